Context: an optimization exercise on an open-source flow, tuned for small area and a short achievable clock period. The choices shown serve that exercise and are no tape-out recipe. Where RTL was checked, it was by simulation tests only, not by an equivalence proof against the original. Order is by start time. A run may have started before the one above it ended, and the first run may already hold edits. The series may have gaps, and a smaller design here may also do less where the tests do not look. Function not checked in runs 1, 7, 9, 10, 12, 13, 15 to 23 and 26: the RTL went through the layout flow alone. Power is estimated from default activity; no workload was simulated.

### flow/run.sh
#!/bin/bash
# synth_recipe.tcl (not shown) runs the flow's synth.tcl, then flattens the netlist and writes it again
# the make line also repeats each setting of config.mk as NAME=value (left out here)
make -C /OpenROAD-flow-scripts/flow DESIGN_CONFIG=/design/flow/config.mk WORK_HOME=/design/flow/orfs CLKGATE_MAP_FILE= SYNTH_SCRIPT=/design/flow/synth_recipe.tcl finish
### flow/config.mk
export PLATFORM = sky130hd
export DESIGN_NAME = region
export DESIGN_NICKNAME = region
export VERILOG_FILES = /design/flow/design.v
export SDC_FILE = /design/flow/constraint.sdc
export NUM_CORES = 4
export LEC_CHECK = 0
export CAP_MARGIN = 20
export CORE_MARGIN = 2
export CORE_UTILIZATION = 40
export SETUP_SLACK_MARGIN = 2.0
export SLEW_MARGIN = 20
### flow/constraint.sdc
create_clock -name core_clock -period 4.0 [get_ports {clk}]
set_input_delay 0.8000 -clock core_clock [delete_from_list [all_inputs] [get_ports {clk}]]
set_output_delay 0.8000 -clock core_clock [all_outputs]
set_load 0.01 [all_outputs]
### flow/design.v
`timescale 1ns/1ns
module region_ram (
    input  logic                      clk,
    input  logic [5-1:0] raddr,
    output logic [16-1:0] rword,
    input  logic                      we,
    input  logic [5-1:0] waddr,
    input  logic [16-1:0] wdata
);
    localparam int unsigned DEPTH = 1 << 5;
    logic [DEPTH-1:0][16-1:0] mem;
    logic [DEPTH-1:0]                     wrow;
    logic [DEPTH-1:0]                     rrow;
    always_comb begin
        for (int i = 0; i < DEPTH; i++) begin
            wrow[i] = we && (waddr == 5'(i));
            rrow[i] = (raddr == 5'(i));
        end
    end
    always_ff @(posedge clk) begin
        for (int i = 0; i < DEPTH; i++) begin
            if (wrow[i]) begin
                mem[i] <= wdata;
            end
        end
    end
    always_comb begin
        rword = '0;
        for (int i = 0; i < DEPTH; i++) begin
            rword |= {16{rrow[i]}} & mem[i];
        end
    end
endmodule
`timescale 1ns/1ns
module region_fifo (
    input  logic                      clk,
    input  logic                      rst_n,
    input  logic                      re,
    output logic [16-1:0] head,
    input  logic                      we,
    input  logic [16-1:0] wdata,
    output logic                      empty,
    output logic                      almostfull
);
    localparam int unsigned DEPTH = 1 << 5;
    localparam logic [5:0] AFULL_LEVEL = (5+1)'(DEPTH - 4);
    logic [DEPTH-1:0][16-1:0] mem;
    logic [5:0]   count;
    logic [5-1:0] head_idx;
    logic                      do_wr;
    logic [DEPTH-1:0]          hrow;
    logic [5:0]   count_up, count_dn, count_nxt;
    assign do_wr = we && !count[5];
    assign count_up = count + 1'b1;
    assign count_dn = count - 1'b1;
    always_comb begin
        if (re) begin
            count_nxt = do_wr ? count : count_dn;
        end else begin
            count_nxt = do_wr ? count_up : count;
        end
    end
    always_ff @(posedge clk) begin
        if (!rst_n) begin
            count      <= '0;
            empty      <= 1'b1;
            almostfull <= 1'b0;
        end else begin
            count      <= count_nxt;
            empty      <= (count_nxt == '0);
            almostfull <= (count_nxt >= AFULL_LEVEL);
        end
    end
    always_ff @(posedge clk) begin
        if (do_wr) begin
            mem <= {mem[DEPTH-2:0], wdata};
        end
    end
    assign head_idx = count[5-1:0] - 1'b1;
    always_comb begin
        for (int i = 0; i < DEPTH; i++) begin
            hrow[i] = (head_idx == 5'(i));
        end
        head = '0;
        for (int i = 0; i < DEPTH; i++) begin
            head |= {16{hrow[i]}} & mem[i];
        end
    end
endmodule
`timescale 1ns/1ns
module read_arbiter (
    input  logic                                     clk,
    input  logic                                     rst_n,
    input  logic [4-1:0]                re,
    input  logic [2*4-1:0]              rsel,
    input  logic [5*4-1:0] raddr,
    output logic [4-1:0]                rvalid,
    output logic [16*4-1:0] rdata,
    output logic [5-1:0]                ram_raddr,
    input  logic [16-1:0]                ram_rdata,
    output logic                                     fifo_re,
    input  logic [16-1:0]                fifo_rdata,
    input  logic                                     fifo_empty
);
    logic [4-1:0] ram_req;
    logic [4-1:0] fifo_req;
    logic [4-1:0] rvalid_q;
    logic [16*4-1:0] rdata_q;
    always_comb begin
        ram_raddr = '0;
        for (int c = 0; c < 4; c++) begin
            ram_req[c]  = re[c] && (rsel[2*c +: 2] == 2'd1);
            fifo_req[c] = re[c] && (rsel[2*c +: 2] == 2'd2);
            ram_raddr  |= {5{ram_req[c]}} & raddr[c*5 +: 5];
        end
    end
    assign fifo_re = |fifo_req && !fifo_empty;
    always_ff @(posedge clk) begin
        if (!rst_n) begin
            rvalid_q <= '0;
        end else begin
            for (int c = 0; c < 4; c++) begin
                rvalid_q[c] <= ram_req[c] || (fifo_req[c] && !fifo_empty);
            end
        end
    end
    always_ff @(posedge clk) begin
        for (int c = 0; c < 4; c++) begin
            rdata_q[c*16 +: 16] <= rsel[2*c + 1] ? fifo_rdata : ram_rdata;
        end
    end
    assign rvalid = rvalid_q;
    assign rdata  = rdata_q;
endmodule
`timescale 1ns/1ns
module write_arbiter (
    input  logic                                     clk,
    input  logic                                     rst_n,
    input  logic [4-1:0]                we,
    input  logic [2*4-1:0]              wsel,
    input  logic [5*4-1:0] waddr,
    input  logic [16*4-1:0] wdata,
    output logic                                     ram_we,
    output logic [5-1:0]                ram_waddr,
    output logic [16-1:0]                ram_wdata,
    output logic                                     fifo_we,
    output logic [16-1:0]                fifo_wdata
);
    logic [4-1:0] ram_req;
    logic [4-1:0] fifo_req;
    logic [5-1:0] ram_waddr_d;
    logic [16-1:0] ram_wdata_d;
    logic [16-1:0] fifo_wdata_d;
    always_comb begin
        ram_waddr_d  = '0;
        ram_wdata_d  = '0;
        fifo_wdata_d = '0;
        for (int c = 0; c < 4; c++) begin
            ram_req[c]  = we[c] && wsel[2*c + 0];
            fifo_req[c] = we[c] && wsel[2*c + 1];
            ram_waddr_d  |= {5{ram_req[c]}}  & waddr[c*5 +: 5];
            ram_wdata_d  |= {16{ram_req[c]}}  & wdata[c*16 +: 16];
            fifo_wdata_d |= {16{fifo_req[c]}} & wdata[c*16 +: 16];
        end
    end
    always_ff @(posedge clk) begin
        if (!rst_n) begin
            ram_we  <= 1'b0;
            fifo_we <= 1'b0;
        end else begin
            ram_we  <= |ram_req;
            fifo_we <= |fifo_req;
        end
    end
    always_ff @(posedge clk) begin
        ram_waddr  <= ram_waddr_d;
        ram_wdata  <= ram_wdata_d;
        fifo_wdata <= fifo_wdata_d;
    end
endmodule
`timescale 1ns/1ns
module region (
    input  logic                                     clk,
    input  logic                                     rst_n,
    input  logic [4-1:0]                re,
    input  logic [2*4-1:0]              rsel,
    input  logic [5*4-1:0] raddr,
    input  logic [4-1:0]                we,
    input  logic [2*4-1:0]              wsel,
    input  logic [5*4-1:0] waddr,
    input  logic [16*4-1:0] wdata,
    output logic [4-1:0]                rvalid,
    output logic [16*4-1:0] rdata,
    output logic                                     empty,
    output logic                                     almostfull
);
    logic [5-1:0] ram_raddr;
    logic [16-1:0] ram_rdata;
    logic                      ram_we;
    logic [5-1:0] ram_waddr;
    logic [16-1:0] ram_wdata;
    logic                      fifo_re;
    logic [16-1:0] fifo_rdata;
    logic                      fifo_we;
    logic [16-1:0] fifo_wdata;
    read_arbiter i_read_arbiter (
        .clk        (clk),
        .rst_n      (rst_n),
        .re         (re),
        .rsel       (rsel),
        .raddr      (raddr),
        .rvalid     (rvalid),
        .rdata      (rdata),
        .ram_raddr  (ram_raddr),
        .ram_rdata  (ram_rdata),
        .fifo_re    (fifo_re),
        .fifo_rdata (fifo_rdata),
        .fifo_empty (empty)
    );
    write_arbiter i_write_arbiter (
        .clk        (clk),
        .rst_n      (rst_n),
        .we         (we),
        .wsel       (wsel),
        .waddr      (waddr),
        .wdata      (wdata),
        .ram_we     (ram_we),
        .ram_waddr  (ram_waddr),
        .ram_wdata  (ram_wdata),
        .fifo_we    (fifo_we),
        .fifo_wdata (fifo_wdata)
    );
    region_ram i_region_ram (
        .clk    (clk),
        .raddr  (ram_raddr),
        .rword  (ram_rdata),
        .we     (ram_we),
        .waddr  (ram_waddr),
        .wdata  (ram_wdata)
    );
    region_fifo i_region_fifo (
        .clk        (clk),
        .rst_n      (rst_n),
        .re         (fifo_re),
        .head       (fifo_rdata),
        .we         (fifo_we),
        .wdata      (fifo_wdata),
        .empty      (empty),
        .almostfull (almostfull)
    );
endmodule
==> results.ini, run 1 <==
[status]
outcome = finished clean

[synth]
synthDistinctLibCells = 68
mappedNetlistArea_um2 = 43300
ys.flop_type = edfxtp_1
postSynthAreaPerCell_um2 = 15.9
synth_edf_count = 1024
async_flop_share_pct = 0
syn_nets = 2859
seq_area_frac_synth_pct = 76.3
yosys_register_bits = 1139
synth_warnings = 4
netlist_instances = 2723

[power]
p_leak_uw = 0.0204
ir_worst_vdd_v = 0.000378
p_total_uw = 36300
power_density_nw_per_um2 = 625

[route]
top_layer = met4
dr.pass1.iters = 8
vias_per_cell = 6.19
vias = 30627
met1_length_um = 59200
drc = 0
wl_um = 164000
wire_per_inst_um = 33.1
ant_nets = 0
wl_met2_um = 77800
detail_route.iter0.violations = 4599
dr_wl_met3_um = 16500

[grt]
grt_pass1_wl_um = 227000
antenna_found_initial = 0
grt_overflow = 0
grt_pass1_vias = 30217
grt_max_degree = 128
track_usage_pct = 28.7

[worst_hold_path]
whs_path_depth = 0
holdPathEnd = i_region_fifo.mem[11]
worstHoldStart = i_write_arbiter.fifo_wdata[11]
holdCritPathClass = register to register

[clock_tree]
cts_inserted_buffers = 117
clock_sinks = 1139
ctsHoldBuffers = 0
root_buffer = clkbuf_16
cts.htree.levels = 3
insertion_delay_ns = 0.73
cts_tree = done
path_clk_slew_ns = 0.06
clockBufferDepth = 3

[sta]
final_max_slew_viol_count = 0
setup_viol = 0
rsz0062_at_grt = true
layout_setup_ws_ns = 0.765
fmax_mhz = 309
fin_crit_ns = 3.23
worstMarginPinSlew_ns = 0.972
tns_ns = 0
relSlewSlack_pct = 35.1
hold_viol = 0
min_period_over_period_pct = 80.9
skew_ns = 0.0515

[die]
rows = 120
die_h_um = 333
start_util_pct = 40.4
io_pins = 200
die-area_um2 = 111000
die_x_um = 333
core_area_um2 = 107000

[setup_path]
cp-end-kind = register
start_kind = register
r2r-end = i_read_arbiter.rdata_q[19]
r2r_cells = 13
critPathMaxFanout = 7
r2r_start = i_region_fifo.count[0]
reg2reg_setup_slack_ns = 0.77
criticalPathCategory = register to register
arrival_ns = 3.82
critPathRequiredTime_ns = 4.58

[cells_and_area]
area_growth_pct = 34.1
num_antenna_cells = 0
nets = 3578
drive_above_1_share_pct = 34.5

[flow_run]
cap_violations = 0

[placed_design]
place_ws_ns = -0.577
gp_congestion = 0.928
portBuffers = 199
dpl.hpwl_um = 105000

==> worst max-delay path, cell delays in order, from the launching register on <==
cell and delay, ns:
dfxtp_4 0.36, inv_4 0.07, ha_4 0.16, nor3b_4 0.30, xnor2_4 0.17, buf_6 0.18
nor2b_2 0.11, buf_6 0.16, buf_12 0.14, and3_1 0.20, a2111oi_4 0.28, nand3_1 0.11
or4_4 0.59, mux2_4 0.28
==> layout make-up <==
cell class,instances,area [um2]
inverters,7,37.5
clock buffers,153,3220
flip-flops and latches,1139,33100
repair buffers,759,7580
clock inverters,67,653
well taps,1403,1760
multi-input cells,1418,11700
fillers,8489,49100
==> layout by cell type, fill, tap and decap left out, types with 18 or more instances in the layout <==
cell,n
buf_4,387
a2111oi_4,24
nand4b_1,23
mux2_4,40
edfxtp_1,1024
clkdlybuf4s50_1,97
nand2_1,129
clkinv_2,23
dfxtp_2,30
clkbuf_16,121
clkbuf_1,23
nor2_1,31
buf_6,94
nand3_1,157
and3_1,77
buf_2,50
mux2i_1,37
a22o_1,38
a32oi_1,19
mux2_2,23
or4_4,18
nor2_2,18
a22oi_2,22
and3_4,25
a21oi_1,34
dfxtp_1,76
and2_4,29
buf_12,80
nand4_1,86
nor2_4,36
a22oi_1,271
clkinv_1,22
==> cell usage after synthesis (all sizes together) (3+ instances only) <==
cell type / instances / area (um2)
a2111oi: 38 / 395
a211oi: 5 / 37.5
a21oi: 39 / 195
a221o: 4 / 40.0
a221oi: 15 / 131
a22o: 38 / 333
a22oi: 293 / 2200
a2bb2oi: 3 / 26.3
a31oi: 5 / 31.3
a32o: 6 / 60.1
a32oi: 21 / 184
and2: 47 / 302
and3: 102 / 638
and4: 14 / 123
buf: 50 / 253
clkbuf: 114 / 429
dfxtp: 115 / 2300
edfxtp: 1024 / 30700
ha: 6 / 75.1
inv: 6 / 22.5
mux2: 63 / 709
mux2i: 43 / 430
nand2: 143 / 537
nand2b: 5 / 31.3
nand3: 173 / 866
nand3b: 4 / 30.0
nand4: 86 / 538
nand4b: 23 / 201
nor2: 85 / 319
nor2b: 9 / 56.3
nor3: 23 / 120
nor4: 17 / 113
o211ai: 4 / 30.0
o21a: 4 / 30.0
o21ai: 13 / 65.1
o22a: 3 / 26.3
o22ai: 15 / 93.8
o2bb2ai: 7 / 61.3
o31ai: 4 / 30.0
o32ai: 9 / 78.8
or2: 4 / 25.0
or4: 18 / 150
xnor2: 3 / 33.8
==> kinds of logic after synthesis <==
family | after synthesis | synth area share, %
adders and majority gates | 6 | 0.173
and+or+nand+nor | 756 | 9.42
buffers and inverters | 171 | 1.64
DFF | 1139 | 76.3
muxes | 106 | 2.63
AOI/OAI and AO/OA | 541 | 9.69
xor gates and xnor gates | 4 | 0.0983
==> state kept, by name (all words and copies together), names as in the netlist <==
| signal | cells |
|---|---|
| i_region_fifo.empty | 1 |
| i_region_fifo.mem | 512 |
| i_write_arbiter.fifo_wdata | 16 |
| i_read_arbiter.rvalid_q | 4 |
| i_region_fifo.count | 6 |
| i_write_arbiter.fifo_we | 1 |
| i_write_arbiter.ram_waddr | 5 |
| i_region_ram.mem | 512 |
| i_write_arbiter.ram_we | 1 |
| i_write_arbiter.ram_wdata | 16 |
| i_region_fifo.almostfull | 1 |
| i_read_arbiter.rdata_q | 64 |
==> power breakdown <==
part | switching [uW] | internal, uW
logic | 5620 | 4590
registers | 724 | 14400
clock network | 4660 | 6310
==> timing repair <==
action / in CTS / in global routing
endpoints found under the setup margin: 717 / 150
resized for setup: 726 / 185
pin swaps: 97 / 97
setup buffers: 150 / 64
cloned: 12 / 1
==> metrics by stage <==
step | area [um2] | hold slack, ns | cells | util, %
after global routing | 58100 | 0.422 | 4946 | 54.2
after CTS | 56900 | 0.408 | 4881 | 53.1
final | 58100 | 0.403 | 4946 | 54.2
after detailed placement | 50000 | 0.391 | 4499 | 46.6
after floorplan | 44000 | 0.386 | 2723 | -
after global placement | 50000 | 0.399 | 4499 | 46.6
==> routing by layer <==
layer,vias up,track usage (%)
li1,12543,-
met3,512,5.41
met4,0,14.9
met2,2127,47.1
met5,-,0
met1,15445,36.4
==> how the worst max path moves through the flow <==
stage                             from                         end  slack [ns]  depth (start not counted)
3_5_place_dp                   rsel[5]  i_read_arbiter.rdata_q[48]       -0.58                         14
6_report        i_region_fifo.count[0]  i_read_arbiter.rdata_q[19]        0.77                         13
5_1_grt         i_region_fifo.count[0]  i_read_arbiter.rdata_q[19]        0.66                         13
4_1_cts         i_region_fifo.count[0]   i_read_arbiter.rdata_q[0]        0.80                         14
3_3_place_gp                   rsel[7]  i_read_arbiter.rdata_q[16]       -0.59                         14
2_1_floorplan  i_write_arbiter.fifo_we    i_region_fifo.almostfull        0.98                          7
==> inputs of run 2 (changes only) <==
--- a/flow/design.v
+++ b/flow/design.v
@@ -1,7 +1,7 @@
 `timescale 1ns/1ns
 module region_ram (
     input  logic                      clk,
-    input  logic [5-1:0] raddr,
+    input  logic [(1<<5)-1:0] rrow,
     output logic [16-1:0] rword,
     input  logic                      we,
     input  logic [5-1:0] waddr,
@@ -10,11 +10,9 @@
     localparam int unsigned DEPTH = 1 << 5;
     logic [DEPTH-1:0][16-1:0] mem;
     logic [DEPTH-1:0]                     wrow;
-    logic [DEPTH-1:0]                     rrow;
     always_comb begin
         for (int i = 0; i < DEPTH; i++) begin
             wrow[i] = we && (waddr == 5'(i));
-            rrow[i] = (raddr == 5'(i));
         end
     end
     always_ff @(posedge clk) begin
@@ -46,7 +44,8 @@
     localparam logic [5:0] AFULL_LEVEL = (5+1)'(DEPTH - 4);
     logic [DEPTH-1:0][16-1:0] mem;
     logic [5:0]   count;
-    logic [5-1:0] head_idx;
+    logic [3:0]                head_lo, head_lo_nxt;
+    logic [DEPTH/4-1:0]        head_hi, head_hi_nxt;
     logic                      do_wr;
     logic [DEPTH-1:0]          hrow;
     logic [5:0]   count_up, count_dn, count_nxt;
@@ -60,13 +59,32 @@
             count_nxt = do_wr ? count_up : count;
         end
     end
+    always_comb begin
+        head_lo_nxt = head_lo;
+        head_hi_nxt = head_hi;
+        if (do_wr && !re) begin
+            head_lo_nxt = {head_lo[2:0], head_lo[3]};
+            if (head_lo[3]) begin
+                head_hi_nxt = {head_hi[DEPTH/4-2:0], head_hi[DEPTH/4-1]};
+            end
+        end else if (re && !do_wr) begin
+            head_lo_nxt = {head_lo[0], head_lo[3:1]};
+            if (head_lo[0]) begin
+                head_hi_nxt = {head_hi[0], head_hi[DEPTH/4-1:1]};
+            end
+        end
+    end
     always_ff @(posedge clk) begin
         if (!rst_n) begin
             count      <= '0;
+            head_lo    <= 4'b1000;
+            head_hi    <= {1'b1, {(DEPTH/4-1){1'b0}}};
             empty      <= 1'b1;
             almostfull <= 1'b0;
         end else begin
             count      <= count_nxt;
+            head_lo    <= head_lo_nxt;
+            head_hi    <= head_hi_nxt;
             empty      <= (count_nxt == '0);
             almostfull <= (count_nxt >= AFULL_LEVEL);
         end
@@ -76,10 +94,9 @@
             mem <= {mem[DEPTH-2:0], wdata};
         end
     end
-    assign head_idx = count[5-1:0] - 1'b1;
-    always_comb begin
-        for (int i = 0; i < DEPTH; i++) begin
-            hrow[i] = (head_idx == 5'(i));
+    always_comb begin
+        for (int i = 0; i < DEPTH; i++) begin
+            hrow[i] = head_lo[i%4] && head_hi[i/4];
         end
         head = '0;
         for (int i = 0; i < DEPTH; i++) begin
@@ -96,7 +113,7 @@
     input  logic [5*4-1:0] raddr,
     output logic [4-1:0]                rvalid,
     output logic [16*4-1:0] rdata,
-    output logic [5-1:0]                ram_raddr,
+    output logic [(1<<5)-1:0]           ram_rrow,
     input  logic [16-1:0]                ram_rdata,
     output logic                                     fifo_re,
     input  logic [16-1:0]                fifo_rdata,
@@ -107,11 +124,14 @@
     logic [4-1:0] rvalid_q;
     logic [16*4-1:0] rdata_q;
     always_comb begin
-        ram_raddr = '0;
+        ram_rrow = '0;
         for (int c = 0; c < 4; c++) begin
             ram_req[c]  = re[c] && (rsel[2*c +: 2] == 2'd1);
             fifo_req[c] = re[c] && (rsel[2*c +: 2] == 2'd2);
-            ram_raddr  |= {5{ram_req[c]}} & raddr[c*5 +: 5];
+            for (int i = 0; i < (1 << 5); i++) begin
+                ram_rrow[i] = ram_rrow[i] ||
+                    (ram_req[c] && raddr[c*5 +: 5] == 5'(i));
+            end
         end
     end
     assign fifo_re = |fifo_req && !fifo_empty;
@@ -194,7 +214,7 @@
     output logic                                     empty,
     output logic                                     almostfull
 );
-    logic [5-1:0] ram_raddr;
+    logic [(1<<5)-1:0] ram_rrow;
     logic [16-1:0] ram_rdata;
     logic                      ram_we;
     logic [5-1:0] ram_waddr;
@@ -211,7 +231,7 @@
         .raddr      (raddr),
         .rvalid     (rvalid),
         .rdata      (rdata),
-        .ram_raddr  (ram_raddr),
+        .ram_rrow   (ram_rrow),
         .ram_rdata  (ram_rdata),
         .fifo_re    (fifo_re),
         .fifo_rdata (fifo_rdata),
@@ -232,7 +252,7 @@
     );
     region_ram i_region_ram (
         .clk    (clk),
-        .raddr  (ram_raddr),
+        .rrow   (ram_rrow),
         .rword  (ram_rdata),
         .we     (ram_we),
         .waddr  (ram_waddr),
--- a/flow/config.mk
+++ b/flow/config.mk
@@ -8,5 +8,5 @@
 export CAP_MARGIN = 20
 export CORE_MARGIN = 2
 export CORE_UTILIZATION = 40
-export SETUP_SLACK_MARGIN = 2.0
+export SETUP_SLACK_MARGIN = 1.7
 export SLEW_MARGIN = 20
==> results.ini, run 2 <==
[clock_tree]
cts_tree = done  ; unchanged
cts.htree.levels = 3  ; unchanged
root_buffer = clkbuf_16  ; unchanged
insertion_delay_ns = 0.73  ; about the same
clock_sinks = 1151  ; was 1139
ctsHoldBuffers = 0  ; unchanged
clockBufferDepth = 3  ; unchanged
cts_inserted_buffers = 115  ; was 117
path_clk_slew_ns = 0.06  ; about the same

[grt]
grt_overflow = 0  ; unchanged
antenna_found_initial = 7  ; was 0
grt_pass1_wl_um = 221000  ; was 227000 um
grt_max_degree = 173  ; was 128
grt_pass1_vias = 30893  ; was 30217
track_usage_pct = 26.9  ; was 28.7%

[die]
io_pins = 200  ; unchanged
die_x_um = 337  ; was 333 um
core_area_um2 = 110000  ; was 107000 um2
rows = 122  ; was 120
die-area_um2 = 114000  ; was 111000 um2
die_h_um = 337  ; was 333 um
start_util_pct = 40.2  ; was 40.4%

[synth]
synthDistinctLibCells = 54  ; was 68
synth_compound_area_share_pct = 12.6  ; was 9.69%
yosys_register_bits = 1151  ; was 1139
synth_top_area_share_pct = 69.3  ; was 71.0%
synth_mux_area_share_pct = 0.338  ; was 2.63%
async_flop_share_pct = 0  ; unchanged
yosysMostFrequentCell = edfxtp_1  ; unchanged
synth_edf_count = 1024  ; unchanged
synth_fa_ha_area_share_pct = 0.0846  ; was 0.173%
synth_top_cells_by_count = edfxtp_1, o21ai_0, nand4_1  ; was edfxtp_1, a22oi_1, nand3_1
synth_comb_area_leader = compound AO/OA/AOI/OAI gates  ; unchanged
seq_area_frac_synth_pct = 75.0  ; was 76.3%
synth_warnings = 4  ; unchanged
synthTopCellsByArea = edfxtp_1, dfxtp_1, o21ai_0, a22oi_1, nand4_1  ; was edfxtp_1, dfxtp_1, a22oi_1, nand3_1, mux2_2
postSynthAreaPerCell_um2 = 14.6  ; was 15.9 um2
syn_nets = 3177  ; was 2859
yosys.area.top_type = edfxtp_1  ; unchanged
netlist_instances = 3044  ; was 2723
mappedNetlistArea_um2 = 44400  ; was 43300 um2
ys.flop_type = edfxtp_1  ; unchanged
synth_xor_area_share_pct = 0.0789  ; was 0.0983%
synthSimpleGateAreaFrac_pct = 10.0  ; was 9.42%

[setup_path]
r2r-end = i_read_arbiter.rdata_q[33]  ; was i_read_arbiter.rdata_q[19]
r2r_start = i_region_fifo.head_lo[3]  ; was i_region_fifo.count[0]
crit_start = raddr[18]  ; was i_region_fifo.count[0]
r2r_cells = 6  ; was 13
reg2reg_setup_slack_ns = 1.67  ; was 0.77 ns
cp-end-kind = register  ; unchanged
critPathMaxStageDelay_ns = 0.39  ; was 0.59 ns
critPathRequiredTime_ns = 4.58  ; about the same
arrival_ns = 3.02  ; was 3.82 ns
criticalPathCategory = input pin to register  ; was register to register
cp_slowest_cell = nor4_4  ; was or4_4
crit_path_frequent_cell = buf_4  ; was buf_6
crit_chain = clkbuf_4 > nand4b_1 > buf_4 > o22ai_4 > buf_6 > buf_4 > o21ai_0 > nand4_1 > nor4_4 > buf_4 > a31oi_1  ; was inv_4 > ha_4 > nor3b_4 > xnor2_4 > buf_6 > nor2b_2 > buf_6 > buf_12 > and3_1 > a2111oi_4 > nand3_1 > or4_4 > mux2_4
start_kind = input pin  ; was register
critical-path-top-delay-family = buffers and inverters  ; was simple AND/OR/NAND/NOR gates
path_depth = 11  ; was 13
critPathMaxFanout = 8  ; was 7
path_buf_inv = 5  ; was 4

[power]
ir_worst_vdd_v = 0.000426  ; was 0.000378 V
p_leak_uw = 0.0192  ; was 0.0204 uW
power_density_nw_per_um2 = 541  ; was 625 nW/um2

[placed_design]
portBuffers = 199  ; unchanged
place_ws_ns = 0.136  ; was -0.577 ns
placed_cells = 4703  ; was 4499
gp_congestion = 0.913  ; was 0.928
dpl.hpwl_um = 94700  ; was 105000 um

[route]
vias_per_cell = 6.35  ; was 6.19
dr.pass1.iters = 6  ; was 8
drc = 0  ; unchanged
wl_um = 161000  ; was 164000 um
detail_route.iter0.violations = 5148  ; was 4599
ant_nets = 0  ; unchanged
wire_per_inst_um = 31.0  ; was 33.1 um
vias = 32997  ; was 30627

[worst_hold_path]
whs_path_depth = 3  ; was 0
holdCritPathClass = input pin to register  ; was register to register
holdPathEnd = i_read_arbiter.rvalid_q[2]  ; was i_region_fifo.mem[11]
worstHoldStart = rsel[4]  ; was i_write_arbiter.fifo_wdata[11]

[cells_and_area]
utilization_pct = 52.3  ; was 54.2%
fill_cells = 8912  ; was 8489
area_growth_pct = 30.0  ; was 34.1%
drive_above_1_share_pct = 24.1  ; was 34.5%
stdcell_count = 5196  ; was 4946
final_cell_mix = edfxtp_1, buf_4, o21ai_0, o21ai_1, nand4_1  ; was edfxtp_1, buf_4, a22oi_1, nand3_1, nand2_1
largest_registers = i_region_fifo.mem (512), i_region_ram.mem (512), i_read_arbiter.rdata_q (64)  ; unchanged
multi_input_area_um2 = 12200  ; was 11700 um2
nets = 3741  ; was 3578
regArea_um2 = 33400  ; was 33100 um2
layout_commonest_cell = edfxtp_1  ; unchanged
num_antenna_cells = 0  ; unchanged

[sta]
layout_setup_ws_ns = 1.56  ; was 0.765 ns
whs_ns = 0.329  ; was 0.403 ns
relSlewSlack_pct = 24.4  ; was 35.1%
rsz0062_at_grt = true  ; unchanged
setup_viol = 0  ; unchanged
min_period_over_period_pct = 61.0  ; was 80.9%
final_max_slew_viol_count = 0  ; unchanged
skew_ns = 0.0431  ; was 0.0515 ns
fmax_mhz = 410  ; was 309 MHz
fin_crit_ns = 2.44  ; was 3.23 ns
hold_viol = 0  ; unchanged
worstMarginPinSlew_ns = 1.13  ; was 0.972 ns
tns_ns = 0  ; unchanged

[flow_run]
cap_violations = 0  ; unchanged

[status]
outcome = finished clean  ; unchanged

==> run 2: changes by cell type after synthesis, moves of 21 or more <==
cell and change:
mux2i_1 -28, o22ai_2 +29, clkbuf_1 +35, a31oi_1 +60, a21oi_1 -32, a22oi_1 -115
a32oi_1 -21, mux2_2 -63, o21ai_0 +322, o21ai_1 +183, and3_1 -72, nand2_1 -80
nand4_1 +113
==> run 2: worst max path at each step <==
stage                                       endpoint  slack [ns]
after detailed placement  i_read_arbiter.rdata_q[24]        0.14
after global routing      i_read_arbiter.rdata_q[10]        1.55
after floorplan             i_region_fifo.head_hi[7]        1.24
after CTS                 i_read_arbiter.rdata_q[35]        1.65
final                     i_read_arbiter.rdata_q[18]        1.56
after global placement    i_read_arbiter.rdata_q[40]        0.15
==> run 2: what timing repair did <==
action | 4_1_cts | 5_1_grt
setup endpoints to repair | 154 | 164
gates resized for setup | 435 | 284
setup buffers | 153 | 98
cloned | 14 | 11
pin swaps | 111 | 169
==> run 2: worst reg2reg max path, stage by stage (launching register included) <==
cell,delay [ns]
dfxtp_4,0.43
and2_1,0.44
a22oi_1,0.32
nand4_1,0.15
or4_4,0.64
nor2_2,0.17
a31oi_4,0.05
==> run 2: logic make-up after synthesis <==
kind of cell / after synthesis
simple gates: 760
xor+xnor: 4
compound gates: 902
flops: 1151
fa+ha+maj: 3
mux: 15
buf+inv: 209
==> run 2: metrics by stage <==
step           total power (uW)  cell area [um2]
6_report                  31200            57700
5_1_grt                   32000            57700
4_1_cts                   30700            55800
3_5_place_dp              19600            49500
3_3_place_gp              19600            49400
2_1_floorplan             17100            45400
==> run 2: power by group <==
group | total (uW) | switching, uW | internal (uW)
clock network | 11000 | 4650 | 6350
logic | 4880 | 3150 | 1730
registers | 15300 | 840 | 14500
==> run 2: cell type report <==
cell class / count / area share (%)
Tap cell: 1488 / 3.23
Timing Repair inverter: 1 / 0.0195
Clock inverter: 64 / 1.23
Timing Repair Buffer: 634 / 11.1
Multi-Input combinational cell: 1695 / 21.2
Inverter: 10 / 0.111
Sequential cell: 1151 / 57.8
Clock buffer: 153 / 5.38
==> run 2: routing by layer <==
| layer | track usage, % | vias to the layer above | wire [um] |
|---|---|---|---|
| met5 | 0 | - | 27 |
| met4 | 11.6 | 4 | 8660 |
| met3 | 7.24 | 575 | 19800 |
| met2 | 40.8 | 2386 | 71400 |
| met1 | 36.6 | 16510 | 61200 |
| li1 | - | 13522 | - |
==> inputs of run 3 (changes only) <==
--- a/flow/config.mk
+++ b/flow/config.mk
@@ -7,6 +7,8 @@
 export LEC_CHECK = 0
 export CAP_MARGIN = 20
 export CORE_MARGIN = 2
-export CORE_UTILIZATION = 40
-export SETUP_SLACK_MARGIN = 1.7
+export CORE_UTILIZATION = 45
+export CTS_CLUSTER_DIAMETER = 80
+export CTS_CLUSTER_SIZE = 25
+export SETUP_SLACK_MARGIN = 1.75
 export SLEW_MARGIN = 20
==> results.ini, run 3 <==
[status]
outcome = finished clean  ; unchanged

[die]
core_area_um2 = 98100  ; was 110000 um2
die_h_um = 318  ; was 337 um
die-area_um2 = 101000  ; was 114000 um2
io_pins = 200  ; unchanged
rows = 115  ; was 122
die_x_um = 318  ; was 337 um
start_util_pct = 45.2  ; was 40.2%

[clock_tree]
clock_sinks = 1151  ; unchanged
root_buffer = clkbuf_16  ; unchanged
cts.htree.levels = 2  ; was 3
insertion_delay_ns = 0.69  ; was 0.73 ns
cts_inserted_buffers = 53  ; was 115
path_clk_slew_ns = 0.10  ; was 0.06 ns
clockBufferDepth = 3  ; unchanged
cts_tree = done  ; unchanged

[power]
power_density_nw_per_um2 = 484  ; was 541 nW/um2
p_leak_uw = 0.0182  ; was 0.0192 uW
ir_worst_vdd_v = 0.000355  ; was 0.000426 V

[cells_and_area]
fill_cells = 7636  ; was 8912
final_cell_mix = edfxtp_1, buf_4, o21ai_0, o21ai_1, nand4_1  ; unchanged
layout_commonest_cell = edfxtp_1  ; unchanged
regArea_um2 = 33400  ; about the same
multi_input_area_um2 = 12400  ; was 12200 um2
area_growth_pct = 25.1  ; was 30.0%
num_antenna_cells = 0  ; unchanged
nets = 3679  ; was 3741
utilization_pct = 56.6  ; was 52.3%
fin_area_um2 = 55500  ; was 57700 um2
largest_registers = i_region_fifo.mem (512), i_region_ram.mem (512), i_read_arbiter.rdata_q (64)  ; unchanged
drive_above_1_share_pct = 23.3  ; was 24.1%

[sta]
fin_crit_ns = 2.48  ; was 2.44 ns
tns_ns = 0  ; unchanged
setup_viol = 0  ; unchanged
final_max_slew_viol_count = 0  ; unchanged
worstMarginPinSlew_ns = 1.14  ; was 1.13 ns
relSlewSlack_pct = 24.1  ; was 24.4%
rsz0062_at_grt = true  ; unchanged
min_period_over_period_pct = 62.1  ; was 61.0%
hold_viol = 0  ; unchanged
skew_ns = 0.0292  ; was 0.0431 ns
fmax_mhz = 403  ; was 410 MHz

[synth]
seq_area_frac_synth_pct = 75.0  ; unchanged
synth_top_area_share_pct = 69.3  ; unchanged
synth_edf_count = 1024  ; unchanged
ys.flop_type = edfxtp_1  ; unchanged
postSynthAreaPerCell_um2 = 14.6  ; unchanged
synthTopCellsByArea = edfxtp_1, dfxtp_1, o21ai_0, a22oi_1, nand4_1  ; unchanged
netlist_instances = 3044  ; unchanged
synth_warnings = 4  ; unchanged
yosys.area.top_type = edfxtp_1  ; unchanged
async_flop_share_pct = 0  ; unchanged
mappedNetlistArea_um2 = 44400  ; unchanged
yosys_register_bits = 1151  ; unchanged
syn_nets = 3177  ; unchanged
synthDistinctLibCells = 54  ; unchanged
yosysMostFrequentCell = edfxtp_1  ; unchanged
synth_top_cells_by_count = edfxtp_1, o21ai_0, nand4_1  ; unchanged

[worst_hold_path]
holdCritPathClass = input pin to register  ; unchanged
holdPathEnd = i_read_arbiter.rvalid_q[2]  ; unchanged
whs_path_depth = 3  ; unchanged
worstHoldStart = re[2]  ; was rsel[4]

[route]
vias_per_cell = 6.60  ; was 6.35
top_layer = met5  ; unchanged
drc = 0  ; unchanged
wl_um = 154000  ; was 161000 um
dr_wl_met3_um = 17400  ; was 19800 um
dr.pass1.iters = 6  ; unchanged
wire_per_inst_um = 31.7  ; was 31.0 um
met1_length_um = 57100  ; was 61200 um
wl_met2_um = 72200  ; was 71400 um
ant_nets = 0  ; unchanged
vias = 32178  ; was 32997
detail_route.iter0.violations = 4824  ; was 5148

[placed_design]
place_area_um2 = 49000  ; was 49500 um2
portBuffers = 199  ; unchanged
gp_congestion = 0.967  ; was 0.913
dpl.hpwl_um = 94700  ; about the same

[setup_path]
r2r_start = i_region_fifo.head_lo[1]  ; was i_region_fifo.head_lo[3]
start_kind = input pin  ; unchanged
arrival_ns = 3.08  ; was 3.02 ns
cp-end-kind = register  ; unchanged
critPathRequiredTime_ns = 4.59  ; was 4.58 ns
reg2reg_setup_slack_ns = 1.70  ; was 1.67 ns
criticalPathCategory = input pin to register  ; unchanged
crit_start = raddr[16]  ; was raddr[18]
r2r-end = i_read_arbiter.rdata_q[31]  ; was i_read_arbiter.rdata_q[33]
critPathMaxFanout = 8  ; unchanged
r2r_cells = 7  ; was 6

[grt]
track_usage_pct = 29.1  ; was 26.9%
grt_pass1_wl_um = 216000  ; was 221000 um
grt_overflow = 0  ; unchanged
grt_max_degree = 183  ; was 173
grt_pass1_vias = 30482  ; was 30893
antenna_found_initial = 8  ; was 7

[flow_run]
cap_violations = 0  ; unchanged

==> run 3: cell counts after synthesis <==
No cell type changed its count.
==> run 3: layer usage <==
layer	GRT usage [%]	vias to the layer above
met5	0	-
met4	11.6	6
met3	6.60	448
li1	-	13294
met2	46.6	2174
met1	38.8	16256
==> run 3: how the worst max path moves through the flow <==
| stage | to | cells past startpoint |
|---|---|---|
| floorplan | i_region_fifo.head_hi[7] | 11 |
| global placement | i_read_arbiter.rdata_q[16] | 9 |
| detailed placement | i_read_arbiter.rdata_q[48] | 9 |
| CTS | i_read_arbiter.rdata_q[48] | 12 |
| global route | i_read_arbiter.rdata_q[18] | 10 |
| finish | i_read_arbiter.rdata_q[2] | 10 |
==> run 3: layout make-up <==
cell class | count | share of cell area (%)
clock buffers | 92 | 2.78
flip-flops and latches | 1151 | 60.2
repair buffers | 639 | 11.6
inverters | 10 | 0.115
well taps | 1287 | 2.90
clock inverters | 7 | 0.155
multi-input cells | 1691 | 22.3
==> run 3: report_power, final <==
| part | internal (uW) | leakage, uW | switching [uW] |
|---|---|---|---|
| logic | 1780 | 0.00709 | 3170 |
| registers | 14500 | 0.0103 | 931 |
| clock network | 2740 | 0.000784 | 3760 |
| total | 19000 | 0.0182 | 7860 |
==> run 3: through the flow <==
stage / total power (uW) / cells / hold WS (ns) / worst slack (ns)
2_1_floorplan: 17100 / 3044 / 0.386 / 1.24
3_3_place_gp: 19700 / 4478 / 0.389 / 0.137
3_5_place_dp: 19700 / 4478 / 0.389 / 0.0437
4_1_cts: 26400 / 4788 / 0.343 / 1.69
5_1_grt: 27600 / 4877 / 0.363 / 1.54
6_report: 26900 / 4877 / 0.346 / 1.52
==> run 3: what timing repair did <==
item / in CTS / in global routing
pin swaps: 156 / 106
hold endpoints to repair: 0 / 0
resized for setup: 552 / 162
setup buffers: 200 / 85
cloned: 11 / 4
hold buffers: 0 / 0
endpoints found under the setup margin: 179 / 122
==> run 3: cell families (layout without fill, tap and decap cells) <==
group	after synthesis	count (layout)	synth area share [%]
AOI/OAI and AO/OA	902	909	12.6
xor gates and xnor gates	4	4	0.0790
adders and majority gates	3	3	0.0846
buffers and inverters	209	748	1.89
DFF	1151	1151	75.0
muxes	15	15	0.338
and+or+nand+nor	760	760	10.0
==> run 3: worst max-delay path, cell delays in order <==
cell     delay, ns
buf_2         0.14
or4b_4        0.68
buf_4         0.20
o22ai_4       0.23
buf_6         0.16
o21ai_0       0.15
nand4_1       0.32
nor4_4        0.08
buf_6         0.15
a31oi_4       0.16
==> inputs of run 4 (changes only) <==
--- a/flow/config.mk
+++ b/flow/config.mk
@@ -7,8 +7,6 @@
 export LEC_CHECK = 0
 export CAP_MARGIN = 20
 export CORE_MARGIN = 2
-export CORE_UTILIZATION = 45
-export CTS_CLUSTER_DIAMETER = 80
-export CTS_CLUSTER_SIZE = 25
-export SETUP_SLACK_MARGIN = 1.75
+export CORE_UTILIZATION = 40
+export SETUP_SLACK_MARGIN = 2.0
 export SLEW_MARGIN = 20
==> results.ini, run 4 <==
[die]
core_area_um2 = 110000  ; was 98100 um2
io_pins = 200  ; unchanged
rows = 122  ; was 115
die_h_um = 337  ; was 318 um
die-area_um2 = 114000  ; was 101000 um2
die_x_um = 337  ; was 318 um
start_util_pct = 40.2  ; was 45.2%

[cells_and_area]
final_cell_mix = edfxtp_1, buf_4, o21ai_1, o21ai_0, nand4_1  ; was edfxtp_1, buf_4, o21ai_0, o21ai_1, nand4_1
nets = 3797  ; was 3679
largest_registers = i_region_fifo.mem (512), i_region_ram.mem (512), i_read_arbiter.rdata_q (64)  ; unchanged
drive_above_1_share_pct = 28.7  ; was 23.3%
fin_area_um2 = 58700  ; was 55500 um2
layout_commonest_cell = edfxtp_1  ; unchanged
fill_cells = 8859  ; was 7636
area_growth_pct = 32.2  ; was 25.1%

[synth]
ys.flop_type = edfxtp_1  ; unchanged
syn_nets = 3177  ; unchanged
netlist_instances = 3044  ; unchanged
yosys.area.top_type = edfxtp_1  ; unchanged
yosysMostFrequentCell = edfxtp_1  ; unchanged
synthDistinctLibCells = 54  ; unchanged
synth_top_cells_by_count = edfxtp_1, o21ai_0, nand4_1  ; unchanged
yosys_register_bits = 1151  ; unchanged
synthTopCellsByArea = edfxtp_1, dfxtp_1, o21ai_0, a22oi_1, nand4_1  ; unchanged
mappedNetlistArea_um2 = 44400  ; unchanged
synth_warnings = 4  ; unchanged
synth_top_area_share_pct = 69.3  ; unchanged
seq_area_frac_synth_pct = 75.0  ; unchanged
postSynthAreaPerCell_um2 = 14.6  ; unchanged
async_flop_share_pct = 0  ; unchanged
synth_edf_count = 1024  ; unchanged

[grt]
grt_busiest_layer = met2  ; unchanged
grt_util_met1_pct = 37.7  ; was 38.8%
track_usage_pct = 27.4  ; was 29.1%
grt_overflow = 0  ; unchanged
grt_pass1_wl_um = 224000  ; was 216000 um
grt_pass1_vias = 31169  ; was 30482
antenna_found_initial = 2  ; was 8
grt_max_degree = 96  ; was 183
use_met2_pct = 41.8  ; was 46.6%
grtUsageMet3_pct = 5.72  ; was 6.60%

[setup_path]
r2r-end = i_read_arbiter.rdata_q[44]  ; was i_read_arbiter.rdata_q[31]
critPathMaxStageDelay_ns = 0.51  ; was 0.68 ns
crit_path_frequent_cell = buf_4  ; was buf_6
criticalPathCategory = input pin to register  ; unchanged
r2r_cells = 10  ; was 7
cp-end-kind = register  ; unchanged
reg2reg_setup_slack_ns = 1.74  ; was 1.70 ns
cp_slowest_cell = nor4_4  ; was or4b_4
r2r_start = i_region_fifo.head_lo[3]  ; was i_region_fifo.head_lo[1]
arrival_ns = 2.90  ; was 3.08 ns
critPathRequiredTime_ns = 4.55  ; was 4.59 ns
start_kind = input pin  ; unchanged
critPathMaxFanout = 8  ; unchanged
crit_chain = buf_6 > nand4b_1 > buf_4 > buf_4 > o22ai_4 > buf_4 > o21ai_2 > nand4_1 > nor4_4 > a31oi_1  ; was buf_2 > or4b_4 > buf_4 > o22ai_4 > buf_6 > o21ai_0 > nand4_1 > nor4_4 > buf_6 > a31oi_4

[route]
dr.pass1.iters = 6  ; unchanged
detail_route.iter0.violations = 5056  ; was 4824
ant_nets = 0  ; unchanged
vias_per_cell = 6.34  ; was 6.60
wl_um = 162000  ; was 154000 um
drc = 0  ; unchanged
vias = 33292  ; was 32178
wire_per_inst_um = 30.9  ; was 31.7 um

[clock_tree]
cts_tree = done  ; unchanged
clock_sinks = 1151  ; unchanged
clockBufferDepth = 3  ; unchanged
cts_inserted_buffers = 111  ; was 53
root_buffer = clkbuf_16  ; unchanged
ctsHoldBuffers = 0  ; unchanged
insertion_delay_ns = 0.71  ; was 0.69 ns
path_clk_slew_ns = 0.07  ; was 0.10 ns
cts.htree.levels = 3  ; was 2

[power]
combPwrFrac_pct = 17.0  ; was 18.4%
power_density_nw_per_um2 = 547  ; was 484 nW/um2
internal_power_uw = 23200  ; was 19000 uW
seqPwrFrac_pct = 47.6  ; was 57.4%
power_frac_clock_pct = 35.4  ; was 24.2%
p_switching_uw = 8860  ; was 7860 uW
p_leak_uw = 0.0197  ; was 0.0182 uW
ir_worst_vdd_v = 0.000369  ; was 0.000355 V
swShare_pct = 27.6  ; was 29.3%

[flow_run]
cap_violations = 0  ; unchanged

[placed_design]
dpl.hpwl_um = 94500  ; was 94700 um
place_area_um2 = 49600  ; was 49000 um2
portBuffers = 199  ; unchanged
gp_congestion = 0.898  ; was 0.967

[sta]
final_max_slew_viol_count = 0  ; unchanged
fin_crit_ns = 2.35  ; was 2.48 ns
hold_viol = 0  ; unchanged
fmax_mhz = 425  ; was 403 MHz
min_period_over_period_pct = 58.8  ; was 62.1%
worstMarginPinSlew_ns = 1.20  ; was 1.14 ns
rsz0062_at_grt = true  ; unchanged
tns_ns = 0  ; unchanged
skew_ns = 0.0215  ; was 0.0292 ns
setup_viol = 0  ; unchanged
relSlewSlack_pct = 19.7  ; was 24.1%

[worst_hold_path]
holdPathEnd = i_read_arbiter.rvalid_q[0]  ; was i_read_arbiter.rvalid_q[2]
holdCritPathClass = input pin to register  ; unchanged
worstHoldStart = re[0]  ; was re[2]
whs_path_depth = 3  ; unchanged

[status]
outcome = finished clean  ; unchanged

[run 4: cell count changes in the layout (fill, tap and decap cells not counted), sizes merged]
| cell | delta |
|---|---|
| bufinv | +18 |
| inv | +3 |
| buf | +127 |
| or4b | +1 |
| clkinvlp | +3 |
| bufbuf | +3 |
| dlygate4sd2 | -69 |
| clkinv | +35 |
| clkbuf | +52 |
| diode | +1 |
[run 4: area by class of cell]
type	instances	area [um2]	share of cell area [%]
antenna	1	2.50	0.00426
clock buffer	148	3080	5.25
clock inverter	64	863	1.47
inverter	10	63.8	0.109
multi-input combinational	1692	12300	21.0
sequential	1151	33400	56.9
tap	1488	1860	3.17
timing repair buffer	696	7070	12.0
timing repair inverter	2	27.5	0.0469
[run 4: layer usage]
metal,routed length [um],vias up,part of all wire (%)
li1,-,13639,-
met1,61600,16703,38
met2,72400,2454,45
met3,19400,496,12
met4,8850,0,5.5
met5,0,-,0
[run 4: cells by family (layout without fill, tap and decap cells)]
group / count (synthesis) / count (layout) / synth area share [%]
AOI/OAI and AO/OA: 902 / 909 / 12.6
xor gates and xnor gates: 4 / 4 / 0.0790
adders and majority gates: 3 / 3 / 0.0846
buffers and inverters: 209 / 920 / 1.89
DFF: 1151 / 1151 / 75.0
muxes: 15 / 15 / 0.338
other: 0 / 1 / 0
and+or+nand+nor: 760 / 761 / 10.0
[run 4: what timing repair did]
item | CTS | global route
pin swaps | 176 | 105
setup buffers | 230 | 64
endpoints found under the setup margin | 556 | 286
cloned | 22 | 6
resized for setup | 892 | 177
[run 4: how the worst max path moves through the flow]
stage,depth (start not counted),slack (ns),endpoint,startpoint
6_report,10,1.65,i_read_arbiter.rdata_q[13],raddr[0]
5_1_grt,12,1.65,i_read_arbiter.rdata_q[44],rsel[1]
4_1_cts,12,1.81,i_read_arbiter.rdata_q[28],raddr[14]
3_5_place_dp,9,0.13,i_read_arbiter.rdata_q[55],re[2]
3_3_place_gp,9,0.14,i_read_arbiter.rdata_q[39],re[2]
2_1_floorplan,11,1.24,i_region_fifo.head_hi[7],i_region_fifo.count[5]
[run 4: critical path, delay by kind of cell]
| kind | cells | cell delay [ns] |
|---|---|---|
| buffers and inverters | 4 | 0.65 |
| AO/OA/AOI/OAI | 3 | 0.44 |
| AND/OR/NAND/NOR | 3 | 1.00 |
[run 4: through the flow]
| step | hold WS, ns | total power (uW) | utilization (%) | setup slack (ns) | cells |
|---|---|---|---|---|---|
| after CTS | 0.330 | 31700 | 52.0 | 1.81 | 5181 |
| after floorplan | 0.386 | 17100 | - | 1.24 | 3044 |
| final | 0.369 | 32100 | 53.2 | 1.65 | 5252 |
| after detailed placement | 0.391 | 19700 | 44.9 | 0.128 | 4717 |
| after global routing | 0.366 | 32900 | 53.2 | 1.65 | 5251 |
| after global placement | 0.390 | 19600 | 44.9 | 0.140 | 4717 |
[run 4: power groups by stage]
stage               clock network (uW)  logic [uW]  registers, uW
global placement                     0        4090          15500
floorplan                            0        1920          15200
global route                     11900        5650          15300
CTS                              11400        5000          15200
detailed placement                   0        4130          15500
finish                           11400        5450          15300
==> inputs of run 5 (changes only) <==
==> flow/flow/run.sh (new file) <==
#!/bin/bash
# Layout flow: the standard ORFS flow (standard.sh), unchanged synthesis,
# with plain buffers on the ports instead of the delay cells buffer_ports
# picks by default. Each step's output goes to a log of its own here.
set -euo pipefail
export BUFFER_PORTS_ARGS="-buffer_cell sky130_fd_sc_hd__buf_2"
bash standard.sh synth > synth.log 2>&1
bash standard.sh floorplan > floorplan.log 2>&1
bash standard.sh place > place.log 2>&1
bash standard.sh cts > cts.log 2>&1
bash standard.sh route > route.log 2>&1
bash standard.sh finish > finish.log 2>&1
==> flow/standard.sh (new file) <==
#!/bin/bash
# synth_recipe.tcl (not shown) runs the flow's synth.tcl, then flattens the netlist and writes it again
# the make line also repeats each setting of config.mk as NAME=value (left out here)
make -C /OpenROAD-flow-scripts/flow DESIGN_CONFIG=/design/flow/config.mk WORK_HOME=/design/flow/orfs CLKGATE_MAP_FILE= SYNTH_SCRIPT=/design/flow/synth_recipe.tcl "${@:-finish}"
--- a/flow/config.mk
+++ b/flow/config.mk
@@ -7,6 +7,8 @@
 export LEC_CHECK = 0
 export CAP_MARGIN = 20
 export CORE_MARGIN = 2
-export CORE_UTILIZATION = 40
-export SETUP_SLACK_MARGIN = 2.0
+export CORE_UTILIZATION = 45
+export CTS_CLUSTER_DIAMETER = 80
+export CTS_CLUSTER_SIZE = 25
+export SETUP_SLACK_MARGIN = 1.75
 export SLEW_MARGIN = 20
removed: flow/run.sh
==> results.ini, run 5 <==
[synth]
ys.flop_type = edfxtp_1  ; unchanged
yosys.area.top_type = edfxtp_1  ; unchanged
synth_top_cells_by_count = edfxtp_1, o21ai_0, nand4_1  ; unchanged
synth_warnings = 4  ; unchanged
synth_top_area_share_pct = 69.3  ; unchanged
async_flop_share_pct = 0  ; unchanged
yosysMostFrequentCell = edfxtp_1  ; unchanged
postSynthAreaPerCell_um2 = 14.6  ; unchanged
syn_nets = 3177  ; unchanged
synth_compound_area_share_pct = 12.6  ; unchanged
synth_xor_area_share_pct = 0.0789  ; unchanged
synthSimpleGateAreaFrac_pct = 10.0  ; unchanged
synth_mux_area_share_pct = 0.338  ; unchanged
synth_comb_area_leader = compound AO/OA/AOI/OAI gates  ; unchanged
synthTopCellsByArea = edfxtp_1, dfxtp_1, o21ai_0, a22oi_1, nand4_1  ; unchanged
yosys_register_bits = 1151  ; unchanged
synthDistinctLibCells = 54  ; unchanged
seq_area_frac_synth_pct = 75.0  ; unchanged
mappedNetlistArea_um2 = 44400  ; unchanged
synth_fa_ha_area_share_pct = 0.0846  ; unchanged
netlist_instances = 3044  ; unchanged
synth_edf_count = 1024  ; unchanged

[clock_tree]
cts.htree.levels = 2  ; was 3
clock_sinks = 1151  ; unchanged
root_buffer = clkbuf_16  ; unchanged
clockBufferDepth = 3  ; unchanged
cts_tree = done  ; unchanged
insertion_delay_ns = 0.68  ; was 0.71 ns
cts_inserted_buffers = 54  ; was 111
ctsHoldBuffers = 0  ; unchanged
path_clk_slew_ns = 0.09  ; was 0.07 ns

[cells_and_area]
fin_area_um2 = 54400  ; was 58700 um2
layout_commonest_cell = edfxtp_1  ; unchanged
num_antenna_cells = 0  ; was 1
largest_registers = i_region_fifo.mem (512), i_region_ram.mem (512), i_read_arbiter.rdata_q (64)  ; unchanged
drive_above_1_share_pct = 26.3  ; was 28.7%
final_cell_mix = edfxtp_1, buf_4, o21ai_0, o21ai_1, nand4_1  ; was edfxtp_1, buf_4, o21ai_1, o21ai_0, nand4_1
regArea_um2 = 33300  ; was 33400 um2
area_growth_pct = 22.6  ; was 32.2%
multi_input_area_um2 = 12500  ; was 12300 um2
fill_cells = 7734  ; was 8859
nets = 3644  ; was 3797

[power]
power_density_nw_per_um2 = 487  ; was 547 nW/um2
p_leak_uw = 0.0179  ; was 0.0197 uW
ir_worst_vdd_v = 0.000353  ; was 0.000369 V

[worst_hold_path]
worstHoldStart = waddr[14]  ; was re[0]
holdCritPathClass = input pin to register  ; unchanged
whs_path_depth = 3  ; unchanged

[route]
drc = 0  ; unchanged
detail_route.iter0.violations = 5001  ; was 5056
wl_um = 154000  ; was 162000 um
dr.pass1.iters = 6  ; unchanged
ant_nets = 0  ; unchanged
vias_per_cell = 6.66  ; was 6.34
wire_per_inst_um = 31.9  ; was 30.9 um
vias = 32240  ; was 33292

[placed_design]
dpl.hpwl_um = 92000  ; was 94500 um
place_ws_ns = 0.385  ; was 0.128 ns
portBuffers = 199  ; unchanged
gp_congestion = 0.928  ; was 0.898
place_area_um2 = 48000  ; was 49600 um2

[grt]
grt_pass1_wl_um = 210000  ; was 224000 um
grt_overflow = 0  ; unchanged
grt_max_degree = 178  ; was 96
antenna_found_initial = 2  ; unchanged
grt_pass1_vias = 30135  ; was 31169
track_usage_pct = 28.2  ; was 27.4%

[die]
rows = 115  ; was 122
start_util_pct = 45.2  ; was 40.2%
core_area_um2 = 98100  ; was 110000 um2
die_h_um = 318  ; was 337 um
die-area_um2 = 101000  ; was 114000 um2
die_x_um = 318  ; was 337 um
io_pins = 200  ; unchanged

[setup_path]
start_kind = input pin  ; unchanged
critPathMaxStageDelay_ns = 0.38  ; was 0.51 ns
path_depth = 11  ; was 10
critPathRequiredTime_ns = 4.54  ; was 4.55 ns
crit_start = rsel[2]  ; was raddr[0]
arrival_ns = 2.96  ; was 2.90 ns
crit_chain = buf_12 > nand4b_1 > buf_4 > buf_6 > o22ai_4 > buf_12 > o21ai_1 > nand4_1 > nor4_4 > buf_6 > a31oi_4  ; was buf_6 > nand4b_1 > buf_4 > buf_4 > o22ai_4 > buf_4 > o21ai_2 > nand4_1 > nor4_4 > a31oi_1
cp_slowest_cell = nor4_4  ; unchanged
r2r_start = i_region_fifo.head_lo[1]  ; was i_region_fifo.head_lo[3]
path_buf_inv = 5  ; was 4
criticalPathCategory = input pin to register  ; unchanged
critPathMaxFanout = 8  ; unchanged
critical-path-top-delay-family = simple AND/OR/NAND/NOR gates  ; unchanged
r2r_cells = 7  ; was 10
cp-end-kind = register  ; unchanged

[sta]
hold_viol = 0  ; unchanged
fmax_mhz = 414  ; was 425 MHz
skew_ns = 0.0199  ; was 0.0215 ns
rsz0062_at_grt = true  ; unchanged
relSlewSlack_pct = 30.5  ; was 19.7%
worstMarginPinSlew_ns = 1.04  ; was 1.20 ns
min_period_over_period_pct = 60.5  ; was 58.8%
setup_viol = 0  ; unchanged
layout_setup_ws_ns = 1.58  ; was 1.65 ns
tns_ns = 0  ; unchanged
final_max_slew_viol_count = 0  ; unchanged
fin_crit_ns = 2.42  ; was 2.35 ns

[flow_run]
cap_violations = 0  ; unchanged

[status]
outcome = finished clean  ; unchanged

[run 5: cell counts after synthesis]
Identical to the previous run, type by type.
[run 5: power breakdown]
| group | total [uW] | switching [uW] | internal (uW) | leakage, uW |
|---|---|---|---|---|
| sequential | 15200 | 769 | 14400 | 0.0103 |
| combinational | 4880 | 3160 | 1720 | 0.00676 |
| clock | 6420 | 3760 | 2660 | 0.000776 |
| total | 26500 | 7690 | 18800 | 0.0179 |
[run 5: final cells by class]
class                   instances  share of cell area [%]
clock buffers                  86                    2.78
clock inverters                11                   0.172
inverters                      10                   0.117
multi-input cells            1700                    23.0
flip-flops and latches       1151                    61.3
well taps                    1287                    2.96
repair buffers                594                    9.73
[run 5: cell families (layout without fill, tap and decap cells)]
kind of cell / Yosys count / in the layout
compound gates: 902 / 914
xor+xnor: 4 / 4
fa+ha+maj: 3 / 3
buf+inv: 209 / 701
flops: 1151 / 1151
mux: 15 / 15
simple gates: 760 / 764
[run 5: per-layer routing]
layer  GRT usage, %  vias to the layer above  share of wire [%]
li1               -                    13256                  -
met1           38.3                    16100                 37
met2           45.1                     2367                 46
met3           5.21                      517                 12
met4           11.3                        0                5.8
met5              0                        -                  0
[run 5: path summary, 6_finish.rpt]
check / slack, ns / end
max reg2reg: 1.72 / i_read_arbiter.rdata_q[34]
min: 0.35 / i_write_arbiter.ram_waddr[4]
max: 1.58 / i_read_arbiter.rdata_q[42]
min reg2reg: 0.41 / i_region_fifo.mem[14]
[run 5: metrics by stage]
step | utilization [%] | std cells | hold WS, ns | total power [uW]
3_3_place_gp | 48.9 | 4466 | 0.389 | 19100
4_1_cts | 52.8 | 4706 | 0.326 | 25900
5_1_grt | 55.5 | 4839 | 0.354 | 27200
3_5_place_dp | 48.9 | 4466 | 0.392 | 19200
2_1_floorplan | - | 3044 | 0.386 | 17100
6_report | 55.5 | 4839 | 0.353 | 26500
[run 5: what timing repair did]
action | in CTS | in global routing
cloned | 10 | 19
resized for setup | 168 | 326
setup buffers | 133 | 114
endpoints found under the setup margin | 123 | 156
pin swaps | 82 | 155
[run 5: worst reg2reg max path: cells and delay by family, from the launching register on]
family,cells,cell delay [ns]
buffers and inverters,1,0.17
flip-flops,1,0.42
AO/OA/AOI/OAI,2,0.33
AND/OR/NAND/NOR,4,1.23
==> inputs of run 6 (changes only) <==
--- a/flow/config.mk
+++ b/flow/config.mk
@@ -7,8 +7,8 @@
 export LEC_CHECK = 0
 export CAP_MARGIN = 20
 export CORE_MARGIN = 2
-export CORE_UTILIZATION = 45
+export CORE_UTILIZATION = 50
 export CTS_CLUSTER_DIAMETER = 80
 export CTS_CLUSTER_SIZE = 25
-export SETUP_SLACK_MARGIN = 1.75
+export SETUP_SLACK_MARGIN = 2.0
 export SLEW_MARGIN = 20
==> results.ini, run 6 <==
[die]
die_x_um = 302  ; was 318 um
io_pins = 200  ; unchanged
core_area_um2 = 88200  ; was 98100 um2
die-area_um2 = 91200  ; was 101000 um2
rows = 109  ; was 115
die_h_um = 302  ; was 318 um
start_util_pct = 50.3  ; was 45.2%

[clock_tree]
cts_inserted_buffers = 54  ; unchanged
cts.htree.levels = 2  ; unchanged
cts_tree = done  ; unchanged
path_clk_slew_ns = 0.10  ; was 0.09 ns
clockBufferDepth = 3  ; unchanged
insertion_delay_ns = 0.69  ; was 0.68 ns
root_buffer = clkbuf_16  ; unchanged
clock_sinks = 1151  ; unchanged
ctsHoldBuffers = 0  ; unchanged

[grt]
grt_util_met1_pct = 44.3  ; was 38.3%
grt_pass1_vias = 30259  ; was 30135
antenna_found_initial = 10  ; was 2
grt_overflow = 0  ; unchanged
grt_pass1_wl_um = 214000  ; was 210000 um
grt_max_degree = 198  ; was 178
use_met2_pct = 50.8  ; was 45.1%
track_usage_pct = 32.6  ; was 28.2%
grtUsageMet3_pct = 6.95  ; was 5.21%
grt_busiest_layer = met2  ; unchanged

[synth]
postSynthAreaPerCell_um2 = 14.6  ; unchanged
netlist_instances = 3044  ; unchanged
yosysMostFrequentCell = edfxtp_1  ; unchanged
syn_nets = 3177  ; unchanged
ys.flop_type = edfxtp_1  ; unchanged
async_flop_share_pct = 0  ; unchanged
yosys.area.top_type = edfxtp_1  ; unchanged
seq_area_frac_synth_pct = 75.0  ; unchanged
synth_top_cells_by_count = edfxtp_1, o21ai_0, nand4_1  ; unchanged
mappedNetlistArea_um2 = 44400  ; unchanged
synthTopCellsByArea = edfxtp_1, dfxtp_1, o21ai_0, a22oi_1, nand4_1  ; unchanged
synth_top_area_share_pct = 69.3  ; unchanged
synthDistinctLibCells = 54  ; unchanged
synth_edf_count = 1024  ; unchanged
yosys_register_bits = 1151  ; unchanged
synth_warnings = 4  ; unchanged

[setup_path]
cp-end-kind = register  ; unchanged
critPathRequiredTime_ns = 4.54  ; about the same
setup.worst_path.end = i_read_arbiter.rdata_q[14]  ; was i_read_arbiter.rdata_q[42]
r2r_start = i_region_fifo.head_lo[0]  ; was i_region_fifo.head_lo[1]
r2r-end = i_read_arbiter.rdata_q[49]  ; was i_read_arbiter.rdata_q[34]
reg2reg_setup_slack_ns = 1.75  ; was 1.72 ns
arrival_ns = 2.90  ; was 2.96 ns
crit_start = rsel[0]  ; was rsel[2]
critPathMaxFanout = 8  ; unchanged
r2r_cells = 8  ; was 7
criticalPathCategory = input pin to register  ; unchanged
start_kind = input pin  ; unchanged

[cells_and_area]
layout_commonest_cell = edfxtp_1  ; unchanged
drive_above_1_share_pct = 26.7  ; was 26.3%
fin_area_um2 = 54300  ; was 54400 um2
fill_cells = 6426  ; was 7734
area_growth_pct = 22.3  ; was 22.6%
final_cell_mix = edfxtp_1, buf_4, o21ai_0, o21ai_1, nand4_1  ; unchanged
largest_registers = i_region_fifo.mem (512), i_region_ram.mem (512), i_read_arbiter.rdata_q (64)  ; unchanged
utilization_pct = 61.5  ; was 55.5%
nets = 3646  ; was 3644

[sta]
skew_ns = 0.0498  ; was 0.0199 ns
hold_viol = 0  ; unchanged
fin_crit_ns = 2.36  ; was 2.42 ns
tns_ns = 0  ; unchanged
setup_viol = 0  ; unchanged
min_period_over_period_pct = 59.1  ; was 60.5%
relSlewSlack_pct = 15.2  ; was 30.5%
fmax_mhz = 423  ; was 414 MHz
worstMarginPinSlew_ns = 1.27  ; was 1.04 ns
final_max_slew_viol_count = 0  ; unchanged
rsz0062_at_grt = true  ; unchanged

[route]
drc = 0  ; unchanged
ant_nets = 0  ; unchanged
wire_per_inst_um = 32.6  ; was 31.9 um
wl_um = 154000  ; about the same
detail_route.iter0.violations = 4685  ; was 5001
vias_per_cell = 6.81  ; was 6.66
dr.pass1.iters = 6  ; unchanged
vias = 32163  ; was 32240

[worst_hold_path]
holdCritPathClass = input pin to register  ; unchanged

[placed_design]
gp_congestion = 0.950  ; was 0.928
place_area_um2 = 47900  ; was 48000 um2
portBuffers = 199  ; unchanged
dpl.hpwl_um = 93800  ; was 92000 um

[status]
outcome = finished clean  ; unchanged

[flow_run]
cap_violations = 0  ; unchanged

[power]
p_leak_uw = 0.0180  ; was 0.0179 uW
ir_worst_vdd_v = 0.000468  ; was 0.000353 V
power_density_nw_per_um2 = 498  ; was 487 nW/um2

-- run 6: repair_timing --
action,4_1_cts,5_1_grt
gates resized for setup,383,114
setup endpoints to repair,522,472
gates cloned,22,6
setup buffers,189,51
pin swaps,193,74
-- run 6: metrics by stage --
step | setup WS (ns) | power [uW] | hold slack (ns) | cells
floorplan | 1.24 | 17100 | 0.386 | 3044
global placement | 0.443 | 19200 | 0.390 | 4353
detailed placement | 0.380 | 19300 | 0.391 | 4354
CTS | 1.78 | 26700 | 0.304 | 4667
global route | 1.67 | 27700 | 0.335 | 4726
finish | 1.64 | 27000 | 0.333 | 4726
-- run 6: power by group --
part           switching [uW]  total (uW)  internal, uW
Combinational            3230        5200          1960
Sequential                804       15300         14500
Clock                    3800        6550          2750
-- run 6: area by class of cell --
class / instances / area [um2] / share of cell area (%)
Antenna cell: 2 / 5.00 / 0.00922
Clock buffer: 91 / 1530 / 2.82
Clock inverter: 11 / 140 / 0.258
Inverter: 10 / 63.8 / 0.118
Multi-Input combinational cell: 1698 / 12100 / 22.4
Sequential cell: 1151 / 33400 / 61.6
Tap cell: 1165 / 1460 / 2.69
Timing Repair Buffer: 596 / 5510 / 10.1
Timing Repair inverter: 2 / 27.5 / 0.0507
-- run 6: layer usage --
metal	wire [um]	vias to the layer above
li1	-	13275
met1	57500	16177
met2	69900	2260
met3	17300	449
met4	9170	2
met5	12	-
-- run 6: worst min path at each step --
stage                                      to                           start  slack [ns]  cells past startpoint
6_report         i_write_arbiter.ram_waddr[1]                        waddr[6]        0.33                      3
5_1_grt        i_write_arbiter.fifo_wdata[11]                       wdata[59]        0.34                      3
4_1_cts          i_write_arbiter.ram_wdata[7]                       wdata[39]        0.30                      3
3_5_place_dp            i_region_fifo.mem[11]  i_write_arbiter.fifo_wdata[11]        0.39                      0
3_3_place_gp            i_region_fifo.mem[11]  i_write_arbiter.fifo_wdata[11]        0.39                      0
2_1_floorplan            i_region_fifo.mem[0]   i_write_arbiter.fifo_wdata[0]        0.39                      0
-- run 6: kinds of logic (layout without fill, tap and decap cells) --
logic type / Yosys count / in the layout / synth area share, %
adders and majority gates: 3 / 3 / 0.0846
AOI/OAI and AO/OA: 902 / 914 / 12.6
muxes: 15 / 15 / 0.338
DFF: 1151 / 1151 / 75.0
and+or+nand+nor: 760 / 762 / 10.0
xor gates and xnor gates: 4 / 4 / 0.0790
buffers and inverters: 209 / 710 / 1.89
other: 0 / 2 / 0
-- run 6: worst max-delay path, cell delays in order --
cell and delay, ns:
buf_6 0.12, or4b_4 0.27, buf_12 0.17, o22ai_4 0.08
buf_12 0.16, o21ai_2 0.11, nand4_1 0.43, nor4_4 0.44
buf_4 0.21, a31oi_1 0.09
==> inputs of run 7 (changes only) <==
--- a/flow/design.v
+++ b/flow/design.v
@@ -1,11 +1,11 @@
 `timescale 1ns/1ns
 module region_ram (
-    input  logic                      clk,
+    input  logic                           clk,
     input  logic [(1<<5)-1:0] rrow,
-    output logic [16-1:0] rword,
-    input  logic                      we,
-    input  logic [5-1:0] waddr,
-    input  logic [16-1:0] wdata
+    output logic [16-1:0]      rword,
+    input  logic                           we,
+    input  logic [5-1:0]      waddr,
+    input  logic [16-1:0]      wdata
 );
     localparam int unsigned DEPTH = 1 << 5;
     logic [DEPTH-1:0][16-1:0] mem;
@@ -22,13 +22,65 @@
             end
         end
     end
+    row_mux i_row_mux (
+        .row  (rrow),
+        .mem  (mem),
+        .word (rword)
+    );
+endmodule
+module row_mux (
+    input  logic [(1<<5)-1:0]                     row,
+    input  logic [(1<<5)-1:0][16-1:0] mem,
+    output logic [16-1:0]                          word
+);
+    logic [3:0][16-1:0] grp;
+    logic [1:0][16-1:0] half_n;
+    for (genvar g = 0; g < 4; g++) begin : g_grp
+        row_or8 i_or8 (
+            .row  (row[8*g +: 8]),
+            .mem  (mem[8*g +: 8]),
+            .word (grp[g])
+        );
+    end
+    for (genvar h = 0; h < 2; h++) begin : g_half
+        word_nor2 i_nor2 (
+            .a (grp[2*h]),
+            .b (grp[2*h+1]),
+            .y (half_n[h])
+        );
+    end
+    word_nand2 i_nand2 (
+        .a (half_n[0]),
+        .b (half_n[1]),
+        .y (word)
+    );
+endmodule
+module row_or8 (
+    input  logic [7:0]                     row,
+    input  logic [7:0][16-1:0] mem,
+    output logic [16-1:0]      word
+);
     always_comb begin
-        rword = '0;
-        for (int i = 0; i < DEPTH; i++) begin
-            rword |= {16{rrow[i]}} & mem[i];
+        word = '0;
+        for (int i = 0; i < 8; i++) begin
+            word |= {16{row[i]}} & mem[i];
         end
     end
 endmodule
+module word_nor2 (
+    input  logic [16-1:0] a,
+    input  logic [16-1:0] b,
+    output logic [16-1:0] y
+);
+    assign y = ~(a | b);
+endmodule
+module word_nand2 (
+    input  logic [16-1:0] a,
+    input  logic [16-1:0] b,
+    output logic [16-1:0] y
+);
+    assign y = ~(a & b);
+endmodule
 `timescale 1ns/1ns
 module region_fifo (
     input  logic                      clk,
@@ -98,11 +150,12 @@
         for (int i = 0; i < DEPTH; i++) begin
             hrow[i] = head_lo[i%4] && head_hi[i/4];
         end
-        head = '0;
-        for (int i = 0; i < DEPTH; i++) begin
-            head |= {16{hrow[i]}} & mem[i];
-        end
     end
+    row_mux i_row_mux (
+        .row  (hrow),
+        .mem  (mem),
+        .word (head)
+    );
 endmodule
 `timescale 1ns/1ns
 module read_arbiter (
@@ -124,16 +177,24 @@
     logic [4-1:0] rvalid_q;
     logic [16*4-1:0] rdata_q;
     always_comb begin
-        ram_rrow = '0;
         for (int c = 0; c < 4; c++) begin
             ram_req[c]  = re[c] && (rsel[2*c +: 2] == 2'd1);
             fifo_req[c] = re[c] && (rsel[2*c +: 2] == 2'd2);
-            for (int i = 0; i < (1 << 5); i++) begin
-                ram_rrow[i] = ram_rrow[i] ||
-                    (ram_req[c] && raddr[c*5 +: 5] == 5'(i));
-            end
         end
     end
+    logic [4-1:0][(1<<5)-1:0] chan_row_n;
+    for (genvar c = 0; c < 4; c++) begin : g_dec
+        chan_row_dec i_chan_row_dec (
+            .re    (re[c]),
+            .rsel  (rsel[2*c +: 2]),
+            .raddr (raddr[c*5 +: 5]),
+            .row_n (chan_row_n[c])
+        );
+    end
+    row_merge i_row_merge (
+        .row_n (chan_row_n),
+        .row   (ram_rrow)
+    );
     assign fifo_re = |fifo_req && !fifo_empty;
     always_ff @(posedge clk) begin
         if (!rst_n) begin
@@ -152,6 +213,29 @@
     assign rvalid = rvalid_q;
     assign rdata  = rdata_q;
 endmodule
+module chan_row_dec (
+    input  logic                           re,
+    input  logic [1:0]                     rsel,
+    input  logic [5-1:0]      raddr,
+    output logic [(1<<5)-1:0] row_n
+);
+    always_comb begin
+        for (int i = 0; i < (1 << 5); i++) begin
+            row_n[i] = !(re && rsel == 2'd1 && raddr == 5'(i));
+        end
+    end
+endmodule
+module row_merge (
+    input  logic [4-1:0][(1<<5)-1:0] row_n,
+    output logic [(1<<5)-1:0]                     row
+);
+    always_comb begin
+        row = '0;
+        for (int c = 0; c < 4; c++) begin
+            row |= ~row_n[c];
+        end
+    end
+endmodule
 `timescale 1ns/1ns
 module write_arbiter (
     input  logic                                     clk,
--- a/flow/config.mk
+++ b/flow/config.mk
@@ -12,3 +12,4 @@
 export CTS_CLUSTER_SIZE = 25
 export SETUP_SLACK_MARGIN = 2.0
 export SLEW_MARGIN = 20
+export SYNTH_HIERARCHICAL = 1
==> results.ini, run 7 <==
[cells_and_area]
nets = 3077  ; was 3646
largest_registers = i_region_fifo.mem (512), i_region_ram.mem (512), i_read_arbiter.rdata_q (64)  ; unchanged
fill_cells = 7094  ; was 6426
regArea_um2 = 33300  ; was 33400 um2
drive_above_1_share_pct = 24.5  ; was 26.7%
layout_commonest_cell = edfxtp_1  ; unchanged
area_growth_pct = 10.2  ; was 22.3%
utilization_pct = 55.4  ; was 61.5%
multi_input_area_um2 = 10700  ; was 12100 um2
final_cell_mix = edfxtp_1, a22oi_1, nand4_1, buf_2, nand3_1  ; was edfxtp_1, buf_4, o21ai_0, o21ai_1, nand4_1
stdcell_count = 4168  ; was 4726
fin_area_um2 = 49700  ; was 54300 um2

[synth]
yosys_register_bits = 1151  ; unchanged
seq_area_frac_synth_pct = 73.9  ; was 75.0%
ys.flop_type = edfxtp_1  ; unchanged
yosysMostFrequentCell = edfxtp_1  ; unchanged
synthTopCellsByArea = edfxtp_1, a22oi_1, dfxtp_1, buf_6, nand4_1  ; was edfxtp_1, dfxtp_1, o21ai_0, a22oi_1, nand4_1
syn_nets = 2895  ; was 3177
synthDistinctLibCells = 62  ; was 54
synth_top_cells_by_count = edfxtp_1, a22oi_1, nand4_1  ; was edfxtp_1, o21ai_0, nand4_1
synth_top_area_share_pct = 68.2  ; was 69.3%
netlist_instances = 2761  ; was 3044
synth_edf_count = 1024  ; unchanged
async_flop_share_pct = 0  ; unchanged
yosys.area.top_type = edfxtp_1  ; unchanged
postSynthAreaPerCell_um2 = 16.3  ; was 14.6 um2
mappedNetlistArea_um2 = 45100  ; was 44400 um2
synth_warnings = 13  ; was 4

[power]
seqPwrFrac_pct = 59.3  ; was 56.5%
swShare_pct = 26.6  ; was 29.0%
p_leak_uw = 0.0161  ; was 0.0180 uW
internal_power_uw = 18600  ; was 19200 uW
power_frac_clock_pct = 25.1  ; was 24.3%
combPwrFrac_pct = 15.6  ; was 19.2%
power_density_nw_per_um2 = 511  ; was 498 nW/um2
p_switching_uw = 6750  ; was 7840 uW
ir_worst_vdd_v = 0.000468  ; about the same

[flow_run]
cap_violations = 0  ; unchanged

[grt]
grt_pass1_vias = 25152  ; was 30259
grt_pass1_wl_um = 167000  ; was 214000 um
grt_overflow = 0  ; unchanged
grt_max_degree = 109  ; was 198
antenna_found_initial = 13  ; was 10
track_usage_pct = 24.1  ; was 32.6%

[setup_path]
crit_path_frequent_cell = nand4_1  ; was buf_12
start_kind = input pin  ; unchanged
arrival_ns = 3.08  ; was 2.90 ns
critPathMaxStageDelay_ns = 0.29  ; was 0.44 ns
criticalPathCategory = input pin to register  ; unchanged
cp-end-kind = register  ; unchanged
cp_slowest_cell = nand4_1  ; was nor4_4
critPathRequiredTime_ns = 4.55  ; was 4.54 ns
crit_chain = buf_12 > and4b_2 > nand4_1 > nand4_1 > buf_4 > buf_8 > a22oi_2 > nand4_1 > nor2_4 > nand2_4 > mux2_4  ; was buf_6 > or4b_4 > buf_12 > o22ai_4 > buf_12 > o21ai_2 > nand4_1 > nor4_4 > buf_4 > a31oi_1
critPathMaxFanout = 8  ; unchanged

[clock_tree]
cts_inserted_buffers = 54  ; unchanged
insertion_delay_ns = 0.66  ; was 0.69 ns
root_buffer = clkbuf_16  ; unchanged
cts.htree.levels = 2  ; unchanged
clockBufferDepth = 3  ; unchanged
path_clk_slew_ns = 0.10  ; about the same
cts_tree = done  ; unchanged
clock_sinks = 1151  ; unchanged

[sta]
setup_viol = 0  ; unchanged
min_period_over_period_pct = 63.2  ; was 59.1%
final_max_slew_viol_count = 0  ; unchanged
tns_ns = 0  ; unchanged
rsz0062_at_grt = true  ; unchanged
worstMarginPinSlew_ns = 0.874  ; was 1.27 ns
fmax_mhz = 396  ; was 423 MHz
whs_ns = 0.407  ; was 0.333 ns
skew_ns = 0.0289  ; was 0.0498 ns
relSlewSlack_pct = 41.8  ; was 15.2%
fin_crit_ns = 2.53  ; was 2.36 ns
hold_viol = 0  ; unchanged

[route]
drc = 0  ; unchanged
wl_um = 115000  ; was 154000 um
dr.pass1.iters = 5  ; was 6
vias = 26091  ; was 32163
vias_per_cell = 6.26  ; was 6.81
ant_nets = 0  ; unchanged
wire_per_inst_um = 27.5  ; was 32.6 um
detail_route.iter0.violations = 3309  ; was 4685

[placed_design]
portBuffers = 199  ; unchanged
placed_cells = 4006  ; was 4354
gp_congestion = 0.944  ; was 0.950
dpl.hpwl_um = 74800  ; was 93800 um
place_area_um2 = 46400  ; was 47900 um2

[worst_hold_path]
holdCritPathClass = input pin to register  ; unchanged

[die]
rows = 110  ; was 109
core_area_um2 = 89700  ; was 88200 um2
die_h_um = 304  ; was 302 um
io_pins = 200  ; unchanged
die_x_um = 304  ; was 302 um
die-area_um2 = 92600  ; was 91200 um2
start_util_pct = 50.2  ; was 50.3%

[status]
outcome = finished clean  ; unchanged

-- run 7: changes by cell type in the layout (fill, tap and decap cells not counted), moves of 51 or more --
cell     previous run  this run
a22oi_1           174       425
o21ai_1           249         1
o21ai_0           250         3
buf_4             270        89
a22oi_2             4        91
nand2_1            62       145
buf_6              86        21
a31oi_1            60         1
o22ai_4            51         0
-- run 7: cell type report --
class,instances,share of cell area (%)
tap,1176,2.96
multi-input combinational,1402,21.5
sequential,1151,67.1
clock buffer,94,3.15
timing repair buffer,328,5.04
antenna,4,0.0202
inverter,6,0.0605
clock inverter,7,0.174
-- run 7: path summary, 6_finish.rpt --
kind	slack, ns	cells past startpoint	from	to
hold reg to reg	0.41	0	i_write_arbiter.fifo_wdata[3]	i_region_fifo.mem[3]
setup / recovery	1.47	11	rsel[0]	i_read_arbiter.rdata_q[34]
hold / removal	0.41	3	wdata[28]	i_write_arbiter.ram_wdata[12]
setup reg to reg	1.64	6	i_region_fifo.head_lo[2]	i_read_arbiter.rdata_q[42]
-- run 7: cell families after synthesis --
family,share of synthesized area (%)
XOR/XNOR,0.0777
buffers and inverters,4.60
adder cells (fa/ha/maj),0.111
AO/OA/AOI/OAI,9.44
flip-flops,73.9
multiplexers,2.25
AND/OR/NAND/NOR,9.67
-- run 7: routing by layer --
layer	track usage, %	wire [um]	vias to the layer above
met4	6.33	3330	12
met2	34.9	49400	1198
met1	37.0	51300	13255
li1	-	-	11482
met5	0	125	-
met3	5.41	10600	144
-- run 7: per-module statistics from Yosys (local to each module, per instance), excerpt --
module         cells inside  flip-flops and latches
write_arbiter           262                      39
region_fifo             667                     532
chan_row_dec             53                       0
word_nand2               16                       0
region_ram              562                     512
word_nor2                16                       0
row_or8                  96                       0
read_arbiter            162                      68
-- run 7: power by group through the flow --
stage,Sequential (uW),Clock (uW),Combinational (uW)
after floorplan,15500,0,2050
after global placement,15200,0,3510
after detailed placement,15300,0,3590
after CTS,15100,6530,3870
after global routing,15200,6940,4240
final,15100,6360,3970
-- run 7: through the flow --
stage / setup WS (ns) / power [uW]
2_1_floorplan: -5.50 / 17500
3_3_place_gp: 0.491 / 18800
3_5_place_dp: 0.488 / 18900
4_1_cts: 1.57 / 25500
5_1_grt: 1.36 / 26400
6_report: 1.47 / 25400
-- run 7: worst max-delay path: cells and delay by family --
kind,cells,cell delay (ns)
AOI/OAI and AO/OA,1,0.14
buffers and inverters,3,0.44
muxes,1,0.28
and+or+nand+nor,6,1.39
-- run 7: repair_timing --
item,in CTS,in global routing
pin swaps,58,32
hold buffers,0,0
setup endpoints to repair,985,640
setup buffers,37,7
cloned,5,8
hold endpoints to repair,0,0
gates resized for setup,189,75
==> inputs of run 8 (changes only) <==
==> flow/design.v: back to that of run 2 <==
--- a/flow/config.mk
+++ b/flow/config.mk
@@ -7,9 +7,8 @@
 export LEC_CHECK = 0
 export CAP_MARGIN = 20
 export CORE_MARGIN = 2
-export CORE_UTILIZATION = 50
+export CORE_UTILIZATION = 55
 export CTS_CLUSTER_DIAMETER = 80
 export CTS_CLUSTER_SIZE = 25
 export SETUP_SLACK_MARGIN = 2.0
 export SLEW_MARGIN = 20
-export SYNTH_HIERARCHICAL = 1
==> results.ini, run 8 <==
[synth]
yosysMostFrequentCell = edfxtp_1  ; unchanged
syn_nets = 3177  ; was 2895
yosys_register_bits = 1151  ; unchanged
seq_area_frac_synth_pct = 75.0  ; was 73.9%
async_flop_share_pct = 0  ; unchanged
ys.flop_type = edfxtp_1  ; unchanged
synth_edf_count = 1024  ; unchanged
netlist_instances = 3044  ; was 2761
mappedNetlistArea_um2 = 44400  ; was 45100 um2
synth_top_cells_by_count = edfxtp_1, o21ai_0, nand4_1  ; was edfxtp_1, a22oi_1, nand4_1
synth_warnings = 4  ; was 13
synthTopCellsByArea = edfxtp_1, dfxtp_1, o21ai_0, a22oi_1, nand4_1  ; was edfxtp_1, a22oi_1, dfxtp_1, buf_6, nand4_1
synthDistinctLibCells = 54  ; was 62
yosys.area.top_type = edfxtp_1  ; unchanged
postSynthAreaPerCell_um2 = 14.6  ; was 16.3 um2
synth_top_area_share_pct = 69.3  ; was 68.2%

[cells_and_area]
area_growth_pct = 24.7  ; was 10.2%
largest_registers = i_region_fifo.mem (512), i_region_ram.mem (512), i_read_arbiter.rdata_q (64)  ; unchanged
final_cell_mix = edfxtp_1, buf_4, o21ai_1, o21ai_0, nand4_1  ; was edfxtp_1, a22oi_1, nand4_1, buf_2, nand3_1
fill_cells = 5494  ; was 7094
layout_commonest_cell = edfxtp_1  ; unchanged
fin_area_um2 = 55300  ; was 49700 um2
drive_above_1_share_pct = 28.8  ; was 24.5%
stdcell_count = 4714  ; was 4168
nets = 3743  ; was 3077

[setup_path]
arrival_ns = 2.92  ; was 3.08 ns
critical-path-top-delay-family = simple AND/OR/NAND/NOR gates  ; unchanged
critPathMaxFanout = 10  ; was 8
cp_slowest_cell = nor4_4  ; was nand4_1
path_buf_inv = 3  ; unchanged
start_kind = input pin  ; unchanged
criticalPathCategory = input pin to register  ; unchanged
critPathMaxStageDelay_ns = 0.63  ; was 0.29 ns
crit_chain = buf_6 > or4b_4 > o22ai_4 > buf_12 > o21ai_1 > nand4_1 > nor4_4 > buf_4 > a31oi_2  ; was buf_12 > and4b_2 > nand4_1 > nand4_1 > buf_4 > buf_8 > a22oi_2 > nand4_1 > nor2_4 > nand2_4 > mux2_4
critPathRequiredTime_ns = 4.54  ; was 4.55 ns
cp-end-kind = register  ; unchanged

[die]
start_util_pct = 55.4  ; was 50.2%
io_pins = 200  ; unchanged
die_h_um = 288  ; was 304 um
die_x_um = 288  ; was 304 um
die-area_um2 = 83000  ; was 92600 um2
rows = 104  ; was 110
core_area_um2 = 80200  ; was 89700 um2

[status]
outcome = finished clean  ; unchanged

[sta]
skew_ns = 0.0357  ; was 0.0289 ns
hold_viol = 0  ; unchanged
rsz0062_at_grt = true  ; unchanged
tns_ns = 0  ; unchanged
final_max_slew_viol_count = 0  ; unchanged
relSlewSlack_pct = 27.2  ; was 41.8%
fmax_mhz = 420  ; was 396 MHz
fin_crit_ns = 2.38  ; was 2.53 ns
min_period_over_period_pct = 59.6  ; was 63.2%
setup_viol = 0  ; unchanged
worstMarginPinSlew_ns = 1.09  ; was 0.874 ns
layout_setup_ws_ns = 1.62  ; was 1.47 ns

[clock_tree]
insertion_delay_ns = 0.67  ; was 0.66 ns
clockBufferDepth = 3  ; unchanged
cts_inserted_buffers = 53  ; was 54
ctsHoldBuffers = 0  ; unchanged
cts_tree = done  ; unchanged
root_buffer = clkbuf_16  ; unchanged
path_clk_slew_ns = 0.10  ; about the same
clock_sinks = 1151  ; unchanged
cts.htree.levels = 2  ; unchanged

[grt]
grt_overflow = 0  ; unchanged
grt_pass1_wl_um = 221000  ; was 167000 um
grt_max_degree = 184  ; was 109
grtUsageMet3_pct = 8.38  ; was 5.41%
grt_util_met1_pct = 49.3  ; was 37.0%
track_usage_pct = 37.4  ; was 24.1%
antenna_found_initial = 5  ; was 13
grt_pass1_vias = 30755  ; was 25152
use_met2_pct = 58.8  ; was 34.9%
grt_busiest_layer = met2  ; was met1

[route]
vias_per_cell = 7.08  ; was 6.26
wl_um = 162000  ; was 115000 um
detail_route.iter0.violations = 5064  ; was 3309
wire_per_inst_um = 34.4  ; was 27.5 um
drc = 0  ; unchanged
vias = 33377  ; was 26091
dr.pass1.iters = 6  ; was 5
ant_nets = 0  ; unchanged

[placed_design]
portBuffers = 199  ; unchanged
place_area_um2 = 47700  ; was 46400 um2
place_ws_ns = 0.283  ; was 0.488 ns
dpl.hpwl_um = 94100  ; was 74800 um
gp_congestion = 0.922  ; was 0.944
placed_cells = 4247  ; was 4006

[power]
p_leak_uw = 0.0185  ; was 0.0161 uW
power_frac_clock_pct = 23.7  ; was 25.1%
power_density_nw_per_um2 = 484  ; was 511 nW/um2
p_switching_uw = 7780  ; was 6750 uW
ir_worst_vdd_v = 0.000356  ; was 0.000468 V
combPwrFrac_pct = 19.5  ; was 15.6%
seqPwrFrac_pct = 56.9  ; was 59.3%
swShare_pct = 29.1  ; was 26.6%
internal_power_uw = 19000  ; was 18600 uW

[worst_hold_path]
holdCritPathClass = input pin to register  ; unchanged

[flow_run]
cap_violations = 0  ; unchanged

run 8: changes by cell type in the layout (fill, tap and decap cells not counted), moves of 60 or more:
cell / delta
buf_4: +229
o21ai_0: +213
buf_12: +60
o21ai_1: +267
nand2_1: -82
buf_6: +94
a22oi_2: -88
o22ai_4: +67
a22oi_1: -250
run 8: final cells by class:
class	count	area (um2)	share of cell area, %
inverter	10	63.8	0.115
clock buffer	89	1490	2.70
clock inverter	8	72.6	0.131
antenna	2	5.00	0.00904
multi-input combinational	1707	12500	22.6
tap	1060	1330	2.40
timing repair inverter	2	32.5	0.0588
sequential	1151	33400	60.3
timing repair buffer	685	6460	11.7
run 8: timing repair:
action	CTS	global route
gates resized for setup	442	192
gates cloned	28	6
pin swaps	173	114
setup endpoints to repair	544	170
setup buffers	257	77
run 8: routing by layer:
layer	part of all wire [%]	routed length [um]
met1	35	57200
met5	0.0062	10
met3	12	19700
met2	45	73500
met4	7.2	11600
run 8: cells by family after synthesis:
group / count (synthesis) / share of synthesized area (%)
AOI/OAI and AO/OA: 902 / 12.6
xor gates and xnor gates: 4 / 0.0790
DFF: 1151 / 75.0
muxes: 15 / 0.338
buffers and inverters: 209 / 1.89
and+or+nand+nor: 760 / 10.0
adders and majority gates: 3 / 0.0846
run 8: power groups by stage:
stage / sequential (uW) / combinational, uW / clock, uW
2_1_floorplan: 15200 / 1920 / 0
3_3_place_gp: 15400 / 3870 / 0
3_5_place_dp: 15400 / 3960 / 0
4_1_cts: 15200 / 4850 / 6340
5_1_grt: 15300 / 5410 / 6750
6_report: 15200 / 5210 / 6330
run 8: tightest hold or removal path, stage by stage:
cell and delay (ns):
buf_2 0.09, a22oi_1 0.06, nand2_1 0.05
run 8: worst paths after layout:
path / from / slack (ns) / cells past startpoint / to
setup / recovery: re[2] / 1.62 / 9 / i_read_arbiter.rdata_q[35]
hold / removal: wdata[57] / 0.37 / 3 / i_write_arbiter.fifo_wdata[9]
setup reg to reg: i_region_fifo.head_lo[3] / 1.77 / 8 / i_read_arbiter.rdata_q[63]
hold reg to reg: i_write_arbiter.fifo_wdata[15] / 0.41 / 0 / i_region_fifo.mem[15]
run 8: stage by stage:
| step | hold WS, ns | utilization, % | total power, uW |
|---|---|---|---|
| finish | 0.372 | 69.0 | 26800 |
| CTS | 0.350 | 67.2 | 26400 |
| floorplan | 0.386 | - | 17100 |
| detailed placement | 0.389 | 59.5 | 19400 |
| global placement | 0.387 | 59.5 | 19300 |
| global route | 0.359 | 69.0 | 27400 |
==> inputs of run 9 (changes only) <==
--- a/flow/design.v
+++ b/flow/design.v
@@ -1,11 +1,11 @@
 `timescale 1ns/1ns
 module region_ram (
-    input  logic                      clk,
+    input  logic                           clk,
     input  logic [(1<<5)-1:0] rrow,
-    output logic [16-1:0] rword,
-    input  logic                      we,
-    input  logic [5-1:0] waddr,
-    input  logic [16-1:0] wdata
+    output logic [16-1:0]      rword,
+    input  logic                           we,
+    input  logic [5-1:0]      waddr,
+    input  logic [16-1:0]      wdata
 );
     localparam int unsigned DEPTH = 1 << 5;
     logic [DEPTH-1:0][16-1:0] mem;
@@ -22,13 +22,65 @@
             end
         end
     end
+    row_mux i_row_mux (
+        .row  (rrow),
+        .mem  (mem),
+        .word (rword)
+    );
+endmodule
+module row_mux (
+    input  logic [(1<<5)-1:0]                     row,
+    input  logic [(1<<5)-1:0][16-1:0] mem,
+    output logic [16-1:0]                          word
+);
+    logic [3:0][16-1:0] grp;
+    logic [1:0][16-1:0] half_n;
+    for (genvar g = 0; g < 4; g++) begin : g_grp
+        row_or8 i_or8 (
+            .row  (row[8*g +: 8]),
+            .mem  (mem[8*g +: 8]),
+            .word (grp[g])
+        );
+    end
+    for (genvar h = 0; h < 2; h++) begin : g_half
+        word_nor2 i_nor2 (
+            .a (grp[2*h]),
+            .b (grp[2*h+1]),
+            .y (half_n[h])
+        );
+    end
+    word_nand2 i_nand2 (
+        .a (half_n[0]),
+        .b (half_n[1]),
+        .y (word)
+    );
+endmodule
+module row_or8 (
+    input  logic [7:0]                     row,
+    input  logic [7:0][16-1:0] mem,
+    output logic [16-1:0]      word
+);
     always_comb begin
-        rword = '0;
-        for (int i = 0; i < DEPTH; i++) begin
-            rword |= {16{rrow[i]}} & mem[i];
+        word = '0;
+        for (int i = 0; i < 8; i++) begin
+            word |= {16{row[i]}} & mem[i];
         end
     end
 endmodule
+module word_nor2 (
+    input  logic [16-1:0] a,
+    input  logic [16-1:0] b,
+    output logic [16-1:0] y
+);
+    assign y = ~(a | b);
+endmodule
+module word_nand2 (
+    input  logic [16-1:0] a,
+    input  logic [16-1:0] b,
+    output logic [16-1:0] y
+);
+    assign y = ~(a & b);
+endmodule
 `timescale 1ns/1ns
 module region_fifo (
     input  logic                      clk,
@@ -50,30 +102,48 @@
     logic [DEPTH-1:0]          hrow;
     logic [5:0]   count_up, count_dn, count_nxt;
     assign do_wr = we && !count[5];
+    localparam int unsigned SW = (5 + 1) + 4 + DEPTH/4 + 2;
+    logic [5:0] count_nord, count_rd;
+    logic [3:0]              head_lo_nord, head_lo_rd;
+    logic [DEPTH/4-1:0]      head_hi_nord, head_hi_rd;
+    logic                    empty_nord, empty_rd;
+    logic                    afull_nord, afull_rd;
+    logic [SW-1:0]           state_nxt;
+    logic                    empty_nxt, afull_nxt;
     assign count_up = count + 1'b1;
     assign count_dn = count - 1'b1;
     always_comb begin
-        if (re) begin
-            count_nxt = do_wr ? count : count_dn;
+        if (do_wr) begin
+            count_nord   = count_up;
+            head_lo_nord = {head_lo[2:0], head_lo[3]};
+            head_hi_nord = head_lo[3] ? {head_hi[DEPTH/4-2:0], head_hi[DEPTH/4-1]} : head_hi;
+            empty_nord   = 1'b0;
+            afull_nord   = (count_up >= AFULL_LEVEL);
+            count_rd     = count;
+            head_lo_rd   = head_lo;
+            head_hi_rd   = head_hi;
+            empty_rd     = 1'b0;
+            afull_rd     = almostfull;
         end else begin
-            count_nxt = do_wr ? count_up : count;
-        end
-    end
-    always_comb begin
-        head_lo_nxt = head_lo;
-        head_hi_nxt = head_hi;
-        if (do_wr && !re) begin
-            head_lo_nxt = {head_lo[2:0], head_lo[3]};
-            if (head_lo[3]) begin
-                head_hi_nxt = {head_hi[DEPTH/4-2:0], head_hi[DEPTH/4-1]};
-            end
-        end else if (re && !do_wr) begin
-            head_lo_nxt = {head_lo[0], head_lo[3:1]};
-            if (head_lo[0]) begin
-                head_hi_nxt = {head_hi[0], head_hi[DEPTH/4-1:1]};
-            end
-        end
-    end
+            count_nord   = count;
+            head_lo_nord = head_lo;
+            head_hi_nord = head_hi;
+            empty_nord   = empty;
+            afull_nord   = almostfull;
+            count_rd     = count_dn;
+            head_lo_rd   = {head_lo[0], head_lo[3:1]};
+            head_hi_rd   = head_lo[0] ? {head_hi[0], head_hi[DEPTH/4-1:1]} : head_hi;
+            empty_rd     = (count_dn == '0);
+            afull_rd     = (count_dn >= AFULL_LEVEL);
+        end
+    end
+    late_sel #(.W(SW)) i_late_sel (
+        .s (re),
+        .a ({count_rd,   head_lo_rd,   head_hi_rd,   empty_rd,   afull_rd}),
+        .b ({count_nord, head_lo_nord, head_hi_nord, empty_nord, afull_nord}),
+        .y (state_nxt)
+    );
+    assign {count_nxt, head_lo_nxt, head_hi_nxt, empty_nxt, afull_nxt} = state_nxt;
     always_ff @(posedge clk) begin
         if (!rst_n) begin
             count      <= '0;
@@ -85,8 +155,8 @@
             count      <= count_nxt;
             head_lo    <= head_lo_nxt;
             head_hi    <= head_hi_nxt;
-            empty      <= (count_nxt == '0);
-            almostfull <= (count_nxt >= AFULL_LEVEL);
+            empty      <= empty_nxt;
+            almostfull <= afull_nxt;
         end
     end
     always_ff @(posedge clk) begin
@@ -98,11 +168,22 @@
         for (int i = 0; i < DEPTH; i++) begin
             hrow[i] = head_lo[i%4] && head_hi[i/4];
         end
-        head = '0;
-        for (int i = 0; i < DEPTH; i++) begin
-            head |= {16{hrow[i]}} & mem[i];
-        end
     end
+    row_mux i_row_mux (
+        .row  (hrow),
+        .mem  (mem),
+        .word (head)
+    );
+endmodule
+module late_sel #(
+    parameter int unsigned W = 1
+) (
+    input  logic         s,
+    input  logic [W-1:0] a,
+    input  logic [W-1:0] b,
+    output logic [W-1:0] y
+);
+    assign y = s ? a : b;
 endmodule
 `timescale 1ns/1ns
 module read_arbiter (
@@ -122,18 +203,25 @@
     logic [4-1:0] ram_req;
     logic [4-1:0] fifo_req;
     logic [4-1:0] rvalid_q;
-    logic [16*4-1:0] rdata_q;
     always_comb begin
-        ram_rrow = '0;
         for (int c = 0; c < 4; c++) begin
             ram_req[c]  = re[c] && (rsel[2*c +: 2] == 2'd1);
             fifo_req[c] = re[c] && (rsel[2*c +: 2] == 2'd2);
-            for (int i = 0; i < (1 << 5); i++) begin
-                ram_rrow[i] = ram_rrow[i] ||
-                    (ram_req[c] && raddr[c*5 +: 5] == 5'(i));
-            end
         end
     end
+    logic [4-1:0][(1<<5)-1:0] chan_row_n;
+    for (genvar c = 0; c < 4; c++) begin : g_dec
+        chan_row_dec i_chan_row_dec (
+            .re    (re[c]),
+            .rsel  (rsel[2*c +: 2]),
+            .raddr (raddr[c*5 +: 5]),
+            .row_n (chan_row_n[c])
+        );
+    end
+    row_merge i_row_merge (
+        .row_n (chan_row_n),
+        .row   (ram_rrow)
+    );
     assign fifo_re = |fifo_req && !fifo_empty;
     always_ff @(posedge clk) begin
         if (!rst_n) begin
@@ -144,13 +232,62 @@
             end
         end
     end
-    always_ff @(posedge clk) begin
+    assign rvalid = rvalid_q;
+    for (genvar c = 0; c < 4; c++) begin : g_chan
+        for (genvar b = 0; b < 16; b += 4) begin : g_slice
+            rdata_slice i_slice (
+                .clk       (clk),
+                .from_ram  (ram_req[c]),
+                .from_fifo (rsel[2*c + 1]),
+                .ram_word  (ram_rdata[b +: 4]),
+                .fifo_word (fifo_rdata[b +: 4]),
+                .rdata     (rdata[c*16 + b +: 4])
+            );
+        end
+    end
+endmodule
+module chan_row_dec (
+    input  logic                           re,
+    input  logic [1:0]                     rsel,
+    input  logic [5-1:0]      raddr,
+    output logic [(1<<5)-1:0] row_n
+);
+    always_comb begin
+        for (int i = 0; i < (1 << 5); i++) begin
+            row_n[i] = !(re && rsel == 2'd1 && raddr == 5'(i));
+        end
+    end
+endmodule
+module row_merge (
+    input  logic [4-1:0][(1<<5)-1:0] row_n,
+    output logic [(1<<5)-1:0]                     row
+);
+    always_comb begin
+        row = '0;
         for (int c = 0; c < 4; c++) begin
-            rdata_q[c*16 +: 16] <= rsel[2*c + 1] ? fifo_rdata : ram_rdata;
+            row |= ~row_n[c];
         end
     end
-    assign rvalid = rvalid_q;
-    assign rdata  = rdata_q;
+endmodule
+module rdata_slice (
+    input  logic       clk,
+    input  logic       from_ram,
+    input  logic       from_fifo,
+    input  logic [3:0] ram_word,
+    input  logic [3:0] fifo_word,
+    output logic [3:0] rdata
+);
+    logic       from_ram_q;
+    logic       from_fifo_q;
+    logic [3:0] ram_word_q;
+    logic [3:0] fifo_word_q;
+    always_ff @(posedge clk) begin
+        from_ram_q  <= from_ram;
+        from_fifo_q <= from_fifo && !from_ram;
+        ram_word_q  <= ram_word;
+        fifo_word_q <= fifo_word;
+    end
+    assign rdata = ({4{from_ram_q}} & ram_word_q) | ({4{from_fifo_q}} & fifo_word_q);
 endmodule
 `timescale 1ns/1ns
 module write_arbiter (
--- a/flow/config.mk
+++ b/flow/config.mk
@@ -7,8 +7,9 @@
 export LEC_CHECK = 0
 export CAP_MARGIN = 20
 export CORE_MARGIN = 2
-export CORE_UTILIZATION = 55
+export CORE_UTILIZATION = 50
 export CTS_CLUSTER_DIAMETER = 80
 export CTS_CLUSTER_SIZE = 25
 export SETUP_SLACK_MARGIN = 2.0
 export SLEW_MARGIN = 20
+export SYNTH_HIERARCHICAL = 1
==> results.ini, run 9 <==
[cells_and_area]
nets = 3281  ; was 3743
fill_cells = 7253  ; was 5494
area_growth_pct = 13.3  ; was 24.7%
num_antenna_cells = 0  ; was 2
final_cell_mix = edfxtp_1, a22oi_1, nand4_1, dfxtp_1, nand3_1  ; was edfxtp_1, buf_4, o21ai_1, o21ai_0, nand4_1
largest_registers = i_region_fifo.mem (512), i_region_ram.mem (512)  ; was i_region_fifo.mem (512), i_region_ram.mem (512), i_read_arbiter.rdata_q (64)
drive_above_1_share_pct = 27.3  ; was 28.8%
layout_commonest_cell = edfxtp_1  ; unchanged
multi_input_area_um2 = 11200  ; was 12500 um2
fin_area_um2 = 53500  ; was 55300 um2
regArea_um2 = 35300  ; was 33400 um2

[die]
io_pins = 200  ; unchanged
die_x_um = 311  ; was 288 um
start_util_pct = 50.5  ; was 55.4%
die-area_um2 = 97000  ; was 83000 um2
die_h_um = 311  ; was 288 um
core_area_um2 = 93500  ; was 80200 um2
rows = 112  ; was 104

[sta]
hold_viol = 0  ; unchanged
min_period_over_period_pct = 57.0  ; was 59.6%
fin_crit_ns = 2.28  ; was 2.38 ns
rsz0062_at_grt = true  ; unchanged
setup_viol = 0  ; unchanged
skew_ns = 0.0437  ; was 0.0357 ns
whs_ns = 0.375  ; was 0.372 ns
fmax_mhz = 438  ; was 420 MHz
relSlewSlack_pct = 40.2  ; was 27.2%
worstMarginPinSlew_ns = 0.897  ; was 1.09 ns
final_max_slew_viol_count = 0  ; unchanged
tns_ns = 0  ; unchanged

[synth]
ys.flop_type = edfxtp_1  ; unchanged
seq_area_frac_synth_pct = 74.5  ; was 75.0%
syn_nets = 3040  ; was 3177
yosys.area.top_type = edfxtp_1  ; unchanged
synth_edf_count = 1024  ; unchanged
postSynthAreaPerCell_um2 = 16.3  ; was 14.6 um2
yosys_register_bits = 1247  ; was 1151
async_flop_share_pct = 0  ; unchanged
netlist_instances = 2907  ; was 3044
synth_top_cells_by_count = edfxtp_1, a22oi_1, dfxtp_1  ; was edfxtp_1, o21ai_0, nand4_1
synth_top_area_share_pct = 65.1  ; was 69.3%
mappedNetlistArea_um2 = 47200  ; was 44400 um2
synthTopCellsByArea = edfxtp_1, dfxtp_1, a22oi_1, buf_6, nand4_1  ; was edfxtp_1, dfxtp_1, o21ai_0, a22oi_1, nand4_1
synth_warnings = 14  ; was 4
synthDistinctLibCells = 54  ; unchanged
yosysMostFrequentCell = edfxtp_1  ; unchanged

[setup_path]
cp-end-kind = primary output  ; was register
critPathRequiredTime_ns = 3.20  ; was 4.54 ns
arrival_ns = 1.48  ; was 2.92 ns
r2r_cells = 5  ; was 8
start_kind = register  ; was input pin
criticalPathCategory = register to primary output  ; was input pin to register
critPathMaxFanout = 4  ; was 10

[route]
detail_route.iter0.violations = 3439  ; was 5064
wire_per_inst_um = 29.3  ; was 34.4 um
vias_per_cell = 6.25  ; was 7.08
wl_um = 130000  ; was 162000 um
vias = 27769  ; was 33377
dr.pass1.iters = 6  ; unchanged
ant_nets = 0  ; unchanged
drc = 0  ; unchanged

[grt]
grt_pass1_wl_um = 186000  ; was 221000 um
grt_overflow = 0  ; unchanged
grt_pass1_vias = 26494  ; was 30755
track_usage_pct = 26.0  ; was 37.4%
grt_max_degree = 134  ; was 184
antenna_found_initial = 2  ; was 5

[clock_tree]
path_clk_slew_ns = 0.10  ; about the same
cts_inserted_buffers = 58  ; was 53
cts.htree.levels = 2  ; unchanged
ctsHoldBuffers = 0  ; unchanged
clockBufferDepth = 3  ; unchanged
root_buffer = clkbuf_16  ; unchanged
clock_sinks = 1247  ; was 1151
cts_tree = done  ; unchanged
insertion_delay_ns = 0.70  ; was 0.67 ns

[power]
p_switching_uw = 5930  ; was 7780 uW
seqPwrFrac_pct = 63.2  ; was 56.9%
combPwrFrac_pct = 9.0  ; was 19.5%
power_frac_clock_pct = 27.8  ; was 23.7%
power_density_nw_per_um2 = 465  ; was 484 nW/um2
swShare_pct = 23.8  ; was 29.1%
p_leak_uw = 0.0176  ; was 0.0185 uW
internal_power_uw = 19000  ; about the same
ir_worst_vdd_v = 0.000361  ; was 0.000356 V
p_total_uw = 24900  ; was 26800 uW

[status]
outcome = finished clean  ; unchanged

[worst_hold_path]
whs_path_depth = 2  ; was 3
holdCritPathClass = input pin to register  ; unchanged

[placed_design]
gp_congestion = 0.961  ; was 0.922
portBuffers = 199  ; unchanged
place_area_um2 = 48800  ; was 47700 um2
dpl.hpwl_um = 83800  ; was 94100 um

[flow_run]
cap_violations = 0  ; unchanged

[run 9: worst max-delay path: stages (launching register included)]
cell and delay (ns):
dfxtp_2 0.35, a22o_1 0.29, buf_2 0.16
[run 9: per-layer routing]
| layer | up-vias | track usage [%] | routed length (um) |
|---|---|---|---|
| li1 | 12080 | - | - |
| met1 | 14306 | 36.6 | 54300 |
| met2 | 1199 | 41.5 | 61800 |
| met3 | 180 | 5.28 | 10500 |
| met4 | 4 | 6.53 | 3680 |
| met5 | - | 0 | 29 |
[run 9: path summary, 6_finish.rpt]
| path | from | to | slack [ns] |
|---|---|---|---|
| setup / recovery | register | rdata[61] | 1.72 |
| hold reg to reg | i_write_arbiter.fifo_wdata[12] | i_region_fifo.mem[12] | 0.40 |
| hold / removal | rsel[1] | register | 0.37 |
| setup reg to reg | i_region_fifo.head_lo[1] | register | 2.03 |
[run 9: modules after synthesis, one instance, submodules excluded, a selection]
| module | cells | area, um2 | flops+latches | times used |
|---|---|---|---|---|
| row_merge | 32 | 200 | 0 | 1 |
| region_ram | 562 | 15600 | 512 | 1 |
| word_nor2 | 16 | 60.1 | 0 | 4 |
| region_fifo | 680 | 16900 | 532 | 1 |
| write_arbiter | 262 | 2070 | 39 | 1 |
| word_nand2 | 16 | 60.1 | 0 | 2 |
| row_or8 | 96 | 779 | 0 | 8 |
[run 9: cell families (layout without fill, tap and decap cells)]
logic type               after synthesis  after routing  synth area share (%)
XOR/XNOR                              10             10                 0.201
buffers and inverters                207            487                  4.29
AO/OA/AOI/OAI                        598            598                  9.88
AND/OR/NAND/NOR                      806            807                  9.86
flip-flops                          1247           1247                  74.5
adder cells (fa/ha/maj)                3              3                0.0795
multiplexers                          36             36                  1.14
[run 9: final cells by class]
class / instances / area share (%)
sequential: 1247 / 66.0
multi-input combinational: 1454 / 21.0
timing repair buffer: 377 / 6.61
clock buffer: 93 / 3.12
tap: 1254 / 2.93
clock inverter: 7 / 0.213
inverter: 9 / 0.112
timing repair inverter: 1 / 0.0304
[run 9: repair_timing]
item	in CTS	in global routing
setup endpoints to repair	842	407
pin swaps	118	110
cloned	14	5
setup buffers	59	30
gates resized for setup	368	114
[run 9: power by group through the flow]
stage / Sequential [uW] / Clock [uW] / Combinational [uW]
after global placement: 15900 / 0 / 1870
after floorplan: 15800 / 0 / 1080
final: 15700 / 6930 / 2230
after detailed placement: 16000 / 0 / 1910
after global routing: 15800 / 7520 / 2350
after CTS: 15700 / 7070 / 2150
[run 9: through the flow]
stage	util, %	setup WS, ns	cells
3_5_place_dp	52.3	0.698	4234
5_1_grt	57.3	1.68	4442
2_1_floorplan	-	1.24	2907
3_3_place_gp	52.3	0.726	4234
4_1_cts	56.4	1.68	4407
6_report	57.3	1.72	4442
==> inputs of run 10 (changes only) <==
--- a/flow/design.v
+++ b/flow/design.v
@@ -67,17 +67,21 @@
         end
     end
 endmodule
-module word_nor2 (
-    input  logic [16-1:0] a,
-    input  logic [16-1:0] b,
-    output logic [16-1:0] y
+module word_nor2 #(
+    parameter int unsigned W = 16
+) (
+    input  logic [W-1:0] a,
+    input  logic [W-1:0] b,
+    output logic [W-1:0] y
 );
     assign y = ~(a | b);
 endmodule
-module word_nand2 (
-    input  logic [16-1:0] a,
-    input  logic [16-1:0] b,
-    output logic [16-1:0] y
+module word_nand2 #(
+    parameter int unsigned W = 16
+) (
+    input  logic [W-1:0] a,
+    input  logic [W-1:0] b,
+    output logic [W-1:0] y
 );
     assign y = ~(a & b);
 endmodule
@@ -203,6 +207,8 @@
     logic [4-1:0] ram_req;
     logic [4-1:0] fifo_req;
     logic [4-1:0] rvalid_q;
+    logic [16-1:0] ram_word_q;
+    logic [16-1:0] fifo_word_q;
     always_comb begin
         for (int c = 0; c < 4; c++) begin
             ram_req[c]  = re[c] && (rsel[2*c +: 2] == 2'd1);
@@ -232,6 +238,10 @@
             end
         end
     end
+    always_ff @(posedge clk) begin
+        ram_word_q  <= ram_rdata;
+        fifo_word_q <= fifo_rdata;
+    end
     assign rvalid = rvalid_q;
     for (genvar c = 0; c < 4; c++) begin : g_chan
         for (genvar b = 0; b < 16; b += 4) begin : g_slice
@@ -239,8 +249,8 @@
                 .clk       (clk),
                 .from_ram  (ram_req[c]),
                 .from_fifo (rsel[2*c + 1]),
-                .ram_word  (ram_rdata[b +: 4]),
-                .fifo_word (fifo_rdata[b +: 4]),
+                .ram_word  (ram_word_q[b +: 4]),
+                .fifo_word (fifo_word_q[b +: 4]),
                 .rdata     (rdata[c*16 + b +: 4])
             );
         end
@@ -277,17 +287,38 @@
     input  logic [3:0] fifo_word,
     output logic [3:0] rdata
 );
-    logic       from_ram_q;
-    logic       from_fifo_q;
-    logic [3:0] ram_word_q;
-    logic [3:0] fifo_word_q;
+    logic from_ram_q;
+    logic from_fifo_q;
     always_ff @(posedge clk) begin
         from_ram_q  <= from_ram;
         from_fifo_q <= from_fifo && !from_ram;
-        ram_word_q  <= ram_word;
-        fifo_word_q <= fifo_word;
     end
-    assign rdata = ({4{from_ram_q}} & ram_word_q) | ({4{from_fifo_q}} & fifo_word_q);
+    logic [3:0] ram_n;
+    logic [3:0] fifo_n;
+    word_and_n #(.W(4)) i_ram_gate (
+        .en  (from_ram_q),
+        .a   (ram_word),
+        .y_n (ram_n)
+    );
+    word_and_n #(.W(4)) i_fifo_gate (
+        .en  (from_fifo_q),
+        .a   (fifo_word),
+        .y_n (fifo_n)
+    );
+    word_nand2 #(.W(4)) i_nand2 (
+        .a (ram_n),
+        .b (fifo_n),
+        .y (rdata)
+    );
+endmodule
+module word_and_n #(
+    parameter int unsigned W = 16
+) (
+    input  logic         en,
+    input  logic [W-1:0] a,
+    output logic [W-1:0] y_n
+);
+    assign y_n = ~({W{en}} & a);
 endmodule
 `timescale 1ns/1ns
 module write_arbiter (
==> results.ini, run 10 <==
[status]
outcome = finished clean  ; unchanged

[die]
die_x_um = 306  ; was 311 um
core_area_um2 = 90100  ; was 93500 um2
die-area_um2 = 93600  ; was 97000 um2
start_util_pct = 50.6  ; was 50.5%
die_h_um = 306  ; was 311 um
io_pins = 200  ; unchanged
rows = 110  ; was 112

[route]
vias_per_cell = 6.26  ; was 6.25
wl_um = 128000  ; was 130000 um
vias = 27572  ; was 27769
drc = 0  ; unchanged
dr.pass1.iters = 6  ; unchanged
ant_nets = 0  ; unchanged
detail_route.iter0.violations = 3283  ; was 3439
wire_per_inst_um = 29.0  ; was 29.3 um

[synth]
yosysMostFrequentCell = edfxtp_1  ; unchanged
netlist_instances = 2939  ; was 2907
synth_edf_count = 1024  ; unchanged
synth_top_cells_by_count = edfxtp_1, a22oi_1, nand2_1  ; was edfxtp_1, a22oi_1, dfxtp_1
synth_warnings = 14  ; unchanged
yosys.area.top_type = edfxtp_1  ; unchanged
synth_top_area_share_pct = 67.4  ; was 65.1%
syn_nets = 3072  ; was 3040
synthTopCellsByArea = edfxtp_1, a22oi_1, dfxtp_1, buf_6, nand2_1  ; was edfxtp_1, dfxtp_1, a22oi_1, buf_6, nand4_1
postSynthAreaPerCell_um2 = 15.5  ; was 16.3 um2
async_flop_share_pct = 0  ; unchanged
yosys_register_bits = 1151  ; was 1247
mappedNetlistArea_um2 = 45600  ; was 47200 um2
synthDistinctLibCells = 52  ; was 54
ys.flop_type = edfxtp_1  ; unchanged
seq_area_frac_synth_pct = 73.0  ; was 74.5%

[clock_tree]
clock_sinks = 1151  ; was 1247
cts.htree.levels = 2  ; unchanged
cts_inserted_buffers = 56  ; was 58
cts_tree = done  ; unchanged
root_buffer = clkbuf_16  ; unchanged
path_clk_slew_ns = 0.10  ; about the same
clockBufferDepth = 3  ; unchanged
insertion_delay_ns = 0.67  ; was 0.70 ns

[cells_and_area]
layout_commonest_cell = edfxtp_1  ; unchanged
fin_area_um2 = 51700  ; was 53500 um2
area_growth_pct = 13.5  ; was 13.3%
drive_above_1_share_pct = 29.3  ; was 27.3%
nets = 3315  ; was 3281
final_cell_mix = edfxtp_1, a22oi_1, nand2_1, nand4_1, nand3_1  ; was edfxtp_1, a22oi_1, nand4_1, dfxtp_1, nand3_1
largest_registers = i_region_fifo.mem (512), i_region_ram.mem (512)  ; unchanged

[sta]
setup_viol = 0  ; unchanged
skew_ns = 0.0328  ; was 0.0437 ns
hold_viol = 0  ; unchanged
rsz0062_at_grt = true  ; unchanged
worstMarginPinSlew_ns = 1.11  ; was 0.897 ns
tns_ns = 0  ; unchanged
min_period_over_period_pct = 56.4  ; was 57.0%
fin_crit_ns = 2.26  ; was 2.28 ns
fmax_mhz = 443  ; was 438 MHz
final_max_slew_viol_count = 0  ; unchanged
relSlewSlack_pct = 25.8  ; was 40.2%

[placed_design]
place_area_um2 = 47000  ; was 48800 um2
dpl.hpwl_um = 82000  ; was 83800 um
portBuffers = 199  ; unchanged
gp_congestion = 0.920  ; was 0.961

[setup_path]
criticalPathCategory = register to primary output  ; unchanged
arrival_ns = 1.46  ; was 1.48 ns
cp-end-kind = primary output  ; unchanged
critPathMaxFanout = 4  ; unchanged
r2r_cells = 3  ; was 5
critPathRequiredTime_ns = 3.20  ; about the same
start_kind = register  ; unchanged

[grt]
grt_overflow = 0  ; unchanged
grt_max_degree = 144  ; was 134
track_usage_pct = 26.5  ; was 26.0%
grt_pass1_vias = 27071  ; was 26494
antenna_found_initial = 5  ; was 2
grt_pass1_wl_um = 183000  ; was 186000 um

[power]
power_density_nw_per_um2 = 450  ; was 465 nW/um2
p_leak_uw = 0.0171  ; was 0.0176 uW
ir_worst_vdd_v = 0.000406  ; was 0.000361 V

[flow_run]
cap_violations = 0  ; unchanged

[worst_hold_path]
whs_path_depth = 3  ; was 2
holdCritPathClass = input pin to register  ; unchanged

run 10: worst paths after layout:
check                           slack (ns)                            to                           start
worst max-delay path                  1.74                     rdata[61]   i_read_arbiter.ram_word_q[13]
worst min-delay path                  0.38  i_write_arbiter.ram_waddr[4]                        waddr[9]
worst max register to register        2.05         i_region_ram.mem[132]    i_write_arbiter.ram_waddr[4]
worst min register to register        0.40         i_region_fifo.mem[11]  i_write_arbiter.fifo_wdata[11]
run 10: critical path: stages, from the launching register on:
cell and delay (ns):
dfxtp_4 0.46, nand2_1 0.08, nand2_1 0.08, buf_2 0.14
run 10: kinds of logic after synthesis:
| group | after synthesis | share of synthesized area (%) |
|---|---|---|
| flip-flops | 1151 | 73.0 |
| adder cells (fa/ha/maj) | 3 | 0.0823 |
| AO/OA/AOI/OAI | 534 | 9.01 |
| AND/OR/NAND/NOR | 998 | 12.0 |
| multiplexers | 36 | 1.19 |
| buffers and inverters | 207 | 4.45 |
| XOR/XNOR | 10 | 0.209 |
run 10: layout make-up:
cell class	count	area [um2]
repair inverters	1	16.3
repair buffers	382	3600
flip-flops and latches	1151	33500
clock buffers	93	1600
clock inverters	11	154
well taps	1176	1470
diodes	1	2.50
fillers	6947	38400
multi-input cells	1581	11400
inverters	9	60.1
run 10: power breakdown:
part	switching (uW)	leakage (uW)	internal [uW]
Sequential	745	0.0104	14000
Combinational	1170	0.00590	746
Clock	3760	0.000847	2860
run 10: stage by stage:
step                      hold WS, ns  setup WS [ns]  power [uW]  cells  util, %
after global routing            0.360           1.70       24000   4404     57.4
after floorplan                 0.386           1.24       15600   2939        -
after global placement          0.389          0.830       16500   4176     52.2
after detailed placement        0.389          0.840       16600   4176     52.2
final                           0.377           1.74       23300   4405     57.4
after CTS                       0.338           1.70       23300   4337     55.9
run 10: metal layers:
metal | GRT usage (%) | up-vias | wire [um]
li1 | - | 12069 | -
met1 | 34.4 | 14220 | 50500
met2 | 44.9 | 1059 | 63800
met3 | 3.73 | 220 | 8500
met4 | 10.8 | 4 | 4970
met5 | 0 | - | 17
run 10: what timing repair did:
action,in CTS,in global routing
gates cloned,4,6
setup endpoints to repair,955,180
pin swaps,154,103
gates resized for setup,353,193
setup buffers,53,61
hold buffers,0,0
endpoints found under the hold margin,0,0
run 10: per-module statistics from Yosys, one instance, submodules excluded, a selection:
module	cells	times used	flip-flops and latches
region_fifo	680	1	532
word_nor2	16	4	0
write_arbiter	262	1	39
rdata_slice	3	16	2
row_merge	32	1	0
word_nand2	16	2	0
row_or8	96	8	0
read_arbiter	65	1	36
chan_row_dec	53	4	0
region_ram	562	1	512
==> inputs of run 11 (changes only) <==
--- a/flow/design.v
+++ b/flow/design.v
@@ -67,21 +67,17 @@
         end
     end
 endmodule
-module word_nor2 #(
-    parameter int unsigned W = 16
-) (
-    input  logic [W-1:0] a,
-    input  logic [W-1:0] b,
-    output logic [W-1:0] y
+module word_nor2 (
+    input  logic [16-1:0] a,
+    input  logic [16-1:0] b,
+    output logic [16-1:0] y
 );
     assign y = ~(a | b);
 endmodule
-module word_nand2 #(
-    parameter int unsigned W = 16
-) (
-    input  logic [W-1:0] a,
-    input  logic [W-1:0] b,
-    output logic [W-1:0] y
+module word_nand2 (
+    input  logic [16-1:0] a,
+    input  logic [16-1:0] b,
+    output logic [16-1:0] y
 );
     assign y = ~(a & b);
 endmodule
@@ -106,48 +102,30 @@
     logic [DEPTH-1:0]          hrow;
     logic [5:0]   count_up, count_dn, count_nxt;
     assign do_wr = we && !count[5];
-    localparam int unsigned SW = (5 + 1) + 4 + DEPTH/4 + 2;
-    logic [5:0] count_nord, count_rd;
-    logic [3:0]              head_lo_nord, head_lo_rd;
-    logic [DEPTH/4-1:0]      head_hi_nord, head_hi_rd;
-    logic                    empty_nord, empty_rd;
-    logic                    afull_nord, afull_rd;
-    logic [SW-1:0]           state_nxt;
-    logic                    empty_nxt, afull_nxt;
     assign count_up = count + 1'b1;
     assign count_dn = count - 1'b1;
     always_comb begin
-        if (do_wr) begin
-            count_nord   = count_up;
-            head_lo_nord = {head_lo[2:0], head_lo[3]};
-            head_hi_nord = head_lo[3] ? {head_hi[DEPTH/4-2:0], head_hi[DEPTH/4-1]} : head_hi;
-            empty_nord   = 1'b0;
-            afull_nord   = (count_up >= AFULL_LEVEL);
-            count_rd     = count;
-            head_lo_rd   = head_lo;
-            head_hi_rd   = head_hi;
-            empty_rd     = 1'b0;
-            afull_rd     = almostfull;
+        if (re) begin
+            count_nxt = do_wr ? count : count_dn;
         end else begin
-            count_nord   = count;
-            head_lo_nord = head_lo;
-            head_hi_nord = head_hi;
-            empty_nord   = empty;
-            afull_nord   = almostfull;
-            count_rd     = count_dn;
-            head_lo_rd   = {head_lo[0], head_lo[3:1]};
-            head_hi_rd   = head_lo[0] ? {head_hi[0], head_hi[DEPTH/4-1:1]} : head_hi;
-            empty_rd     = (count_dn == '0);
-            afull_rd     = (count_dn >= AFULL_LEVEL);
-        end
-    end
-    late_sel #(.W(SW)) i_late_sel (
-        .s (re),
-        .a ({count_rd,   head_lo_rd,   head_hi_rd,   empty_rd,   afull_rd}),
-        .b ({count_nord, head_lo_nord, head_hi_nord, empty_nord, afull_nord}),
-        .y (state_nxt)
-    );
-    assign {count_nxt, head_lo_nxt, head_hi_nxt, empty_nxt, afull_nxt} = state_nxt;
+            count_nxt = do_wr ? count_up : count;
+        end
+    end
+    always_comb begin
+        head_lo_nxt = head_lo;
+        head_hi_nxt = head_hi;
+        if (do_wr && !re) begin
+            head_lo_nxt = {head_lo[2:0], head_lo[3]};
+            if (head_lo[3]) begin
+                head_hi_nxt = {head_hi[DEPTH/4-2:0], head_hi[DEPTH/4-1]};
+            end
+        end else if (re && !do_wr) begin
+            head_lo_nxt = {head_lo[0], head_lo[3:1]};
+            if (head_lo[0]) begin
+                head_hi_nxt = {head_hi[0], head_hi[DEPTH/4-1:1]};
+            end
+        end
+    end
     always_ff @(posedge clk) begin
         if (!rst_n) begin
             count      <= '0;
@@ -159,8 +137,8 @@
             count      <= count_nxt;
             head_lo    <= head_lo_nxt;
             head_hi    <= head_hi_nxt;
-            empty      <= empty_nxt;
-            almostfull <= afull_nxt;
+            empty      <= (count_nxt == '0);
+            almostfull <= (count_nxt >= AFULL_LEVEL);
         end
     end
     always_ff @(posedge clk) begin
@@ -179,16 +157,6 @@
         .word (head)
     );
 endmodule
-module late_sel #(
-    parameter int unsigned W = 1
-) (
-    input  logic         s,
-    input  logic [W-1:0] a,
-    input  logic [W-1:0] b,
-    output logic [W-1:0] y
-);
-    assign y = s ? a : b;
-endmodule
 `timescale 1ns/1ns
 module read_arbiter (
     input  logic                                     clk,
@@ -247,7 +215,6 @@
         for (genvar b = 0; b < 16; b += 4) begin : g_slice
             rdata_slice i_slice (
                 .clk       (clk),
-                .from_ram  (ram_req[c]),
                 .from_fifo (rsel[2*c + 1]),
                 .ram_word  (ram_word_q[b +: 4]),
                 .fifo_word (fifo_word_q[b +: 4]),
@@ -281,44 +248,16 @@
 endmodule
 module rdata_slice (
     input  logic       clk,
-    input  logic       from_ram,
     input  logic       from_fifo,
     input  logic [3:0] ram_word,
     input  logic [3:0] fifo_word,
     output logic [3:0] rdata
 );
-    logic from_ram_q;
     logic from_fifo_q;
     always_ff @(posedge clk) begin
-        from_ram_q  <= from_ram;
-        from_fifo_q <= from_fifo && !from_ram;
+        from_fifo_q <= from_fifo;
     end
-    logic [3:0] ram_n;
-    logic [3:0] fifo_n;
-    word_and_n #(.W(4)) i_ram_gate (
-        .en  (from_ram_q),
-        .a   (ram_word),
-        .y_n (ram_n)
-    );
-    word_and_n #(.W(4)) i_fifo_gate (
-        .en  (from_fifo_q),
-        .a   (fifo_word),
-        .y_n (fifo_n)
-    );
-    word_nand2 #(.W(4)) i_nand2 (
-        .a (ram_n),
-        .b (fifo_n),
-        .y (rdata)
-    );
-endmodule
-module word_and_n #(
-    parameter int unsigned W = 16
-) (
-    input  logic         en,
-    input  logic [W-1:0] a,
-    output logic [W-1:0] y_n
-);
-    assign y_n = ~({W{en}} & a);
+    assign rdata = from_fifo_q ? fifo_word : ram_word;
 endmodule
 `timescale 1ns/1ns
 module write_arbiter (
==> results.ini, run 11 <==
[status]
outcome = finished clean  ; unchanged

[synth]
ys.flop_type = edfxtp_1  ; unchanged
syn_nets = 2869  ; was 3072
synth_warnings = 14  ; unchanged
async_flop_share_pct = 0  ; unchanged
yosys.area.top_type = edfxtp_1  ; unchanged
yosys_register_bits = 1135  ; was 1151
synthDistinctLibCells = 64  ; was 52
yosysMostFrequentCell = edfxtp_1  ; unchanged
synth_top_cells_by_count = edfxtp_1, a22oi_1, nand4_1  ; was edfxtp_1, a22oi_1, nand2_1
synth_edf_count = 1024  ; unchanged
seq_area_frac_synth_pct = 74.1  ; was 73.0%
postSynthAreaPerCell_um2 = 16.3  ; was 15.5 um2
mappedNetlistArea_um2 = 44500  ; was 45600 um2
synth_top_area_share_pct = 69.1  ; was 67.4%
synthTopCellsByArea = edfxtp_1, a22oi_1, dfxtp_1, buf_6, nand4_1  ; was edfxtp_1, a22oi_1, dfxtp_1, buf_6, nand2_1
netlist_instances = 2735  ; was 2939

[route]
wire_per_inst_um = 28.8  ; was 29.0 um
detail_route.iter0.violations = 3175  ; was 3283
vias = 26402  ; was 27572
ant_nets = 0  ; unchanged
vias_per_cell = 6.31  ; was 6.26
wl_um = 121000  ; was 128000 um
drc = 0  ; unchanged
dr.pass1.iters = 5  ; was 6

[die]
die-area_um2 = 91400  ; was 93600 um2
core_area_um2 = 88400  ; was 90100 um2
start_util_pct = 50.4  ; was 50.6%
die_h_um = 302  ; was 306 um
die_x_um = 302  ; was 306 um
rows = 109  ; was 110
io_pins = 200  ; unchanged

[sta]
tns_ns = 0  ; unchanged
skew_ns = 0.0567  ; was 0.0328 ns
setup_viol = 0  ; unchanged
final_max_slew_viol_count = 0  ; unchanged
whs_ns = 0.328  ; was 0.377 ns
hold_viol = 0  ; unchanged
rsz0062_at_grt = true  ; unchanged
fin_crit_ns = 2.34  ; was 2.26 ns
worstMarginPinSlew_ns = 0.813  ; was 1.11 ns
relSlewSlack_pct = 45.8  ; was 25.8%
min_period_over_period_pct = 58.4  ; was 56.4%
layout_setup_ws_ns = 1.66  ; was 1.74 ns
fmax_mhz = 428  ; was 443 MHz

[placed_design]
portBuffers = 199  ; unchanged
gp_congestion = 0.878  ; was 0.920
dpl.hpwl_um = 73900  ; was 82000 um
place_ws_ns = 0.748  ; was 0.840 ns
place_area_um2 = 45800  ; was 47000 um2

[power]
swShare_pct = 26.2  ; was 24.4%
power_density_nw_per_um2 = 493  ; was 450 nW/um2
p_switching_uw = 6540  ; was 5670 uW
internal_power_uw = 18500  ; was 17600 uW
combPwrFrac_pct = 14.6  ; was 8.2%
ir_worst_vdd_v = 0.000527  ; was 0.000406 V
seqPwrFrac_pct = 59.5  ; was 63.3%
p_leak_uw = 0.0166  ; was 0.0171 uW
power_frac_clock_pct = 25.9  ; was 28.4%

[grt]
use_met2_pct = 43.2  ; was 44.9%
grt_pass1_wl_um = 172000  ; was 183000 um
antenna_found_initial = 1  ; was 5
grt_util_met1_pct = 35.5  ; was 34.4%
grt_max_degree = 77  ; was 144
grtUsageMet3_pct = 2.54  ; was 3.73%
grt_busiest_layer = met2  ; unchanged
grt_overflow = 0  ; unchanged
grt_pass1_vias = 25571  ; was 27071
track_usage_pct = 25.6  ; was 26.5%

[cells_and_area]
area_growth_pct = 13.8  ; was 13.5%
drive_above_1_share_pct = 26.3  ; was 29.3%
fill_cells = 6812  ; was 6947
nets = 3106  ; was 3315
layout_commonest_cell = edfxtp_1  ; unchanged
fin_area_um2 = 50700  ; was 51700 um2
final_cell_mix = edfxtp_1, a22oi_1, nand4_1, nand2_1, nand3_1  ; was edfxtp_1, a22oi_1, nand2_1, nand4_1, nand3_1
largest_registers = i_region_fifo.mem (512), i_region_ram.mem (512)  ; unchanged
num_antenna_cells = 0  ; was 1

[setup_path]
critPathRequiredTime_ns = 3.20  ; about the same
cp-end-kind = primary output  ; unchanged
start_kind = register  ; unchanged
critPathMaxFanout = 4  ; unchanged
arrival_ns = 1.54  ; was 1.46 ns
criticalPathCategory = register to primary output  ; unchanged

[clock_tree]
insertion_delay_ns = 0.67  ; about the same
cts_tree = done  ; unchanged
root_buffer = clkbuf_16  ; unchanged
clockBufferDepth = 3  ; unchanged
clock_sinks = 1135  ; was 1151
ctsHoldBuffers = 0  ; unchanged
path_clk_slew_ns = 0.09  ; was 0.10 ns
cts_inserted_buffers = 54  ; was 56
cts.htree.levels = 2  ; unchanged

[flow_run]
cap_violations = 0  ; unchanged

[worst_hold_path]
holdCritPathClass = input pin to register  ; unchanged

run 11: changes by cell type after synthesis, moves of 6 or more:
| cell | delta |
|---|---|
| mux2i_1 | +15 |
| o211a_1 | +8 |
| and2_1 | -14 |
| xnor2_1 | -6 |
| nor2b_4 | -16 |
| mux2_2 | +65 |
| mux2_4 | -36 |
| nand2_1 | -197 |
| dfxtp_1 | -16 |
run 11: power groups by stage:
| stage | logic, uW | registers, uW | clock network [uW] |
|---|---|---|---|
| finish | 3640 | 14900 | 6470 |
| global placement | 2900 | 15000 | 0 |
| global route | 3870 | 15000 | 7020 |
| detailed placement | 2930 | 15100 | 0 |
| CTS | 3590 | 14900 | 6620 |
| floorplan | 1940 | 14900 | 0 |
run 11: cells by family (layout without fill, tap and decap cells):
kind of cell / Yosys count / in the layout / synth area share [%]
compound gates: 549 / 549 / 9.60
xor+xnor: 4 / 4 / 0.0787
mux: 80 / 80 / 1.98
flops: 1135 / 1135 / 74.1
fa+ha+maj: 4 / 4 / 0.112
buf+inv: 200 / 481 / 4.36
simple gates: 763 / 763 / 9.81
run 11: final timing paths:
| kind | from | endpoint | cells past startpoint | slack (ns) |
|---|---|---|---|---|
| worst max-delay path | register | rdata[46] | 2 | 1.66 |
| worst min-delay path | rsel[3] | register | 1 | 0.33 |
| worst max register to register | i_region_fifo.head_lo[1] | i_read_arbiter.fifo_word_q[2] | 5 | 2.05 |
| worst min register to register | i_write_arbiter.fifo_wdata[2] | i_region_fifo.mem[2] | 0 | 0.41 |
run 11: metrics by stage:
step / util [%] / total power, uW / std cells
floorplan: - / 16800 / 2735
global placement: 51.8 / 17900 / 3968
detailed placement: 51.8 / 18000 / 3968
CTS: 56.4 / 25100 / 4149
global route: 57.3 / 25900 / 4181
finish: 57.3 / 25000 / 4181
run 11: area by class of cell:
type | instances | area (um2) | share of cell area (%)
multi-input cells | 1400 | 10600 | 20.9
well taps | 1165 | 1460 | 2.88
clock buffers | 86 | 1500 | 2.97
flip-flops and latches | 1135 | 33100 | 65.3
clock inverters | 14 | 215 | 0.425
repair buffers | 376 | 3830 | 7.56
inverters | 5 | 22.5 | 0.0444
run 11: modules after synthesis, one instance, submodules excluded, excerpt:
module | times used | cells inside | area (um2)
read_arbiter | 1 | 56 | 855
row_or8 | 8 | 96 | 779
rdata_slice | 16 | 5 | 65.1
word_nor2 | 4 | 16 | 60.1
write_arbiter | 1 | 262 | 2070
chan_row_dec | 4 | 53 | 347
run 11: what timing repair did:
action,in CTS,in global routing
cloned,17,5
setup buffers,64,27
endpoints found under the setup margin,657,319
gates resized for setup,374,134
pin swaps,61,95
run 11: metal layers:
layer,share of wire [%],vias up
met5,0,-
li1,-,11511
met4,3.0,0
met3,6.1,170
met2,50,1090
met1,41,13631
run 11: critical path: stages, from the launching register on:
cell and delay (ns):
dfxtp_4 0.45, mux2_4 0.33, buf_6 0.13
==> inputs of run 12 (changes only) <==
--- a/flow/design.v
+++ b/flow/design.v
@@ -67,17 +67,21 @@
         end
     end
 endmodule
-module word_nor2 (
-    input  logic [16-1:0] a,
-    input  logic [16-1:0] b,
-    output logic [16-1:0] y
+module word_nor2 #(
+    parameter int unsigned W = 16
+) (
+    input  logic [W-1:0] a,
+    input  logic [W-1:0] b,
+    output logic [W-1:0] y
 );
     assign y = ~(a | b);
 endmodule
-module word_nand2 (
-    input  logic [16-1:0] a,
-    input  logic [16-1:0] b,
-    output logic [16-1:0] y
+module word_nand2 #(
+    parameter int unsigned W = 16
+) (
+    input  logic [W-1:0] a,
+    input  logic [W-1:0] b,
+    output logic [W-1:0] y
 );
     assign y = ~(a & b);
 endmodule
@@ -102,30 +106,48 @@
     logic [DEPTH-1:0]          hrow;
     logic [5:0]   count_up, count_dn, count_nxt;
     assign do_wr = we && !count[5];
+    localparam int unsigned SW = (5 + 1) + 4 + DEPTH/4 + 2;
+    logic [5:0] count_nord, count_rd;
+    logic [3:0]              head_lo_nord, head_lo_rd;
+    logic [DEPTH/4-1:0]      head_hi_nord, head_hi_rd;
+    logic                    empty_nord, empty_rd;
+    logic                    afull_nord, afull_rd;
+    logic [SW-1:0]           state_nxt;
+    logic                    empty_nxt, afull_nxt;
     assign count_up = count + 1'b1;
     assign count_dn = count - 1'b1;
     always_comb begin
-        if (re) begin
-            count_nxt = do_wr ? count : count_dn;
+        if (do_wr) begin
+            count_nord   = count_up;
+            head_lo_nord = {head_lo[2:0], head_lo[3]};
+            head_hi_nord = head_lo[3] ? {head_hi[DEPTH/4-2:0], head_hi[DEPTH/4-1]} : head_hi;
+            empty_nord   = 1'b0;
+            afull_nord   = (count_up >= AFULL_LEVEL);
+            count_rd     = count;
+            head_lo_rd   = head_lo;
+            head_hi_rd   = head_hi;
+            empty_rd     = 1'b0;
+            afull_rd     = almostfull;
         end else begin
-            count_nxt = do_wr ? count_up : count;
-        end
-    end
-    always_comb begin
-        head_lo_nxt = head_lo;
-        head_hi_nxt = head_hi;
-        if (do_wr && !re) begin
-            head_lo_nxt = {head_lo[2:0], head_lo[3]};
-            if (head_lo[3]) begin
-                head_hi_nxt = {head_hi[DEPTH/4-2:0], head_hi[DEPTH/4-1]};
-            end
-        end else if (re && !do_wr) begin
-            head_lo_nxt = {head_lo[0], head_lo[3:1]};
-            if (head_lo[0]) begin
-                head_hi_nxt = {head_hi[0], head_hi[DEPTH/4-1:1]};
-            end
-        end
-    end
+            count_nord   = count;
+            head_lo_nord = head_lo;
+            head_hi_nord = head_hi;
+            empty_nord   = empty;
+            afull_nord   = almostfull;
+            count_rd     = count_dn;
+            head_lo_rd   = {head_lo[0], head_lo[3:1]};
+            head_hi_rd   = head_lo[0] ? {head_hi[0], head_hi[DEPTH/4-1:1]} : head_hi;
+            empty_rd     = (count_dn == '0);
+            afull_rd     = (count_dn >= AFULL_LEVEL);
+        end
+    end
+    late_sel #(.W(SW)) i_late_sel (
+        .s (re),
+        .a ({count_rd,   head_lo_rd,   head_hi_rd,   empty_rd,   afull_rd}),
+        .b ({count_nord, head_lo_nord, head_hi_nord, empty_nord, afull_nord}),
+        .y (state_nxt)
+    );
+    assign {count_nxt, head_lo_nxt, head_hi_nxt, empty_nxt, afull_nxt} = state_nxt;
     always_ff @(posedge clk) begin
         if (!rst_n) begin
             count      <= '0;
@@ -137,8 +159,8 @@
             count      <= count_nxt;
             head_lo    <= head_lo_nxt;
             head_hi    <= head_hi_nxt;
-            empty      <= (count_nxt == '0);
-            almostfull <= (count_nxt >= AFULL_LEVEL);
+            empty      <= empty_nxt;
+            almostfull <= afull_nxt;
         end
     end
     always_ff @(posedge clk) begin
@@ -157,6 +179,16 @@
         .word (head)
     );
 endmodule
+module late_sel #(
+    parameter int unsigned W = 1
+) (
+    input  logic         s,
+    input  logic [W-1:0] a,
+    input  logic [W-1:0] b,
+    output logic [W-1:0] y
+);
+    assign y = s ? a : b;
+endmodule
 `timescale 1ns/1ns
 module read_arbiter (
     input  logic                                     clk,
@@ -175,8 +207,8 @@
     logic [4-1:0] ram_req;
     logic [4-1:0] fifo_req;
     logic [4-1:0] rvalid_q;
-    logic [16-1:0] ram_word_q;
-    logic [16-1:0] fifo_word_q;
+    logic [1:0][16-1:0] ram_word_q;
+    logic [1:0][16-1:0] fifo_word_q;
     always_comb begin
         for (int c = 0; c < 4; c++) begin
             ram_req[c]  = re[c] && (rsel[2*c +: 2] == 2'd1);
@@ -206,18 +238,27 @@
             end
         end
     end
-    always_ff @(posedge clk) begin
-        ram_word_q  <= ram_rdata;
-        fifo_word_q <= fifo_rdata;
+    for (genvar p = 0; p < 2; p++) begin : g_pair
+        word_reg i_ram_word (
+            .clk (clk),
+            .d   (ram_rdata),
+            .q   (ram_word_q[p])
+        );
+        word_reg i_fifo_word (
+            .clk (clk),
+            .d   (fifo_rdata),
+            .q   (fifo_word_q[p])
+        );
     end
     assign rvalid = rvalid_q;
     for (genvar c = 0; c < 4; c++) begin : g_chan
         for (genvar b = 0; b < 16; b += 4) begin : g_slice
             rdata_slice i_slice (
                 .clk       (clk),
+                .from_ram  (ram_req[c]),
                 .from_fifo (rsel[2*c + 1]),
-                .ram_word  (ram_word_q[b +: 4]),
-                .fifo_word (fifo_word_q[b +: 4]),
+                .ram_word  (ram_word_q[c/2][b +: 4]),
+                .fifo_word (fifo_word_q[c/2][b +: 4]),
                 .rdata     (rdata[c*16 + b +: 4])
             );
         end
@@ -248,16 +289,53 @@
 endmodule
 module rdata_slice (
     input  logic       clk,
+    input  logic       from_ram,
     input  logic       from_fifo,
     input  logic [3:0] ram_word,
     input  logic [3:0] fifo_word,
     output logic [3:0] rdata
 );
+    logic from_ram_q;
     logic from_fifo_q;
     always_ff @(posedge clk) begin
-        from_fifo_q <= from_fifo;
+        from_ram_q  <= from_ram;
+        from_fifo_q <= from_fifo && !from_ram;
+    end
+    logic [3:0] ram_n;
+    logic [3:0] fifo_n;
+    word_and_n #(.W(4)) i_ram_gate (
+        .en  (from_ram_q),
+        .a   (ram_word),
+        .y_n (ram_n)
+    );
+    word_and_n #(.W(4)) i_fifo_gate (
+        .en  (from_fifo_q),
+        .a   (fifo_word),
+        .y_n (fifo_n)
+    );
+    word_nand2 #(.W(4)) i_nand2 (
+        .a (ram_n),
+        .b (fifo_n),
+        .y (rdata)
+    );
+endmodule
+module word_and_n #(
+    parameter int unsigned W = 16
+) (
+    input  logic         en,
+    input  logic [W-1:0] a,
+    output logic [W-1:0] y_n
+);
+    assign y_n = ~({W{en}} & a);
+endmodule
+module word_reg (
+    input  logic                      clk,
+    input  logic [16-1:0] d,
+    output logic [16-1:0] q
+);
+    always_ff @(posedge clk) begin
+        q <= d;
     end
-    assign rdata = from_fifo_q ? fifo_word : ram_word;
 endmodule
 `timescale 1ns/1ns
 module write_arbiter (
==> results.ini, run 12 <==
[sta]
setup_viol = 0  ; unchanged
tns_ns = 0  ; unchanged
min_period_over_period_pct = 56.6  ; was 58.4%
fin_crit_ns = 2.26  ; was 2.34 ns
final_max_slew_viol_count = 0  ; unchanged
worstMarginPinSlew_ns = 0.895  ; was 0.813 ns
hold_viol = 0  ; unchanged
skew_ns = 0.0208  ; was 0.0567 ns
relSlewSlack_pct = 40.4  ; was 45.8%
fmax_mhz = 442  ; was 428 MHz
rsz0062_at_grt = true  ; unchanged

[grt]
track_usage_pct = 26.8  ; was 25.6%
antenna_found_initial = 7  ; was 1
grt_pass1_wl_um = 186000  ; was 172000 um
grt_overflow = 0  ; unchanged
grt_pass1_vias = 27363  ; was 25571
grt_max_degree = 158  ; was 77

[route]
drc = 0  ; unchanged
wl_um = 129000  ; was 121000 um
detail_route.iter0.violations = 3341  ; was 3175
wire_per_inst_um = 28.8  ; about the same
dr.pass1.iters = 6  ; was 5
ant_nets = 0  ; unchanged
vias_per_cell = 6.17  ; was 6.31
vias = 27716  ; was 26402

[cells_and_area]
area_growth_pct = 13.6  ; was 13.8%
largest_registers = i_region_fifo.mem (512), i_region_ram.mem (512)  ; unchanged
multi_input_area_um2 = 11800  ; was 10600 um2
nets = 3331  ; was 3106
fill_cells = 7145  ; was 6812
regArea_um2 = 34200  ; was 33100 um2
final_cell_mix = edfxtp_1, a22oi_1, nand2_1, nand4_1, nand3_1  ; was edfxtp_1, a22oi_1, nand4_1, nand2_1, nand3_1
drive_above_1_share_pct = 31.1  ; was 26.3%
layout_commonest_cell = edfxtp_1  ; unchanged

[die]
die_x_um = 308  ; was 302 um
rows = 111  ; was 109
io_pins = 200  ; unchanged
die-area_um2 = 95100  ; was 91400 um2
die_h_um = 308  ; was 302 um
start_util_pct = 50.5  ; was 50.4%
core_area_um2 = 91800  ; was 88400 um2

[power]
swShare_pct = 24.6  ; was 26.2%
p_total_uw = 23800  ; was 25000 uW
p_leak_uw = 0.0173  ; was 0.0166 uW
p_switching_uw = 5850  ; was 6540 uW
power_density_nw_per_um2 = 452  ; was 493 nW/um2
seqPwrFrac_pct = 63.2  ; was 59.5%
internal_power_uw = 17900  ; was 18500 uW
power_frac_clock_pct = 27.8  ; was 25.9%
combPwrFrac_pct = 8.9  ; was 14.6%
ir_worst_vdd_v = 0.000371  ; was 0.000527 V

[setup_path]
start_kind = input pin  ; was register
cp-end-kind = register  ; was primary output
critPathRequiredTime_ns = 4.55  ; was 3.20 ns
critPathMaxFanout = 7  ; was 4
arrival_ns = 2.81  ; was 1.54 ns
criticalPathCategory = input pin to register  ; was register to primary output

[synth]
yosysMostFrequentCell = edfxtp_1  ; unchanged
synth_warnings = 15  ; was 14
synth_top_area_share_pct = 66.4  ; was 69.1%
synthTopCellsByArea = edfxtp_1, a22oi_1, dfxtp_1, buf_6, nand2_1  ; was edfxtp_1, a22oi_1, dfxtp_1, buf_6, nand4_1
async_flop_share_pct = 0  ; unchanged
seq_area_frac_synth_pct = 73.2  ; was 74.1%
synthDistinctLibCells = 57  ; was 64
yosys.area.top_type = edfxtp_1  ; unchanged
ys.flop_type = edfxtp_1  ; unchanged
postSynthAreaPerCell_um2 = 15.6  ; was 16.3 um2
mappedNetlistArea_um2 = 46300  ; was 44500 um2
yosys_register_bits = 1183  ; was 1135
synth_top_cells_by_count = edfxtp_1, a22oi_1, nand2_1  ; was edfxtp_1, a22oi_1, nand4_1
syn_nets = 3103  ; was 2869
netlist_instances = 2970  ; was 2735
synth_edf_count = 1024  ; unchanged

[status]
outcome = finished clean  ; unchanged

[placed_design]
gp_congestion = 0.943  ; was 0.878
dpl.hpwl_um = 83300  ; was 73900 um
portBuffers = 199  ; unchanged

[flow_run]
cap_violations = 0  ; unchanged

[clock_tree]
insertion_delay_ns = 0.67  ; about the same
clockBufferDepth = 3  ; unchanged
clock_sinks = 1183  ; was 1135
root_buffer = clkbuf_16  ; unchanged
path_clk_slew_ns = 0.10  ; was 0.09 ns
cts_tree = done  ; unchanged
cts.htree.levels = 2  ; unchanged
cts_inserted_buffers = 56  ; was 54

[worst_hold_path]
holdCritPathClass = input pin to register  ; unchanged

-- run 12: changes by cell type after synthesis, sizes merged, moves of 4 or more --
| cell | previous run | this run |
|---|---|---|
| and2 | 38 | 51 |
| o211a | 8 | 0 |
| mux2 | 65 | 36 |
| nor2b | 4 | 16 |
| xnor2 | 3 | 8 |
| or3b | 0 | 4 |
| mux2i | 15 | 2 |
| nor2 | 95 | 99 |
| buf | 185 | 192 |
| nand2 | 163 | 364 |
| dfxtp | 111 | 159 |
-- run 12: metal layers --
layer	track usage, %	vias to the layer above	part of all wire, %	wire (um)
met5	0	-	0.042	54
met4	9.38	8	3.8	4940
met3	3.86	206	6.1	7850
met2	45.8	1020	50	64800
met1	35.2	14357	40	51500
li1	-	12125	-	-
-- run 12: Yosys stat by module (local to each module, per instance), excerpt --
module         cell area [um2]  flops+latches  times used
word_nand2                60.1              0           2
row_or8                    779              0           8
chan_row_dec               347              0           4
read_arbiter               254              4           1
word_nor2                 60.1              0           4
region_ram               15600            512           1
region_fifo              17000            532           1
rdata_slice               53.8              2          16
word_reg                   320             16           4
write_arbiter             2070             39           1
row_merge                  200              0           1
-- run 12: per-stage QoR --
step	util [%]	hold WS (ns)	setup WS [ns]	cells	area, um2
finish	57.3	0.385	1.74	4492	52600
global route	57.3	0.365	1.75	4491	52600
CTS	56.7	0.342	1.76	4472	52000
detailed placement	52.1	0.389	0.595	4282	47900
global placement	52.1	0.390	0.612	4282	47900
floorplan	-	0.386	1.18	2970	46800
-- run 12: cell families after synthesis --
group | Yosys count | synth area share [%]
DFF | 1183 | 73.2
and+or+nand+nor | 997 | 11.9
adders and majority gates | 3 | 0.0810
muxes | 38 | 1.21
buffers and inverters | 206 | 4.42
xor gates and xnor gates | 9 | 0.235
AOI/OAI and AO/OA | 534 | 8.86
-- run 12: power groups by stage --
stage	Clock (uW)	Sequential, uW	Combinational [uW]
3_3_place_gp	0	15200	1760
2_1_floorplan	0	15000	1080
5_1_grt	7170	15100	2250
4_1_cts	6770	15000	2060
6_report	6620	15000	2130
3_5_place_dp	0	15300	1800
-- run 12: worst paths after layout --
check	from	endpoint	slack (ns)	depth (start not counted)
hold reg to reg	i_write_arbiter.fifo_wdata[4]	i_region_fifo.mem[4]	0.39	0
setup reg to reg	i_write_arbiter.ram_we	i_region_ram.mem[252]	2.01	3
hold / removal	waddr[5]	i_write_arbiter.ram_waddr[0]	0.38	3
setup / recovery	re[3]	i_read_arbiter.g_pair[0].i_ram_word.q[11]	1.74	10
-- run 12: what timing repair did --
| action | 4_1_cts | 5_1_grt |
|---|---|---|
| hold endpoints to repair | 0 | 0 |
| pin swaps | 199 | 97 |
| resized for setup | 487 | 151 |
| setup endpoints to repair | 890 | 166 |
| hold buffers | 0 | 0 |
| setup buffers | 78 | 16 |
| gates cloned | 6 | 1 |
-- run 12: critical path, cell delays in order --
cell and delay, ns:
buf_12 0.12, and4b_1 0.23, nand2_1 0.09, nand4_1 0.19
buf_6 0.20, buf_12 0.14, a22oi_2 0.24, nand4_1 0.37
nor2_4 0.32, nand2_2 0.08
-- run 12: area by class of cell --
class	instances	area share, %
multi-input combinational	1581	22.3
antenna	3	0.0143
timing repair inverter	2	0.0618
sequential	1183	64.9
clock buffer	96	3.01
tap	1243	2.95
inverter	8	0.107
clock inverter	10	0.240
timing repair buffer	366	6.36
==> inputs of run 13 (changes only) <==
--- a/flow/design.v
+++ b/flow/design.v
@@ -1,18 +1,18 @@
 `timescale 1ns/1ns
 module region_ram (
-    input  logic                           clk,
-    input  logic [(1<<5)-1:0] rrow,
-    output logic [16-1:0]      rword,
-    input  logic                           we,
-    input  logic [5-1:0]      waddr,
-    input  logic [16-1:0]      wdata
+    input  logic                               clk,
+    input  logic [(1<<5)-1:0]     rrow,
+    output logic [16-1:0]          rword,
+    input  logic [(1<<(5-2))-1:0] whi,
+    input  logic [3:0]                         wlo,
+    input  logic [16-1:0]          wdata
 );
     localparam int unsigned DEPTH = 1 << 5;
     logic [DEPTH-1:0][16-1:0] mem;
     logic [DEPTH-1:0]                     wrow;
     always_comb begin
         for (int i = 0; i < DEPTH; i++) begin
-            wrow[i] = we && (waddr == 5'(i));
+            wrow[i] = whi[i/4] && wlo[i%4];
         end
     end
     always_ff @(posedge clk) begin
@@ -207,8 +207,8 @@
     logic [4-1:0] ram_req;
     logic [4-1:0] fifo_req;
     logic [4-1:0] rvalid_q;
-    logic [1:0][16-1:0] ram_word_q;
-    logic [1:0][16-1:0] fifo_word_q;
+    logic [16-1:0] ram_word_q;
+    logic [16-1:0] fifo_word_q;
     always_comb begin
         for (int c = 0; c < 4; c++) begin
             ram_req[c]  = re[c] && (rsel[2*c +: 2] == 2'd1);
@@ -238,17 +238,9 @@
             end
         end
     end
-    for (genvar p = 0; p < 2; p++) begin : g_pair
-        word_reg i_ram_word (
-            .clk (clk),
-            .d   (ram_rdata),
-            .q   (ram_word_q[p])
-        );
-        word_reg i_fifo_word (
-            .clk (clk),
-            .d   (fifo_rdata),
-            .q   (fifo_word_q[p])
-        );
+    always_ff @(posedge clk) begin
+        ram_word_q  <= ram_rdata;
+        fifo_word_q <= fifo_rdata;
     end
     assign rvalid = rvalid_q;
     for (genvar c = 0; c < 4; c++) begin : g_chan
@@ -257,8 +249,8 @@
                 .clk       (clk),
                 .from_ram  (ram_req[c]),
                 .from_fifo (rsel[2*c + 1]),
-                .ram_word  (ram_word_q[c/2][b +: 4]),
-                .fifo_word (fifo_word_q[c/2][b +: 4]),
+                .ram_word  (ram_word_q[b +: 4]),
+                .fifo_word (fifo_word_q[b +: 4]),
                 .rdata     (rdata[c*16 + b +: 4])
             );
         end
@@ -328,15 +320,6 @@
 );
     assign y_n = ~({W{en}} & a);
 endmodule
-module word_reg (
-    input  logic                      clk,
-    input  logic [16-1:0] d,
-    output logic [16-1:0] q
-);
-    always_ff @(posedge clk) begin
-        q <= d;
-    end
-endmodule
 `timescale 1ns/1ns
 module write_arbiter (
     input  logic                                     clk,
@@ -345,8 +328,8 @@
     input  logic [2*4-1:0]              wsel,
     input  logic [5*4-1:0] waddr,
     input  logic [16*4-1:0] wdata,
-    output logic                                     ram_we,
-    output logic [5-1:0]                ram_waddr,
+    output logic [(1<<(5-2))-1:0]       ram_whi,
+    output logic [3:0]                               ram_wlo,
     output logic [16-1:0]                ram_wdata,
     output logic                                     fifo_we,
     output logic [16-1:0]                fifo_wdata
@@ -370,15 +353,19 @@
     end
     always_ff @(posedge clk) begin
         if (!rst_n) begin
-            ram_we  <= 1'b0;
+            ram_whi <= '0;
             fifo_we <= 1'b0;
         end else begin
-            ram_we  <= |ram_req;
+            for (int j = 0; j < (1 << (5-2)); j++) begin
+                ram_whi[j] <= |ram_req && ram_waddr_d[5-1:2] == (5-2)'(j);
+            end
             fifo_we <= |fifo_req;
         end
     end
     always_ff @(posedge clk) begin
-        ram_waddr  <= ram_waddr_d;
+        for (int k = 0; k < 4; k++) begin
+            ram_wlo[k] <= ram_waddr_d[1:0] == 2'(k);
+        end
         ram_wdata  <= ram_wdata_d;
         fifo_wdata <= fifo_wdata_d;
     end
@@ -401,8 +388,8 @@
 );
     logic [(1<<5)-1:0] ram_rrow;
     logic [16-1:0] ram_rdata;
-    logic                      ram_we;
-    logic [5-1:0] ram_waddr;
+    logic [(1<<(5-2))-1:0] ram_whi;
+    logic [3:0]                ram_wlo;
     logic [16-1:0] ram_wdata;
     logic                      fifo_re;
     logic [16-1:0] fifo_rdata;
@@ -429,8 +416,8 @@
         .wsel       (wsel),
         .waddr      (waddr),
         .wdata      (wdata),
-        .ram_we     (ram_we),
-        .ram_waddr  (ram_waddr),
+        .ram_whi    (ram_whi),
+        .ram_wlo    (ram_wlo),
         .ram_wdata  (ram_wdata),
         .fifo_we    (fifo_we),
         .fifo_wdata (fifo_wdata)
@@ -439,8 +426,8 @@
         .clk    (clk),
         .rrow   (ram_rrow),
         .rword  (ram_rdata),
-        .we     (ram_we),
-        .waddr  (ram_waddr),
+        .whi    (ram_whi),
+        .wlo    (ram_wlo),
         .wdata  (ram_wdata)
     );
     region_fifo i_region_fifo (
==> results.ini, run 13 <==
[clock_tree]
clock_sinks = 1157  ; was 1183
insertion_delay_ns = 0.66  ; was 0.67 ns
cts_tree = done  ; unchanged
cts.htree.levels = 2  ; unchanged
cts_inserted_buffers = 53  ; was 56
path_clk_slew_ns = 0.10  ; about the same
root_buffer = clkbuf_16  ; unchanged
clockBufferDepth = 3  ; unchanged

[die]
die-area_um2 = 93300  ; was 95100 um2
rows = 110  ; was 111
io_pins = 200  ; unchanged
core_area_um2 = 90000  ; was 91800 um2
start_util_pct = 50.5  ; about the same
die_x_um = 306  ; was 308 um
die_h_um = 306  ; was 308 um

[sta]
worstMarginPinSlew_ns = 1.08  ; was 0.895 ns
rsz0062_at_grt = true  ; unchanged
min_period_over_period_pct = 55.8  ; was 56.6%
setup_viol = 0  ; unchanged
fin_crit_ns = 2.23  ; was 2.26 ns
final_max_slew_viol_count = 0  ; unchanged
layout_setup_ws_ns = 1.77  ; was 1.74 ns
relSlewSlack_pct = 28.2  ; was 40.4%
fmax_mhz = 448  ; was 442 MHz
tns_ns = 0  ; unchanged
skew_ns = 0.0174  ; was 0.0208 ns
hold_viol = 0  ; unchanged

[cells_and_area]
fill_cells = 7179  ; was 7145
layout_commonest_cell = edfxtp_1  ; unchanged
largest_registers = i_region_fifo.mem (512), i_region_ram.mem (512)  ; unchanged
final_cell_mix = edfxtp_1, a22oi_1, nand2_1, nand4_1, buf_2  ; was edfxtp_1, a22oi_1, nand2_1, nand4_1, nand3_1
area_growth_pct = 9.96  ; was 13.6%
drive_above_1_share_pct = 26.2  ; was 31.1%
nets = 3163  ; was 3331

[route]
drc = 0  ; unchanged
ant_nets = 0  ; unchanged
vias_per_cell = 6.26  ; was 6.17
wl_um = 122000  ; was 129000 um
detail_route.iter0.violations = 3150  ; was 3341
wire_per_inst_um = 28.6  ; was 28.8 um
vias = 26629  ; was 27716
dr.pass1.iters = 6  ; unchanged

[power]
swShare_pct = 24.0  ; was 24.6%
internal_power_uw = 17400  ; was 17900 uW
combPwrFrac_pct = 7.9  ; was 8.9%
p_leak_uw = 0.0164  ; was 0.0173 uW
seqPwrFrac_pct = 64.7  ; was 63.2%
ir_worst_vdd_v = 0.000335  ; was 0.000371 V
power_frac_clock_pct = 27.5  ; was 27.8%
power_density_nw_per_um2 = 458  ; was 452 nW/um2
p_switching_uw = 5490  ; was 5850 uW

[worst_hold_path]
holdCritPathClass = input pin to register  ; unchanged

[setup_path]
crit_chain = nand2_2 > nand2_1 > buf_2  ; was buf_12 > and4b_1 > nand2_1 > nand4_1 > buf_6 > buf_12 > a22oi_2 > nand4_1 > nor2_4 > nand2_2
cp-end-kind = primary output  ; was register
critPathMaxFanout = 4  ; was 7
critical-path-top-delay-family = flip-flops  ; was simple AND/OR/NAND/NOR gates
critPathMaxStageDelay_ns = 0.45  ; was 0.37 ns
critPathRequiredTime_ns = 3.20  ; was 4.55 ns
cp_slowest_cell = dfxtp_4  ; was nand4_1
path_buf_inv = 1  ; was 3
criticalPathCategory = register to primary output  ; was input pin to register
arrival_ns = 1.43  ; was 2.81 ns
start_kind = register  ; was input pin

[synth]
ys.flop_type = edfxtp_1  ; unchanged
postSynthAreaPerCell_um2 = 15.9  ; was 15.6 um2
synth_edf_count = 1024  ; unchanged
yosys.area.top_type = edfxtp_1  ; unchanged
async_flop_share_pct = 0  ; unchanged
synth_warnings = 14  ; was 15
synth_top_cells_by_count = edfxtp_1, a22oi_1, nand2_1  ; unchanged
netlist_instances = 2865  ; was 2970
syn_nets = 2998  ; was 3103
synthDistinctLibCells = 55  ; was 57
mappedNetlistArea_um2 = 45500  ; was 46300 um2
yosys_register_bits = 1157  ; was 1183
synth_top_area_share_pct = 67.6  ; was 66.4%
yosysMostFrequentCell = edfxtp_1  ; unchanged
synthTopCellsByArea = edfxtp_1, a22oi_1, dfxtp_1, buf_6, nand2_1  ; unchanged
seq_area_frac_synth_pct = 73.5  ; was 73.2%

[placed_design]
portBuffers = 199  ; unchanged
place_ws_ns = 0.900  ; was 0.595 ns
gp_congestion = 0.984  ; was 0.943
dpl.hpwl_um = 78200  ; was 83300 um

[status]
outcome = finished clean  ; unchanged

[grt]
grt_pass1_wl_um = 177000  ; was 186000 um
grt_pass1_vias = 26246  ; was 27363
grt_max_degree = 144  ; was 158
antenna_found_initial = 13  ; was 7
track_usage_pct = 25.4  ; was 26.8%
grt_overflow = 0  ; unchanged

[flow_run]
cap_violations = 0  ; unchanged

## run 13: changes by cell type after synthesis, sizes merged, moves of 4 or more
cell	change
dfxtp	-26
nand4	-33
nor2	-23
nor3	-8
buf	-17
and2	+41
nand3	-128
a22oi	+60
or2b	-4
nand2	+30
nor4	+8
## run 13: cell families (layout without fill, tap and decap cells)
group	after synthesis	in the layout	synth area share, %
and+or+nand+nor	878	878	10.7
other	0	3	0
buffers and inverters	186	394	4.17
adders and majority gates	3	3	0.0826
DFF	1157	1157	73.5
AOI/OAI and AO/OA	594	594	10.1
xor gates and xnor gates	9	9	0.239
muxes	38	38	1.23
## run 13: per-layer routing
metal | GRT usage (%) | wire, um | vias to the layer above | part of all wire [%]
li1 | - | - | 11628 | -
met1 | 33.8 | 49300 | 13806 | 41
met2 | 42.2 | 60300 | 966 | 50
met3 | 4.20 | 7260 | 213 | 6.0
met4 | 9.76 | 4560 | 16 | 3.8
met5 | 0 | 103 | - | 0.085
## run 13: worst min-delay path, stage by stage
cell	delay, ns
buf_2	0.10
a22oi_1	0.06
nand2_1	0.05
## run 13: power groups by stage
stage	Combinational [uW]	Clock, uW	Sequential [uW]
6_report	1800	6290	14800
5_1_grt	1930	6830	14900
4_1_cts	1710	6430	14800
3_3_place_gp	1530	0	15000
3_5_place_dp	1550	0	15000
2_1_floorplan	1020	0	14600
## run 13: modules after synthesis (local to each module, per instance), a selection
module         cells  area, um2
region_fifo      679      17000
write_arbiter    207       1920
region_ram       544      15600
chan_row_dec      53        347
row_merge         32        200
read_arbiter      65        885
word_nand2        16       60.1
word_nor2         16       60.1
rdata_slice        3       53.8
row_or8           96        779
## run 13: per-stage QoR
stage | std cells | area [um2] | hold WS, ns | utilization (%) | total power [uW]
detailed placement | 4105 | 46800 | 0.398 | 51.9 | 16600
global placement | 4105 | 46700 | 0.391 | 51.9 | 16500
finish | 4252 | 50000 | 0.376 | 55.5 | 22900
global route | 4250 | 50000 | 0.370 | 55.5 | 23600
CTS | 4215 | 49100 | 0.337 | 54.5 | 22900
floorplan | 2865 | 45800 | 0.386 | - | 15700
## run 13: path summary, 6_finish.rpt
path                                       from  cells after the start  slack, ns                            to
setup / recovery   i_read_arbiter.ram_word_q[9]                      3       1.77                     rdata[25]
hold / removal                        wdata[23]                      3       0.38  i_write_arbiter.ram_wdata[7]
setup reg to reg     i_write_arbiter.ram_wlo[3]                      1       2.08          i_region_ram.mem[56]
hold reg to reg   i_write_arbiter.fifo_wdata[8]                      0       0.42          i_region_fifo.mem[8]
## run 13: area by class of cell
class                      instances  area (um2)  share of cell area [%]
sequential                      1157       33600                    67.2
multi-input combinational       1522       11000                    21.9
timing repair buffer             286        2300                    4.61
clock buffer                      90        1520                    3.04
tap                             1176        1470                    2.94
clock inverter                     8        58.8                   0.118
inverter                           8        56.3                   0.113
timing repair inverter             2        32.5                  0.0651
antenna                            3        7.51                  0.0150
## run 13: repair_timing
item / in CTS / in global routing
pin swaps: 103 / 77
setup buffers: 9 / 31
hold buffers: 0 / 0
gates resized for setup: 222 / 227
endpoints found under the setup margin: 459 / 97
endpoints found under the hold margin: 0 / 0
gates cloned: 3 / 3
==> inputs of run 14 (changes only) <==
--- a/flow/design.v
+++ b/flow/design.v
@@ -207,8 +207,8 @@
     logic [4-1:0] ram_req;
     logic [4-1:0] fifo_req;
     logic [4-1:0] rvalid_q;
-    logic [16-1:0] ram_word_q;
-    logic [16-1:0] fifo_word_q;
+    logic [1:0][16-1:0] ram_word_q;
+    logic [1:0][16-1:0] fifo_word_q;
     always_comb begin
         for (int c = 0; c < 4; c++) begin
             ram_req[c]  = re[c] && (rsel[2*c +: 2] == 2'd1);
@@ -238,9 +238,17 @@
             end
         end
     end
-    always_ff @(posedge clk) begin
-        ram_word_q  <= ram_rdata;
-        fifo_word_q <= fifo_rdata;
+    for (genvar p = 0; p < 2; p++) begin : g_pair
+        word_reg i_ram_word (
+            .clk (clk),
+            .d   (ram_rdata),
+            .q   (ram_word_q[p])
+        );
+        word_reg i_fifo_word (
+            .clk (clk),
+            .d   (fifo_rdata),
+            .q   (fifo_word_q[p])
+        );
     end
     assign rvalid = rvalid_q;
     for (genvar c = 0; c < 4; c++) begin : g_chan
@@ -249,8 +257,8 @@
                 .clk       (clk),
                 .from_ram  (ram_req[c]),
                 .from_fifo (rsel[2*c + 1]),
-                .ram_word  (ram_word_q[b +: 4]),
-                .fifo_word (fifo_word_q[b +: 4]),
+                .ram_word  (ram_word_q[c/2][b +: 4]),
+                .fifo_word (fifo_word_q[c/2][b +: 4]),
                 .rdata     (rdata[c*16 + b +: 4])
             );
         end
@@ -320,6 +328,15 @@
 );
     assign y_n = ~({W{en}} & a);
 endmodule
+module word_reg (
+    input  logic                      clk,
+    input  logic [16-1:0] d,
+    output logic [16-1:0] q
+);
+    always_ff @(posedge clk) begin
+        q <= d;
+    end
+endmodule
 `timescale 1ns/1ns
 module write_arbiter (
     input  logic                                     clk,
==> results.ini, run 14 <==
[cells_and_area]
largest_registers = i_region_fifo.mem (512), i_region_ram.mem (512)  ; unchanged
num_antenna_cells = 0  ; was 3
layout_commonest_cell = edfxtp_1  ; unchanged
utilization_pct = 56.1  ; was 55.5%
fill_cells = 7135  ; was 7179
area_growth_pct = 11.3  ; was 9.96%
drive_above_1_share_pct = 27.5  ; was 26.2%
nets = 3205  ; was 3163
final_cell_mix = edfxtp_1, a22oi_1, nand2_1, nand4_1, buf_2  ; unchanged

[placed_design]
dpl.hpwl_um = 82800  ; was 78200 um
place_ws_ns = 0.696  ; was 0.900 ns
gp_congestion = 0.929  ; was 0.984
portBuffers = 199  ; unchanged

[clock_tree]
insertion_delay_ns = 0.68  ; was 0.66 ns
path_clk_slew_ns = 0.09  ; was 0.10 ns
cts.htree.levels = 2  ; unchanged
cts_inserted_buffers = 55  ; was 53
ctsHoldBuffers = 0  ; unchanged
clock_sinks = 1189  ; was 1157
cts_tree = done  ; unchanged
root_buffer = clkbuf_16  ; unchanged
clockBufferDepth = 3  ; unchanged

[synth]
synth_edf_count = 1024  ; unchanged
seq_area_frac_synth_pct = 73.9  ; was 73.5%
ys.flop_type = edfxtp_1  ; unchanged
yosysMostFrequentCell = edfxtp_1  ; unchanged
async_flop_share_pct = 0  ; unchanged
synth_top_cells_by_count = edfxtp_1, a22oi_1, nand2_1  ; unchanged
yosys.area.top_type = edfxtp_1  ; unchanged
synth_top_area_share_pct = 66.7  ; was 67.6%
synthTopCellsByArea = edfxtp_1, a22oi_1, dfxtp_1, buf_6, nand2_1  ; unchanged
postSynthAreaPerCell_um2 = 15.9  ; about the same
syn_nets = 3030  ; was 2998
netlist_instances = 2897  ; was 2865
yosys_register_bits = 1189  ; was 1157
synth_warnings = 15  ; was 14
synthDistinctLibCells = 56  ; was 55
mappedNetlistArea_um2 = 46100  ; was 45500 um2

[route]
dr.pass1.iters = 8  ; was 6
wl_um = 127000  ; was 122000 um
vias = 26811  ; was 26629
wire_per_inst_um = 29.6  ; was 28.6 um
drc = 0  ; unchanged
vias_per_cell = 6.23  ; was 6.26
ant_nets = 0  ; unchanged
detail_route.iter0.violations = 2916  ; was 3150

[power]
p_leak_uw = 0.0170  ; was 0.0164 uW
p_total_uw = 23800  ; was 22900 uW
ir_worst_vdd_v = 0.000395  ; was 0.000335 V
power_density_nw_per_um2 = 464  ; was 458 nW/um2

[setup_path]
critPathMaxFanout = 4  ; unchanged
arrival_ns = 1.38  ; was 1.43 ns
critPathMaxStageDelay_ns = 0.41  ; was 0.45 ns
crit_path_frequent_cell = nand2_2
reg2reg_setup_slack_ns = 2.02  ; was 2.08 ns
r2r-end = i_read_arbiter.g_pair[0].i_fifo_word.q[10]  ; was i_region_ram.mem[56]
path_buf_inv = 1  ; unchanged
crit_chain = nand2_2 > nand2_2 > buf_6  ; was nand2_2 > nand2_1 > buf_2
start_kind = register  ; unchanged
cp_slowest_cell = dfxtp_4  ; unchanged
cp-end-kind = primary output  ; unchanged
criticalPathCategory = register to primary output  ; unchanged
critical-path-top-delay-family = flip-flops  ; unchanged
r2r_start = i_region_fifo.head_lo[2]  ; was i_write_arbiter.ram_wlo[3]
critPathRequiredTime_ns = 3.20  ; about the same
r2r_cells = 5  ; was 1

[sta]
worstMarginPinSlew_ns = 1.06  ; was 1.08 ns
final_max_slew_viol_count = 0  ; unchanged
tns_ns = 0  ; unchanged
fin_crit_ns = 2.18  ; was 2.23 ns
skew_ns = 0.0389  ; was 0.0174 ns
setup_viol = 0  ; unchanged
whs_ns = 0.384  ; was 0.376 ns
layout_setup_ws_ns = 1.82  ; was 1.77 ns
relSlewSlack_pct = 29.5  ; was 28.2%
min_period_over_period_pct = 54.5  ; was 55.8%
rsz0062_at_grt = true  ; unchanged
hold_viol = 0  ; unchanged
fmax_mhz = 459  ; was 448 MHz

[die]
rows = 111  ; was 110
core_area_um2 = 91500  ; was 90000 um2
start_util_pct = 50.4  ; was 50.5%
io_pins = 200  ; unchanged
die_x_um = 308  ; was 306 um
die_h_um = 308  ; was 306 um
die-area_um2 = 94700  ; was 93300 um2

[grt]
grt_max_degree = 165  ; was 144
grt_pass1_wl_um = 183000  ; was 177000 um
track_usage_pct = 26.4  ; was 25.4%
grt_pass1_vias = 26532  ; was 26246
grt_overflow = 0  ; unchanged
antenna_found_initial = 3  ; was 13

[worst_hold_path]
worstHoldStart = wdata[56]  ; was wdata[23]
holdCritPathClass = input pin to register  ; unchanged
whs_path_depth = 3  ; unchanged
holdPathEnd = i_write_arbiter.fifo_wdata[8]  ; was i_write_arbiter.ram_wdata[7]

[flow_run]
cap_violations = 0  ; unchanged

[status]
outcome = finished clean  ; unchanged

run 14: cell count changes after synthesis:
cell | before | now
dfxtp_1 | 133 | 165
nand2b_1 | 7 | 3
or2b_2 | 0 | 4
run 14: per-module statistics from Yosys, one instance, submodules excluded, excerpt:
module | cell area (um2) | copies in the design
region_fifo | 17000 | 1
read_arbiter | 254 | 1
write_arbiter | 1920 | 1
row_or8 | 779 | 8
word_nor2 | 60.1 | 4
chan_row_dec | 347 | 4
word_reg | 320 | 4
word_nand2 | 60.1 | 2
region_ram | 15600 | 1
row_merge | 200 | 1
run 14: timing repair:
action / CTS / global route
setup buffers: 29 / 13
gates resized for setup: 326 / 248
pin swaps: 127 / 111
setup endpoints to repair: 502 / 102
gates cloned: 8 / 4
run 14: cells by family after synthesis:
| family | after synthesis | share of synthesized area (%) |
|---|---|---|
| buffers and inverters | 186 | 4.11 |
| AO/OA/AOI/OAI | 594 | 9.93 |
| XOR/XNOR | 9 | 0.236 |
| multiplexers | 38 | 1.22 |
| AND/OR/NAND/NOR | 878 | 10.6 |
| adder cells (fa/ha/maj) | 3 | 0.0814 |
| flip-flops | 1189 | 73.9 |
run 14: worst max-delay path by stage:
stage	cells after the start	slack, ns	end
5_1_grt	3	1.80	rdata[51]
3_3_place_gp	8	0.77	i_read_arbiter.g_pair[0].i_ram_word.q[7]
2_1_floorplan	8	1.18	i_region_fifo.count[3]
3_5_place_dp	8	0.70	i_read_arbiter.g_pair[1].i_ram_word.q[7]
6_report	3	1.82	rdata[12]
4_1_cts	3	1.81	rdata[28]
run 14: tightest hold or removal path: stages:
cell	delay, ns
buf_2	0.09
a22oi_1	0.06
nand2_1	0.07
run 14: through the flow:
| stage | cells | cell area, um2 |
|---|---|---|
| 2_1_floorplan | 2897 | 46500 |
| 3_3_place_gp | 4147 | 47400 |
| 3_5_place_dp | 4147 | 47400 |
| 4_1_cts | 4287 | 50400 |
| 5_1_grt | 4304 | 51300 |
| 6_report | 4304 | 51300 |
run 14: layout make-up:
cell class | count | area (um2) | share of cell area, %
flip-flops and latches | 1189 | 34300 | 66.8
multi-input cells | 1522 | 11200 | 21.7
repair buffers | 294 | 2600 | 5.06
clock buffers | 92 | 1600 | 3.12
well taps | 1186 | 1480 | 2.89
clock inverters | 11 | 111 | 0.217
inverters | 8 | 56.3 | 0.110
repair inverters | 2 | 32.5 | 0.0634
run 14: power by group:
| group | switching (uW) | internal [uW] |
|---|---|---|
| clock | 3790 | 2880 |
| combinational | 1230 | 733 |
| sequential | 728 | 14500 |
| total | 5740 | 18100 |
run 14: routing by layer:
metal	part of all wire [%]	GRT usage, %	vias to the layer above
met2	51	45.5	1027
li1	-	-	11745
met5	0.027	0	-
met1	39	34.2	13840
met4	3.5	8.38	4
met3	6.6	4.43	195
==> inputs of run 15 (changes only) <==
--- a/flow/design.v
+++ b/flow/design.v
@@ -1,7 +1,8 @@
 `timescale 1ns/1ns
 module region_ram (
     input  logic                               clk,
-    input  logic [(1<<5)-1:0]     rrow,
+    input  logic [(1<<5)-1:0]     rrow_lo,
+    input  logic [(1<<5)-1:0]     rrow_hi,
     output logic [16-1:0]          rword,
     input  logic [(1<<(5-2))-1:0] whi,
     input  logic [3:0]                         wlo,
@@ -22,48 +23,66 @@
             end
         end
     end
-    row_mux i_row_mux (
-        .row  (rrow),
-        .mem  (mem),
-        .word (rword)
+    localparam int unsigned HW = 16 / 2;
+    logic [DEPTH-1:0][HW-1:0]                mem_lo;
+    logic [DEPTH-1:0][16-HW-1:0] mem_hi;
+    always_comb begin
+        for (int i = 0; i < DEPTH; i++) begin
+            mem_lo[i] = mem[i][HW-1:0];
+            mem_hi[i] = mem[i][16-1:HW];
+        end
+    end
+    row_mux #(.W(HW)) i_row_mux_lo (
+        .row  (rrow_lo),
+        .mem  (mem_lo),
+        .word (rword[HW-1:0])
+    );
+    row_mux #(.W(16-HW)) i_row_mux_hi (
+        .row  (rrow_hi),
+        .mem  (mem_hi),
+        .word (rword[16-1:HW])
     );
 endmodule
-module row_mux (
+module row_mux #(
+    parameter int unsigned W = 16
+) (
     input  logic [(1<<5)-1:0]                     row,
-    input  logic [(1<<5)-1:0][16-1:0] mem,
-    output logic [16-1:0]                          word
+    input  logic [(1<<5)-1:0][W-1:0] mem,
+    output logic [W-1:0]                          word
 );
-    logic [3:0][16-1:0] grp;
-    logic [1:0][16-1:0] half_n;
+    logic [3:0][W-1:0] grp;
+    logic [1:0][W-1:0] half_n;
     for (genvar g = 0; g < 4; g++) begin : g_grp
-        row_or8 i_or8 (
+        row_or8 #(.W(W)) i_or8 (
             .row  (row[8*g +: 8]),
             .mem  (mem[8*g +: 8]),
             .word (grp[g])
         );
     end
     for (genvar h = 0; h < 2; h++) begin : g_half
-        word_nor2 i_nor2 (
+        word_nor2 #(.W(W)) i_nor2 (
             .a (grp[2*h]),
             .b (grp[2*h+1]),
             .y (half_n[h])
         );
     end
-    word_nand2 i_nand2 (
+    word_nand2 #(.W(W)) i_nand2 (
         .a (half_n[0]),
         .b (half_n[1]),
         .y (word)
     );
 endmodule
-module row_or8 (
+module row_or8 #(
+    parameter int unsigned W = 16
+) (
     input  logic [7:0]                     row,
-    input  logic [7:0][16-1:0] mem,
-    output logic [16-1:0]      word
+    input  logic [7:0][W-1:0] mem,
+    output logic [W-1:0]      word
 );
     always_comb begin
         word = '0;
         for (int i = 0; i < 8; i++) begin
-            word |= {16{row[i]}} & mem[i];
+            word |= {W{row[i]}} & mem[i];
         end
     end
 endmodule
@@ -198,7 +217,8 @@
     input  logic [5*4-1:0] raddr,
     output logic [4-1:0]                rvalid,
     output logic [16*4-1:0] rdata,
-    output logic [(1<<5)-1:0]           ram_rrow,
+    output logic [(1<<5)-1:0]           ram_rrow_lo,
+    output logic [(1<<5)-1:0]           ram_rrow_hi,
     input  logic [16-1:0]                ram_rdata,
     output logic                                     fifo_re,
     input  logic [16-1:0]                fifo_rdata,
@@ -224,9 +244,13 @@
             .row_n (chan_row_n[c])
         );
     end
-    row_merge i_row_merge (
+    row_merge i_row_merge_lo (
+        .row_n (chan_row_n),
+        .row   (ram_rrow_lo)
+    );
+    row_merge i_row_merge_hi (
         .row_n (chan_row_n),
-        .row   (ram_rrow)
+        .row   (ram_rrow_hi)
     );
     assign fifo_re = |fifo_req && !fifo_empty;
     always_ff @(posedge clk) begin
@@ -403,7 +427,8 @@
     output logic                                     empty,
     output logic                                     almostfull
 );
-    logic [(1<<5)-1:0] ram_rrow;
+    logic [(1<<5)-1:0] ram_rrow_lo;
+    logic [(1<<5)-1:0] ram_rrow_hi;
     logic [16-1:0] ram_rdata;
     logic [(1<<(5-2))-1:0] ram_whi;
     logic [3:0]                ram_wlo;
@@ -420,7 +445,8 @@
         .raddr      (raddr),
         .rvalid     (rvalid),
         .rdata      (rdata),
-        .ram_rrow   (ram_rrow),
+        .ram_rrow_lo (ram_rrow_lo),
+        .ram_rrow_hi (ram_rrow_hi),
         .ram_rdata  (ram_rdata),
         .fifo_re    (fifo_re),
         .fifo_rdata (fifo_rdata),
@@ -441,7 +467,8 @@
     );
     region_ram i_region_ram (
         .clk    (clk),
-        .rrow   (ram_rrow),
+        .rrow_lo (ram_rrow_lo),
+        .rrow_hi (ram_rrow_hi),
         .rword  (ram_rdata),
         .whi    (ram_whi),
         .wlo    (ram_wlo),
==> results.ini, run 15 <==
[sta]
relSlewSlack_pct = 35.0  ; was 29.5%
fmax_mhz = 462  ; was 459 MHz
setup_viol = 0  ; unchanged
hold_viol = 0  ; unchanged
tns_ns = 0  ; unchanged
fin_crit_ns = 2.17  ; was 2.18 ns
worstMarginPinSlew_ns = 0.975  ; was 1.06 ns
final_max_slew_viol_count = 0  ; unchanged
min_period_over_period_pct = 54.1  ; was 54.5%
skew_ns = 0.0360  ; was 0.0389 ns
rsz0062_at_grt = true  ; unchanged
whs_ns = 0.377  ; was 0.384 ns

[die]
die_x_um = 308  ; about the same
rows = 111  ; unchanged
die_h_um = 308  ; about the same
core_area_um2 = 91700  ; was 91500 um2
die-area_um2 = 94900  ; was 94700 um2
io_pins = 200  ; unchanged
start_util_pct = 50.4  ; about the same

[synth]
postSynthAreaPerCell_um2 = 15.8  ; was 15.9 um2
synth_warnings = 16  ; was 15
mappedNetlistArea_um2 = 46200  ; was 46100 um2
yosys_register_bits = 1189  ; unchanged
async_flop_share_pct = 0  ; unchanged
synth_top_area_share_pct = 66.5  ; was 66.7%
synth_edf_count = 1024  ; unchanged
synth_top_cells_by_count = edfxtp_1, a22oi_1, nand2_1  ; unchanged
seq_area_frac_synth_pct = 73.7  ; was 73.9%
yosysMostFrequentCell = edfxtp_1  ; unchanged
synthTopCellsByArea = edfxtp_1, a22oi_1, dfxtp_1, nand2_1, buf_6  ; was edfxtp_1, a22oi_1, dfxtp_1, buf_6, nand2_1
netlist_instances = 2929  ; was 2897
syn_nets = 3062  ; was 3030
ys.flop_type = edfxtp_1  ; unchanged
synthDistinctLibCells = 56  ; unchanged
yosys.area.top_type = edfxtp_1  ; unchanged

[cells_and_area]
final_cell_mix = edfxtp_1, a22oi_1, nand2_1, nand4_1, nand2_2  ; was edfxtp_1, a22oi_1, nand2_1, nand4_1, buf_2
largest_registers = i_region_fifo.mem (512), i_region_ram.mem (512)  ; unchanged
nets = 3303  ; was 3205
layout_commonest_cell = edfxtp_1  ; unchanged
num_antenna_cells = 0  ; unchanged
drive_above_1_share_pct = 31.3  ; was 27.5%
fill_cells = 7190  ; was 7135
fin_area_um2 = 52400  ; was 51300 um2
area_growth_pct = 13.4  ; was 11.3%

[power]
seqPwrFrac_pct = 63.6  ; was 63.8%
swShare_pct = 24.5  ; was 24.1%
p_switching_uw = 5860  ; was 5740 uW
power_density_nw_per_um2 = 455  ; was 464 nW/um2
p_leak_uw = 0.0176  ; was 0.0170 uW
ir_worst_vdd_v = 0.000328  ; was 0.000395 V
internal_power_uw = 18000  ; was 18100 uW
combPwrFrac_pct = 8.8  ; was 8.2%
power_frac_clock_pct = 27.6  ; was 28.0%

[route]
ant_nets = 0  ; unchanged
dr.pass1.iters = 7  ; was 8
detail_route.iter0.violations = 3461  ; was 2916
wl_um = 129000  ; was 127000 um
wire_per_inst_um = 29.3  ; was 29.6 um
drc = 0  ; unchanged
vias_per_cell = 6.30  ; was 6.23
vias = 27761  ; was 26811

[clock_tree]
cts.htree.levels = 2  ; unchanged
insertion_delay_ns = 0.68  ; about the same
cts_inserted_buffers = 56  ; was 55
clockBufferDepth = 3  ; unchanged
cts_tree = done  ; unchanged
clock_sinks = 1189  ; unchanged
path_clk_slew_ns = 0.10  ; was 0.09 ns
root_buffer = clkbuf_16  ; unchanged
ctsHoldBuffers = 0  ; unchanged

[grt]
grt_max_degree = 147  ; was 165
grt_pass1_vias = 27083  ; was 26532
grt_busiest_layer = met2  ; unchanged
grt_util_met1_pct = 36.5  ; was 34.2%
grtUsageMet3_pct = 3.25  ; was 4.43%
antenna_found_initial = 7  ; was 3
grt_pass1_wl_um = 185000  ; was 183000 um
grt_overflow = 0  ; unchanged
use_met2_pct = 44.8  ; was 45.5%
track_usage_pct = 26.7  ; was 26.4%

[placed_design]
portBuffers = 199  ; unchanged
dpl.hpwl_um = 86200  ; was 82800 um
place_area_um2 = 47600  ; was 47400 um2
gp_congestion = 0.926  ; was 0.929

[setup_path]
critPathRequiredTime_ns = 3.20  ; about the same
criticalPathCategory = register to primary output  ; unchanged
critPathMaxFanout = 4  ; unchanged
start_kind = register  ; unchanged
cp-end-kind = primary output  ; unchanged
arrival_ns = 1.37  ; was 1.38 ns

[worst_hold_path]
holdCritPathClass = input pin to register  ; unchanged

[status]
outcome = finished clean  ; unchanged

[flow_run]
cap_violations = 0  ; unchanged

-- run 15: changes by cell type in the layout (fill, tap and decap cells not counted), moves of 4 or more --
cell and change:
a22oi_2 +24, nand2_4 +13, a22oi_1 -24, buf_4 +57, nor2_4 +12, nand2_1 -46, nor2_1 -6, nand2_2 +33
buf_12 +8, nand4_1 +32, and2_1 -11, and2_2 +13, nor2_2 -6, dfxtp_4 -4
-- run 15: critical path, cell delays in order, from the launching register on --
cell and delay [ns]:
dfxtp_4 0.41, nand2_2 0.07, nand2_2 0.11, buf_6 0.11
-- run 15: final cells by class --
cell class              instances  area, um2  area share (%)
clock inverters                14        128           0.243
multi-input cells            1554      11700            22.4
repair inverters                2       32.5          0.0620
well taps                    1186       1480            2.83
repair buffers                359       3170            6.04
inverters                       8       56.3           0.107
flip-flops and latches       1189      34300            65.4
clock buffers                  92       1560            2.97
-- run 15: metrics by stage --
step	setup slack [ns]	std cells	power [uW]	utilization [%]
after floorplan	1.18	2929	16100	-
after global placement	0.208	4161	17000	51.9
after detailed placement	0.176	4161	17100	51.9
after CTS	1.80	4371	23900	56.1
after global routing	1.78	4404	24600	57.2
final	1.83	4404	23900	57.2
-- run 15: path summary, 6_finish.rpt --
check | start | endpoint | slack (ns) | cells after the start
setup / recovery | register | rdata[1] | 1.83 | 3
hold / removal | wdata[6] | i_write_arbiter.ram_wdata[6] | 0.38 | 3
setup reg to reg | i_write_arbiter.ram_wlo[0] | i_region_ram.mem[12] | 2.02 | 1
hold reg to reg | i_write_arbiter.fifo_wdata[8] | i_region_fifo.mem[8] | 0.39 | 0
-- run 15: power groups by stage --
stage | Combinational [uW] | Clock, uW | Sequential (uW)
detailed placement | 1720 | 0 | 15400
global placement | 1690 | 0 | 15300
global route | 2230 | 7130 | 15300
CTS | 1980 | 6730 | 15100
finish | 2110 | 6590 | 15200
floorplan | 1030 | 0 | 15000
-- run 15: cells by family after synthesis --
logic type	synth area share, %
compound gates	10.0
xor+xnor	0.235
fa+ha+maj	0.0812
buf+inv	3.78
flops	73.7
mux	1.21
simple gates	11.0
-- run 15: per-module statistics from Yosys (local to each module, per instance), a selection --
module,times used,flip-flops and latches
region_fifo,1,532
write_arbiter,1,45
chan_row_dec,4,0
rdata_slice,16,2
read_arbiter,1,4
row_merge,2,0
word_reg,4,16
region_ram,1,512
-- run 15: repair_timing --
item	in CTS	in global routing
gates cloned	4	3
gates resized for setup	454	209
pin swaps	191	140
setup buffers	100	30
endpoints found under the setup margin	520	244
-- run 15: metal layers --
layer,vias to the layer above,wire [um]
li1,12037,-
met2,1104,64400
met5,-,23
met3,191,7700
met4,4,4290
met1,14425,52700
==> inputs of run 16 (changes only) <==
==> flow/design.v: back to that of run 13 <==
--- a/flow/config.mk
+++ b/flow/config.mk
@@ -10,6 +10,6 @@
 export CORE_UTILIZATION = 50
 export CTS_CLUSTER_DIAMETER = 80
 export CTS_CLUSTER_SIZE = 25
-export SETUP_SLACK_MARGIN = 2.0
+export SETUP_SLACK_MARGIN = 1.8
 export SLEW_MARGIN = 20
 export SYNTH_HIERARCHICAL = 1
==> results.ini, run 16 <==
[status]
outcome = finished clean  ; unchanged

[route]
ant_nets = 0  ; unchanged
drc = 0  ; unchanged
vias = 26346  ; was 27761
vias_per_cell = 6.22  ; was 6.30
dr.pass1.iters = 9  ; was 7
wl_um = 120000  ; was 129000 um
detail_route.iter0.violations = 3077  ; was 3461
wire_per_inst_um = 28.3  ; was 29.3 um

[die]
core_area_um2 = 90000  ; was 91700 um2
io_pins = 200  ; unchanged
die-area_um2 = 93300  ; was 94900 um2
start_util_pct = 50.5  ; was 50.4%
die_h_um = 306  ; was 308 um
die_x_um = 306  ; was 308 um
rows = 110  ; was 111

[synth]
synthDistinctLibCells = 55  ; was 56
yosys_register_bits = 1157  ; was 1189
async_flop_share_pct = 0  ; unchanged
yosys.area.top_type = edfxtp_1  ; unchanged
yosysMostFrequentCell = edfxtp_1  ; unchanged
seq_area_frac_synth_pct = 73.5  ; was 73.7%
synth_warnings = 14  ; was 16
postSynthAreaPerCell_um2 = 15.9  ; was 15.8 um2
synth_top_cells_by_count = edfxtp_1, a22oi_1, nand2_1  ; unchanged
synth_top_area_share_pct = 67.6  ; was 66.5%
mappedNetlistArea_um2 = 45500  ; was 46200 um2
synthTopCellsByArea = edfxtp_1, a22oi_1, dfxtp_1, buf_6, nand2_1  ; was edfxtp_1, a22oi_1, dfxtp_1, nand2_1, buf_6
ys.flop_type = edfxtp_1  ; unchanged
synth_edf_count = 1024  ; unchanged
netlist_instances = 2865  ; was 2929
syn_nets = 2998  ; was 3062

[placed_design]
portBuffers = 199  ; unchanged
gp_congestion = 0.937  ; was 0.926
place_ws_ns = 0.799  ; was 0.176 ns
dpl.hpwl_um = 78300  ; was 86200 um

[clock_tree]
ctsHoldBuffers = 0  ; unchanged
path_clk_slew_ns = 0.10  ; about the same
root_buffer = clkbuf_16  ; unchanged
cts.htree.levels = 2  ; unchanged
clockBufferDepth = 3  ; unchanged
cts_tree = done  ; unchanged
cts_inserted_buffers = 55  ; was 56
insertion_delay_ns = 0.67  ; was 0.68 ns
clock_sinks = 1157  ; was 1189

[setup_path]
r2r-end = i_read_arbiter.fifo_word_q[15]  ; was i_region_ram.mem[12]
crit_path_frequent_cell = nand2_2  ; unchanged
reg2reg_setup_slack_ns = 1.89  ; was 2.02 ns
critPathMaxFanout = 4  ; unchanged
crit_chain = nand2_2 > nand2_2 > buf_6  ; unchanged
critPathMaxStageDelay_ns = 0.47  ; was 0.41 ns
cp_slowest_cell = dfxtp_4  ; unchanged
start_kind = register  ; unchanged
criticalPathCategory = register to primary output  ; unchanged
r2r_cells = 5  ; was 1
arrival_ns = 1.44  ; was 1.37 ns
critPathRequiredTime_ns = 3.20  ; about the same
cp-end-kind = primary output  ; unchanged
r2r_start = i_region_fifo.head_lo[1]  ; was i_write_arbiter.ram_wlo[0]

[cells_and_area]
regArea_um2 = 33600  ; was 34300 um2
area_growth_pct = 7.38  ; was 13.4%
multi_input_area_um2 = 10400  ; was 11700 um2
nets = 3134  ; was 3303
layout_commonest_cell = edfxtp_1  ; unchanged
largest_registers = i_region_fifo.mem (512), i_region_ram.mem (512)  ; unchanged
final_cell_mix = edfxtp_1, a22oi_1, nand2_1, buf_2, nand4_1  ; was edfxtp_1, a22oi_1, nand2_1, nand4_1, nand2_2
drive_above_1_share_pct = 19.9  ; was 31.3%
fill_cells = 7156  ; was 7190

[sta]
fmax_mhz = 446  ; was 462 MHz
fin_crit_ns = 2.24  ; was 2.17 ns
layout_setup_ws_ns = 1.76  ; was 1.83 ns
skew_ns = 0.0220  ; was 0.0360 ns
rsz0062_at_grt = true  ; unchanged
hold_viol = 0  ; unchanged
setup_viol = 0  ; unchanged
min_period_over_period_pct = 56.0  ; was 54.1%
final_max_slew_viol_count = 0  ; unchanged
tns_ns = 0  ; unchanged
worstMarginPinSlew_ns = 1.14  ; was 0.975 ns
relSlewSlack_pct = 24.0  ; was 35.0%

[worst_hold_path]
holdPathEnd = i_write_arbiter.fifo_wdata[2]  ; was i_write_arbiter.ram_wdata[6]
worstHoldStart = wdata[50]  ; was wdata[6]
holdCritPathClass = input pin to register  ; unchanged
whs_path_depth = 3  ; unchanged

[power]
power_density_nw_per_um2 = 470  ; was 455 nW/um2
ir_worst_vdd_v = 0.000388  ; was 0.000328 V
p_leak_uw = 0.0161  ; was 0.0176 uW

[grt]
grt_pass1_wl_um = 174000  ; was 185000 um
antenna_found_initial = 26  ; was 7
grt_pass1_vias = 25950  ; was 27083
track_usage_pct = 25.2  ; was 26.7%
grt_overflow = 0  ; unchanged
grt_max_degree = 148  ; was 147

[flow_run]
cap_violations = 0  ; unchanged

-- run 16: kinds of logic after synthesis --
family / Yosys count / share of synthesized area, %
buffers and inverters: 186 / 4.17
XOR/XNOR: 9 / 0.239
adder cells (fa/ha/maj): 3 / 0.0826
multiplexers: 38 / 1.23
flip-flops: 1157 / 73.5
AND/OR/NAND/NOR: 878 / 10.7
AO/OA/AOI/OAI: 594 / 10.1
-- run 16: through the flow --
stage	hold slack (ns)	area (um2)	std cells	utilization [%]	total power, uW
2_1_floorplan	0.386	45500	2865	-	15600
3_3_place_gp	0.391	46500	4110	51.7	16500
3_5_place_dp	0.389	46500	4110	51.7	16600
4_1_cts	0.333	48500	4216	53.9	23000
5_1_grt	0.369	48800	4225	54.2	23700
6_report	0.373	48800	4233	54.2	22900
-- run 16: repair_timing --
item                                    CTS  global route
endpoints found under the setup margin   93           105
setup buffers                             4             5
resized for setup                       103            84
pin swaps                                38            12
cloned                                    1             0
-- run 16: worst max-delay path, delay by kind of cell (launching register included) --
| family | cells | cell delay, ns |
|---|---|---|
| flops | 1 | 0.47 |
| simple gates | 2 | 0.18 |
| buf+inv | 1 | 0.10 |
-- run 16: report_power, final --
group	internal, uW	switching (uW)	leakage (uW)
logic	582	1060	0.00485
clock network	2820	3700	0.000814
registers	14100	700	0.0104
-- run 16: how the worst max path moves through the flow --
stage	start	end	slack, ns
after global placement	raddr[10]	i_read_arbiter.ram_word_q[10]	0.79
after detailed placement	raddr[10]	i_read_arbiter.ram_word_q[10]	0.80
after CTS	i_read_arbiter.ram_word_q[10]	rdata[10]	1.70
final	i_read_arbiter.ram_word_q[10]	rdata[26]	1.76
after floorplan	i_region_fifo.count[5]	i_region_fifo.count[3]	1.18
after global routing	i_read_arbiter.ram_word_q[5]	rdata[37]	1.72
-- run 16: routing by layer --
layer	vias up	wire length [um]	track usage (%)
li1	11587	-	-
met1	13497	47900	33.0
met2	1017	59000	42.4
met3	221	8580	4.78
met4	24	4320	8.73
met5	-	153	0
-- run 16: per-module statistics from Yosys (local to each module, per instance), excerpt --
module | copies in the design | cells | flops+latches
region_ram | 1 | 544 | 512
rdata_slice | 16 | 3 | 2
read_arbiter | 1 | 65 | 36
write_arbiter | 1 | 207 | 45
region_fifo | 1 | 679 | 532
word_nand2 | 2 | 16 | 0
row_merge | 1 | 32 | 0
word_nor2 | 4 | 16 | 0
row_or8 | 8 | 96 | 0
chan_row_dec | 4 | 53 | 0
-- run 16: final cells by class --
type	instances	share of cell area, %
sequential	1157	68.7
multi-input combinational	1522	21.3
timing repair buffer	256	3.23
clock buffer	89	3.21
tap	1176	3.01
clock inverter	12	0.279
inverter	8	0.115
antenna	12	0.0615
timing repair inverter	1	0.0333
==> inputs of run 17 (changes only) <==
--- a/flow/config.mk
+++ b/flow/config.mk
@@ -10,6 +10,6 @@
 export CORE_UTILIZATION = 50
 export CTS_CLUSTER_DIAMETER = 80
 export CTS_CLUSTER_SIZE = 25
-export SETUP_SLACK_MARGIN = 1.8
+export SETUP_SLACK_MARGIN = 2.3
 export SLEW_MARGIN = 20
 export SYNTH_HIERARCHICAL = 1
==> results.ini, run 17 <==
[clock_tree]
cts_tree = done  ; unchanged
clockBufferDepth = 3  ; unchanged
cts.htree.levels = 2  ; unchanged
insertion_delay_ns = 0.65  ; was 0.67 ns
cts_inserted_buffers = 54  ; was 55
clock_sinks = 1157  ; unchanged
root_buffer = clkbuf_16  ; unchanged
ctsHoldBuffers = 0  ; unchanged
path_clk_slew_ns = 0.10  ; about the same

[synth]
synth_top_area_share_pct = 67.6  ; unchanged
synth_top_cells_by_count = edfxtp_1, a22oi_1, nand2_1  ; unchanged
synthDistinctLibCells = 55  ; unchanged
yosys_register_bits = 1157  ; unchanged
yosysMostFrequentCell = edfxtp_1  ; unchanged
netlist_instances = 2865  ; unchanged
ys.flop_type = edfxtp_1  ; unchanged
mappedNetlistArea_um2 = 45500  ; unchanged
synthTopCellsByArea = edfxtp_1, a22oi_1, dfxtp_1, buf_6, nand2_1  ; unchanged
yosys.area.top_type = edfxtp_1  ; unchanged
postSynthAreaPerCell_um2 = 15.9  ; unchanged
synth_warnings = 14  ; unchanged
syn_nets = 2998  ; unchanged
synth_edf_count = 1024  ; unchanged
async_flop_share_pct = 0  ; unchanged
seq_area_frac_synth_pct = 73.5  ; unchanged

[route]
dr.pass1.iters = 7  ; was 9
vias = 27541  ; was 26346
wire_per_inst_um = 29.5  ; was 28.3 um
ant_nets = 0  ; unchanged
wl_um = 128000  ; was 120000 um
detail_route.iter0.violations = 3465  ; was 3077
vias_per_cell = 6.36  ; was 6.22
drc = 0  ; unchanged

[placed_design]
gp_congestion = 0.988  ; was 0.937
placed_cells = 4105  ; was 4110
place_ws_ns = 0.867  ; was 0.799 ns
dpl.hpwl_um = 78900  ; was 78300 um
portBuffers = 199  ; unchanged

[cells_and_area]
final_cell_mix = edfxtp_1, a22oi_1, nand2_1, nand4_1, a22oi_2  ; was edfxtp_1, a22oi_1, nand2_1, buf_2, nand4_1
area_growth_pct = 15.0  ; was 7.38%
stdcell_count = 4333  ; was 4233
nets = 3245  ; was 3134
utilization_pct = 58.1  ; was 54.2%
fill_cells = 6894  ; was 7156
drive_above_1_share_pct = 32.6  ; was 19.9%
layout_commonest_cell = edfxtp_1  ; unchanged
largest_registers = i_region_fifo.mem (512), i_region_ram.mem (512)  ; unchanged

[sta]
min_period_over_period_pct = 55.5  ; was 56.0%
relSlewSlack_pct = 23.1  ; was 24.0%
fin_crit_ns = 2.22  ; was 2.24 ns
worstMarginPinSlew_ns = 1.15  ; was 1.14 ns
final_max_slew_viol_count = 0  ; unchanged
hold_viol = 0  ; unchanged
fmax_mhz = 450  ; was 446 MHz
skew_ns = 0.0239  ; was 0.0220 ns
tns_ns = 0  ; unchanged
rsz0062_at_grt = true  ; unchanged
setup_viol = 0  ; unchanged
layout_setup_ws_ns = 1.78  ; was 1.76 ns

[setup_path]
critPathMaxFanout = 4  ; unchanged
crit_start = i_read_arbiter.ram_word_q[11]  ; was i_read_arbiter.ram_word_q[10]
criticalPathCategory = register to primary output  ; unchanged
cp-end-kind = primary output  ; unchanged
r2r_start = i_region_fifo.empty  ; was i_region_fifo.head_lo[1]
arrival_ns = 1.42  ; was 1.44 ns
critPathRequiredTime_ns = 3.20  ; about the same
start_kind = register  ; unchanged

[status]
outcome = finished clean  ; unchanged

[power]
p_leak_uw = 0.0173  ; was 0.0161 uW
ir_worst_vdd_v = 0.000341  ; was 0.000388 V
power_density_nw_per_um2 = 445  ; was 470 nW/um2

[die]
io_pins = 200  ; unchanged
start_util_pct = 50.5  ; unchanged
die_h_um = 306  ; unchanged
rows = 110  ; unchanged
core_area_um2 = 90000  ; unchanged
die_x_um = 306  ; unchanged
die-area_um2 = 93300  ; unchanged

[grt]
antenna_found_initial = 3  ; was 26
grt_pass1_vias = 26818  ; was 25950
grt_pass1_wl_um = 184000  ; was 174000 um
grt_overflow = 0  ; unchanged
track_usage_pct = 26.7  ; was 25.2%
grt_max_degree = 89  ; was 148

[flow_run]
cap_violations = 0  ; unchanged

[worst_hold_path]
holdCritPathClass = input pin to register  ; unchanged
worstHoldStart = wdata[48]  ; was wdata[50]

[run 17: cell counts after synthesis]
Identical to the previous run, type by type.
[run 17: cell type report]
type / count / area [um2] / area share, %
Tap cell: 1176 / 1470 / 2.81
Timing Repair Buffer: 366 / 3860 / 7.39
Multi-Input combinational cell: 1522 / 11600 / 22.2
Clock buffer: 90 / 1520 / 2.90
Clock inverter: 10 / 124 / 0.237
Antenna cell: 1 / 2.50 / 0.00478
Timing Repair inverter: 3 / 48.8 / 0.0933
Sequential cell: 1157 / 33600 / 64.3
Inverter: 8 / 56.3 / 0.108
[run 17: worst max-delay path, cell delays in order (launching register included)]
cell and delay [ns]:
dfxtp_4 0.46, nand2_1 0.08, nand2_1 0.10, buf_2 0.14
[run 17: path summary, 6_finish.rpt]
| kind | cells past startpoint | slack [ns] | endpoint |
|---|---|---|---|
| max | 3 | 1.78 | rdata[11] |
| min | 3 | 0.40 | i_write_arbiter.fifo_wdata[0] |
| min reg2reg | 0 | 0.41 | i_region_fifo.mem[15] |
| max reg2reg | 8 | 2.14 | i_region_fifo.head_lo[0] |
[run 17: repair_timing]
action                                   CTS  global route
cloned                                    25             2
gates resized for setup                  547           234
endpoints found under the setup margin  1016           119
pin swaps                                254           113
setup buffers                             88            12
endpoints found under the hold margin      0             0
[run 17: cell families (layout without fill, tap and decap cells)]
kind of cell | count (synthesis) | in the layout | synth area share (%)
other | 0 | 1 | 0
flip-flops | 1157 | 1157 | 73.5
AO/OA/AOI/OAI | 594 | 594 | 10.1
XOR/XNOR | 9 | 9 | 0.239
buffers and inverters | 186 | 477 | 4.17
adder cells (fa/ha/maj) | 3 | 3 | 0.0826
multiplexers | 38 | 38 | 1.23
AND/OR/NAND/NOR | 878 | 878 | 10.7
[run 17: per-stage QoR]
stage | hold slack [ns] | cell area [um2] | power [uW]
final | 0.396 | 52300 | 23300
after global routing | 0.384 | 52300 | 24000
after CTS | 0.353 | 51300 | 23200
after detailed placement | 0.389 | 46800 | 16600
after global placement | 0.390 | 46800 | 16500
after floorplan | 0.386 | 45900 | 15700
[run 17: per-layer routing]
| metal | GRT usage, % | vias to the layer above | wire, um |
|---|---|---|---|
| li1 | - | 11795 | - |
| met1 | 36.3 | 14363 | 51700 |
| met2 | 44.2 | 1147 | 62400 |
| met3 | 4.10 | 232 | 8780 |
| met4 | 9.23 | 4 | 5110 |
| met5 | 0 | - | 31 |
[run 17: modules after synthesis, one instance, submodules excluded, excerpt]
module         times used  area, um2  cells
read_arbiter            1        885     65
word_nand2              2       60.1     16
chan_row_dec            4        347     53
rdata_slice            16       53.8      3
row_merge               1        200     32
region_fifo             1      17000    679
row_or8                 8        779     96
region_ram              1      15600    544
word_nor2               4       60.1     16
write_arbiter           1       1920    207
[run 17: power breakdown]
part,switching (uW),internal (uW),total (uW)
sequential,715,14100,14800
combinational,1210,844,2050
clock,3690,2720,6410
total,5610,17600,23300
==> inputs of run 18 (changes only) <==
--- a/flow/config.mk
+++ b/flow/config.mk
@@ -10,6 +10,6 @@
 export CORE_UTILIZATION = 50
 export CTS_CLUSTER_DIAMETER = 80
 export CTS_CLUSTER_SIZE = 25
-export SETUP_SLACK_MARGIN = 2.3
+export SETUP_SLACK_MARGIN = 1.6
 export SLEW_MARGIN = 20
 export SYNTH_HIERARCHICAL = 1
==> results.ini, run 18 <==
[clock_tree]
cts_inserted_buffers = 55  ; was 54
cts_tree = done  ; unchanged
root_buffer = clkbuf_16  ; unchanged
path_clk_slew_ns = 0.10  ; about the same
clock_sinks = 1157  ; unchanged
insertion_delay_ns = 0.66  ; was 0.65 ns
clockBufferDepth = 3  ; unchanged
cts.htree.levels = 2  ; unchanged

[die]
die-area_um2 = 93300  ; unchanged
io_pins = 200  ; unchanged
die_h_um = 306  ; unchanged
die_x_um = 306  ; unchanged
rows = 110  ; unchanged
core_area_um2 = 90000  ; unchanged
start_util_pct = 50.5  ; unchanged

[sta]
worstMarginPinSlew_ns = 1.18  ; was 1.15 ns
setup_viol = 0  ; unchanged
fmax_mhz = 429  ; was 450 MHz
rsz0062_at_grt = false  ; was true
hold_viol = 0  ; unchanged
fin_crit_ns = 2.33  ; was 2.22 ns
final_max_slew_viol_count = 0  ; unchanged
tns_ns = 0  ; unchanged
skew_ns = 0.0200  ; was 0.0239 ns
relSlewSlack_pct = 21.0  ; was 23.1%
min_period_over_period_pct = 58.3  ; was 55.5%

[setup_path]
r2r_cells = 5  ; was 8
crit_path_frequent_cell = nand2_1  ; unchanged
critPathMaxFanout = 4  ; unchanged
r2r-end = i_read_arbiter.fifo_word_q[13]  ; was i_region_fifo.head_lo[0]
start_kind = register  ; unchanged
critPathRequiredTime_ns = 3.20  ; about the same
cp_slowest_cell = dfxtp_2  ; was dfxtp_4
crit_start = i_read_arbiter.ram_word_q[8]  ; was i_read_arbiter.ram_word_q[11]
cp-end-kind = primary output  ; unchanged
r2r_start = i_region_fifo.head_lo[0]  ; was i_region_fifo.empty
critPathMaxStageDelay_ns = 0.49  ; was 0.46 ns
reg2reg_setup_slack_ns = 1.72  ; was 2.14 ns
criticalPathCategory = register to primary output  ; unchanged
crit_chain = nand2_1 > nand2_1 > buf_2  ; unchanged
setup.worst_path.end = rdata[56]  ; was rdata[11]
arrival_ns = 1.53  ; was 1.42 ns

[power]
ir_worst_vdd_v = 0.000388  ; was 0.000341 V
power_density_nw_per_um2 = 472  ; was 445 nW/um2
p_leak_uw = 0.0159  ; was 0.0173 uW

[cells_and_area]
area_growth_pct = 6.25  ; was 15.0%
layout_commonest_cell = edfxtp_1  ; unchanged
utilization_pct = 53.7  ; was 58.1%
fill_cells = 7217  ; was 6894
final_cell_mix = edfxtp_1, a22oi_1, nand2_1, buf_2, nand4_1  ; was edfxtp_1, a22oi_1, nand2_1, nand4_1, a22oi_2
stdcell_count = 4227  ; was 4333
nets = 3128  ; was 3245
drive_above_1_share_pct = 15.8  ; was 32.6%
largest_registers = i_region_fifo.mem (512), i_region_ram.mem (512)  ; unchanged

[route]
detail_route.iter0.violations = 3150  ; was 3465
ant_nets = 0  ; unchanged
dr.pass1.iters = 6  ; was 7
vias = 26281  ; was 27541
wire_per_inst_um = 28.3  ; was 29.5 um
vias_per_cell = 6.22  ; was 6.36
wl_um = 120000  ; was 128000 um
drc = 0  ; unchanged

[placed_design]
portBuffers = 199  ; unchanged
placed_cells = 4110  ; was 4105
dpl.hpwl_um = 78300  ; was 78900 um
gp_congestion = 0.937  ; was 0.988

[synth]
seq_area_frac_synth_pct = 73.5  ; unchanged
ys.flop_type = edfxtp_1  ; unchanged
synth_warnings = 14  ; unchanged
yosys.area.top_type = edfxtp_1  ; unchanged
syn_nets = 2998  ; unchanged
netlist_instances = 2865  ; unchanged
yosysMostFrequentCell = edfxtp_1  ; unchanged
synthDistinctLibCells = 55  ; unchanged
synthTopCellsByArea = edfxtp_1, a22oi_1, dfxtp_1, buf_6, nand2_1  ; unchanged
yosys_register_bits = 1157  ; unchanged
mappedNetlistArea_um2 = 45500  ; unchanged
postSynthAreaPerCell_um2 = 15.9  ; unchanged
synth_top_cells_by_count = edfxtp_1, a22oi_1, nand2_1  ; unchanged
async_flop_share_pct = 0  ; unchanged
synth_edf_count = 1024  ; unchanged
synth_top_area_share_pct = 67.6  ; unchanged

[grt]
grt_overflow = 0  ; unchanged
antenna_found_initial = 26  ; was 3
grt_pass1_wl_um = 173000  ; was 184000 um
track_usage_pct = 25.1  ; was 26.7%
grt_pass1_vias = 25872  ; was 26818
grt_max_degree = 148  ; was 89

[worst_hold_path]
holdCritPathClass = input pin to register  ; unchanged

[status]
outcome = finished clean  ; unchanged

[flow_run]
cap_violations = 0  ; unchanged

run 18: cell types whose count changed in the layout (fill, tap and decap cells not counted), sizes merged:
| cell | change |
|---|---|
| bufbuf | -3 |
| inv | -2 |
| clkinv | -1 |
| clkbuf | -3 |
| buf | -110 |
| diode | +11 |
| clkinvlp | +2 |
run 18: critical path: cells and delay by family, from the launching register on:
family	cells	cell delay, ns
simple gates	2	0.22
buf+inv	1	0.15
flops	1	0.49
run 18: per-layer routing:
| layer | GRT usage (%) | routed length (um) | vias up | part of all wire (%) |
|---|---|---|---|---|
| li1 | - | - | 11567 | - |
| met2 | 42.0 | 58400 | 992 | 49 |
| met1 | 33.1 | 47900 | 13476 | 40 |
| met3 | 4.67 | 8490 | 220 | 7.1 |
| met4 | 8.84 | 4510 | 26 | 3.8 |
| met5 | 0 | 172 | - | 0.14 |
run 18: modules after synthesis (local to each module, per instance), excerpt:
module / times used / cell area, um2 / cells inside
row_merge: 1 / 200 / 32
read_arbiter: 1 / 885 / 65
word_nand2: 2 / 60.1 / 16
chan_row_dec: 4 / 347 / 53
row_or8: 8 / 779 / 96
write_arbiter: 1 / 1920 / 207
rdata_slice: 16 / 53.8 / 3
word_nor2: 4 / 60.1 / 16
region_ram: 1 / 15600 / 544
region_fifo: 1 / 17000 / 679
run 18: logic make-up (layout without fill, tap and decap cells):
family,count (synthesis),in the layout,synth area share [%]
buf+inv,186,360,4.17
xor+xnor,9,9,0.239
simple gates,878,878,10.7
mux,38,38,1.23
fa+ha+maj,3,3,0.0826
compound gates,594,594,10.1
flops,1157,1157,73.5
other cells,0,12,0
run 18: power breakdown:
group	internal (uW)	switching, uW
Clock	2820	3700
Sequential	14000	691
Combinational	519	1030
Total	17400	5420
run 18: worst min path at each step:
stage | startpoint | endpoint | depth (start not counted)
3_3_place_gp | i_write_arbiter.fifo_wdata[15] | i_region_fifo.mem[15] | 0
6_report | wdata[50] | i_write_arbiter.fifo_wdata[2] | 3
5_1_grt | wdata[50] | i_write_arbiter.fifo_wdata[2] | 3
3_5_place_dp | i_write_arbiter.fifo_wdata[0] | i_region_fifo.mem[0] | 0
2_1_floorplan | i_write_arbiter.fifo_wdata[0] | i_region_fifo.mem[0] | 0
4_1_cts | wdata[50] | i_write_arbiter.fifo_wdata[2] | 3
run 18: area by class of cell:
class	instances	area (um2)	area share [%]
Multi-Input combinational cell	1522	10200	21.1
Tap cell	1176	1470	3.05
Sequential cell	1157	33400	69.2
Clock inverter	12	136	0.282
Inverter	8	56.3	0.117
Clock buffer	89	1570	3.24
Antenna cell	12	30.0	0.0622
Timing Repair Buffer	251	1410	2.92
run 18: metrics by stage:
step / power [uW] / area (um2) / worst slack (ns) / hold slack [ns]
floorplan: 15600 / 45500 / 1.18 / 0.386
global placement: 16500 / 46500 / 0.792 / 0.391
detailed placement: 16600 / 46500 / 0.799 / 0.389
CTS: 23000 / 48300 / 1.61 / 0.333
global route: 23600 / 48300 / 1.62 / 0.369
finish: 22800 / 48300 / 1.67 / 0.377
run 18: what timing repair did:
action | 4_1_cts | 5_1_grt
hold buffers | 0 | 0
gates resized for setup | 8 | 4
endpoints found under the setup margin | 25 | 7
setup buffers | 4 | 0
pin swaps | 2 | 0
==> inputs of run 19 (changes only) <==
--- a/flow/config.mk
+++ b/flow/config.mk
@@ -10,6 +10,6 @@
 export CORE_UTILIZATION = 50
 export CTS_CLUSTER_DIAMETER = 80
 export CTS_CLUSTER_SIZE = 25
-export SETUP_SLACK_MARGIN = 1.6
+export SETUP_SLACK_MARGIN = 1.4
 export SLEW_MARGIN = 20
 export SYNTH_HIERARCHICAL = 1
==> results.ini, run 19 <==
[status]
outcome = finished clean  ; unchanged

[clock_tree]
root_buffer = clkbuf_16  ; unchanged
path_clk_slew_ns = 0.10  ; about the same
insertion_delay_ns = 0.66  ; about the same
ctsHoldBuffers = 0  ; unchanged
cts_tree = done  ; unchanged
clockBufferDepth = 3  ; unchanged
clock_sinks = 1157  ; unchanged
cts_inserted_buffers = 55  ; unchanged
cts.htree.levels = 2  ; unchanged

[power]
power_frac_clock_pct = 28.8  ; was 28.6%
p_switching_uw = 5440  ; was 5420 uW
p_leak_uw = 0.0160  ; was 0.0159 uW
p_total_uw = 22900  ; was 22800 uW
internal_power_uw = 17400  ; about the same
ir_worst_vdd_v = 0.000384  ; was 0.000388 V
combPwrFrac_pct = 6.8  ; about the same
seqPwrFrac_pct = 64.4  ; was 64.6%
power_density_nw_per_um2 = 473  ; was 472 nW/um2
swShare_pct = 23.8  ; about the same

[worst_hold_path]
holdCritPathClass = input pin to register  ; unchanged

[cells_and_area]
area_growth_pct = 6.28  ; was 6.25%
final_cell_mix = edfxtp_1, a22oi_1, nand2_1, buf_2, nand4_1  ; unchanged
stdcell_count = 4226  ; was 4227
layout_commonest_cell = edfxtp_1  ; unchanged
largest_registers = i_region_fifo.mem (512), i_region_ram.mem (512)  ; unchanged
fill_cells = 7301  ; was 7217
utilization_pct = 53.7  ; about the same
drive_above_1_share_pct = 15.3  ; was 15.8%
nets = 3127  ; was 3128

[grt]
track_usage_pct = 25.0  ; was 25.1%
grt_pass1_vias = 25960  ; was 25872
grt_pass1_wl_um = 174000  ; was 173000 um
grt_max_degree = 168  ; was 148
antenna_found_initial = 25  ; was 26
grt_overflow = 0  ; unchanged

[route]
ant_nets = 0  ; unchanged
wire_per_inst_um = 27.9  ; was 28.3 um
vias = 26176  ; was 26281
detail_route.iter0.violations = 3113  ; was 3150
dr.pass1.iters = 5  ; was 6
wl_um = 118000  ; was 120000 um
vias_per_cell = 6.19  ; was 6.22
drc = 0  ; unchanged

[setup_path]
start_kind = input pin  ; was register
criticalPathCategory = input pin to register  ; was register to primary output
critPathRequiredTime_ns = 4.53  ; was 3.20 ns
cp-end-kind = register  ; was primary output
arrival_ns = 3.04  ; was 1.53 ns
critPathMaxFanout = 16  ; was 4

[synth]
async_flop_share_pct = 0  ; unchanged
postSynthAreaPerCell_um2 = 15.9  ; unchanged
synth_top_cells_by_count = edfxtp_1, a22oi_1, nand2_1  ; unchanged
yosys.area.top_type = edfxtp_1  ; unchanged
seq_area_frac_synth_pct = 73.5  ; unchanged
yosys_register_bits = 1157  ; unchanged
synthTopCellsByArea = edfxtp_1, a22oi_1, dfxtp_1, buf_6, nand2_1  ; unchanged
yosysMostFrequentCell = edfxtp_1  ; unchanged
ys.flop_type = edfxtp_1  ; unchanged
mappedNetlistArea_um2 = 45500  ; unchanged
netlist_instances = 2865  ; unchanged
syn_nets = 2998  ; unchanged
synth_warnings = 14  ; unchanged
synth_edf_count = 1024  ; unchanged
synth_top_area_share_pct = 67.6  ; unchanged
synthDistinctLibCells = 55  ; unchanged

[sta]
min_period_over_period_pct = 62.9  ; was 58.3%
fmax_mhz = 398  ; was 429 MHz
worstMarginPinSlew_ns = 1.09  ; was 1.18 ns
relSlewSlack_pct = 27.0  ; was 21.0%
setup_viol = 0  ; unchanged
skew_ns = 0.0225  ; was 0.0200 ns
hold_viol = 0  ; unchanged
tns_ns = 0  ; unchanged
whs_ns = 0.375  ; was 0.377 ns
fin_crit_ns = 2.51  ; was 2.33 ns
rsz0062_at_grt = false  ; unchanged
final_max_slew_viol_count = 0  ; unchanged

[die]
rows = 110  ; unchanged
die_h_um = 306  ; unchanged
die-area_um2 = 93300  ; unchanged
start_util_pct = 50.5  ; unchanged
io_pins = 200  ; unchanged
die_x_um = 306  ; unchanged
core_area_um2 = 90000  ; unchanged

[placed_design]
gp_congestion = 0.926  ; was 0.937
placed_cells = 4105  ; was 4110
dpl.hpwl_um = 77700  ; was 78300 um
portBuffers = 199  ; unchanged

[flow_run]
cap_violations = 0  ; unchanged

-- run 19: changes by cell type in the layout (fill, tap and decap cells not counted), sizes merged --
cell	before	now
clkinv	6	5
diode	12	10
clkinvlp	2	0
buf	251	250
clkbuf	89	94
-- run 19: worst paths after layout --
check        depth (start not counted)                            end  slack [ns]                          start
min                                  3  i_write_arbiter.fifo_wdata[9]        0.37                      wdata[57]
min reg2reg                          0           i_region_fifo.mem[7]        0.41  i_write_arbiter.fifo_wdata[7]
max                                  9  i_read_arbiter.ram_word_q[15]        1.49                        rsel[7]
max reg2reg                          3         i_region_fifo.mem[413]        1.53         i_region_fifo.count[5]
-- run 19: layer usage --
metal,GRT usage [%],up-vias,routed length (um)
met5,0,-,163
met4,8.39,24,4100
met3,4.36,210,7340
met2,42.2,884,59100
met1,32.9,13484,47400
li1,-,11574,-
-- run 19: cell families after synthesis --
kind of cell / Yosys count / share of synthesized area [%]
adder cells (fa/ha/maj): 3 / 0.0826
buffers and inverters: 186 / 4.17
AO/OA/AOI/OAI: 594 / 10.1
flip-flops: 1157 / 73.5
multiplexers: 38 / 1.23
AND/OR/NAND/NOR: 878 / 10.7
XOR/XNOR: 9 / 0.239
-- run 19: through the flow --
stage / area [um2] / setup WS, ns
after CTS: 48300 / 1.44
after global routing: 48300 / 1.45
after floorplan: 45500 / 1.18
after detailed placement: 46500 / 0.611
final: 48300 / 1.49
after global placement: 46500 / 0.707
-- run 19: per-module statistics from Yosys (local to each module, per instance), excerpt --
module	cells inside	cell area (um2)	copies in the design
word_nor2	16	60.1	4
write_arbiter	207	1920	1
chan_row_dec	53	347	4
rdata_slice	3	53.8	16
row_merge	32	200	1
row_or8	96	779	8
region_fifo	679	17000	1
read_arbiter	65	885	1
-- run 19: cell type report --
cell class              count  area (um2)  area share (%)
flip-flops and latches   1157       33400            69.2
multi-input cells        1522       10200            21.1
clock buffers              94        1610            3.33
well taps                1176        1470            3.05
repair buffers            250        1410            2.92
clock inverters             9         129           0.267
inverters                   8        56.3           0.117
diodes                     10        25.0          0.0518
-- run 19: what timing repair did --
action | in CTS | in global routing
gates resized for setup | 0 | 1
pin swaps | 2 | 0
setup buffers | 7 | 0
endpoints found under the setup margin | 3 | 2
-- run 19: power groups by stage --
stage	clock (uW)	combinational (uW)	sequential (uW)
floorplan	0	1010	14600
global placement	0	1550	15000
detailed placement	0	1570	15000
CTS	6750	1580	14700
global route	7150	1690	14800
finish	6590	1560	14700
-- run 19: critical path: stages --
cell	delay (ns)
buf_2	0.28
and4b_1	0.38
nand2_1	0.13
nand4_1	0.20
buf_4	0.27
a22oi_1	0.20
nand4_1	0.20
nor2_1	0.46
nand2_1	0.11
==> inputs of run 20 (changes only) <==
==> flow/flow/run.sh (replaced) <==
#!/bin/bash
# Layout flow: the standard ORFS flow (standard.sh), unchanged synthesis,
# with plain buffers on the ports instead of the delay cells buffer_ports
# picks by default, and a clock tree without dummy loads. Each step's output
# goes to a log of its own here.
set -euo pipefail
export BUFFER_PORTS_ARGS="-buffer_cell sky130_fd_sc_hd__buf_2"
export CTS_ARGS="-sink_clustering_enable -repair_clock_nets -sink_clustering_size 25 -sink_clustering_max_diameter 80 -dont_use_dummy_load"
bash standard.sh synth > synth.log 2>&1
bash standard.sh floorplan > floorplan.log 2>&1
bash standard.sh place > place.log 2>&1
bash standard.sh cts > cts.log 2>&1
bash standard.sh route > route.log 2>&1
bash standard.sh finish > finish.log 2>&1
--- a/flow/config.mk
+++ b/flow/config.mk
@@ -10,6 +10,6 @@
 export CORE_UTILIZATION = 50
 export CTS_CLUSTER_DIAMETER = 80
 export CTS_CLUSTER_SIZE = 25
-export SETUP_SLACK_MARGIN = 1.4
+export SETUP_SLACK_MARGIN = 1.8
 export SLEW_MARGIN = 20
 export SYNTH_HIERARCHICAL = 1
==> results.ini, run 20 <==
[sta]
min_period_over_period_pct = 56.0  ; was 62.9%
fin_crit_ns = 2.24  ; was 2.51 ns
final_max_slew_viol_count = 0  ; unchanged
skew_ns = 0.0419  ; was 0.0225 ns
relSlewSlack_pct = 22.5  ; was 27.0%
hold_viol = 0  ; unchanged
setup_viol = 0  ; unchanged
worstMarginPinSlew_ns = 1.16  ; was 1.09 ns
layout_setup_ws_ns = 1.76  ; was 1.49 ns
fmax_mhz = 446  ; was 398 MHz
rsz0062_at_grt = true  ; was false
tns_ns = 0  ; unchanged

[status]
outcome = finished clean  ; unchanged

[die]
start_util_pct = 50.5  ; unchanged
die_h_um = 306  ; unchanged
core_area_um2 = 90000  ; unchanged
die-area_um2 = 93300  ; unchanged
io_pins = 200  ; unchanged
rows = 110  ; unchanged
die_x_um = 306  ; unchanged

[setup_path]
path_buf_inv = 1  ; was 2
critPathMaxFanout = 4  ; was 16
cp-end-kind = primary output  ; was register
critPathRequiredTime_ns = 3.20  ; was 4.53 ns
crit_chain = nand2_2 > nand2_2 > buf_6  ; was buf_2 > and4b_1 > nand2_1 > nand4_1 > buf_4 > a22oi_1 > nand4_1 > nor2_1 > nand2_1
cp_slowest_cell = dfxtp_4  ; was nor2_1
critical-path-top-delay-family = flip-flops  ; was simple AND/OR/NAND/NOR gates
start_kind = register  ; was input pin
crit_path_frequent_cell = nand2_2
arrival_ns = 1.44  ; was 3.04 ns
criticalPathCategory = register to primary output  ; was input pin to register
critPathMaxStageDelay_ns = 0.47  ; was 0.46 ns

[synth]
seq_area_frac_synth_pct = 73.5  ; unchanged
mappedNetlistArea_um2 = 45500  ; unchanged
syn_nets = 2998  ; unchanged
synth_top_area_share_pct = 67.6  ; unchanged
synth_edf_count = 1024  ; unchanged
yosysMostFrequentCell = edfxtp_1  ; unchanged
synthDistinctLibCells = 55  ; unchanged
postSynthAreaPerCell_um2 = 15.9  ; unchanged
synth_top_cells_by_count = edfxtp_1, a22oi_1, nand2_1  ; unchanged
synthTopCellsByArea = edfxtp_1, a22oi_1, dfxtp_1, buf_6, nand2_1  ; unchanged
yosys.area.top_type = edfxtp_1  ; unchanged
synth_warnings = 14  ; unchanged
yosys_register_bits = 1157  ; unchanged
async_flop_share_pct = 0  ; unchanged
netlist_instances = 2865  ; unchanged
ys.flop_type = edfxtp_1  ; unchanged

[placed_design]
portBuffers = 199  ; unchanged
dpl.hpwl_um = 78300  ; was 77700 um
place_ws_ns = 0.799  ; was 0.611 ns
gp_congestion = 0.937  ; was 0.926

[clock_tree]
cts_inserted_buffers = 55  ; unchanged
ctsHoldBuffers = 0  ; unchanged
cts_tree = done  ; unchanged
cts.htree.levels = 2  ; unchanged
path_clk_slew_ns = 0.10  ; about the same
root_buffer = clkbuf_16  ; unchanged
clockBufferDepth = 3  ; unchanged
insertion_delay_ns = 0.65  ; was 0.66 ns
clock_sinks = 1157  ; unchanged

[flow_run]
cap_violations = 0  ; unchanged

[route]
detail_route.iter0.violations = 3146  ; was 3113
dr_wl_met3_um = 9030  ; was 7340 um
wl_um = 120000  ; was 118000 um
ant_nets = 0  ; unchanged
dr.pass1.iters = 6  ; was 5
wl_met2_um = 59100  ; about the same
top_layer = met5  ; unchanged
drc = 0  ; unchanged
wire_per_inst_um = 28.6  ; was 27.9 um
vias_per_cell = 6.28  ; was 6.19
met1_length_um = 47200  ; was 47400 um
vias = 26314  ; was 26176

[power]
power_density_nw_per_um2 = 461  ; was 473 nW/um2
p_total_uw = 22300  ; was 22900 uW
ir_worst_vdd_v = 0.000384  ; about the same
p_leak_uw = 0.0159  ; was 0.0160 uW

[grt]
grt_overflow = 0  ; unchanged
track_usage_pct = 25.2  ; was 25.0%
grt_pass1_wl_um = 173000  ; was 174000 um
grt_max_degree = 148  ; was 168
grt_pass1_vias = 25879  ; was 25960
antenna_found_initial = 27  ; was 25

[cells_and_area]
final_cell_mix = edfxtp_1, a22oi_1, nand2_1, buf_2, nand4_1  ; unchanged
drive_above_1_share_pct = 19.5  ; was 15.3%
area_growth_pct = 6.57  ; was 6.28%
nets = 3134  ; was 3127
layout_commonest_cell = edfxtp_1  ; unchanged
largest_registers = i_region_fifo.mem (512), i_region_ram.mem (512)  ; unchanged

[worst_hold_path]
holdCritPathClass = input pin to register  ; unchanged

## run 20: cell types whose count changed in the layout (fill, tap and decap cells not counted), sizes merged
| cell | delta |
|---|---|
| clkbuf | -35 |
| inv | -4 |
| buf | +2 |
| bufinv | -1 |
| clkinv | -3 |
| diode | +3 |
## run 20: final cells by class
class                      instances  area (um2)
clock buffer                      55        1380
fill                            7179       41600
sequential                      1157       33500
tap                             1176        1470
multi-input combinational       1522       10400
antenna                           13        32.5
timing repair buffer             256        1550
timing repair inverter             1        16.3
inverter                           8        56.3
## run 20: kinds of logic after synthesis
family | Yosys count | synth area share [%]
compound gates | 594 | 10.1
xor+xnor | 9 | 0.239
fa+ha+maj | 3 | 0.0826
buf+inv | 186 | 4.17
flops | 1157 | 73.5
mux | 38 | 1.23
simple gates | 878 | 10.7
## run 20: path summary, 6_finish.rpt
check	startpoint	to	slack, ns	cells past startpoint
worst max-delay path	i_read_arbiter.ram_word_q[10]	rdata[26]	1.76	3
worst min register to register	i_write_arbiter.fifo_wdata[13]	i_region_fifo.mem[13]	0.38	0
worst max register to register	i_region_fifo.head_lo[3]	i_read_arbiter.fifo_word_q[5]	1.91	5
worst min-delay path	wdata[50]	i_write_arbiter.fifo_wdata[2]	0.38	3
## run 20: what timing repair did
| item | CTS | global route |
|---|---|---|
| setup endpoints to repair | 88 | 89 |
| resized for setup | 94 | 80 |
| cloned | 1 | 0 |
| setup buffers | 4 | 5 |
| pin swaps | 26 | 17 |
## run 20: layer usage
layer	global-route usage, %	vias to the layer above
met3	4.60	216
met2	42.4	1036
met5	0	-
met1	32.9	13493
met4	8.80	26
li1	-	11543
## run 20: metrics by stage
stage                     hold WS [ns]  util (%)  cell area, um2  instances
final                            0.379      53.8           48400       4188
after floorplan                  0.386         -           45500       2865
after detailed placement         0.389      51.7           46500       4110
after global placement           0.391      51.7           46500       4110
after global routing             0.375      53.8           48400       4180
after CTS                        0.335      53.5           48100       4170
## run 20: worst register-to-register path: cells and delay by family (launching register included)
family	cells	cell delay (ns)
compound gates	1	0.19
simple gates	4	1.17
flops	1	0.68
## run 20: power breakdown
| group | internal [uW] | leakage [uW] | total (uW) | switching (uW) |
|---|---|---|---|---|
| Clock | 2450 | 0.000678 | 5940 | 3490 |
| Sequential | 14100 | 0.0104 | 14800 | 700 |
| Combinational | 572 | 0.00485 | 1630 | 1060 |
## run 20: Yosys stat by module (local to each module, per instance), a selection
| module | flops+latches | copies in the design |
|---|---|---|
| region_fifo | 532 | 1 |
| region_ram | 512 | 1 |
| write_arbiter | 45 | 1 |
| row_or8 | 0 | 8 |
| chan_row_dec | 0 | 4 |
| word_nor2 | 0 | 4 |
| rdata_slice | 2 | 16 |
==> inputs of run 21 (changes only) <==
==> flow/flow/run.sh (replaced) <==
#!/bin/bash
# Layout flow: the standard ORFS flow (standard.sh), unchanged synthesis,
# with plain buffers on the ports instead of the delay cells buffer_ports
# picks by default. Each step's output goes to a log of its own here.
set -euo pipefail
export BUFFER_PORTS_ARGS="-buffer_cell sky130_fd_sc_hd__buf_2"
bash standard.sh synth > synth.log 2>&1
bash standard.sh floorplan > floorplan.log 2>&1
bash standard.sh place > place.log 2>&1
bash standard.sh cts > cts.log 2>&1
bash standard.sh route > route.log 2>&1
bash standard.sh finish > finish.log 2>&1
--- a/flow/config.mk
+++ b/flow/config.mk
@@ -7,7 +7,7 @@
 export LEC_CHECK = 0
 export CAP_MARGIN = 20
 export CORE_MARGIN = 2
-export CORE_UTILIZATION = 50
+export CORE_UTILIZATION = 55
 export CTS_CLUSTER_DIAMETER = 80
 export CTS_CLUSTER_SIZE = 25
 export SETUP_SLACK_MARGIN = 1.8
==> results.ini, run 21 <==
[route]
vias_per_cell = 6.32  ; was 6.28
drc = 0  ; unchanged
wire_per_inst_um = 29.3  ; was 28.6 um
wl_um = 121000  ; was 120000 um
vias = 26137  ; was 26314
dr.pass1.iters = 6  ; unchanged
detail_route.iter0.violations = 2743  ; was 3146
ant_nets = 0  ; unchanged

[power]
p_switching_uw = 5600  ; was 5250 uW
combPwrFrac_pct = 7.7  ; was 7.3%
swShare_pct = 24.2  ; was 23.5%
internal_power_uw = 17500  ; was 17100 uW
seqPwrFrac_pct = 63.4  ; was 66.1%
power_density_nw_per_um2 = 474  ; was 461 nW/um2
p_leak_uw = 0.0161  ; was 0.0159 uW
ir_worst_vdd_v = 0.000426  ; was 0.000384 V
power_frac_clock_pct = 28.9  ; was 26.6%

[sta]
final_max_slew_viol_count = 0  ; unchanged
fmax_mhz = 447  ; was 446 MHz
rsz0062_at_grt = true  ; unchanged
skew_ns = 0.0446  ; was 0.0419 ns
tns_ns = 0  ; unchanged
setup_viol = 0  ; unchanged
relSlewSlack_pct = 25.9  ; was 22.5%
fin_crit_ns = 2.24  ; about the same
worstMarginPinSlew_ns = 1.11  ; was 1.16 ns
hold_viol = 0  ; unchanged
min_period_over_period_pct = 55.9  ; was 56.0%

[clock_tree]
root_buffer = clkbuf_16  ; unchanged
path_clk_slew_ns = 0.09  ; was 0.10 ns
ctsHoldBuffers = 0  ; unchanged
cts_tree = done  ; unchanged
cts.htree.levels = 2  ; unchanged
cts_inserted_buffers = 57  ; was 55
insertion_delay_ns = 0.68  ; was 0.65 ns
clock_sinks = 1157  ; unchanged
clockBufferDepth = 3  ; unchanged

[die]
die-area_um2 = 85000  ; was 93300 um2
core_area_um2 = 82000  ; was 90000 um2
die_h_um = 291  ; was 306 um
rows = 105  ; was 110
io_pins = 200  ; unchanged
start_util_pct = 55.5  ; was 50.5%
die_x_um = 291  ; was 306 um

[synth]
synthTopCellsByArea = edfxtp_1, a22oi_1, dfxtp_1, buf_6, nand2_1  ; unchanged
synthDistinctLibCells = 55  ; unchanged
mappedNetlistArea_um2 = 45500  ; unchanged
seq_area_frac_synth_pct = 73.5  ; unchanged
ys.flop_type = edfxtp_1  ; unchanged
synth_warnings = 14  ; unchanged
yosys.area.top_type = edfxtp_1  ; unchanged
postSynthAreaPerCell_um2 = 15.9  ; unchanged
synth_edf_count = 1024  ; unchanged
syn_nets = 2998  ; unchanged
synth_top_area_share_pct = 67.6  ; unchanged
yosys_register_bits = 1157  ; unchanged
synth_top_cells_by_count = edfxtp_1, a22oi_1, nand2_1  ; unchanged
async_flop_share_pct = 0  ; unchanged
yosysMostFrequentCell = edfxtp_1  ; unchanged
netlist_instances = 2865  ; unchanged

[cells_and_area]
fill_cells = 6243  ; was 7179
final_cell_mix = edfxtp_1, a22oi_1, nand2_1, nand4_1, buf_2  ; was edfxtp_1, a22oi_1, nand2_1, buf_2, nand4_1
utilization_pct = 59.6  ; was 53.8%
fin_area_um2 = 48900  ; was 48400 um2
nets = 3139  ; was 3134
layout_commonest_cell = edfxtp_1  ; unchanged
area_growth_pct = 7.48  ; was 6.57%
drive_above_1_share_pct = 20.0  ; was 19.5%
largest_registers = i_region_fifo.mem (512), i_region_ram.mem (512)  ; unchanged

[placed_design]
place_area_um2 = 46400  ; was 46500 um2
gp_congestion = 0.883  ; was 0.937
dpl.hpwl_um = 79400  ; was 78300 um
portBuffers = 199  ; unchanged

[status]
outcome = finished clean  ; unchanged

[grt]
grt_pass1_vias = 25534  ; was 25879
grt_max_degree = 183  ; was 148
grt_pass1_wl_um = 174000  ; was 173000 um
grt_busiest_layer = met2  ; unchanged
antenna_found_initial = 16  ; was 27
use_met2_pct = 47.6  ; was 42.4%
grt_overflow = 0  ; unchanged
grt_util_met1_pct = 37.7  ; was 32.9%
track_usage_pct = 28.0  ; was 25.2%
grtUsageMet3_pct = 3.99  ; was 4.60%

[setup_path]
arrival_ns = 1.44  ; about the same
critPathMaxStageDelay_ns = 0.49  ; was 0.47 ns
critPathMaxFanout = 4  ; unchanged
cp-end-kind = primary output  ; unchanged
cp_slowest_cell = dfxtp_4  ; unchanged
critPathRequiredTime_ns = 3.20  ; about the same
start_kind = register  ; unchanged
criticalPathCategory = register to primary output  ; unchanged
crit_chain = nand2_1 > nand2_1 > buf_2  ; was nand2_2 > nand2_2 > buf_6
reg2reg_setup_slack_ns = 1.86  ; was 1.91 ns
crit_path_frequent_cell = nand2_1  ; was nand2_2

[worst_hold_path]
holdCritPathClass = input pin to register  ; unchanged

[flow_run]
cap_violations = 0  ; unchanged

[run 21: cell counts after synthesis]
No cell type changed its count.
[run 21: final timing paths]
| kind | start | depth (start not counted) | endpoint |
|---|---|---|---|
| setup reg to reg | i_region_fifo.head_lo[1] | 5 | i_read_arbiter.fifo_word_q[15] |
| hold / removal | wdata[63] | 3 | i_write_arbiter.fifo_wdata[15] |
| setup / recovery | i_read_arbiter.ram_word_q[13] | 3 | rdata[61] |
| hold reg to reg | i_write_arbiter.fifo_wdata[5] | 0 | i_region_fifo.mem[5] |
[run 21: final cells by class]
type / count / area (um2) / area share (%)
repair inverters: 1 / 16.3 / 0.0333
multi-input cells: 1522 / 10400 / 21.3
flip-flops and latches: 1157 / 33500 / 68.6
clock buffers: 94 / 1600 / 3.27
well taps: 1070 / 1340 / 2.74
diodes: 9 / 22.5 / 0.0461
repair buffers: 259 / 1660 / 3.40
inverters: 8 / 56.3 / 0.115
clock inverters: 13 / 216 / 0.443
[run 21: logic make-up after synthesis]
kind of cell | synth area share (%)
fa+ha+maj | 0.0826
buf+inv | 4.17
mux | 1.23
compound gates | 10.1
simple gates | 10.7
xor+xnor | 0.239
flops | 73.5
[run 21: routing by layer]
metal / part of all wire (%) / vias to the layer above
li1: - / 11583
met1: 40 / 13466
met2: 50 / 892
met3: 6.4 / 182
met4: 3.2 / 14
met5: 0.076 / -
[run 21: power by group through the flow]
stage / registers, uW / clock network [uW] / logic [uW]
floorplan: 14600 / 0 / 1010
CTS: 14600 / 6820 / 1750
finish: 14700 / 6690 / 1790
global placement: 14900 / 0 / 1660
global route: 14700 / 7220 / 1920
detailed placement: 14900 / 0 / 1690
[run 21: modules after synthesis (local to each module, per instance), excerpt]
module / times used / cells
word_nor2: 4 / 16
read_arbiter: 1 / 65
write_arbiter: 1 / 207
row_or8: 8 / 96
region_fifo: 1 / 679
chan_row_dec: 4 / 53
region_ram: 1 / 544
row_merge: 1 / 32
word_nand2: 2 / 16
rdata_slice: 16 / 3
[run 21: timing repair]
item,CTS,global route
setup buffers,1,2
resized for setup,119,94
cloned,1,1
endpoints found under the setup margin,350,78
pin swaps,86,26
hold endpoints to repair,0,0
[run 21: through the flow]
step	cells	total power (uW)	setup slack, ns	hold slack, ns
after detailed placement	4012	16600	1.00	0.389
final	4133	23100	1.76	0.358
after CTS	4121	23200	1.71	0.309
after global routing	4128	23900	1.70	0.343
after floorplan	2865	15600	1.18	0.386
after global placement	4012	16500	1.01	0.388
[run 21: critical path, delay by kind of cell, from the launching register on]
kind	cells	cell delay, ns
flops	1	0.49
simple gates	2	0.15
buf+inv	1	0.13
==> inputs of run 22 (changes only) <==
==> flow/flow/run.sh (replaced) <==
#!/bin/bash
# Layout flow: the standard ORFS flow (standard.sh), unchanged synthesis,
# with plain buffers on the ports instead of the delay cells buffer_ports
# picks by default, and a clock tree without dummy loads. Each step's output
# goes to a log of its own here.
set -euo pipefail
export BUFFER_PORTS_ARGS="-buffer_cell sky130_fd_sc_hd__buf_2"
export CTS_ARGS="-sink_clustering_enable -repair_clock_nets -sink_clustering_size 25 -sink_clustering_max_diameter 80 -dont_use_dummy_load"
bash standard.sh synth > synth.log 2>&1
bash standard.sh floorplan > floorplan.log 2>&1
bash standard.sh place > place.log 2>&1
bash standard.sh cts > cts.log 2>&1
bash standard.sh route > route.log 2>&1
bash standard.sh finish > finish.log 2>&1
--- a/flow/config.mk
+++ b/flow/config.mk
@@ -7,9 +7,9 @@
 export LEC_CHECK = 0
 export CAP_MARGIN = 20
 export CORE_MARGIN = 2
-export CORE_UTILIZATION = 55
+export CORE_UTILIZATION = 50
 export CTS_CLUSTER_DIAMETER = 80
 export CTS_CLUSTER_SIZE = 25
-export SETUP_SLACK_MARGIN = 1.8
+export SETUP_SLACK_MARGIN = 1.9
 export SLEW_MARGIN = 20
 export SYNTH_HIERARCHICAL = 1
==> results.ini, run 22 <==
[power]
seqPwrFrac_pct = 65.9  ; was 63.4%
power_density_nw_per_um2 = 457  ; was 474 nW/um2
combPwrFrac_pct = 7.9  ; was 7.7%
swShare_pct = 23.5  ; was 24.2%
power_frac_clock_pct = 26.2  ; was 28.9%
p_switching_uw = 5270  ; was 5600 uW
internal_power_uw = 17100  ; was 17500 uW
p_leak_uw = 0.0160  ; was 0.0161 uW
p_total_uw = 22400  ; was 23100 uW
ir_worst_vdd_v = 0.000337  ; was 0.000426 V

[sta]
whs_ns = 0.386  ; was 0.358 ns
skew_ns = 0.0423  ; was 0.0446 ns
fmax_mhz = 451  ; was 447 MHz
rsz0062_at_grt = true  ; unchanged
worstMarginPinSlew_ns = 1.10  ; was 1.11 ns
min_period_over_period_pct = 55.5  ; was 55.9%
hold_viol = 0  ; unchanged
fin_crit_ns = 2.22  ; was 2.24 ns
final_max_slew_viol_count = 0  ; unchanged
setup_viol = 0  ; unchanged
relSlewSlack_pct = 26.5  ; was 25.9%
layout_setup_ws_ns = 1.78  ; was 1.76 ns
tns_ns = 0  ; unchanged

[grt]
antenna_found_initial = 22  ; was 16
grt_overflow = 0  ; unchanged
track_usage_pct = 24.8  ; was 28.0%
grt_max_degree = 145  ; was 183
grt_pass1_vias = 25957  ; was 25534
grt_pass1_wl_um = 172000  ; was 174000 um

[route]
wire_per_inst_um = 28.3  ; was 29.3 um
drc = 0  ; unchanged
detail_route.iter0.violations = 2906  ; was 2743
dr.pass1.iters = 5  ; was 6
vias_per_cell = 6.24  ; was 6.32
wl_um = 118000  ; was 121000 um
vias = 26064  ; was 26137
ant_nets = 0  ; unchanged

[die]
rows = 110  ; was 105
start_util_pct = 50.5  ; was 55.5%
io_pins = 200  ; unchanged
die_h_um = 306  ; was 291 um
die-area_um2 = 93300  ; was 85000 um2
die_x_um = 306  ; was 291 um
core_area_um2 = 90000  ; was 82000 um2

[clock_tree]
clock_sinks = 1157  ; unchanged
insertion_delay_ns = 0.68  ; about the same
root_buffer = clkbuf_16  ; unchanged
cts_tree = done  ; unchanged
path_clk_slew_ns = 0.09  ; about the same
clockBufferDepth = 3  ; unchanged
cts_inserted_buffers = 54  ; was 57
cts.htree.levels = 2  ; unchanged

[setup_path]
arrival_ns = 1.42  ; was 1.44 ns
critPathMaxFanout = 4  ; unchanged
criticalPathCategory = register to primary output  ; unchanged
crit_path_frequent_cell = nand2_2  ; was nand2_1
critPathMaxStageDelay_ns = 0.47  ; was 0.49 ns
cp-end-kind = primary output  ; unchanged
critPathRequiredTime_ns = 3.20  ; about the same
cp_slowest_cell = dfxtp_4  ; unchanged
crit_chain = nand2_2 > nand2_2 > buf_6  ; was nand2_1 > nand2_1 > buf_2
start_kind = register  ; unchanged

[placed_design]
gp_congestion = 0.924  ; was 0.883
dpl.hpwl_um = 77900  ; was 79400 um
placed_cells = 4107  ; was 4012
portBuffers = 199  ; unchanged
place_ws_ns = 0.985  ; was 1.00 ns

[worst_hold_path]
holdCritPathClass = input pin to register  ; unchanged

[synth]
syn_nets = 2998  ; unchanged
synth_top_area_share_pct = 67.6  ; unchanged
synthTopCellsByArea = edfxtp_1, a22oi_1, dfxtp_1, buf_6, nand2_1  ; unchanged
seq_area_frac_synth_pct = 73.5  ; unchanged
yosys.area.top_type = edfxtp_1  ; unchanged
synthDistinctLibCells = 55  ; unchanged
async_flop_share_pct = 0  ; unchanged
postSynthAreaPerCell_um2 = 15.9  ; unchanged
synth_edf_count = 1024  ; unchanged
mappedNetlistArea_um2 = 45500  ; unchanged
yosysMostFrequentCell = edfxtp_1  ; unchanged
synth_top_cells_by_count = edfxtp_1, a22oi_1, nand2_1  ; unchanged
ys.flop_type = edfxtp_1  ; unchanged
netlist_instances = 2865  ; unchanged
yosys_register_bits = 1157  ; unchanged
synth_warnings = 14  ; unchanged

[cells_and_area]
final_cell_mix = edfxtp_1, a22oi_1, nand2_1, nand4_1, buf_2  ; unchanged
nets = 3128  ; was 3139
area_growth_pct = 7.83  ; was 7.48%
largest_registers = i_region_fifo.mem (512), i_region_ram.mem (512)  ; unchanged
fill_cells = 7258  ; was 6243
layout_commonest_cell = edfxtp_1  ; unchanged
stdcell_count = 4177  ; was 4133
drive_above_1_share_pct = 23.6  ; was 20.0%

[flow_run]
cap_violations = 0  ; unchanged

[status]
outcome = finished clean  ; unchanged

==> run 22: cell count changes in the layout (fill, tap and decap cells not counted), moves of 19 or more <==
cell	before	now
a22oi_2	24	68
nand2_2	81	101
dfxtp_1	82	59
buf_6	26	45
clkbuf_1	35	0
nand2_1	309	287
a22oi_1	552	508
==> run 22: cells by family after synthesis <==
kind of cell | after synthesis | synth area share [%]
compound gates | 594 | 10.1
xor+xnor | 9 | 0.239
fa+ha+maj | 3 | 0.0826
buf+inv | 186 | 4.17
flops | 1157 | 73.5
mux | 38 | 1.23
simple gates | 878 | 10.7
==> run 22: power groups by stage <==
stage / Clock [uW] / Sequential (uW) / Combinational, uW
global placement: 0 / 14900 / 1560
finish: 5880 / 14800 / 1760
global route: 6390 / 14900 / 1890
floorplan: 0 / 14600 / 1020
detailed placement: 0 / 15000 / 1580
CTS: 6020 / 14800 / 1670
==> run 22: per-layer routing <==
| layer | vias to the layer above | GRT usage [%] | part of all wire (%) |
|---|---|---|---|
| li1 | 11518 | - | - |
| met1 | 13412 | 32.7 | 40 |
| met2 | 925 | 42.4 | 50 |
| met3 | 187 | 3.56 | 6.4 |
| met4 | 22 | 8.55 | 3.3 |
| met5 | - | 0 | 0.12 |
==> run 22: layout make-up <==
cell class / count / area [um2] / share of cell area [%]
antenna: 8 / 20.0 / 0.0408
timing repair buffer: 251 / 1710 / 3.48
sequential: 1157 / 33600 / 68.5
clock buffer: 54 / 1350 / 2.76
tap: 1176 / 1470 / 3.00
timing repair inverter: 1 / 16.3 / 0.0332
multi-input combinational: 1522 / 10800 / 22.1
inverter: 8 / 56.3 / 0.115
==> run 22: worst max-delay path, delay by kind of cell, from the launching register on <==
family / cells / cell delay, ns
DFF: 1 / 0.47
and+or+nand+nor: 2 / 0.19
buffers and inverters: 1 / 0.10
==> run 22: stage by stage <==
step	util, %	area, um2
2_1_floorplan	-	45700
3_3_place_gp	51.9	46700
3_5_place_dp	51.9	46700
4_1_cts	54.0	48600
5_1_grt	54.4	49000
6_report	54.5	49000
==> run 22: worst paths after layout <==
path	startpoint	endpoint	slack, ns	depth (start not counted)
max	i_read_arbiter.ram_word_q[14]	rdata[30]	1.78	3
min	wdata[3]	i_write_arbiter.fifo_wdata[3]	0.39	3
max reg2reg	i_region_fifo.head_lo[0]	i_read_arbiter.fifo_word_q[6]	1.97	5
min reg2reg	i_write_arbiter.fifo_wdata[8]	i_region_fifo.mem[8]	0.41	0
==> run 22: Yosys stat by module, one instance, submodules excluded, a selection <==
module | area (um2) | flops+latches
row_merge | 200 | 0
region_fifo | 17000 | 532
write_arbiter | 1920 | 45
region_ram | 15600 | 512
row_or8 | 779 | 0
word_nand2 | 60.1 | 0
rdata_slice | 53.8 | 2
read_arbiter | 885 | 36
chan_row_dec | 347 | 0
word_nor2 | 60.1 | 0
==> run 22: timing repair <==
action	CTS	global route
setup buffers	2	4
gates cloned	1	1
endpoints found under the setup margin	254	85
resized for setup	191	123
hold buffers	0	0
pin swaps	112	35
==> inputs of run 23 (changes only) <==
--- a/flow/config.mk
+++ b/flow/config.mk
@@ -7,9 +7,9 @@
 export LEC_CHECK = 0
 export CAP_MARGIN = 20
 export CORE_MARGIN = 2
-export CORE_UTILIZATION = 50
+export CORE_UTILIZATION = 45
 export CTS_CLUSTER_DIAMETER = 80
 export CTS_CLUSTER_SIZE = 25
-export SETUP_SLACK_MARGIN = 1.9
+export SETUP_SLACK_MARGIN = 1.8
 export SLEW_MARGIN = 20
 export SYNTH_HIERARCHICAL = 1
==> results.ini, run 23 <==
[sta]
rsz0062_at_grt = true  ; unchanged
whs_ns = 0.359  ; was 0.386 ns
relSlewSlack_pct = 23.4  ; was 26.5%
hold_viol = 0  ; unchanged
tns_ns = 0  ; unchanged
layout_setup_ws_ns = 1.70  ; was 1.78 ns
min_period_over_period_pct = 57.5  ; was 55.5%
worstMarginPinSlew_ns = 1.15  ; was 1.10 ns
fmax_mhz = 435  ; was 451 MHz
skew_ns = 0.0805  ; was 0.0423 ns
setup_viol = 0  ; unchanged
fin_crit_ns = 2.30  ; was 2.22 ns
final_max_slew_viol_count = 0  ; unchanged

[route]
dr.pass1.iters = 6  ; was 5
vias = 26679  ; was 26064
detail_route.iter0.violations = 3415  ; was 2906
wire_per_inst_um = 29.1  ; was 28.3 um
drc = 0  ; unchanged
vias_per_cell = 6.18  ; was 6.24
ant_nets = 0  ; unchanged
wl_um = 126000  ; was 118000 um

[grt]
track_usage_pct = 23.8  ; was 24.8%
antenna_found_initial = 13  ; was 22
grt_max_degree = 154  ; was 145
grt_overflow = 0  ; unchanged
grt_pass1_vias = 26207  ; was 25957
grt_pass1_wl_um = 180000  ; was 172000 um

[power]
p_total_uw = 22600  ; was 22400 uW
seqPwrFrac_pct = 65.0  ; was 65.9%
power_frac_clock_pct = 26.7  ; was 26.2%
power_density_nw_per_um2 = 461  ; was 457 nW/um2
internal_power_uw = 17200  ; was 17100 uW
ir_worst_vdd_v = 0.000362  ; was 0.000337 V
p_switching_uw = 5430  ; was 5270 uW
combPwrFrac_pct = 8.4  ; was 7.9%
swShare_pct = 24.0  ; was 23.5%
p_leak_uw = 0.0161  ; was 0.0160 uW

[setup_path]
arrival_ns = 1.50  ; was 1.42 ns
start_kind = register  ; unchanged
cp-end-kind = primary output  ; unchanged
r2r_start = i_region_fifo.head_lo[1]  ; was i_region_fifo.head_lo[0]
r2r-end = i_read_arbiter.fifo_word_q[6]  ; unchanged
critPathMaxFanout = 3  ; was 4
criticalPathCategory = register to primary output  ; unchanged
critPathRequiredTime_ns = 3.20  ; about the same
r2r_cells = 5  ; unchanged
reg2reg_setup_slack_ns = 1.87  ; was 1.97 ns

[die]
die_h_um = 322  ; was 306 um
die-area_um2 = 104000  ; was 93300 um2
io_pins = 200  ; unchanged
start_util_pct = 45.4  ; was 50.5%
core_area_um2 = 100000  ; was 90000 um2
rows = 116  ; was 110
die_x_um = 322  ; was 306 um

[synth]
synth_top_cells_by_count = edfxtp_1, a22oi_1, nand2_1  ; unchanged
synth_warnings = 14  ; unchanged
synthTopCellsByArea = edfxtp_1, a22oi_1, dfxtp_1, buf_6, nand2_1  ; unchanged
yosys_register_bits = 1157  ; unchanged
seq_area_frac_synth_pct = 73.5  ; unchanged
yosys.area.top_type = edfxtp_1  ; unchanged
async_flop_share_pct = 0  ; unchanged
synthDistinctLibCells = 55  ; unchanged
synth_edf_count = 1024  ; unchanged
yosysMostFrequentCell = edfxtp_1  ; unchanged
mappedNetlistArea_um2 = 45500  ; unchanged
synth_top_area_share_pct = 67.6  ; unchanged
postSynthAreaPerCell_um2 = 15.9  ; unchanged
ys.flop_type = edfxtp_1  ; unchanged
syn_nets = 2998  ; unchanged
netlist_instances = 2865  ; unchanged

[worst_hold_path]
holdPathEnd = i_write_arbiter.ram_wdata[14]  ; was i_write_arbiter.fifo_wdata[3]
whs_path_depth = 3  ; unchanged
holdCritPathClass = input pin to register  ; unchanged
worstHoldStart = wdata[14]  ; was wdata[3]

[clock_tree]
cts_inserted_buffers = 56  ; was 54
cts_tree = done  ; unchanged
insertion_delay_ns = 0.70  ; was 0.68 ns
clock_sinks = 1157  ; unchanged
root_buffer = clkbuf_16  ; unchanged
cts.htree.levels = 2  ; unchanged
path_clk_slew_ns = 0.10  ; was 0.09 ns
clockBufferDepth = 3  ; unchanged

[cells_and_area]
final_cell_mix = edfxtp_1, a22oi_1, nand2_1, nand4_1, buf_2  ; unchanged
layout_commonest_cell = edfxtp_1  ; unchanged
area_growth_pct = 7.94  ; was 7.83%
fill_cells = 8402  ; was 7258
stdcell_count = 4316  ; was 4177
drive_above_1_share_pct = 21.0  ; was 23.6%
largest_registers = i_region_fifo.mem (512), i_region_ram.mem (512)  ; unchanged
nets = 3146  ; was 3128

[placed_design]
place_ws_ns = 0.872  ; was 0.985 ns
dpl.hpwl_um = 81700  ; was 77900 um
gp_congestion = 0.897  ; was 0.924
placed_cells = 4242  ; was 4107
portBuffers = 199  ; unchanged

[status]
outcome = finished clean  ; unchanged

[flow_run]
cap_violations = 0  ; unchanged

[run 23: routing by layer]
layer	GRT usage (%)	vias up	part of all wire (%)
li1	-	11555	-
met1	31.3	13779	40
met2	39.5	1120	49
met3	4.72	217	7.4
met4	8.09	8	3.4
met5	0	-	0.042
[run 23: kinds of logic (layout without fill, tap and decap cells)]
| kind of cell | Yosys count | after routing | share of synthesized area (%) |
|---|---|---|---|
| muxes | 38 | 38 | 1.23 |
| adders and majority gates | 3 | 3 | 0.0826 |
| xor gates and xnor gates | 9 | 9 | 0.239 |
| DFF | 1157 | 1157 | 73.5 |
| AOI/OAI and AO/OA | 594 | 594 | 10.1 |
| other | 0 | 7 | 0 |
| and+or+nand+nor | 878 | 878 | 10.7 |
| buffers and inverters | 186 | 332 | 4.17 |
[run 23: worst max-delay path by stage]
stage	startpoint	end	slack, ns	depth (start not counted)
2_1_floorplan	i_region_fifo.count[5]	i_region_fifo.count[3]	1.18	8
3_3_place_gp	rsel[7]	i_read_arbiter.ram_word_q[10]	0.89	9
3_5_place_dp	rsel[7]	i_read_arbiter.ram_word_q[10]	0.87	9
4_1_cts	i_read_arbiter.ram_word_q[3]	rdata[51]	1.66	3
5_1_grt	i_read_arbiter.ram_word_q[0]	rdata[48]	1.67	3
6_report	i_read_arbiter.ram_word_q[1]	rdata[1]	1.70	4
[run 23: power by group through the flow]
| stage | Clock [uW] | Combinational, uW | Sequential (uW) |
|---|---|---|---|
| after floorplan | 0 | 1010 | 14600 |
| final | 6040 | 1890 | 14700 |
| after detailed placement | 0 | 1700 | 14900 |
| after global routing | 6570 | 2010 | 14800 |
| after global placement | 0 | 1660 | 14900 |
| after CTS | 6180 | 1800 | 14700 |
[run 23: area by class of cell]
cell class	instances	area [um2]	share of cell area [%]
timing repair inverter	2	32.5	0.0663
sequential	1157	33500	68.3
multi-input combinational	1522	10600	21.6
timing repair buffer	266	1820	3.71
antenna	7	17.5	0.0357
tap	1298	1620	3.31
clock buffer	56	1400	2.86
inverter	8	56.3	0.115
[run 23: through the flow]
| step | utilization [%] | cell area (um2) |
|---|---|---|
| after floorplan | - | 45500 |
| after global placement | 46.6 | 46700 |
| after detailed placement | 46.7 | 46700 |
| after CTS | 48.6 | 48600 |
| after global routing | 49.0 | 49100 |
| final | 49.0 | 49100 |
[run 23: modules after synthesis, one instance, submodules excluded, excerpt]
module	cells	cell area, um2	flops+latches	times used
rdata_slice	3	53.8	2	16
row_or8	96	779	0	8
word_nand2	16	60.1	0	2
chan_row_dec	53	347	0	4
write_arbiter	207	1920	45	1
read_arbiter	65	885	36	1
row_merge	32	200	0	1
region_fifo	679	17000	532	1
region_ram	544	15600	512	1
word_nor2	16	60.1	0	4
[run 23: repair_timing]
item                       4_1_cts  5_1_grt
pin swaps                      103       21
setup buffers                    4        5
gates resized for setup        148      115
hold endpoints to repair         0        0
setup endpoints to repair      395      129
cloned                           2        0
hold buffers                     0        0
[run 23: critical path: stages, from the launching register on]
cell     delay [ns]
dfxtp_4        0.43
buf_12         0.14
nand2_4        0.05
nand2_2        0.08
buf_6          0.12
==> inputs of run 24 (changes only) <==
--- a/flow/design.v
+++ b/flow/design.v
@@ -99,67 +99,73 @@
     localparam int unsigned DEPTH = 1 << 5;
     localparam logic [5:0] AFULL_LEVEL = (5+1)'(DEPTH - 4);
     logic [DEPTH-1:0][16-1:0] mem;
-    logic [5:0]   count;
     logic [3:0]                head_lo, head_lo_nxt;
     logic [DEPTH/4-1:0]        head_hi, head_hi_nxt;
+    logic                      full, full_nxt;
     logic                      do_wr;
     logic [DEPTH-1:0]          hrow;
-    logic [5:0]   count_up, count_dn, count_nxt;
-    assign do_wr = we && !count[5];
-    localparam int unsigned SW = (5 + 1) + 4 + DEPTH/4 + 2;
-    logic [5:0] count_nord, count_rd;
-    logic [3:0]              head_lo_nord, head_lo_rd;
-    logic [DEPTH/4-1:0]      head_hi_nord, head_hi_rd;
-    logic                    empty_nord, empty_rd;
-    logic                    afull_nord, afull_rd;
-    logic [SW-1:0]           state_nxt;
-    logic                    empty_nxt, afull_nxt;
-    assign count_up = count + 1'b1;
-    assign count_dn = count - 1'b1;
+    assign do_wr = we && !full;
+    localparam int unsigned SW = 4 + DEPTH/4 + 3;
+    logic [3:0]         head_lo_nord, head_lo_rd;
+    logic [DEPTH/4-1:0] head_hi_nord, head_hi_rd;
+    logic               empty_nord, empty_rd;
+    logic               full_nord, full_rd;
+    logic               afull_nord, afull_rd;
+    logic               afull_up, afull_dn;
+    logic [SW-1:0]      state_nxt;
+    logic               empty_nxt, afull_nxt;
+    always_comb begin
+        afull_up = 1'b0;
+        afull_dn = 1'b0;
+        for (int i = 0; i < DEPTH; i++) begin
+            if (i >= int'(AFULL_LEVEL) - 2 && i <= DEPTH - 2) afull_up |= hrow[i];
+            if (i >= int'(AFULL_LEVEL)) afull_dn |= hrow[i];
+        end
+    end
     always_comb begin
         if (do_wr) begin
-            count_nord   = count_up;
             head_lo_nord = {head_lo[2:0], head_lo[3]};
             head_hi_nord = head_lo[3] ? {head_hi[DEPTH/4-2:0], head_hi[DEPTH/4-1]} : head_hi;
             empty_nord   = 1'b0;
-            afull_nord   = (count_up >= AFULL_LEVEL);
-            count_rd     = count;
+            full_nord    = hrow[DEPTH-2];
+            afull_nord   = afull_up;
             head_lo_rd   = head_lo;
             head_hi_rd   = head_hi;
             empty_rd     = 1'b0;
+            full_rd      = 1'b0;
             afull_rd     = almostfull;
         end else begin
-            count_nord   = count;
             head_lo_nord = head_lo;
             head_hi_nord = head_hi;
             empty_nord   = empty;
+            full_nord    = full;
             afull_nord   = almostfull;
-            count_rd     = count_dn;
             head_lo_rd   = {head_lo[0], head_lo[3:1]};
             head_hi_rd   = head_lo[0] ? {head_hi[0], head_hi[DEPTH/4-1:1]} : head_hi;
-            empty_rd     = (count_dn == '0);
-            afull_rd     = (count_dn >= AFULL_LEVEL);
+            empty_rd     = hrow[0];
+            full_rd      = 1'b0;
+            afull_rd     = afull_dn;
         end
     end
     late_sel #(.W(SW)) i_late_sel (
         .s (re),
-        .a ({count_rd,   head_lo_rd,   head_hi_rd,   empty_rd,   afull_rd}),
-        .b ({count_nord, head_lo_nord, head_hi_nord, empty_nord, afull_nord}),
+        .a ({head_lo_rd,   head_hi_rd,   empty_rd,   full_rd,   afull_rd}),
+        .b ({head_lo_nord, head_hi_nord, empty_nord, full_nord, afull_nord}),
         .y (state_nxt)
     );
-    assign {count_nxt, head_lo_nxt, head_hi_nxt, empty_nxt, afull_nxt} = state_nxt;
+    assign {head_lo_nxt, head_hi_nxt, empty_nxt, full_nxt, afull_nxt} = state_nxt;
     always_ff @(posedge clk) begin
         if (!rst_n) begin
-            count      <= '0;
             head_lo    <= 4'b1000;
             head_hi    <= {1'b1, {(DEPTH/4-1){1'b0}}};
             empty      <= 1'b1;
+            full       <= 1'b0;
             almostfull <= 1'b0;
         end else begin
-            count      <= count_nxt;
             head_lo    <= head_lo_nxt;
             head_hi    <= head_hi_nxt;
             empty      <= empty_nxt;
+            full       <= full_nxt;
             almostfull <= afull_nxt;
         end
     end
--- a/flow/config.mk
+++ b/flow/config.mk
@@ -7,7 +7,7 @@
 export LEC_CHECK = 0
 export CAP_MARGIN = 20
 export CORE_MARGIN = 2
-export CORE_UTILIZATION = 45
+export CORE_UTILIZATION = 50
 export CTS_CLUSTER_DIAMETER = 80
 export CTS_CLUSTER_SIZE = 25
 export SETUP_SLACK_MARGIN = 1.8
==> results.ini, run 24 <==
[status]
outcome = finished clean  ; unchanged

[synth]
synth_warnings = 14  ; unchanged
synth_xor_area_share_pct = 0  ; was 0.239%
synth_top_cells_by_count = edfxtp_1, a22oi_1, nand2_1  ; unchanged
synth_compound_area_share_pct = 10.2  ; was 10.1%
mappedNetlistArea_um2 = 44700  ; was 45500 um2
async_flop_share_pct = 0  ; unchanged
synth_edf_count = 1024  ; unchanged
seq_area_frac_synth_pct = 74.5  ; was 73.5%
synthTopCellsByArea = edfxtp_1, a22oi_1, dfxtp_1, buf_6, nand2_1  ; unchanged
synthSimpleGateAreaFrac_pct = 10.4  ; was 10.7%
yosys_register_bits = 1152  ; was 1157
ys.flop_type = edfxtp_1  ; unchanged
yosys.area.top_type = edfxtp_1  ; unchanged
synth_fa_ha_area_share_pct = 0  ; was 0.0826%
postSynthAreaPerCell_um2 = 16.0  ; was 15.9 um2
synth_comb_area_leader = simple AND/OR/NAND/NOR gates  ; unchanged
netlist_instances = 2802  ; was 2865
synth_top_area_share_pct = 68.7  ; was 67.6%
yosysMostFrequentCell = edfxtp_1  ; unchanged
syn_nets = 2932  ; was 2998
synth_mux_area_share_pct = 0.847  ; was 1.23%
synthDistinctLibCells = 46  ; was 55

[placed_design]
gp_congestion = 0.893  ; was 0.897
dpl.hpwl_um = 74400  ; was 81700 um
portBuffers = 199  ; unchanged
placed_cells = 4043  ; was 4242
place_area_um2 = 45800  ; was 46700 um2

[route]
wl_um = 112000  ; was 126000 um
wire_per_inst_um = 27.0  ; was 29.1 um
ant_nets = 0  ; unchanged
vias_per_cell = 6.26  ; was 6.18
detail_route.iter0.violations = 3563  ; was 3415
dr.pass1.iters = 6  ; unchanged
drc = 0  ; unchanged
vias = 25904  ; was 26679

[setup_path]
arrival_ns = 2.73  ; was 1.50 ns
critPathRequiredTime_ns = 4.49  ; was 3.20 ns
criticalPathCategory = input pin to register  ; was register to primary output
cp-end-kind = register  ; was primary output
start_kind = input pin  ; was register
critPathMaxFanout = 16  ; was 3

[cells_and_area]
nets = 3105  ; was 3146
num_antenna_cells = 0  ; was 7
layout_commonest_cell = edfxtp_1  ; unchanged
drive_above_1_share_pct = 20.0  ; was 21.0%
area_growth_pct = 7.97  ; was 7.94%
utilization_pct = 54.6  ; was 49.0%
final_cell_mix = edfxtp_1, a22oi_1, nand2_1, nand4_1, buf_2  ; unchanged
largest_registers = i_region_fifo.mem (512), i_region_ram.mem (512)  ; unchanged
stdcell_count = 4138  ; was 4316
fin_area_um2 = 48300  ; was 49100 um2

[sta]
fmax_mhz = 447  ; was 435 MHz
hold_viol = 0  ; unchanged
rsz0062_at_grt = true  ; unchanged
tns_ns = 0  ; unchanged
setup_viol = 0  ; unchanged
skew_ns = 0.0953  ; was 0.0805 ns
worstMarginPinSlew_ns = 1.08  ; was 1.15 ns
min_period_over_period_pct = 55.9  ; was 57.5%
final_max_slew_viol_count = 0  ; unchanged
relSlewSlack_pct = 27.5  ; was 23.4%
fin_crit_ns = 2.24  ; was 2.30 ns

[die]
die-area_um2 = 91900  ; was 104000 um2
rows = 109  ; was 116
core_area_um2 = 88500  ; was 100000 um2
io_pins = 200  ; unchanged
die_h_um = 303  ; was 322 um
start_util_pct = 50.5  ; was 45.4%
die_x_um = 303  ; was 322 um

[grt]
grt_overflow = 0  ; unchanged
grt_pass1_wl_um = 163000  ; was 180000 um
grt_max_degree = 118  ; was 154
grt_pass1_vias = 24725  ; was 26207
antenna_found_initial = 0  ; was 13
track_usage_pct = 23.9  ; was 23.8%

[power]
power_density_nw_per_um2 = 455  ; was 461 nW/um2
p_leak_uw = 0.0159  ; was 0.0161 uW
p_total_uw = 22000  ; was 22600 uW
ir_worst_vdd_v = 0.000307  ; was 0.000362 V

[clock_tree]
clock_sinks = 1152  ; was 1157
cts_inserted_buffers = 54  ; was 56
cts_tree = done  ; unchanged
cts.htree.levels = 2  ; unchanged
clockBufferDepth = 3  ; unchanged
root_buffer = clkbuf_16  ; unchanged
insertion_delay_ns = 0.65  ; was 0.70 ns
path_clk_slew_ns = 0.09  ; was 0.10 ns

[flow_run]
cap_violations = 0  ; unchanged

[worst_hold_path]
holdCritPathClass = input pin to register  ; unchanged

## run 24: path summary, 6_finish.rpt
kind | start | endpoint | slack (ns) | depth (start not counted)
setup / recovery | raddr[8] | i_read_arbiter.ram_word_q[4] | 1.76 | 9
hold / removal | wdata[26] | i_write_arbiter.fifo_wdata[10] | 0.39 | 3
setup reg to reg | i_region_fifo.head_lo[3] | i_read_arbiter.fifo_word_q[7] | 1.79 | 5
hold reg to reg | i_write_arbiter.fifo_wdata[0] | i_region_fifo.mem[0] | 0.41 | 0
## run 24: power breakdown
group          internal (uW)  leakage, uW  switching, uW
logic                    515      0.00486           1080
registers              14000       0.0103            558
clock network           2410     0.000665           3430
total                  16900       0.0159           5080
## run 24: final cells by class
type	instances	area (um2)
repair buffers	288	2130
clock buffers	54	1350
inverters	5	45.0
fillers	6996	40200
flip-flops and latches	1152	33400
well taps	1165	1460
repair inverters	1	16.3
multi-input cells	1473	9900
## run 24: cell families (layout without fill, tap and decap cells)
logic type,after synthesis,after routing
flops,1152,1152
simple gates,854,854
compound gates,590,590
buf+inv,177,348
mux,28,28
other cells,1,1
## run 24: modules after synthesis (local to each module, per instance), excerpt
module,cells inside,copies in the design,flip-flops and latches
write_arbiter,207,1,45
word_nor2,16,4,0
rdata_slice,3,16,2
region_fifo,621,1,527
row_merge,32,1,0
row_or8,96,8,0
region_ram,544,1,512
chan_row_dec,53,4,0
read_arbiter,65,1,36
word_nand2,16,2,0
## run 24: worst max-delay path, cell delays in order
cell and delay (ns):
buf_2 0.22, and4bb_2 0.35, nand2_1 0.09, nand4_1 0.15, buf_4 0.26, a22oi_2 0.22
nand4_1 0.24, nor2_2 0.27, nand2_1 0.10
## run 24: repair_timing
item | CTS | global route
gates resized for setup | 79 | 180
hold buffers | 0 | 0
cloned | 1 | 4
pin swaps | 20 | 68
endpoints found under the setup margin | 440 | 80
setup buffers | 0 | 36
## run 24: through the flow
stage | hold WS [ns] | worst slack [ns]
finish | 0.389 | 1.76
global route | 0.342 | 1.74
CTS | 0.327 | 1.76
detailed placement | 0.391 | 0.877
global placement | 0.390 | 0.918
floorplan | 0.386 | 1.35
## run 24: layer usage
layer  wire [um]  vias up  share of wire [%]  track usage [%]
met4        1730        0                1.5             4.22
li1            -    11374                  -                -
met1       49900    13090                 45             37.5
met5           0        -                  0                0
met2       49200     1319                 44             35.5
met3       11000      121                9.9             4.21
==> inputs of run 25 (changes only) <==
--- a/flow/config.mk
+++ b/flow/config.mk
@@ -10,6 +10,6 @@
 export CORE_UTILIZATION = 50
 export CTS_CLUSTER_DIAMETER = 80
 export CTS_CLUSTER_SIZE = 25
-export SETUP_SLACK_MARGIN = 1.8
+export SETUP_SLACK_MARGIN = 1.9
 export SLEW_MARGIN = 20
 export SYNTH_HIERARCHICAL = 1
==> results.ini, run 25 <==
[synth]
ys.flop_type = edfxtp_1  ; unchanged
synth_top_cells_by_count = edfxtp_1, a22oi_1, nand2_1  ; unchanged
postSynthAreaPerCell_um2 = 16.0  ; unchanged
synthDistinctLibCells = 46  ; unchanged
synth_top_area_share_pct = 68.7  ; unchanged
synth_warnings = 14  ; unchanged
yosysMostFrequentCell = edfxtp_1  ; unchanged
yosys.area.top_type = edfxtp_1  ; unchanged
async_flop_share_pct = 0  ; unchanged
mappedNetlistArea_um2 = 44700  ; unchanged
netlist_instances = 2802  ; unchanged
syn_nets = 2932  ; unchanged
seq_area_frac_synth_pct = 74.5  ; unchanged
synthTopCellsByArea = edfxtp_1, a22oi_1, dfxtp_1, buf_6, nand2_1  ; unchanged
yosys_register_bits = 1152  ; unchanged
synth_edf_count = 1024  ; unchanged

[route]
vias = 25736  ; was 25904
wire_per_inst_um = 27.2  ; was 27.0 um
wl_um = 112000  ; about the same
ant_nets = 0  ; unchanged
vias_per_cell = 6.22  ; was 6.26
dr.pass1.iters = 6  ; unchanged
detail_route.iter0.violations = 3028  ; was 3563
drc = 0  ; unchanged

[die]
die_h_um = 303  ; unchanged
io_pins = 200  ; unchanged
die_x_um = 303  ; unchanged
die-area_um2 = 91900  ; unchanged
core_area_um2 = 88500  ; unchanged
start_util_pct = 50.5  ; unchanged
rows = 109  ; unchanged

[grt]
antenna_found_initial = 0  ; unchanged
track_usage_pct = 23.8  ; was 23.9%
grt_overflow = 0  ; unchanged
grt_pass1_vias = 24585  ; was 24725
grt_pass1_wl_um = 162000  ; was 163000 um
grt_max_degree = 152  ; was 118

[power]
p_total_uw = 22100  ; was 22000 uW
power_density_nw_per_um2 = 453  ; was 455 nW/um2
ir_worst_vdd_v = 0.000318  ; was 0.000307 V
p_leak_uw = 0.0159  ; about the same

[sta]
final_max_slew_viol_count = 0  ; unchanged
fmax_mhz = 451  ; was 447 MHz
hold_viol = 0  ; unchanged
fin_crit_ns = 2.22  ; was 2.24 ns
min_period_over_period_pct = 55.4  ; was 55.9%
whs_ns = 0.394  ; was 0.389 ns
tns_ns = 0  ; unchanged
relSlewSlack_pct = 25.9  ; was 27.5%
setup_viol = 0  ; unchanged
layout_setup_ws_ns = 1.78  ; was 1.76 ns
worstMarginPinSlew_ns = 1.11  ; was 1.08 ns
rsz0062_at_grt = true  ; unchanged
skew_ns = 0.0804  ; was 0.0953 ns

[placed_design]
gp_congestion = 0.922  ; was 0.893
place_ws_ns = 1.00  ; was 0.877 ns
placed_cells = 4042  ; was 4043
dpl.hpwl_um = 74500  ; was 74400 um
portBuffers = 199  ; unchanged

[setup_path]
critPathMaxFanout = 4  ; was 16
crit_path_frequent_cell = nand2_2
criticalPathCategory = register to primary output  ; was input pin to register
start_kind = register  ; was input pin
arrival_ns = 1.42  ; was 2.73 ns
crit_chain = nand2_2 > nand2_2 > buf_6  ; was buf_2 > and4bb_2 > nand2_1 > nand4_1 > buf_4 > a22oi_2 > nand4_1 > nor2_2 > nand2_1
cp_slowest_cell = dfxtp_4  ; was and4bb_2
cp-end-kind = primary output  ; was register
critPathRequiredTime_ns = 3.20  ; was 4.49 ns
critPathMaxStageDelay_ns = 0.47  ; was 0.35 ns

[clock_tree]
path_clk_slew_ns = 0.09  ; about the same
cts_tree = done  ; unchanged
cts_inserted_buffers = 54  ; unchanged
clock_sinks = 1152  ; unchanged
ctsHoldBuffers = 0  ; unchanged
root_buffer = clkbuf_16  ; unchanged
clockBufferDepth = 3  ; unchanged
cts.htree.levels = 2  ; unchanged
insertion_delay_ns = 0.66  ; was 0.65 ns

[cells_and_area]
final_cell_mix = edfxtp_1, a22oi_1, nand2_1, nand4_1, buf_2  ; unchanged
drive_above_1_share_pct = 22.8  ; was 20.0%
area_growth_pct = 8.72  ; was 7.97%
largest_registers = i_region_fifo.mem (512), i_region_ram.mem (512)  ; unchanged
num_antenna_cells = 0  ; unchanged
layout_commonest_cell = edfxtp_1  ; unchanged
stdcell_count = 4136  ; was 4138
fill_cells = 7052  ; was 6996
nets = 3103  ; was 3105

[worst_hold_path]
holdCritPathClass = register to register  ; was input pin to register

[flow_run]
cap_violations = 0  ; unchanged

[status]
outcome = finished clean  ; unchanged

## run 25: kinds of logic after synthesis
logic type             after synthesis  share of synthesized area (%)
DFF                               1152                           74.5
buffers and inverters              177                           4.05
muxes                               28                          0.847
other                                1                        0.00838
AOI/OAI and AO/OA                  590                           10.2
and+or+nand+nor                    854                           10.4
## run 25: routing by layer
metal / GRT usage [%] / share of wire (%)
met1: 37.3 / 46
met2: 35.4 / 44
met3: 3.43 / 7.9
met4: 5.27 / 2.1
met5: 0 / 0
## run 25: modules after synthesis (local to each module, per instance), a selection
module	times used	area, um2
write_arbiter	1	1920
region_ram	1	15600
row_merge	1	200
chan_row_dec	4	347
word_nor2	4	60.1
word_nand2	2	60.1
region_fifo	1	16400
rdata_slice	16	53.8
read_arbiter	1	885
row_or8	8	779
## run 25: area by class of cell
| class | instances | area (um2) | share of cell area [%] |
|---|---|---|---|
| inverters | 5 | 45.0 | 0.0926 |
| multi-input cells | 1473 | 10300 | 21.1 |
| repair buffers | 286 | 2100 | 4.32 |
| flip-flops and latches | 1152 | 33400 | 68.7 |
| clock buffers | 54 | 1350 | 2.78 |
| well taps | 1165 | 1460 | 3.00 |
| repair inverters | 1 | 16.3 | 0.0334 |
## run 25: report_power, final
part,switching [uW],leakage [uW],internal (uW)
clock network,3430,0.000665,2410
logic,1110,0.00491,579
registers,579,0.0103,14000
total,5120,0.0159,16900
## run 25: stage by stage
step / utilization, % / instance area, um2
final: 54.9 / 48600
after global routing: 54.9 / 48600
after CTS: 54.1 / 47900
after detailed placement: 52.0 / 46000
after global placement: 52.0 / 46000
after floorplan: - / 45000
## run 25: worst paths after layout
kind,cells after the start,endpoint,slack [ns],start
worst max register to register,5,i_read_arbiter.fifo_word_q[11],1.95,i_region_fifo.head_lo[2]
worst min-delay path,0,i_region_fifo.mem[1],0.39,i_write_arbiter.fifo_wdata[1]
worst max-delay path,3,rdata[32],1.78,i_read_arbiter.ram_word_q[0]
worst min register to register,0,i_region_fifo.mem[1],0.39,i_write_arbiter.fifo_wdata[1]
## run 25: worst max-delay path, delay by kind of cell (launching register included)
family	cells	cell delay, ns
buffers and inverters	1	0.10
DFF	1	0.47
and+or+nand+nor	2	0.17
## run 25: what timing repair did
item | in CTS | in global routing
gates resized for setup | 138 | 147
pin swaps | 117 | 43
setup buffers | 15 | 15
setup endpoints to repair | 513 | 172
gates cloned | 6 | 4
==> inputs of run 26 (changes only) <==
--- a/flow/design.v
+++ b/flow/design.v
@@ -213,8 +213,8 @@
     logic [4-1:0] ram_req;
     logic [4-1:0] fifo_req;
     logic [4-1:0] rvalid_q;
-    logic [16-1:0] ram_word_q;
-    logic [16-1:0] fifo_word_q;
+    logic [1:0][16-1:0] ram_word_q;
+    logic [1:0][16-1:0] fifo_word_q;
     always_comb begin
         for (int c = 0; c < 4; c++) begin
             ram_req[c]  = re[c] && (rsel[2*c +: 2] == 2'd1);
@@ -244,9 +244,17 @@
             end
         end
     end
-    always_ff @(posedge clk) begin
-        ram_word_q  <= ram_rdata;
-        fifo_word_q <= fifo_rdata;
+    for (genvar p = 0; p < 2; p++) begin : g_pair
+        word_reg i_ram_word (
+            .clk (clk),
+            .d   (ram_rdata),
+            .q   (ram_word_q[p])
+        );
+        word_reg i_fifo_word (
+            .clk (clk),
+            .d   (fifo_rdata),
+            .q   (fifo_word_q[p])
+        );
     end
     assign rvalid = rvalid_q;
     for (genvar c = 0; c < 4; c++) begin : g_chan
@@ -255,8 +263,8 @@
                 .clk       (clk),
                 .from_ram  (ram_req[c]),
                 .from_fifo (rsel[2*c + 1]),
-                .ram_word  (ram_word_q[b +: 4]),
-                .fifo_word (fifo_word_q[b +: 4]),
+                .ram_word  (ram_word_q[c/2][b +: 4]),
+                .fifo_word (fifo_word_q[c/2][b +: 4]),
                 .rdata     (rdata[c*16 + b +: 4])
             );
         end
@@ -326,6 +334,15 @@
 );
     assign y_n = ~({W{en}} & a);
 endmodule
+module word_reg (
+    input  logic                      clk,
+    input  logic [16-1:0] d,
+    output logic [16-1:0] q
+);
+    always_ff @(posedge clk) begin
+        q <= d;
+    end
+endmodule
 `timescale 1ns/1ns
 module write_arbiter (
     input  logic                                     clk,
==> results.ini, run 26 <==
[status]
outcome = finished clean  ; unchanged

[synth]
synthTopCellsByArea = edfxtp_1, a22oi_1, dfxtp_1, buf_6, nand2_1  ; unchanged
ys.flop_type = edfxtp_1  ; unchanged
yosysMostFrequentCell = edfxtp_1  ; unchanged
yosys_register_bits = 1184  ; was 1152
synthDistinctLibCells = 47  ; was 46
synth_edf_count = 1024  ; unchanged
seq_area_frac_synth_pct = 74.8  ; was 74.5%
synth_top_cells_by_count = edfxtp_1, a22oi_1, nand2_1  ; unchanged
postSynthAreaPerCell_um2 = 16.0  ; about the same
synth_warnings = 15  ; was 14
syn_nets = 2964  ; was 2932
mappedNetlistArea_um2 = 45400  ; was 44700 um2
yosys.area.top_type = edfxtp_1  ; unchanged
synth_top_area_share_pct = 67.8  ; was 68.7%
netlist_instances = 2834  ; was 2802
async_flop_share_pct = 0  ; unchanged

[route]
drc = 0  ; unchanged
ant_nets = 0  ; unchanged
wl_um = 127000  ; was 112000 um
wire_per_inst_um = 30.0  ; was 27.2 um
detail_route.iter0.violations = 3469  ; was 3028
vias_per_cell = 6.32  ; was 6.22
vias = 26811  ; was 25736
dr.pass1.iters = 6  ; unchanged

[power]
p_switching_uw = 5470  ; was 5120 uW
power_density_nw_per_um2 = 453  ; about the same
seqPwrFrac_pct = 64.9  ; was 65.9%
combPwrFrac_pct = 8.8  ; was 7.7%
ir_worst_vdd_v = 0.000286  ; was 0.000318 V
swShare_pct = 23.8  ; was 23.2%
power_frac_clock_pct = 26.3  ; was 26.4%
p_leak_uw = 0.0169  ; was 0.0159 uW
internal_power_uw = 17500  ; was 16900 uW

[cells_and_area]
layout_commonest_cell = edfxtp_1  ; unchanged
stdcell_count = 4239  ; was 4136
nets = 3193  ; was 3103
final_cell_mix = edfxtp_1, a22oi_1, nand2_1, nand4_1, buf_2  ; unchanged
fill_cells = 7089  ; was 7052
largest_registers = i_region_fifo.mem (512), i_region_ram.mem (512)  ; unchanged
area_growth_pct = 12.0  ; was 8.72%
drive_above_1_share_pct = 28.2  ; was 22.8%

[placed_design]
place_ws_ns = 0.691  ; was 1.00 ns
gp_congestion = 0.898  ; was 0.922
dpl.hpwl_um = 82600  ; was 74500 um
portBuffers = 199  ; unchanged
placed_cells = 4097  ; was 4042

[die]
rows = 110  ; was 109
die_h_um = 305  ; was 303 um
die-area_um2 = 93200  ; was 91900 um2
die_x_um = 305  ; was 303 um
io_pins = 200  ; unchanged
core_area_um2 = 90000  ; was 88500 um2
start_util_pct = 50.4  ; was 50.5%

[sta]
relSlewSlack_pct = 26.3  ; was 25.9%
setup_viol = 0  ; unchanged
hold_viol = 0  ; unchanged
skew_ns = 0.0882  ; was 0.0804 ns
final_max_slew_viol_count = 0  ; unchanged
layout_setup_ws_ns = 1.82  ; was 1.78 ns
rsz0062_at_grt = true  ; unchanged
min_period_over_period_pct = 54.5  ; was 55.4%
tns_ns = 0  ; unchanged
fin_crit_ns = 2.18  ; was 2.22 ns
fmax_mhz = 458  ; was 451 MHz
worstMarginPinSlew_ns = 1.10  ; was 1.11 ns

[clock_tree]
insertion_delay_ns = 0.67  ; was 0.66 ns
clockBufferDepth = 3  ; unchanged
path_clk_slew_ns = 0.10  ; was 0.09 ns
cts_tree = done  ; unchanged
cts_inserted_buffers = 56  ; was 54
root_buffer = clkbuf_16  ; unchanged
clock_sinks = 1184  ; was 1152
cts.htree.levels = 2  ; unchanged

[grt]
track_usage_pct = 26.5  ; was 23.8%
antenna_found_initial = 4  ; was 0
grt_pass1_wl_um = 182000  ; was 162000 um
grt_pass1_vias = 26191  ; was 24585
grt_max_degree = 144  ; was 152
grt_overflow = 0  ; unchanged

[setup_path]
start_kind = register  ; unchanged
cp-end-kind = primary output  ; unchanged
r2r-end = i_read_arbiter.g_pair[0].i_fifo_word.q[11]  ; was i_read_arbiter.fifo_word_q[11]
r2r_start = i_region_fifo.head_lo[2]  ; unchanged
r2r_cells = 5  ; unchanged
critPathMaxFanout = 2  ; was 4
arrival_ns = 1.38  ; was 1.42 ns
critPathRequiredTime_ns = 3.20  ; about the same
reg2reg_setup_slack_ns = 1.98  ; was 1.95 ns
criticalPathCategory = register to primary output  ; unchanged

[flow_run]
cap_violations = 0  ; unchanged

[worst_hold_path]
holdCritPathClass = input pin to register  ; was register to register
whs_path_depth = 3  ; was 0
holdPathEnd = i_write_arbiter.fifo_wdata[14]  ; was i_region_fifo.mem[1]
worstHoldStart = wdata[30]  ; was i_write_arbiter.fifo_wdata[1]

==> run 26: changes by cell type after synthesis <==
cell      delta
dfxtp_1     +32
nand2b_1     -4
or2b_2       +4
==> run 26: logic make-up after synthesis <==
kind of cell	Yosys count	share of synthesized area, %
AO/OA/AOI/OAI	590	10.1
buffers and inverters	177	3.99
AND/OR/NAND/NOR	854	10.3
flip-flops	1184	74.8
multiplexers	28	0.835
other	1	0.00826
==> run 26: worst max-delay path by stage <==
stage | start | endpoint | cells after the start
2_1_floorplan | i_region_fifo.full | i_region_fifo.head_hi[0] | 7
3_3_place_gp | rsel[5] | i_read_arbiter.g_pair[0].i_ram_word.q[14] | 9
3_5_place_dp | rsel[5] | i_read_arbiter.g_pair[1].i_ram_word.q[14] | 9
4_1_cts | i_read_arbiter.g_pair[1].i_ram_word.q[6] | rdata[38] | 3
5_1_grt | i_read_arbiter.g_pair[1].i_ram_word.q[6] | rdata[38] | 3
6_report | i_read_arbiter.g_pair[0].i_ram_word.q[0] | rdata[0] | 3
==> run 26: worst max-delay path, cell delays in order (launching register included) <==
cell,delay [ns]
dfxtp_4,0.43
nand2_2,0.08
nand2_2,0.09
buf_6,0.11
==> run 26: area by class of cell <==
cell class                 count  area, um2  share of cell area (%)
timing repair buffer         341       2960                    5.82
clock buffer                  56       1400                    2.76
tap                         1176       1470                    2.90
sequential                  1184      34100                    67.2
multi-input combinational   1473      10800                    21.2
timing repair inverter         2       32.5                  0.0640
inverter                       5       45.0                  0.0886
antenna                        2       5.00                 0.00985
==> run 26: what timing repair did <==
item | CTS | global route
gates resized for setup | 381 | 242
pin swaps | 103 | 126
hold buffers | 0 | 0
cloned | 13 | 1
setup endpoints to repair | 454 | 121
setup buffers | 43 | 27
==> run 26: routing by layer <==
metal	global-route usage (%)	routed length, um	up-vias
met5	0	13	-
met4	6.87	3460	2
met3	2.77	7960	184
met2	43.6	62100	1094
met1	38.0	53500	13925
li1	-	-	11606
==> run 26: power by group through the flow <==
stage                     Sequential [uW]  Combinational (uW)  Clock [uW]
after detailed placement            15100                1700           0
final                               14900                2020        6060
after floorplan                     14900                 855           0
after global placement              15100                1670           0
after CTS                           14900                1920        6210
after global routing                15000                2120        6590
==> run 26: stage by stage <==
step	hold WS, ns	cell area [um2]	utilization (%)	total power [uW]
after global routing	0.360	50800	56.4	23700
after CTS	0.329	49800	55.3	23000
after floorplan	0.386	45700	-	15800
after global placement	0.387	46800	52.0	16700
final	0.372	50800	56.5	23000
after detailed placement	0.391	46800	52.0	16800
==> run 26: per-module statistics from Yosys, one instance, submodules excluded, excerpt <==
module,flops+latches,area (um2),cells inside,times used
word_reg,16,320,16,4
word_nand2,0,60.1,16,2
read_arbiter,4,254,33,1
region_fifo,527,16400,621,1
rdata_slice,2,53.8,3,16
word_nor2,0,60.1,16,4
row_or8,0,779,96,8
write_arbiter,45,1920,207,1
row_merge,0,200,32,1
region_ram,512,15600,544,1
chan_row_dec,0,347,53,4
==> inputs of run 27 (changes only) <==
--- a/flow/design.v
+++ b/flow/design.v
@@ -213,8 +213,8 @@
     logic [4-1:0] ram_req;
     logic [4-1:0] fifo_req;
     logic [4-1:0] rvalid_q;
-    logic [1:0][16-1:0] ram_word_q;
-    logic [1:0][16-1:0] fifo_word_q;
+    logic [16-1:0] ram_word_q;
+    logic [16-1:0] fifo_word_q;
     always_comb begin
         for (int c = 0; c < 4; c++) begin
             ram_req[c]  = re[c] && (rsel[2*c +: 2] == 2'd1);
@@ -244,28 +244,20 @@
             end
         end
     end
-    for (genvar p = 0; p < 2; p++) begin : g_pair
-        word_reg i_ram_word (
-            .clk (clk),
-            .d   (ram_rdata),
-            .q   (ram_word_q[p])
-        );
-        word_reg i_fifo_word (
-            .clk (clk),
-            .d   (fifo_rdata),
-            .q   (fifo_word_q[p])
-        );
+    always_ff @(posedge clk) begin
+        ram_word_q  <= ram_rdata;
+        fifo_word_q <= fifo_rdata;
     end
     assign rvalid = rvalid_q;
     for (genvar c = 0; c < 4; c++) begin : g_chan
-        for (genvar b = 0; b < 16; b += 4) begin : g_slice
+        for (genvar b = 0; b < 16; b += 8) begin : g_slice
             rdata_slice i_slice (
                 .clk       (clk),
                 .from_ram  (ram_req[c]),
                 .from_fifo (rsel[2*c + 1]),
-                .ram_word  (ram_word_q[c/2][b +: 4]),
-                .fifo_word (fifo_word_q[c/2][b +: 4]),
-                .rdata     (rdata[c*16 + b +: 4])
+                .ram_word  (ram_word_q[b +: 8]),
+                .fifo_word (fifo_word_q[b +: 8]),
+                .rdata     (rdata[c*16 + b +: 8])
             );
         end
     end
@@ -297,9 +289,9 @@
     input  logic       clk,
     input  logic       from_ram,
     input  logic       from_fifo,
-    input  logic [3:0] ram_word,
-    input  logic [3:0] fifo_word,
-    output logic [3:0] rdata
+    input  logic [7:0] ram_word,
+    input  logic [7:0] fifo_word,
+    output logic [7:0] rdata
 );
     logic from_ram_q;
     logic from_fifo_q;
@@ -307,19 +299,19 @@
         from_ram_q  <= from_ram;
         from_fifo_q <= from_fifo && !from_ram;
     end
-    logic [3:0] ram_n;
-    logic [3:0] fifo_n;
-    word_and_n #(.W(4)) i_ram_gate (
+    logic [7:0] ram_n;
+    logic [7:0] fifo_n;
+    word_and_n #(.W(8)) i_ram_gate (
         .en  (from_ram_q),
         .a   (ram_word),
         .y_n (ram_n)
     );
-    word_and_n #(.W(4)) i_fifo_gate (
+    word_and_n #(.W(8)) i_fifo_gate (
         .en  (from_fifo_q),
         .a   (fifo_word),
         .y_n (fifo_n)
     );
-    word_nand2 #(.W(4)) i_nand2 (
+    word_nand2 #(.W(8)) i_nand2 (
         .a (ram_n),
         .b (fifo_n),
         .y (rdata)
@@ -334,15 +326,6 @@
 );
     assign y_n = ~({W{en}} & a);
 endmodule
-module word_reg (
-    input  logic                      clk,
-    input  logic [16-1:0] d,
-    output logic [16-1:0] q
-);
-    always_ff @(posedge clk) begin
-        q <= d;
-    end
-endmodule
 `timescale 1ns/1ns
 module write_arbiter (
     input  logic                                     clk,
==> results.ini, run 27 <==
[status]
outcome = finished clean  ; unchanged

[clock_tree]
path_clk_slew_ns = 0.09  ; was 0.10 ns
clockBufferDepth = 3  ; unchanged
root_buffer = clkbuf_16  ; unchanged
cts_tree = done  ; unchanged
cts.htree.levels = 2  ; unchanged
clock_sinks = 1136  ; was 1184
insertion_delay_ns = 0.66  ; was 0.67 ns
cts_inserted_buffers = 55  ; was 56

[setup_path]
path_buf_inv = 1  ; unchanged
arrival_ns = 1.40  ; was 1.38 ns
start_kind = register  ; unchanged
cp_slowest_cell = dfxtp_4  ; unchanged
critPathMaxFanout = 4  ; was 2
r2r_cells = 5  ; unchanged
crit_start = i_read_arbiter.ram_word_q[15]  ; was i_read_arbiter.g_pair[0].i_ram_word.q[0]
crit_path_frequent_cell = nand2_1  ; was nand2_2
criticalPathCategory = register to primary output  ; unchanged
crit_chain = nand2_1 > nand2_1 > buf_2  ; was nand2_2 > nand2_2 > buf_6
critPathRequiredTime_ns = 3.20  ; about the same
r2r-end = i_read_arbiter.fifo_word_q[9]  ; was i_read_arbiter.g_pair[0].i_fifo_word.q[11]
reg2reg_setup_slack_ns = 1.97  ; was 1.98 ns
cp-end-kind = primary output  ; unchanged
path_depth = 3  ; unchanged
r2r_start = i_region_fifo.head_lo[0]  ; was i_region_fifo.head_lo[2]
critical-path-top-delay-family = flip-flops  ; unchanged
critPathMaxStageDelay_ns = 0.44  ; was 0.43 ns
setup.worst_path.end = rdata[47]  ; was rdata[0]

[power]
p_leak_uw = 0.0157  ; was 0.0169 uW
power_density_nw_per_um2 = 453  ; about the same
ir_worst_vdd_v = 0.000460  ; was 0.000286 V

[sta]
fmax_mhz = 454  ; was 458 MHz
tns_ns = 0  ; unchanged
final_max_slew_viol_count = 0  ; unchanged
worstMarginPinSlew_ns = 1.13  ; was 1.10 ns
hold_viol = 0  ; unchanged
fin_crit_ns = 2.20  ; was 2.18 ns
rsz0062_at_grt = true  ; unchanged
setup_viol = 0  ; unchanged
skew_ns = 0.0973  ; was 0.0882 ns
min_period_over_period_pct = 55.0  ; was 54.5%
relSlewSlack_pct = 25.0  ; was 26.3%
layout_setup_ws_ns = 1.80  ; was 1.82 ns

[die]
rows = 109  ; was 110
die-area_um2 = 91200  ; was 93200 um2
start_util_pct = 50.3  ; was 50.4%
die_x_um = 302  ; was 305 um
core_area_um2 = 88200  ; was 90000 um2
die_h_um = 302  ; was 305 um
io_pins = 200  ; unchanged

[route]
vias_per_cell = 6.32  ; about the same
wire_per_inst_um = 28.9  ; was 30.0 um
vias = 25972  ; was 26811
drc = 0  ; unchanged
detail_route.iter0.violations = 3020  ; was 3469
ant_nets = 0  ; unchanged
wl_um = 119000  ; was 127000 um
dr.pass1.iters = 6  ; unchanged

[cells_and_area]
area_growth_pct = 8.63  ; was 12.0%
final_cell_mix = edfxtp_1, a22oi_1, nand2_1, nand4_1, buf_2  ; unchanged
drive_above_1_share_pct = 23.1  ; was 28.2%
layout_commonest_cell = edfxtp_1  ; unchanged
utilization_pct = 54.6  ; was 56.5%
nets = 3078  ; was 3193
largest_registers = i_region_fifo.mem (512), i_region_ram.mem (512)  ; unchanged

[synth]
mappedNetlistArea_um2 = 44400  ; was 45400 um2
synth_top_area_share_pct = 69.3  ; was 67.8%
yosys.area.top_type = edfxtp_1  ; unchanged
synthTopCellsByArea = edfxtp_1, a22oi_1, dfxtp_1, buf_6, nand2_1  ; unchanged
seq_area_frac_synth_pct = 74.3  ; was 74.8%
async_flop_share_pct = 0  ; unchanged
syn_nets = 2924  ; was 2964
synth_warnings = 14  ; was 15
yosysMostFrequentCell = edfxtp_1  ; unchanged
ys.flop_type = edfxtp_1  ; unchanged
synth_edf_count = 1024  ; unchanged
netlist_instances = 2794  ; was 2834
yosys_register_bits = 1136  ; was 1184
postSynthAreaPerCell_um2 = 15.9  ; was 16.0 um2
synthDistinctLibCells = 46  ; was 47
synth_top_cells_by_count = edfxtp_1, a22oi_1, nand2_1  ; unchanged

[grt]
antenna_found_initial = 4  ; unchanged
grt_pass1_vias = 25187  ; was 26191
grt_max_degree = 128  ; was 144
track_usage_pct = 25.4  ; was 26.5%
grt_overflow = 0  ; unchanged
grt_pass1_wl_um = 171000  ; was 182000 um

[placed_design]
portBuffers = 199  ; unchanged
place_ws_ns = 1.09  ; was 0.691 ns
dpl.hpwl_um = 77200  ; was 82600 um
gp_congestion = 0.862  ; was 0.898

[worst_hold_path]
whs_path_depth = 3  ; unchanged
holdCritPathClass = input pin to register  ; unchanged

[flow_run]
cap_violations = 0  ; unchanged

-- run 27: cell count changes in the layout (fill, tap and decap cells not counted), sizes merged, moves of 3 or more --
cell,previous run,this run
buf,335,273
bufbuf,4,1
clkbuf,58,65
dfxtp,160,112
nand2b,4,8
nor2b,18,10
or2b,4,0
-- run 27: worst min-delay path: cells and delay by family --
family,cells,cell delay [ns]
simple gates,1,0.05
compound gates,1,0.06
buf+inv,1,0.09
-- run 27: repair_timing --
action,in CTS,in global routing
setup buffers,11,18
resized for setup,151,153
setup endpoints to repair,474,90
hold buffers,0,0
pin swaps,115,49
cloned,3,3
-- run 27: metrics by stage --
| step | hold WS [ns] | cell area (um2) | std cells | power [uW] |
|---|---|---|---|---|
| 3_5_place_dp | 0.389 | 45600 | 4021 | 16100 |
| 4_1_cts | 0.353 | 47500 | 4090 | 21900 |
| 6_report | 0.386 | 48200 | 4112 | 21900 |
| 2_1_floorplan | 0.386 | 44700 | 2794 | 15200 |
| 3_3_place_gp | 0.388 | 45600 | 4021 | 16000 |
| 5_1_grt | 0.383 | 48200 | 4112 | 22600 |
-- run 27: per-module statistics from Yosys, one instance, submodules excluded, a selection --
module | cells | copies in the design | flops+latches | area, um2
rdata_slice | 3 | 8 | 2 | 53.8
word_nor2 | 16 | 4 | 0 | 60.1
region_ram | 544 | 1 | 512 | 15600
read_arbiter | 65 | 1 | 36 | 885
chan_row_dec | 53 | 4 | 0 | 347
row_merge | 32 | 1 | 0 | 200
word_nand2 | 16 | 2 | 0 | 60.1
region_fifo | 621 | 1 | 527 | 16400
write_arbiter | 207 | 1 | 45 | 1920
-- run 27: kinds of logic (layout without fill, tap and decap cells) --
logic type             count (synthesis)  after routing  share of synthesized area, %
other                                  1              2                       0.00845
buffers and inverters                193            345                          4.26
DFF                                 1136           1136                          74.3
AOI/OAI and AO/OA                    590            590                          10.3
muxes                                 28             28                         0.854
and+or+nand+nor                      846            846                          10.3
-- run 27: routing by layer --
layer	part of all wire, %	global-route usage (%)
met5	0.019	0
met4	3.2	7.13
met3	6.4	3.84
met2	50	43.6
met1	40	33.9
-- run 27: how the worst min path moves through the flow --
stage | startpoint | endpoint | slack (ns)
after global routing | wdata[41] | i_write_arbiter.ram_wdata[9] | 0.38
after floorplan | i_write_arbiter.fifo_wdata[0] | i_region_fifo.mem[0] | 0.39
after global placement | i_write_arbiter.fifo_wdata[4] | i_region_fifo.mem[4] | 0.39
after detailed placement | i_write_arbiter.fifo_wdata[1] | i_region_fifo.mem[1] | 0.39
after CTS | wdata[41] | i_write_arbiter.ram_wdata[9] | 0.35
final | wdata[41] | i_write_arbiter.ram_wdata[9] | 0.39
-- run 27: cell type report --
cell class / instances / area [um2]
well taps: 1165 / 1460
inverters: 5 / 45.0
multi-input cells: 1465 / 10100
repair inverters: 1 / 16.3
fillers: 6944 / 40000
flip-flops and latches: 1136 / 33100
clock buffers: 55 / 1380
repair buffers: 284 / 2070
diodes: 1 / 2.50
-- run 27: where the power goes --
part	internal (uW)	switching, uW	total (uW)
clock network	2450	3420	5870
registers	13800	557	14300
logic	543	1100	1640
total	16800	5080	21900
==> inputs of run 28 (changes only) <==
--- a/flow/design.v
+++ b/flow/design.v
@@ -250,14 +250,14 @@
     end
     assign rvalid = rvalid_q;
     for (genvar c = 0; c < 4; c++) begin : g_chan
-        for (genvar b = 0; b < 16; b += 8) begin : g_slice
+        for (genvar b = 0; b < 16; b += 4) begin : g_slice
             rdata_slice i_slice (
                 .clk       (clk),
                 .from_ram  (ram_req[c]),
                 .from_fifo (rsel[2*c + 1]),
-                .ram_word  (ram_word_q[b +: 8]),
-                .fifo_word (fifo_word_q[b +: 8]),
-                .rdata     (rdata[c*16 + b +: 8])
+                .ram_word  (ram_word_q[b +: 4]),
+                .fifo_word (fifo_word_q[b +: 4]),
+                .rdata     (rdata[c*16 + b +: 4])
             );
         end
     end
@@ -289,9 +289,9 @@
     input  logic       clk,
     input  logic       from_ram,
     input  logic       from_fifo,
-    input  logic [7:0] ram_word,
-    input  logic [7:0] fifo_word,
-    output logic [7:0] rdata
+    input  logic [3:0] ram_word,
+    input  logic [3:0] fifo_word,
+    output logic [3:0] rdata
 );
     logic from_ram_q;
     logic from_fifo_q;
@@ -299,19 +299,19 @@
         from_ram_q  <= from_ram;
         from_fifo_q <= from_fifo && !from_ram;
     end
-    logic [7:0] ram_n;
-    logic [7:0] fifo_n;
-    word_and_n #(.W(8)) i_ram_gate (
+    logic [3:0] ram_n;
+    logic [3:0] fifo_n;
+    word_and_n #(.W(4)) i_ram_gate (
         .en  (from_ram_q),
         .a   (ram_word),
         .y_n (ram_n)
     );
-    word_and_n #(.W(8)) i_fifo_gate (
+    word_and_n #(.W(4)) i_fifo_gate (
         .en  (from_fifo_q),
         .a   (fifo_word),
         .y_n (fifo_n)
     );
-    word_nand2 #(.W(8)) i_nand2 (
+    word_nand2 #(.W(4)) i_nand2 (
         .a (ram_n),
         .b (fifo_n),
         .y (rdata)
--- a/flow/flow/run.sh
+++ b/flow/flow/run.sh
@@ -5,7 +5,7 @@
 # goes to a log of its own here.
 set -euo pipefail
 export BUFFER_PORTS_ARGS="-buffer_cell sky130_fd_sc_hd__buf_2"
-export CTS_ARGS="-sink_clustering_enable -repair_clock_nets -sink_clustering_size 25 -sink_clustering_max_diameter 80 -dont_use_dummy_load"
+export CTS_ARGS="-sink_clustering_enable -repair_clock_nets -sink_clustering_size 20 -sink_clustering_max_diameter 70 -dont_use_dummy_load"
 bash standard.sh synth > synth.log 2>&1
 bash standard.sh floorplan > floorplan.log 2>&1
 bash standard.sh place > place.log 2>&1
--- a/flow/config.mk
+++ b/flow/config.mk
@@ -8,8 +8,8 @@
 export CAP_MARGIN = 20
 export CORE_MARGIN = 2
 export CORE_UTILIZATION = 50
-export CTS_CLUSTER_DIAMETER = 80
-export CTS_CLUSTER_SIZE = 25
+export CTS_CLUSTER_DIAMETER = 70
+export CTS_CLUSTER_SIZE = 20
 export SETUP_SLACK_MARGIN = 1.9
 export SLEW_MARGIN = 20
 export SYNTH_HIERARCHICAL = 1
==> results.ini, run 28 <==
[status]
outcome = finished clean  ; unchanged

[placed_design]
placed_cells = 4042  ; was 4021
portBuffers = 199  ; unchanged
dpl.hpwl_um = 74500  ; was 77200 um
place_ws_ns = 1.00  ; was 1.09 ns
gp_congestion = 0.922  ; was 0.862

[synth]
netlist_instances = 2802  ; was 2794
synthTopCellsByArea = edfxtp_1, a22oi_1, dfxtp_1, buf_6, nand2_1  ; unchanged
ys.flop_type = edfxtp_1  ; unchanged
async_flop_share_pct = 0  ; unchanged
synth_warnings = 14  ; unchanged
synthDistinctLibCells = 46  ; unchanged
seq_area_frac_synth_pct = 74.5  ; was 74.3%
yosys_register_bits = 1152  ; was 1136
yosys.area.top_type = edfxtp_1  ; unchanged
mappedNetlistArea_um2 = 44700  ; was 44400 um2
syn_nets = 2932  ; was 2924
postSynthAreaPerCell_um2 = 16.0  ; was 15.9 um2
synth_top_area_share_pct = 68.7  ; was 69.3%
yosysMostFrequentCell = edfxtp_1  ; unchanged
synth_edf_count = 1024  ; unchanged
synth_top_cells_by_count = edfxtp_1, a22oi_1, nand2_1  ; unchanged

[clock_tree]
insertion_delay_ns = 0.63  ; was 0.66 ns
ctsHoldBuffers = 0  ; unchanged
clock_sinks = 1152  ; was 1136
cts_tree = done  ; unchanged
cts_inserted_buffers = 70  ; was 55
cts.htree.levels = 3  ; was 2
clockBufferDepth = 3  ; unchanged
root_buffer = clkbuf_16  ; unchanged
path_clk_slew_ns = 0.08  ; was 0.09 ns

[setup_path]
reg2reg_setup_slack_ns = 1.94  ; was 1.97 ns
setup.worst_path.end = rdata[5]  ; was rdata[47]
critical-path-top-delay-family = flip-flops  ; unchanged
start_kind = register  ; unchanged
critPathMaxStageDelay_ns = 0.46  ; was 0.44 ns
r2r_start = i_region_fifo.head_lo[3]  ; was i_region_fifo.head_lo[0]
path_depth = 3  ; unchanged
r2r_cells = 5  ; unchanged
path_buf_inv = 1  ; unchanged
criticalPathCategory = register to primary output  ; unchanged
arrival_ns = 1.38  ; was 1.40 ns
crit_chain = nand2_2 > nand2_4 > buf_6  ; was nand2_1 > nand2_1 > buf_2
r2r-end = i_read_arbiter.fifo_word_q[11]  ; was i_read_arbiter.fifo_word_q[9]
critPathRequiredTime_ns = 3.20  ; about the same
cp-end-kind = primary output  ; unchanged
cp_slowest_cell = dfxtp_4  ; unchanged
critPathMaxFanout = 4  ; unchanged
crit_start = i_read_arbiter.ram_word_q[5]  ; was i_read_arbiter.ram_word_q[15]

[die]
start_util_pct = 50.5  ; was 50.3%
die-area_um2 = 91900  ; was 91200 um2
rows = 109  ; unchanged
core_area_um2 = 88500  ; was 88200 um2
io_pins = 200  ; unchanged
die_x_um = 303  ; was 302 um
die_h_um = 303  ; was 302 um

[sta]
relSlewSlack_pct = 26.1  ; was 25.0%
final_max_slew_viol_count = 0  ; unchanged
tns_ns = 0  ; unchanged
min_period_over_period_pct = 54.6  ; was 55.0%
rsz0062_at_grt = true  ; unchanged
layout_setup_ws_ns = 1.82  ; was 1.80 ns
hold_viol = 0  ; unchanged
skew_ns = 0.0604  ; was 0.0973 ns
fmax_mhz = 458  ; was 454 MHz
fin_crit_ns = 2.18  ; was 2.20 ns
setup_viol = 0  ; unchanged
worstMarginPinSlew_ns = 1.11  ; was 1.13 ns

[route]
wl_um = 113000  ; was 119000 um
ant_nets = 0  ; unchanged
dr.pass1.iters = 6  ; unchanged
vias = 26018  ; was 25972
wire_per_inst_um = 27.2  ; was 28.9 um
drc = 0  ; unchanged
vias_per_cell = 6.25  ; was 6.32
detail_route.iter0.violations = 3011  ; was 3020

[cells_and_area]
nets = 3132  ; was 3078
area_growth_pct = 10.4  ; was 8.63%
drive_above_1_share_pct = 24.3  ; was 23.1%
final_cell_mix = edfxtp_1, a22oi_1, nand2_1, nand4_1, buf_2  ; unchanged
largest_registers = i_region_fifo.mem (512), i_region_ram.mem (512)  ; unchanged
layout_commonest_cell = edfxtp_1  ; unchanged
stdcell_count = 4166  ; was 4112

[grt]
grt_pass1_wl_um = 164000  ; was 171000 um
grt_overflow = 0  ; unchanged
grt_pass1_vias = 24870  ; was 25187
grt_max_degree = 77  ; was 128
antenna_found_initial = 1  ; was 4
track_usage_pct = 24.1  ; was 25.4%

[power]
ir_worst_vdd_v = 0.000260  ; was 0.000460 V
p_leak_uw = 0.0163  ; was 0.0157 uW
power_density_nw_per_um2 = 465  ; was 453 nW/um2

[worst_hold_path]
holdCritPathClass = register to register  ; was input pin to register
whs_path_depth = 0  ; was 3

[flow_run]
cap_violations = 0  ; unchanged

-- run 28: changes by cell type after synthesis, sizes merged --
cell,change
nor2b,+8
dfxtp,+16
buf,-16
-- run 28: worst register-to-register path: stages, from the launching register on --
cell and delay (ns):
dfxtp_1 0.53, and2_4 0.34, a22oi_1 0.24, nand4_1 0.21, nor2_1 0.34, nand2_1 0.23
-- run 28: layout make-up --
type / count / area [um2]
Fill cell: 6987 / 39100
Sequential cell: 1152 / 33400
Multi-Input combinational cell: 1473 / 10300
Timing Repair Buffer: 299 / 2380
Clock buffer: 70 / 1750
Tap cell: 1165 / 1460
Inverter: 5 / 45.0
Timing Repair inverter: 1 / 16.3
Antenna cell: 1 / 2.50
-- run 28: per-layer routing --
layer  vias up  GRT usage (%)  wire (um)
li1      11448              -          -
met1     13226           37.1      51300
met2      1184           35.6      50300
met3       158           4.32       9420
met4         2           6.06       2430
met5         -              0         13
-- run 28: where the power goes --
part / switching, uW / internal (uW)
logic: 1120 / 604
clock network: 3610 / 3110
registers: 586 / 14000
total: 5310 / 17700
-- run 28: worst min path at each step --
stage                                         startpoint                             to  slack [ns]
after CTS                                      wdata[56]  i_write_arbiter.fifo_wdata[8]        0.39
final                      i_write_arbiter.fifo_wdata[7]           i_region_fifo.mem[7]        0.39
after global placement     i_write_arbiter.fifo_wdata[7]           i_region_fifo.mem[7]        0.39
after floorplan            i_write_arbiter.fifo_wdata[0]           i_region_fifo.mem[0]        0.39
after global routing       i_write_arbiter.fifo_wdata[7]           i_region_fifo.mem[7]        0.39
after detailed placement  i_write_arbiter.fifo_wdata[15]          i_region_fifo.mem[15]        0.39
-- run 28: repair_timing --
| item | in CTS | in global routing |
|---|---|---|
| endpoints found under the setup margin | 513 | 97 |
| pin swaps | 116 | 72 |
| resized for setup | 164 | 208 |
| setup buffers | 18 | 24 |
| endpoints found under the hold margin | 0 | 0 |
| gates cloned | 8 | 3 |
-- run 28: Yosys stat by module, one instance, submodules excluded, a selection --
module / area [um2] / flops+latches / cells / copies in the design
word_nand2: 60.1 / 0 / 16 / 2
rdata_slice: 53.8 / 2 / 3 / 16
word_nor2: 60.1 / 0 / 16 / 4
row_merge: 200 / 0 / 32 / 1
read_arbiter: 885 / 36 / 65 / 1
region_ram: 15600 / 512 / 544 / 1
row_or8: 779 / 0 / 96 / 8
chan_row_dec: 347 / 0 / 53 / 4
region_fifo: 16400 / 527 / 621 / 1
write_arbiter: 1920 / 45 / 207 / 1
-- run 28: kinds of logic (layout without fill, tap and decap cells) --
kind of cell / after synthesis / after routing / share of synthesized area [%]
simple gates: 854 / 854 / 10.4
compound gates: 590 / 590 / 10.2
buf+inv: 177 / 375 / 4.05
other cells: 1 / 2 / 0.00838
mux: 28 / 28 / 0.847
flops: 1152 / 1152 / 74.5
-- run 28: through the flow --
stage               hold slack (ns)  area [um2]  utilization (%)  power (uW)
floorplan                     0.386       45000                -       15400
global placement              0.392       46000             52.0       16200
detailed placement            0.393       46000             52.0       16300
CTS                           0.387       48500             54.8       23000
global route                  0.389       49400             55.8       23700
finish                        0.390       49400             55.8       23000
==> inputs of run 29 (changes only) <==
--- a/flow/design.v
+++ b/flow/design.v
@@ -250,14 +250,14 @@
     end
     assign rvalid = rvalid_q;
     for (genvar c = 0; c < 4; c++) begin : g_chan
-        for (genvar b = 0; b < 16; b += 4) begin : g_slice
+        for (genvar b = 0; b < 16; b += 8) begin : g_slice
             rdata_slice i_slice (
                 .clk       (clk),
                 .from_ram  (ram_req[c]),
                 .from_fifo (rsel[2*c + 1]),
-                .ram_word  (ram_word_q[b +: 4]),
-                .fifo_word (fifo_word_q[b +: 4]),
-                .rdata     (rdata[c*16 + b +: 4])
+                .ram_word  (ram_word_q[b +: 8]),
+                .fifo_word (fifo_word_q[b +: 8]),
+                .rdata     (rdata[c*16 + b +: 8])
             );
         end
     end
@@ -289,9 +289,9 @@
     input  logic       clk,
     input  logic       from_ram,
     input  logic       from_fifo,
-    input  logic [3:0] ram_word,
-    input  logic [3:0] fifo_word,
-    output logic [3:0] rdata
+    input  logic [7:0] ram_word,
+    input  logic [7:0] fifo_word,
+    output logic [7:0] rdata
 );
     logic from_ram_q;
     logic from_fifo_q;
@@ -299,19 +299,19 @@
         from_ram_q  <= from_ram;
         from_fifo_q <= from_fifo && !from_ram;
     end
-    logic [3:0] ram_n;
-    logic [3:0] fifo_n;
-    word_and_n #(.W(4)) i_ram_gate (
+    logic [7:0] ram_n;
+    logic [7:0] fifo_n;
+    word_and_n #(.W(8)) i_ram_gate (
         .en  (from_ram_q),
         .a   (ram_word),
         .y_n (ram_n)
     );
-    word_and_n #(.W(4)) i_fifo_gate (
+    word_and_n #(.W(8)) i_fifo_gate (
         .en  (from_fifo_q),
         .a   (fifo_word),
         .y_n (fifo_n)
     );
-    word_nand2 #(.W(4)) i_nand2 (
+    word_nand2 #(.W(8)) i_nand2 (
         .a (ram_n),
         .b (fifo_n),
         .y (rdata)
==> results.ini, run 29 <==
[status]
outcome = finished clean  ; unchanged

[die]
io_pins = 200  ; unchanged
core_area_um2 = 88200  ; was 88500 um2
die-area_um2 = 91200  ; was 91900 um2
start_util_pct = 50.3  ; was 50.5%
die_x_um = 302  ; was 303 um
rows = 109  ; unchanged
die_h_um = 302  ; was 303 um

[clock_tree]
root_buffer = clkbuf_16  ; unchanged
clock_sinks = 1136  ; was 1152
path_clk_slew_ns = 0.08  ; about the same
cts.htree.levels = 3  ; unchanged
insertion_delay_ns = 0.66  ; was 0.63 ns
cts_tree = done  ; unchanged
cts_inserted_buffers = 71  ; was 70
clockBufferDepth = 3  ; unchanged

[cells_and_area]
stdcell_count = 4120  ; was 4166
regArea_um2 = 33100  ; was 33400 um2
utilization_pct = 54.9  ; was 55.8%
largest_registers = i_region_fifo.mem (512), i_region_ram.mem (512)  ; unchanged
multi_input_area_um2 = 10100  ; was 10300 um2
final_cell_mix = edfxtp_1, a22oi_1, nand2_1, nand4_1, buf_2  ; unchanged
nets = 3083  ; was 3132
drive_above_1_share_pct = 22.8  ; was 24.3%
layout_commonest_cell = edfxtp_1  ; unchanged
area_growth_pct = 9.16  ; was 10.4%
fill_cells = 6945  ; was 6987

[sta]
whs_ns = 0.380  ; was 0.390 ns
setup_viol = 0  ; unchanged
fmax_mhz = 457  ; was 458 MHz
min_period_over_period_pct = 54.7  ; was 54.6%
hold_viol = 0  ; unchanged
rsz0062_at_grt = true  ; unchanged
worstMarginPinSlew_ns = 1.09  ; was 1.11 ns
tns_ns = 0  ; unchanged
fin_crit_ns = 2.19  ; was 2.18 ns
relSlewSlack_pct = 27.1  ; was 26.1%
final_max_slew_viol_count = 0  ; unchanged
skew_ns = 0.0853  ; was 0.0604 ns

[synth]
mappedNetlistArea_um2 = 44400  ; was 44700 um2
synth_top_cells_by_count = edfxtp_1, a22oi_1, nand2_1  ; unchanged
synth_edf_count = 1024  ; unchanged
yosys.area.top_type = edfxtp_1  ; unchanged
postSynthAreaPerCell_um2 = 15.9  ; was 16.0 um2
synth_warnings = 14  ; unchanged
yosysMostFrequentCell = edfxtp_1  ; unchanged
seq_area_frac_synth_pct = 74.3  ; was 74.5%
synthTopCellsByArea = edfxtp_1, a22oi_1, dfxtp_1, buf_6, nand2_1  ; unchanged
netlist_instances = 2794  ; was 2802
synth_top_area_share_pct = 69.3  ; was 68.7%
syn_nets = 2924  ; was 2932
ys.flop_type = edfxtp_1  ; unchanged
yosys_register_bits = 1136  ; was 1152
synthDistinctLibCells = 46  ; unchanged
async_flop_share_pct = 0  ; unchanged

[placed_design]
portBuffers = 199  ; unchanged
gp_congestion = 0.862  ; was 0.922
placed_cells = 4021  ; was 4042
dpl.hpwl_um = 77200  ; was 74500 um

[route]
detail_route.iter0.violations = 3084  ; was 3011
dr.pass1.iters = 6  ; unchanged
vias_per_cell = 6.32  ; was 6.25
wl_um = 119000  ; was 113000 um
drc = 0  ; unchanged
wire_per_inst_um = 28.9  ; was 27.2 um
vias = 26037  ; was 26018
ant_nets = 0  ; unchanged

[grt]
grt_pass1_wl_um = 172000  ; was 164000 um
grt_max_degree = 128  ; was 77
grt_overflow = 0  ; unchanged
grt_pass1_vias = 25301  ; was 24870
track_usage_pct = 25.7  ; was 24.1%
antenna_found_initial = 7  ; was 1

[setup_path]
cp-end-kind = primary output  ; unchanged
criticalPathCategory = register to primary output  ; unchanged
critPathRequiredTime_ns = 3.20  ; about the same
r2r_cells = 5  ; unchanged
start_kind = register  ; unchanged
critPathMaxFanout = 8  ; was 4
reg2reg_setup_slack_ns = 1.93  ; was 1.94 ns
arrival_ns = 1.39  ; was 1.38 ns

[worst_hold_path]
holdCritPathClass = input pin to register  ; was register to register
whs_path_depth = 3  ; was 0

[power]
p_total_uw = 22700  ; was 23000 uW
power_density_nw_per_um2 = 469  ; was 465 nW/um2
ir_worst_vdd_v = 0.000443  ; was 0.000260 V
p_leak_uw = 0.0158  ; was 0.0163 uW

[flow_run]
cap_violations = 0  ; unchanged

-- run 29: per-module statistics from Yosys (local to each module, per instance), excerpt --
| module | area [um2] | times used | flops+latches |
|---|---|---|---|
| word_nor2 | 60.1 | 4 | 0 |
| region_ram | 15600 | 1 | 512 |
| row_merge | 200 | 1 | 0 |
| chan_row_dec | 347 | 4 | 0 |
| row_or8 | 779 | 8 | 0 |
| write_arbiter | 1920 | 1 | 45 |
| read_arbiter | 885 | 1 | 36 |
| word_nand2 | 60.1 | 2 | 0 |
| rdata_slice | 53.8 | 8 | 2 |
| region_fifo | 16400 | 1 | 527 |
-- run 29: critical path: stages (launching register included) --
cell and delay, ns:
dfxtp_4 0.46, nand2_1 0.07, nand2_1 0.09, buf_2 0.13
-- run 29: stage by stage --
step                      worst slack [ns]  instance area [um2]
after global placement                1.03                45600
final                                 1.81                48400
after floorplan                       1.35                44700
after global routing                  1.76                48400
after CTS                             1.76                48000
after detailed placement              1.09                45600
-- run 29: final timing paths --
kind,end,start
worst max-delay path,rdata[32],register
worst min-delay path,i_write_arbiter.fifo_wdata[4],wdata[52]
worst max register to register,i_read_arbiter.fifo_word_q[0],i_region_fifo.head_lo[1]
worst min register to register,i_region_fifo.mem[9],i_write_arbiter.fifo_wdata[9]
-- run 29: cell type report --
| cell class | count | share of cell area [%] |
|---|---|---|
| Sequential cell | 1136 | 68.4 |
| Multi-Input combinational cell | 1465 | 20.8 |
| Timing Repair Buffer | 273 | 3.98 |
| Clock buffer | 71 | 3.67 |
| Tap cell | 1165 | 3.01 |
| Inverter | 5 | 0.0930 |
| Timing Repair inverter | 1 | 0.0336 |
| Antenna cell | 4 | 0.0207 |
-- run 29: routing by layer --
metal	routed length [um]	global-route usage, %	vias up
met5	61	0	-
met4	3500	7.69	8
met3	7170	4.18	188
met2	60000	43.6	1049
met1	48500	34.2	13477
li1	-	-	11315
-- run 29: cell families after synthesis --
logic type      count (synthesis)  share of synthesized area, %
compound gates                590                          10.3
buf+inv                       193                          4.26
flops                        1136                          74.3
mux                            28                         0.854
other cells                     1                       0.00845
simple gates                  846                          10.3
-- run 29: timing repair --
action / CTS / global route
cloned: 4 / 2
hold buffers: 0 / 0
pin swaps: 117 / 47
resized for setup: 153 / 131
setup buffers: 13 / 5
setup endpoints to repair: 472 / 99
-- run 29: where the power goes --
part           total [uW]  internal (uW)  switching [uW]
registers           14300          13800             557
clock network        6750           3150            3590
logic                1650            546            1100
==> inputs of run 30 (changes only) <==
--- a/flow/flow/run.sh
+++ b/flow/flow/run.sh
@@ -5,7 +5,7 @@
 # goes to a log of its own here.
 set -euo pipefail
 export BUFFER_PORTS_ARGS="-buffer_cell sky130_fd_sc_hd__buf_2"
-export CTS_ARGS="-sink_clustering_enable -repair_clock_nets -sink_clustering_size 20 -sink_clustering_max_diameter 70 -dont_use_dummy_load"
+export CTS_ARGS="-sink_clustering_enable -repair_clock_nets -sink_clustering_size 22 -sink_clustering_max_diameter 75 -dont_use_dummy_load"
 bash standard.sh synth > synth.log 2>&1
 bash standard.sh floorplan > floorplan.log 2>&1
 bash standard.sh place > place.log 2>&1
--- a/flow/config.mk
+++ b/flow/config.mk
@@ -8,8 +8,8 @@
 export CAP_MARGIN = 20
 export CORE_MARGIN = 2
 export CORE_UTILIZATION = 50
-export CTS_CLUSTER_DIAMETER = 70
-export CTS_CLUSTER_SIZE = 20
+export CTS_CLUSTER_DIAMETER = 75
+export CTS_CLUSTER_SIZE = 22
 export SETUP_SLACK_MARGIN = 1.9
 export SLEW_MARGIN = 20
 export SYNTH_HIERARCHICAL = 1
==> results.ini, run 30 <==
[status]
outcome = finished clean  ; unchanged

[synth]
seq_area_frac_synth_pct = 74.3  ; unchanged
synthTopCellsByArea = edfxtp_1, a22oi_1, dfxtp_1, buf_6, nand2_1  ; unchanged
async_flop_share_pct = 0  ; unchanged
synthDistinctLibCells = 46  ; unchanged
synth_warnings = 14  ; unchanged
mappedNetlistArea_um2 = 44400  ; unchanged
synth_top_cells_by_count = edfxtp_1, a22oi_1, nand2_1  ; unchanged
syn_nets = 2924  ; unchanged
synth_top_area_share_pct = 69.3  ; unchanged
yosysMostFrequentCell = edfxtp_1  ; unchanged
yosys_register_bits = 1136  ; unchanged
postSynthAreaPerCell_um2 = 15.9  ; unchanged
yosys.area.top_type = edfxtp_1  ; unchanged
netlist_instances = 2794  ; unchanged
ys.flop_type = edfxtp_1  ; unchanged
synth_edf_count = 1024  ; unchanged

[sta]
rsz0062_at_grt = true  ; unchanged
fin_crit_ns = 2.20  ; was 2.19 ns
relSlewSlack_pct = 25.0  ; was 27.1%
worstMarginPinSlew_ns = 1.13  ; was 1.09 ns
setup_viol = 0  ; unchanged
min_period_over_period_pct = 54.9  ; was 54.7%
hold_viol = 0  ; unchanged
whs_ns = 0.383  ; was 0.380 ns
skew_ns = 0.0721  ; was 0.0853 ns
tns_ns = 0  ; unchanged
fmax_mhz = 455  ; was 457 MHz
final_max_slew_viol_count = 0  ; unchanged

[clock_tree]
clockBufferDepth = 3  ; unchanged
cts.htree.levels = 3  ; unchanged
cts_tree = done  ; unchanged
root_buffer = clkbuf_16  ; unchanged
cts_inserted_buffers = 66  ; was 71
clock_sinks = 1136  ; unchanged
ctsHoldBuffers = 0  ; unchanged
path_clk_slew_ns = 0.08  ; about the same
insertion_delay_ns = 0.66  ; about the same

[power]
power_density_nw_per_um2 = 463  ; was 469 nW/um2
p_total_uw = 22500  ; was 22700 uW
ir_worst_vdd_v = 0.000465  ; was 0.000443 V
p_leak_uw = 0.0159  ; was 0.0158 uW

[placed_design]
gp_congestion = 0.862  ; unchanged
place_area_um2 = 45600  ; unchanged
portBuffers = 199  ; unchanged
placed_cells = 4021  ; unchanged
dpl.hpwl_um = 77200  ; unchanged

[die]
die-area_um2 = 91200  ; unchanged
die_h_um = 302  ; unchanged
die_x_um = 302  ; unchanged
start_util_pct = 50.3  ; unchanged
io_pins = 200  ; unchanged
rows = 109  ; unchanged
core_area_um2 = 88200  ; unchanged

[route]
dr.pass1.iters = 5  ; was 6
vias_per_cell = 6.30  ; was 6.32
wire_per_inst_um = 29.1  ; was 28.9 um
vias = 26005  ; was 26037
ant_nets = 0  ; unchanged
detail_route.iter0.violations = 3068  ; was 3084
drc = 0  ; unchanged
wl_um = 120000  ; was 119000 um

[setup_path]
critPathRequiredTime_ns = 3.20  ; about the same
start_kind = register  ; unchanged
cp-end-kind = primary output  ; unchanged
arrival_ns = 1.40  ; was 1.39 ns
criticalPathCategory = register to primary output  ; unchanged
critPathMaxFanout = 8  ; unchanged

[cells_and_area]
layout_commonest_cell = edfxtp_1  ; unchanged
final_cell_mix = edfxtp_1, a22oi_1, nand2_1, nand4_1, buf_2  ; unchanged
largest_registers = i_region_fifo.mem (512), i_region_ram.mem (512)  ; unchanged
drive_above_1_share_pct = 24.1  ; was 22.8%
area_growth_pct = 9.64  ; was 9.16%
fin_area_um2 = 48700  ; was 48400 um2
stdcell_count = 4128  ; was 4120
nets = 3091  ; was 3083

[grt]
antenna_found_initial = 5  ; was 7
track_usage_pct = 25.8  ; was 25.7%
grt_overflow = 0  ; unchanged
grt_max_degree = 128  ; unchanged
grt_pass1_wl_um = 173000  ; was 172000 um
grt_pass1_vias = 25410  ; was 25301

[flow_run]
cap_violations = 0  ; unchanged

[worst_hold_path]
holdCritPathClass = register to register  ; was input pin to register

-- run 30: layer usage --
layer	vias to the layer above	GRT usage [%]	wire length, um	share of wire [%]
met3	221	4.16	8010	6.7
met4	4	8.43	4130	3.4
met2	1064	43.8	59700	50
met5	-	0	27	0.023
li1	11332	-	-	-
met1	13384	34.1	48100	40
-- run 30: cells by family (layout without fill, tap and decap cells) --
group,after synthesis,in the layout,synth area share [%]
AOI/OAI and AO/OA,590,590,10.3
buffers and inverters,193,358,4.26
DFF,1136,1136,74.3
muxes,28,28,0.854
other,1,5,0.00845
and+or+nand+nor,846,846,10.3
-- run 30: cell type report --
type / instances / area, um2
Sequential cell: 1136 / 33100
Fill cell: 6909 / 39600
Inverter: 5 / 45.0
Antenna cell: 4 / 10.0
Timing Repair Buffer: 286 / 2170
Timing Repair inverter: 1 / 16.3
Multi-Input combinational cell: 1465 / 10200
Tap cell: 1165 / 1460
Clock buffer: 66 / 1650
-- run 30: path summary, 6_finish.rpt --
kind | cells after the start | start | end | slack [ns]
worst min-delay path | 0 | i_write_arbiter.fifo_wdata[1] | i_region_fifo.mem[1] | 0.38
worst max register to register | 5 | i_region_fifo.head_lo[1] | i_read_arbiter.fifo_word_q[2] | 1.94
worst min register to register | 0 | i_write_arbiter.fifo_wdata[1] | i_region_fifo.mem[1] | 0.38
worst max-delay path | 3 | register | rdata[32] | 1.80
-- run 30: critical path, cell delays in order, from the launching register on --
cell	delay, ns
dfxtp_4	0.45
nand2_1	0.07
nand2_1	0.10
buf_2	0.14
-- run 30: what timing repair did --
item                       in CTS  in global routing
cloned                          5                  1
gates resized for setup       165                199
setup buffers                  13                 18
setup endpoints to repair     474                 99
pin swaps                     100                 78
-- run 30: report_power, final --
group / switching (uW) / internal (uW) / leakage (uW)
combinational: 1110 / 562 / 0.00485
clock: 3560 / 2940 / 0.000813
sequential: 562 / 13800 / 0.0102
-- run 30: through the flow --
| step | utilization [%] | worst slack (ns) |
|---|---|---|
| 2_1_floorplan | - | 1.35 |
| 3_3_place_gp | 51.7 | 1.03 |
| 3_5_place_dp | 51.7 | 1.09 |
| 4_1_cts | 54.3 | 1.78 |
| 5_1_grt | 55.1 | 1.78 |
| 6_report | 55.1 | 1.80 |
-- run 30: per-module statistics from Yosys (local to each module, per instance), excerpt --
module,cells inside,flip-flops and latches,cell area (um2),times used
chan_row_dec,53,0,347,4
row_merge,32,0,200,1
rdata_slice,3,2,53.8,8
word_nand2,16,0,60.1,2
row_or8,96,0,779,8
read_arbiter,65,36,885,1
region_ram,544,512,15600,1
word_nor2,16,0,60.1,4
write_arbiter,207,45,1920,1
region_fifo,621,527,16400,1
==> inputs of run 31 (changes only) <==
--- a/flow/flow/run.sh
+++ b/flow/flow/run.sh
@@ -5,7 +5,7 @@
 # goes to a log of its own here.
 set -euo pipefail
 export BUFFER_PORTS_ARGS="-buffer_cell sky130_fd_sc_hd__buf_2"
-export CTS_ARGS="-sink_clustering_enable -repair_clock_nets -sink_clustering_size 22 -sink_clustering_max_diameter 75 -dont_use_dummy_load"
+export CTS_ARGS="-sink_clustering_enable -repair_clock_nets -sink_clustering_size 20 -sink_clustering_max_diameter 70 -dont_use_dummy_load"
 bash standard.sh synth > synth.log 2>&1
 bash standard.sh floorplan > floorplan.log 2>&1
 bash standard.sh place > place.log 2>&1
--- a/flow/config.mk
+++ b/flow/config.mk
@@ -8,8 +8,9 @@
 export CAP_MARGIN = 20
 export CORE_MARGIN = 2
 export CORE_UTILIZATION = 50
-export CTS_CLUSTER_DIAMETER = 75
-export CTS_CLUSTER_SIZE = 22
+export CTS_CLUSTER_DIAMETER = 70
+export CTS_CLUSTER_SIZE = 20
+export PLACE_DENSITY = 0.7
 export SETUP_SLACK_MARGIN = 1.9
 export SLEW_MARGIN = 20
 export SYNTH_HIERARCHICAL = 1
==> results.ini, run 31 <==
[sta]
fin_crit_ns = 2.17  ; was 2.20 ns
setup_viol = 0  ; unchanged
final_max_slew_viol_count = 0  ; unchanged
rsz0062_at_grt = true  ; unchanged
hold_viol = 0  ; unchanged
skew_ns = 0.0807  ; was 0.0721 ns
tns_ns = 0  ; unchanged
worstMarginPinSlew_ns = 1.15  ; was 1.13 ns
relSlewSlack_pct = 23.2  ; was 25.0%
min_period_over_period_pct = 54.2  ; was 54.9%
fmax_mhz = 461  ; was 455 MHz

[synth]
syn_nets = 2924  ; unchanged
netlist_instances = 2794  ; unchanged
async_flop_share_pct = 0  ; unchanged
synth_top_cells_by_count = edfxtp_1, a22oi_1, nand2_1  ; unchanged
ys.flop_type = edfxtp_1  ; unchanged
synth_edf_count = 1024  ; unchanged
synthTopCellsByArea = edfxtp_1, a22oi_1, dfxtp_1, buf_6, nand2_1  ; unchanged
yosys_register_bits = 1136  ; unchanged
synth_warnings = 14  ; unchanged
mappedNetlistArea_um2 = 44400  ; unchanged
seq_area_frac_synth_pct = 74.3  ; unchanged
postSynthAreaPerCell_um2 = 15.9  ; unchanged
synth_top_area_share_pct = 69.3  ; unchanged
yosys.area.top_type = edfxtp_1  ; unchanged
synthDistinctLibCells = 46  ; unchanged
yosysMostFrequentCell = edfxtp_1  ; unchanged

[die]
core_area_um2 = 88200  ; unchanged
start_util_pct = 50.3  ; unchanged
die_h_um = 302  ; unchanged
die-area_um2 = 91200  ; unchanged
io_pins = 200  ; unchanged
rows = 109  ; unchanged
die_x_um = 302  ; unchanged

[cells_and_area]
largest_registers = i_region_fifo.mem (512), i_region_ram.mem (512)  ; unchanged
stdcell_count = 4106  ; was 4128
fin_area_um2 = 48400  ; was 48700 um2
drive_above_1_share_pct = 23.6  ; was 24.1%
num_antenna_cells = 0  ; was 4
layout_commonest_cell = edfxtp_1  ; unchanged
final_cell_mix = edfxtp_1, a22oi_1, nand2_1, nand4_1, buf_2  ; unchanged
area_growth_pct = 9.11  ; was 9.64%
nets = 3073  ; was 3091

[placed_design]
place_area_um2 = 45600  ; about the same
placed_cells = 4013  ; was 4021
portBuffers = 199  ; unchanged
dpl.hpwl_um = 73900  ; was 77200 um
gp_congestion = 0.915  ; was 0.862

[clock_tree]
cts_tree = done  ; unchanged
path_clk_slew_ns = 0.08  ; about the same
insertion_delay_ns = 0.64  ; was 0.66 ns
clock_sinks = 1136  ; unchanged
root_buffer = clkbuf_16  ; unchanged
cts_inserted_buffers = 70  ; was 66
cts.htree.levels = 3  ; unchanged
clockBufferDepth = 3  ; unchanged

[route]
ant_nets = 0  ; unchanged
dr.pass1.iters = 6  ; was 5
vias = 26340  ; was 26005
drc = 0  ; unchanged
detail_route.iter0.violations = 3101  ; was 3068
wl_um = 115000  ; was 120000 um
vias_per_cell = 6.42  ; was 6.30
wire_per_inst_um = 28.1  ; was 29.1 um

[power]
power_frac_clock_pct = 29.4  ; was 28.9%
swShare_pct = 22.9  ; was 23.2%
ir_worst_vdd_v = 0.000444  ; was 0.000465 V
power_density_nw_per_um2 = 468  ; was 463 nW/um2
seqPwrFrac_pct = 63.7  ; about the same
p_switching_uw = 5200  ; was 5230 uW
p_leak_uw = 0.0158  ; was 0.0159 uW
internal_power_uw = 17500  ; was 17300 uW
combPwrFrac_pct = 7.0  ; was 7.4%

[grt]
track_usage_pct = 24.7  ; was 25.8%
antenna_found_initial = 1  ; was 5
grt_util_met1_pct = 32.1  ; was 34.1%
use_met2_pct = 41.7  ; was 43.8%
grt_overflow = 0  ; unchanged
grt_pass1_wl_um = 167000  ; was 173000 um
grt_busiest_layer = met2  ; unchanged
grtUsageMet3_pct = 4.07  ; was 4.16%
grt_max_degree = 107  ; was 128
grt_pass1_vias = 25882  ; was 25410

[worst_hold_path]
worstHoldStart = i_write_arbiter.fifo_wdata[3]  ; was i_write_arbiter.fifo_wdata[1]
holdPathEnd = i_region_fifo.mem[3]  ; was i_region_fifo.mem[1]
holdCritPathClass = register to register  ; unchanged
whs_path_depth = 0  ; unchanged

[status]
outcome = finished clean  ; unchanged

[setup_path]
arrival_ns = 1.37  ; was 1.40 ns
start_kind = register  ; unchanged
critPathMaxFanout = 4  ; was 8
critPathRequiredTime_ns = 3.20  ; about the same
crit_path_frequent_cell = nand2_1  ; unchanged
r2r_start = i_region_fifo.head_lo[2]  ; was i_region_fifo.head_lo[1]
reg2reg_setup_slack_ns = 1.92  ; was 1.94 ns
cp_slowest_cell = dfxtp_4  ; unchanged
criticalPathCategory = register to primary output  ; unchanged
r2r_cells = 5  ; unchanged
crit_chain = nand2_1 > nand2_1 > buf_2  ; unchanged
critPathMaxStageDelay_ns = 0.45  ; about the same
r2r-end = i_read_arbiter.fifo_word_q[4]  ; was i_read_arbiter.fifo_word_q[2]
cp-end-kind = primary output  ; unchanged

[flow_run]
cap_violations = 0  ; unchanged

[run 31: per-layer routing]
metal  wire (um)  up-vias
li1            -    11307
met2       57600     1354
met1       43900    13432
met5          13        -
met4        4680        2
met3        9050      245
[run 31: Yosys stat by module, one instance, submodules excluded, a selection]
module | cells | flip-flops and latches | cell area [um2] | copies in the design
region_fifo | 621 | 527 | 16400 | 1
word_nand2 | 16 | 0 | 60.1 | 2
chan_row_dec | 53 | 0 | 347 | 4
row_or8 | 96 | 0 | 779 | 8
write_arbiter | 207 | 45 | 1920 | 1
rdata_slice | 3 | 2 | 53.8 | 8
region_ram | 544 | 512 | 15600 | 1
read_arbiter | 65 | 36 | 885 | 1
row_merge | 32 | 0 | 200 | 1
word_nor2 | 16 | 0 | 60.1 | 4
[run 31: worst max-delay path: cells and delay by family, from the launching register on]
family | cells | cell delay (ns)
and+or+nand+nor | 2 | 0.16
DFF | 1 | 0.45
buffers and inverters | 1 | 0.13
[run 31: per-stage QoR]
stage                     utilization, %  setup WS [ns]  hold WS (ns)  total power, uW
after floorplan                        -           1.35         0.386            15200
after global placement              51.6          0.968         0.388            15900
after detailed placement            51.6           1.06         0.389            16000
after CTS                           54.3           1.82         0.355            22600
after global routing                54.9           1.78         0.379            23300
final                               54.9           1.83         0.361            22700
[run 31: final cells by class]
type | instances | area [um2]
repair buffers | 263 | 1840
inverters | 5 | 45.0
flip-flops and latches | 1136 | 33100
repair inverters | 2 | 32.5
clock buffers | 70 | 1750
fillers | 6816 | 39800
well taps | 1165 | 1460
multi-input cells | 1465 | 10200
[run 31: cells by family after synthesis]
group	Yosys count	synth area share, %
other	1	0.00845
buffers and inverters	193	4.26
muxes	28	0.854
AOI/OAI and AO/OA	590	10.3
and+or+nand+nor	846	10.3
DFF	1136	74.3
[run 31: power by group through the flow]
stage | sequential (uW) | clock (uW) | combinational [uW]
final | 14400 | 6650 | 1580
after global routing | 14500 | 7150 | 1680
after CTS | 14400 | 6750 | 1470
after detailed placement | 14600 | 0 | 1390
after global placement | 14600 | 0 | 1360
after floorplan | 14300 | 0 | 851
[run 31: what timing repair did]
| item | 4_1_cts | 5_1_grt |
|---|---|---|
| cloned | 4 | 2 |
| hold buffers | 0 | 0 |
| gates resized for setup | 162 | 161 |
| pin swaps | 99 | 36 |
| setup endpoints to repair | 369 | 97 |
| setup buffers | 13 | 4 |
| endpoints found under the hold margin | 0 | 0 |
[run 31: worst max-delay path by stage]
| stage | from | endpoint | slack, ns | depth (start not counted) |
|---|---|---|---|---|
| after floorplan | i_region_fifo.full | i_region_fifo.head_hi[0] | 1.35 | 7 |
| after global placement | rsel[7] | i_read_arbiter.ram_word_q[10] | 0.97 | 9 |
| after detailed placement | rsel[7] | i_read_arbiter.ram_word_q[12] | 1.06 | 9 |
| after CTS | i_read_arbiter.ram_word_q[15] | rdata[63] | 1.82 | 3 |
| after global routing | i_read_arbiter.ram_word_q[15] | rdata[31] | 1.78 | 3 |
| final | i_read_arbiter.ram_word_q[15] | rdata[63] | 1.83 | 3 |
==> inputs of run 32 (changes only) <==
--- a/flow/config.mk
+++ b/flow/config.mk
@@ -10,7 +10,7 @@
 export CORE_UTILIZATION = 50
 export CTS_CLUSTER_DIAMETER = 70
 export CTS_CLUSTER_SIZE = 20
-export PLACE_DENSITY = 0.7
+export PLACE_DENSITY = 0.5
 export SETUP_SLACK_MARGIN = 1.9
 export SLEW_MARGIN = 20
 export SYNTH_HIERARCHICAL = 1
==> results.ini, run 32 <==
[synth]
mappedNetlistArea_um2 = 44400  ; unchanged
synth_xor_area_share_pct = 0  ; unchanged
synth_warnings = 14  ; unchanged
synth_top_cells_by_count = edfxtp_1, a22oi_1, nand2_1  ; unchanged
synth_edf_count = 1024  ; unchanged
synth_mux_area_share_pct = 0.854  ; unchanged
synth_fa_ha_area_share_pct = 0  ; unchanged
yosys.area.top_type = edfxtp_1  ; unchanged
seq_area_frac_synth_pct = 74.3  ; unchanged
netlist_instances = 2794  ; unchanged
synthDistinctLibCells = 46  ; unchanged
synthSimpleGateAreaFrac_pct = 10.3  ; unchanged
postSynthAreaPerCell_um2 = 15.9  ; unchanged
yosys_register_bits = 1136  ; unchanged
synth_comb_area_leader = compound AO/OA/AOI/OAI gates  ; unchanged
syn_nets = 2924  ; unchanged
ys.flop_type = edfxtp_1  ; unchanged
synth_top_area_share_pct = 69.3  ; unchanged
async_flop_share_pct = 0  ; unchanged
synthTopCellsByArea = edfxtp_1, a22oi_1, dfxtp_1, buf_6, nand2_1  ; unchanged
yosysMostFrequentCell = edfxtp_1  ; unchanged
synth_compound_area_share_pct = 10.3  ; unchanged

[route]
dr.pass1.iters = 6  ; unchanged
detail_route.iter0.violations = 3234  ; was 3101
vias_per_cell = 6.36  ; was 6.42
drc = 0  ; unchanged
ant_nets = 0  ; unchanged
wire_per_inst_um = 31.2  ; was 28.1 um
wl_um = 130000  ; was 115000 um
vias = 26516  ; was 26340

[grt]
grt_pass1_vias = 25775  ; was 25882
grt_max_degree = 116  ; was 107
track_usage_pct = 28.0  ; was 24.7%
grt_overflow = 0  ; unchanged
grt_pass1_wl_um = 183000  ; was 167000 um
antenna_found_initial = 13  ; was 1

[setup_path]
path_buf_inv = 1  ; unchanged
r2r_start = i_write_arbiter.ram_wlo[0]  ; was i_region_fifo.head_lo[2]
r2r_cells = 1  ; was 5
cp-end-kind = primary output  ; unchanged
setup.worst_path.end = rdata[40]  ; was rdata[63]
crit_start = i_read_arbiter.ram_word_q[8]  ; was i_read_arbiter.ram_word_q[15]
critPathMaxFanout = 4  ; unchanged
critPathMaxStageDelay_ns = 0.45  ; about the same
crit_chain = nand2_1 > nand2_2 > buf_6  ; was nand2_1 > nand2_1 > buf_2
critPathRequiredTime_ns = 3.20  ; about the same
reg2reg_setup_slack_ns = 1.93  ; was 1.92 ns
critical-path-top-delay-family = flip-flops  ; unchanged
r2r-end = i_region_ram.mem[459]  ; was i_read_arbiter.fifo_word_q[4]
arrival_ns = 1.44  ; was 1.37 ns
criticalPathCategory = register to primary output  ; unchanged
path_depth = 3  ; unchanged
start_kind = register  ; unchanged
cp_slowest_cell = dfxtp_4  ; unchanged

[cells_and_area]
final_cell_mix = edfxtp_1, a22oi_1, nand2_1, nand4_1, buf_2  ; unchanged
utilization_pct = 56.0  ; was 54.9%
layout_commonest_cell = edfxtp_1  ; unchanged
drive_above_1_share_pct = 25.3  ; was 23.6%
largest_registers = i_region_fifo.mem (512), i_region_ram.mem (512)  ; unchanged
fin_area_um2 = 49400  ; was 48400 um2
nets = 3137  ; was 3073
fill_cells = 6956  ; was 6816
area_growth_pct = 11.4  ; was 9.11%

[power]
internal_power_uw = 17700  ; was 17500 uW
power_density_nw_per_um2 = 465  ; was 468 nW/um2
p_leak_uw = 0.0163  ; was 0.0158 uW
p_switching_uw = 5360  ; was 5200 uW
ir_worst_vdd_v = 0.000408  ; was 0.000444 V
swShare_pct = 23.3  ; was 22.9%
p_total_uw = 23000  ; was 22700 uW
seqPwrFrac_pct = 62.2  ; was 63.7%
combPwrFrac_pct = 7.8  ; was 7.0%
power_frac_clock_pct = 30.0  ; was 29.4%

[placed_design]
gp_congestion = 0.936  ; was 0.915
portBuffers = 199  ; unchanged
dpl.hpwl_um = 85400  ; was 73900 um
place_area_um2 = 45700  ; was 45600 um2

[sta]
hold_viol = 0  ; unchanged
fmax_mhz = 447  ; was 461 MHz
worstMarginPinSlew_ns = 1.11  ; was 1.15 ns
relSlewSlack_pct = 26.0  ; was 23.2%
final_max_slew_viol_count = 0  ; unchanged
tns_ns = 0  ; unchanged
setup_viol = 0  ; unchanged
rsz0062_at_grt = true  ; unchanged
skew_ns = 0.0964  ; was 0.0807 ns
min_period_over_period_pct = 55.9  ; was 54.2%
fin_crit_ns = 2.24  ; was 2.17 ns

[clock_tree]
clock_sinks = 1136  ; unchanged
cts_inserted_buffers = 74  ; was 70
cts.htree.levels = 3  ; unchanged
root_buffer = clkbuf_16  ; unchanged
clockBufferDepth = 3  ; unchanged
cts_tree = done  ; unchanged
ctsHoldBuffers = 0  ; unchanged
path_clk_slew_ns = 0.08  ; about the same
insertion_delay_ns = 0.66  ; was 0.64 ns

[die]
die_h_um = 302  ; unchanged
rows = 109  ; unchanged
die_x_um = 302  ; unchanged
start_util_pct = 50.3  ; unchanged
die-area_um2 = 91200  ; unchanged
io_pins = 200  ; unchanged
core_area_um2 = 88200  ; unchanged

[flow_run]
cap_violations = 0  ; unchanged

[status]
outcome = finished clean  ; unchanged

[worst_hold_path]
holdCritPathClass = register to register  ; unchanged

## run 32: cell types whose count changed in the layout (fill, tap and decap cells not counted), sizes merged
cell	before	now
buf	254	318
bufbuf	1	3
diode	0	2
clkbuf	78	76
## run 32: cell families after synthesis
| logic type | count (synthesis) |
|---|---|
| other | 1 |
| muxes | 28 |
| buffers and inverters | 193 |
| AOI/OAI and AO/OA | 590 |
| DFF | 1136 |
| and+or+nand+nor | 846 |
## run 32: final cells by class
class                   instances  area, um2  share of cell area, %
flip-flops and latches       1136      33100                   67.0
well taps                    1165       1460                   2.95
repair buffers                323       2650                   5.35
clock buffers                  74       1850                   3.75
repair inverters                2       32.5                 0.0658
multi-input cells            1465      10300                   20.8
diodes                          2       5.00                 0.0101
inverters                       5       45.0                 0.0911
## run 32: metrics by stage
stage          setup slack (ns)  instances  hold WS [ns]
2_1_floorplan              1.35       2794         0.386
3_3_place_gp              0.864       4040         0.386
3_5_place_dp              0.869       4040         0.391
4_1_cts                    1.76       4137         0.352
5_1_grt                    1.73       4171         0.372
6_report                   1.76       4172         0.367
## run 32: layer usage
metal | track usage [%] | wire length, um | up-vias
li1 | - | - | 11445
met1 | 39.1 | 54200 | 13741
met2 | 45.8 | 61900 | 1116
met3 | 4.19 | 9360 | 196
met4 | 8.18 | 4750 | 18
met5 | 0 | 104 | -
## run 32: power groups by stage
stage / sequential (uW) / combinational, uW / clock (uW)
2_1_floorplan: 14300 / 851 / 0
3_3_place_gp: 14500 / 1570 / 0
3_5_place_dp: 14500 / 1600 / 0
4_1_cts: 14300 / 1670 / 7060
5_1_grt: 14400 / 1920 / 7450
6_report: 14300 / 1800 / 6900
## run 32: repair_timing
item	CTS	global route
endpoints found under the setup margin	407	93
setup buffers	18	27
gates resized for setup	179	242
cloned	5	6
pin swaps	127	89
## run 32: worst min-delay path by stage
stage          slack (ns)                       endpoint                           start  cells after the start
3_5_place_dp         0.39          i_region_fifo.mem[12]  i_write_arbiter.fifo_wdata[12]                      0
4_1_cts              0.35  i_write_arbiter.fifo_wdata[7]                       wdata[55]                      3
2_1_floorplan        0.39           i_region_fifo.mem[0]   i_write_arbiter.fifo_wdata[0]                      0
3_3_place_gp         0.39           i_region_fifo.mem[7]   i_write_arbiter.fifo_wdata[7]                      0
5_1_grt              0.37         i_region_fifo.mem[300]          i_region_fifo.mem[284]                      0
6_report             0.37         i_region_fifo.mem[300]          i_region_fifo.mem[284]                      0
## run 32: per-module statistics from Yosys (local to each module, per instance), excerpt
module | cells inside | area [um2]
chan_row_dec | 53 | 347
word_nand2 | 16 | 60.1
region_fifo | 621 | 16400
row_or8 | 96 | 779
word_nor2 | 16 | 60.1
read_arbiter | 65 | 885
region_ram | 544 | 15600
write_arbiter | 207 | 1920
row_merge | 32 | 200
rdata_slice | 3 | 53.8
==> inputs of run 33 (changes only) <==
--- a/flow/config.mk
+++ b/flow/config.mk
@@ -10,7 +10,7 @@
 export CORE_UTILIZATION = 50
 export CTS_CLUSTER_DIAMETER = 70
 export CTS_CLUSTER_SIZE = 20
-export PLACE_DENSITY = 0.5
+export PLACE_DENSITY = 0.8
 export SETUP_SLACK_MARGIN = 1.9
 export SLEW_MARGIN = 20
 export SYNTH_HIERARCHICAL = 1
==> results.ini, run 33 <==
[route]
wl_met2_um = 57100  ; was 61900 um
met1_length_um = 41800  ; was 54200 um
drc = 0  ; unchanged
dr.pass1.iters = 6  ; unchanged
vias = 26432  ; was 26516
top_layer = met5  ; unchanged
dr_wl_met3_um = 10100  ; was 9360 um
wire_per_inst_um = 27.5  ; was 31.2 um
vias_per_cell = 6.41  ; was 6.36
wl_um = 113000  ; was 130000 um
ant_nets = 0  ; unchanged
detail_route.iter0.violations = 3339  ; was 3234

[sta]
final_max_slew_viol_count = 0  ; unchanged
tns_ns = 0  ; unchanged
rsz0062_at_grt = true  ; unchanged
fin_crit_ns = 2.18  ; was 2.24 ns
relSlewSlack_pct = 29.4  ; was 26.0%
worstMarginPinSlew_ns = 1.06  ; was 1.11 ns
skew_ns = 0.0959  ; was 0.0964 ns
min_period_over_period_pct = 54.4  ; was 55.9%
fmax_mhz = 459  ; was 447 MHz
hold_viol = 0  ; unchanged
setup_viol = 0  ; unchanged

[clock_tree]
root_buffer = clkbuf_16  ; unchanged
clock_sinks = 1136  ; unchanged
cts_inserted_buffers = 69  ; was 74
path_clk_slew_ns = 0.08  ; about the same
ctsHoldBuffers = 0  ; unchanged
insertion_delay_ns = 0.65  ; was 0.66 ns
cts_tree = done  ; unchanged
cts.htree.levels = 3  ; unchanged
clockBufferDepth = 3  ; unchanged

[die]
rows = 109  ; unchanged
die_x_um = 302  ; unchanged
start_util_pct = 50.3  ; unchanged
core_area_um2 = 88200  ; unchanged
die_h_um = 302  ; unchanged
io_pins = 200  ; unchanged
die-area_um2 = 91200  ; unchanged

[grt]
track_usage_pct = 24.1  ; was 28.0%
grt_pass1_wl_um = 163000  ; was 183000 um
grt_max_degree = 185  ; was 116
grt_overflow = 0  ; unchanged
antenna_found_initial = 3  ; was 13
grt_pass1_vias = 25183  ; was 25775

[power]
power_density_nw_per_um2 = 464  ; was 465 nW/um2
ir_worst_vdd_v = 0.000382  ; was 0.000408 V
p_leak_uw = 0.0160  ; was 0.0163 uW

[synth]
syn_nets = 2924  ; unchanged
seq_area_frac_synth_pct = 74.3  ; unchanged
netlist_instances = 2794  ; unchanged
synthDistinctLibCells = 46  ; unchanged
synth_warnings = 14  ; unchanged
yosys.area.top_type = edfxtp_1  ; unchanged
synth_top_cells_by_count = edfxtp_1, a22oi_1, nand2_1  ; unchanged
postSynthAreaPerCell_um2 = 15.9  ; unchanged
synthTopCellsByArea = edfxtp_1, a22oi_1, dfxtp_1, buf_6, nand2_1  ; unchanged
synth_edf_count = 1024  ; unchanged
yosysMostFrequentCell = edfxtp_1  ; unchanged
synth_top_area_share_pct = 69.3  ; unchanged
yosys_register_bits = 1136  ; unchanged
async_flop_share_pct = 0  ; unchanged
ys.flop_type = edfxtp_1  ; unchanged
mappedNetlistArea_um2 = 44400  ; unchanged

[status]
outcome = finished clean  ; unchanged

[setup_path]
critPathMaxFanout = 6  ; was 4
start_kind = register  ; unchanged
cp-end-kind = primary output  ; unchanged
arrival_ns = 1.38  ; was 1.44 ns
critPathRequiredTime_ns = 3.20  ; about the same
criticalPathCategory = register to primary output  ; unchanged
r2r_cells = 5  ; was 1

[cells_and_area]
layout_commonest_cell = edfxtp_1  ; unchanged
largest_registers = i_region_fifo.mem (512), i_region_ram.mem (512)  ; unchanged
final_cell_mix = edfxtp_1, a22oi_1, nand2_1, nand4_1, buf_2  ; unchanged
drive_above_1_share_pct = 24.5  ; was 25.3%
utilization_pct = 55.3  ; was 56.0%
nets = 3091  ; was 3137
area_growth_pct = 9.89  ; was 11.4%

[placed_design]
gp_congestion = 0.868  ; was 0.936
portBuffers = 199  ; unchanged
dpl.hpwl_um = 71900  ; was 85400 um

[flow_run]
cap_violations = 0  ; unchanged

[worst_hold_path]
holdCritPathClass = register to register  ; unchanged
whs_path_depth = 0  ; unchanged

==> run 33: cell counts after synthesis <==
No cell type changed its count.
==> run 33: layout make-up <==
| class | instances | area, um2 |
|---|---|---|
| repair inverters | 2 | 27.5 |
| diodes | 1 | 2.50 |
| flip-flops and latches | 1136 | 33200 |
| fillers | 6620 | 39500 |
| inverters | 5 | 45.0 |
| clock buffers | 69 | 1730 |
| repair buffers | 282 | 2050 |
| well taps | 1165 | 1460 |
| multi-input cells | 1465 | 10300 |
==> run 33: critical path, cell delays in order, from the launching register on <==
cell and delay, ns:
dfxtp_4 0.39, buf_12 0.13, nand2_2 0.04, nand2_1 0.07, buf_2 0.13
==> run 33: cells by family (layout without fill, tap and decap cells) <==
group	after synthesis	count (layout)	share of synthesized area, %
flip-flops	1136	1136	74.3
AND/OR/NAND/NOR	846	846	10.3
AO/OA/AOI/OAI	590	590	10.3
buffers and inverters	193	358	4.26
multiplexers	28	28	0.854
other	1	2	0.00845
==> run 33: routing by layer <==
metal  global-route usage, %  up-vias
met3                    4.07      231
li1                        -    11335
met4                    9.42        4
met2                    41.1     1497
met5                       0        -
met1                    30.9    13365
==> run 33: power breakdown <==
part / internal, uW / switching (uW) / leakage [uW]
Clock: 3070 / 3530 / 0.000850
Combinational: 559 / 1080 / 0.00492
Sequential: 13800 / 585 / 0.0102
==> run 33: per-stage QoR <==
step / power (uW) / setup slack [ns] / instance area [um2] / cells / hold WS, ns
final: 22600 / 1.82 / 48800 / 4125 / 0.352
after CTS: 22500 / 1.80 / 47900 / 4094 / 0.355
after floorplan: 15200 / 1.35 / 44700 / 2794 / 0.386
after global placement: 15900 / 0.823 / 45600 / 4014 / 0.388
after detailed placement: 16000 / 0.857 / 45600 / 4014 / 0.389
after global routing: 23300 / 1.77 / 48800 / 4124 / 0.355
==> run 33: repair_timing <==
action,4_1_cts,5_1_grt
gates cloned,3,5
resized for setup,196,200
setup endpoints to repair,415,264
setup buffers,8,25
pin swaps,52,75
==> run 33: path summary, 6_finish.rpt <==
| check | startpoint | to | slack (ns) |
|---|---|---|---|
| worst max-delay path | register | rdata[46] | 1.82 |
| worst min register to register | i_write_arbiter.fifo_wdata[7] | i_region_fifo.mem[7] | 0.35 |
| worst min-delay path | i_write_arbiter.fifo_wdata[7] | i_region_fifo.mem[7] | 0.35 |
| worst max register to register | i_region_fifo.head_lo[3] | i_read_arbiter.fifo_word_q[10] | 1.88 |
==> run 33: per-module statistics from Yosys, one instance, submodules excluded, excerpt <==
| module | cells | flops+latches | times used |
|---|---|---|---|
| row_merge | 32 | 0 | 1 |
| read_arbiter | 65 | 36 | 1 |
| row_or8 | 96 | 0 | 8 |
| word_nand2 | 16 | 0 | 2 |
| word_nor2 | 16 | 0 | 4 |
| region_fifo | 621 | 527 | 1 |
| write_arbiter | 207 | 45 | 1 |
==> inputs of run 34 (changes only) <==
--- a/flow/config.mk
+++ b/flow/config.mk
@@ -10,7 +10,7 @@
 export CORE_UTILIZATION = 50
 export CTS_CLUSTER_DIAMETER = 70
 export CTS_CLUSTER_SIZE = 20
-export PLACE_DENSITY = 0.8
-export SETUP_SLACK_MARGIN = 1.9
+export PLACE_DENSITY = 0.7
+export SETUP_SLACK_MARGIN = 2.0
 export SLEW_MARGIN = 20
 export SYNTH_HIERARCHICAL = 1
==> results.ini, run 34 <==
[setup_path]
critPathRequiredTime_ns = 3.20  ; about the same
criticalPathCategory = register to primary output  ; unchanged
start_kind = register  ; unchanged
critPathMaxFanout = 4  ; was 6
cp-end-kind = primary output  ; unchanged
arrival_ns = 1.37  ; was 1.38 ns

[synth]
yosys_register_bits = 1136  ; unchanged
synthTopCellsByArea = edfxtp_1, a22oi_1, dfxtp_1, buf_6, nand2_1  ; unchanged
yosys.area.top_type = edfxtp_1  ; unchanged
synth_warnings = 14  ; unchanged
postSynthAreaPerCell_um2 = 15.9  ; unchanged
synth_top_cells_by_count = edfxtp_1, a22oi_1, nand2_1  ; unchanged
async_flop_share_pct = 0  ; unchanged
mappedNetlistArea_um2 = 44400  ; unchanged
syn_nets = 2924  ; unchanged
ys.flop_type = edfxtp_1  ; unchanged
synth_edf_count = 1024  ; unchanged
yosysMostFrequentCell = edfxtp_1  ; unchanged
seq_area_frac_synth_pct = 74.3  ; unchanged
netlist_instances = 2794  ; unchanged
synthDistinctLibCells = 46  ; unchanged
synth_top_area_share_pct = 69.3  ; unchanged

[clock_tree]
root_buffer = clkbuf_16  ; unchanged
cts_tree = done  ; unchanged
ctsHoldBuffers = 0  ; unchanged
path_clk_slew_ns = 0.08  ; about the same
clockBufferDepth = 3  ; unchanged
cts.htree.levels = 3  ; unchanged
clock_sinks = 1136  ; unchanged
insertion_delay_ns = 0.64  ; was 0.65 ns
cts_inserted_buffers = 71  ; was 69

[route]
dr.pass1.iters = 6  ; unchanged
vias_per_cell = 6.35  ; was 6.41
drc = 0  ; unchanged
ant_nets = 0  ; unchanged
wire_per_inst_um = 27.8  ; was 27.5 um
wl_um = 116000  ; was 113000 um
detail_route.iter0.violations = 3856  ; was 3339
vias = 26543  ; was 26432

[sta]
rsz0062_at_grt = true  ; unchanged
relSlewSlack_pct = 33.0  ; was 29.4%
tns_ns = 0  ; unchanged
worstMarginPinSlew_ns = 1.01  ; was 1.06 ns
fmax_mhz = 462  ; was 459 MHz
final_max_slew_viol_count = 0  ; unchanged
setup_viol = 0  ; unchanged
fin_crit_ns = 2.17  ; was 2.18 ns
min_period_over_period_pct = 54.1  ; was 54.4%
hold_viol = 0  ; unchanged
skew_ns = 0.107  ; was 0.0959 ns

[grt]
grt_max_degree = 143  ; was 185
grt_pass1_wl_um = 166000  ; was 163000 um
grt_overflow = 0  ; unchanged
grt_pass1_vias = 25305  ; was 25183
track_usage_pct = 24.6  ; was 24.1%
antenna_found_initial = 5  ; was 3

[status]
outcome = finished clean  ; unchanged

[die]
die-area_um2 = 91200  ; unchanged
core_area_um2 = 88200  ; unchanged
rows = 109  ; unchanged
die_h_um = 302  ; unchanged
die_x_um = 302  ; unchanged
io_pins = 200  ; unchanged
start_util_pct = 50.3  ; unchanged

[cells_and_area]
final_cell_mix = edfxtp_1, a22oi_1, nand2_1, nand4_1, buf_2  ; unchanged
nets = 3146  ; was 3091
fin_area_um2 = 49900  ; was 48800 um2
largest_registers = i_region_fifo.mem (512), i_region_ram.mem (512)  ; unchanged
drive_above_1_share_pct = 28.1  ; was 24.5%
layout_commonest_cell = edfxtp_1  ; unchanged
area_growth_pct = 12.3  ; was 9.89%

[power]
p_leak_uw = 0.0164  ; was 0.0160 uW
power_density_nw_per_um2 = 458  ; was 464 nW/um2
ir_worst_vdd_v = 0.000451  ; was 0.000382 V

[placed_design]
portBuffers = 199  ; unchanged
place_area_um2 = 45700  ; was 45600 um2
gp_congestion = 0.936  ; was 0.868
dpl.hpwl_um = 73700  ; was 71900 um

[flow_run]
cap_violations = 0  ; unchanged

[worst_hold_path]
holdCritPathClass = register to register  ; unchanged

-- run 34: cell counts after synthesis --
Identical to the previous run, type by type.
-- run 34: report_power, final --
| part | internal [uW] | switching (uW) |
|---|---|---|
| Clock | 3150 | 3540 |
| Sequential | 13800 | 533 |
| Combinational | 612 | 1200 |
| Total | 17600 | 5270 |
-- run 34: metrics by stage --
step	worst slack, ns	util (%)	cells	power (uW)	hold WS (ns)
finish	1.83	56.5	4181	22800	0.407
global route	1.80	56.5	4179	23500	0.415
CTS	1.82	55.3	4136	22800	0.401
detailed placement	0.878	51.8	4023	16100	0.389
global placement	0.867	51.8	4023	16000	0.389
floorplan	1.35	-	2794	15200	0.386
-- run 34: worst paths after layout --
path | startpoint | to | slack, ns | cells after the start
worst min register to register | i_write_arbiter.fifo_wdata[4] | i_region_fifo.mem[4] | 0.41 | 0
worst max register to register | i_write_arbiter.ram_wlo[2] | i_region_ram.mem[107] | 1.96 | 1
worst max-delay path | i_read_arbiter.ram_word_q[3] | rdata[3] | 1.83 | 3
worst min-delay path | i_write_arbiter.fifo_wdata[4] | i_region_fifo.mem[4] | 0.41 | 0
-- run 34: cells by family (layout without fill, tap and decap cells) --
family,Yosys count,in the layout,synth area share (%)
mux,28,28,0.854
buf+inv,193,413,4.26
simple gates,846,846,10.3
compound gates,590,590,10.3
other cells,1,3,0.00845
flops,1136,1136,74.3
-- run 34: area by class of cell --
class                      count  area [um2]
antenna                        2        5.00
clock buffer                  71        1780
fill                        6640       38400
inverter                       5        45.0
multi-input combinational   1465       10500
sequential                  1136       33100
tap                         1165        1460
timing repair buffer         335        2900
timing repair inverter         2        32.5
-- run 34: worst max-delay path, cell delays in order (launching register included) --
cell and delay (ns):
dfxtp_4 0.45, nand2_2 0.10, nand2_4 0.08, buf_6 0.11
-- run 34: layer usage --
metal	wire length [um]	share of wire [%]	vias up	GRT usage (%)
li1	-	-	11471	-
met1	48100	41	13400	36.5
met2	53300	46	1511	37.5
met3	12000	10	157	4.14
met4	2770	2.4	4	7.40
met5	27	0.023	-	0
-- run 34: repair_timing --
| item | CTS | global route |
|---|---|---|
| setup buffers | 35 | 37 |
| gates cloned | 7 | 6 |
| pin swaps | 124 | 127 |
| gates resized for setup | 331 | 203 |
| endpoints found under the setup margin | 483 | 137 |
-- run 34: per-module statistics from Yosys, one instance, submodules excluded, excerpt --
module,cell area (um2),times used,flops+latches
word_nor2,60.1,4,0
read_arbiter,885,1,36
row_merge,200,1,0
row_or8,779,8,0
region_fifo,16400,1,527
write_arbiter,1920,1,45
word_nand2,60.1,2,0
rdata_slice,53.8,8,2
chan_row_dec,347,4,0
==> inputs of run 35 (changes only) <==
==> flow/flow/run.sh (replaced) <==
#!/bin/bash
# Layout flow: the standard ORFS flow (standard.sh) with its synthesis
# unchanged, and two layout choices made through ORFS's own variables:
# - the ports get plain buf_2 buffers instead of the delay cells that
#   buffer_ports picks by default;
set -euo pipefail

cts_size=$(sed -n 's/^export CTS_CLUSTER_SIZE *= *//p' config.mk)
cts_diameter=$(sed -n 's/^export CTS_CLUSTER_DIAMETER *= *//p' config.mk)

export BUFFER_PORTS_ARGS="-buffer_cell sky130_fd_sc_hd__buf_2"
export CTS_ARGS="-sink_clustering_enable -repair_clock_nets -sink_clustering_size ${cts_size} -sink_clustering_max_diameter ${cts_diameter} -dont_use_dummy_load"

bash standard.sh synth > synth.log 2>&1
bash standard.sh floorplan > floorplan.log 2>&1
bash standard.sh place > place.log 2>&1
bash standard.sh cts > cts.log 2>&1
bash standard.sh route > route.log 2>&1
bash standard.sh finish > finish.log 2>&1
--- a/flow/config.mk
+++ b/flow/config.mk
@@ -11,6 +11,6 @@
 export CTS_CLUSTER_DIAMETER = 70
 export CTS_CLUSTER_SIZE = 20
 export PLACE_DENSITY = 0.7
-export SETUP_SLACK_MARGIN = 2.0
+export SETUP_SLACK_MARGIN = 1.9
 export SLEW_MARGIN = 20
 export SYNTH_HIERARCHICAL = 1
==> results.ini, run 35 <==
[clock_tree]
cts_inserted_buffers = 70  ; was 71
clock_sinks = 1136  ; unchanged
insertion_delay_ns = 0.64  ; about the same
path_clk_slew_ns = 0.08  ; about the same
root_buffer = clkbuf_16  ; unchanged
ctsHoldBuffers = 0  ; unchanged
clockBufferDepth = 3  ; unchanged
cts_tree = done  ; unchanged
cts.htree.levels = 3  ; unchanged

[synth]
async_flop_share_pct = 0  ; unchanged
mappedNetlistArea_um2 = 44400  ; unchanged
synth_top_area_share_pct = 69.3  ; unchanged
syn_nets = 2924  ; unchanged
seq_area_frac_synth_pct = 74.3  ; unchanged
synth_edf_count = 1024  ; unchanged
ys.flop_type = edfxtp_1  ; unchanged
synthDistinctLibCells = 46  ; unchanged
postSynthAreaPerCell_um2 = 15.9  ; unchanged
yosys_register_bits = 1136  ; unchanged
netlist_instances = 2794  ; unchanged
synth_warnings = 14  ; unchanged
synthTopCellsByArea = edfxtp_1, a22oi_1, dfxtp_1, buf_6, nand2_1  ; unchanged
yosysMostFrequentCell = edfxtp_1  ; unchanged
yosys.area.top_type = edfxtp_1  ; unchanged
synth_top_cells_by_count = edfxtp_1, a22oi_1, nand2_1  ; unchanged

[cells_and_area]
drive_above_1_share_pct = 23.6  ; was 28.1%
largest_registers = i_region_fifo.mem (512), i_region_ram.mem (512)  ; unchanged
final_cell_mix = edfxtp_1, a22oi_1, nand2_1, nand4_1, buf_2  ; unchanged
utilization_pct = 54.9  ; was 56.5%
area_growth_pct = 9.11  ; was 12.3%
fin_area_um2 = 48400  ; was 49900 um2
num_antenna_cells = 0  ; was 2
layout_commonest_cell = edfxtp_1  ; unchanged
nets = 3073  ; was 3146

[sta]
whs_ns = 0.361  ; was 0.407 ns
relSlewSlack_pct = 23.2  ; was 33.0%
hold_viol = 0  ; unchanged
fmax_mhz = 461  ; was 462 MHz
min_period_over_period_pct = 54.2  ; was 54.1%
final_max_slew_viol_count = 0  ; unchanged
tns_ns = 0  ; unchanged
skew_ns = 0.0807  ; was 0.107 ns
worstMarginPinSlew_ns = 1.15  ; was 1.01 ns
fin_crit_ns = 2.17  ; about the same
rsz0062_at_grt = true  ; unchanged
setup_viol = 0  ; unchanged

[flow_run]
cap_violations = 0  ; unchanged

[power]
ir_worst_vdd_v = 0.000444  ; was 0.000451 V
p_leak_uw = 0.0158  ; was 0.0164 uW
power_density_nw_per_um2 = 468  ; was 458 nW/um2

[placed_design]
gp_congestion = 0.915  ; was 0.936
portBuffers = 199  ; unchanged
dpl.hpwl_um = 73900  ; was 73700 um
place_area_um2 = 45600  ; was 45700 um2

[die]
die_x_um = 302  ; unchanged
io_pins = 200  ; unchanged
start_util_pct = 50.3  ; unchanged
die-area_um2 = 91200  ; unchanged
die_h_um = 302  ; unchanged
rows = 109  ; unchanged
core_area_um2 = 88200  ; unchanged

[setup_path]
criticalPathCategory = register to primary output  ; unchanged
start_kind = register  ; unchanged
arrival_ns = 1.37  ; about the same
path_buf_inv = 1  ; unchanged
cp-end-kind = primary output  ; unchanged
crit_chain = nand2_1 > nand2_1 > buf_2  ; was nand2_2 > nand2_4 > buf_6
crit_path_frequent_cell = nand2_1
critPathRequiredTime_ns = 3.20  ; about the same
cp_slowest_cell = dfxtp_4  ; unchanged
critPathMaxStageDelay_ns = 0.45  ; about the same
critPathMaxFanout = 4  ; unchanged
critical-path-top-delay-family = flip-flops  ; unchanged

[worst_hold_path]
holdCritPathClass = register to register  ; unchanged

[grt]
track_usage_pct = 24.7  ; was 24.6%
grt_pass1_wl_um = 167000  ; was 166000 um
grt_overflow = 0  ; unchanged
grt_pass1_vias = 25882  ; was 25305
antenna_found_initial = 1  ; was 5
grt_max_degree = 107  ; was 143

[status]
outcome = finished clean  ; unchanged

[route]
dr.pass1.iters = 6  ; unchanged
detail_route.iter0.violations = 3101  ; was 3856
ant_nets = 0  ; unchanged
drc = 0  ; unchanged
vias = 26340  ; was 26543
wire_per_inst_um = 28.1  ; was 27.8 um
wl_um = 115000  ; was 116000 um
vias_per_cell = 6.42  ; was 6.35

-- run 35: cell counts after synthesis --
Identical to the previous run, type by type.
-- run 35: area by class of cell --
cell class | instances | area (um2)
inverter | 5 | 45.0
clock buffer | 70 | 1750
fill | 6816 | 39800
timing repair buffer | 263 | 1840
sequential | 1136 | 33100
multi-input combinational | 1465 | 10200
timing repair inverter | 2 | 32.5
tap | 1165 | 1460
-- run 35: modules after synthesis (local to each module, per instance), excerpt --
module	copies in the design	area (um2)	flops+latches
row_or8	8	779	0
read_arbiter	1	885	36
write_arbiter	1	1920	45
rdata_slice	8	53.8	2
word_nand2	2	60.1	0
word_nor2	4	60.1	0
region_fifo	1	16400	527
region_ram	1	15600	512
-- run 35: where the power goes --
part	internal (uW)	switching, uW
Combinational	555	1020
Clock	3110	3540
Sequential	13800	636
-- run 35: routing by layer --
| layer | up-vias | wire [um] | part of all wire, % | global-route usage, % |
|---|---|---|---|---|
| met3 | 245 | 9050 | 7.9 | 4.07 |
| li1 | 11307 | - | - | - |
| met4 | 2 | 4680 | 4.1 | 9.78 |
| met2 | 1354 | 57600 | 50 | 41.7 |
| met5 | - | 13 | 0.011 | 0 |
| met1 | 13432 | 43900 | 38 | 32.1 |
-- run 35: cell families (layout without fill, tap and decap cells) --
group                  Yosys count  in the layout  synth area share [%]
other                            1              1               0.00845
multiplexers                    28             28                 0.854
AO/OA/AOI/OAI                  590            590                  10.3
flip-flops                    1136           1136                  74.3
AND/OR/NAND/NOR                846            846                  10.3
buffers and inverters          193            340                  4.26
-- run 35: final timing paths --
path / slack (ns) / startpoint / cells after the start / end
worst max-delay path: 1.83 / i_read_arbiter.ram_word_q[15] / 3 / rdata[63]
worst min-delay path: 0.36 / i_write_arbiter.fifo_wdata[3] / 0 / i_region_fifo.mem[3]
worst max register to register: 1.92 / i_region_fifo.head_lo[2] / 5 / i_read_arbiter.fifo_word_q[4]
worst min register to register: 0.36 / i_write_arbiter.fifo_wdata[3] / 0 / i_region_fifo.mem[3]
-- run 35: per-stage QoR --
stage / total power (uW) / std cells / setup WS (ns)
floorplan: 15200 / 2794 / 1.35
global placement: 15900 / 4013 / 0.968
detailed placement: 16000 / 4013 / 1.06
CTS: 22600 / 4100 / 1.82
global route: 23300 / 4106 / 1.78
finish: 22700 / 4106 / 1.83
-- run 35: what timing repair did --
item / 4_1_cts / 5_1_grt
setup buffers: 13 / 4
cloned: 4 / 2
pin swaps: 99 / 36
resized for setup: 162 / 161
setup endpoints to repair: 369 / 97

## afterwards: timing with drivers on the ports
In the flow no input, the clock included, has a driving cell. The finished layouts below were timed again as built, in two steps.
Step 1 (the two cells are an assumption about what drives the block):
set clk [get_ports {clk}]
set_driving_cell -lib_cell sky130_fd_sc_hd__clkbuf_16 $clk
set_driving_cell -lib_cell sky130_fd_sc_hd__buf_2 [delete_from_list [all_inputs] $clk]
Step 2 times the ports against the registers' clock, not the clock port: input delays grow and output delays shrink by t, the midpoint of the rising clock arrivals with the driver on.
Three values: no drivers, after step 1, after step 2; two values: the first two.
run	shift t [ns]	slack for setup (ns)	worst register clock-pin slew, ns	pins driven straight from the clock port
run 1	0.778	0.765 / 0.765 / 0.124	0.07 / 0.07	1
run 2	0.782	1.559 / 1.573 / 0.791	0.07 / 0.07	1
run 3	0.750	1.517 / 1.565 / 0.816	0.11 / 0.11	1
run 4	0.778	1.647 / 1.678 / 0.901	0.07 / 0.07	1
run 5	0.744	1.582 / 1.606 / 0.861	0.10 / 0.10	1
run 6	0.738	1.637 / 1.645 / 0.907	0.11 / 0.11	1
run 7	0.710	1.473 / 1.461 / 0.750	0.10 / 0.10	1
run 8	0.730	1.616 / 1.645 / 0.915	0.11 / 0.11	1
run 9	0.750	1.719 / 1.645 / 1.015	0.10 / 0.10	1
run 10	0.728	1.743 / 1.672 / 1.118	0.10 / 0.10	1
run 11	0.710	1.664 / 1.593 / 1.167	0.10 / 0.10	1
run 12	0.728	1.737 / 1.714 / 0.987	0.10 / 0.10	1
run 13	0.722	1.769 / 1.700 / 1.242	0.10 / 0.10	1
run 14	0.730	1.820 / 1.747 / 1.188	0.10 / 0.10	1
run 15	0.730	1.835 / 1.762 / 1.032	0.10 / 0.10	1
run 16	0.724	1.760 / 1.691 / 1.083	0.10 / 0.10	1
run 17	0.704	1.779 / 1.714 / 1.196	0.10 / 0.10	1
run 18	0.726	1.670 / 1.600 / 0.998	0.10 / 0.10	1
run 19	0.720	1.485 / 1.422 / 0.809	0.10 / 0.10	1
run 20	0.709	1.759 / 1.689 / 1.064	0.10 / 0.10	1
run 21	0.737	1.764 / 1.691 / 1.027	0.10 / 0.10	1
run 22	0.720	1.781 / 1.715 / 1.077	0.10 / 0.10	1
run 23	0.732	1.702 / 1.630 / 0.992	0.10 / 0.10	1
run 24	0.672	1.765 / 1.707 / 1.125	0.10 / 0.10	1
run 25	0.673	1.785 / 1.716 / 1.235	0.10 / 0.10	1
run 26	0.690	1.819 / 1.748 / 1.218	0.10 / 0.10	1
run 27	0.675	1.799 / 1.735 / 1.180	0.10 / 0.10	1
run 28	0.663	1.816 / 1.747 / 1.254	0.08 / 0.08	1
run 29	0.684	1.811 / 1.747 / 1.166	0.09 / 0.09	1
run 30	0.685	1.804 / 1.740 / 1.119	0.09 / 0.09	1
run 31	0.672	1.832 / 1.762 / 1.124	0.08 / 0.08	1
run 32	0.671	1.765 / 1.697 / 1.085	0.08 / 0.08	1
run 33	0.667	1.822 / 1.755 / 1.138	0.08 / 0.08	1
run 34	0.661	1.834 / 1.762 / 1.184	0.08 / 0.08	1
run 35	0.672	1.832 / 1.762 / 1.124	0.08 / 0.08	1
After both steps every run listed still meets setup and hold. For run 15, which loses most, drivers alone change the setup slack by -0.073 ns; drivers and shift together by -0.803 ns.
